Source: an optimization exercise on an open RTL-to-GDS flow (aim: small area and a short achievable clock period). Production flows keep margins and buffers that such runs may drop.
Where RTL was checked, it was by simulation tests only, not by an equivalence proof against the original.
Runs are listed by start time; runs that overlapped did not see each other's results, and the first one shown may already differ from the original design.
The series may have gaps, and a smaller design here may also do less where the tests do not look.
For runs 2 to 10, 15 to 17, 19, 20, 23, 26, 27 and 32, only the layout was checked, not whether the RTL still works.
Power and IR drop assume default switching activity.

$ cat design/flow/run.sh
#!/bin/bash
# synth_recipe.tcl (not shown) runs the flow's synth.tcl, then flattens the netlist and writes it again
# the make line also repeats each setting of config.mk as NAME=value (left out here)
make -C /OpenROAD-flow-scripts/flow DESIGN_CONFIG=/design/flow/config.mk WORK_HOME=/design/flow/orfs CLKGATE_MAP_FILE= SYNTH_SCRIPT=/design/flow/synth_recipe.tcl finish
$ cat design/flow/config.mk
export PLATFORM = sky130hd
export DESIGN_NAME = tcpStream
export DESIGN_NICKNAME = tcpStream
export VERILOG_FILES = /design/flow/design.v
export SDC_FILE = /design/flow/constraint.sdc
export NUM_CORES = 4
export LEC_CHECK = 0
export CAP_MARGIN = 20
export CORE_MARGIN = 2
export CORE_UTILIZATION = 40
export PLACE_DENSITY = 0.6
export SLEW_MARGIN = 20
$ cat design/flow/constraint.sdc
create_clock -name core_clock -period 5.5 [get_ports {CLOCK}]
set_input_delay 1.1000 -clock core_clock [delete_from_list [all_inputs] [get_ports {CLOCK}]]
set_output_delay 1.1000 -clock core_clock [all_outputs]
set_load 0.01 [all_outputs]
$ cat design/flow/design.v
`default_nettype none
package tcpStreamPkg;
	typedef logic [7:0]  byteT;
	typedef logic [31:0] ipAddrT;
	typedef logic [15:0] portT;
	typedef logic [31:0] seqNumT;
	typedef logic [15:0] lenT;
	typedef logic [5:0]  cntT;
	localparam byteT ETH_TYPE_IPV4_HI = 8'h08;
	localparam byteT ETH_TYPE_IPV4_LO = 8'h00;
	localparam byteT ETH_TYPE_VLAN_HI = 8'h81;
	localparam lenT        IP_TCP_MIN_HDR = 16'd40;	 
	localparam logic [3:0] MIN_HDR_WORDS  = 4'd5;	 
	localparam cntT MAC_BYTES      = 6'd12;	 
	localparam cntT VLAN_BYTES     = 6'd3;	 
	localparam cntT IP_FIXED_BYTES = 6'd20;
	localparam cntT TCP_PORT_BYTES = 6'd4;
	localparam cntT TCP_SEQ_BYTES  = 6'd4;
	localparam cntT TCP_ACK_BYTES  = 6'd4;
	localparam cntT TCP_REST_BYTES = 6'd6;	 
	localparam cntT IP_LEN_HI_POS = 6'd2;
	localparam cntT IP_LEN_LO_POS = 6'd3;
	localparam cntT IP_PROTO_POS  = 6'd9;
	localparam cntT IP_SRC_POS    = 6'd12;
	localparam cntT IP_DST_POS    = 6'd16;
	typedef enum logic [7:0] {
		protoTcp   = 8'd6,
		protoOther = 8'hff	 
	} ipProtoT;
	typedef enum logic [5:0] {
		stIdle,
		stMac,
		stEthTypeHi,
		stEthTypeLo,
		stVlan,
		stIpFixed,
		stIpOpt,
		stTcpPorts,
		stTcpSeq,
		stTcpAck,
		stTcpOffset,
		stTcpFlags,
		stTcpRest,
		stTcpOpt,
		stPayload
	} parseStateT;
endpackage
`default_nettype wire
`timescale 1ns/1ps
`default_nettype none
import tcpStreamPkg::*;
module frameParser (
	input  wire                  CLOCK,
	input  wire                  rst,
	input  wire                  newPkt,
	input  wire                  dataValid,
	input  wire tcpStreamPkg::byteT   data,
	input  wire tcpStreamPkg::ipAddrT srcIp,
	input  wire tcpStreamPkg::ipAddrT dstIp,
	input  wire tcpStreamPkg::portT   srcPort,
	input  wire tcpStreamPkg::portT   dstPort,
	output logic                 payValid,
	output tcpStreamPkg::byteT   payData,
	output logic                 payFirst,
	output logic                 segValid,
	output tcpStreamPkg::seqNumT segSeq,
	output logic                 segSyn,
	output tcpStreamPkg::lenT    segLen
);
	tcpStreamPkg::parseStateT state;
	tcpStreamPkg::cntT        byteCnt;
	tcpStreamPkg::cntT        fieldLen;
	logic       fieldLast;
	logic       hdrDone;
	logic [3:0] ihl;
	logic [3:0] dataOff;
	tcpStreamPkg::lenT        totalLen;
	tcpStreamPkg::ipProtoT    ipProto;
	tcpStreamPkg::seqNumT     seqReg;
	logic       synFlag;
	logic       match;		 
	logic       firstFlag;
	tcpStreamPkg::lenT        payLeft;
	tcpStreamPkg::lenT        ipOptLen;
	tcpStreamPkg::lenT        tcpOptLen;
	tcpStreamPkg::lenT        payLen;
	tcpStreamPkg::ipAddrT     addrWord;
	tcpStreamPkg::byteT       addrByte;
	tcpStreamPkg::portT       portWord;
	tcpStreamPkg::byteT       portByte;
	assign ipOptLen  = {10'd0, 4'(ihl - MIN_HDR_WORDS), 2'b00};
	assign tcpOptLen = {10'd0, 4'(dataOff - MIN_HDR_WORDS), 2'b00};
	assign payLen    = totalLen - IP_TCP_MIN_HDR - ipOptLen - tcpOptLen;
	always_comb begin
		case (state)
			stMac:      fieldLen = MAC_BYTES;
			stVlan:     fieldLen = VLAN_BYTES;
			stIpFixed:  fieldLen = IP_FIXED_BYTES;
			stIpOpt:    fieldLen = ipOptLen[5:0];
			stTcpPorts: fieldLen = TCP_PORT_BYTES;
			stTcpSeq:   fieldLen = TCP_SEQ_BYTES;
			stTcpAck:   fieldLen = TCP_ACK_BYTES;
			stTcpRest:  fieldLen = TCP_REST_BYTES;
			stTcpOpt:   fieldLen = tcpOptLen[5:0];
			default:    fieldLen = 6'd1;	 
		endcase
	end
	assign fieldLast = byteCnt == fieldLen - 1'b1;
	assign hdrDone = dataValid && !newPkt && fieldLast &&
		((state == stTcpRest && dataOff == MIN_HDR_WORDS) || state == stTcpOpt);
	assign addrWord = (byteCnt < IP_DST_POS) ? srcIp : dstIp;
	assign addrByte = addrWord[{~byteCnt[1:0], 3'b000} +: 8];
	assign portWord = byteCnt[1] ? dstPort : srcPort;
	assign portByte = portWord[{~byteCnt[0], 3'b000} +: 8];
	always_ff @(posedge CLOCK) begin
		if (rst) begin
			state     <= stIdle;
			byteCnt   <= '0;
			match     <= 1'b0;
			firstFlag <= 1'b0;
			payLeft   <= '0;
			payValid  <= 1'b0;
			segValid  <= 1'b0;
		end else begin
			payValid <= 1'b0;
			segValid <= 1'b0;
			if (newPkt) begin
				state   <= stMac;
				byteCnt <= '0;
				match   <= 1'b1;
			end else if (dataValid && state != stIdle) begin
				byteCnt <= fieldLast ? '0 : byteCnt + 1'b1;
				case (state)
					stMac:       if (fieldLast) state <= stEthTypeHi;
					stEthTypeHi: begin
						if (data == ETH_TYPE_VLAN_HI)
							state <= stVlan;
						else if (data == ETH_TYPE_IPV4_HI)
							state <= stEthTypeLo;
						else
							state <= stIdle;
					end
					stEthTypeLo: state <= (data == ETH_TYPE_IPV4_LO) ? stIpFixed : stIdle;
					stVlan:      if (fieldLast) state <= stEthTypeHi;	 
					stIpFixed: begin
						if (byteCnt >= IP_SRC_POS && data != addrByte)
							match <= 1'b0;
						if (fieldLast) begin
							if (ihl < MIN_HDR_WORDS)
								state <= stIdle;	 
							else if (ihl != MIN_HDR_WORDS)
								state <= stIpOpt;
							else
								state <= (ipProto == protoTcp) ? stTcpPorts : stIdle;
						end
					end
					stIpOpt: begin
						if (fieldLast)
							state <= (ipProto == protoTcp) ? stTcpPorts : stIdle;
					end
					stTcpPorts: begin
						if (data != portByte)
							match <= 1'b0;
						if (fieldLast) state <= stTcpSeq;
					end
					stTcpSeq:    if (fieldLast) state <= stTcpAck;
					stTcpAck:    if (fieldLast) state <= stTcpOffset;
					stTcpOffset: state <= stTcpFlags;
					stTcpFlags:  state <= stTcpRest;
					stTcpRest: begin
						if (fieldLast)
							state <= (dataOff > MIN_HDR_WORDS) ? stTcpOpt : stIdle;
					end
					stTcpOpt: ;	 
					stPayload: begin
						payValid  <= match;
						firstFlag <= 1'b0;
						payLeft   <= payLeft - 1'b1;
						if (payLeft == 16'd1) state <= stIdle;
					end
					default: state <= stIdle;
				endcase
				if (hdrDone) begin
					segValid <= match;
					if (match && payLen != '0) begin
						state     <= stPayload;
						payLeft   <= payLen;
						firstFlag <= 1'b1;
					end else begin
						state <= stIdle;
					end
				end
			end
		end
	end
	always_ff @(posedge CLOCK) begin
		if (dataValid && !newPkt) begin
			case (state)
				stIpFixed: begin
					if (byteCnt == '0) ihl <= data[3:0];
					if (byteCnt == IP_LEN_HI_POS) totalLen[15:8] <= data;
					if (byteCnt == IP_LEN_LO_POS) totalLen[7:0] <= data;
					if (byteCnt == IP_PROTO_POS)
						ipProto <= (data == 8'(protoTcp)) ? protoTcp : protoOther;
				end
				stTcpSeq:    seqReg <= {seqReg[23:0], data};	 
				stTcpOffset: dataOff <= data[7:4];
				stTcpFlags:  synFlag <= data[1];
				default: ;
			endcase
		end
		payData  <= data;
		payFirst <= firstFlag;
		if (hdrDone) begin
			segSeq <= seqReg;
			segSyn <= synFlag;
			segLen <= payLen;
		end
	end
endmodule
`default_nettype wire
`timescale 1ns/1ps
`default_nettype none
module payloadFifo #(
	parameter int fifoDepth = 64
) (
	input  wire                CLOCK,
	input  wire                rst,
	input  wire                payValid,
	input  wire tcpStreamPkg::byteT payData,
	input  wire                payFirst,
	input  wire                outReady,
	output logic               outValid,
	output tcpStreamPkg::byteT outData,
	output logic               outFirst,
	output logic               dropped
);
	localparam int ptrWidth = $clog2(fifoDepth);
	logic [8:0]          mem [fifoDepth];
	logic [ptrWidth-1:0] wrPtr;
	logic [ptrWidth-1:0] rdPtr;
	logic [ptrWidth:0]   count;
	logic full;
	logic doWrite;
	logic doRead;
	assign full    = count == (ptrWidth + 1)'(fifoDepth);
	assign doWrite = payValid && !full;
	assign outValid = count != '0;
	assign doRead  = outValid && outReady;
	assign {outFirst, outData} = mem[rdPtr];
	always_ff @(posedge CLOCK) begin
		if (doWrite)
			mem[wrPtr] <= {payFirst, payData};
	end
	always_ff @(posedge CLOCK) begin
		if (rst) begin
			wrPtr   <= '0;
			rdPtr   <= '0;
			count   <= '0;
			dropped <= 1'b0;
		end else begin
			if (doWrite) wrPtr <= wrPtr + 1'b1;	 
			if (doRead)  rdPtr <= rdPtr + 1'b1;
			case ({doWrite, doRead})
				2'b10:   count <= count + 1'b1;
				2'b01:   count <= count - 1'b1;
				default: count <= count;
			endcase
			if (payValid && full)
				dropped <= 1'b1;
		end
	end
endmodule
`default_nettype wire
`timescale 1ns/1ps
`default_nettype none
import tcpStreamPkg::*;
module seqTracker (
	input  wire                 CLOCK,
	input  wire                 rst,
	input  wire                 segValid,
	input  wire tcpStreamPkg::seqNumT segSeq,
	input  wire                 segSyn,
	input  wire tcpStreamPkg::lenT    segLen,
	output logic                gapped
);
	tcpStreamPkg::seqNumT expSeq;		 
	logic   synSeen;
	logic   seqMiss;
	assign seqMiss = segSeq != expSeq;
	always_ff @(posedge CLOCK) begin
		if (segValid) begin
			if (segSyn)
				expSeq <= segSeq + 32'd1;	 
			else
				expSeq <= segSeq + 32'(segLen);	 
		end
	end
	always_ff @(posedge CLOCK) begin
		if (rst) begin
			synSeen <= 1'b0;
			gapped  <= 1'b0;
		end else if (segValid) begin
			if (segSyn) begin
				synSeen <= 1'b1;
				gapped  <= 1'b0;
			end else begin
				gapped <= synSeen && seqMiss;
			end
		end
	end
endmodule
`default_nettype wire
`timescale 1ns/1ps
`default_nettype none
import tcpStreamPkg::*;
module tcpStream #(
	parameter int fifoDepth = 64
) (
	input  wire                  CLOCK,
	input  wire                  rst,
	input  wire                  newPkt,
	input  wire                  dataValid,
	input  wire tcpStreamPkg::byteT   data,
	input  wire tcpStreamPkg::ipAddrT srcIp,
	input  wire tcpStreamPkg::portT   srcPort,
	input  wire tcpStreamPkg::ipAddrT dstIp,
	input  wire tcpStreamPkg::portT   dstPort,
	input  wire                  outReady,
	output logic                 outValid,
	output tcpStreamPkg::byteT   outData,
	output logic                 outFirst,
	output logic                 dropped,
	output logic                 gapped
);
	logic   payValid;
	tcpStreamPkg::byteT   payData;
	logic   payFirst;
	logic   segValid;
	tcpStreamPkg::seqNumT segSeq;
	logic   segSyn;
	tcpStreamPkg::lenT    segLen;
	frameParser frameParser_i (
		.CLOCK(CLOCK), .rst(rst),
		.newPkt(newPkt), .dataValid(dataValid), .data(data),
		.srcIp(srcIp), .dstIp(dstIp), .srcPort(srcPort), .dstPort(dstPort),
		.payValid(payValid), .payData(payData), .payFirst(payFirst),
		.segValid(segValid), .segSeq(segSeq), .segSyn(segSyn), .segLen(segLen)
	);
	payloadFifo #(.fifoDepth(fifoDepth)) payloadFifo_i (
		.CLOCK(CLOCK), .rst(rst),
		.payValid(payValid), .payData(payData), .payFirst(payFirst),
		.outReady(outReady), .outValid(outValid), .outData(outData),
		.outFirst(outFirst), .dropped(dropped)
	);
	seqTracker seqTracker_i (
		.CLOCK(CLOCK), .rst(rst),
		.segValid(segValid), .segSeq(segSeq), .segSyn(segSyn), .segLen(segLen),
		.gapped(gapped)
	);
endmodule
`default_nettype wire
==> out/metrics.csv, run 1 <==
metric,value,unit
utilization,46.89,%
row_count,105,
final_cell_mix,"edfxtp_1 (715), mux4_2 (213), nor2_1 (129)",
status,timing/DRC/antenna clean,
hold_class,flop to flop,
synth.area.mux_share,14.88,%
postSynthNetCount,2075,
clock_skew,0.03434,ns
r2r_cells,16,
final_common_cell,edfxtp_1,
combPwrFrac,2.9,%
whs_endpoint,frameParser_i.payFirst$_DFF_P_,
reg2reg_setup_slack,0.92,ns
htreeDepth,3,
swShare,20.38,%
cp.arrival,3.82,ns
fillCellCount,6940,
crit_fanout,41,
dieArea,85640,um2
syn_inst,1914,
clk_pin_slew,0.06,ns
synth_edf_count,715,
vdd.ir_drop.worst,0.0002216,V
fin_crit_sh,89.45,%
antenna_found_initial,0,
synth_flop_cell,edfxtp_1,
drive_above_1_share,19.26,%
holdCritStartpoint,frameParser_i.firstFlag$_SDFFE_PP0P_,
internal-power,0.009800,W
gp_congestion,0.8331,
path_class,flop to primary output,
worstSetupEndpointType,primary output,
place_inst,3045,
viasPerCell,5.624,
insertion_delay,0.64,ns
syn_area_per_cell,17.41,um2
grt_pass1_wl,115300,um
synth_async_sr_flop_share,0,%
max_freq,203.3,MHz
area_growth,15.71,%
clock-root-buffer,clkbuf_16,
r2r-start,frameParser_i.dataOff[0]$_DFFE_PP_,
tns,0,ns
p_leak,12.21,nW
start_util,40.52,%
numCtsBuffers,81,
critPathLaunchType,flop,
design_area,38560,um2
whs_path_depth,0,
reg2reg_to,frameParser_i.state[1]$_SDFFE_PP0P_,
holdBufCountCts,0,
grt-ovfl-total,0,
die_y,292.6,um
max_slew_margin,28.29,%
postPlaceCellArea,35890,um2
yosys.area_share.simple,6.405,%
dp_hpwl,48640,um
die_w,292.6,um
synth_comb_area_leader,multiplexers,
hold_viol,0,
cts_sinks,782,
p_sw,0.002508,W
power_frac_seq,52.8,%
postCtsSetupRepairBufs,0,
tightest_slew,1.072,ns
rsz0062_at_grt,no,
grt_pass1_vias,18530,
layout_min_cycle_time,4.920,ns
fin_cells,3195,
synth-adder-area-share,2.088,%
fin_hold_ws,0.3490,ns
clkPwrFrac,44.3,%
yosysSeqAreaShare,68.45,%
coreArea,82240,um2
cts_resized,0,
drtAntennaViolNets,0,
maxCapViolCount,0,
io_pins,121,
port_buffers,120,
tritoncts,done,
ys_ff_latch,782,
p_per_area,319.2,nW/um2
firstDrtPassIters,7,
wl_per_cell,23.74,um
maxSlewViolCount,0,
yosys.area_share.xor_xnor,2.838,%
drt_iter0_drc,1628,
setup_viol_count_final,0,
synth_compound_area_share,3.706,%
drc,0,
cp.required,4.40,ns
grtUsageTotal,17.87,%
routed_wl,75860,um
fin_nets,2221,
vias,17970,
syn_area,33320,um2
post_synth_num_cell_types,75,
grt_max_degree,65,
yosys_warnings,3,
cts_buffer_depth,3,
layout make-up:
class                   instances  area [um2]  share of cell area (%)
diodes                          1       2.502                0.006490
clock buffers                 104        2165                   5.614
clock inverters                43       478.0                   1.240
inverters                      49       183.9                  0.4770
multi-input cells             993       10010                   25.95
flip-flops and latches        782       22840                   59.23
well taps                    1070        1339                   3.472
repair buffers                153        1544                   4.004
critical path, stage by stage, from the launching register on:
cell and delay, ns:
dfxtp_4 0.63, buf_12 0.38, mux4_2 0.60, mux4_2 0.53, mux4_2 0.50, clkdlybuf4s50_1 0.51
stage by stage:
| step | total power [W] | setup WS [ns] |
|---|---|---|
| finish | 0.01231 | 0.5803 |
| global route | 0.01270 | 0.3644 |
| CTS | 0.01244 | 0.4518 |
| detailed placement | 0.006986 | 0.9770 |
| global placement | 0.006976 | 1.119 |
| floorplan | 0.006805 | 0.6028 |
worst max path at each step:
stage	from	slack, ns	to
floorplan	newPkt	0.60	frameParser_i.seqReg[0]$_DFFE_PP_
global placement	frameParser_i.dataOff[0]$_DFFE_PP_	1.12	frameParser_i.payLeft[7]$_SDFFE_PP0P_
detailed placement	frameParser_i.dataOff[0]$_DFFE_PP_	0.98	frameParser_i.state[1]$_SDFFE_PP0P_
CTS	flop	0.45	outData[2]
global route	flop	0.36	outData[6]
finish	flop	0.58	outData[3]
cells in the mapped netlist (8+ instances only):
| library cell | number | share of area [%] |
|---|---|---|
| a31oi_1 | 12 | 0.23 |
| nor2_1 | 137 | 1.5 |
| dfxtp_1 | 67 | 4.0 |
| inv_1 | 46 | 0.52 |
| o21a_1 | 10 | 0.23 |
| a21o_1 | 9 | 0.20 |
| nand4_1 | 21 | 0.39 |
| a21oi_1 | 58 | 0.87 |
| or3_1 | 12 | 0.23 |
| mux4_2 | 213 | 14 |
| and2_1 | 10 | 0.19 |
| nand2_1 | 64 | 0.72 |
| and3_1 | 11 | 0.21 |
| or2_2 | 8 | 0.15 |
| ha_1 | 46 | 1.7 |
| nand3_1 | 33 | 0.50 |
| buf_1 | 20 | 0.23 |
| nor4_1 | 20 | 0.38 |
| mux2i_1 | 13 | 0.39 |
| xnor2_1 | 42 | 1.1 |
| clkbuf_1 | 59 | 0.66 |
| buf_2 | 9 | 0.14 |
| nor3_1 | 30 | 0.45 |
| xor2_1 | 66 | 1.7 |
| nor2b_1 | 27 | 0.51 |
| o21ai_0 | 29 | 0.44 |
| nand3b_1 | 8 | 0.18 |
| edfxtp_1 | 715 | 64 |
per-layer routing:
metal / track usage (%) / share of wire, % / vias to the layer above
li1: - / - / 7941
met4: 5.366 / 2.3 / 0
met5: 0 / 0 / -
met2: 29.62 / 49 / 620
met1: 23.86 / 42 / 9291
met3: 3.635 / 6.5 / 118
cells by family (layout without fill, tap and decap cells):
group,after synthesis,after routing
AO/OA/AOI/OAI,186,186
XOR/XNOR,108,108
adder cells (fa/ha/maj),52,52
buffers and inverters,139,349
flip-flops,782,782
multiplexers,228,228
other,0,1
AND/OR/NAND/NOR,419,419
state kept, by name, summed over array words and instances, names as in the netlist, 4 cells and up, named ones only:
signal / count
frameParser_i.totalLen: 16
frameParser_i.payData: 8
payloadFifo_i.wrPtr: 6
frameParser_i.byteCnt: 6
frameParser_i.payLeft: 16
seqTracker_i.expSeq: 32
frameParser_i.ihl: 4
payloadFifo_i.rdPtr: 6
payloadFifo_i.count: 7
frameParser_i.seqReg: 32
payloadFifo_i.mem: 576
frameParser_i.state: 4
frameParser_i.segSeq: 32
frameParser_i.segLen: 16
frameParser_i.dataOff: 4
power groups by stage:
stage                     sequential [W]  combinational, W  clock (W)
after detailed placement         0.00663          0.000360          0
after global placement           0.00662          0.000351          0
after floorplan                  0.00663          0.000176          0
after global routing             0.00650          0.000391    0.00581
final                            0.00650          0.000359    0.00545
after CTS                        0.00650          0.000361    0.00558
==> run 2: changes to the inputs <==
--- a/design/flow/design.v
+++ b/design/flow/design.v
@@ -60,7 +60,6 @@
 	input  wire tcpStreamPkg::portT   srcPort,
 	input  wire tcpStreamPkg::portT   dstPort,
 	output logic                 payValid,
-	output tcpStreamPkg::byteT   payData,
 	output logic                 payFirst,
 	output logic                 segValid,
 	output tcpStreamPkg::seqNumT segSeq,
@@ -72,42 +71,48 @@
 	tcpStreamPkg::cntT        fieldLen;
 	logic       fieldLast;
 	logic       hdrDone;
+	logic       byteIn;
 	logic [3:0] ihl;
 	logic [3:0] dataOff;
 	tcpStreamPkg::lenT        totalLen;
-	tcpStreamPkg::ipProtoT    ipProto;
+	logic       isTcp;
 	tcpStreamPkg::seqNumT     seqReg;
 	logic       synFlag;
 	logic       match;		 
 	logic       firstFlag;
 	tcpStreamPkg::lenT        payLeft;
-	tcpStreamPkg::lenT        ipOptLen;
-	tcpStreamPkg::lenT        tcpOptLen;
 	tcpStreamPkg::lenT        payLen;
+	logic [4:0] hdrWords;
 	tcpStreamPkg::ipAddrT     addrWord;
 	tcpStreamPkg::byteT       addrByte;
 	tcpStreamPkg::portT       portWord;
 	tcpStreamPkg::byteT       portByte;
-	assign ipOptLen  = {10'd0, 4'(ihl - MIN_HDR_WORDS), 2'b00};
-	assign tcpOptLen = {10'd0, 4'(dataOff - MIN_HDR_WORDS), 2'b00};
-	assign payLen    = totalLen - IP_TCP_MIN_HDR - ipOptLen - tcpOptLen;
+	assign hdrWords = 5'(ihl) + 5'(dataOff);
+	assign payLen   = {totalLen[15:2] - 14'(hdrWords), totalLen[1:0]};
 	always_comb begin
 		case (state)
 			stMac:      fieldLen = MAC_BYTES;
 			stVlan:     fieldLen = VLAN_BYTES;
 			stIpFixed:  fieldLen = IP_FIXED_BYTES;
-			stIpOpt:    fieldLen = ipOptLen[5:0];
+			stIpOpt:    fieldLen = {4'(ihl - MIN_HDR_WORDS), 2'b00};
 			stTcpPorts: fieldLen = TCP_PORT_BYTES;
 			stTcpSeq:   fieldLen = TCP_SEQ_BYTES;
 			stTcpAck:   fieldLen = TCP_ACK_BYTES;
 			stTcpRest:  fieldLen = TCP_REST_BYTES;
-			stTcpOpt:   fieldLen = tcpOptLen[5:0];
+			stTcpOpt:   fieldLen = {4'(dataOff - MIN_HDR_WORDS), 2'b00};
 			default:    fieldLen = 6'd1;	 
 		endcase
 	end
 	assign fieldLast = byteCnt == fieldLen - 1'b1;
-	assign hdrDone = dataValid && !newPkt && fieldLast &&
+	assign byteIn    = dataValid && !newPkt;
+	assign hdrDone = byteIn && fieldLast &&
 		((state == stTcpRest && dataOff == MIN_HDR_WORDS) || state == stTcpOpt);
+	assign payValid = !rst && byteIn && state == stPayload;
+	assign payFirst = firstFlag;
+	assign segValid = !rst && hdrDone && match;
+	assign segSeq   = seqReg;
+	assign segSyn   = synFlag;
+	assign segLen   = payLeft;	 
 	assign addrWord = (byteCnt < IP_DST_POS) ? srcIp : dstIp;
 	assign addrByte = addrWord[{~byteCnt[1:0], 3'b000} +: 8];
 	assign portWord = byteCnt[1] ? dstPort : srcPort;
@@ -118,12 +123,7 @@
 			byteCnt   <= '0;
 			match     <= 1'b0;
 			firstFlag <= 1'b0;
-			payLeft   <= '0;
-			payValid  <= 1'b0;
-			segValid  <= 1'b0;
 		end else begin
-			payValid <= 1'b0;
-			segValid <= 1'b0;
 			if (newPkt) begin
 				state   <= stMac;
 				byteCnt <= '0;
@@ -151,12 +151,12 @@
 							else if (ihl != MIN_HDR_WORDS)
 								state <= stIpOpt;
 							else
-								state <= (ipProto == protoTcp) ? stTcpPorts : stIdle;
+								state <= isTcp ? stTcpPorts : stIdle;
 						end
 					end
 					stIpOpt: begin
 						if (fieldLast)
-							state <= (ipProto == protoTcp) ? stTcpPorts : stIdle;
+							state <= isTcp ? stTcpPorts : stIdle;
 					end
 					stTcpPorts: begin
 						if (data != portByte)
@@ -173,18 +173,14 @@
 					end
 					stTcpOpt: ;	 
 					stPayload: begin
-						payValid  <= match;
 						firstFlag <= 1'b0;
-						payLeft   <= payLeft - 1'b1;
 						if (payLeft == 16'd1) state <= stIdle;
 					end
 					default: state <= stIdle;
 				endcase
 				if (hdrDone) begin
-					segValid <= match;
 					if (match && payLen != '0) begin
 						state     <= stPayload;
-						payLeft   <= payLen;
 						firstFlag <= 1'b1;
 					end else begin
 						state <= stIdle;
@@ -194,14 +190,19 @@
 		end
 	end
 	always_ff @(posedge CLOCK) begin
-		if (dataValid && !newPkt) begin
+		if (state != stPayload)
+			payLeft <= payLen;
+		else if (byteIn)
+			payLeft <= payLeft - 1'b1;
+	end
+	always_ff @(posedge CLOCK) begin
+		if (byteIn) begin
 			case (state)
 				stIpFixed: begin
 					if (byteCnt == '0) ihl <= data[3:0];
 					if (byteCnt == IP_LEN_HI_POS) totalLen[15:8] <= data;
 					if (byteCnt == IP_LEN_LO_POS) totalLen[7:0] <= data;
-					if (byteCnt == IP_PROTO_POS)
-						ipProto <= (data == 8'(protoTcp)) ? protoTcp : protoOther;
+					if (byteCnt == IP_PROTO_POS)  isTcp <= data == 8'(protoTcp);
 				end
 				stTcpSeq:    seqReg <= {seqReg[23:0], data};	 
 				stTcpOffset: dataOff <= data[7:4];
@@ -209,13 +210,6 @@
 				default: ;
 			endcase
 		end
-		payData  <= data;
-		payFirst <= firstFlag;
-		if (hdrDone) begin
-			segSeq <= seqReg;
-			segSyn <= synFlag;
-			segLen <= payLen;
-		end
 	end
 endmodule
 `default_nettype wire
@@ -236,35 +230,62 @@
 	output logic               dropped
 );
 	localparam int ptrWidth = $clog2(fifoDepth);
-	logic [8:0]          mem [fifoDepth];
-	logic [ptrWidth-1:0] wrPtr;
-	logic [ptrWidth-1:0] rdPtr;
-	logic [ptrWidth:0]   count;
-	logic full;
+	localparam int tailDepth = fifoDepth - 1;
+	logic [8:0]          tail [tailDepth];
+	logic [8:0]          head;
+	logic [8:0]          din;
+	logic [8:0]          snd;
+	logic [ptrWidth-1:0] sndPtr;	 
+	logic                one;	 
+	logic                full;	 
 	logic doWrite;
 	logic doRead;
-	assign full    = count == (ptrWidth + 1)'(fifoDepth);
+	assign din     = {payFirst, payData};
 	assign doWrite = payValid && !full;
-	assign outValid = count != '0;
 	assign doRead  = outValid && outReady;
-	assign {outFirst, outData} = mem[rdPtr];
+	assign {outFirst, outData} = head;
+	logic [8:0] tailRd [fifoDepth];
+	always_comb begin
+		for (int i = 0; i < tailDepth; i++)
+			tailRd[i] = tail[i];
+		tailRd[fifoDepth-1] = '0;	 
+	end
+	assign snd = tailRd[sndPtr];
+	always_ff @(posedge CLOCK) begin
+		if (doWrite) begin
+			tail[0] <= din;
+			for (int i = 1; i < tailDepth; i++)
+				tail[i] <= tail[i-1];
+		end
+	end
 	always_ff @(posedge CLOCK) begin
-		if (doWrite)
-			mem[wrPtr] <= {payFirst, payData};
+		if (doWrite && (!outValid || (doRead && one)))
+			head <= din;
+		else if (doRead)
+			head <= snd;
 	end
 	always_ff @(posedge CLOCK) begin
 		if (rst) begin
-			wrPtr   <= '0;
-			rdPtr   <= '0;
-			count   <= '0;
-			dropped <= 1'b0;
+			sndPtr   <= ptrWidth'(fifoDepth - 2);
+			outValid <= 1'b0;
+			one      <= 1'b0;
+			full     <= 1'b0;
+			dropped  <= 1'b0;
 		end else begin
-			if (doWrite) wrPtr <= wrPtr + 1'b1;	 
-			if (doRead)  rdPtr <= rdPtr + 1'b1;
 			case ({doWrite, doRead})
-				2'b10:   count <= count + 1'b1;
-				2'b01:   count <= count - 1'b1;
-				default: count <= count;
+				2'b10: begin
+					sndPtr   <= sndPtr + 1'b1;
+					outValid <= 1'b1;
+					one      <= !outValid;
+					full     <= sndPtr == ptrWidth'(fifoDepth - 3);
+				end
+				2'b01: begin
+					sndPtr   <= sndPtr - 1'b1;
+					outValid <= !one;
+					one      <= outValid && sndPtr == '0;
+					full     <= 1'b0;
+				end
+				default: ;
 			endcase
 			if (payValid && full)
 				dropped <= 1'b1;
@@ -287,14 +308,15 @@
 	tcpStreamPkg::seqNumT expSeq;		 
 	logic   synSeen;
 	logic   seqMiss;
+	logic   hiPend;
+	logic   loCarry;
 	assign seqMiss = segSeq != expSeq;
 	always_ff @(posedge CLOCK) begin
-		if (segValid) begin
-			if (segSyn)
-				expSeq <= segSeq + 32'd1;	 
-			else
-				expSeq <= segSeq + 32'(segLen);	 
-		end
+		hiPend <= segValid;
+		if (segValid)	 
+			{loCarry, expSeq[15:0]} <= 17'(segSeq[15:0]) + 17'(segSyn ? 16'd1 : segLen);
+		if (hiPend)
+			expSeq[31:16] <= segSeq[31:16] + 16'(loCarry);
 	end
 	always_ff @(posedge CLOCK) begin
 		if (rst) begin
@@ -333,23 +355,32 @@
 	output logic                 dropped,
 	output logic                 gapped
 );
+	logic               rstQ;
+	logic               newPktQ;
+	logic               dataValidQ;
+	tcpStreamPkg::byteT dataQ;
+	always_ff @(posedge CLOCK) begin
+		rstQ       <= rst;
+		newPktQ    <= newPkt;
+		dataValidQ <= dataValid;
+		dataQ      <= data;
+	end
 	logic   payValid;
-	tcpStreamPkg::byteT   payData;
 	logic   payFirst;
 	logic   segValid;
 	tcpStreamPkg::seqNumT segSeq;
 	logic   segSyn;
 	tcpStreamPkg::lenT    segLen;
 	frameParser frameParser_i (
-		.CLOCK(CLOCK), .rst(rst),
-		.newPkt(newPkt), .dataValid(dataValid), .data(data),
+		.CLOCK(CLOCK), .rst(rstQ),
+		.newPkt(newPktQ), .dataValid(dataValidQ), .data(dataQ),
 		.srcIp(srcIp), .dstIp(dstIp), .srcPort(srcPort), .dstPort(dstPort),
-		.payValid(payValid), .payData(payData), .payFirst(payFirst),
+		.payValid(payValid), .payFirst(payFirst),
 		.segValid(segValid), .segSeq(segSeq), .segSyn(segSyn), .segLen(segLen)
 	);
 	payloadFifo #(.fifoDepth(fifoDepth)) payloadFifo_i (
 		.CLOCK(CLOCK), .rst(rst),
-		.payValid(payValid), .payData(payData), .payFirst(payFirst),
+		.payValid(payValid), .payData(dataQ), .payFirst(payFirst),
 		.outReady(outReady), .outValid(outValid), .outData(outData),
 		.outFirst(outFirst), .dropped(dropped)
 	);
==> run 2 against run 1 <==
Effect of this change: critical path depth grew 3; sequential cell count shrank 63; setup slack gained 0.74 ns; die area shrank 11%; via count grew 8.4%.
==> out/metrics.csv, run 2 <==
metric,value,unit
clock_skew,0.03673,ns
synth_flop_cell,edfxtp_1,
maxSlewViolCount,0,
holdBufCountCts,0,
status,timing/DRC/antenna clean,
postSynthNetCount,2065,
start_util,40.47,%
grt-ovfl-total,0,
viasPerCell,6.200,
synth_async_sr_flop_share,0,%
synth_edf_count,683,
drtAntennaViolNets,0,
cpLargestDelayFamily,simple AND/OR/NAND/NOR gates,
cts_resized,0,
dieArea,76270,um2
drive_above_1_share,11.91,%
die_w,276.2,um
crit_fanout,21,
routed_wl,92940,um
io_pins,121,
tritoncts,done,
r2r_cells,8,
holdCritStartpoint,payloadFifo_i.tail[53][3]$_DFFE_PP_,
post_synth_num_cell_types,80,
row_count,99,
cp.required,5.96,ns
fin_crit_sh,76.04,%
path_class,flop to flop,
cts_sinks,719,
postCtsSetupRepairBufs,0,
reg2reg_to,payloadFifo_i.head[4]$_DFFE_PP_,
reg2reg_setup_slack,1.32,ns
drt_iter0_drc,2746,
yosysSeqAreaShare,71.65,%
syn_inst,1909,
crit_path_end,payloadFifo_i.head[4]$_DFFE_PP_,
numCtsBuffers,75,
largest_register,payloadFifo_i.tail,
cp.depth,8,
place_inst,3004,
critPathLaunchType,flop,
tightest_slew,1.267,ns
yosys-top-cells-area,"edfxtp_1 (69%), a22oi_1 (3.0%), xnor2_1 (2.6%), dfxtp_1 (2.4%), a221oi_1 (2.2%)",
clk_pin_slew,0.06,ns
port_buffers,120,
firstDrtPassIters,6,
max_slew_margin,15.24,%
layout_min_cycle_time,4.182,ns
rsz0062_at_grt,no,
maxCapViolCount,0,
drc,0,
die_y,276.2,um
r2r-start,payloadFifo_i.sndPtr[2]$_SDFFE_PP1P_,
syn_area,29630,um2
area_growth,18.11,%
cp_common_cell,or4_1,
cp.arrival,4.64,ns
final_common_cell,edfxtp_1,
max_freq,239.1,MHz
synth_common_cells,"edfxtp_1 (683), nor2_1 (132), a22oi_1 (120)",
ys_ff_latch,719,
vias,19490,
antenna_found_initial,4,
yosysMostFrequentCell,edfxtp_1,
crit_path_start,payloadFifo_i.sndPtr[2]$_SDFFE_PP1P_,
hold_class,flop to flop,
fin_cells,3143,
syn_area_per_cell,15.52,um2
slowest_stage,nor4_4,
grtUsageTotal,23.81,%
fin_nets,2278,
reg.largest.list,"payloadFifo_i.tail x567, frameParser_i.seqReg x32, seqTracker_i.expSeq x32",
insertion_delay,0.65,ns
cts_buffer_depth,3,
largest_reg_flops,567,
grt_pass1_wl,131800,um
max_stage_delay,0.90,ns
worstPathCellList,"nand2b_1, nor2_1, buf_4, or4_1, or4_1, nor4_4, nor4_1, o31ai_1",
synth_top_area_share,69.22,%
coreArea,73210,um2
worstSetupEndpointType,flop,
yosys_warnings,6,
grt_pass1_vias,18930,
grt_max_degree,147,
yosys.area.top_type,edfxtp_1,
wl_per_cell,29.57,um
clock-root-buffer,clkbuf_16,
path_buf_inv,1,
hold_viol,0,
gp_congestion,0.9518,
dp_hpwl,61740,um
final_cell_mix,"edfxtp_1 (683), a22oi_1 (120), clkdlybuf4s50_1 (120)",
htreeDepth,3,
setup_viol_count_final,0,
run 2: worst min-delay path by stage:
| stage | to | slack (ns) | depth (start not counted) |
|---|---|---|---|
| global route | payloadFifo_i.tail[6][2]$_DFFE_PP_ | 0.45 | 0 |
| floorplan | payloadFifo_i.tail[43][1]$_DFFE_PP_ | 0.42 | 0 |
| global placement | payloadFifo_i.tail[50][4]$_DFFE_PP_ | 0.43 | 0 |
| finish | payloadFifo_i.tail[54][3]$_DFFE_PP_ | 0.44 | 0 |
| CTS | payloadFifo_i.tail[34][6]$_DFFE_PP_ | 0.44 | 0 |
| detailed placement | payloadFifo_i.tail[20][8]$_DFFE_PP_ | 0.43 | 0 |
run 2: stage by stage:
stage | worst slack [ns] | cell area, um2 | TNS, ns | util [%] | hold WS [ns]
2_1_floorplan | -4.503 | 29670 | -2553.32 | - | 0.4180
3_3_place_gp | 1.488 | 32470 | 0 | 44.35 | 0.4296
3_5_place_dp | 1.423 | 32470 | 0 | 44.35 | 0.4340
4_1_cts | 1.400 | 34980 | 0 | 47.79 | 0.4379
5_1_grt | 1.024 | 34990 | 0 | 47.80 | 0.4488
6_report | 1.318 | 34990 | 0 | 47.80 | 0.4355
run 2: metal layers:
metal | GRT usage (%) | up-vias | part of all wire [%]
met5 | 0 | - | 0.012
met4 | 12.11 | 2 | 5.2
met3 | 6.279 | 289 | 12
met2 | 35.53 | 1321 | 44
met1 | 32.20 | 9721 | 39
li1 | - | 8153 | -
run 2: final cells by class:
class                           instances  area [um2]
Timing Repair Buffer                  187        1779
Inverter                               34       131.4
Fill cell                            6171       38210
Antenna cell                            1       2.502
Sequential cell                       719       21230
Tap cell                              959        1200
Multi-Input combinational cell       1105        8134
Clock inverter                         50       568.0
Clock buffer                           88        1946
run 2: worst register-to-register path, cell delays in order, from the launching register on:
cell and delay (ns):
dfxtp_1 0.70, nand2b_1 0.71, nor2_1 0.15, buf_4 0.23
or4_1 0.40, or4_1 0.46, nor4_4 0.90, nor4_1 0.19
o31ai_1 0.27
run 2: logic make-up (layout without fill, tap and decap cells):
family,Yosys count,after routing,share of synthesized area (%)
AO/OA/AOI/OAI,414,414,10.65
XOR/XNOR,118,118,3.488
adder cells (fa/ha/maj),47,47,2.111
buffers and inverters,85,359,1.225
flip-flops,719,719,71.65
multiplexers,44,44,2.513
other,0,1,0
AND/OR/NAND/NOR,482,482,8.361
Power of run 2 is not shown: the default activity estimate is doubtful for this run.
==> run 3: changes to the inputs <==
--- a/design/flow/config.mk
+++ b/design/flow/config.mk
@@ -5,8 +5,10 @@
 export SDC_FILE = /design/flow/constraint.sdc
 export NUM_CORES = 4
 export LEC_CHECK = 0
+export ABC_CLOCK_PERIOD_IN_PS = 3500
 export CAP_MARGIN = 20
 export CORE_MARGIN = 2
 export CORE_UTILIZATION = 40
 export PLACE_DENSITY = 0.6
+export SETUP_SLACK_MARGIN = 2.0
 export SLEW_MARGIN = 20
==> run 3 against run 2 <==
Effect of this change: still clean on timing, DRC and antenna; setup slack better by 0.74 ns; routed wire length is 0.11% higher; sequential share of layout area is 0.42 points lower; count of clock-buffer cells in the layout is 9 higher; design area is 0.79% higher; critical path type unchanged.
==> out/metrics.csv, run 3 <==
metric,value,unit
postPlaceCellArea,32400,um2
syn_inst,1909,
grt_max_degree,204,
utilization,48.18,%
crit_fanout,21,
yosys_warnings,6,
synth_top_area_share,69.22,%
worstSetupEndpointType,flop,
max_stage_delay,0.95,ns
ys_ff_latch,719,
layout_min_cycle_time,3.442,ns
setup_viol_count_final,0,
viasPerCell,6.242,
hold_viol,0,
cts_sinks,719,
status,timing/DRC/antenna clean,
die_w,276.2,um
synth_edf_count,683,
yosysSeqAreaShare,71.65,%
yosys.area.top_type,edfxtp_1,
wl_per_cell,29.47,um
path_class,flop to flop,
drtAntennaViolNets,0,
vias,19710,
gp_congestion,0.9762,
cp_common_cell,nor4_1,
postSynthNetCount,2065,
fillCellCount,6154,
rsz0062_at_grt,yes,
final_common_cell,edfxtp_1,
firstDrtPassIters,11,
drt_iter0_drc,3104,
start_util,40.47,%
clock-root-buffer,clkbuf_16,
routed_wl,93050,um
design_area,35270,um2
yosysMostFrequentCell,edfxtp_1,
final_cell_mix,"edfxtp_1 (683), a22oi_1 (120), clkdlybuf4s50_1 (120)",
fin_nets,2292,
syn_area_per_cell,15.52,um2
area_growth,19.04,%
io_pins,121,
critPathLaunchType,flop,
tritoncts,done,
grtUsageTotal,23.61,%
numCtsBuffers,78,
row_count,99,
cts_buffer_depth,3,
maxSlewViolCount,0,
clk_pin_slew,0.06,ns
fin_crit_sh,62.58,%
synth_flop_cell,edfxtp_1,
insertion_delay,0.65,ns
fin_hold_ws,0.4426,ns
max_slew_margin,10.81,%
drc,0,
cp.arrival,3.81,ns
coreArea,73210,um2
hold_class,flop to flop,
largest_reg_flops,567,
slowest_stage,nor2_2,
antenna_found_initial,0,
tightest_slew,1.336,ns
grt_pass1_vias,19180,
reg.largest.list,"payloadFifo_i.tail x567, frameParser_i.seqReg x32, seqTracker_i.expSeq x32",
dp_hpwl,62120,um
synth_async_sr_flop_share,0,%
grt-ovfl-total,0,
htreeDepth,3,
cp.required,5.86,ns
yosys-top-cells-area,"edfxtp_1 (69%), a22oi_1 (3.0%), xnor2_1 (2.6%), dfxtp_1 (2.4%), a221oi_1 (2.2%)",
path_buf_inv,1,
die_y,276.2,um
drive_above_1_share,14.65,%
grt_pass1_wl,131400,um
worstPathCellList,"nor2b_1, nand2_1, nor2_2, nor4_1, nand3_1, nor4_4, buf_4, nor4_1, o31ai_1",
port_buffers,120,
antenna_cells,0,
max_freq,290.5,MHz
syn_area,29630,um2
post_synth_num_cell_types,80,
synth_common_cells,"edfxtp_1 (683), nor2_1 (132), a22oi_1 (120)",
holdBufCountCts,0,
dieArea,76270,um2
largest_register,payloadFifo_i.tail,
cpLargestDelayFamily,simple AND/OR/NAND/NOR gates,
maxCapViolCount,0,
clock_skew,0.03420,ns
## run 3: cell counts after synthesis
No cell type changed its count.
## run 3: layout make-up
cell class | instances | area, um2 | area share, %
flip-flops and latches | 719 | 21260 | 60.26
multi-input cells | 1105 | 8330 | 23.62
clock buffers | 97 | 2054 | 5.825
repair buffers | 198 | 1849 | 5.243
well taps | 959 | 1200 | 3.402
clock inverters | 45 | 450.4 | 1.277
inverters | 34 | 131.4 | 0.3725
## run 3: worst register-to-register path, cell delays in order, from the launching register on
cell	delay, ns
dfxtp_4	0.50
nor2b_1	0.43
nand2_1	0.29
nor2_2	0.95
nor4_1	0.09
nand3_1	0.21
nor4_4	0.08
buf_4	0.17
nor4_1	0.38
o31ai_1	0.10
## run 3: worst paths after layout
| kind | startpoint | to | slack (ns) | cells after the start |
|---|---|---|---|---|
| max | payloadFifo_i.sndPtr[4]$_SDFFE_PP1P_ | payloadFifo_i.head[4]$_DFFE_PP_ | 2.06 | 9 |
| min | payloadFifo_i.tail[28][5]$_DFFE_PP_ | payloadFifo_i.tail[29][5]$_DFFE_PP_ | 0.44 | 0 |
| max reg2reg | payloadFifo_i.sndPtr[4]$_SDFFE_PP1P_ | payloadFifo_i.head[4]$_DFFE_PP_ | 2.06 | 9 |
| min reg2reg | payloadFifo_i.tail[28][5]$_DFFE_PP_ | payloadFifo_i.tail[29][5]$_DFFE_PP_ | 0.44 | 0 |
## run 3: timing repair
action | 4_1_cts | 5_1_grt
pin swaps | 3 | 14
setup buffers | 8 | 11
resized for setup | 38 | 31
setup endpoints to repair | 453 | 439
## run 3: logic make-up (layout without fill, tap and decap cells)
logic type / count (synthesis) / count (layout) / synth area share, %
AOI/OAI and AO/OA: 414 / 414 / 10.65
xor gates and xnor gates: 118 / 118 / 3.488
adders and majority gates: 47 / 47 / 2.111
buffers and inverters: 85 / 374 / 1.225
DFF: 719 / 719 / 71.65
muxes: 44 / 44 / 2.513
and+or+nand+nor: 482 / 482 / 8.361
## run 3: per-stage QoR
step	TNS (ns)	worst slack, ns	std cells
after floorplan	-2553.32	-4.503	1909
after global placement	0	1.634	2996
after detailed placement	0	1.503	2996
after CTS	0	1.987	3146
after global routing	0	1.972	3157
final	0	2.058	3157
## run 3: metal layers
layer	GRT usage [%]	routed length [um]	vias up
li1	-	-	8179
met1	31.25	35630	9779
met2	35.28	40700	1427
met3	7.132	11640	320
met4	11.99	5083	0
met5	0	0	-
Power of run 3 is not shown: the default activity estimate is doubtful for this run.
==> run 4: changes to the inputs <==
==> design/flow/config.mk (replaced) <==
export PLATFORM = sky130hd
export DESIGN_NAME = tcpStream
export DESIGN_NICKNAME = tcpStream
export VERILOG_FILES = /design/flow/design.v
export SDC_FILE = /design/flow/constraint.sdc
export NUM_CORES = 4
export LEC_CHECK = 0
export ABC_CLOCK_PERIOD_IN_PS = 2500
export CAP_MARGIN = 20
export CORE_MARGIN = 2
export CORE_UTILIZATION = 40
export PLACE_DENSITY = 0.6
export SETUP_SLACK_MARGIN = 3.0
export SLEW_MARGIN = 20
==> run 4 against run 3 <==
Effect of this change: die area stayed put; clock skew is 0.0070 ns lower; synthesized cell count stayed put; via count is 5.2% higher; core utilization is 4.5 points higher; first-iteration DRC count is 14% lower; final cell count is 6.1% higher; fmax is 1.2% higher; sequential share of layout area is 5.1 points lower; sequential cell count stayed put; critical path depth is 3 higher; setup slack better by 0.041 ns; critical path type unchanged; critical endpoint is now frameParser_i.state[2]$_SDFFE_PP0P_; highest routed layer unchanged.
==> out/metrics.csv, run 4 <==
metric,value,unit
final_common_cell,edfxtp_1,
whs_endpoint,payloadFifo_i.tail[17][1]$_DFFE_PP_,
io_pins,121,
grt_pass1_wl,138600,um
synth_top_area_share,69.22,%
setup_viol_count_final,0,
layout_min_cycle_time,3.401,ns
maxCapViolCount,0,
grt_pass1_vias,20120,
grt_max_degree,86,
drtAntennaViolNets,0,
synth_common_cells,"edfxtp_1 (683), nor2_1 (132), a22oi_1 (120)",
maxSlewViolCount,0,
tns,0,ns
viasPerCell,6.192,
yosys_warnings,6,
tritoncts,done,
numCtsBuffers,76,
largest_reg_flops,567,
die_y,276.2,um
port_buffers,120,
clock-root-buffer,clkbuf_16,
tightest_slew,1.145,ns
area_growth,30.18,%
synth_async_sr_flop_share,0,%
grtUsageTotal,24.87,%
vias,20740,
wl_per_cell,29.80,um
max_freq,294.0,MHz
grt-ovfl-total,0,
dieArea,76270,um2
place_ws,1.595,ns
coreArea,73210,um2
syn_area_per_cell,15.52,um2
hold_class,flop to flop,
reg2reg_setup_slack,2.10,ns
max_slew_margin,23.62,%
r2r-start,frameParser_i.ihl[3]$_DFFE_PP_,
crit_fanout,3,
reg2reg_to,frameParser_i.state[2]$_SDFFE_PP0P_,
postSynthNetCount,2065,
syn_area,29630,um2
syn_inst,1909,
fin_cells,3349,
clock_skew,0.02715,ns
row_count,99,
fin_crit_sh,61.84,%
reg.largest.list,"payloadFifo_i.tail x567, frameParser_i.seqReg x32, seqTracker_i.expSeq x32",
cts_sinks,719,
largest_register,payloadFifo_i.tail,
antenna_found_initial,0,
holdBufCountCts,0,
place_inst,3006,
cp.required,6.03,ns
fin_nets,2485,
worstSetupEndpointType,flop,
whs_path_depth,0,
status,timing/DRC/antenna clean,
drc,0,
yosysSeqAreaShare,71.65,%
start_util,40.47,%
die_w,276.2,um
hold_viol,0,
postPlaceCellArea,32490,um2
clk_pin_slew,0.06,ns
fin_ws,2.099,ns
post_synth_num_cell_types,80,
routed_wl,99790,um
synth_edf_count,683,
yosys.area.top_type,edfxtp_1,
synth_flop_cell,edfxtp_1,
insertion_delay,0.64,ns
critPathLaunchType,flop,
final_cell_mix,"edfxtp_1 (683), buf_4 (175), a22oi_1 (103)",
yosys-top-cells-area,"edfxtp_1 (69%), a22oi_1 (3.0%), xnor2_1 (2.6%), dfxtp_1 (2.4%), a221oi_1 (2.2%)",
firstDrtPassIters,6,
drt_iter0_drc,2673,
drive_above_1_share,27.79,%
rsz0062_at_grt,yes,
cts_buffer_depth,3,
yosysMostFrequentCell,edfxtp_1,
cp.arrival,3.93,ns
dp_hpwl,63530,um
path_class,flop to flop,
ys_ff_latch,719,
holdCritStartpoint,payloadFifo_i.tail[16][1]$_DFFE_PP_,
htreeDepth,3,
gp_congestion,0.9438,
design_area,38570,um2
r2r_cells,12,
==> run 4: worst max-delay path by stage <==
stage	startpoint	end	slack, ns	cells past startpoint
3_3_place_gp	frameParser_i.state[1]$_SDFFE_PP0P_	payloadFifo_i.tail[5][4]$_DFFE_PP_	1.73	6
3_5_place_dp	frameParser_i.state[1]$_SDFFE_PP0P_	payloadFifo_i.tail[49][6]$_DFFE_PP_	1.59	6
2_1_floorplan	frameParser_i.state[3]$_SDFFE_PP0P_	payloadFifo_i.tail[0][0]$_DFFE_PP_	-4.50	8
4_1_cts	frameParser_i.totalLen[5]$_DFFE_PP_	frameParser_i.state[2]$_SDFFE_PP0P_	2.09	11
5_1_grt	frameParser_i.ihl[3]$_DFFE_PP_	frameParser_i.state[2]$_SDFFE_PP0P_	1.96	12
6_report	frameParser_i.ihl[3]$_DFFE_PP_	frameParser_i.state[2]$_SDFFE_PP0P_	2.10	12
==> run 4: cell families (layout without fill, tap and decap cells) <==
kind of cell | after synthesis | after routing | synth area share [%]
flops | 719 | 719 | 71.65
simple gates | 482 | 485 | 8.361
compound gates | 414 | 414 | 10.65
xor+xnor | 118 | 118 | 3.488
buf+inv | 85 | 562 | 1.225
fa+ha+maj | 47 | 47 | 2.111
mux | 44 | 44 | 2.513
other cells | 0 | 1 | 0
==> run 4: worst max-delay path, stage by stage (launching register included) <==
cell	delay [ns]
edfxtp_1	0.36
inv_2	0.07
fa_2	0.41
ha_4	0.17
or3_4	0.33
or3_4	0.38
a31oi_4	0.17
and2b_1	0.15
xor2_1	0.19
and4b_2	0.28
o32a_1	0.40
nor2b_4	0.15
a2111oi_4	0.26
==> run 4: area by class of cell <==
cell class | instances | area (um2)
Clock inverter | 44 | 523.0
Timing Repair inverter | 1 | 7.507
Clock buffer | 94 | 2011
Sequential cell | 719 | 21280
Multi-Input combinational cell | 1108 | 9437
Tap cell | 959 | 1200
Antenna cell | 1 | 2.502
Timing Repair Buffer | 389 | 3976
Inverter | 34 | 136.4
Fill cell | 5839 | 34630
==> run 4: metrics by stage <==
step	util (%)	hold slack [ns]
6_report	52.69	0.4446
5_1_grt	52.69	0.4558
4_1_cts	50.62	0.4475
3_5_place_dp	44.38	0.4337
3_3_place_gp	44.37	0.4297
2_1_floorplan	-	0.4180
==> run 4: layer usage <==
layer  up-vias  GRT usage (%)  share of wire [%]
li1       8578              -                  -
met1     10330          33.23                 38
met2      1502          38.22                 45
met3       333          6.312                 12
met4         0          11.66                5.4
met5         -              0                  0
==> run 4: timing repair <==
item	in CTS	in global routing
setup buffers	107	86
gates resized for setup	326	162
endpoints found under the setup margin	693	619
pin swaps	55	91
gates cloned	7	4
Power of run 4 is not shown: the default activity estimate is doubtful for this run.
==> run 5: changes to the inputs <==
--- a/design/flow/design.v
+++ b/design/flow/design.v
@@ -74,21 +74,20 @@
 	logic       byteIn;
 	logic [3:0] ihl;
 	logic [3:0] dataOff;
-	tcpStreamPkg::lenT        totalLen;
 	logic       isTcp;
 	tcpStreamPkg::seqNumT     seqReg;
 	logic       synFlag;
 	logic       match;		 
 	logic       firstFlag;
 	tcpStreamPkg::lenT        payLeft;
-	tcpStreamPkg::lenT        payLen;
+	tcpStreamPkg::lenT        payLen;		 
 	logic [4:0] hdrWords;
 	tcpStreamPkg::ipAddrT     addrWord;
 	tcpStreamPkg::byteT       addrByte;
 	tcpStreamPkg::portT       portWord;
 	tcpStreamPkg::byteT       portByte;
-	assign hdrWords = 5'(ihl) + 5'(dataOff);
-	assign payLen   = {totalLen[15:2] - 14'(hdrWords), totalLen[1:0]};
+	assign hdrWords = 5'(ihl) + 5'(data[7:4]);
+	assign payLen   = {payLeft[15:2] - 14'(hdrWords), payLeft[1:0]};
 	always_comb begin
 		case (state)
 			stMac:      fieldLen = MAC_BYTES;
@@ -107,7 +106,7 @@
 	assign byteIn    = dataValid && !newPkt;
 	assign hdrDone = byteIn && fieldLast &&
 		((state == stTcpRest && dataOff == MIN_HDR_WORDS) || state == stTcpOpt);
-	assign payValid = !rst && byteIn && state == stPayload;
+	assign payValid = !rst && byteIn && inPay;
 	assign payFirst = firstFlag;
 	assign segValid = !rst && hdrDone && match;
 	assign segSeq   = seqReg;
@@ -117,91 +116,111 @@
 	assign addrByte = addrWord[{~byteCnt[1:0], 3'b000} +: 8];
 	assign portWord = byteCnt[1] ? dstPort : srcPort;
 	assign portByte = portWord[{~byteCnt[0], 3'b000} +: 8];
+	tcpStreamPkg::parseStateT stateNext;
+	logic       matchNext;
+	logic       firstNext;
+	logic       inPay;		 
+	always_comb begin
+		stateNext = state;
+		matchNext = match;
+		firstNext = firstFlag;
+		if (newPkt) begin
+			stateNext = stMac;
+			matchNext = 1'b1;
+		end else if (dataValid && state != stIdle) begin
+			case (state)
+				stMac:       if (fieldLast) stateNext = stEthTypeHi;
+				stEthTypeHi: begin
+					if (data == ETH_TYPE_VLAN_HI)
+						stateNext = stVlan;
+					else if (data == ETH_TYPE_IPV4_HI)
+						stateNext = stEthTypeLo;
+					else
+						stateNext = stIdle;
+				end
+				stEthTypeLo: stateNext = (data == ETH_TYPE_IPV4_LO) ? stIpFixed : stIdle;
+				stVlan:      if (fieldLast) stateNext = stEthTypeHi;	 
+				stIpFixed: begin
+					if (byteCnt >= IP_SRC_POS && data != addrByte)
+						matchNext = 1'b0;
+					if (fieldLast) begin
+						if (ihl < MIN_HDR_WORDS)
+							stateNext = stIdle;	 
+						else if (ihl != MIN_HDR_WORDS)
+							stateNext = stIpOpt;
+						else
+							stateNext = isTcp ? stTcpPorts : stIdle;
+					end
+				end
+				stIpOpt: begin
+					if (fieldLast)
+						stateNext = isTcp ? stTcpPorts : stIdle;
+				end
+				stTcpPorts: begin
+					if (data != portByte)
+						matchNext = 1'b0;
+					if (fieldLast) stateNext = stTcpSeq;
+				end
+				stTcpSeq:    if (fieldLast) stateNext = stTcpAck;
+				stTcpAck:    if (fieldLast) stateNext = stTcpOffset;
+				stTcpOffset: stateNext = stTcpFlags;
+				stTcpFlags:  stateNext = stTcpRest;
+				stTcpRest: begin
+					if (fieldLast)
+						stateNext = (dataOff > MIN_HDR_WORDS) ? stTcpOpt : stIdle;
+				end
+				stTcpOpt: ;	 
+				stPayload: begin
+					firstNext = 1'b0;
+					if (payLeft == 16'd1) stateNext = stIdle;
+				end
+				default: stateNext = stIdle;
+			endcase
+			if (hdrDone) begin
+				if (match && payLeft != '0) begin
+					stateNext = stPayload;
+					firstNext = 1'b1;
+				end else begin
+					stateNext = stIdle;
+				end
+			end
+		end
+	end
 	always_ff @(posedge CLOCK) begin
 		if (rst) begin
 			state     <= stIdle;
+			inPay     <= 1'b0;
 			byteCnt   <= '0;
 			match     <= 1'b0;
 			firstFlag <= 1'b0;
 		end else begin
-			if (newPkt) begin
-				state   <= stMac;
+			state     <= stateNext;
+			inPay     <= stateNext == stPayload;
+			match     <= matchNext;
+			firstFlag <= firstNext;
+			if (newPkt)
 				byteCnt <= '0;
-				match   <= 1'b1;
-			end else if (dataValid && state != stIdle) begin
+			else if (dataValid && state != stIdle)
 				byteCnt <= fieldLast ? '0 : byteCnt + 1'b1;
-				case (state)
-					stMac:       if (fieldLast) state <= stEthTypeHi;
-					stEthTypeHi: begin
-						if (data == ETH_TYPE_VLAN_HI)
-							state <= stVlan;
-						else if (data == ETH_TYPE_IPV4_HI)
-							state <= stEthTypeLo;
-						else
-							state <= stIdle;
-					end
-					stEthTypeLo: state <= (data == ETH_TYPE_IPV4_LO) ? stIpFixed : stIdle;
-					stVlan:      if (fieldLast) state <= stEthTypeHi;	 
-					stIpFixed: begin
-						if (byteCnt >= IP_SRC_POS && data != addrByte)
-							match <= 1'b0;
-						if (fieldLast) begin
-							if (ihl < MIN_HDR_WORDS)
-								state <= stIdle;	 
-							else if (ihl != MIN_HDR_WORDS)
-								state <= stIpOpt;
-							else
-								state <= isTcp ? stTcpPorts : stIdle;
-						end
-					end
-					stIpOpt: begin
-						if (fieldLast)
-							state <= isTcp ? stTcpPorts : stIdle;
-					end
-					stTcpPorts: begin
-						if (data != portByte)
-							match <= 1'b0;
-						if (fieldLast) state <= stTcpSeq;
-					end
-					stTcpSeq:    if (fieldLast) state <= stTcpAck;
-					stTcpAck:    if (fieldLast) state <= stTcpOffset;
-					stTcpOffset: state <= stTcpFlags;
-					stTcpFlags:  state <= stTcpRest;
-					stTcpRest: begin
-						if (fieldLast)
-							state <= (dataOff > MIN_HDR_WORDS) ? stTcpOpt : stIdle;
-					end
-					stTcpOpt: ;	 
-					stPayload: begin
-						firstFlag <= 1'b0;
-						if (payLeft == 16'd1) state <= stIdle;
-					end
-					default: state <= stIdle;
-				endcase
-				if (hdrDone) begin
-					if (match && payLen != '0) begin
-						state     <= stPayload;
-						firstFlag <= 1'b1;
-					end else begin
-						state <= stIdle;
-					end
-				end
-			end
 		end
 	end
 	always_ff @(posedge CLOCK) begin
-		if (state != stPayload)
-			payLeft <= payLen;
-		else if (byteIn)
-			payLeft <= payLeft - 1'b1;
+		if (byteIn) begin
+			if (inPay)
+				payLeft <= payLeft - 1'b1;
+			else if (state == stIpFixed && byteCnt == IP_LEN_HI_POS)
+				payLeft[15:8] <= data;
+			else if (state == stIpFixed && byteCnt == IP_LEN_LO_POS)
+				payLeft[7:0] <= data;
+			else if (state == stTcpOffset)
+				payLeft <= payLen;
+		end
 	end
 	always_ff @(posedge CLOCK) begin
 		if (byteIn) begin
 			case (state)
 				stIpFixed: begin
 					if (byteCnt == '0) ihl <= data[3:0];
-					if (byteCnt == IP_LEN_HI_POS) totalLen[15:8] <= data;
-					if (byteCnt == IP_LEN_LO_POS) totalLen[7:0] <= data;
 					if (byteCnt == IP_PROTO_POS)  isTcp <= data == 8'(protoTcp);
 				end
 				stTcpSeq:    seqReg <= {seqReg[23:0], data};	 
==> design/flow/config.mk (replaced) <==
export PLATFORM = sky130hd
export DESIGN_NAME = tcpStream
export DESIGN_NICKNAME = tcpStream
export VERILOG_FILES = /design/flow/design.v
export SDC_FILE = /design/flow/constraint.sdc
export NUM_CORES = 4
export LEC_CHECK = 0
export ABC_CLOCK_PERIOD_IN_PS = 3500
export CAP_MARGIN = 20
export CORE_MARGIN = 2
export CORE_UTILIZATION = 40
export PLACE_DENSITY = 0.6
export SETUP_SLACK_MARGIN = 2.0
export SLEW_MARGIN = 20
==> run 5 against run 4 <==
Effect of this change: still clean on timing, DRC and antenna; setup slack worse by 0.035 ns; die area down 0.36%; design area down 8.4%; first-iteration DRC count up 35%; clock skew up 0.00078 ns; global-route usage down 0.11 points; critical endpoint is now payloadFifo_i.head[3]$_DFFE_PP_.
==> out/metrics.csv, run 5 <==
metric,value,unit
setup_viol_count_final,0,
clock-root-buffer,clkbuf_16,
vias,20530,
numCtsBuffers,73,
drtAntennaViolNets,0,
hold_class,flop to flop,
grt_pass1_vias,18860,
row_count,99,
worstSetupEndpointType,flop,
cpLargestDelayFamily,simple AND/OR/NAND/NOR gates,
maxSlewViolCount,0,
grtUsageTotal,24.76,%
clock_skew,0.02793,ns
reg.largest.list,"payloadFifo_i.tail x567, frameParser_i.seqReg x32, seqTracker_i.expSeq x32",
antenna_found_initial,2,
die_w,275.7,um
drc,0,
fin_cells,3234,
viasPerCell,6.349,
syn_inst,1982,
grt_pass1_wl,134100,um
gp_congestion,0.9545,
place_ws,1.502,ns
fin_hold_ws,0.4369,ns
start_util,40.46,%
post_synth_num_cell_types,83,
crit_fanout,11,
routed_wl,96040,um
largest_register,payloadFifo_i.tail,
port_buffers,120,
cts_buffer_depth,3,
tritoncts,done,
grt_max_degree,118,
area_growth,19.64,%
layout_min_cycle_time,3.437,ns
worstPathCellList,"inv_1, ha_2, nand3_1, nor2_1, buf_4, buf_4, a22o_1, a221oi_1, nand4_1, nor4_4, nand2_1, o21ai_0, o21ai_0",
holdBufCountCts,0,
fin_nets,2370,
grt-ovfl-total,0,
firstDrtPassIters,6,
synth_flop_cell,edfxtp_1,
clk_pin_slew,0.06,ns
status,timing/DRC/antenna clean,
p_leak,11.43,nW
critPathLaunchType,flop,
fin_ws,2.063,ns
synth_common_cells,"edfxtp_1 (667), a22oi_1 (170), nor2_1 (152)",
coreArea,72960,um2
yosys.area.top_type,edfxtp_1,
max_freq,291.0,MHz
largest_reg_flops,567,
p_per_area,315.3,nW/um2
fin_crit_sh,62.49,%
final_common_cell,edfxtp_1,
vdd.ir_drop.worst,0.0003535,V
yosysSeqAreaShare,70.49,%
max_slew_margin,19.16,%
path_class,flop to flop,
htreeDepth,3,
ys_ff_latch,706,
maxCapViolCount,0,
syn_area_per_cell,14.89,um2
io_pins,121,
cp.required,5.86,ns
path_buf_inv,3,
drt_iter0_drc,3618,
tightest_slew,1.209,ns
slowest_stage,dfxtp_1,
cp.arrival,3.79,ns
yosys-top-cells-area,"edfxtp_1 (68%), a22oi_1 (4.3%), dfxtp_1 (2.6%), xnor2_1 (2.6%), nor2_1 (1.9%)",
yosys_warnings,6,
yosysMostFrequentCell,edfxtp_1,
cts_sinks,706,
syn_area,29520,um2
wl_per_cell,29.70,um
rsz0062_at_grt,yes,
die_y,275.7,um
dieArea,75990,um2
drive_above_1_share,14.61,%
final_cell_mix,"edfxtp_1 (667), a22oi_1 (170), clkdlybuf4s50_1 (120)",
postSynthNetCount,2138,
place_inst,3082,
max_stage_delay,0.45,ns
dp_hpwl,63390,um
synth_async_sr_flop_share,0,%
synth_edf_count,667,
synth_top_area_share,67.85,%
hold_viol,0,
insertion_delay,0.64,ns
run 5: cell types whose count changed after synthesis, moves of 12 or more:
cell and delta:
a221oi_1 -15, a22o_1 -15, a22oi_1 +50, and3_1 +15
buf_2 -13, clkbuf_1 +26, edfxtp_1 -16, nand2_1 +12
nor2_1 +20
run 5: cells by family (layout without fill, tap and decap cells):
logic type                 count (synthesis)  after routing  share of synthesized area, %
DFF                                      706            706                         70.49
and+or+nand+nor                          515            515                         8.748
AOI/OAI and AO/OA                        465            465                         11.74
xor gates and xnor gates                 110            110                         3.264
buffers and inverters                    103            393                         1.403
adders and majority gates                 47             47                         2.119
muxes                                     36             36                         2.238
other                                      0              3                             0
run 5: metrics by stage:
| step | total power (W) | setup TNS [ns] | area [um2] | utilization, % |
|---|---|---|---|---|
| after floorplan | 0.006036 | -2372.43 | 29550 | - |
| after global placement | 0.006156 | 0 | 32530 | 44.59 |
| after detailed placement | 0.006158 | 0 | 32550 | 44.61 |
| after CTS | 0.01118 | 0 | 35080 | 48.09 |
| after global routing | 0.01140 | 0 | 35310 | 48.40 |
| final | 0.01114 | 0 | 35320 | 48.41 |
run 5: area by class of cell:
cell class	count	area, um2
clock inverter	46	518.0
sequential	706	20830
antenna	3	7.507
fill	6131	37640
tap	959	1200
inverter	41	161.4
clock buffer	87	1932
timing repair buffer	219	2052
multi-input combinational	1173	8623
run 5: layer usage:
metal	GRT usage (%)	share of wire (%)
met5	0	0.014
met2	34.24	41
met1	35.91	40
met3	8.665	15
met4	8.777	3.8
run 5: power breakdown:
part	internal [W]	switching, W	leakage, nW
sequential	0.00580	0.0000122	6.32
combinational	0.000137	0.000107	3.90
clock	0.00292	0.00216	1.20
run 5: timing repair:
item	CTS	global route
resized for setup	21	28
setup buffers	1	15
hold endpoints to repair	0	0
pin swaps	0	4
endpoints found under the setup margin	49	46
run 5: worst paths after layout:
kind | start | to | slack, ns | depth (start not counted)
setup reg to reg | payloadFifo_i.sndPtr[0]$_SDFFE_PP0P_ | payloadFifo_i.head[3]$_DFFE_PP_ | 2.06 | 13
setup / recovery | payloadFifo_i.sndPtr[0]$_SDFFE_PP0P_ | payloadFifo_i.head[3]$_DFFE_PP_ | 2.06 | 13
hold / removal | payloadFifo_i.tail[15][5]$_DFFE_PP_ | payloadFifo_i.tail[16][5]$_DFFE_PP_ | 0.44 | 0
hold reg to reg | payloadFifo_i.tail[15][5]$_DFFE_PP_ | payloadFifo_i.tail[16][5]$_DFFE_PP_ | 0.44 | 0
==> run 6: changes to the inputs <==
==> design/flow/design.v (replaced) <==
`default_nettype none
package tcpStreamPkg;
	typedef logic [7:0]  byteT;
	typedef logic [31:0] ipAddrT;
	typedef logic [15:0] portT;
	typedef logic [31:0] seqNumT;
	typedef logic [15:0] lenT;
	typedef logic [5:0]  cntT;
	localparam byteT ETH_TYPE_IPV4_HI = 8'h08;
	localparam byteT ETH_TYPE_IPV4_LO = 8'h00;
	localparam byteT ETH_TYPE_VLAN_HI = 8'h81;
	localparam lenT        IP_TCP_MIN_HDR = 16'd40;	 
	localparam logic [3:0] MIN_HDR_WORDS  = 4'd5;	 
	localparam cntT MAC_BYTES      = 6'd12;	 
	localparam cntT VLAN_BYTES     = 6'd3;	 
	localparam cntT IP_FIXED_BYTES = 6'd20;
	localparam cntT TCP_PORT_BYTES = 6'd4;
	localparam cntT TCP_SEQ_BYTES  = 6'd4;
	localparam cntT TCP_ACK_BYTES  = 6'd4;
	localparam cntT TCP_REST_BYTES = 6'd6;	 
	localparam cntT IP_LEN_HI_POS = 6'd2;
	localparam cntT IP_LEN_LO_POS = 6'd3;
	localparam cntT IP_PROTO_POS  = 6'd9;
	localparam cntT IP_SRC_POS    = 6'd12;
	localparam cntT IP_DST_POS    = 6'd16;
	typedef enum logic [7:0] {
		protoTcp   = 8'd6,
		protoOther = 8'hff	 
	} ipProtoT;
	typedef enum logic [5:0] {
		stIdle,
		stMac,
		stEthTypeHi,
		stEthTypeLo,
		stVlan,
		stIpFixed,
		stIpOpt,
		stTcpPorts,
		stTcpSeq,
		stTcpAck,
		stTcpOffset,
		stTcpFlags,
		stTcpRest,
		stTcpOpt,
		stPayload
	} parseStateT;
endpackage
`default_nettype wire
`timescale 1ns/1ps
`default_nettype none
import tcpStreamPkg::*;
module frameParser (
	input  wire                  CLOCK,
	input  wire                  rst,
	input  wire                  newPkt,
	input  wire                  byteIn,		 
	input  wire tcpStreamPkg::byteT   data,
	input  wire                  isVlanHi,	 
	input  wire                  isIpv4Hi,
	input  wire                  isIpv4Lo,
	input  wire                  isTcp,
	input  wire tcpStreamPkg::ipAddrT srcIp,
	input  wire tcpStreamPkg::ipAddrT dstIp,
	input  wire tcpStreamPkg::portT   srcPort,
	input  wire tcpStreamPkg::portT   dstPort,
	output logic                 payValid,
	output logic                 payFirst,
	output logic                 segValid,
	output tcpStreamPkg::seqNumT segSeq,
	output logic                 segSyn,
	output tcpStreamPkg::lenT    segLen
);
	logic sMac, sEthHi, sEthLo, sVlan, sIpFixed, sIpOpt, sTcpPorts, sTcpSeq;
	logic sTcpAck, sTcpOffset, sTcpFlags, sTcpRest, sTcpOpt, sPayload;
	tcpStreamPkg::cntT    left;		 
	tcpStreamPkg::cntT    leftLoad;
	logic                 fieldLast;
	logic                 hdrDone;
	logic [3:0]           ihl;
	logic [3:0]           dataOff;
	logic                 ipTcp;
	tcpStreamPkg::seqNumT seqReg;
	logic                 synFlag;
	logic                 match;		 
	logic                 firstFlag;
	tcpStreamPkg::lenT    payLeft;
	tcpStreamPkg::lenT    payLen;
	logic [4:0]           hdrWords;
	logic                 payLast;		 
	logic                 payNonZero;	 
	tcpStreamPkg::byteT   cmpByte;
	logic [3:0]           cmpIdx;		 
	tcpStreamPkg::byteT   cmpNext;
	logic                 cmpIn;
	logic ihlLow, ihlMin, ihlOpt, offMin, offOpt;
	assign ihlLow = ihl < MIN_HDR_WORDS;
	assign ihlMin = ihl == MIN_HDR_WORDS;
	assign ihlOpt = ihl > MIN_HDR_WORDS;
	assign offMin = dataOff == MIN_HDR_WORDS;
	assign offOpt = dataOff > MIN_HDR_WORDS;
	assign fieldLast = left == '0;
	assign hdrDone = byteIn && fieldLast && ((sTcpRest && offMin) || sTcpOpt);
	assign payValid = !rst && byteIn && sPayload;
	assign payFirst = firstFlag;
	assign segValid = !rst && hdrDone && match;
	assign segSeq   = seqReg;
	assign segSyn   = synFlag;
	assign segLen   = payLeft;	 
	assign hdrWords = 5'(ihl) + 5'(data[7:4]);
	assign payLen   = {payLeft[15:2] - 14'(hdrWords), payLeft[1:0]};
	assign leftLoad =
		({6{sEthHi && isVlanHi}}              & (VLAN_BYTES - 1'b1)) |
		({6{sEthLo}}                          & (IP_FIXED_BYTES - 1'b1)) |
		({6{sIpFixed && ihlOpt}}              & {4'(ihl - 4'd6), 2'b11}) |
		({6{(sIpFixed && !ihlOpt) || sIpOpt || sTcpPorts || sTcpSeq}} & (TCP_SEQ_BYTES - 1'b1)) |
		({6{sTcpFlags}}                       & (TCP_REST_BYTES - 1'b1)) |
		({6{sTcpRest}}                        & {4'(dataOff - 4'd6), 2'b11});
	always_ff @(posedge CLOCK) begin
		if (rst) begin
			{sMac, sEthHi, sEthLo, sVlan, sIpFixed, sIpOpt, sTcpPorts, sTcpSeq} <= '0;
			{sTcpAck, sTcpOffset, sTcpFlags, sTcpRest, sTcpOpt, sPayload} <= '0;
			match     <= 1'b0;
			firstFlag <= 1'b0;
		end else if (newPkt) begin
			{sMac, sEthHi, sEthLo, sVlan, sIpFixed, sIpOpt, sTcpPorts, sTcpSeq} <= 8'b1000_0000;
			{sTcpAck, sTcpOffset, sTcpFlags, sTcpRest, sTcpOpt, sPayload} <= '0;
			match <= 1'b1;
		end else if (byteIn) begin
			sMac       <= sMac && !fieldLast;
			sEthHi     <= (sMac || sVlan) && fieldLast;
			sVlan      <= (sEthHi && isVlanHi) || (sVlan && !fieldLast);
			sEthLo     <= sEthHi && !isVlanHi && isIpv4Hi;
			sIpFixed   <= (sEthLo && isIpv4Lo) || (sIpFixed && !fieldLast);
			sIpOpt     <= (sIpFixed && fieldLast && ihlOpt) || (sIpOpt && !fieldLast);
			sTcpPorts  <= (((sIpFixed && ihlMin) || sIpOpt) && fieldLast && ipTcp) ||
				(sTcpPorts && !fieldLast);
			sTcpSeq    <= (sTcpPorts && fieldLast) || (sTcpSeq && !fieldLast);
			sTcpAck    <= (sTcpSeq && fieldLast) || (sTcpAck && !fieldLast);
			sTcpOffset <= sTcpAck && fieldLast;
			sTcpFlags  <= sTcpOffset;
			sTcpRest   <= sTcpFlags || (sTcpRest && !fieldLast);
			sTcpOpt    <= (sTcpRest && fieldLast && offOpt) || (sTcpOpt && !fieldLast);
			sPayload   <= (hdrDone && match && payNonZero) || (sPayload && !payLast);
			if (cmpIn && data != cmpByte)
				match <= 1'b0;
			if (hdrDone && match && payNonZero)
				firstFlag <= 1'b1;
			else if (sPayload)
				firstFlag <= 1'b0;
		end
	end
	always_ff @(posedge CLOCK) begin
		if (newPkt)
			left <= MAC_BYTES - 1'b1;
		else if (byteIn)
			left <= fieldLast ? leftLoad : left - 1'b1;
	end
	assign cmpIn = byteIn && ((sIpFixed && left <= IP_FIXED_BYTES - 1'b1 - IP_SRC_POS) || sTcpPorts);
	always_comb begin
		case (cmpIdx)
			4'd1:    cmpNext = srcIp[23:16];
			4'd2:    cmpNext = srcIp[15:8];
			4'd3:    cmpNext = srcIp[7:0];
			4'd4:    cmpNext = dstIp[31:24];
			4'd5:    cmpNext = dstIp[23:16];
			4'd6:    cmpNext = dstIp[15:8];
			4'd7:    cmpNext = dstIp[7:0];
			4'd8:    cmpNext = srcPort[15:8];
			4'd9:    cmpNext = srcPort[7:0];
			4'd10:   cmpNext = dstPort[15:8];
			default: cmpNext = dstPort[7:0];
		endcase
	end
	always_ff @(posedge CLOCK) begin
		if (newPkt) begin
			cmpByte <= srcIp[31:24];
			cmpIdx  <= 4'd1;
		end else if (cmpIn) begin
			cmpByte <= cmpNext;
			cmpIdx  <= cmpIdx + 1'b1;
		end
	end
	always_ff @(posedge CLOCK) begin
		if (byteIn) begin
			if (sIpFixed && left == IP_FIXED_BYTES - 1'b1)
				ihl <= data[3:0];
			if (sIpFixed && left == IP_FIXED_BYTES - 1'b1 - IP_PROTO_POS)
				ipTcp <= isTcp;
			if (sTcpSeq)
				seqReg <= {seqReg[23:0], data};	 
			if (sTcpOffset)
				dataOff <= data[7:4];
			if (sTcpFlags)
				synFlag <= data[1];
		end
	end
	always_ff @(posedge CLOCK) begin
		if (byteIn) begin
			if (sPayload)
				payLeft <= payLeft - 1'b1;
			else if (sIpFixed && left == IP_FIXED_BYTES - 1'b1 - IP_LEN_HI_POS)
				payLeft[15:8] <= data;
			else if (sIpFixed && left == IP_FIXED_BYTES - 1'b1 - IP_LEN_LO_POS)
				payLeft[7:0] <= data;
			else if (sTcpOffset)
				payLeft <= payLen;
		end
		payLast    <= (byteIn && sPayload) ? payLeft == 16'd2 : payLeft == 16'd1;
		payNonZero <= payLeft != '0;
	end
endmodule
`default_nettype wire
`timescale 1ns/1ps
`default_nettype none
module payloadFifo #(
	parameter int fifoDepth = 64
) (
	input  wire                CLOCK,
	input  wire                rst,
	input  wire                payValid,
	input  wire tcpStreamPkg::byteT payData,
	input  wire                payFirst,
	input  wire                outReady,
	output logic               outValid,
	output tcpStreamPkg::byteT outData,
	output logic               outFirst,
	output logic               dropped
);
	localparam int tailDepth = 63;
	logic [8:0] tail [tailDepth];
	logic [8:0] head;
	logic [8:0] din;
	logic [8:0] snd;
	logic [7:0] sndHi;	 
	logic [7:0] sndLo;	 
	logic       empty;	 
	logic       one;	 
	logic       full;	 
	logic doWrite;
	logic doRead;
	logic inc;
	logic dec;
	assign din     = {payFirst, payData};
	assign doWrite = payValid && !full;
	assign doRead  = !empty && outReady;
	assign inc     = doWrite && !doRead;
	assign dec     = doRead && !doWrite;
	assign {outFirst, outData} = head;
	always_comb begin
		snd = '0;
		for (int i = 0; i < tailDepth; i++)
			snd = snd | (tail[i] & {9{sndHi[i / 8] && sndLo[i % 8]}});
	end
	always_ff @(posedge CLOCK) begin
		if (doWrite) begin
			tail[0] <= din;
			for (int i = 1; i < tailDepth; i++)
				tail[i] <= tail[i-1];
		end
	end
	always_ff @(posedge CLOCK) begin
		if (doWrite && (empty || (doRead && one)))
			head <= din;
		else if (doRead)
			head <= snd;
	end
	always_ff @(posedge CLOCK) begin
		if (rst) begin
			sndHi    <= 8'b1000_0000;	 
			sndLo    <= 8'b0100_0000;
			outValid <= 1'b0;
			empty    <= 1'b1;
			one      <= 1'b0;
			full     <= 1'b0;
			dropped  <= 1'b0;
		end else begin
			if (inc) begin
				sndLo    <= {sndLo[6:0], sndLo[7]};
				if (sndLo[7]) sndHi <= {sndHi[6:0], sndHi[7]};
				outValid <= 1'b1;
				empty    <= 1'b0;
				one      <= empty;
				full     <= sndHi[7] && sndLo[5];	 
			end
			if (dec) begin
				sndLo    <= {sndLo[0], sndLo[7:1]};
				if (sndLo[0]) sndHi <= {sndHi[0], sndHi[7:1]};
				outValid <= !one;
				empty    <= one;
				one      <= sndHi[0] && sndLo[0];	 
				full     <= 1'b0;
			end
			if (payValid && full)
				dropped <= 1'b1;
		end
	end
endmodule
`default_nettype wire
`timescale 1ns/1ps
`default_nettype none
import tcpStreamPkg::*;
module seqTracker (
	input  wire                 CLOCK,
	input  wire                 rst,
	input  wire                 segValid,
	input  wire tcpStreamPkg::seqNumT segSeq,
	input  wire                 segSyn,
	input  wire tcpStreamPkg::lenT    segLen,
	output logic                gapped
);
	tcpStreamPkg::seqNumT expSeq;		 
	logic   synSeen;
	logic   seqMiss;
	logic   loPend;
	logic   hiPend;
	logic   loCarry;
	always_ff @(posedge CLOCK) begin
		seqMiss <= segSeq != expSeq;
		loPend  <= segValid;
		hiPend  <= loPend;
		if (loPend)	 
			{loCarry, expSeq[15:0]} <= 17'(segSeq[15:0]) + 17'(segSyn ? 16'd1 : segLen);
		if (hiPend)
			expSeq[31:16] <= segSeq[31:16] + 16'(loCarry);
	end
	always_ff @(posedge CLOCK) begin
		if (rst) begin
			synSeen <= 1'b0;
			gapped  <= 1'b0;
		end else if (segValid) begin
			if (segSyn) begin
				synSeen <= 1'b1;
				gapped  <= 1'b0;
			end else begin
				gapped <= synSeen && seqMiss;
			end
		end
	end
endmodule
`default_nettype wire
`timescale 1ns/1ps
`default_nettype none
import tcpStreamPkg::*;
module tcpStream #(
	parameter int fifoDepth = 64
) (
	input  wire                  CLOCK,
	input  wire                  rst,
	input  wire                  newPkt,
	input  wire                  dataValid,
	input  wire tcpStreamPkg::byteT   data,
	input  wire tcpStreamPkg::ipAddrT srcIp,
	input  wire tcpStreamPkg::portT   srcPort,
	input  wire tcpStreamPkg::ipAddrT dstIp,
	input  wire tcpStreamPkg::portT   dstPort,
	input  wire                  outReady,
	output logic                 outValid,
	output tcpStreamPkg::byteT   outData,
	output logic                 outFirst,
	output logic                 dropped,
	output logic                 gapped
);
	logic               rstQ;
	logic               newPktQ;
	logic               byteInQ;	 
	tcpStreamPkg::byteT dataQ;
	logic               isVlanHiQ;
	logic               isIpv4HiQ;
	logic               isIpv4LoQ;
	logic               isTcpQ;
	always_ff @(posedge CLOCK) begin
		rstQ      <= rst;
		newPktQ   <= newPkt;
		byteInQ   <= dataValid && !newPkt;
		dataQ     <= data;
		isVlanHiQ <= data == ETH_TYPE_VLAN_HI;
		isIpv4HiQ <= data == ETH_TYPE_IPV4_HI;
		isIpv4LoQ <= data == ETH_TYPE_IPV4_LO;
		isTcpQ    <= data == 8'(protoTcp);
	end
	logic   payValid;
	logic   payFirst;
	logic   segValid;
	tcpStreamPkg::seqNumT segSeq;
	logic   segSyn;
	tcpStreamPkg::lenT    segLen;
	frameParser frameParser_i (
		.CLOCK(CLOCK), .rst(rstQ),
		.newPkt(newPktQ), .byteIn(byteInQ), .data(dataQ),
		.isVlanHi(isVlanHiQ), .isIpv4Hi(isIpv4HiQ), .isIpv4Lo(isIpv4LoQ), .isTcp(isTcpQ),
		.srcIp(srcIp), .dstIp(dstIp), .srcPort(srcPort), .dstPort(dstPort),
		.payValid(payValid), .payFirst(payFirst),
		.segValid(segValid), .segSeq(segSeq), .segSyn(segSyn), .segLen(segLen)
	);
	payloadFifo #(.fifoDepth(fifoDepth)) payloadFifo_i (
		.CLOCK(CLOCK), .rst(rst),
		.payValid(payValid), .payData(dataQ), .payFirst(payFirst),
		.outReady(outReady), .outValid(outValid), .outData(outData),
		.outFirst(outFirst), .dropped(dropped)
	);
	seqTracker seqTracker_i (
		.CLOCK(CLOCK), .rst(rst),
		.segValid(segValid), .segSeq(segSeq), .segSyn(segSyn), .segLen(segLen),
		.gapped(gapped)
	);
endmodule
`default_nettype wire
==> design/flow/config.mk (replaced) <==
export PLATFORM = sky130hd
export DESIGN_NAME = tcpStream
export DESIGN_NICKNAME = tcpStream
export VERILOG_FILES = /design/flow/design.v
export SDC_FILE = /design/flow/constraint.sdc
export NUM_CORES = 4
export LEC_CHECK = 0
export ABC_CLOCK_PERIOD_IN_PS = 3000
export CAP_MARGIN = 20
export CORE_MARGIN = 2
export CORE_UTILIZATION = 40
export PLACE_DENSITY = 0.6
export SETUP_SLACK_MARGIN = 2.5
export SLEW_MARGIN = 20
==> run 6 against run 5 <==
Effect of this change: still clean; sequential share of layout area rose by 3.0 points; fmax rose by 17%; area after synthesis rose by 2.5%; critical endpoint is now payloadFifo_i.head[4]$_DFFE_PP_; largest cell class unchanged.
==> out/metrics.csv, run 6 <==
metric,value,unit
clock-root-buffer,clkbuf_16,
wl_met2,38160,um
die_w,279.0,um
grtUsageTotal,20.64,%
holdCritStartpoint,payloadFifo_i.tail[28][6]$_DFFE_PP_,
syn_inst,2104,
yosys.area.top_type,edfxtp_1,
tightest_slew,1.037,ns
cp.arrival,3.29,ns
layout_min_cycle_time,2.950,ns
vias,19860,
final_common_cell,edfxtp_1,
grt_pass1_vias,19480,
tns,0,ns
insertion_delay,0.62,ns
yosys_warnings,5,
crit_fanout,19,
area_growth,15.65,%
setup_viol_count_final,0,
status,timing/DRC/antenna clean,
fillCellCount,6340,
drc,0,
path_class,flop to flop,
numCtsBuffers,74,
wl_per_cell,25.34,um
synth_async_sr_flop_share,0,%
clk_pin_slew,0.06,ns
grt-ovfl-total,0,
reg.largest.list,"payloadFifo_i.tail x567, frameParser_i.seqReg x32, seqTracker_i.expSeq x32",
dieArea,77850,um2
cts_buffer_depth,3,
cpLargestDelayFamily,buffers and inverters,
yosysMostFrequentCell,edfxtp_1,
worstPathCellList,"buf_4, inv_1, a21oi_1, or4_1, nor4_1, a32oi_1",
drt_iter0_drc,2615,
synth_top_area_share,67.00,%
synth_common_cells,"edfxtp_1 (675), a22oi_1 (173), nand3_1 (115)",
htreeDepth,3,
routed_wl,82070,um
tritoncts,done,
firstDrtPassIters,9,
die_y,279.0,um
reg2reg_to,payloadFifo_i.head[4]$_DFFE_PP_,
max_stage_delay,0.72,ns
path_buf_inv,2,
critPathLaunchType,flop,
antenna_found_initial,1,
cp.required,5.84,ns
top_layer,met5,
rsz0062_at_grt,no,
grt_max_degree,217,
dp_hpwl,49610,um
max_freq,339.0,MHz
drtAntennaViolNets,0,
io_pins,121,
syn_area_per_cell,14.38,um2
row_count,100,
synth_flop_cell,edfxtp_1,
final_cell_mix,"edfxtp_1 (675), a22oi_1 (173), clkdlybuf4s50_1 (119)",
wl_met3,7792,um
grt_pass1_wl,122400,um
r2r_cells,6,
postSynthNetCount,2258,
whs_path_depth,0,
max_slew_margin,30.66,%
r2r-start,payloadFifo_i.sndLo[0]$_SDFFE_PP0P_,
yosysSeqAreaShare,71.56,%
fin_nets,2365,
ys_ff_latch,744,
drive_above_1_share,7.845,%
cts_sinks,744,
hold_viol,0,
post_synth_num_cell_types,61,
coreArea,74700,um2
maxCapViolCount,0,
reg2reg_setup_slack,2.55,ns
maxSlewViolCount,0,
synth_edf_count,675,
port_buffers,120,
worstSetupEndpointType,flop,
clock_skew,0.02508,ns
holdBufCountCts,0,
syn_area,30250,um2
yosys-top-cells-area,"edfxtp_1 (67%), dfxtp_1 (4.6%), a22oi_1 (4.3%), xnor2_1 (2.0%), nand3_1 (1.9%)",
slowest_stage,inv_1,
gp_congestion,0.8355,
largest_reg_flops,567,
whs_endpoint,payloadFifo_i.tail[29][6]$_DFFE_PP_,
hold_class,flop to flop,
viasPerCell,6.131,
m1WireLength,34050,um
fin_crit_sh,53.63,%
start_util,40.50,%
largest_register,payloadFifo_i.tail,
run 6: cell types whose count changed in the layout (fill, tap and decap cells not counted), sizes merged, moves of 34 or more:
cell / delta
a21oi: +42
a221oi: -34
a222oi: +43
buf: -58
nand3: +63
nor2: -61
run 6: metrics by stage:
stage	setup slack, ns	cell area (um2)	util [%]	cells	hold WS [ns]
2_1_floorplan	-4.655	30300	-	2104	0.3855
3_3_place_gp	1.839	32470	43.47	3093	0.4293
3_5_place_dp	1.705	32470	43.47	3093	0.4329
4_1_cts	2.519	34860	46.67	3231	0.4435
5_1_grt	2.500	34990	46.84	3238	0.4492
6_report	2.550	34990	46.84	3239	0.4447
run 6: how the worst max path moves through the flow:
stage                                              from                                   to  slack (ns)  cells after the start
floorplan           frameParser_i.sPayload$_SDFFE_PP0P_    payloadFifo_i.sndHi[6]$_SDFF_PP0_       -4.66                      9
global placement                               outReady      payloadFifo_i.head[4]$_DFFE_PP_        1.84                      7
detailed placement  frameParser_i.sPayload$_SDFFE_PP0P_  payloadFifo_i.tail[10][8]$_DFFE_PP_        1.71                      6
CTS                                            outReady      payloadFifo_i.head[4]$_DFFE_PP_        2.52                      7
global route                           dataQ[4]$_DFF_P_   frameParser_i.payLeft[7]$_DFFE_PP_        2.50                     10
finish              payloadFifo_i.sndLo[0]$_SDFFE_PP0P_      payloadFifo_i.head[4]$_DFFE_PP_        2.55                      6
run 6: worst register-to-register path, stage by stage, from the launching register on:
cell and delay, ns:
dfxtp_2 0.52, buf_4 0.36, inv_1 0.73, a21oi_1 0.08
or4_1 0.54, nor4_1 0.30, a32oi_1 0.15
run 6: routing by layer:
layer	up-vias	GRT usage (%)
met1	10000	28.96
met2	1095	32.48
met3	151	3.866
met5	-	0
li1	8606	-
met4	2	6.755
run 6: what timing repair did:
action	in CTS	in global routing
endpoints found under the setup margin	501	385
gates resized for setup	12	14
pin swaps	0	1
gates cloned	2	1
setup buffers	2	5
run 6: cells by family after synthesis:
| family | synth area share, % |
|---|---|
| flip-flops | 71.56 |
| buffers and inverters | 2.279 |
| AND/OR/NAND/NOR | 7.825 |
| adder cells (fa/ha/maj) | 1.985 |
| AO/OA/AOI/OAI | 13.38 |
| multiplexers | 0.2730 |
| XOR/XNOR | 2.692 |
run 6: cell type report:
type	count	area, um2	area share (%)
clock inverter	16	168.9	0.4828
tap	969	1212	3.465
clock buffer	118	2130	6.086
inverter	48	183.9	0.5257
antenna	1	2.502	0.007152
timing repair inverter	1	5.005	0.01430
sequential	744	21680	61.96
multi-input combinational	1180	7974	22.79
timing repair buffer	162	1633	4.667
Power of run 6 is not shown: the default activity estimate is doubtful for this run.
==> run 7: changes to the inputs <==
==> design/flow/config.mk (replaced) <==
export PLATFORM = sky130hd
export DESIGN_NAME = tcpStream
export DESIGN_NICKNAME = tcpStream
export VERILOG_FILES = /design/flow/design.v
export SDC_FILE = /design/flow/constraint.sdc
export NUM_CORES = 4
export LEC_CHECK = 0
export ABC_CLOCK_PERIOD_IN_PS = 2300
export CAP_MARGIN = 20
export CORE_MARGIN = 2
export CORE_UTILIZATION = 40
export PLACE_DENSITY = 0.6
export SETUP_SLACK_MARGIN = 3.2
export SLEW_MARGIN = 20
==> run 7 against run 6 <==
Effect of this change: still clean; sequential cell count unchanged; design area rose by 4.4%; synthesized cell count stayed put; largest cell class unchanged.
==> out/metrics.csv, run 7 <==
metric,value,unit
status,timing/DRC/antenna clean,
grt_pass1_vias,20010,
yosys.area_share.xor_xnor,2.692,%
maxCapViolCount,0,
max_slew_margin,30.20,%
worstSetupEndpointType,flop,
synth-adder-area-share,1.985,%
cp.arrival,3.06,ns
holdBufCountCts,0,
drive_above_1_share,14.77,%
critPathLaunchType,flop,
tns,0,ns
drc,0,
htreeDepth,3,
tritoncts,done,
cp.required,5.99,ns
clock-root-buffer,clkbuf_16,
firstDrtPassIters,6,
grt_max_degree,109,
design_area,36530,um2
clk_pin_slew,0.07,ns
fin_crit_sh,46.85,%
row_count,100,
grt-ovfl-total,0,
hold_class,flop to flop,
dp_hpwl,49610,um
max_stage_delay,0.53,ns
final_cell_mix,"edfxtp_1 (675), a22oi_1 (172), nand3_1 (115)",
synth_comb_area_leader,compound AO/OA/AOI/OAI gates,
die_w,279.0,um
tightest_slew,1.044,ns
synth_top_area_share,67.00,%
synth_edf_count,675,
fin_hold_ws,0.4423,ns
drtAntennaViolNets,0,
syn_inst,2104,
grtUsageTotal,21.56,%
clock_skew,0.02350,ns
setup_viol_count_final,0,
syn_area_per_cell,14.38,um2
dieArea,77850,um2
area_growth,20.74,%
antenna_found_initial,0,
slowest_stage,fa_1,
routed_wl,88050,um
hold_viol,0,
final_common_cell,edfxtp_1,
port_buffers,120,
largest_reg_flops,567,
yosysMostFrequentCell,edfxtp_1,
postPlaceCellArea,32470,um2
yosys-top-cells-area,"edfxtp_1 (67%), dfxtp_1 (4.6%), a22oi_1 (4.3%), xnor2_1 (2.0%), nand3_1 (1.9%)",
rsz0062_at_grt,yes,
cpLargestDelayFamily,compound AO/OA/AOI/OAI gates,
drt_iter0_drc,2721,
grt_pass1_wl,126900,um
cts_buffer_depth,3,
synth.area.mux_share,0.2730,%
maxSlewViolCount,0,
viasPerCell,6.172,
yosys.area_share.simple,7.825,%
worstPathCellList,"fa_1, inv_1, ha_2, o211ai_1, a21boi_1, o21a_1, or3_1, a311oi_2, a21o_1",
postSynthNetCount,2258,
reg.largest.list,"payloadFifo_i.tail x567, frameParser_i.seqReg x32, seqTracker_i.expSeq x32",
crit_fanout,2,
layout_min_cycle_time,2.577,ns
path_class,flop to flop,
fin_nets,2439,
largest_register,payloadFifo_i.tail,
insertion_delay,0.62,ns
yosys.area.top_type,edfxtp_1,
syn_area,30250,um2
coreArea,74700,um2
io_pins,121,
gp_congestion,0.8355,
post_synth_num_cell_types,61,
synth_compound_area_share,13.38,%
synth_common_cells,"edfxtp_1 (675), a22oi_1 (173), nand3_1 (115)",
numCtsBuffers,74,
path_buf_inv,1,
synth_async_sr_flop_share,0,%
vias,20450,
yosys_warnings,5,
yosysSeqAreaShare,71.56,%
start_util,40.50,%
max_freq,388.1,MHz
die_y,279.0,um
wl_per_cell,26.58,um
synth_flop_cell,edfxtp_1,
cts_sinks,744,
ys_ff_latch,744,
-- run 7: metal layers --
metal  GRT usage [%]  part of all wire [%]
met5               0                     0
met4           7.623                   2.8
met3           4.452                    11
met2           33.93                    47
met1           29.75                    40
-- run 7: per-stage QoR --
| stage | setup WS [ns] | utilization [%] | std cells |
|---|---|---|---|
| finish | 2.923 | 48.90 | 3313 |
| global route | 2.872 | 48.90 | 3312 |
| CTS | 2.930 | 47.90 | 3284 |
| detailed placement | 1.705 | 43.47 | 3093 |
| global placement | 1.839 | 43.47 | 3093 |
| floorplan | -4.655 | - | 2104 |
-- run 7: area by class of cell --
cell class                 instances  area, um2
inverter                          48      216.5
multi-input combinational       1180       8437
clock buffer                     118       2130
antenna                            1      2.502
fill                            6194      38170
sequential                       744      21730
clock inverter                    16      168.9
tap                              969       1212
timing repair buffer             236       2630
timing repair inverter             1      5.005
-- run 7: path summary, 6_finish.rpt --
check,to,slack [ns],start,depth (start not counted)
worst max register to register,frameParser_i.payLeft[7]$_DFFE_PP_,2.92,frameParser_i.payLeft[2]$_DFFE_PP_,9
worst min-delay path,payloadFifo_i.tail[14][4]$_DFFE_PP_,0.44,payloadFifo_i.tail[13][4]$_DFFE_PP_,0
worst max-delay path,frameParser_i.payLeft[7]$_DFFE_PP_,2.92,frameParser_i.payLeft[2]$_DFFE_PP_,9
worst min register to register,payloadFifo_i.tail[14][4]$_DFFE_PP_,0.44,payloadFifo_i.tail[13][4]$_DFFE_PP_,0
-- run 7: logic make-up (layout without fill, tap and decap cells) --
group | Yosys count | in the layout
simple gates | 478 | 478
flops | 744 | 744
buf+inv | 180 | 419
mux | 8 | 8
other cells | 0 | 1
fa+ha+maj | 45 | 45
xor+xnor | 93 | 93
compound gates | 556 | 556
-- run 7: what timing repair did --
| action | 4_1_cts | 5_1_grt |
|---|---|---|
| pin swaps | 34 | 33 |
| gates resized for setup | 186 | 79 |
| gates cloned | 8 | 10 |
| endpoints found under the setup margin | 635 | 435 |
| hold endpoints to repair | 0 | 0 |
| setup buffers | 49 | 18 |
Power of run 7 is not shown: the default activity estimate is doubtful for this run.
==> run 8: changes to the inputs <==
==> design/flow/config.mk (replaced) <==
export PLATFORM = sky130hd
export DESIGN_NAME = tcpStream
export DESIGN_NICKNAME = tcpStream
export VERILOG_FILES = /design/flow/design.v
export SDC_FILE = /design/flow/constraint.sdc
export NUM_CORES = 4
export LEC_CHECK = 0
export ABC_AREA = 1
export ABC_CLOCK_PERIOD_IN_PS = 2300
export CAP_MARGIN = 20
export CORE_MARGIN = 2
export CORE_UTILIZATION = 60
export PLACE_DENSITY = 0.75
export SETUP_SLACK_MARGIN = 3.2
export SLEW_MARGIN = 20
==> run 8 against run 7 <==
Effect of this change: routed wire length increased by 5.9%; hold slack got worse by 0.0052 ns; core utilization increased by 22 points; register-to-register slack improved by 0.32 ns; critical path depth down 8; design area rose by 4.0%; synthesized cell count increased by 49%; sequential cell count stayed put; first-iteration DRC count up 27%; still clean on timing, DRC and antenna; global-route usage increased by 11 points; via count grew 21%; count of clock-buffer cells in the layout is 21 lower.
==> out/metrics.csv, run 8 <==
metric,value,unit
firstDrtPassIters,7,
largest_reg_flops,567,
coreArea,53810,um2
worstPathCellList,buf_2,
tns,0,ns
drt_iter0_drc,3460,
postPlaceCellArea,34510,um2
die_w,237.4,um
synth_top_area_share,62.04,%
antenna_found_initial,1,
cp.required,4.40,ns
setup_viol_count_final,0,
tightest_slew,0.8427,ns
max_stage_delay,0.49,ns
grt_max_degree,93,
postSynthNetCount,3298,
grt_pass1_wl,137800,um
vias,24780,
routed_wl,93280,um
tritoncts,done,
hold_viol,0,
yosys_warnings,5,
fin_nets,3465,
clock_skew,0.02745,ns
synth_flop_cell,edfxtp_1,
maxCapViolCount,0,
worstSetupEndpointType,primary output,
syn_area_per_cell,10.39,um2
design_area,37990,um2
insertion_delay,0.64,ns
slowest_stage,edfxtp_1,
crit_fanout,1,
fin_crit_sh,43.79,%
syn_area,32670,um2
cp.depth,1,
layout_min_cycle_time,2.409,ns
grt-ovfl-total,0,
die_y,237.4,um
final_common_cell,nand2_1,
port_buffers,120,
cpLargestDelayFamily,flip-flops,
drive_above_1_share,11.27,%
multi_input_area,9950,um2
drc,0,
wl_per_cell,22.92,um
r2r_cells,11,
hold_class,flop to flop,
yosysMostFrequentCell,nand2_1,
rsz0062_at_grt,yes,
synth_edf_count,675,
max_freq,415.2,MHz
fin_hold_ws,0.4370,ns
final_cell_mix,"nand2_1 (916), edfxtp_1 (675), nand3_1 (421)",
post_synth_num_cell_types,48,
path_class,flop to primary output,
cts_buffer_depth,3,
start_util,60.71,%
largest_register,payloadFifo_i.tail,
fillCellCount,3818,
cp.arrival,1.31,ns
clk_pin_slew,0.06,ns
drtAntennaViolNets,0,
dp_hpwl,58460,um
max_slew_margin,43.74,%
maxSlewViolCount,0,
seqCellArea,21720,um2
yosysSeqAreaShare,66.27,%
reg.largest.list,"payloadFifo_i.tail x567, frameParser_i.seqReg x32, seqTracker_i.expSeq x32",
viasPerCell,6.090,
clock-root-buffer,clkbuf_16,
area_growth,16.26,%
io_pins,121,
syn_inst,3144,
grtUsageTotal,32.58,%
synth_async_sr_flop_share,0,%
cts_sinks,744,
dieArea,56340,um2
path_buf_inv,1,
row_count,85,
htreeDepth,3,
status,timing/DRC/antenna clean,
whs_path_depth,0,
gp_congestion,0.9171,
grt_pass1_vias,23540,
yosys-top-cells-area,"edfxtp_1 (62%), nand2_1 (11%), nand3_1 (6.5%), dfxtp_1 (4.2%), nor2_1 (3.7%)",
reg2reg_setup_slack,3.24,ns
synth_common_cells,"nand2_1 (926), edfxtp_1 (675), nand3_1 (425)",
yosys.area.top_type,edfxtp_1,
ys_ff_latch,744,
critPathLaunchType,flop,
numCtsBuffers,77,
==> run 8: changes by cell type after synthesis, sizes merged, moves of 40 or more <==
| cell | delta |
|---|---|
| a222oi | -43 |
| a22oi | -172 |
| buf | +40 |
| clkbuf | -68 |
| inv | +190 |
| nand2 | +836 |
| nand3 | +316 |
| nor2 | +251 |
| xnor2 | -42 |
==> run 8: final cells by class <==
class,count,area share (%)
antenna,1,0.006588
clock buffer,97,5.550
clock inverter,43,1.248
inverter,236,2.378
multi-input combinational,2060,26.19
sequential,744,57.17
tap,696,2.293
timing repair buffer,192,5.158
==> run 8: repair_timing <==
action	4_1_cts	5_1_grt
pin swaps	9	29
gates cloned	3	0
setup buffers	23	21
setup endpoints to repair	648	53
gates resized for setup	92	94
hold buffers	0	0
==> run 8: stage by stage <==
stage	util, %	setup slack (ns)	instances
4_1_cts	69.72	3.065	4047
3_5_place_dp	64.13	2.317	3881
3_3_place_gp	64.13	2.398	3881
2_1_floorplan	-	-4.707	3144
5_1_grt	70.58	3.086	4068
6_report	70.59	3.091	4069
==> run 8: routing by layer <==
layer / GRT usage (%) / vias to the layer above / wire (um)
li1: - / 11030 / -
met1: 46.17 / 11790 / 35410
met2: 49.16 / 1754 / 41730
met3: 8.199 / 211 / 13090
met4: 12.18 / 0 / 3048
met5: 0 / - / 0
==> run 8: kinds of logic after synthesis <==
| group | synth area share [%] |
|---|---|
| AOI/OAI and AO/OA | 2.956 |
| xor gates and xnor gates | 1.635 |
| adders and majority gates | 1.838 |
| buffers and inverters | 4.247 |
| DFF | 66.27 |
| and+or+nand+nor | 23.06 |
==> run 8: path summary, 6_finish.rpt <==
path                                           start                             end
setup / recovery     payloadFifo_i.head[1]$_DFFE_PP_                      outData[1]
hold / removal                        isTcpQ$_DFF_P_   frameParser_i.ipTcp$_DFFE_PP_
setup reg to reg  frameParser_i.payLeft[5]$_DFFE_PP_  seqTracker_i.loCarry$_DFFE_PP_
hold reg to reg                       isTcpQ$_DFF_P_   frameParser_i.ipTcp$_DFFE_PP_
Power of run 8 is not shown: the default activity estimate is doubtful for this run.
==> run 9: changes to the inputs <==
--- a/design/flow/design.v
+++ b/design/flow/design.v
@@ -85,7 +85,7 @@
 	logic                 firstFlag;
 	tcpStreamPkg::lenT    payLeft;
 	tcpStreamPkg::lenT    payLen;
-	logic [4:0]           hdrWords;
+	logic [3:0]           hdrWords;
 	logic                 payLast;		 
 	logic                 payNonZero;	 
 	tcpStreamPkg::byteT   cmpByte;
@@ -106,7 +106,7 @@
 	assign segSeq   = seqReg;
 	assign segSyn   = synFlag;
 	assign segLen   = payLeft;	 
-	assign hdrWords = 5'(ihl) + 5'(data[7:4]);
+	assign hdrWords = sTcpOffset ? ihl : dataOff;
 	assign payLen   = {payLeft[15:2] - 14'(hdrWords), payLeft[1:0]};
 	assign leftLoad =
 		({6{sEthHi && isVlanHi}}              & (VLAN_BYTES - 1'b1)) |
@@ -202,7 +202,7 @@
 				payLeft[15:8] <= data;
 			else if (sIpFixed && left == IP_FIXED_BYTES - 1'b1 - IP_LEN_LO_POS)
 				payLeft[7:0] <= data;
-			else if (sTcpOffset)
+			else if (sTcpOffset || sTcpFlags)
 				payLeft <= payLen;
 		end
 		payLast    <= (byteIn && sPayload) ? payLeft == 16'd2 : payLeft == 16'd1;
@@ -274,10 +274,10 @@
 			full     <= 1'b0;
 			dropped  <= 1'b0;
 		end else begin
+			outValid <= inc || (dec ? !one : !empty);
 			if (inc) begin
 				sndLo    <= {sndLo[6:0], sndLo[7]};
 				if (sndLo[7]) sndHi <= {sndHi[6:0], sndHi[7]};
-				outValid <= 1'b1;
 				empty    <= 1'b0;
 				one      <= empty;
 				full     <= sndHi[7] && sndLo[5];	 
@@ -285,7 +285,6 @@
 			if (dec) begin
 				sndLo    <= {sndLo[0], sndLo[7:1]};
 				if (sndLo[0]) sndHi <= {sndHi[0], sndHi[7:1]};
-				outValid <= !one;
 				empty    <= one;
 				one      <= sndHi[0] && sndLo[0];	 
 				full     <= 1'b0;
@@ -311,17 +310,21 @@
 	tcpStreamPkg::seqNumT expSeq;		 
 	logic   synSeen;
 	logic   seqMiss;
-	logic   loPend;
-	logic   hiPend;
-	logic   loCarry;
+	logic [2:0] pend;		 
+	logic   carry;
+	logic [15:0] addend;
+	assign addend = segSyn ? 16'd1 : segLen;	 
 	always_ff @(posedge CLOCK) begin
 		seqMiss <= segSeq != expSeq;
-		loPend  <= segValid;
-		hiPend  <= loPend;
-		if (loPend)	 
-			{loCarry, expSeq[15:0]} <= 17'(segSeq[15:0]) + 17'(segSyn ? 16'd1 : segLen);
-		if (hiPend)
-			expSeq[31:16] <= segSeq[31:16] + 16'(loCarry);
+		pend    <= {pend[1:0], segValid};
+		if (segValid)
+			{carry, expSeq[7:0]}   <= 9'(segSeq[7:0]) + 9'(addend[7:0]);
+		if (pend[0])
+			{carry, expSeq[15:8]}  <= 9'(segSeq[15:8]) + 9'(addend[15:8]) + 9'(carry);
+		if (pend[1])
+			{carry, expSeq[23:16]} <= 9'(segSeq[23:16]) + 9'(carry);
+		if (pend[2])
+			expSeq[31:24]          <= segSeq[31:24] + 8'(carry);
 	end
 	always_ff @(posedge CLOCK) begin
 		if (rst) begin
==> design/flow/config.mk (replaced) <==
export PLATFORM = sky130hd
export DESIGN_NAME = tcpStream
export DESIGN_NICKNAME = tcpStream
export VERILOG_FILES = /design/flow/design.v
export SDC_FILE = /design/flow/constraint.sdc
export NUM_CORES = 4
export LEC_CHECK = 0
export ABC_CLOCK_PERIOD_IN_PS = 2300
export CAP_MARGIN = 20
export CORE_MARGIN = 2
export CORE_UTILIZATION = 40
export PLACE_DENSITY = 0.6
export SETUP_SLACK_MARGIN = 3.2
export SLEW_MARGIN = 20
==> run 9 against run 8 <==
Effect of this change: non-clock buffer count grew 37; hold slack worse by 0.035 ns; die area grew 37%; area after synthesis shrank 8.0%; critical path depth is 5 higher; design area is 4.2% lower; routed wire length is 8.5% lower; register-to-register slack worse by 0.39 ns; via count decreased by 19%; sequential cell count rose by 1; fmax decreased by 9.2%.
==> out/metrics.csv, run 9 <==
metric,value,unit
status,timing/DRC/antenna clean,
grt-ovfl-total,0,
yosys-top-cells-area,"edfxtp_1 (67%), dfxtp_1 (4.7%), a22oi_1 (4.3%), xnor2_1 (2.1%), a222oi_1 (1.8%)",
max_stage_delay,0.59,ns
rsz0062_at_grt,yes,
grt_pass1_vias,19540,
firstDrtPassIters,8,
synth_edf_count,675,
die_w,278.1,um
crit_fanout,6,
final_cell_mix,"edfxtp_1 (675), a22oi_1 (171), nor2_1 (108)",
synth_flop_cell,edfxtp_1,
drtAntennaViolNets,0,
crit_path_end,frameParser_i.payLeft[15]$_DFFE_PP_,
maxCapViolCount,0,
fin_ws,2.848,ns
largest_register,payloadFifo_i.tail,
wl_per_cell,26.00,um
synth_async_sr_flop_share,0,%
fin_nets,2400,
crit_path_start,frameParser_i.payLeft[7]$_DFFE_PP_,
tritoncts,done,
grt_max_degree,135,
yosysMostFrequentCell,edfxtp_1,
io_pins,121,
yosys.area.top_type,edfxtp_1,
reg.largest.list,"payloadFifo_i.tail x567, frameParser_i.seqReg x32, seqTracker_i.expSeq x32",
cts_sinks,745,
r2r-start,frameParser_i.payLeft[7]$_DFFE_PP_,
fin_crit_sh,48.22,%
ys_ff_latch,745,
r2r_cells,6,
critPathLaunchType,flop,
row_count,100,
max_freq,377.1,MHz
tightest_slew,0.8091,ns
cp.required,5.99,ns
clock_skew,0.02879,ns
insertion_delay,0.64,ns
layout_min_cycle_time,2.652,ns
post_synth_num_cell_types,63,
coreArea,74450,um2
htreeDepth,3,
path_buf_inv,0,
die_y,278.1,um
drc,0,
largest_reg_flops,567,
routed_wl,85340,um
synth_common_cells,"edfxtp_1 (675), a22oi_1 (172), nor2_1 (110)",
cp.depth,6,
gp_congestion,0.8355,
drive_above_1_share,15.95,%
clk_pin_slew,0.06,ns
drt_iter0_drc,2874,
max_slew_margin,45.72,%
antenna_found_initial,1,
worstPathCellList,"or4_4, or4_4, or3_4, or4_1, a31oi_1, mux2_4",
synth_top_area_share,67.44,%
maxSlewViolCount,0,
cp.arrival,3.14,ns
hold_class,flop to flop,
syn_area,30050,um2
grtUsageTotal,21.05,%
tns,0,ns
final_common_cell,edfxtp_1,
yosys_warnings,5,
numCtsBuffers,76,
grt_pass1_wl,123000,um
place_ws,2.027,ns
path_class,flop to flop,
syn_inst,2065,
port_buffers,120,
cts_buffer_depth,3,
start_util,40.37,%
dp_hpwl,50440,um
slowest_stage,or4_4,
vias,20080,
yosysSeqAreaShare,72.11,%
worstSetupEndpointType,flop,
cp_common_cell,or4_4,
hold_viol,0,
area_growth,21.05,%
postSynthNetCount,2216,
clock-root-buffer,clkbuf_16,
syn_area_per_cell,14.55,um2
antenna_cells,0,
dieArea,77340,um2
cpLargestDelayFamily,simple AND/OR/NAND/NOR gates,
reg2reg_setup_slack,2.85,ns
setup_viol_count_final,0,
reg2reg_to,frameParser_i.payLeft[15]$_DFFE_PP_,
viasPerCell,6.118,
[run 9: how the worst min path moves through the flow]
| stage | start | to | depth (start not counted) | slack [ns] |
|---|---|---|---|---|
| after floorplan | isTcpQ$_DFF_P_ | frameParser_i.ipTcp$_DFFE_PP_ | 0 | 0.39 |
| after global placement | isTcpQ$_DFF_P_ | frameParser_i.ipTcp$_DFFE_PP_ | 0 | 0.39 |
| after detailed placement | isTcpQ$_DFF_P_ | frameParser_i.ipTcp$_DFFE_PP_ | 0 | 0.39 |
| after CTS | isTcpQ$_DFF_P_ | frameParser_i.ipTcp$_DFFE_PP_ | 0 | 0.40 |
| after global routing | isTcpQ$_DFF_P_ | frameParser_i.ipTcp$_DFFE_PP_ | 0 | 0.44 |
| final | isTcpQ$_DFF_P_ | frameParser_i.ipTcp$_DFFE_PP_ | 0 | 0.40 |
[run 9: cell type report]
cell class / instances / area, um2
tap: 969 / 1212
timing repair buffer: 229 / 2405
clock inverter: 43 / 520.5
timing repair inverter: 2 / 12.51
clock buffer: 99 / 2068
inverter: 48 / 220.2
multi-input combinational: 1147 / 8212
fill: 6287 / 38070
sequential: 745 / 21730
[run 9: worst reg2reg max path, cell delays in order, from the launching register on]
cell,delay (ns)
edfxtp_1,0.40
or4_4,0.59
or4_4,0.44
or3_4,0.36
or4_1,0.40
a31oi_1,0.17
mux2_4,0.16
[run 9: layer usage]
| metal | routed length [um] | GRT usage (%) | share of wire (%) | vias to the layer above |
|---|---|---|---|---|
| met4 | 3048 | 8.482 | 3.6 | 0 |
| met5 | 0 | 0 | 0 | - |
| li1 | - | - | - | 8621 |
| met2 | 38740 | 32.33 | 45 | 1217 |
| met3 | 9608 | 4.886 | 11 | 182 |
| met1 | 33950 | 28.96 | 40 | 10060 |
[run 9: per-stage QoR]
step                cell area [um2]  utilization (%)  hold slack [ns]  instances
detailed placement            32390            43.51           0.3887       3065
finish                        36380            48.87           0.4025       3282
CTS                           35750            48.02           0.4045       3258
floorplan                     30170                -           0.3855       2065
global placement              32390            43.51           0.3943       3065
global route                  36380            48.87           0.4426       3282
[run 9: cells by family (layout without fill, tap and decap cells)]
logic type / Yosys count / count (layout) / synth area share, %
xor+xnor: 87 / 87 / 2.535
mux: 21 / 21 / 0.7244
compound gates: 545 / 545 / 13.10
fa+ha+maj: 42 / 42 / 1.848
flops: 745 / 745 / 72.11
buf+inv: 173 / 421 / 2.186
simple gates: 452 / 452 / 7.498
[run 9: what timing repair did]
action / 4_1_cts / 5_1_grt
resized for setup: 157 / 87
hold buffers: 0 / 0
endpoints found under the hold margin: 0 / 0
pin swaps: 19 / 35
gates cloned: 4 / 4
setup endpoints to repair: 633 / 451
setup buffers: 47 / 20
Power of run 9 is not shown: the default activity estimate is doubtful for this run.
==> run 10: changes to the inputs <==
==> design/flow/config.mk (replaced) <==
export PLATFORM = sky130hd
export DESIGN_NAME = tcpStream
export DESIGN_NICKNAME = tcpStream
export VERILOG_FILES = /design/flow/design.v
export SDC_FILE = /design/flow/constraint.sdc
export NUM_CORES = 4
export LEC_CHECK = 0
export ABC_CLOCK_PERIOD_IN_PS = 2100
export CAP_MARGIN = 20
export CORE_MARGIN = 2
export CORE_UTILIZATION = 55
export PLACE_DENSITY = 0.7
export SETUP_SLACK_MARGIN = 3.4
export SLEW_MARGIN = 20
==> run 10 against run 9 <==
Effect of this change: sequential share of layout area is 2.3 points lower; count of clock-buffer cells in the layout shrank 5; routed wire length grew 4.8%.
==> out/metrics.csv, run 10 <==
metric,value,unit
cp.required,5.98,ns
grt_pass1_vias,20390,
dieArea,56530,um2
largest_register,payloadFifo_i.tail,
maxSlewViolCount,0,
numCtsBuffers,75,
drtAntennaViolNets,0,
yosysSeqAreaShare,72.11,%
post_synth_num_cell_types,63,
final_cell_mix,"edfxtp_1 (675), a22oi_1 (151), buf_4 (127)",
wl_per_cell,28.82,um
grt-ovfl-total,0,
antenna_found_initial,5,
syn_area,30050,um2
yosysMostFrequentCell,edfxtp_1,
synth_top_area_share,67.44,%
vias,21280,
syn_inst,2065,
cp.arrival,3.14,ns
final_common_cell,edfxtp_1,
dp_hpwl,47010,um
critPathLaunchType,flop,
die_y,237.8,um
tritoncts,done,
tightest_slew,1.173,ns
clock_skew,0.02741,ns
yosys_warnings,5,
holdBufCountCts,0,
start_util,55.74,%
met2_usage,45.27,%
port_buffers,120,
yosys.area.top_type,edfxtp_1,
fin_nets,2496,
synth_async_sr_flop_share,0,%
gp_congestion,0.8906,
utilization,70.23,%
routed_wl,89470,um
io_pins,121,
met3_usage,7.339,%
maxCapViolCount,0,
htreeDepth,3,
max_freq,375.8,MHz
fin_crit_sh,48.38,%
layout_min_cycle_time,2.661,ns
firstDrtPassIters,9,
cts_sinks,745,
crit_fanout,4,
coreArea,53920,um2
max_stage_delay,0.56,ns
area_growth,25.99,%
syn_area_per_cell,14.55,um2
drc,0,
max_slew_margin,21.57,%
yosys-top-cells-area,"edfxtp_1 (67%), dfxtp_1 (4.7%), a22oi_1 (4.3%), xnor2_1 (2.1%), a222oi_1 (1.8%)",
worstSetupEndpointType,flop,
slowest_stage,or4_4,
largest_reg_flops,567,
status,timing/DRC/antenna clean,
insertion_delay,0.63,ns
clock-root-buffer,clkbuf_16,
rsz0062_at_grt,yes,
synth_common_cells,"edfxtp_1 (675), a22oi_1 (172), nor2_1 (110)",
hold_viol,0,
die_w,237.8,um
clk_pin_slew,0.06,ns
grt_max_degree,104,
grtUsageTotal,30.40,%
cp_common_cell,or4_4,
reg.largest.list,"payloadFifo_i.tail x567, frameParser_i.seqReg x32, seqTracker_i.expSeq x32",
row_count,85,
worstPathCellList,"or4_4, or4_4, or3_4, or4_1, a31oi_1, mux2_4",
top_usage_layer,met2,
viasPerCell,6.853,
cts_buffer_depth,3,
synth_flop_cell,edfxtp_1,
setup_viol_count_final,0,
use_met1,42.26,%
grt_pass1_wl,127400,um
drive_above_1_share,22.49,%
hold_class,flop to flop,
fillCellCount,3349,
drt_iter0_drc,3820,
synth_edf_count,675,
ys_ff_latch,745,
postSynthNetCount,2216,
reg2reg_setup_slack,2.84,ns
path_class,flop to flop,
## run 10: worst max-delay path, delay by kind of cell, from the launching register on
kind / cells / cell delay (ns)
multiplexers: 1 / 0.17
flip-flops: 1 / 0.42
AND/OR/NAND/NOR: 4 / 1.76
AO/OA/AOI/OAI: 1 / 0.20
## run 10: final cells by class
| class | count | area, um2 | share of cell area, % |
|---|---|---|---|
| inverters | 48 | 234.0 | 0.6179 |
| multi-input cells | 1147 | 8615 | 22.75 |
| clock inverters | 44 | 648.1 | 1.712 |
| repair buffers | 328 | 3705 | 9.784 |
| well taps | 696 | 870.8 | 2.300 |
| flip-flops and latches | 745 | 21760 | 57.45 |
| clock buffers | 94 | 2031 | 5.363 |
| diodes | 3 | 7.507 | 0.01983 |
## run 10: cells by family after synthesis
family                   after synthesis  synth area share, %
AND/OR/NAND/NOR                      452                7.498
multiplexers                          21               0.7244
AO/OA/AOI/OAI                        545                13.10
adder cells (fa/ha/maj)               42                1.848
XOR/XNOR                              87                2.535
buffers and inverters                173                2.186
flip-flops                           745                72.11
## run 10: worst paths after layout
check | to | cells after the start | from
max | frameParser_i.payLeft[15]$_DFFE_PP_ | 6 | frameParser_i.payLeft[9]$_DFFE_PP_
min | frameParser_i.ipTcp$_DFFE_PP_ | 0 | isTcpQ$_DFF_P_
max reg2reg | frameParser_i.payLeft[15]$_DFFE_PP_ | 6 | frameParser_i.payLeft[9]$_DFFE_PP_
min reg2reg | frameParser_i.ipTcp$_DFFE_PP_ | 0 | isTcpQ$_DFF_P_
## run 10: timing repair
action,4_1_cts,5_1_grt
pin swaps,57,94
setup buffers,111,50
hold endpoints to repair,0,0
cloned,13,6
resized for setup,258,126
setup endpoints to repair,665,488
## run 10: routing by layer
metal  part of all wire (%)  wire (um)
met1                     37      32800
met3                     13      11980
met2                     45      40120
met5                  0.010          9
met4                    5.1       4555
## run 10: per-stage QoR
step                      hold WS, ns  worst slack (ns)  cell area [um2]  TNS (ns)  std cells
after floorplan                0.3855            -4.626            30330  -2437.46       2065
after global placement         0.3878             1.991            32100         0       2784
after detailed placement       0.3936             1.859            32100         0       2784
after CTS                      0.4079             2.893            36810         0       3046
after global routing           0.4122             2.800            37860         0       3104
final                          0.4046             2.839            37870         0       3105
Power of run 10 is not shown: the default activity estimate is doubtful for this run.
==> run 11: changes to the inputs <==
--- a/design/flow/design.v
+++ b/design/flow/design.v
@@ -84,8 +84,10 @@
 	logic                 match;		 
 	logic                 firstFlag;
 	tcpStreamPkg::lenT    payLeft;
-	tcpStreamPkg::lenT    payLen;
+	logic [8:0]           payLenLo;	 
 	logic [3:0]           hdrWords;
+	logic                 hiBorrow;	 
+	logic                 loZero;		 
 	logic                 payLast;		 
 	logic                 payNonZero;	 
 	tcpStreamPkg::byteT   cmpByte;
@@ -107,7 +109,7 @@
 	assign segSyn   = synFlag;
 	assign segLen   = payLeft;	 
 	assign hdrWords = sTcpOffset ? ihl : dataOff;
-	assign payLen   = {payLeft[15:2] - 14'(hdrWords), payLeft[1:0]};
+	assign payLenLo = {1'b0, payLeft[7:0]} - {3'b000, hdrWords, 2'b00};
 	assign leftLoad =
 		({6{sEthHi && isVlanHi}}              & (VLAN_BYTES - 1'b1)) |
 		({6{sEthLo}}                          & (IP_FIXED_BYTES - 1'b1)) |
@@ -195,16 +197,23 @@
 		end
 	end
 	always_ff @(posedge CLOCK) begin
+		if (hiBorrow)
+			payLeft[15:8] <= payLeft[15:8] - 1'b1;
+		hiBorrow <= 1'b0;
 		if (byteIn) begin
-			if (sPayload)
-				payLeft <= payLeft - 1'b1;
-			else if (sIpFixed && left == IP_FIXED_BYTES - 1'b1 - IP_LEN_HI_POS)
+			if (sPayload) begin
+				payLeft[7:0] <= payLeft[7:0] - 1'b1;
+				if (loZero) payLeft[15:8] <= payLeft[15:8] - 1'b1;
+			end else if (sIpFixed && left == IP_FIXED_BYTES - 1'b1 - IP_LEN_HI_POS)
 				payLeft[15:8] <= data;
 			else if (sIpFixed && left == IP_FIXED_BYTES - 1'b1 - IP_LEN_LO_POS)
 				payLeft[7:0] <= data;
-			else if (sTcpOffset || sTcpFlags)
-				payLeft <= payLen;
+			else if (sTcpOffset || sTcpFlags) begin
+				payLeft[7:0] <= payLenLo[7:0];
+				hiBorrow     <= payLenLo[8];
+			end
 		end
+		loZero     <= (byteIn && sPayload) ? payLeft[7:0] == 8'd1 : payLeft[7:0] == 8'd0;
 		payLast    <= (byteIn && sPayload) ? payLeft == 16'd2 : payLeft == 16'd1;
 		payNonZero <= payLeft != '0;
 	end
@@ -258,11 +267,14 @@
 				tail[i] <= tail[i-1];
 		end
 	end
+	logic headDin;
+	logic headSnd;
+	logic headHold;
+	assign headDin  = doWrite && (empty || (doRead && one));
+	assign headSnd  = doRead && !headDin;
+	assign headHold = !doRead && !headDin;
 	always_ff @(posedge CLOCK) begin
-		if (doWrite && (empty || (doRead && one)))
-			head <= din;
-		else if (doRead)
-			head <= snd;
+		head <= ({9{headDin}} & din) | ({9{headSnd}} & snd) | ({9{headHold}} & head);
 	end
 	always_ff @(posedge CLOCK) begin
 		if (rst) begin
==> design/flow/config.mk (replaced) <==
export PLATFORM = sky130hd
export DESIGN_NAME = tcpStream
export DESIGN_NICKNAME = tcpStream
export VERILOG_FILES = /design/flow/design.v
export SDC_FILE = /design/flow/constraint.sdc
export NUM_CORES = 4
export LEC_CHECK = 0
export ABC_AREA = 1
export ABC_CLOCK_PERIOD_IN_PS = 2200
export CAP_MARGIN = 20
export CORE_MARGIN = 2
export CORE_UTILIZATION = 60
export PLACE_DENSITY = 0.75
export SETUP_SLACK_MARGIN = 3.3
export SLEW_MARGIN = 20
==> run 11 against run 10 <==
Effect of this change: setup slack improved by 0.43 ns; non-clock buffer count decreased by 109; die area decreased by 1.6%; clock skew increased by 0.0057 ns; count of clock-buffer cells in the layout increased by 7; fmax increased by 19%.
==> out/metrics.csv, run 11 <==
metric,value,unit
hold_class,flop to flop,
synth_async_sr_flop_share,0,%
clock-root-buffer,clkbuf_16,
drc,0,
yosys_warnings,5,
clk_pin_slew,0.06,ns
grt_max_degree,85,
final_cell_mix,"nand2_1 (954), edfxtp_1 (658), nand3_1 (419)",
max_slew_margin,51.86,%
yosysMostFrequentCell,nand2_1,
place_ws,2.158,ns
fin_ws,3.265,ns
area_growth,17.27,%
coreArea,52870,um2
maxCapViolCount,0,
synth_flop_cell,edfxtp_1,
firstDrtPassIters,6,
gp_congestion,0.9490,
largest_register,payloadFifo_i.tail,
insertion_delay,0.64,ns
utilization,71.55,%
clock_skew,0.03309,ns
wl_per_cell,24.03,um
hold_viol,0,
final_common_cell,nand2_1,
antenna_cells,0,
crit_fanout,2,
synth_edf_count,658,
worstPathCellList,buf_6,
postSynthNetCount,3277,
largest_reg_flops,567,
fin_nets,3466,
tritoncts,done,
path_class,flop to primary output,
grt_pass1_wl,142100,um
critPathLaunchType,flop,
yosysSeqAreaShare,66.78,%
syn_inst,3126,
layout_min_cycle_time,2.235,ns
vdd.ir_drop.worst,0.0002628,V
antenna_found_initial,4,
r2r-start,payloadFifo_i.sndHi[4]$_SDFF_PP0_,
path_buf_inv,1,
cpLargestDelayFamily,flip-flops,
grt-ovfl-total,0,
p_per_area,304.3,nW/um2
port_buffers,120,
io_pins,121,
drive_above_1_share,9.689,%
die_w,235.9,um
max_stage_delay,0.40,ns
post_synth_num_cell_types,43,
synth_common_cells,"nand2_1 (965), edfxtp_1 (658), nand3_1 (422)",
setup_viol_count_final,0,
vias,24870,
whs_endpoint,frameParser_i.ipTcp$_DFFE_PP_,
cp.arrival,1.14,ns
holdCritStartpoint,isTcpQ$_DFF_P_,
numCtsBuffers,76,
cp.required,4.40,ns
grtUsageTotal,34.14,%
synth_top_area_share,61.26,%
tightest_slew,0.7213,ns
fin_crit_sh,40.64,%
slowest_stage,dfxtp_4,
grt_pass1_vias,23830,
ys_ff_latch,747,
whs_path_depth,0,
maxSlewViolCount,0,
max_freq,447.3,MHz
p_leak,14.85,nW
viasPerCell,6.122,
die_y,235.9,um
dp_hpwl,62120,um
reg2reg_to,payloadFifo_i.head[7]$_DFF_P_,
yosys.area.top_type,edfxtp_1,
worstSetupEndpointType,primary output,
reg.largest.list,"payloadFifo_i.tail x567, frameParser_i.seqReg x32, seqTracker_i.expSeq x32",
r2r_cells,12,
cts_buffer_depth,3,
fin_hold_ws,0.4097,ns
yosys-top-cells-area,"edfxtp_1 (61%), nand2_1 (11%), nand3_1 (6.5%), dfxtp_1 (5.5%), nor2_1 (3.3%)",
drt_iter0_drc,3835,
row_count,84,
reg2reg_setup_slack,3.30,ns
syn_area,32250,um2
cts_sinks,747,
dieArea,55630,um2
rsz0062_at_grt,yes,
status,timing/DRC/antenna clean,
drtAntennaViolNets,0,
start_util,61.01,%
htreeDepth,3,
syn_area_per_cell,10.32,um2
routed_wl,97650,um
-- run 11: metal layers --
metal | wire (um) | vias to the layer above | share of wire (%) | track usage [%]
met1 | 35430 | 11670 | 36 | 47.05
met4 | 4263 | 6 | 4.4 | 15.42
met3 | 14630 | 277 | 15 | 8.730
li1 | - | 10940 | - | -
met5 | 33 | - | 0.034 | 0
met2 | 43290 | 1975 | 44 | 51.57
-- run 11: layout make-up --
type | count | area (um2)
flip-flops and latches | 747 | 21630
inverters | 245 | 993.5
clock inverters | 37 | 377.9
multi-input cells | 2025 | 9504
fillers | 3642 | 15040
well taps | 688 | 860.8
repair buffers | 219 | 2401
repair inverters | 1 | 7.507
clock buffers | 101 | 2052
-- run 11: timing repair --
action / in CTS / in global routing
hold buffers: 0 / 0
setup buffers: 26 / 39
gates resized for setup: 143 / 71
gates cloned: 5 / 2
pin swaps: 1 / 10
endpoints found under the setup margin: 580 / 484
-- run 11: metrics by stage --
stage	TNS, ns	total power [W]	instances	instance area (um2)
6_report	0	0.01151	4063	37830
5_1_grt	0	0.01174	4063	37830
4_1_cts	0	0.01151	4022	37200
3_5_place_dp	0	0.006485	3853	34150
3_3_place_gp	0	0.006485	3853	34150
2_1_floorplan	-2349.62	0.006329	3126	32280
-- run 11: logic make-up after synthesis --
group	count (synthesis)	share of synthesized area, %
flops	747	66.78
buf+inv	354	4.224
compound gates	187	3.196
simple gates	1732	22.33
fa+ha+maj	42	1.722
xor+xnor	63	1.711
mux	1	0.03103
-- run 11: how the worst max path moves through the flow --
stage	start	slack [ns]	cells after the start	to
after floorplan	byteInQ$_DFF_P_	-4.70	10	payloadFifo_i.sndHi[0]$_SDFF_PP0_
after global placement	outReady	2.29	9	payloadFifo_i.sndHi[7]$_SDFF_PP1_
after detailed placement	outReady	2.16	9	payloadFifo_i.sndHi[7]$_SDFF_PP1_
after CTS	payloadFifo_i.head[4]$_DFF_P_	3.20	1	outData[4]
after global routing	payloadFifo_i.sndHi[4]$_SDFF_PP0_	3.24	12	payloadFifo_i.head[7]$_DFF_P_
final	seqTracker_i.gapped$_SDFFE_PP0P_	3.26	1	gapped
-- run 11: power breakdown --
| group | total [W] | switching (W) | internal [W] | leakage (nW) |
|---|---|---|---|---|
| combinational | 0.000227 | 0.0000982 | 0.000128 | 7.44 |
| clock | 0.00513 | 0.00225 | 0.00288 | 1.18 |
| sequential | 0.00615 | 0.0000439 | 0.00611 | 6.23 |
| total | 0.0115 | 0.00239 | 0.00912 | 14.9 |
==> run 12: changes to the inputs <==
==> design/flow/config.mk (replaced) <==
export PLATFORM = sky130hd
export DESIGN_NAME = tcpStream
export DESIGN_NICKNAME = tcpStream
export VERILOG_FILES = /design/flow/design.v
export SDC_FILE = /design/flow/constraint.sdc
export NUM_CORES = 4
export LEC_CHECK = 0
export ABC_CLOCK_PERIOD_IN_PS = 2200
export CAP_MARGIN = 20
export CORE_MARGIN = 2
export CORE_UTILIZATION = 40
export PLACE_DENSITY = 0.6
export SETUP_SLACK_MARGIN = 3.3
export SLEW_MARGIN = 20
==> run 12 against run 11 <==
Effect of this change: still clean on timing, DRC and antenna; count of clock-buffer cells in the layout shrank 2; register-to-register slack lost 0.06 ns; non-clock buffer count shrank 9; final cell count shrank 19%; fmax shrank 1.3%; critical path depth grew 9; largest cell class unchanged; largest power group unchanged.
==> out/metrics.csv, run 12 <==
metric,value,unit
routed_wl,78930,um
wl_per_cell,23.95,um
grt_pass1_vias,19300,
firstDrtPassIters,8,
clock_skew,0.01756,ns
final_cell_mix,"edfxtp_1 (658), a22oi_1 (177), nand2_1 (128)",
r2r-start,frameParser_i.synFlag$_DFFE_PP_,
maxCapViolCount,0,
tritoncts,done,
yosys.area.top_type,edfxtp_1,
yosys.area_share.simple,8.092,%
p_leak,11.63,nW
io_pins,121,
synth_flop_cell,edfxtp_1,
whs_endpoint,frameParser_i.ipTcp$_DFFE_PP_,
p_per_area,317.9,nW/um2
ys_ff_latch,747,
synth.area.mux_share,0.8258,%
syn_area,30300,um2
setup_viol_count_final,0,
cp_common_cell,fa_2,
fillCellCount,6350,
yosysSeqAreaShare,71.08,%
synth_common_cells,"edfxtp_1 (658), a22oi_1 (178), nand2_1 (130)",
cp.arrival,2.63,ns
status,timing/DRC/antenna clean,
holdBufCountCts,0,
yosysMostFrequentCell,edfxtp_1,
max_stage_delay,0.47,ns
yosys.area_share.xor_xnor,2.572,%
critPathLaunchType,flop,
drtAntennaViolNets,0,
worstPathCellList,"nand2b_4, fa_2, inv_2, fa_2, a21o_1, a21oi_2, nor2b_1, o21a_1, nor2_1, xnor2_1",
dp_hpwl,45870,um
clock-root-buffer,clkbuf_16,
gp_congestion,0.8267,
synth-adder-area-share,1.833,%
maxSlewViolCount,0,
worstSetupEndpointType,flop,
area_growth,19.27,%
antenna_cells,0,
dieArea,77980,um2
syn_inst,2112,
insertion_delay,0.62,ns
r2r_cells,10,
hold_class,flop to flop,
largest_register,payloadFifo_i.tail,
cp.required,5.87,ns
cts_sinks,747,
reg2reg_setup_slack,3.24,ns
max_slew_margin,45.99,%
drive_above_1_share,14.22,%
reg.largest.list,"payloadFifo_i.tail x567, frameParser_i.seqReg x32, seqTracker_i.expSeq x32",
place_ws,1.962,ns
synth_edf_count,658,
drc,0,
postPlaceCellArea,32410,um2
fin_ws,3.236,ns
final_common_cell,edfxtp_1,
numCtsBuffers,77,
yosys_warnings,5,
cts_buffer_depth,3,
vias,19520,
syn_area_per_cell,14.35,um2
coreArea,74700,um2
totalPowerFinal,0.01149,W
synth_comb_area_leader,compound AO/OA/AOI/OAI gates,
synth_top_area_share,65.20,%
place_inst,3094,
postSynthNetCount,2263,
layout_min_cycle_time,2.264,ns
fin_crit_sh,41.16,%
tightest_slew,0.8091,ns
htreeDepth,3,
grt_pass1_wl,117200,um
design_area,36140,um2
fin_cells,3296,
viasPerCell,5.921,
synth_async_sr_flop_share,0,%
port_buffers,120,
die_w,279.2,um
path_class,flop to flop,
grt-ovfl-total,0,
reg2reg_to,seqTracker_i.expSeq[14]$_DFFE_PP_,
clk_pin_slew,0.06,ns
row_count,100,
whs_path_depth,0,
hold_viol,0,
drt_iter0_drc,2468,
antenna_found_initial,2,
rsz0062_at_grt,yes,
synth_compound_area_share,13.16,%
grtUsageTotal,19.49,%
max_freq,441.7,MHz
start_util,40.57,%
largest_reg_flops,567,
holdCritStartpoint,isTcpQ$_DFF_P_,
fin_nets,2417,
grt_max_degree,111,
slowest_stage,edfxtp_1,
yosys-top-cells-area,"edfxtp_1 (65%), dfxtp_1 (5.9%), a22oi_1 (4.4%), a22o_1 (2.6%), xnor2_1 (2.0%)",
vdd.ir_drop.worst,0.0002435,V
utilization,48.39,%
die_y,279.2,um
crit_fanout,6,
post_synth_num_cell_types,71,
run 12: kinds of logic (layout without fill, tap and decap cells):
logic type / count (synthesis) / after routing
AOI/OAI and AO/OA: 541 / 541
xor gates and xnor gates: 89 / 89
adders and majority gates: 42 / 42
buffers and inverters: 177 / 392
DFF: 747 / 747
muxes: 24 / 24
and+or+nand+nor: 492 / 492
run 12: worst max-delay path by stage:
stage | startpoint | end | slack (ns) | cells after the start
6_report | frameParser_i.synFlag$_DFFE_PP_ | seqTracker_i.expSeq[14]$_DFFE_PP_ | 3.24 | 10
5_1_grt | frameParser_i.synFlag$_DFFE_PP_ | seqTracker_i.expSeq[14]$_DFFE_PP_ | 3.12 | 10
4_1_cts | frameParser_i.synFlag$_DFFE_PP_ | seqTracker_i.expSeq[14]$_DFFE_PP_ | 3.23 | 10
3_5_place_dp | outReady | payloadFifo_i.sndLo[7]$_SDFFE_PP0P_ | 1.96 | 8
3_3_place_gp | outReady | payloadFifo_i.sndLo[7]$_SDFFE_PP0P_ | 2.04 | 8
2_1_floorplan | frameParser_i.sPayload$_SDFFE_PP0P_ | payloadFifo_i.sndHi[7]$_SDFF_PP1_ | -4.85 | 10
run 12: worst max-delay path, delay by kind of cell (launching register included):
| kind | cells | cell delay, ns |
|---|---|---|
| xor gates and xnor gates | 1 | 0.08 |
| adders and majority gates | 2 | 0.57 |
| DFF | 1 | 0.47 |
| and+or+nand+nor | 3 | 0.37 |
| AOI/OAI and AO/OA | 3 | 0.49 |
| buffers and inverters | 1 | 0.04 |
run 12: timing repair:
item | 4_1_cts | 5_1_grt
cloned | 3 | 4
setup buffers | 21 | 34
gates resized for setup | 182 | 67
endpoints found under the setup margin | 657 | 307
pin swaps | 13 | 29
run 12: final cells by class:
cell class	count	area (um2)	share of cell area [%]
inverter	42	175.2	0.4847
sequential	747	21640	59.88
tap	969	1212	3.355
multi-input combinational	1188	8393	23.22
clock buffer	99	2113	5.847
timing repair buffer	210	2272	6.287
clock inverter	41	335.3	0.9278
run 12: report_power, final:
| part | internal, W | switching (W) |
|---|---|---|
| Combinational | 0.000143 | 0.0000862 |
| Sequential | 0.00611 | 0.0000497 |
| Clock | 0.00288 | 0.00222 |
| Total | 0.00913 | 0.00236 |
run 12: stage by stage:
step	TNS, ns	hold WS, ns
after floorplan	-2399.27	0.3855
after global placement	0	0.3925
after detailed placement	0	0.3895
after CTS	0	0.4030
after global routing	0	0.4031
final	0	0.3973
run 12: layer usage:
metal	GRT usage [%]	wire length, um	vias up
met4	4.646	1876	0
met1	27.50	34160	9819
li1	-	-	8643
met2	31.21	36620	923
met3	3.657	6274	132
met5	0	0	-
==> run 13: changes to the inputs <==
--- a/design/flow/config.mk
+++ b/design/flow/config.mk
@@ -9,6 +9,8 @@
 export CAP_MARGIN = 20
 export CORE_MARGIN = 2
 export CORE_UTILIZATION = 40
+export CTS_BUF_LIST = sky130_fd_sc_hd__clkbuf_8
+export CTS_CLUSTER_SIZE = 30
 export PLACE_DENSITY = 0.6
 export SETUP_SLACK_MARGIN = 3.3
 export SLEW_MARGIN = 20
==> run 13 against run 12 <==
Effect of this change: fmax shrank 2.5%; setup slack lost 0.057 ns; sequential power is essentially flat; critical endpoint is now outData[5]; routed wire length grew 1.2%; largest power group unchanged.
==> out/metrics.csv, run 13 <==
metric,value,unit
cp.arrival,1.22,ns
vdd.ir_drop.worst,0.0001887,V
max_stage_delay,0.39,ns
grt_max_degree,77,
post_synth_num_cell_types,71,
maxSlewViolCount,0,
yosys.area_share.xor_xnor,2.572,%
vias,19830,
port_buffers,120,
grt_pass1_wl,119400,um
yosys.area_share.simple,8.092,%
place_inst,3094,
cts_sinks,747,
die_y,279.2,um
ys_ff_latch,747,
path_buf_inv,1,
yosysMostFrequentCell,edfxtp_1,
die_w,279.2,um
fillCellCount,6413,
clk_pin_slew,0.07,ns
rsz0062_at_grt,yes,
cts_buffer_depth,3,
synth_flop_cell,edfxtp_1,
worstSetupEndpointType,primary output,
tightest_slew,0.7740,ns
routed_wl,79910,um
hold_class,flop to flop,
postSynthNetCount,2263,
synth-adder-area-share,1.833,%
insertion_delay,0.73,ns
p_leak,11.73,nW
fin_crit_sh,42.20,%
grt-ovfl-total,0,
clock-root-buffer,clkbuf_8,
max_slew_margin,48.33,%
worstPathCellList,buf_6,
synth_compound_area_share,13.16,%
clock_skew,0.03266,ns
synth_comb_area_leader,compound AO/OA/AOI/OAI gates,
yosys_warnings,5,
critPathLaunchType,flop,
numCtsBuffers,116,
dieArea,77980,um2
drt_iter0_drc,2415,
synth_edf_count,658,
antenna_found_initial,3,
hold_viol,0,
dp_hpwl,45870,um
htreeDepth,3,
viasPerCell,5.880,
coreArea,74700,um2
synth_async_sr_flop_share,0,%
synth_top_area_share,65.20,%
grt_pass1_vias,19820,
drive_above_1_share,15.33,%
io_pins,121,
cpLargestDelayFamily,flip-flops,
maxCapViolCount,0,
yosys-top-cells-area,"edfxtp_1 (65%), dfxtp_1 (5.9%), a22oi_1 (4.4%), a22o_1 (2.6%), xnor2_1 (2.0%)",
largest_reg_flops,567,
start_util,40.57,%
layout_min_cycle_time,2.321,ns
cp.required,4.40,ns
setup_viol_count_final,0,
synth.area.mux_share,0.8258,%
yosys.area.top_type,edfxtp_1,
path_class,flop to primary output,
syn_area_per_cell,14.35,um2
max_freq,430.9,MHz
area_growth,18.79,%
tritoncts,done,
crit_fanout,2,
reg.largest.list,"payloadFifo_i.tail x567, frameParser_i.seqReg x32, seqTracker_i.expSeq x32",
status,timing/DRC/antenna clean,
wl_per_cell,23.70,um
drc,0,
syn_area,30300,um2
final_common_cell,edfxtp_1,
largest_register,payloadFifo_i.tail,
fin_cells,3372,
final_cell_mix,"edfxtp_1 (658), a22oi_1 (177), nand2_1 (128)",
drtAntennaViolNets,0,
syn_inst,2112,
yosysSeqAreaShare,71.08,%
fin_nets,2453,
gp_congestion,0.8267,
slowest_stage,dfxtp_4,
row_count,100,
firstDrtPassIters,6,
utilization,48.19,%
synth_common_cells,"edfxtp_1 (658), a22oi_1 (178), nand2_1 (130)",
p_per_area,305.5,nW/um2
grtUsageTotal,19.87,%
## run 13: cell types whose count changed in the layout (fill, tap and decap cells not counted), sizes merged
| cell | change |
|---|---|
| diode | +2 |
| clkinv | +14 |
| dlygate4sd2 | -2 |
| inv | +38 |
| clkbuf | +19 |
| dlymetal6s2s | -2 |
| clkdlybuf4s50 | +4 |
| bufinv | +4 |
| clkinvlp | -1 |
## run 13: what timing repair did
item	4_1_cts	5_1_grt
cloned	7	2
endpoints found under the setup margin	661	223
pin swaps	16	31
setup buffers	23	27
resized for setup	187	66
hold buffers	0	0
## run 13: per-stage QoR
step                      total power [W]  setup WS [ns]  instance area, um2  TNS [ns]  hold WS (ns)
after floorplan                  0.006325         -4.847               30370  -2399.27        0.3855
after global placement           0.006484          2.039               32410         0        0.3925
after detailed placement         0.006488          1.962               32410         0        0.3895
after CTS                         0.01110          3.115               35510         0        0.4052
after global routing              0.01136          3.116               36000         0        0.4062
final                             0.01100          3.179               36000         0        0.4013
## run 13: routing by layer
metal	track usage, %	part of all wire [%]	up-vias
met2	31.78	47	1004
li1	-	-	8735
met1	27.76	43	9955
met5	0	0	-
met3	3.682	8.4	135
met4	5.583	2.3	0
## run 13: kinds of logic (layout without fill, tap and decap cells)
| group | count (synthesis) | in the layout |
|---|---|---|
| AOI/OAI and AO/OA | 541 | 541 |
| xor gates and xnor gates | 89 | 89 |
| adders and majority gates | 42 | 42 |
| buffers and inverters | 177 | 466 |
| DFF | 747 | 747 |
| muxes | 24 | 24 |
| other | 0 | 2 |
| and+or+nand+nor | 492 | 492 |
## run 13: where the power goes
part | switching [W] | leakage, nW | internal, W
Clock | 0.00223 | 1.33 | 0.00238
Combinational | 0.0000853 | 4.04 | 0.000142
Sequential | 0.0000497 | 6.37 | 0.00611
## run 13: worst paths after layout
| path | slack (ns) | start | end | cells past startpoint |
|---|---|---|---|---|
| max | 3.18 | payloadFifo_i.head[5]$_DFF_P_ | outData[5] | 1 |
| max reg2reg | 3.23 | frameParser_i.synFlag$_DFFE_PP_ | seqTracker_i.expSeq[14]$_DFFE_PP_ | 11 |
| min reg2reg | 0.40 | isTcpQ$_DFF_P_ | frameParser_i.ipTcp$_DFFE_PP_ | 0 |
| min | 0.40 | isTcpQ$_DFF_P_ | frameParser_i.ipTcp$_DFFE_PP_ | 0 |
## run 13: area by class of cell
cell class / count / area (um2) / area share (%)
Sequential cell: 747 / 21640 / 60.12
Multi-Input combinational cell: 1188 / 8378 / 23.27
Timing Repair Buffer: 207 / 2308 / 6.413
Clock buffer: 121 / 1665 / 4.626
Tap cell: 969 / 1212 / 3.368
Clock inverter: 96 / 606.8 / 1.686
Inverter: 42 / 178.9 / 0.4970
Antenna cell: 2 / 5.005 / 0.01390
==> run 14: changes to the inputs <==
==> design/flow/flow/run.sh (new file) <==
#!/bin/bash
# The standard layout, with plain buffers on the ports in place of the
# delay buffers that buffer_ports picks by default. Every port still gets
# its own buffer.
set -euo pipefail
export BUFFER_PORTS_ARGS="-buffer_cell sky130_fd_sc_hd__buf_1"
bash standard.sh > standard.log 2>&1
==> design/flow/standard.sh (new file) <==
#!/bin/bash
# synth_recipe.tcl (not shown) runs the flow's synth.tcl, then flattens the netlist and writes it again
# the make line also repeats each setting of config.mk as NAME=value (left out here)
make -C /OpenROAD-flow-scripts/flow DESIGN_CONFIG=/design/flow/config.mk WORK_HOME=/design/flow/orfs CLKGATE_MAP_FILE= SYNTH_SCRIPT=/design/flow/synth_recipe.tcl "${@:-finish}"
--- a/design/flow/config.mk
+++ b/design/flow/config.mk
@@ -9,8 +9,6 @@
 export CAP_MARGIN = 20
 export CORE_MARGIN = 2
 export CORE_UTILIZATION = 40
-export CTS_BUF_LIST = sky130_fd_sc_hd__clkbuf_8
-export CTS_CLUSTER_SIZE = 30
 export PLACE_DENSITY = 0.6
 export SETUP_SLACK_MARGIN = 3.3
 export SLEW_MARGIN = 20
removed: design/flow/run.sh
==> run 14 against run 13 <==
Effect of this change: design area down 1.6%; first-iteration DRC count up 0.87%; clock skew up 0.0026 ns; sequential power about the same; clock power up 9.8%; setup slack better by 0.098 ns; die area unchanged; critical endpoint is now outData[4]; total power up 3.6%; core utilization down 0.77 points; via count down 0.61%; count of clock-buffer cells in the layout down 15.
==> out/metrics.csv, run 14 <==
metric,value,unit
rsz0062_at_grt,yes,
drc,0,
hold_viol,0,
cp.required,4.40,ns
ys_ff_latch,747,
critPathLaunchType,flop,
syn_area,30300,um2
p_per_area,321.8,nW/um2
slowest_stage,dfxtp_4,
max_stage_delay,0.39,ns
path_buf_inv,1,
clock-root-buffer,clkbuf_16,
port_buffers,120,
start_util,40.57,%
hold_class,flop to flop,
met3_usage,4.577,%
path_class,flop to primary output,
htreeDepth,3,
yosysSeqAreaShare,71.08,%
worstSetupEndpointType,primary output,
use_met1,26.83,%
firstDrtPassIters,6,
clk_pin_slew,0.06,ns
crit_fanout,2,
vdd.ir_drop.worst,0.0002259,V
area_growth,16.88,%
cts_sinks,747,
met2_usage,30.57,%
holdBufCountCts,0,
r2r_cells,11,
die_w,279.2,um
grtUsageTotal,19.47,%
holdCritStartpoint,isTcpQ$_DFF_P_,
die_y,279.2,um
final_cell_mix,"edfxtp_1 (658), a22oi_1 (177), nand2_1 (128)",
layout_min_cycle_time,2.222,ns
final_common_cell,edfxtp_1,
tritoncts,done,
row_count,100,
fin_ws,3.278,ns
grt_pass1_wl,116700,um
vias,19710,
drtAntennaViolNets,0,
post_synth_num_cell_types,71,
maxSlewViolCount,0,
fillCellCount,6398,
syn_inst,2112,
r2r-start,frameParser_i.synFlag$_DFFE_PP_,
setup_viol_count_final,0,
worstPathCellList,buf_6,
multi_input_area,8367,um2
max_slew_margin,45.59,%
reg2reg_to,seqTracker_i.expSeq[14]$_DFFE_PP_,
place_ws,2.303,ns
cts_buffer_depth,3,
insertion_delay,0.63,ns
syn_area_per_cell,14.35,um2
clock_skew,0.03527,ns
antenna_found_initial,5,
reg.largest.list,"payloadFifo_i.tail x567, frameParser_i.seqReg x32, seqTracker_i.expSeq x32",
cp.depth,1,
synth_top_area_share,65.20,%
wl_per_cell,24.27,um
top_usage_layer,met2,
crit_path_end,outData[4],
viasPerCell,5.987,
synth_async_sr_flop_share,0,%
dp_hpwl,45430,um
fin_crit_sh,40.41,%
grt-ovfl-total,0,
maxCapViolCount,0,
yosys-top-cells-area,"edfxtp_1 (65%), dfxtp_1 (5.9%), a22oi_1 (4.4%), a22o_1 (2.6%), xnor2_1 (2.0%)",
coreArea,74700,um2
yosys.area.top_type,edfxtp_1,
largest_register,payloadFifo_i.tail,
cp.arrival,1.12,ns
io_pins,121,
yosysMostFrequentCell,edfxtp_1,
gp_congestion,0.8901,
numCtsBuffers,76,
fin_nets,2410,
cpLargestDelayFamily,flip-flops,
grt_max_degree,160,
grt_pass1_vias,19320,
tightest_slew,0.8150,ns
synth_edf_count,658,
postSynthNetCount,2263,
drt_iter0_drc,2436,
p_leak,11.26,nW
reg2reg_setup_slack,3.28,ns
largest_reg_flops,567,
seqCellArea,21640,um2
dieArea,77980,um2
max_freq,450.0,MHz
crit_path_start,payloadFifo_i.head[4]$_DFF_P_,
yosys_warnings,5,
synth_common_cells,"edfxtp_1 (658), a22oi_1 (178), nand2_1 (130)",
utilization,47.42,%
synth_flop_cell,edfxtp_1,
status,timing/DRC/antenna clean,
routed_wl,79890,um
drive_above_1_share,13.93,%
run 14: logic make-up after synthesis:
family	share of synthesized area, %
buffers and inverters	2.436
adder cells (fa/ha/maj)	1.833
flip-flops	71.08
AND/OR/NAND/NOR	8.093
XOR/XNOR	2.572
multiplexers	0.8258
AO/OA/AOI/OAI	13.16
run 14: per-stage QoR:
stage                     hold slack [ns]  TNS [ns]  std cells  total power, W  cell area (um2)
final                              0.4016         0       3292         0.01140            35420
after detailed placement           0.3887         0       3090        0.006418            31640
after CTS                          0.4018         0       3260         0.01150            34800
after global placement             0.3934         0       3090        0.006416            31640
after global routing               0.4144         0       3289         0.01172            35410
after floorplan                    0.3855  -2399.27       2112        0.006325            30370
run 14: layout make-up:
class / instances / area share [%]
antenna: 4 / 0.02826
clock buffer: 106 / 5.920
clock inverter: 32 / 0.9114
inverter: 42 / 0.4945
multi-input combinational: 1188 / 23.62
sequential: 747 / 61.10
tap: 969 / 3.423
timing repair buffer: 204 / 4.500
run 14: layer usage:
layer	wire (um)	vias up
met5	13	-
met4	2180	2
met3	7203	153
met2	36840	995
met1	33660	9919
li1	-	8639
run 14: worst min path at each step:
stage / end / slack (ns) / cells after the start
global placement: frameParser_i.ipTcp$_DFFE_PP_ / 0.39 / 0
CTS: frameParser_i.ipTcp$_DFFE_PP_ / 0.40 / 0
global route: frameParser_i.ipTcp$_DFFE_PP_ / 0.41 / 0
finish: frameParser_i.ipTcp$_DFFE_PP_ / 0.40 / 0
floorplan: frameParser_i.ipTcp$_DFFE_PP_ / 0.39 / 0
detailed placement: frameParser_i.ipTcp$_DFFE_PP_ / 0.39 / 0
run 14: timing repair:
action	4_1_cts	5_1_grt
pin swaps	9	21
endpoints found under the setup margin	676	626
gates cloned	3	7
resized for setup	130	68
setup buffers	29	21
run 14: report_power, final:
part	internal [W]	switching (W)	total [W]
sequential	0.00610	0.0000466	0.00615
combinational	0.0000945	0.0000890	0.000184
clock	0.00288	0.00219	0.00506
total	0.00908	0.00232	0.0114
==> run 15: changes to the inputs <==
--- a/design/flow/design.v
+++ b/design/flow/design.v
@@ -63,7 +63,7 @@
 	input  wire tcpStreamPkg::ipAddrT dstIp,
 	input  wire tcpStreamPkg::portT   srcPort,
 	input  wire tcpStreamPkg::portT   dstPort,
-	output logic                 payValid,
+	output logic                 payNext,	 
 	output logic                 payFirst,
 	output logic                 segValid,
 	output tcpStreamPkg::seqNumT segSeq,
@@ -102,7 +102,6 @@
 	assign offOpt = dataOff > MIN_HDR_WORDS;
 	assign fieldLast = left == '0;
 	assign hdrDone = byteIn && fieldLast && ((sTcpRest && offMin) || sTcpOpt);
-	assign payValid = !rst && byteIn && sPayload;
 	assign payFirst = firstFlag;
 	assign segValid = !rst && hdrDone && match;
 	assign segSeq   = seqReg;
@@ -117,6 +116,8 @@
 		({6{(sIpFixed && !ihlOpt) || sIpOpt || sTcpPorts || sTcpSeq}} & (TCP_SEQ_BYTES - 1'b1)) |
 		({6{sTcpFlags}}                       & (TCP_REST_BYTES - 1'b1)) |
 		({6{sTcpRest}}                        & {4'(dataOff - 4'd6), 2'b11});
+	assign payNext = !rst && !newPkt &&
+		(byteIn ? (hdrDone && match && payNonZero) || (sPayload && !payLast) : sPayload);
 	always_ff @(posedge CLOCK) begin
 		if (rst) begin
 			{sMac, sEthHi, sEthLo, sVlan, sIpFixed, sIpOpt, sTcpPorts, sTcpSeq} <= '0;
@@ -142,7 +143,7 @@
 			sTcpFlags  <= sTcpOffset;
 			sTcpRest   <= sTcpFlags || (sTcpRest && !fieldLast);
 			sTcpOpt    <= (sTcpRest && fieldLast && offOpt) || (sTcpOpt && !fieldLast);
-			sPayload   <= (hdrDone && match && payNonZero) || (sPayload && !payLast);
+			sPayload   <= payNext;
 			if (cmpIn && data != cmpByte)
 				match <= 1'b0;
 			if (hdrDone && match && payNonZero)
@@ -226,7 +227,7 @@
 ) (
 	input  wire                CLOCK,
 	input  wire                rst,
-	input  wire                payValid,
+	input  wire                payValidNext,	 
 	input  wire tcpStreamPkg::byteT payData,
 	input  wire                payFirst,
 	input  wire                outReady,
@@ -245,12 +246,13 @@
 	logic       empty;	 
 	logic       one;	 
 	logic       full;	 
-	logic doWrite;
+	logic payValid;
+	logic doWrite;		 
+	logic fullNext;
 	logic doRead;
 	logic inc;
 	logic dec;
 	assign din     = {payFirst, payData};
-	assign doWrite = payValid && !full;
 	assign doRead  = !empty && outReady;
 	assign inc     = doWrite && !doRead;
 	assign dec     = doRead && !doWrite;
@@ -276,6 +278,14 @@
 	always_ff @(posedge CLOCK) begin
 		head <= ({9{headDin}} & din) | ({9{headSnd}} & snd) | ({9{headHold}} & head);
 	end
+	assign fullNext = rst ? 1'b0 :
+		inc ? sndHi[7] && sndLo[5] :	 
+		dec ? 1'b0 : full;
+	always_ff @(posedge CLOCK) begin
+		payValid <= payValidNext;
+		doWrite  <= payValidNext && !fullNext;
+		full     <= fullNext;
+	end
 	always_ff @(posedge CLOCK) begin
 		if (rst) begin
 			sndHi    <= 8'b1000_0000;	 
@@ -283,7 +293,6 @@
 			outValid <= 1'b0;
 			empty    <= 1'b1;
 			one      <= 1'b0;
-			full     <= 1'b0;
 			dropped  <= 1'b0;
 		end else begin
 			outValid <= inc || (dec ? !one : !empty);
@@ -292,14 +301,12 @@
 				if (sndLo[7]) sndHi <= {sndHi[6:0], sndHi[7]};
 				empty    <= 1'b0;
 				one      <= empty;
-				full     <= sndHi[7] && sndLo[5];	 
 			end
 			if (dec) begin
 				sndLo    <= {sndLo[0], sndLo[7:1]};
 				if (sndLo[0]) sndHi <= {sndHi[0], sndHi[7:1]};
 				empty    <= one;
 				one      <= sndHi[0] && sndLo[0];	 
-				full     <= 1'b0;
 			end
 			if (payValid && full)
 				dropped <= 1'b1;
@@ -322,20 +329,26 @@
 	tcpStreamPkg::seqNumT expSeq;		 
 	logic   synSeen;
 	logic   seqMiss;
-	logic [2:0] pend;		 
+	logic [3:0] pend;		 
+	logic   carry0;		 
+	logic   carry1;		 
 	logic   carry;
 	logic [15:0] addend;
 	assign addend = segSyn ? 16'd1 : segLen;	 
 	always_ff @(posedge CLOCK) begin
 		seqMiss <= segSeq != expSeq;
-		pend    <= {pend[1:0], segValid};
-		if (segValid)
-			{carry, expSeq[7:0]}   <= 9'(segSeq[7:0]) + 9'(addend[7:0]);
-		if (pend[0])
-			{carry, expSeq[15:8]}  <= 9'(segSeq[15:8]) + 9'(addend[15:8]) + 9'(carry);
-		if (pend[1])
-			{carry, expSeq[23:16]} <= 9'(segSeq[23:16]) + 9'(carry);
+		pend    <= {pend[2:0], segValid};
+		if (pend[0]) begin	 
+			{carry0, expSeq[7:0]}  <= 9'(segSeq[7:0]) + 9'(addend[7:0]);
+			{carry1, expSeq[15:8]} <= 9'(segSeq[15:8]) + 9'(addend[15:8]);
+		end
+		if (pend[1]) begin
+			expSeq[15:8] <= expSeq[15:8] + 8'(carry0);
+			carry        <= carry1 || (carry0 && expSeq[15:8] == 8'hff);
+		end
 		if (pend[2])
+			{carry, expSeq[23:16]} <= 9'(segSeq[23:16]) + 9'(carry);
+		if (pend[3])
 			expSeq[31:24]          <= segSeq[31:24] + 8'(carry);
 	end
 	always_ff @(posedge CLOCK) begin
@@ -393,8 +406,10 @@
 		isIpv4LoQ <= data == ETH_TYPE_IPV4_LO;
 		isTcpQ    <= data == 8'(protoTcp);
 	end
-	logic   payValid;
+	logic   payNext;
+	logic   payValidNext;	 
 	logic   payFirst;
+	assign payValidNext = !rst && dataValid && !newPkt && payNext;
 	logic   segValid;
 	tcpStreamPkg::seqNumT segSeq;
 	logic   segSyn;
@@ -404,12 +419,12 @@
 		.newPkt(newPktQ), .byteIn(byteInQ), .data(dataQ),
 		.isVlanHi(isVlanHiQ), .isIpv4Hi(isIpv4HiQ), .isIpv4Lo(isIpv4LoQ), .isTcp(isTcpQ),
 		.srcIp(srcIp), .dstIp(dstIp), .srcPort(srcPort), .dstPort(dstPort),
-		.payValid(payValid), .payFirst(payFirst),
+		.payNext(payNext), .payFirst(payFirst),
 		.segValid(segValid), .segSeq(segSeq), .segSyn(segSyn), .segLen(segLen)
 	);
 	payloadFifo #(.fifoDepth(fifoDepth)) payloadFifo_i (
 		.CLOCK(CLOCK), .rst(rst),
-		.payValid(payValid), .payData(dataQ), .payFirst(payFirst),
+		.payValidNext(payValidNext), .payData(dataQ), .payFirst(payFirst),
 		.outReady(outReady), .outValid(outValid), .outData(outData),
 		.outFirst(outFirst), .dropped(dropped)
 	);
==> run 15 against run 14 <==
Effect of this change: routed wire length is 4.4% higher; sequential cell count up 5; clock power about the same; count of clock-buffer cells in the layout down 2; final cell count increased by 1.6%; sequential share of layout area decreased by 0.099 points; design area is 0.68% higher; hold slack better by 0.00093 ns.
==> out/metrics.csv, run 15 <==
metric,value,unit
status,timing/DRC/antenna clean,
synth_edf_count,660,
fin_hold_ws,0.4025,ns
final_common_cell,edfxtp_1,
holdCritStartpoint,isTcpQ$_DFF_P_,
drive_above_1_share,14.06,%
synth_common_cells,"edfxtp_1 (660), a22oi_1 (173), nand2_1 (130)",
routed_wl,83410,um
synth_flop_cell,edfxtp_1,
firstDrtPassIters,8,
reg.largest.list,"payloadFifo_i.tail x567, frameParser_i.seqReg x32, seqTracker_i.expSeq x32",
grt_pass1_wl,122100,um
worstPathCellList,"inv_2, ha_4, buf_4, a221oi_1, a211oi_1, a2111oi_1, a21oi_1",
fin_crit_sh,43.61,%
grt-ovfl-total,0,
antenna_cells,0,
final_cell_mix,"edfxtp_1 (660), a22oi_1 (173), nand2_1 (129)",
synth-adder-area-share,1.878,%
yosys.area_share.simple,7.280,%
numCtsBuffers,77,
p_per_area,321.0,nW/um2
cpLargestDelayFamily,compound AO/OA/AOI/OAI gates,
syn_inst,2145,
start_util,40.32,%
hold_viol,0,
path_class,flop to flop,
yosys.area_share.xor_xnor,2.669,%
cts_buffer_depth,3,
grt_max_degree,190,
maxSlewViolCount,0,
insertion_delay,0.64,ns
io_pins,121,
drtAntennaViolNets,0,
post_synth_num_cell_types,68,
clock_skew,0.03378,ns
yosys_warnings,5,
p_leak,11.40,nW
synth_async_sr_flop_share,0,%
tritoncts,done,
yosysMostFrequentCell,edfxtp_1,
whs_path_depth,0,
postSynthNetCount,2298,
wl_per_cell,24.93,um
met2_usage,31.89,%
holdBufCountCts,0,
maxCapViolCount,0,
synth.area.mux_share,0.6026,%
crit_fanout,12,
drc,0,
coreArea,75700,um2
cts_sinks,752,
synth_comb_area_leader,compound AO/OA/AOI/OAI gates,
ys_ff_latch,752,
vias,20180,
use_met1,28.31,%
row_count,101,
tightest_slew,1.148,ns
cp.required,5.82,ns
synth_top_area_share,64.93,%
max_stage_delay,0.56,ns
setup_viol_count_final,0,
syn_area,30520,um2
die_y,280.2,um
critPathLaunchType,flop,
dp_hpwl,48300,um
synth_compound_area_share,14.13,%
slowest_stage,a2111oi_1,
max_slew_margin,23.44,%
reg2reg_setup_slack,3.10,ns
die_w,280.2,um
largest_reg_flops,567,
gp_congestion,0.8947,
yosys-top-cells-area,"edfxtp_1 (65%), dfxtp_1 (6.0%), a22oi_1 (4.3%), xnor2_1 (2.1%), a22o_1 (2.0%)",
yosysSeqAreaShare,70.97,%
hold_class,flop to flop,
vdd.ir_drop.worst,0.0002326,V
port_buffers,120,
place_ws,2.453,ns
drt_iter0_drc,2567,
layout_min_cycle_time,2.399,ns
dieArea,78530,um2
worstSetupEndpointType,flop,
path_buf_inv,2,
largest_register,payloadFifo_i.tail,
fin_ws,3.101,ns
crit_path_start,frameParser_i.cmpIdx[0]$_SDFFE_PP1P_,
rsz0062_at_grt,yes,
fin_nets,2458,
viasPerCell,6.031,
r2r-start,frameParser_i.cmpIdx[0]$_SDFFE_PP1P_,
antenna_found_initial,2,
area_growth,16.84,%
met3_usage,4.230,%
yosys.area.top_type,edfxtp_1,
fillCellCount,6513,
syn_area_per_cell,14.23,um2
htreeDepth,3,
clock-root-buffer,clkbuf_16,
top_usage_layer,met2,
grt_pass1_vias,19780,
max_freq,416.9,MHz
clk_pin_slew,0.06,ns
reg2reg_to,frameParser_i.cmpByte[0]$_DFFE_PP_,
grtUsageTotal,20.53,%
cp.arrival,2.72,ns
whs_endpoint,frameParser_i.ipTcp$_DFFE_PP_,
r2r_cells,7,
## run 15: metal layers
layer	vias to the layer above	share of wire, %	wire (um)
met5	-	0.016	13
met4	2	3.3	2761
met3	164	9.7	8108
met2	1109	46	38090
met1	10100	41	34430
li1	8804	-	-
## run 15: cells by family after synthesis
group | count (synthesis)
flops | 752
compound gates | 594
simple gates | 463
buf+inv | 181
xor+xnor | 93
fa+ha+maj | 44
mux | 18
## run 15: final cells by class
type	instances	area, um2	area share [%]
Multi-Input combinational cell	1212	8459	23.72
Tap cell	978	1224	3.431
Clock inverter	38	281.5	0.7894
Sequential cell	752	21750	61.00
Inverter	48	206.4	0.5789
Clock buffer	104	2161	6.059
Timing Repair Buffer	214	1575	4.417
## run 15: stage by stage
stage	util [%]	power, W	cell area (um2)	setup TNS [ns]	std cells
2_1_floorplan	-	0.006363	30650	-7.113	2145
3_3_place_gp	42.16	0.006475	31910	0	3135
3_5_place_dp	42.16	0.006474	31910	0	3135
4_1_cts	46.39	0.01154	35120	0	3317
5_1_grt	47.11	0.01179	35660	0	3346
6_report	47.11	0.01145	35660	0	3346
## run 15: repair_timing
action / in CTS / in global routing
pin swaps: 23 / 23
gates cloned: 0 / 3
resized for setup: 131 / 66
setup buffers: 40 / 26
endpoints found under the setup margin: 306 / 52
## run 15: how the worst max path moves through the flow
stage          cells past startpoint                             endpoint  slack (ns)
2_1_floorplan                      8  payloadFifo_i.sndLo[2]$_SDFFE_PP0P_       -0.33
3_3_place_gp                       8        payloadFifo_i.head[6]$_DFF_P_        2.53
3_5_place_dp                       8        payloadFifo_i.head[4]$_DFF_P_        2.45
4_1_cts                            1                           outData[6]        3.21
5_1_grt                            7   frameParser_i.cmpByte[0]$_DFFE_PP_        3.01
6_report                           7   frameParser_i.cmpByte[0]$_DFFE_PP_        3.10
## run 15: where the power goes
group / internal [W] / switching [W]
clock network: 0.00283 / 0.00222
registers: 0.00615 / 0.0000546
logic: 0.0000992 / 0.000100
total: 0.00907 / 0.00237
==> run 16: changes to the inputs <==
--- a/design/flow/config.mk
+++ b/design/flow/config.mk
@@ -9,6 +9,9 @@
 export CAP_MARGIN = 20
 export CORE_MARGIN = 2
 export CORE_UTILIZATION = 40
+export CTS_BUF_LIST = sky130_fd_sc_hd__clkbuf_16
+export CTS_CLUSTER_DIAMETER = 120
+export CTS_CLUSTER_SIZE = 24
 export PLACE_DENSITY = 0.6
 export SETUP_SLACK_MARGIN = 3.3
 export SLEW_MARGIN = 20
==> run 16 against run 15 <==
Effect of this change: non-clock buffer count fell by 4; design area decreased by 4.0%; clock power down 39%; clock skew shrank 0.012 ns; sequential cell count stayed put; count of clock-buffer cells in the layout fell by 65; combinational power about the same; via count shrank 2.7%; total power decreased by 17%; area after synthesis stayed put; synthesized cell count unchanged; critical path type is now flop to primary output; largest cell class unchanged.
==> out/metrics.csv, run 16 <==
metric,value,unit
antenna_cells,0,
drtAntennaViolNets,0,
fin_crit_sh,40.59,%
htreeDepth,2,
reg2reg_to,frameParser_i.cmpByte[0]$_DFFE_PP_,
holdCritStartpoint,isTcpQ$_DFF_P_,
r2r-start,frameParser_i.cmpIdx[1]$_SDFFE_PP0P_,
final_common_cell,edfxtp_1,
m1WireLength,33790,um
path_buf_inv,1,
vias,19640,
p_per_area,277.0,nW/um2
grt_pass1_vias,19080,
r2r_cells,9,
yosys_warnings,5,
synth_edf_count,660,
top_layer,met5,
place_ws,2.453,ns
io_pins,121,
utilization,45.21,%
maxCapViolCount,0,
area_growth,12.12,%
synth_top_area_share,64.93,%
synth_flop_cell,edfxtp_1,
syn_inst,2145,
place_inst,3135,
cpLargestDelayFamily,flip-flops,
maxSlewViolCount,0,
crit_fanout,2,
synth_common_cells,"edfxtp_1 (660), a22oi_1 (173), nand2_1 (130)",
drt_iter0_drc,2398,
routed_wl,81120,um
postSynthNetCount,2298,
tritoncts,done,
worstSetupEndpointType,primary output,
max_slew_margin,21.76,%
drive_above_1_share,11.31,%
grtUsageTotal,20.12,%
holdBufCountCts,0,
postPlaceCellArea,31910,um2
syn_area_per_cell,14.23,um2
grt-ovfl-total,0,
cts_buffer_depth,3,
setup_viol_count_final,0,
cts_sinks,752,
largest_reg_flops,567,
cp.required,4.40,ns
cp.arrival,1.13,ns
firstDrtPassIters,6,
post_synth_num_cell_types,68,
insertion_delay,0.59,ns
drc,0,
antenna_found_initial,2,
whs_endpoint,frameParser_i.ipTcp$_DFFE_PP_,
clock_skew,0.02154,ns
gp_congestion,0.8947,
tightest_slew,1.174,ns
coreArea,75700,um2
vdd.ir_drop.worst,0.0002131,V
hold_class,flop to flop,
path_class,flop to primary output,
fin_nets,2414,
synth_async_sr_flop_share,0,%
status,timing/DRC/antenna clean,
fin_ws,3.267,ns
die_y,280.2,um
max_stage_delay,0.42,ns
port_buffers,120,
hold_viol,0,
final_cell_mix,"edfxtp_1 (660), a22oi_1 (173), nand2_1 (129)",
fin_hold_ws,0.4126,ns
reg2reg_setup_slack,3.33,ns
clock-root-buffer,clkbuf_16,
reg.largest.list,"payloadFifo_i.tail x567, frameParser_i.seqReg x32, seqTracker_i.expSeq x32",
yosys.area.top_type,edfxtp_1,
wl_met2,37400,um
fin_cells,3268,
yosysMostFrequentCell,edfxtp_1,
p_leak,10.79,nW
die_w,280.2,um
design_area,34220,um2
grt_max_degree,190,
numCtsBuffers,37,
largest_register,payloadFifo_i.tail,
dp_hpwl,48300,um
viasPerCell,6.011,
clk_pin_slew,0.10,ns
yosysSeqAreaShare,70.97,%
ys_ff_latch,752,
rsz0062_at_grt,yes,
syn_area,30520,um2
worstPathCellList,buf_6,
yosys-top-cells-area,"edfxtp_1 (65%), dfxtp_1 (6.0%), a22oi_1 (4.3%), xnor2_1 (2.1%), a22o_1 (2.0%)",
row_count,101,
wl_per_cell,24.82,um
layout_min_cycle_time,2.233,ns
wl_met3,7644,um
grt_pass1_wl,120000,um
dieArea,78530,um2
critPathLaunchType,flop,
slowest_stage,dfxtp_4,
start_util,40.32,%
whs_path_depth,0,
max_freq,447.9,MHz
run 16: cell counts after synthesis:
Identical to the previous run, type by type.
run 16: what timing repair did:
item / 4_1_cts / 5_1_grt
setup endpoints to repair: 231 / 46
setup buffers: 27 / 38
pin swaps: 15 / 33
gates resized for setup: 121 / 71
run 16: area by class of cell:
type	count	area [um2]
fillers	6661	41470
multi-input cells	1212	8449
repair buffers	210	1479
clock inverters	29	126.4
flip-flops and latches	752	21750
inverters	48	212.7
well taps	978	1224
clock buffers	39	975.9
run 16: kinds of logic after synthesis:
kind of cell               count (synthesis)  share of synthesized area (%)
DFF                                      752                          70.97
AOI/OAI and AO/OA                        594                          14.13
and+or+nand+nor                          463                          7.281
buffers and inverters                    181                          2.472
xor gates and xnor gates                  93                          2.669
adders and majority gates                 44                          1.878
muxes                                     18                         0.6026
run 16: layer usage:
metal	up-vias	track usage (%)
met4	2	5.444
met1	9814	28.38
met3	135	3.631
met2	1031	32.04
li1	8662	-
met5	-	0
run 16: stage by stage:
stage	TNS (ns)	power, W
after global placement	0	0.006475
final	0	0.009479
after floorplan	-7.113	0.006363
after global routing	0	0.009772
after CTS	0	0.009550
after detailed placement	0	0.006474
run 16: how the worst max path moves through the flow:
stage | from | endpoint | slack [ns] | cells after the start
3_5_place_dp | outReady | payloadFifo_i.head[4]$_DFF_P_ | 2.45 | 8
6_report | payloadFifo_i.head[8]$_DFF_P_ | outFirst | 3.27 | 1
5_1_grt | frameParser_i.cmpIdx[1]$_SDFFE_PP0P_ | frameParser_i.cmpByte[7]$_DFFE_PP_ | 3.20 | 9
2_1_floorplan | payloadFifo_i.doWrite$_DFF_P_ | payloadFifo_i.sndLo[2]$_SDFFE_PP0P_ | -0.33 | 8
3_3_place_gp | outReady | payloadFifo_i.head[6]$_DFF_P_ | 2.53 | 8
4_1_cts | frameParser_i.cmpIdx[0]$_SDFFE_PP1P_ | frameParser_i.cmpByte[0]$_DFFE_PP_ | 3.21 | 7
run 16: power by group:
group	leakage [nW]	switching, W	total [W]	internal, W
Sequential	6.70	0.0000561	0.00619	0.00614
Combinational	3.45	0.0000997	0.000199	0.0000993
Clock	0.636	0.00178	0.00308	0.00131
Total	10.8	0.00193	0.00948	0.00755
==> run 17: changes to the inputs <==
--- a/design/flow/config.mk
+++ b/design/flow/config.mk
@@ -9,9 +9,7 @@
 export CAP_MARGIN = 20
 export CORE_MARGIN = 2
 export CORE_UTILIZATION = 40
-export CTS_BUF_LIST = sky130_fd_sc_hd__clkbuf_16
-export CTS_CLUSTER_DIAMETER = 120
-export CTS_CLUSTER_SIZE = 24
 export PLACE_DENSITY = 0.6
 export SETUP_SLACK_MARGIN = 3.3
 export SLEW_MARGIN = 20
+export TNS_END_PERCENT = 20
==> run 17 against run 16 <==
Effect of this change: still clean on timing, DRC and antenna; sequential power is essentially flat; setup slack lost 0.13 ns; routed wire length grew 3.9%; die area is the same; via count grew 3.8%; first-iteration DRC count grew 12%; non-clock buffer count grew 1; synthesized cell count is the same; fmax shrank 5.5%; combinational power shrank 11%; core utilization grew 1.9 points; final cell count grew 2.4%.
==> out/metrics.csv, run 17 <==
metric,value,unit
clk_pin_slew,0.06,ns
cp.required,4.40,ns
die_w,280.2,um
fin_nets,2458,
critPathLaunchType,flop,
syn_area_per_cell,14.23,um2
viasPerCell,6.095,
grt_pass1_vias,19940,
path_buf_inv,1,
cts_buffer_depth,3,
largest_reg_flops,567,
grtUsageTotal,20.78,%
hold_viol,0,
gp_congestion,0.9499,
layout_min_cycle_time,2.363,ns
tns,0,ns
crit_fanout,2,
antenna_found_initial,1,
routed_wl,84300,um
setup_viol_count_final,0,
worstPathCellList,buf_1,
p_sw,0.002427,W
cpLargestDelayFamily,flip-flops,
port_buffers,120,
clock_skew,0.03198,ns
reg2reg_to,seqTracker_i.expSeq[12]$_DFFE_PP_,
drc,0,
r2r_cells,12,
utilization,47.06,%
syn_inst,2145,
drtAntennaViolNets,0,
clock-root-buffer,clkbuf_16,
maxCapViolCount,0,
vdd.ir_drop.worst,0.0002126,V
cp.arrival,1.26,ns
p_leak,11.37,nW
internal-power,0.009141,W
grt-ovfl-total,0,
cts_sinks,752,
max_slew_margin,46.82,%
syn_area,30520,um2
yosys-top-cells-area,"edfxtp_1 (65%), dfxtp_1 (6.0%), a22oi_1 (4.3%), xnor2_1 (2.1%), a22o_1 (2.0%)",
dp_hpwl,51160,um
io_pins,121,
crit_path_start,payloadFifo_i.head[1]$_DFF_P_,
tightest_slew,0.7977,ns
ys_ff_latch,752,
numCtsBuffers,80,
grt_max_degree,151,
grt_pass1_wl,123400,um
insertion_delay,0.65,ns
yosysSeqAreaShare,70.97,%
r2r-start,frameParser_i.synFlag$_DFFE_PP_,
final_common_cell,edfxtp_1,
hold_class,flop to flop,
firstDrtPassIters,6,
final_cell_mix,"edfxtp_1 (660), a22oi_1 (171), nand2_1 (128)",
p_per_area,324.7,nW/um2
area_growth,16.72,%
rsz0062_at_grt,yes,
status,timing/DRC/antenna clean,
yosys_warnings,5,
combPwrFrac,1.5,%
drt_iter0_drc,2675,
fin_crit_sh,42.97,%
yosys.area.top_type,edfxtp_1,
whs_path_depth,0,
swShare,20.98,%
die_y,280.2,um
wl_per_cell,25.19,um
clkPwrFrac,44.8,%
tritoncts,done,
reg.largest.list,"payloadFifo_i.tail x567, frameParser_i.seqReg x32, seqTracker_i.expSeq x32",
holdCritStartpoint,isTcpQ$_DFF_P_,
synth_flop_cell,edfxtp_1,
power_frac_seq,53.6,%
max_stage_delay,0.44,ns
path_class,flop to primary output,
maxSlewViolCount,0,
slowest_stage,dfxtp_1,
start_util,40.32,%
synth_edf_count,660,
dieArea,78530,um2
vias,20400,
worstSetupEndpointType,primary output,
synth_async_sr_flop_share,0,%
post_synth_num_cell_types,68,
largest_register,payloadFifo_i.tail,
drive_above_1_share,13.38,%
yosysMostFrequentCell,edfxtp_1,
synth_common_cells,"edfxtp_1 (660), a22oi_1 (173), nand2_1 (130)",
row_count,101,
coreArea,75700,um2
synth_top_area_share,64.93,%
postSynthNetCount,2298,
htreeDepth,3,
antenna_cells,0,
whs_endpoint,frameParser_i.ipTcp$_DFFE_PP_,
holdBufCountCts,0,
reg2reg_setup_slack,3.17,ns
max_freq,423.2,MHz
[run 17: cell types whose count changed in the layout (fill, tap and decap cells not counted), moves of 5 or more]
| cell | delta |
|---|---|
| buf_1 | +5 |
| buf_6 | -7 |
| clkbuf_1 | +22 |
| clkbuf_16 | +41 |
| clkbuf_8 | +7 |
| clkinv_1 | +11 |
| clkinv_2 | +12 |
| dfxtp_1 | +5 |
| dfxtp_2 | -5 |
| inv_1 | -26 |
[run 17: power groups by stage]
stage	Sequential, W	Clock (W)	Combinational, W
2_1_floorplan	0.00629	0	0.0000689
3_3_place_gp	0.00632	0	0.000149
3_5_place_dp	0.00632	0	0.000150
4_1_cts	0.00620	0.00529	0.000153
5_1_grt	0.00620	0.00549	0.000194
6_report	0.00621	0.00518	0.000178
[run 17: worst max path at each step]
stage / end / slack [ns] / cells past startpoint
after floorplan: payloadFifo_i.sndLo[2]$_SDFFE_PP0P_ / -0.33 / 8
after global placement: payloadFifo_i.head[6]$_DFF_P_ / 2.49 / 8
after detailed placement: payloadFifo_i.head[6]$_DFF_P_ / 2.51 / 8
after CTS: outData[7] / 3.03 / 1
after global routing: seqTracker_i.expSeq[12]$_DFFE_PP_ / 2.99 / 12
final: outData[1] / 3.14 / 1
[run 17: layout make-up]
type	count	area, um2
sequential	752	21750
multi-input combinational	1212	8451
inverter	48	203.9
clock buffer	109	2181
timing repair buffer	211	1486
tap	978	1224
fill	6546	40070
clock inverter	37	331.6
[run 17: stage by stage]
stage	instance area (um2)	setup WS [ns]	power, W	cells	hold WS (ns)
after detailed placement	31950	2.511	0.006473	3142	0.3976
after floorplan	30600	-0.3306	0.006363	2145	0.3290
after global routing	35630	2.994	0.01188	3347	0.4109
after CTS	35040	3.031	0.01164	3318	0.3867
after global placement	31950	2.493	0.006474	3142	0.3930
final	35630	3.137	0.01157	3347	0.3899
[run 17: kinds of logic (layout without fill, tap and decap cells)]
family | Yosys count | count (layout) | share of synthesized area [%]
buffers and inverters | 181 | 405 | 2.472
adder cells (fa/ha/maj) | 44 | 44 | 1.878
AO/OA/AOI/OAI | 594 | 594 | 14.13
XOR/XNOR | 93 | 93 | 2.669
flip-flops | 752 | 752 | 70.97
AND/OR/NAND/NOR | 463 | 463 | 7.281
multiplexers | 18 | 18 | 0.6026
[run 17: repair_timing]
| action | 4_1_cts | 5_1_grt |
|---|---|---|
| setup endpoints to repair | 212 | 133 |
| resized for setup | 75 | 106 |
| pin swaps | 28 | 22 |
| setup buffers | 28 | 29 |
| cloned | 2 | 0 |
[run 17: routing by layer]
layer | vias up | track usage, % | share of wire [%] | wire length, um
met2 | 1214 | 31.35 | 45 | 37610
met1 | 10210 | 28.82 | 42 | 35480
met4 | 0 | 8.296 | 3.5 | 2949
met3 | 185 | 5.154 | 9.8 | 8261
li1 | 8794 | - | - | -
met5 | - | 0 | 0 | 0
==> run 18: changes to the inputs <==
--- a/design/flow/design.v
+++ b/design/flow/design.v
@@ -91,7 +91,7 @@
 	logic                 payLast;		 
 	logic                 payNonZero;	 
 	tcpStreamPkg::byteT   cmpByte;
-	logic [3:0]           cmpIdx;		 
+	logic [11:0]          cmpSel;		 
 	tcpStreamPkg::byteT   cmpNext;
 	logic                 cmpIn;
 	logic ihlLow, ihlMin, ihlOpt, offMin, offOpt;
@@ -159,28 +159,20 @@
 			left <= fieldLast ? leftLoad : left - 1'b1;
 	end
 	assign cmpIn = byteIn && ((sIpFixed && left <= IP_FIXED_BYTES - 1'b1 - IP_SRC_POS) || sTcpPorts);
+	logic [95:0] sessBytes;
+	assign sessBytes = {srcIp, dstIp, srcPort, dstPort};
 	always_comb begin
-		case (cmpIdx)
-			4'd1:    cmpNext = srcIp[23:16];
-			4'd2:    cmpNext = srcIp[15:8];
-			4'd3:    cmpNext = srcIp[7:0];
-			4'd4:    cmpNext = dstIp[31:24];
-			4'd5:    cmpNext = dstIp[23:16];
-			4'd6:    cmpNext = dstIp[15:8];
-			4'd7:    cmpNext = dstIp[7:0];
-			4'd8:    cmpNext = srcPort[15:8];
-			4'd9:    cmpNext = srcPort[7:0];
-			4'd10:   cmpNext = dstPort[15:8];
-			default: cmpNext = dstPort[7:0];
-		endcase
+		cmpNext = '0;
+		for (int i = 1; i < 12; i++)
+			cmpNext = cmpNext | (sessBytes[95 - 8 * i -: 8] & {8{cmpSel[i]}});
 	end
 	always_ff @(posedge CLOCK) begin
 		if (newPkt) begin
-			cmpByte <= srcIp[31:24];
-			cmpIdx  <= 4'd1;
+			cmpByte <= sessBytes[95:88];
+			cmpSel  <= 12'b0000_0000_0010;
 		end else if (cmpIn) begin
 			cmpByte <= cmpNext;
-			cmpIdx  <= cmpIdx + 1'b1;
+			cmpSel  <= {cmpSel[10:0], 1'b0};
 		end
 	end
 	always_ff @(posedge CLOCK) begin
@@ -333,14 +325,16 @@
 	logic   carry0;		 
 	logic   carry1;		 
 	logic   carry;
-	logic [15:0] addend;
-	assign addend = segSyn ? 16'd1 : segLen;	 
+	logic [8:0] sumLo;
+	logic [8:0] sumHi;
+	assign sumLo = segSyn ? 9'(segSeq[7:0]) + 9'd1 : 9'(segSeq[7:0]) + 9'(segLen[7:0]);
+	assign sumHi = segSyn ? {1'b0, segSeq[15:8]}   : 9'(segSeq[15:8]) + 9'(segLen[15:8]);
 	always_ff @(posedge CLOCK) begin
 		seqMiss <= segSeq != expSeq;
 		pend    <= {pend[2:0], segValid};
 		if (pend[0]) begin	 
-			{carry0, expSeq[7:0]}  <= 9'(segSeq[7:0]) + 9'(addend[7:0]);
-			{carry1, expSeq[15:8]} <= 9'(segSeq[15:8]) + 9'(addend[15:8]);
+			{carry0, expSeq[7:0]}  <= sumLo;
+			{carry1, expSeq[15:8]} <= sumHi;
 		end
 		if (pend[1]) begin
 			expSeq[15:8] <= expSeq[15:8] + 8'(carry0);
--- a/design/flow/config.mk
+++ b/design/flow/config.mk
@@ -9,7 +9,9 @@
 export CAP_MARGIN = 20
 export CORE_MARGIN = 2
 export CORE_UTILIZATION = 40
+export CTS_BUF_LIST = sky130_fd_sc_hd__clkbuf_16
+export CTS_CLUSTER_DIAMETER = 120
+export CTS_CLUSTER_SIZE = 24
 export PLACE_DENSITY = 0.6
 export SETUP_SLACK_MARGIN = 3.3
 export SLEW_MARGIN = 20
-export TNS_END_PERCENT = 20
==> run 18 against run 17 <==
Effect of this change: global-route usage is 0.84 points lower; sequential power is 0.6% higher; synthesized cell count is 1.2% lower; design area is 4.7% lower; clock skew is 0.0025 ns higher; area after synthesis is 0.15% lower; critical endpoint is now outFirst; highest routed layer unchanged.
==> out/metrics.csv, run 18 <==
metric,value,unit
hold_viol,0,
worstPathCellList,buf_6,
synth_async_sr_flop_share,0,%
final_common_cell,edfxtp_1,
coreArea,75700,um2
synth.area.mux_share,0.8991,%
r2r_cells,7,
hold_class,flop to flop,
whs_endpoint,frameParser_i.ipTcp$_DFFE_PP_,
drc,0,
synth_top_area_share,65.03,%
worstSetupEndpointType,primary output,
p_per_area,280.4,nW/um2
crit_fanout,2,
vias,19640,
cts_buffer_depth,3,
synth-adder-area-share,1.716,%
area_growth,11.39,%
syn_area,30480,um2
synth_comb_area_leader,compound AO/OA/AOI/OAI gates,
grtUsageTotal,19.94,%
multi_input_area,8339,um2
slowest_stage,dfxtp_4,
p_leak,10.77,nW
tritoncts,done,
reg2reg_to,payloadFifo_i.head[7]$_DFF_P_,
drtAntennaViolNets,0,
status,timing/DRC/antenna clean,
syn_area_per_cell,14.38,um2
die_w,280.0,um
place_inst,3116,
max_freq,451.4,MHz
yosys.area_share.xor_xnor,2.673,%
synth_common_cells,"edfxtp_1 (660), a22oi_1 (196), nand2_1 (132)",
yosys.area_share.simple,7.653,%
fin_crit_sh,40.28,%
yosys_warnings,5,
start_util,40.26,%
drive_above_1_share,9.554,%
antenna_found_initial,1,
rsz0062_at_grt,yes,
cp.arrival,1.12,ns
grt_pass1_vias,19070,
yosys.area.top_type,edfxtp_1,
max_stage_delay,0.40,ns
clock_skew,0.03445,ns
cts_sinks,759,
insertion_delay,0.60,ns
yosysSeqAreaShare,71.53,%
grt_pass1_wl,119400,um
grt-ovfl-total,0,
tightest_slew,1.186,ns
reg2reg_setup_slack,3.32,ns
seqCellArea,21900,um2
fillCellCount,6664,
io_pins,121,
path_class,flop to primary output,
ys_ff_latch,759,
layout_min_cycle_time,2.215,ns
totalPowerFinal,0.009517,W
cp.required,4.40,ns
maxCapViolCount,0,
largest_reg_flops,567,
antenna_cells,0,
grt_max_degree,195,
htreeDepth,2,
port_buffers,120,
yosysMostFrequentCell,edfxtp_1,
synth_flop_cell,edfxtp_1,
post_synth_num_cell_types,71,
drt_iter0_drc,2625,
row_count,101,
vdd.ir_drop.worst,0.0001772,V
gp_congestion,0.9444,
synth_compound_area_share,13.42,%
critPathLaunchType,flop,
path_buf_inv,1,
syn_inst,2120,
tns,0,ns
synth_edf_count,660,
holdCritStartpoint,isTcpQ$_DFF_P_,
max_slew_margin,20.95,%
dp_hpwl,48450,um
die_y,280.0,um
dieArea,78420,um2
whs_path_depth,0,
setup_viol_count_final,0,
cpLargestDelayFamily,flip-flops,
wl_per_cell,25.07,um
maxSlewViolCount,0,
numCtsBuffers,37,
clk_pin_slew,0.10,ns
firstDrtPassIters,7,
reg.largest.list,"payloadFifo_i.tail x567, frameParser_i.seqReg x32, seqTracker_i.expSeq x32",
r2r-start,payloadFifo_i.sndHi[0]$_SDFF_PP0_,
postSynthNetCount,2269,
clock-root-buffer,clkbuf_16,
routed_wl,80670,um
fin_cells,3218,
final_cell_mix,"edfxtp_1 (660), a22oi_1 (194), nand2_1 (130)",
fin_nets,2363,
viasPerCell,6.103,
yosys-top-cells-area,"edfxtp_1 (65%), dfxtp_1 (6.5%), a22oi_1 (4.8%), a22o_1 (2.5%), xnor2_1 (2.1%)",
fin_hold_ws,0.4120,ns
largest_register,payloadFifo_i.tail,
-- run 18: cell types whose count changed after synthesis, moves of 10 or more --
cell	change
buf_2	-12
clkbuf_1	+20
a31oi_1	-10
a222oi_1	-12
inv_1	-14
a22o_1	+17
o21ai_0	-21
nand3_1	+30
a22oi_1	+23
nand4_1	+11
a21oi_1	-18
-- run 18: power by group --
| group | switching [W] | internal, W | total, W |
|---|---|---|---|
| sequential | 0.0000536 | 0.00619 | 0.00625 |
| clock | 0.00180 | 0.00128 | 0.00308 |
| combinational | 0.0000942 | 0.0000956 | 0.000190 |
| total | 0.00195 | 0.00757 | 0.00952 |
-- run 18: through the flow --
stage / area [um2] / util [%] / setup slack [ns]
floorplan: 30560 / - / -0.2210
global placement: 31950 / 42.21 / 2.544
detailed placement: 31950 / 42.21 / 2.554
CTS: 33540 / 44.31 / 3.241
global route: 33950 / 44.85 / 3.151
finish: 33950 / 44.85 / 3.285
-- run 18: cell type report --
type	instances	area share, %
Inverter	34	0.4091
Sequential cell	759	64.50
Clock inverter	27	0.4054
Timing Repair Buffer	186	3.715
Tap cell	978	3.605
Multi-Input combinational cell	1196	24.57
Clock buffer	38	2.801
-- run 18: logic make-up after synthesis --
group | count (synthesis)
xor gates and xnor gates | 93
muxes | 27
buffers and inverters | 165
AOI/OAI and AO/OA | 552
adders and majority gates | 40
and+or+nand+nor | 484
DFF | 759
-- run 18: repair_timing --
action	in CTS	in global routing
pin swaps	0	17
resized for setup	92	58
hold buffers	0	0
setup buffers	19	18
endpoints found under the setup margin	466	59
-- run 18: how the worst max path moves through the flow --
| stage | start | slack [ns] | depth (start not counted) | endpoint |
|---|---|---|---|---|
| floorplan | payloadFifo_i.doWrite$_DFF_P_ | -0.22 | 6 | payloadFifo_i.sndHi[6]$_SDFF_PP0_ |
| global placement | outReady | 2.54 | 8 | payloadFifo_i.head[3]$_DFF_P_ |
| detailed placement | outReady | 2.55 | 8 | payloadFifo_i.sndLo[7]$_SDFFE_PP0P_ |
| CTS | payloadFifo_i.head[8]$_DFF_P_ | 3.24 | 1 | outFirst |
| global route | frameParser_i.seqReg[9]$_DFFE_PP_ | 3.15 | 7 | seqTracker_i.expSeq[15]$_DFFE_PP_ |
| finish | payloadFifo_i.head[8]$_DFF_P_ | 3.28 | 1 | outFirst |
-- run 18: layer usage --
layer  part of all wire (%)  GRT usage, %
met5                      0             0
met4                    2.1         4.991
met3                    8.7         3.647
met2                     46         31.59
met1                     43         28.42
==> run 19: changes to the inputs <==
--- a/design/flow/design.v
+++ b/design/flow/design.v
@@ -92,7 +92,6 @@
 	logic                 payNonZero;	 
 	tcpStreamPkg::byteT   cmpByte;
 	logic [11:0]          cmpSel;		 
-	tcpStreamPkg::byteT   cmpNext;
 	logic                 cmpIn;
 	logic ihlLow, ihlMin, ihlOpt, offMin, offOpt;
 	assign ihlLow = ihl < MIN_HDR_WORDS;
@@ -162,18 +161,13 @@
 	logic [95:0] sessBytes;
 	assign sessBytes = {srcIp, dstIp, srcPort, dstPort};
 	always_comb begin
-		cmpNext = '0;
-		for (int i = 1; i < 12; i++)
-			cmpNext = cmpNext | (sessBytes[95 - 8 * i -: 8] & {8{cmpSel[i]}});
-	end
-	always_ff @(posedge CLOCK) begin
-		if (newPkt) begin
-			cmpByte <= sessBytes[95:88];
-			cmpSel  <= 12'b0000_0000_0010;
-		end else if (cmpIn) begin
-			cmpByte <= cmpNext;
-			cmpSel  <= {cmpSel[10:0], 1'b0};
-		end
+		for (int i = 0; i < 8; i++)
+			cmpSel[i] = sIpFixed && left[2:0] == 3'(7 - i);
+		for (int i = 8; i < 12; i++)
+			cmpSel[i] = sTcpPorts && left[1:0] == 2'(11 - i);
+		cmpByte = '0;
+		for (int i = 0; i < 12; i++)
+			cmpByte = cmpByte | (sessBytes[95 - 8 * i -: 8] & {8{cmpSel[i]}});
 	end
 	always_ff @(posedge CLOCK) begin
 		if (byteIn) begin
==> run 19 against run 18 <==
Effect of this change: sequential cell count down 19; final cell count up 1.7%; combinational power increased by 18%; sequential share of layout area decreased by 1.8 points; design area is 0.75% higher; critical endpoint is now frameParser_i.match$_SDFFE_PP0P_; global-route usage rose by 1.4 points; critical path type is now flop to flop; area after synthesis is 1.4% lower; sequential power shrank 3%; synthesized cell count up 0.57%; largest cell class unchanged.
==> out/metrics.csv, run 19 <==
metric,value,unit
ys_ff_latch,740,
grt_pass1_vias,19910,
synth_async_sr_flop_share,0,%
coreArea,74450,um2
grt_max_degree,191,
path_class,flop to flop,
fin_cells,3274,
post_synth_num_cell_types,70,
tightest_slew,1.116,ns
io_pins,121,
cp.required,6.04,ns
place_inst,3112,
multi_input_area,8483,um2
dp_hpwl,51350,um
fin_hold_ws,0.4120,ns
synth.area.mux_share,0.3997,%
p_per_area,274.4,nW/um2
top_layer,met4,
largest_register,payloadFifo_i.tail,
synth_edf_count,652,
clock-root-buffer,clkbuf_16,
die_w,278.1,um
syn_area,30050,um2
yosys.area.top_type,edfxtp_1,
critPathLaunchType,flop,
cp.arrival,2.85,ns
reg2reg_setup_slack,3.20,ns
reg2reg_to,frameParser_i.match$_SDFFE_PP0P_,
maxCapViolCount,0,
wl_met2,39200,um
vdd.ir_drop.worst,0.0001760,V
routed_wl,85090,um
crit_fanout,13,
drive_above_1_share,13.97,%
postSynthNetCount,2282,
p_leak,10.83,nW
area_growth,13.82,%
final_cell_mix,"edfxtp_1 (652), a22oi_1 (143), nand2_1 (116)",
fin_ws,3.196,ns
holdCritStartpoint,isTcpQ$_DFF_P_,
yosys_warnings,5,
cts_buffer_depth,3,
hold_viol,0,
crit_path_start,frameParser_i.left[0]$_SDFFE_PP1P_,
row_count,100,
yosysMostFrequentCell,edfxtp_1,
synth_compound_area_share,14.27,%
dieArea,77330,um2
wl_per_cell,25.99,um
hold_class,flop to flop,
clk_pin_slew,0.10,ns
reg.largest.list,"payloadFifo_i.tail x567, frameParser_i.seqReg x32, seqTracker_i.expSeq x32",
fin_crit_sh,41.89,%
largest_reg_flops,567,
grt_pass1_wl,125300,um
grt-ovfl-total,0,
antenna_found_initial,0,
die_y,278.1,um
synth_comb_area_leader,compound AO/OA/AOI/OAI gates,
fin_nets,2426,
yosys.area_share.simple,7.845,%
start_util,40.36,%
numCtsBuffers,37,
syn_inst,2132,
rsz0062_at_grt,yes,
maxSlewViolCount,0,
drc,0,
setup_viol_count_final,0,
synth-adder-area-share,1.782,%
clock_skew,0.03866,ns
final_common_cell,edfxtp_1,
drtAntennaViolNets,0,
yosys-top-cells-area,"edfxtp_1 (65%), dfxtp_1 (5.9%), a22oi_1 (3.6%), a21oi_1 (1.8%), nand3_1 (1.8%)",
viasPerCell,6.181,
vias,20240,
max_freq,434.1,MHz
status,timing/DRC/antenna clean,
tns,0,ns
grtUsageTotal,21.30,%
max_slew_margin,25.62,%
synth_top_area_share,65.16,%
m1WireLength,34930,um
synth_flop_cell,edfxtp_1,
antenna_cells,0,
wl_met3,8468,um
drt_iter0_drc,2836,
firstDrtPassIters,6,
synth_common_cells,"edfxtp_1 (652), a22oi_1 (146), nand2_1 (119)",
worstSetupEndpointType,flop,
cts_sinks,740,
seqCellArea,21450,um2
tritoncts,done,
place_ws,2.104,ns
yosysSeqAreaShare,71.02,%
r2r-start,frameParser_i.left[0]$_SDFFE_PP1P_,
gp_congestion,0.9104,
whs_path_depth,0,
totalPowerFinal,0.009384,W
layout_min_cycle_time,2.304,ns
insertion_delay,0.62,ns
yosys.area_share.xor_xnor,2.303,%
fillCellCount,6484,
port_buffers,120,
htreeDepth,2,
r2r_cells,10,
whs_endpoint,frameParser_i.ipTcp$_DFFE_PP_,
syn_area_per_cell,14.09,um2
==> run 19: cell types whose count changed in the layout (fill, tap and decap cells not counted), sizes merged, moves of 21 or more <==
| cell | before | now |
|---|---|---|
| buf | 185 | 247 |
| o22ai | 14 | 37 |
| o21ai | 25 | 53 |
| a32oi | 3 | 24 |
| a222oi | 18 | 41 |
| a22o | 86 | 54 |
| a22oi | 196 | 146 |
==> run 19: how the worst max path moves through the flow <==
stage               slack, ns                                  end
finish                   3.20     frameParser_i.match$_SDFFE_PP0P_
CTS                      3.25                           outData[4]
floorplan               -0.05  payloadFifo_i.sndLo[7]$_SDFFE_PP0P_
global route             3.10     frameParser_i.match$_SDFFE_PP0P_
global placement         2.27     seqTracker_i.gapped$_SDFFE_PP0P_
detailed placement       2.10        payloadFifo_i.doWrite$_DFF_P_
==> run 19: worst max-delay path, stage by stage, from the launching register on <==
cell	delay, ns
dfxtp_4	0.38
buf_4	0.14
ha_4	0.16
buf_12	0.14
a221oi_2	0.23
a21oi_1	0.07
o21ai_2	0.19
mux2i_1	0.09
or4_1	0.54
a21oi_2	0.13
a41o_1	0.16
==> run 19: area by class of cell <==
cell class / instances / area share, %
Clock buffer: 37 / 2.707
Clock inverter: 31 / 0.5195
Inverter: 44 / 0.6109
Multi-Input combinational cell: 1206 / 24.80
Sequential cell: 740 / 62.71
Tap cell: 969 / 3.545
Timing Repair Buffer: 247 / 5.107
==> run 19: kinds of logic (layout without fill, tap and decap cells) <==
logic type | after synthesis | count (layout)
flip-flops | 740 | 740
AO/OA/AOI/OAI | 595 | 595
AND/OR/NAND/NOR | 480 | 480
buffers and inverters | 186 | 359
XOR/XNOR | 79 | 79
adder cells (fa/ha/maj) | 41 | 41
multiplexers | 11 | 11
==> run 19: timing repair <==
action / 4_1_cts / 5_1_grt
cloned: 0 / 0
gates resized for setup: 134 / 81
pin swaps: 27 / 35
hold buffers: 0 / 0
endpoints found under the setup margin: 92 / 169
setup buffers: 65 / 29
==> run 19: report_power, final <==
group	internal (W)	leakage (nW)	switching, W
clock network	0.00127	0.628	0.00181
logic	0.000117	3.61	0.000108
registers	0.00603	6.59	0.0000520
==> run 19: stage by stage <==
stage	util (%)	cell area (um2)
2_1_floorplan	-	30220
3_3_place_gp	42.38	31550
3_5_place_dp	42.38	31550
4_1_cts	45.16	33620
5_1_grt	45.94	34200
6_report	45.94	34200
==> run 19: routing by layer <==
layer	vias up	GRT usage, %
li1	8754	-
met3	158	4.122
met2	1210	33.99
met4	0	6.251
met5	-	0
met1	10110	29.63
==> run 20: changes to the inputs <==
--- a/design/flow/design.v
+++ b/design/flow/design.v
@@ -161,15 +161,17 @@
 	logic [95:0] sessBytes;
 	assign sessBytes = {srcIp, dstIp, srcPort, dstPort};
 	always_comb begin
-		for (int i = 0; i < 8; i++)
-			cmpSel[i] = sIpFixed && left[2:0] == 3'(7 - i);
-		for (int i = 8; i < 12; i++)
-			cmpSel[i] = sTcpPorts && left[1:0] == 2'(11 - i);
 		cmpByte = '0;
 		for (int i = 0; i < 12; i++)
 			cmpByte = cmpByte | (sessBytes[95 - 8 * i -: 8] & {8{cmpSel[i]}});
 	end
 	always_ff @(posedge CLOCK) begin
+		if (newPkt)
+			cmpSel <= 12'b0000_0000_0001;
+		else if (cmpIn)
+			cmpSel <= {cmpSel[10:0], 1'b0};
+	end
+	always_ff @(posedge CLOCK) begin
 		if (byteIn) begin
 			if (sIpFixed && left == IP_FIXED_BYTES - 1'b1)
 				ihl <= data[3:0];
==> run 20 against run 19 <==
Effect of this change: final cell count shrank 1.7%; clock skew shrank 0.012 ns; combinational power shrank 27%; area after synthesis is essentially flat; design area shrank 0.49%; count of clock-buffer cells in the layout grew 2; first-iteration DRC count grew 9.3%; largest power group unchanged; highest routed layer unchanged.
==> out/metrics.csv, run 20 <==
metric,value,unit
status,timing/DRC/antenna clean,
fin_hold_ws,0.4146,ns
drive_above_1_share,12.01,%
cp.required,5.95,ns
fillCellCount,6553,
row_count,100,
reg2reg_setup_slack,3.01,ns
tns,0,ns
grt_pass1_wl,122700,um
gp_congestion,0.8847,
post_synth_num_cell_types,67,
grt_pass1_vias,19430,
synth_top_area_share,65.19,%
synth_common_cells,"edfxtp_1 (652), a22oi_1 (151), nand3_1 (125)",
dp_hpwl,50480,um
fin_crit_sh,46.08,%
reg.largest.list,"payloadFifo_i.tail x567, frameParser_i.seqReg x32, seqTracker_i.expSeq x32",
die_y,278.0,um
crit_fanout,2,
io_pins,121,
drtAntennaViolNets,0,
place_ws,2.044,ns
setup_viol_count_final,0,
whs_path_depth,0,
max_freq,394.6,MHz
drt_iter0_drc,3101,
yosysMostFrequentCell,edfxtp_1,
die_w,278.0,um
grt-ovfl-total,0,
cts_buffer_depth,3,
routed_wl,85560,um
htreeDepth,2,
numCtsBuffers,37,
coreArea,74450,um2
firstDrtPassIters,8,
cts_sinks,752,
start_util,40.34,%
fin_nets,2370,
holdCritStartpoint,isTcpQ$_DFF_P_,
area_growth,13.33,%
final_cell_mix,"edfxtp_1 (652), a22oi_1 (151), nand3_1 (121)",
dieArea,77290,um2
insertion_delay,0.60,ns
synth_flop_cell,edfxtp_1,
synth_edf_count,652,
holdBufCountCts,0,
reg2reg_to,payloadFifo_i.head[6]$_DFF_P_,
critPathLaunchType,primary input,
p_leak,10.70,nW
syn_area_per_cell,14.32,um2
clock-root-buffer,clkbuf_16,
p_per_area,277.8,nW/um2
synth_async_sr_flop_share,0,%
tritoncts,done,
maxSlewViolCount,0,
ys_ff_latch,752,
antenna_found_initial,2,
clock_skew,0.02689,ns
r2r-start,payloadFifo_i.sndLo[2]$_SDFFE_PP0P_,
tightest_slew,0.9990,ns
grtUsageTotal,20.95,%
utilization,45.72,%
yosys_warnings,5,
final_common_cell,edfxtp_1,
yosys-top-cells-area,"edfxtp_1 (65%), dfxtp_1 (6.7%), a22oi_1 (3.8%), nand3_1 (2.1%), xnor2_1 (1.8%)",
postSynthNetCount,2246,
fin_ws,2.966,ns
drc,0,
antenna_cells,0,
grt_max_degree,189,
path_class,primary input to flop,
layout_min_cycle_time,2.534,ns
max_slew_margin,33.40,%
largest_reg_flops,567,
whs_endpoint,frameParser_i.ipTcp$_DFFE_PP_,
vias,19900,
r2r_cells,8,
syn_inst,2097,
vdd.ir_drop.worst,0.0002150,V
largest_register,payloadFifo_i.tail,
maxCapViolCount,0,
clk_pin_slew,0.10,ns
worstSetupEndpointType,flop,
rsz0062_at_grt,yes,
viasPerCell,6.187,
yosys.area.top_type,edfxtp_1,
port_buffers,120,
hold_viol,0,
wl_per_cell,26.60,um
syn_area,30030,um2
yosysSeqAreaShare,71.86,%
cp.arrival,2.98,ns
hold_class,flop to flop,
-- run 20: per-layer routing --
metal  wire length (um)  global-route usage, %  share of wire [%]  vias to the layer above
li1                   -                      -                  -                     8549
met3               8791                  3.694                 10                      176
met5                  0                      0                  0                        -
met2              39800                  33.25                 47                     1170
met1              34330                  29.20                 40                    10010
met4               2648                  7.096                3.1                        0
-- run 20: final cells by class --
class / instances / area (um2) / share of cell area [%]
clock inverter: 27 / 116.4 / 0.3419
tap: 969 / 1212 / 3.562
multi-input combinational: 1168 / 8155 / 23.96
clock buffer: 39 / 975.9 / 2.867
timing repair buffer: 218 / 1709 / 5.022
inverter: 44 / 206.4 / 0.6066
sequential: 752 / 21660 / 63.64
-- run 20: worst max-delay path by stage --
stage                                   from                                  end  slack (ns)
6_report                            outReady        payloadFifo_i.head[6]$_DFF_P_        2.97
5_1_grt                             outReady        payloadFifo_i.head[6]$_DFF_P_        2.94
4_1_cts                             outReady        payloadFifo_i.head[6]$_DFF_P_        3.02
3_5_place_dp                        outReady        payloadFifo_i.head[6]$_DFF_P_        2.04
3_3_place_gp                        outReady        payloadFifo_i.head[6]$_DFF_P_        1.98
2_1_floorplan  payloadFifo_i.doWrite$_DFF_P_  payloadFifo_i.sndLo[7]$_SDFFE_PP0P_       -0.04
-- run 20: metrics by stage --
stage | total power [W] | area (um2) | instances
final | 0.009456 | 34040 | 3217
after global routing | 0.009689 | 34040 | 3217
after CTS | 0.009497 | 33450 | 3187
after detailed placement | 0.006436 | 31630 | 3083
after global placement | 0.006432 | 31630 | 3083
after floorplan | 0.006341 | 30290 | 2097
-- run 20: kinds of logic (layout without fill, tap and decap cells) --
logic type	Yosys count	after routing	share of synthesized area [%]
AO/OA/AOI/OAI	539	539	13.04
XOR/XNOR	90	90	2.625
adder cells (fa/ha/maj)	40	40	1.741
buffers and inverters	177	328	2.262
flip-flops	752	752	71.86
multiplexers	21	21	0.7082
AND/OR/NAND/NOR	478	478	7.770
-- run 20: power breakdown --
part	leakage (nW)	switching, W	internal (W)	total, W
Clock	0.622	0.00181	0.00131	0.00312
Combinational	3.39	0.0000825	0.0000829	0.000165
Sequential	6.69	0.0000489	0.00612	0.00617
-- run 20: repair_timing --
action | in CTS | in global routing
endpoints found under the setup margin | 565 | 45
gates cloned | 2 | 4
setup buffers | 36 | 26
resized for setup | 119 | 61
pin swaps | 17 | 27
-- run 20: worst max-delay path: stages --
cell and delay, ns:
buf_4 0.11, nand2b_4 0.07, inv_2 0.08, nand4_1 0.09, or4_1 0.52, or4_1 0.40, or4_1 0.43, o22ai_2 0.11
o21ai_1 0.07
==> run 21: changes to the inputs <==
--- a/design/flow/design.v
+++ b/design/flow/design.v
@@ -92,6 +92,7 @@
 	logic                 payNonZero;	 
 	tcpStreamPkg::byteT   cmpByte;
 	logic [11:0]          cmpSel;		 
+	tcpStreamPkg::byteT   cmpNext;
 	logic                 cmpIn;
 	logic ihlLow, ihlMin, ihlOpt, offMin, offOpt;
 	assign ihlLow = ihl < MIN_HDR_WORDS;
@@ -161,15 +162,18 @@
 	logic [95:0] sessBytes;
 	assign sessBytes = {srcIp, dstIp, srcPort, dstPort};
 	always_comb begin
-		cmpByte = '0;
-		for (int i = 0; i < 12; i++)
-			cmpByte = cmpByte | (sessBytes[95 - 8 * i -: 8] & {8{cmpSel[i]}});
+		cmpNext = '0;
+		for (int i = 1; i < 12; i++)
+			cmpNext = cmpNext | (sessBytes[95 - 8 * i -: 8] & {8{cmpSel[i]}});
 	end
 	always_ff @(posedge CLOCK) begin
-		if (newPkt)
-			cmpSel <= 12'b0000_0000_0001;
-		else if (cmpIn)
-			cmpSel <= {cmpSel[10:0], 1'b0};
+		if (newPkt) begin
+			cmpByte <= sessBytes[95:88];
+			cmpSel  <= 12'b0000_0000_0010;
+		end else if (cmpIn) begin
+			cmpByte <= cmpNext;
+			cmpSel  <= {cmpSel[10:0], 1'b0};
+		end
 	end
 	always_ff @(posedge CLOCK) begin
 		if (byteIn) begin
--- a/design/flow/config.mk
+++ b/design/flow/config.mk
@@ -8,10 +8,10 @@
 export ABC_CLOCK_PERIOD_IN_PS = 2200
 export CAP_MARGIN = 20
 export CORE_MARGIN = 2
-export CORE_UTILIZATION = 40
+export CORE_UTILIZATION = 60
 export CTS_BUF_LIST = sky130_fd_sc_hd__clkbuf_16
 export CTS_CLUSTER_DIAMETER = 120
-export CTS_CLUSTER_SIZE = 24
-export PLACE_DENSITY = 0.6
+export CTS_CLUSTER_SIZE = 28
+export PLACE_DENSITY = 0.75
 export SETUP_SLACK_MARGIN = 3.3
 export SLEW_MARGIN = 20
==> run 21 against run 20 <==
Effect of this change: first-iteration DRC count fell by 5.7%; critical path depth fell by 8; core utilization rose by 21 points.
==> out/metrics.csv, run 21 <==
metric,value,unit
maxSlewViolCount,0,
multi_input_area,8235,um2
grt_pass1_wl,111400,um
synth.area.mux_share,0.8991,%
synth_comb_area_leader,compound AO/OA/AOI/OAI gates,
start_util,60.75,%
syn_inst,2120,
synth_flop_cell,edfxtp_1,
cts_sinks,759,
yosysMostFrequentCell,edfxtp_1,
die_y,229.4,um
critPathLaunchType,flop,
synth_async_sr_flop_share,0,%
gp_congestion,0.9299,
fin_hold_ws,0.4333,ns
wl_per_cell,25.83,um
totalPowerFinal,0.009153,W
slowest_stage,dfxtp_4,
tightest_slew,0.9807,ns
vdd.ir_drop.worst,0.0002455,V
path_class,flop to primary output,
worstSetupEndpointType,primary output,
coreArea,50170,um2
swShare,19.87,%
rsz0062_at_grt,yes,
path_buf_inv,1,
syn_area,30480,um2
synth_edf_count,660,
seqCellArea,21890,um2
antenna_cells,0,
worstPathCellList,buf_6,
port_buffers,120,
antenna_found_initial,3,
max_freq,443.9,MHz
clk_pin_slew,0.11,ns
max_stage_delay,0.38,ns
hold_class,flop to flop,
reg2reg_setup_slack,3.29,ns
fin_crit_sh,40.96,%
final_cell_mix,"edfxtp_1 (660), a22oi_1 (196), nand2_1 (130)",
setup_viol_count_final,0,
die_w,229.4,um
holdBufCountCts,0,
htreeDepth,1,
numCtsBuffers,31,
hold_viol,0,
yosys-top-cells-area,"edfxtp_1 (65%), dfxtp_1 (6.5%), a22oi_1 (4.8%), a22o_1 (2.5%), xnor2_1 (2.1%)",
row_count,82,
crit_fanout,2,
drive_above_1_share,8.651,%
dieArea,52610,um2
p_leak,10.68,nW
fin_nets,2355,
yosys.area.top_type,edfxtp_1,
design_area,33280,um2
dp_hpwl,45730,um
synth-adder-area-share,1.716,%
grt_pass1_vias,18970,
drt_iter0_drc,2923,
power_frac_seq,68.2,%
grtUsageTotal,27.35,%
post_synth_num_cell_types,71,
firstDrtPassIters,9,
clkPwrFrac,29.8,%
fillCellCount,3460,
synth_compound_area_share,13.42,%
synth_top_area_share,65.03,%
largest_reg_flops,567,
insertion_delay,0.65,ns
grt_max_degree,236,
status,timing/DRC/antenna clean,
max_slew_margin,34.62,%
viasPerCell,6.803,
routed_wl,74990,um
yosys.area_share.simple,7.653,%
cp.arrival,1.15,ns
drc,0,
clock-root-buffer,clkbuf_16,
cp.required,4.40,ns
yosysSeqAreaShare,71.53,%
combPwrFrac,1.9,%
maxCapViolCount,0,
clock_skew,0.04541,ns
drtAntennaViolNets,0,
largest_register,payloadFifo_i.tail,
postSynthNetCount,2269,
p_sw,0.001819,W
syn_area_per_cell,14.38,um2
p_per_area,275.1,nW/um2
grt-ovfl-total,0,
reg.largest.list,"payloadFifo_i.tail x567, frameParser_i.seqReg x32, seqTracker_i.expSeq x32",
yosys.area_share.xor_xnor,2.673,%
area_growth,9.188,%
internal-power,0.007334,W
io_pins,121,
vias,19750,
final_common_cell,edfxtp_1,
cts_buffer_depth,3,
ys_ff_latch,759,
postPlaceCellArea,31530,um2
tritoncts,done,
layout_min_cycle_time,2.253,ns
yosys_warnings,5,
cpLargestDelayFamily,flip-flops,
synth_common_cells,"edfxtp_1 (660), a22oi_1 (196), nand2_1 (132)",
## run 21: cell count changes in the layout (fill, tap and decap cells not counted), moves of 13 or more
cell,change
o22ai_1,-22
buf_4,-22
nand3_1,-26
a221oi_2,-13
nand2_1,+45
a22o_1,+42
a222oi_1,-24
a22oi_1,+45
## run 21: final cells by class
cell class                 instances  share of cell area [%]
sequential                       759                   65.80
multi-input combinational       1196                   24.75
clock buffer                      31                   2.331
clock inverter                    27                  0.3986
inverter                          34                  0.4136
tap                              672                   2.527
timing repair buffer             184                   3.786
## run 21: stage by stage
step | TNS, ns | worst slack [ns] | util, % | cells
final | 0 | 3.247 | 66.33 | 2903
after global placement | 0 | 2.704 | 62.85 | 2806
after floorplan | -2.893 | -0.2210 | - | 2120
after global routing | 0 | 3.212 | 66.33 | 2903
after CTS | 0 | 3.157 | 65.50 | 2881
after detailed placement | 0 | 2.598 | 62.85 | 2806
## run 21: logic make-up after synthesis
family / Yosys count
AO/OA/AOI/OAI: 552
XOR/XNOR: 93
adder cells (fa/ha/maj): 40
buffers and inverters: 165
flip-flops: 759
multiplexers: 27
AND/OR/NAND/NOR: 484
## run 21: worst register-to-register path, delay by kind of cell (launching register included)
| kind | cells | cell delay (ns) |
|---|---|---|
| adders and majority gates | 2 | 0.51 |
| DFF | 1 | 0.42 |
| muxes | 2 | 0.46 |
| and+or+nand+nor | 2 | 0.29 |
| AOI/OAI and AO/OA | 2 | 0.16 |
| xor gates and xnor gates | 1 | 0.11 |
## run 21: worst paths after layout
check	end	from	cells past startpoint
worst max register to register	frameParser_i.payLeft[6]$_DFFE_PP_	frameParser_i.ihl[0]$_DFFE_PP_	9
worst max-delay path	outData[2]	payloadFifo_i.head[2]$_DFF_P_	1
worst min register to register	payloadFifo_i.tail[23][2]$_DFFE_PP_	payloadFifo_i.tail[22][2]$_DFFE_PP_	0
worst min-delay path	payloadFifo_i.tail[23][2]$_DFFE_PP_	payloadFifo_i.tail[22][2]$_DFFE_PP_	0
## run 21: per-layer routing
layer | global-route usage, % | vias to the layer above | part of all wire [%]
met5 | 0 | - | 0.037
met4 | 7.589 | 4 | 3.1
met3 | 5.229 | 206 | 11
met2 | 44.18 | 1333 | 47
met1 | 38.41 | 9701 | 39
li1 | - | 8505 | -
## run 21: timing repair
action	4_1_cts	5_1_grt
gates cloned	0	1
pin swaps	1	13
endpoints found under the setup margin	380	181
setup buffers	17	19
gates resized for setup	87	43
## run 21: power by group through the flow
stage / clock (W) / combinational [W] / sequential [W]
after floorplan: 0 / 0.0000740 / 0.00635
after global placement: 0 / 0.000141 / 0.00637
after detailed placement: 0 / 0.000146 / 0.00637
after CTS: 0.00276 / 0.000176 / 0.00624
after global routing: 0.00294 / 0.000194 / 0.00625
final: 0.00273 / 0.000178 / 0.00625
==> run 22: changes to the inputs <==
--- a/design/flow/config.mk
+++ b/design/flow/config.mk
@@ -8,10 +8,10 @@
 export ABC_CLOCK_PERIOD_IN_PS = 2200
 export CAP_MARGIN = 20
 export CORE_MARGIN = 2
-export CORE_UTILIZATION = 60
+export CORE_UTILIZATION = 55
 export CTS_BUF_LIST = sky130_fd_sc_hd__clkbuf_16
 export CTS_CLUSTER_DIAMETER = 120
-export CTS_CLUSTER_SIZE = 28
-export PLACE_DENSITY = 0.75
+export CTS_CLUSTER_SIZE = 24
+export PLACE_DENSITY = 0.7
 export SETUP_SLACK_MARGIN = 3.3
 export SLEW_MARGIN = 20
==> run 22 against run 21 <==
Effect of this change: fmax is 2.2% higher; hold slack worse by 0.010 ns; clock power is 8.8% higher; critical path type unchanged; die area is 8.9% higher; setup slack better by 0.049 ns; global-route usage is 0.87 points lower; via count is 0.12% lower; clock skew is 0.030 ns lower.
==> out/metrics.csv, run 22 <==
metric,value,unit
layout_min_cycle_time,2.204,ns
grt_pass1_vias,19230,
coreArea,54990,um2
area_growth,10.15,%
max_stage_delay,0.40,ns
tritoncts,done,
vias,19730,
cp.arrival,1.10,ns
hold_class,flop to flop,
design_area,33570,um2
holdCritStartpoint,isTcpQ$_DFF_P_,
port_buffers,120,
cpLargestDelayFamily,flip-flops,
syn_area,30480,um2
grt_max_degree,218,
antenna_found_initial,1,
clk_pin_slew,0.10,ns
hold_viol,0,
yosysSeqAreaShare,71.53,%
yosys-top-cells-area,"edfxtp_1 (65%), dfxtp_1 (6.5%), a22oi_1 (4.8%), a22o_1 (2.5%), xnor2_1 (2.1%)",
die_y,239.4,um
synth_async_sr_flop_share,0,%
place_ws,2.499,ns
post_synth_num_cell_types,71,
clock_skew,0.01503,ns
synth_edf_count,660,
largest_register,payloadFifo_i.tail,
viasPerCell,6.591,
syn_area_per_cell,14.38,um2
postPlaceCellArea,31650,um2
clock-root-buffer,clkbuf_16,
grt_pass1_wl,114600,um
row_count,86,
drtAntennaViolNets,0,
reg2reg_setup_slack,3.34,ns
reg2reg_to,frameParser_i.payLeft[6]$_DFFE_PP_,
worstSetupEndpointType,primary output,
fin_crit_sh,40.07,%
drt_iter0_drc,2760,
cts_sinks,759,
htreeDepth,2,
p_per_area,279.9,nW/um2
start_util,55.43,%
postSynthNetCount,2269,
grt-ovfl-total,0,
cts_buffer_depth,3,
path_buf_inv,1,
worstPathCellList,buf_6,
routed_wl,77320,um
final_common_cell,edfxtp_1,
grtUsageTotal,26.48,%
final_cell_mix,"edfxtp_1 (660), a22oi_1 (194), nand2_1 (130)",
dp_hpwl,46510,um
whs_path_depth,0,
slowest_stage,dfxtp_4,
yosys_warnings,5,
tightest_slew,1.064,ns
ys_ff_latch,759,
yosys.area.top_type,edfxtp_1,
r2r-start,frameParser_i.ihl[0]$_DFFE_PP_,
setup_viol_count_final,0,
synth_common_cells,"edfxtp_1 (660), a22oi_1 (196), nand2_1 (132)",
max_freq,453.8,MHz
path_class,flop to primary output,
vdd.ir_drop.worst,0.0002219,V
p_leak,10.79,nW
drc,0,
wl_per_cell,25.83,um
io_pins,121,
insertion_delay,0.58,ns
tns,0,ns
maxCapViolCount,0,
dieArea,57310,um2
max_slew_margin,29.09,%
maxSlewViolCount,0,
syn_inst,2120,
largest_reg_flops,567,
status,timing/DRC/antenna clean,
gp_congestion,0.9118,
fin_nets,2369,
crit_fanout,2,
r2r_cells,9,
antenna_cells,0,
synth_top_area_share,65.03,%
synth_flop_cell,edfxtp_1,
firstDrtPassIters,8,
yosysMostFrequentCell,edfxtp_1,
critPathLaunchType,flop,
rsz0062_at_grt,yes,
numCtsBuffers,37,
die_w,239.4,um
reg.largest.list,"payloadFifo_i.tail x567, frameParser_i.seqReg x32, seqTracker_i.expSeq x32",
cp.required,4.40,ns
whs_endpoint,frameParser_i.ipTcp$_DFFE_PP_,
totalPowerFinal,0.009396,W
fin_ws,3.296,ns
drive_above_1_share,9.443,%
==> run 22: cell counts after synthesis <==
No cell type changed its count.
==> run 22: stage by stage <==
step	util (%)	cells	hold slack [ns]
2_1_floorplan	-	2120	0.3290
3_3_place_gp	57.56	2885	0.4020
3_5_place_dp	57.57	2885	0.3989
4_1_cts	60.25	2969	0.4222
5_1_grt	61.05	2993	0.4385
6_report	61.05	2993	0.4230
==> run 22: worst max-delay path by stage <==
stage | cells after the start | end | startpoint
finish | 1 | outData[6] | payloadFifo_i.head[6]$_DFF_P_
global route | 9 | frameParser_i.payLeft[6]$_DFFE_PP_ | frameParser_i.ihl[0]$_DFFE_PP_
CTS | 1 | outData[6] | payloadFifo_i.head[6]$_DFF_P_
detailed placement | 8 | payloadFifo_i.sndLo[7]$_SDFFE_PP0P_ | outReady
global placement | 8 | payloadFifo_i.sndLo[7]$_SDFFE_PP0P_ | outReady
floorplan | 6 | payloadFifo_i.sndHi[6]$_SDFF_PP0_ | payloadFifo_i.doWrite$_DFF_P_
==> run 22: area by class of cell <==
class / count / area [um2]
Clock buffer: 37 / 925.9
Sequential cell: 759 / 21890
Multi-Input combinational cell: 1196 / 8274
Tap cell: 748 / 935.9
Fill cell: 4132 / 21420
Timing Repair Buffer: 192 / 1290
Inverter: 34 / 146.4
Clock inverter: 27 / 108.9
==> run 22: where the power goes <==
group          internal, W  switching [W]
clock network      0.00124        0.00173
registers          0.00619      0.0000545
logic            0.0000905      0.0000869
total              0.00752        0.00187
==> run 22: kinds of logic after synthesis <==
logic type | after synthesis | synth area share [%]
flip-flops | 759 | 71.53
AO/OA/AOI/OAI | 552 | 13.42
AND/OR/NAND/NOR | 484 | 7.653
buffers and inverters | 165 | 2.106
XOR/XNOR | 93 | 2.673
adder cells (fa/ha/maj) | 40 | 1.716
multiplexers | 27 | 0.8991
==> run 22: metal layers <==
metal / wire [um] / track usage (%)
met4: 2320 / 8.864
met3: 7957 / 5.324
met5: 0 / 0
met2: 36390 / 42.62
met1: 30650 / 36.32
==> run 22: timing repair <==
action,4_1_cts,5_1_grt
endpoints found under the setup margin,564,167
hold buffers,0,0
pin swaps,4,15
resized for setup,81,56
endpoints found under the hold margin,0,0
setup buffers,20,23
==> run 22: worst register-to-register path, stage by stage (launching register included) <==
cell and delay (ns):
edfxtp_1 0.44, mux2_4 0.30, ha_4 0.16, fa_2 0.36, nor2b_4 0.13, o21ai_1 0.06
nand2b_1 0.13, xnor2_1 0.08, mux2i_1 0.13, o21ai_0 0.09
==> run 23: changes to the inputs <==
--- a/design/flow/design.v
+++ b/design/flow/design.v
@@ -249,11 +249,14 @@
 	assign inc     = doWrite && !doRead;
 	assign dec     = doRead && !doWrite;
 	assign {outFirst, outData} = head;
+	logic [9*tailDepth-1:0] tailBus;
 	always_comb begin
-		snd = '0;
 		for (int i = 0; i < tailDepth; i++)
-			snd = snd | (tail[i] & {9{sndHi[i / 8] && sndLo[i % 8]}});
+			tailBus[9*i +: 9] = tail[i];
 	end
+	fifoRead #(.depth(tailDepth)) fifoRead_i (
+		.tailBus(tailBus), .selHi(sndHi), .selLo(sndLo), .entry(snd)
+	);
 	always_ff @(posedge CLOCK) begin
 		if (doWrite) begin
 			tail[0] <= din;
@@ -305,6 +308,20 @@
 		end
 	end
 endmodule
+module fifoRead #(
+	parameter int depth = 63
+) (
+	input  wire [9*depth-1:0] tailBus,
+	input  wire [7:0]         selHi,
+	input  wire [7:0]         selLo,
+	output logic [8:0]        entry
+);
+	always_comb begin
+		entry = '0;
+		for (int i = 0; i < depth; i++)
+			entry = entry | (tailBus[9*i +: 9] & {9{selHi[i / 8] && selLo[i % 8]}});
+	end
+endmodule
 `default_nettype wire
 `timescale 1ns/1ps
 `default_nettype none
--- a/design/flow/config.mk
+++ b/design/flow/config.mk
@@ -15,3 +15,5 @@
 export PLACE_DENSITY = 0.7
 export SETUP_SLACK_MARGIN = 3.3
 export SLEW_MARGIN = 20
+export SYNTH_HIERARCHICAL = 1
+export SYNTH_MINIMUM_KEEP_SIZE = 0
==> run 23 against run 22 <==
Effect of this change: design area increased by 3.8%; core utilization increased by 1.9 points; setup slack worse by 0.32 ns; die area is 1.3% higher; register-to-register slack got worse by 0.36 ns; sequential cell count unchanged; non-clock buffer count is 48 higher; fmax shrank 13%; combinational power increased by 21%; largest power group unchanged.
==> out/metrics.csv, run 23 <==
metric,value,unit
status,timing/DRC/antenna clean,
insertion_delay,0.63,ns
postSynthNetCount,2252,
holdBufCountCts,0,
reg2reg_setup_slack,2.98,ns
clock_skew,0.04637,ns
gp_congestion,0.9166,
p_per_area,272.5,nW/um2
fin_ws,2.976,ns
antenna_cells,0,
rsz0062_at_grt,yes,
drtAntennaViolNets,0,
post_synth_num_cell_types,86,
antenna_found_initial,1,
synth-adder-area-share,1.775,%
start_util,55.83,%
reg.largest.list,"payloadFifo_i.tail x567, frameParser_i.seqReg x32, seqTracker_i.expSeq x32",
tightest_slew,1.044,ns
p_leak,11.15,nW
drc,0,
syn_area,30880,um2
grt_max_degree,208,
yosys.area_share.xor_xnor,2.127,%
synth.area.mux_share,1.876,%
synth_top_area_share,64.18,%
clk_pin_slew,0.10,ns
final_cell_mix,"edfxtp_1 (660), a22oi_1 (140), buf_1 (108)",
synth_comb_area_leader,compound AO/OA/AOI/OAI gates,
maxCapViolCount,0,
dp_hpwl,48390,um
wl_per_cell,27.38,um
die_w,240.9,um
ys_ff_latch,759,
maxSlewViolCount,0,
yosysMostFrequentCell,edfxtp_1,
vdd.ir_drop.worst,0.0002662,V
dieArea,58050,um2
synth_edf_count,660,
synth_async_sr_flop_share,0,%
seqCellArea,21890,um2
layout_min_cycle_time,2.524,ns
critPathLaunchType,flop,
routed_wl,82850,um
row_count,86,
postPlaceCellArea,31980,um2
yosys_warnings,12,
yosys.area.top_type,edfxtp_1,
tritoncts,done,
syn_area_per_cell,14.70,um2
grt_pass1_wl,119800,um
path_class,flop to flop,
cp.required,5.99,ns
design_area,34830,um2
setup_viol_count_final,0,
coreArea,55310,um2
largest_reg_flops,567,
drt_iter0_drc,3253,
place_ws,2.554,ns
hold_viol,0,
yosys.area_share.simple,7.330,%
yosysSeqAreaShare,70.60,%
firstDrtPassIters,7,
syn_inst,2101,
vias,20310,
hold_class,flop to flop,
die_y,240.9,um
largest_register,payloadFifo_i.tail,
worstSetupEndpointType,flop,
multi_input_area,8693,um2
grt_pass1_vias,19440,
grtUsageTotal,27.76,%
synth_common_cells,"edfxtp_1 (660), a22oi_1 (162), nand2_1 (107)",
cp.arrival,3.02,ns
viasPerCell,6.713,
tns,0,ns
io_pins,121,
max_freq,396.3,MHz
cts_sinks,759,
clock-root-buffer,clkbuf_16,
port_buffers,120,
numCtsBuffers,37,
synth_flop_cell,edfxtp_1,
final_common_cell,edfxtp_1,
area_growth,12.80,%
crit_fanout,9,
cts_buffer_depth,3,
fin_nets,2400,
synth_compound_area_share,13.87,%
fillCellCount,4045,
fin_crit_sh,45.88,%
yosys-top-cells-area,"edfxtp_1 (64%), dfxtp_1 (6.4%), a22oi_1 (3.9%), a22o_1 (2.9%), ha_1 (1.6%)",
drive_above_1_share,14.88,%
htreeDepth,2,
max_slew_margin,30.42,%
grt-ovfl-total,0,
run 23: cell count changes after synthesis, moves of 12 or more:
cell / before / now
a32oi_1: 3 / 38
a22oi_1: 196 / 162
nor2_1: 114 / 83
clkbuf_1: 99 / 74
nand2_1: 132 / 107
xnor2_1: 73 / 55
a22o_1: 86 / 103
nand3_1: 96 / 79
mux2_2: 3 / 18
o22a_1: 15 / 0
o21ai_0: 23 / 37
and4_1: 3 / 15
run 23: layout make-up:
type	count	share of cell area, %
inverters	42	0.5029
repair buffers	240	5.906
clock inverters	31	0.4418
flip-flops and latches	759	62.85
clock buffers	37	2.658
multi-input cells	1169	24.96
well taps	748	2.687
run 23: per-layer routing:
layer  global-route usage [%]  up-vias  share of wire (%)
li1                         -     8671                  -
met1                    40.14    10060                 39
met2                    42.38     1416                 46
met3                    5.444      165                 12
met4                    9.783        2                3.1
met5                        0        -              0.016
run 23: timing repair:
item / 4_1_cts / 5_1_grt
pin swaps: 26 / 31
gates cloned: 6 / 4
setup endpoints to repair: 51 / 149
resized for setup: 167 / 59
setup buffers: 48 / 32
run 23: power by group:
part	total [W]	internal [W]	switching, W
registers	0.00623	0.00618	0.0000451
clock network	0.00305	0.00126	0.00179
logic	0.000214	0.000109	0.000105
total	0.00949	0.00755	0.00194
run 23: logic make-up after synthesis:
family                   after synthesis
adder cells (fa/ha/maj)               42
multiplexers                          51
flip-flops                           759
buffers and inverters                173
XOR/XNOR                              75
AND/OR/NAND/NOR                      434
AO/OA/AOI/OAI                        567
run 23: per-stage QoR:
step                      utilization, %  std cells  hold WS, ns  power [W]
after global routing               62.98       3026       0.4545   0.009733
after detailed placement           57.82       2868       0.4328   0.006546
final                              62.98       3026       0.4401   0.009490
after CTS                          61.89       2990       0.4330   0.009527
after global placement             57.82       2868       0.4291   0.006540
after floorplan                        -       2101       0.3839   0.006445
run 23: final timing paths:
path / startpoint / end / depth (start not counted)
worst max-delay path: payloadFifo_i.sndHi[6]$_SDFF_PP0_ / payloadFifo_i.head[8]$_DFF_P_ / 9
worst min-delay path: payloadFifo_i.tail[46][0]$_DFFE_PP_ / payloadFifo_i.tail[47][0]$_DFFE_PP_ / 0
worst max register to register: payloadFifo_i.sndHi[6]$_SDFF_PP0_ / payloadFifo_i.head[8]$_DFF_P_ / 9
worst min register to register: payloadFifo_i.tail[46][0]$_DFFE_PP_ / payloadFifo_i.tail[47][0]$_DFFE_PP_ / 0
run 23: worst max-delay path, cell delays in order (launching register included):
cell and delay (ns):
dfxtp_4 0.39, buf_12 0.16, buf_4 0.18, a22o_1 0.20, o21ai_0 0.18, o2111ai_1 0.24, a2111oi_2 0.33, nand4_1 0.14
mux2_2 0.29, mux2_2 0.26
run 23: Yosys stat by module, one instance, submodules excluded, a selection:
module | flops+latches | times used | cell area, um2
seqTracker | 42 | 1 | 2816
frameParser | 103 | 1 | 5353
tcpStream | 15 | 1 | 400.4
==> run 24: changes to the inputs <==
--- a/design/flow/design.v
+++ b/design/flow/design.v
@@ -249,14 +249,11 @@
 	assign inc     = doWrite && !doRead;
 	assign dec     = doRead && !doWrite;
 	assign {outFirst, outData} = head;
-	logic [9*tailDepth-1:0] tailBus;
 	always_comb begin
+		snd = '0;
 		for (int i = 0; i < tailDepth; i++)
-			tailBus[9*i +: 9] = tail[i];
+			snd = snd | (tail[i] & {9{sndHi[i / 8] && sndLo[i % 8]}});
 	end
-	fifoRead #(.depth(tailDepth)) fifoRead_i (
-		.tailBus(tailBus), .selHi(sndHi), .selLo(sndLo), .entry(snd)
-	);
 	always_ff @(posedge CLOCK) begin
 		if (doWrite) begin
 			tail[0] <= din;
@@ -308,20 +305,6 @@
 		end
 	end
 endmodule
-module fifoRead #(
-	parameter int depth = 63
-) (
-	input  wire [9*depth-1:0] tailBus,
-	input  wire [7:0]         selHi,
-	input  wire [7:0]         selLo,
-	output logic [8:0]        entry
-);
-	always_comb begin
-		entry = '0;
-		for (int i = 0; i < depth; i++)
-			entry = entry | (tailBus[9*i +: 9] & {9{selHi[i / 8] && selLo[i % 8]}});
-	end
-endmodule
 `default_nettype wire
 `timescale 1ns/1ps
 `default_nettype none
--- a/design/flow/config.mk
+++ b/design/flow/config.mk
@@ -5,7 +5,7 @@
 export SDC_FILE = /design/flow/constraint.sdc
 export NUM_CORES = 4
 export LEC_CHECK = 0
-export ABC_CLOCK_PERIOD_IN_PS = 2200
+export ABC_CLOCK_PERIOD_IN_PS = 3000
 export CAP_MARGIN = 20
 export CORE_MARGIN = 2
 export CORE_UTILIZATION = 55
@@ -15,5 +15,3 @@
 export PLACE_DENSITY = 0.7
 export SETUP_SLACK_MARGIN = 3.3
 export SLEW_MARGIN = 20
-export SYNTH_HIERARCHICAL = 1
-export SYNTH_MINIMUM_KEEP_SIZE = 0
==> run 24 against run 23 <==
Effect of this change: fmax is 15% higher; die area decreased by 1.3%; design area is 3.6% lower; routed wire length is 6.7% lower; critical path depth shrank 8; sequential power about the same; clock power shrank 3%; combinational power shrank 17%; sequential cell count unchanged.
==> out/metrics.csv, run 24 <==
metric,value,unit
worstSetupEndpointType,primary output,
combPwrFrac,1.9,%
max_slew_margin,29.09,%
cts_sinks,759,
maxSlewViolCount,0,
p_leak,10.79,nW
holdBufCountCts,0,
synth_top_area_share,65.03,%
synth_async_sr_flop_share,0,%
place_ws,2.499,ns
dp_hpwl,46510,um
yosys-top-cells-area,"edfxtp_1 (65%), dfxtp_1 (6.5%), a22oi_1 (4.8%), a22o_1 (2.5%), xnor2_1 (2.1%)",
start_util,55.43,%
slowest_stage,dfxtp_4,
die_w,239.4,um
cp.arrival,1.10,ns
yosys.area.top_type,edfxtp_1,
synth_edf_count,660,
firstDrtPassIters,8,
tritoncts,done,
status,timing/DRC/antenna clean,
routed_wl,77320,um
yosys_warnings,5,
fin_nets,2369,
r2r-start,frameParser_i.ihl[0]$_DFFE_PP_,
largest_reg_flops,567,
drive_above_1_share,9.443,%
p_sw,0.001871,W
antenna_cells,0,
grt_pass1_vias,19230,
power_frac_seq,66.5,%
crit_fanout,2,
syn_inst,2120,
rsz0062_at_grt,yes,
setup_viol_count_final,0,
die_y,239.4,um
postPlaceCellArea,31650,um2
drt_iter0_drc,2760,
cp.required,4.40,ns
hold_class,flop to flop,
numCtsBuffers,37,
cpLargestDelayFamily,flip-flops,
dieArea,57310,um2
p_per_area,279.9,nW/um2
syn_area,30480,um2
grt_max_degree,218,
internal-power,0.007524,W
antenna_found_initial,1,
coreArea,54990,um2
postSynthNetCount,2269,
gp_congestion,0.9118,
vdd.ir_drop.worst,0.0002219,V
htreeDepth,2,
row_count,86,
wl_per_cell,25.83,um
fin_ws,3.296,ns
max_stage_delay,0.40,ns
path_class,flop to primary output,
cts_buffer_depth,3,
largest_register,payloadFifo_i.tail,
clock-root-buffer,clkbuf_16,
viasPerCell,6.591,
area_growth,10.15,%
hold_viol,0,
yosysSeqAreaShare,71.53,%
path_buf_inv,1,
post_synth_num_cell_types,71,
port_buffers,120,
clkPwrFrac,31.6,%
totalPowerFinal,0.009396,W
fillCellCount,4132,
insertion_delay,0.58,ns
yosysMostFrequentCell,edfxtp_1,
fin_crit_sh,40.07,%
final_cell_mix,"edfxtp_1 (660), a22oi_1 (194), nand2_1 (130)",
synth_flop_cell,edfxtp_1,
critPathLaunchType,flop,
holdCritStartpoint,isTcpQ$_DFF_P_,
crit_path_start,payloadFifo_i.head[6]$_DFF_P_,
max_freq,453.8,MHz
clock_skew,0.01503,ns
tightest_slew,1.064,ns
grt-ovfl-total,0,
maxCapViolCount,0,
design_area,33570,um2
reg.largest.list,"payloadFifo_i.tail x567, frameParser_i.seqReg x32, seqTracker_i.expSeq x32",
vias,19730,
swShare,19.92,%
final_common_cell,edfxtp_1,
ys_ff_latch,759,
io_pins,121,
drc,0,
grt_pass1_wl,114600,um
layout_min_cycle_time,2.204,ns
utilization,61.05,%
syn_area_per_cell,14.38,um2
multi_input_area,8274,um2
synth_common_cells,"edfxtp_1 (660), a22oi_1 (196), nand2_1 (132)",
seqCellArea,21890,um2
drtAntennaViolNets,0,
worstPathCellList,buf_6,
clk_pin_slew,0.10,ns
grtUsageTotal,26.48,%
[run 24: cell types whose count changed after synthesis, moves of 15 or more]
cell      previous run  this run
a22o_1             103        86
a22oi_1            162       196
a32oi_1             38         3
clkbuf_1            74        99
mux2_2              18         3
nand2_1            107       132
nand3_1             79        96
nor2_1              83       114
o22a_1               0        15
xnor2_1             55        73
[run 24: path summary, 6_finish.rpt]
| kind | cells after the start | slack, ns | end |
|---|---|---|---|
| setup / recovery | 1 | 3.30 | outData[6] |
| hold / removal | 0 | 0.42 | frameParser_i.ipTcp$_DFFE_PP_ |
| setup reg to reg | 9 | 3.34 | frameParser_i.payLeft[6]$_DFFE_PP_ |
| hold reg to reg | 0 | 0.42 | frameParser_i.ipTcp$_DFFE_PP_ |
[run 24: metrics by stage]
stage,setup TNS (ns),hold WS [ns],std cells
floorplan,-2.893,0.3290,2120
finish,0,0.4230,2993
detailed placement,0,0.3989,2885
global route,0,0.4385,2993
global placement,0,0.4020,2885
CTS,0,0.4222,2969
[run 24: power groups by stage]
stage | Combinational [W] | Sequential, W | Clock [W]
after CTS | 0.000175 | 0.00624 | 0.00303
after global placement | 0.000145 | 0.00637 | 0
after floorplan | 0.0000740 | 0.00635 | 0
final | 0.000177 | 0.00625 | 0.00297
after global routing | 0.000193 | 0.00625 | 0.00322
after detailed placement | 0.000149 | 0.00637 | 0
[run 24: layer usage]
| layer | global-route usage (%) | vias to the layer above | routed length [um] |
|---|---|---|---|
| li1 | - | 8543 | - |
| met1 | 36.32 | 9783 | 30650 |
| met2 | 42.62 | 1242 | 36390 |
| met3 | 5.324 | 158 | 7957 |
| met4 | 8.864 | 0 | 2320 |
| met5 | 0 | - | 0 |
[run 24: cell families (layout without fill, tap and decap cells)]
family / after synthesis / count (layout) / share of synthesized area [%]
AOI/OAI and AO/OA: 552 / 552 / 13.42
xor gates and xnor gates: 93 / 93 / 2.673
adders and majority gates: 40 / 40 / 1.716
buffers and inverters: 165 / 290 / 2.106
DFF: 759 / 759 / 71.53
muxes: 27 / 27 / 0.8991
and+or+nand+nor: 484 / 484 / 7.653
[run 24: final cells by class]
class,count,area share [%]
clock buffers,37,2.758
repair buffers,192,3.843
flip-flops and latches,759,65.20
clock inverters,27,0.3243
multi-input cells,1196,24.65
well taps,748,2.788
inverters,34,0.4361
[run 24: what timing repair did]
item / CTS / global route
endpoints found under the setup margin: 564 / 167
resized for setup: 81 / 56
pin swaps: 4 / 15
setup buffers: 20 / 23
cloned: 0 / 0
==> run 25: changes to the inputs <==
--- a/design/flow/config.mk
+++ b/design/flow/config.mk
@@ -5,7 +5,7 @@
 export SDC_FILE = /design/flow/constraint.sdc
 export NUM_CORES = 4
 export LEC_CHECK = 0
-export ABC_CLOCK_PERIOD_IN_PS = 3000
+export ABC_CLOCK_PERIOD_IN_PS = 2100
 export CAP_MARGIN = 20
 export CORE_MARGIN = 2
 export CORE_UTILIZATION = 55
@@ -13,5 +13,5 @@
 export CTS_CLUSTER_DIAMETER = 120
 export CTS_CLUSTER_SIZE = 24
 export PLACE_DENSITY = 0.7
-export SETUP_SLACK_MARGIN = 3.3
+export SETUP_SLACK_MARGIN = 3.4
 export SLEW_MARGIN = 20
==> run 25 against run 24 <==
Effect of this change: global-route usage increased by 0.17 points; hold slack improved by 0.0059 ns; clock power increased by 3%; clock skew increased by 0.016 ns; core utilization increased by 0.58 points; count of clock-buffer cells in the layout increased by 2; largest power group unchanged.
==> out/metrics.csv, run 25 <==
metric,value,unit
status,timing/DRC/antenna clean,
hold_viol,0,
postSynthNetCount,2269,
gp_congestion,0.8855,
drtAntennaViolNets,0,
path_buf_inv,1,
max_freq,453.4,MHz
cp.required,4.40,ns
ys_ff_latch,759,
vdd.ir_drop.worst,0.0002581,V
die_y,239.4,um
grt_pass1_wl,115000,um
die_w,239.4,um
path_class,flop to primary output,
cpLargestDelayFamily,flip-flops,
htreeDepth,2,
met3_usage,4.771,%
yosysSeqAreaShare,71.53,%
slowest_stage,dfxtp_4,
internal-power,0.007593,W
fin_crit_sh,40.10,%
syn_inst,2120,
yosys-top-cells-area,"edfxtp_1 (65%), dfxtp_1 (6.5%), a22oi_1 (4.8%), a22o_1 (2.5%), xnor2_1 (2.1%)",
clk_pin_slew,0.10,ns
post_synth_num_cell_types,71,
synth_async_sr_flop_share,0,%
p_per_area,280.3,nW/um2
largest_register,payloadFifo_i.tail,
area_growth,11.20,%
met2_usage,43.15,%
maxCapViolCount,0,
worstPathCellList,buf_6,
use_met1,36.45,%
coreArea,54990,um2
final_cell_mix,"edfxtp_1 (660), a22oi_1 (195), nand2_1 (129)",
holdBufCountCts,0,
drc,0,
power_frac_seq,65.7,%
firstDrtPassIters,6,
cts_sinks,759,
yosysMostFrequentCell,edfxtp_1,
worstSetupEndpointType,primary output,
swShare,20.07,%
rsz0062_at_grt,yes,
port_buffers,120,
tns,0,ns
clock-root-buffer,clkbuf_16,
hold_class,flop to flop,
routed_wl,77990,um
critPathLaunchType,flop,
yosys.area.top_type,edfxtp_1,
max_stage_delay,0.40,ns
yosys_warnings,5,
dieArea,57310,um2
antenna_found_initial,2,
vias,19910,
p_sw,0.001907,W
grt-ovfl-total,0,
layout_min_cycle_time,2.205,ns
largest_reg_flops,567,
tritoncts,done,
synth_flop_cell,edfxtp_1,
design_area,33890,um2
clkPwrFrac,32.3,%
max_slew_margin,36.34,%
drive_above_1_share,11.00,%
grt_max_degree,166,
wl_per_cell,25.89,um
combPwrFrac,1.9,%
reg.largest.list,"payloadFifo_i.tail x567, frameParser_i.seqReg x32, seqTracker_i.expSeq x32",
synth_edf_count,660,
synth_common_cells,"edfxtp_1 (660), a22oi_1 (196), nand2_1 (132)",
insertion_delay,0.61,ns
totalPowerFinal,0.009500,W
syn_area_per_cell,14.38,um2
grtUsageTotal,26.65,%
clock_skew,0.03150,ns
cts_buffer_depth,3,
crit_fanout,2,
postPlaceCellArea,31670,um2
top_usage_layer,met2,
drt_iter0_drc,2808,
grt_pass1_vias,19230,
dp_hpwl,47450,um
numCtsBuffers,37,
tightest_slew,0.9549,ns
viasPerCell,6.610,
syn_area,30480,um2
fin_nets,2384,
synth_top_area_share,65.03,%
p_leak,10.90,nW
cp.arrival,1.11,ns
row_count,86,
final_common_cell,edfxtp_1,
io_pins,121,
start_util,55.43,%
maxSlewViolCount,0,
setup_viol_count_final,0,
==> run 25: cell counts after synthesis <==
No cell type changed its count.
==> run 25: stage by stage <==
step	instances	util [%]	worst slack, ns	hold slack [ns]
6_report	3012	61.63	3.295	0.4289
4_1_cts	2978	60.63	3.265	0.4289
3_5_place_dp	2884	57.60	2.500	0.4062
2_1_floorplan	2120	-	-0.2210	0.3290
3_3_place_gp	2884	57.59	2.593	0.4023
5_1_grt	3012	61.63	3.231	0.4381
==> run 25: cell families after synthesis <==
group / synth area share, %
mux: 0.8991
compound gates: 13.42
flops: 71.53
xor+xnor: 2.673
buf+inv: 2.106
fa+ha+maj: 1.716
simple gates: 7.653
==> run 25: cell type report <==
class / instances / area [um2]
Sequential cell: 759 / 21900
Fill cell: 4073 / 21100
Multi-Input combinational cell: 1196 / 8378
Timing Repair Buffer: 207 / 1429
Clock buffer: 39 / 975.9
Tap cell: 748 / 935.9
Inverter: 34 / 147.6
Clock inverter: 28 / 117.6
Antenna cell: 1 / 2.502
==> run 25: power groups by stage <==
stage / Clock (W) / Combinational [W] / Sequential, W
3_3_place_gp: 0 / 0.000144 / 0.00637
2_1_floorplan: 0 / 0.0000740 / 0.00635
6_report: 0.00307 / 0.000183 / 0.00625
3_5_place_dp: 0 / 0.000149 / 0.00637
5_1_grt: 0.00331 / 0.000200 / 0.00625
4_1_cts: 0.00312 / 0.000180 / 0.00624
==> run 25: what timing repair did <==
item,in CTS,in global routing
setup buffers,27,33
resized for setup,105,57
endpoints found under the setup margin,440,124
pin swaps,5,23
==> run 25: per-layer routing <==
layer  up-vias  part of all wire [%]
li1       8586                     -
met3       203                   9.7
met5         -                     0
met2      1256                    47
met1      9864                    40
met4         0                   3.5
==> run 25: worst paths after layout <==
kind	startpoint	endpoint	slack, ns	depth (start not counted)
worst min-delay path	isTcpQ$_DFF_P_	frameParser_i.ipTcp$_DFFE_PP_	0.43	0
worst max-delay path	payloadFifo_i.head[7]$_DFF_P_	outData[7]	3.29	1
worst min register to register	isTcpQ$_DFF_P_	frameParser_i.ipTcp$_DFFE_PP_	0.43	0
worst max register to register	frameParser_i.ihl[1]$_DFFE_PP_	frameParser_i.payLeft[7]$_DFFE_PP_	3.36	8
==> run 26: changes to the inputs <==
--- a/design/flow/design.v
+++ b/design/flow/design.v
@@ -238,6 +238,7 @@
 	logic       empty;	 
 	logic       one;	 
 	logic       full;	 
+	logic       droppedN;	 
 	logic payValid;
 	logic doWrite;		 
 	logic fullNext;
@@ -267,8 +268,12 @@
 	assign headDin  = doWrite && (empty || (doRead && one));
 	assign headSnd  = doRead && !headDin;
 	assign headHold = !doRead && !headDin;
+	logic [8:0] headNext;
+	logic [8:0] headN;
+	assign headNext = ({9{headDin}} & din) | ({9{headSnd}} & snd) | ({9{headHold}} & ~headN);
 	always_ff @(posedge CLOCK) begin
-		head <= ({9{headDin}} & din) | ({9{headSnd}} & snd) | ({9{headHold}} & head);
+		head  <= headNext;
+		headN <= ~headNext;
 	end
 	assign fullNext = rst ? 1'b0 :
 		inc ? sndHi[7] && sndLo[5] :	 
@@ -286,6 +291,7 @@
 			empty    <= 1'b1;
 			one      <= 1'b0;
 			dropped  <= 1'b0;
+			droppedN <= 1'b1;
 		end else begin
 			outValid <= inc || (dec ? !one : !empty);
 			if (inc) begin
@@ -300,8 +306,8 @@
 				empty    <= one;
 				one      <= sndHi[0] && sndLo[0];	 
 			end
-			if (payValid && full)
-				dropped <= 1'b1;
+			dropped  <= !droppedN || (payValid && full);
+			droppedN <= droppedN && !(payValid && full);
 		end
 	end
 endmodule
@@ -345,17 +351,19 @@
 		if (pend[3])
 			expSeq[31:24]          <= segSeq[31:24] + 8'(carry);
 	end
+	logic gappedNext;
+	logic gappedN;
+	assign gappedNext = segValid ? !segSyn && synSeen && seqMiss : !gappedN;
 	always_ff @(posedge CLOCK) begin
 		if (rst) begin
 			synSeen <= 1'b0;
 			gapped  <= 1'b0;
-		end else if (segValid) begin
-			if (segSyn) begin
+			gappedN <= 1'b1;
+		end else begin
+			if (segValid && segSyn)
 				synSeen <= 1'b1;
-				gapped  <= 1'b0;
-			end else begin
-				gapped <= synSeen && seqMiss;
-			end
+			gapped  <= gappedNext;
+			gappedN <= !gappedNext;
 		end
 	end
 endmodule
--- a/design/flow/config.mk
+++ b/design/flow/config.mk
@@ -5,7 +5,7 @@
 export SDC_FILE = /design/flow/constraint.sdc
 export NUM_CORES = 4
 export LEC_CHECK = 0
-export ABC_CLOCK_PERIOD_IN_PS = 2100
+export ABC_CLOCK_PERIOD_IN_PS = 2200
 export CAP_MARGIN = 20
 export CORE_MARGIN = 2
 export CORE_UTILIZATION = 55
@@ -13,5 +13,5 @@
 export CTS_CLUSTER_DIAMETER = 120
 export CTS_CLUSTER_SIZE = 24
 export PLACE_DENSITY = 0.7
-export SETUP_SLACK_MARGIN = 3.4
+export SETUP_SLACK_MARGIN = 3.3
 export SLEW_MARGIN = 20
==> run 26 against run 25 <==
Effect of this change: final cell count shrank 0.20%; setup slack gained 0.0029 ns; clock power grew 2%; core utilization shrank 0.60 points; global-route usage grew 0.50 points; clock skew shrank 0.010 ns; first-iteration DRC count grew 0.89%; register-to-register slack lost 0.02 ns; total power grew 1.3%; critical endpoint is now outData[1]; largest cell class unchanged; largest power group unchanged.
==> out/metrics.csv, run 26 <==
metric,value,unit
htreeDepth,2,
max_slew_margin,31.66,%
numCtsBuffers,38,
wl_met3,8191,um
yosys.area.top_type,edfxtp_1,
fin_nets,2379,
port_buffers,120,
clock-root-buffer,clkbuf_16,
dieArea,57790,um2
syn_inst,2135,
reg.largest.list,"payloadFifo_i.tail x567, frameParser_i.seqReg x32, seqTracker_i.expSeq x32",
syn_area_per_cell,14.40,um2
coreArea,55200,um2
path_class,flop to primary output,
post_synth_num_cell_types,75,
row_count,86,
clock_skew,0.02116,ns
m1WireLength,32180,um
drc,0,
io_pins,121,
design_area,33690,um2
hold_viol,0,
area_growth,9.616,%
start_util,55.68,%
slowest_stage,dfxtp_4,
vias,19950,
critPathLaunchType,flop,
holdBufCountCts,0,
path_buf_inv,1,
dp_hpwl,47840,um
top_layer,met5,
totalPowerFinal,0.009625,W
antenna_found_initial,2,
viasPerCell,6.638,
routed_wl,79500,um
r2r-start,frameParser_i.synFlag$_DFFE_PP_,
vdd.ir_drop.worst,0.0002393,V
cts_sinks,770,
clk_pin_slew,0.10,ns
grtUsageTotal,27.15,%
yosysMostFrequentCell,edfxtp_1,
insertion_delay,0.60,ns
max_stage_delay,0.38,ns
rsz0062_at_grt,yes,
wl_met2,36780,um
cpLargestDelayFamily,flip-flops,
yosys_warnings,5,
fillCellCount,4139,
postPlaceCellArea,31830,um2
worstPathCellList,buf_6,
cp.required,4.40,ns
whs_path_depth,0,
grt_max_degree,188,
ys_ff_latch,770,
layout_min_cycle_time,2.202,ns
die_w,240.4,um
worstSetupEndpointType,primary output,
maxCapViolCount,0,
fin_crit_sh,40.04,%
p_per_area,285.7,nW/um2
grt-ovfl-total,0,
hold_class,flop to flop,
holdCritStartpoint,isTcpQ$_DFF_P_,
whs_endpoint,frameParser_i.ipTcp$_DFFE_PP_,
syn_area,30730,um2
largest_reg_flops,567,
tightest_slew,1.024,ns
postSynthNetCount,2284,
max_freq,454.0,MHz
wl_per_cell,26.45,um
drive_above_1_share,9.397,%
cts_buffer_depth,3,
gp_congestion,0.9055,
synth_edf_count,660,
synth_top_area_share,64.48,%
yosys-top-cells-area,"edfxtp_1 (64%), dfxtp_1 (7.2%), a22oi_1 (4.3%), nand3_1 (2.1%), xnor2_1 (1.9%)",
status,timing/DRC/antenna clean,
maxSlewViolCount,0,
grt_pass1_wl,117400,um
tns,0,ns
synth_flop_cell,edfxtp_1,
cp.depth,1,
p_leak,10.74,nW
cp.arrival,1.10,ns
final_common_cell,edfxtp_1,
yosysSeqAreaShare,71.65,%
crit_fanout,1,
drtAntennaViolNets,0,
setup_viol_count_final,0,
die_y,240.4,um
drt_iter0_drc,2833,
r2r_cells,10,
final_cell_mix,"edfxtp_1 (660), a22oi_1 (175), nand3_1 (131)",
synth_common_cells,"edfxtp_1 (660), a22oi_1 (175), nand3_1 (131)",
synth_async_sr_flop_share,0,%
largest_register,payloadFifo_i.tail,
reg2reg_setup_slack,3.34,ns
reg2reg_to,seqTracker_i.carry0$_DFFE_PP_,
firstDrtPassIters,6,
tritoncts,done,
grt_pass1_vias,19080,
run 26: cell types whose count changed after synthesis, moves of 8 or more:
cell and change:
buf_1 +9, a222oi_1 +25, dfxtp_1 +11, a221oi_1 -16, a22oi_1 -21, nand2_1 -25, nor2_1 -21, a22o_1 -35
nor4_1 +8, a21oi_1 +14, clkbuf_1 -14, nand3_1 +35, buf_2 +9, o21ai_0 +15
run 26: cell type report:
type	instances	area, um2	share of cell area (%)
Clock inverter	27	148.9	0.4420
Clock buffer	39	975.9	2.897
Timing Repair Buffer	191	1186	3.521
Tap cell	748	935.9	2.778
Antenna cell	2	5.005	0.01486
Sequential cell	770	22090	65.56
Multi-Input combinational cell	1195	8212	24.37
Inverter	34	138.9	0.4122
run 26: worst max path at each step:
stage / slack, ns / startpoint / endpoint
2_1_floorplan: 0.13 / payloadFifo_i.doWrite$_DFF_P_ / payloadFifo_i.one$_SDFFE_PP0P_
5_1_grt: 3.22 / frameParser_i.synFlag$_DFFE_PP_ / seqTracker_i.carry0$_DFFE_PP_
3_3_place_gp: 2.27 / outReady / payloadFifo_i.head[5]$_DFF_P_
4_1_cts: 3.26 / payloadFifo_i.head[1]$_DFF_P_ / outData[1]
3_5_place_dp: 2.23 / outReady / payloadFifo_i.head[5]$_DFF_P_
6_report: 3.30 / payloadFifo_i.head[1]$_DFF_P_ / outData[1]
run 26: kinds of logic (layout without fill, tap and decap cells):
family,Yosys count,after routing,share of synthesized area (%)
xor gates and xnor gates,91,91,2.593
buffers and inverters,170,291,2.198
muxes,22,22,0.7246
adders and majority gates,40,40,1.702
other,0,2,0
DFF,770,770,71.65
AOI/OAI and AO/OA,557,557,13.22
and+or+nand+nor,485,485,7.910
run 26: per-stage QoR:
stage / std cells / hold slack (ns) / util [%] / worst slack [ns]
after floorplan: 2135 / 0.3290 / - / 0.1262
after global placement: 2893 / 0.4044 / 57.67 / 2.266
after detailed placement: 2893 / 0.4002 / 57.67 / 2.235
after CTS: 2980 / 0.4151 / 60.38 / 3.260
after global routing: 3005 / 0.4408 / 61.03 / 3.221
final: 3006 / 0.4231 / 61.03 / 3.298
run 26: per-layer routing:
metal / vias up / track usage (%)
met5: - / 0
met4: 2 / 9.354
met3: 130 / 5.166
met2: 1268 / 41.80
met1: 9905 / 39.06
li1: 8648 / -
run 26: timing repair:
action	4_1_cts	5_1_grt
endpoints found under the setup margin	557	159
gates resized for setup	61	45
pin swaps	1	12
setup buffers	21	24
run 26: where the power goes:
part | internal, W | switching (W) | leakage (nW)
Clock | 0.00132 | 0.00181 | 0.634
Combinational | 0.0000831 | 0.0000883 | 3.26
Sequential | 0.00628 | 0.0000432 | 6.85
==> run 27: changes to the inputs <==
--- a/design/flow/config.mk
+++ b/design/flow/config.mk
@@ -10,8 +10,8 @@
 export CORE_MARGIN = 2
 export CORE_UTILIZATION = 55
 export CTS_BUF_LIST = sky130_fd_sc_hd__clkbuf_16
-export CTS_CLUSTER_DIAMETER = 120
-export CTS_CLUSTER_SIZE = 24
+export CTS_CLUSTER_DIAMETER = 100
+export CTS_CLUSTER_SIZE = 20
 export PLACE_DENSITY = 0.7
 export SETUP_SLACK_MARGIN = 3.3
 export SLEW_MARGIN = 20
==> run 27 against run 26 <==
Effect of this change: via count grew 0.21%; first-iteration DRC count shrank 3.2%; sequential power is essentially flat; core utilization grew 0.20 points; combinational power is essentially flat; sequential cell count is the same; hold slack lost 0.0012 ns; setup slack gained 0.013 ns; area after synthesis is the same; critical endpoint unchanged.
==> out/metrics.csv, run 27 <==
metric,value,unit
dp_hpwl,47840,um
clock-root-buffer,clkbuf_16,
power_frac_seq,64.4,%
path_buf_inv,1,
firstDrtPassIters,7,
setup_viol_count_final,0,
p_sw,0.001961,W
postSynthNetCount,2284,
tightest_slew,1.027,ns
grt_max_degree,188,
grt-ovfl-total,0,
drive_above_1_share,9.484,%
port_buffers,120,
drtAntennaViolNets,0,
worstSetupEndpointType,primary output,
combPwrFrac,1.8,%
largest_reg_flops,567,
htreeDepth,2,
yosysSeqAreaShare,71.65,%
place_ws,2.235,ns
max_slew_margin,31.45,%
numCtsBuffers,44,
maxSlewViolCount,0,
synth_async_sr_flop_share,0,%
antenna_found_initial,1,
yosysMostFrequentCell,edfxtp_1,
yosys_warnings,5,
syn_area,30730,um2
syn_inst,2135,
area_growth,9.978,%
cp.required,4.40,ns
start_util,55.68,%
vdd.ir_drop.worst,0.0002163,V
grt_pass1_vias,19150,
yosys.area.top_type,edfxtp_1,
grtUsageTotal,27.22,%
tritoncts,done,
final_cell_mix,"edfxtp_1 (660), a22oi_1 (175), nand3_1 (131)",
fin_nets,2383,
status,timing/DRC/antenna clean,
wl_per_cell,26.30,um
fin_crit_sh,39.81,%
drt_iter0_drc,2741,
row_count,86,
tns,0,ns
synth_edf_count,660,
internal-power,0.007858,W
crit_fanout,1,
largest_register,payloadFifo_i.tail,
cts_sinks,770,
layout_min_cycle_time,2.189,ns
coreArea,55200,um2
synth_flop_cell,edfxtp_1,
die_y,240.4,um
p_leak,10.83,nW
clock_skew,0.01198,ns
critPathLaunchType,flop,
cts_buffer_depth,3,
rsz0062_at_grt,yes,
post_synth_num_cell_types,75,
reg.largest.list,"payloadFifo_i.tail x567, frameParser_i.seqReg x32, seqTracker_i.expSeq x32",
hold_class,flop to flop,
io_pins,121,
clkPwrFrac,33.9,%
p_per_area,290.5,nW/um2
ys_ff_latch,770,
vias,19990,
yosys-top-cells-area,"edfxtp_1 (64%), dfxtp_1 (7.2%), a22oi_1 (4.3%), nand3_1 (2.1%), xnor2_1 (1.9%)",
cp.arrival,1.09,ns
insertion_delay,0.60,ns
fin_ws,3.311,ns
routed_wl,79310,um
worstPathCellList,buf_6,
cpLargestDelayFamily,flip-flops,
max_stage_delay,0.37,ns
swShare,19.97,%
path_class,flop to primary output,
grt_pass1_wl,117300,um
maxCapViolCount,0,
final_common_cell,edfxtp_1,
drc,0,
syn_area_per_cell,14.40,um2
gp_congestion,0.9055,
max_freq,456.7,MHz
viasPerCell,6.629,
slowest_stage,dfxtp_4,
die_w,240.4,um
clk_pin_slew,0.09,ns
hold_viol,0,
synth_top_area_share,64.48,%
synth_common_cells,"edfxtp_1 (660), a22oi_1 (175), nand3_1 (131)",
dieArea,57790,um2
[run 27: cell counts after synthesis]
Identical to the previous run, type by type.
[run 27: cells by family (layout without fill, tap and decap cells)]
logic type | count (synthesis) | count (layout) | synth area share, %
other | 0 | 1 | 0
adders and majority gates | 40 | 40 | 1.702
AOI/OAI and AO/OA | 557 | 557 | 13.22
buffers and inverters | 170 | 302 | 2.198
and+or+nand+nor | 485 | 485 | 7.910
DFF | 770 | 770 | 71.65
xor gates and xnor gates | 91 | 91 | 2.593
muxes | 22 | 22 | 0.7246
[run 27: through the flow]
stage / area [um2] / std cells / util (%) / total power [W] / hold slack, ns
2_1_floorplan: 30850 / 2135 / - / 0.006510 / 0.3290
3_3_place_gp: 31830 / 2893 / 57.67 / 0.006601 / 0.4044
3_5_place_dp: 31830 / 2893 / 57.67 / 0.006604 / 0.4002
4_1_cts: 33470 / 2994 / 60.63 / 0.009880 / 0.4203
5_1_grt: 33800 / 3016 / 61.23 / 0.01009 / 0.4382
6_report: 33800 / 3016 / 61.23 / 0.009819 / 0.4220
[run 27: worst reg2reg max path, cell delays in order (launching register included)]
cell and delay (ns):
dfxtp_4 0.54, buf_4 0.34, a222oi_1 0.37, nand3_1 0.12
nand2_1 0.08, o211ai_1 0.07, nor4_1 0.36, a31oi_1 0.15
[run 27: power by group through the flow]
stage / Clock, W / Sequential (W) / Combinational [W]
detailed placement: 0 / 0.00645 / 0.000151
global route: 0.00358 / 0.00632 / 0.000188
global placement: 0 / 0.00645 / 0.000148
CTS: 0.00339 / 0.00632 / 0.000171
floorplan: 0 / 0.00644 / 0.0000749
finish: 0.00333 / 0.00632 / 0.000172
[run 27: path summary, 6_finish.rpt]
check                                                        from                            end  slack [ns]  cells after the start
worst min register to register                     isTcpQ$_DFF_P_  frameParser_i.ipTcp$_DFFE_PP_        0.42                      0
worst max register to register  payloadFifo_i.sndHi[5]$_SDFF_PP0_  payloadFifo_i.head[6]$_DFF_P_        3.32                      7
worst max-delay path                payloadFifo_i.head[1]$_DFF_P_                     outData[1]        3.31                      1
worst min-delay path                               isTcpQ$_DFF_P_  frameParser_i.ipTcp$_DFFE_PP_        0.42                      0
[run 27: cell type report]
type	count	area [um2]
clock inverters	34	142.6
flip-flops and latches	770	22090
fillers	4146	21400
clock buffers	45	1126
repair buffers	189	1152
well taps	748	935.9
multi-input cells	1195	8214
inverters	34	137.6
diodes	1	2.502
[run 27: timing repair]
action,in CTS,in global routing
hold buffers,0,0
setup buffers,22,21
setup endpoints to repair,558,144
pin swaps,0,13
resized for setup,59,45
[run 27: per-layer routing]
metal | track usage, % | share of wire (%) | vias up
li1 | - | - | 8655
met1 | 38.68 | 40 | 9932
met2 | 41.61 | 46 | 1240
met3 | 5.775 | 11 | 167
met4 | 10.18 | 3.2 | 0
met5 | 0 | 0 | -
==> run 28: changes to the inputs <==
--- a/design/flow/design.v
+++ b/design/flow/design.v
@@ -238,7 +238,6 @@
 	logic       empty;	 
 	logic       one;	 
 	logic       full;	 
-	logic       droppedN;	 
 	logic payValid;
 	logic doWrite;		 
 	logic fullNext;
@@ -268,12 +267,8 @@
 	assign headDin  = doWrite && (empty || (doRead && one));
 	assign headSnd  = doRead && !headDin;
 	assign headHold = !doRead && !headDin;
-	logic [8:0] headNext;
-	logic [8:0] headN;
-	assign headNext = ({9{headDin}} & din) | ({9{headSnd}} & snd) | ({9{headHold}} & ~headN);
 	always_ff @(posedge CLOCK) begin
-		head  <= headNext;
-		headN <= ~headNext;
+		head <= ({9{headDin}} & din) | ({9{headSnd}} & snd) | ({9{headHold}} & head);
 	end
 	assign fullNext = rst ? 1'b0 :
 		inc ? sndHi[7] && sndLo[5] :	 
@@ -291,7 +286,6 @@
 			empty    <= 1'b1;
 			one      <= 1'b0;
 			dropped  <= 1'b0;
-			droppedN <= 1'b1;
 		end else begin
 			outValid <= inc || (dec ? !one : !empty);
 			if (inc) begin
@@ -306,8 +300,8 @@
 				empty    <= one;
 				one      <= sndHi[0] && sndLo[0];	 
 			end
-			dropped  <= !droppedN || (payValid && full);
-			droppedN <= droppedN && !(payValid && full);
+			if (payValid && full)
+				dropped <= 1'b1;
 		end
 	end
 endmodule
@@ -351,19 +345,17 @@
 		if (pend[3])
 			expSeq[31:24]          <= segSeq[31:24] + 8'(carry);
 	end
-	logic gappedNext;
-	logic gappedN;
-	assign gappedNext = segValid ? !segSyn && synSeen && seqMiss : !gappedN;
 	always_ff @(posedge CLOCK) begin
 		if (rst) begin
 			synSeen <= 1'b0;
 			gapped  <= 1'b0;
-			gappedN <= 1'b1;
-		end else begin
-			if (segValid && segSyn)
+		end else if (segValid) begin
+			if (segSyn) begin
 				synSeen <= 1'b1;
-			gapped  <= gappedNext;
-			gappedN <= !gappedNext;
+				gapped  <= 1'b0;
+			end else begin
+				gapped <= synSeen && seqMiss;
+			end
 		end
 	end
 endmodule
--- a/design/flow/config.mk
+++ b/design/flow/config.mk
@@ -10,8 +10,8 @@
 export CORE_MARGIN = 2
 export CORE_UTILIZATION = 55
 export CTS_BUF_LIST = sky130_fd_sc_hd__clkbuf_16
-export CTS_CLUSTER_DIAMETER = 100
-export CTS_CLUSTER_SIZE = 20
-export PLACE_DENSITY = 0.7
+export CTS_CLUSTER_DIAMETER = 120
+export CTS_CLUSTER_SIZE = 24
+export PLACE_DENSITY = 0.8
 export SETUP_SLACK_MARGIN = 3.3
 export SLEW_MARGIN = 20
==> run 28 against run 27 <==
Effect of this change: critical endpoint is now payloadFifo_i.head[6]$_DFF_P_; clock skew rose by 0.017 ns; setup slack got worse by 0.057 ns; via count rose by 2.1%; sequential share of layout area fell by 0.65 points; count of clock-buffer cells in the layout fell by 7; largest cell class unchanged; largest power group unchanged; global-route usage fell by 1.2 points; routed wire length fell by 1.6%; die area fell by 0.82%; fmax fell by 2.5%; synthesized cell count fell by 0.70%.
==> out/metrics.csv, run 28 <==
metric,value,unit
final_common_cell,edfxtp_1,
drtAntennaViolNets,0,
status,timing/DRC/antenna clean,
area_growth,11.05,%
syn_inst,2120,
row_count,86,
place_ws,2.588,ns
grt_pass1_vias,19220,
synth.area.mux_share,0.8991,%
synth_comb_area_leader,compound AO/OA/AOI/OAI gates,
drive_above_1_share,10.30,%
grt_max_degree,180,
path_buf_inv,1,
p_per_area,280.6,nW/um2
grt_pass1_wl,113300,um
synth_top_area_share,65.03,%
io_pins,121,
die_y,239.4,um
dp_hpwl,46110,um
postSynthNetCount,2269,
synth_flop_cell,edfxtp_1,
cts_sinks,759,
holdBufCountCts,0,
yosys.area.top_type,edfxtp_1,
design_area,33850,um2
grtUsageTotal,26.05,%
syn_area_per_cell,14.38,um2
worstSetupEndpointType,flop,
viasPerCell,6.782,
coreArea,54990,um2
utilization,61.55,%
postPlaceCellArea,31630,um2
synth_compound_area_share,13.42,%
synth_async_sr_flop_share,0,%
drc,0,
place_inst,2882,
grt-ovfl-total,0,
htreeDepth,2,
clk_pin_slew,0.10,ns
maxCapViolCount,0,
layout_min_cycle_time,2.247,ns
tritoncts,done,
cp.arrival,2.78,ns
drt_iter0_drc,3703,
yosys.area_share.simple,7.653,%
cp.required,6.04,ns
hold_class,flop to flop,
antenna_cells,0,
worstPathCellList,"inv_1, o21ai_1, a311oi_1, and4_1, a31oi_1",
wl_per_cell,25.93,um
post_synth_num_cell_types,71,
start_util,55.43,%
clock_skew,0.02931,ns
yosys.area_share.xor_xnor,2.673,%
firstDrtPassIters,9,
yosysSeqAreaShare,71.53,%
max_stage_delay,0.73,ns
yosys-top-cells-area,"edfxtp_1 (65%), dfxtp_1 (6.5%), a22oi_1 (4.8%), a22o_1 (2.5%), xnor2_1 (2.1%)",
reg.largest.list,"payloadFifo_i.tail x567, frameParser_i.seqReg x32, seqTracker_i.expSeq x32",
p_leak,10.92,nW
fin_cells,3010,
tightest_slew,0.9975,ns
max_freq,445.1,MHz
largest_register,payloadFifo_i.tail,
slowest_stage,o21ai_1,
synth_edf_count,660,
fin_crit_sh,40.85,%
ys_ff_latch,759,
hold_viol,0,
gp_congestion,0.9182,
largest_reg_flops,567,
fin_nets,2382,
die_w,239.4,um
final_cell_mix,"edfxtp_1 (660), a22oi_1 (195), nand2_1 (129)",
crit_fanout,42,
synth-adder-area-share,1.716,%
vias,20410,
antenna_found_initial,1,
clock-root-buffer,clkbuf_16,
insertion_delay,0.62,ns
fin_ws,3.253,ns
reg2reg_setup_slack,3.25,ns
yosysMostFrequentCell,edfxtp_1,
path_class,flop to flop,
yosys_warnings,5,
rsz0062_at_grt,yes,
max_slew_margin,33.50,%
critPathLaunchType,flop,
vdd.ir_drop.worst,0.0002181,V
dieArea,57310,um2
cpLargestDelayFamily,compound AO/OA/AOI/OAI gates,
maxSlewViolCount,0,
port_buffers,120,
setup_viol_count_final,0,
routed_wl,78050,um
cts_buffer_depth,3,
syn_area,30480,um2
synth_common_cells,"edfxtp_1 (660), a22oi_1 (196), nand2_1 (132)",
numCtsBuffers,37,
run 28: report_power, final:
part / total (W) / switching [W] / leakage (nW) / internal (W)
registers: 0.00625 / 0.0000560 / 6.75 / 0.00619
logic: 0.000182 / 0.0000876 / 3.53 / 0.0000945
clock network: 0.00307 / 0.00178 / 0.635 / 0.00129
run 28: routing by layer:
layer	up-vias	share of wire, %	GRT usage [%]
met4	2	3.6	9.299
met2	1646	47	41.83
met1	9951	37	35.70
met3	237	12	5.094
li1	8578	-	-
met5	-	0.019	0
run 28: worst register-to-register path, delay by kind of cell (launching register included):
| family | cells | cell delay, ns |
|---|---|---|
| flip-flops | 1 | 0.72 |
| AO/OA/AOI/OAI | 3 | 1.03 |
| AND/OR/NAND/NOR | 1 | 0.23 |
| buffers and inverters | 1 | 0.20 |
run 28: worst paths after layout:
path              cells past startpoint                             to                     startpoint
hold reg to reg                       0  frameParser_i.ipTcp$_DFFE_PP_                 isTcpQ$_DFF_P_
hold / removal                        0  frameParser_i.ipTcp$_DFFE_PP_                 isTcpQ$_DFF_P_
setup / recovery                      5  payloadFifo_i.head[6]$_DFF_P_  payloadFifo_i.doWrite$_DFF_P_
setup reg to reg                      5  payloadFifo_i.head[6]$_DFF_P_  payloadFifo_i.doWrite$_DFF_P_
run 28: area by class of cell:
type	count	area, um2
Tap cell	748	935.9
Multi-Input combinational cell	1196	8307
Clock inverter	30	148.9
Clock buffer	38	950.9
Inverter	34	148.9
Timing Repair Buffer	205	1456
Fill cell	3861	21140
Sequential cell	759	21900
run 28: cell families after synthesis:
| logic type | count (synthesis) |
|---|---|
| AND/OR/NAND/NOR | 484 |
| XOR/XNOR | 93 |
| adder cells (fa/ha/maj) | 40 |
| flip-flops | 759 |
| AO/OA/AOI/OAI | 552 |
| buffers and inverters | 165 |
| multiplexers | 27 |
run 28: metrics by stage:
stage / setup TNS, ns / power (W) / hold slack, ns
after floorplan: -2.893 / 0.006423 / 0.3290
after global placement: 0 / 0.006516 / 0.3897
after detailed placement: 0 / 0.006519 / 0.3911
after CTS: 0 / 0.009503 / 0.4128
after global routing: 0 / 0.009718 / 0.4341
final: 0 / 0.009496 / 0.4123
run 28: what timing repair did:
item | in CTS | in global routing
resized for setup | 107 | 60
setup buffers | 14 | 44
cloned | 1 | 1
pin swaps | 1 | 17
setup endpoints to repair | 355 | 347
==> run 29: changes to the inputs <==
--- a/design/flow/config.mk
+++ b/design/flow/config.mk
@@ -6,12 +6,12 @@
 export NUM_CORES = 4
 export LEC_CHECK = 0
 export ABC_CLOCK_PERIOD_IN_PS = 2200
-export CAP_MARGIN = 20
+export CAP_MARGIN = 10
 export CORE_MARGIN = 2
 export CORE_UTILIZATION = 55
 export CTS_BUF_LIST = sky130_fd_sc_hd__clkbuf_16
 export CTS_CLUSTER_DIAMETER = 120
 export CTS_CLUSTER_SIZE = 24
-export PLACE_DENSITY = 0.8
+export PLACE_DENSITY = 0.7
 export SETUP_SLACK_MARGIN = 3.3
-export SLEW_MARGIN = 20
+export SLEW_MARGIN = 10
==> run 29 against run 28 <==
Effect of this change: still clean on timing, DRC and antenna; count of clock-buffer cells in the layout down 1; sequential power barely moved; combinational power fell by 2%; clock skew shrank 0.011 ns; hold slack better by 0.010 ns; total power is 0.99% lower; fmax up 1.8%; global-route usage up 0.42 points.
==> out/metrics.csv, run 29 <==
metric,value,unit
viasPerCell,6.628,
syn_inst,2120,
rsz0062_at_grt,yes,
fin_cells,2992,
maxSlewViolCount,0,
wl_per_cell,25.90,um
totalPowerFinal,0.009402,W
p_leak,10.78,nW
synth_async_sr_flop_share,0,%
ys_ff_latch,759,
yosys-top-cells-area,"edfxtp_1 (65%), dfxtp_1 (6.5%), a22oi_1 (4.8%), a22o_1 (2.5%), xnor2_1 (2.1%)",
grtUsageTotal,26.48,%
r2r-start,payloadFifo_i.sndLo[7]$_SDFFE_PP0P_,
clk_pin_slew,0.10,ns
final_common_cell,edfxtp_1,
synth_flop_cell,edfxtp_1,
port_buffers,120,
yosys_warnings,5,
cts_buffer_depth,3,
synth_common_cells,"edfxtp_1 (660), a22oi_1 (196), nand2_1 (132)",
antenna_cells,0,
whs_path_depth,0,
synth_top_area_share,65.03,%
r2r_cells,7,
area_growth,10.06,%
max_slew_margin,16.80,%
fillCellCount,4136,
gp_congestion,0.9118,
drt_iter0_drc,2615,
cp.required,5.94,ns
htreeDepth,2,
antenna_found_initial,1,
yosysMostFrequentCell,edfxtp_1,
grt_pass1_wl,114600,um
dp_hpwl,46510,um
synth_edf_count,660,
yosys.area.top_type,edfxtp_1,
numCtsBuffers,37,
cts_sinks,759,
cp.arrival,2.65,ns
final_cell_mix,"edfxtp_1 (660), a22oi_1 (194), nand2_1 (130)",
clock-root-buffer,clkbuf_16,
holdBufCountCts,0,
p_per_area,280.3,nW/um2
dieArea,57310,um2
syn_area,30480,um2
tightest_slew,1.248,ns
start_util,55.43,%
die_w,239.4,um
clock_skew,0.01833,ns
die_y,239.4,um
vias,19830,
reg2reg_to,payloadFifo_i.head[8]$_DFF_P_,
status,timing/DRC/antenna clean,
largest_register,payloadFifo_i.tail,
routed_wl,77490,um
grt-ovfl-total,0,
path_class,flop to flop,
yosysSeqAreaShare,71.53,%
place_inst,2885,
io_pins,121,
grt_pass1_vias,19230,
vdd.ir_drop.worst,0.0002223,V
critPathLaunchType,flop,
row_count,86,
tritoncts,done,
drive_above_1_share,9.403,%
whs_endpoint,frameParser_i.ipTcp$_DFFE_PP_,
drtAntennaViolNets,0,
holdCritStartpoint,isTcpQ$_DFF_P_,
insertion_delay,0.59,ns
grt_max_degree,218,
syn_area_per_cell,14.38,um2
largest_reg_flops,567,
hold_class,flop to flop,
postSynthNetCount,2269,
crit_path_start,payloadFifo_i.sndLo[7]$_SDFFE_PP0P_,
drc,0,
maxCapViolCount,0,
reg2reg_setup_slack,3.29,ns
reg.largest.list,"payloadFifo_i.tail x567, frameParser_i.seqReg x32, seqTracker_i.expSeq x32",
fin_nets,2368,
setup_viol_count_final,0,
coreArea,54990,um2
hold_viol,0,
firstDrtPassIters,7,
layout_min_cycle_time,2.207,ns
fin_crit_sh,40.13,%
worstSetupEndpointType,flop,
crit_fanout,47,
max_freq,453.0,MHz
post_synth_num_cell_types,71,
[run 29: repair_timing]
action / 4_1_cts / 5_1_grt
setup endpoints to repair: 564 / 263
setup buffers: 20 / 23
endpoints found under the hold margin: 0 / 0
pin swaps: 4 / 15
resized for setup: 81 / 56
[run 29: critical path: stages (launching register included)]
cell	delay (ns)
dfxtp_2	0.35
buf_12	0.19
a22o_1	0.24
a22o_1	0.25
a221oi_1	0.27
nand4_1	0.19
nor4_4	0.36
o221ai_1	0.17
[run 29: worst max-delay path by stage]
| stage | to | depth (start not counted) |
|---|---|---|
| floorplan | payloadFifo_i.sndHi[6]$_SDFF_PP0_ | 6 |
| global placement | payloadFifo_i.sndLo[7]$_SDFFE_PP0P_ | 8 |
| detailed placement | payloadFifo_i.sndLo[7]$_SDFFE_PP0P_ | 8 |
| CTS | outData[6] | 1 |
| global route | frameParser_i.payLeft[6]$_DFFE_PP_ | 9 |
| finish | payloadFifo_i.head[8]$_DFF_P_ | 7 |
[run 29: cell type report]
type | instances | area (um2) | share of cell area [%]
Clock buffer | 37 | 925.9 | 2.760
Tap cell | 748 | 935.9 | 2.790
Sequential cell | 759 | 21890 | 65.26
Clock inverter | 27 | 108.9 | 0.3245
Inverter | 34 | 146.4 | 0.4364
Timing Repair Buffer | 191 | 1255 | 3.741
Multi-Input combinational cell | 1196 | 8282 | 24.69
[run 29: power breakdown]
group	internal [W]	leakage (nW)	total, W	switching [W]
Sequential	0.00619	6.75	0.00625	0.0000548
Combinational	0.0000909	3.42	0.000178	0.0000875
Clock	0.00124	0.600	0.00298	0.00173
Total	0.00752	10.8	0.00940	0.00188
[run 29: metal layers]
layer	global-route usage [%]	wire length, um	part of all wire (%)	vias up
met1	36.32	30740	40	9843
met5	0	0	0	-
met2	42.62	36350	47	1276
met4	8.864	2400	3.1	0
met3	5.324	7986	10	167
li1	-	-	-	8545
[run 29: cells by family after synthesis]
logic type	count (synthesis)	share of synthesized area, %
AOI/OAI and AO/OA	552	13.42
xor gates and xnor gates	93	2.673
and+or+nand+nor	484	7.653
adders and majority gates	40	1.716
muxes	27	0.8991
buffers and inverters	165	2.106
DFF	759	71.53
[run 29: stage by stage]
stage / setup TNS [ns] / utilization, % / setup slack (ns) / instance area (um2) / hold WS (ns)
finish: 0 / 61.00 / 3.293 / 33540 / 0.4227
global route: 0 / 61.00 / 3.221 / 33540 / 0.4385
CTS: 0 / 60.25 / 3.283 / 33130 / 0.4222
detailed placement: 0 / 57.57 / 2.499 / 31650 / 0.3989
global placement: 0 / 57.56 / 2.635 / 31650 / 0.4020
floorplan: -2.893 / - / -0.2210 / 30560 / 0.3290
==> run 30: changes to the inputs <==
==> design/flow/config.mk (replaced) <==
export PLATFORM = sky130hd
export DESIGN_NAME = tcpStream
export DESIGN_NICKNAME = tcpStream
export VERILOG_FILES = /design/flow/design.v
export SDC_FILE = /design/flow/constraint.sdc
export NUM_CORES = 4
export LEC_CHECK = 0
export ABC_CLOCK_PERIOD_IN_PS = 2200
export CAP_MARGIN = 20
export CORE_MARGIN = 2
export CORE_UTILIZATION = 50
export CTS_BUF_LIST = sky130_fd_sc_hd__clkbuf_16
export CTS_CLUSTER_DIAMETER = 120
export CTS_CLUSTER_SIZE = 24
export PLACE_DENSITY = 0.65
export SETUP_SLACK_MARGIN = 3.3
export SLEW_MARGIN = 20
==> run 30 against run 29 <==
Effect of this change: area after synthesis unchanged; global-route usage down 2.7 points; non-clock buffer count down 4; still clean on timing, DRC and antenna; count of clock-buffer cells in the layout up 2; sequential cell count unchanged; highest routed layer is now met5; total power up 1.0%; core utilization down 5.4 points; clock skew up 0.010 ns; design area up 0.12%; synthesized cell count unchanged; routed wire length down 0.68%.
==> out/metrics.csv, run 30 <==
metric,value,unit
status,timing/DRC/antenna clean,
reg.largest.list,"payloadFifo_i.tail x567, frameParser_i.seqReg x32, seqTracker_i.expSeq x32",
firstDrtPassIters,8,
final_common_cell,edfxtp_1,
p_leak,10.78,nW
dieArea,62940,um2
rsz0062_at_grt,yes,
drt_iter0_drc,2463,
io_pins,121,
hold_viol,0,
synth_flop_cell,edfxtp_1,
synth_async_sr_flop_share,0,%
yosysSeqAreaShare,71.53,%
yosys.area.top_type,edfxtp_1,
place_inst,2919,
grt_pass1_vias,18920,
htreeDepth,2,
syn_inst,2120,
grt-ovfl-total,0,
p_per_area,282.8,nW/um2
setup_viol_count_final,0,
yosys_warnings,5,
ys_ff_latch,759,
cts_buffer_depth,3,
synth_common_cells,"edfxtp_1 (660), a22oi_1 (196), nand2_1 (132)",
drtAntennaViolNets,0,
die_y,250.9,um
port_buffers,120,
die_w,250.9,um
largest_register,payloadFifo_i.tail,
insertion_delay,0.60,ns
start_util,50.49,%
drive_above_1_share,9.225,%
fin_nets,2364,
worstSetupEndpointType,flop,
crit_fanout,27,
gp_congestion,0.8723,
area_growth,10.19,%
vdd.ir_drop.worst,0.0002156,V
synth_top_area_share,65.03,%
grt_pass1_wl,114900,um
fin_cells,3026,
cp.arrival,2.72,ns
drc,0,
hold_class,flop to flop,
cp.required,5.95,ns
row_count,90,
largest_reg_flops,567,
max_freq,440.1,MHz
postPlaceCellArea,31690,um2
postSynthNetCount,2269,
place_ws,2.595,ns
tightest_slew,0.9363,ns
antenna_found_initial,1,
syn_area_per_cell,14.38,um2
layout_min_cycle_time,2.272,ns
numCtsBuffers,37,
maxCapViolCount,0,
antenna_cells,0,
synth_edf_count,660,
tns,0,ns
fin_hold_ws,0.4139,ns
tritoncts,done,
clock-root-buffer,clkbuf_16,
vias,19560,
routed_wl,76960,um
cts_sinks,759,
critPathLaunchType,flop,
coreArea,60360,um2
design_area,33580,um2
yosys-top-cells-area,"edfxtp_1 (65%), dfxtp_1 (6.5%), a22oi_1 (4.8%), a22o_1 (2.5%), xnor2_1 (2.1%)",
post_synth_num_cell_types,71,
fin_ws,3.228,ns
grtUsageTotal,23.82,%
path_class,flop to flop,
final_cell_mix,"edfxtp_1 (660), a22oi_1 (195), nand2_1 (129)",
clk_pin_slew,0.09,ns
dp_hpwl,46580,um
syn_area,30480,um2
viasPerCell,6.465,
maxSlewViolCount,0,
clock_skew,0.02881,ns
yosysMostFrequentCell,edfxtp_1,
max_slew_margin,37.50,%
wl_per_cell,25.43,um
grt_max_degree,221,
fin_crit_sh,41.31,%
-- run 30: final timing paths --
kind | from | endpoint | slack (ns) | depth (start not counted)
hold reg to reg | isTcpQ$_DFF_P_ | frameParser_i.ipTcp$_DFFE_PP_ | 0.41 | 0
setup reg to reg | payloadFifo_i.sndHi[1]$_SDFF_PP0_ | payloadFifo_i.head[0]$_DFF_P_ | 3.23 | 6
setup / recovery | payloadFifo_i.sndHi[1]$_SDFF_PP0_ | payloadFifo_i.head[0]$_DFF_P_ | 3.23 | 6
hold / removal | isTcpQ$_DFF_P_ | frameParser_i.ipTcp$_DFFE_PP_ | 0.41 | 0
-- run 30: where the power goes --
group	internal, W	switching, W
Combinational	0.000100	0.0000881
Clock	0.00131	0.00175
Sequential	0.00619	0.0000540
Total	0.00760	0.00190
-- run 30: cell type report --
type / count / area, um2
Multi-Input combinational cell: 1196 / 8233
Timing Repair Buffer: 187 / 1239
Inverter: 34 / 148.9
Tap cell: 782 / 978.4
Sequential cell: 759 / 21880
Fill cell: 4821 / 26780
Clock buffer: 39 / 975.9
Clock inverter: 29 / 121.4
-- run 30: worst max-delay path: stages, from the launching register on --
cell and delay, ns:
dfxtp_4 0.50, buf_4 0.32, a22o_1 0.24, a221oi_1 0.21
o221ai_1 0.19, nor4_2 0.45, o221ai_1 0.19
-- run 30: logic make-up (layout without fill, tap and decap cells) --
kind of cell	Yosys count	after routing	share of synthesized area, %
buffers and inverters	165	289	2.106
XOR/XNOR	93	93	2.673
AND/OR/NAND/NOR	484	484	7.653
AO/OA/AOI/OAI	552	552	13.42
flip-flops	759	759	71.53
adder cells (fa/ha/maj)	40	40	1.716
multiplexers	27	27	0.8991
-- run 30: per-layer routing --
layer	global-route usage, %	vias up	share of wire [%]
met3	3.479	142	8.4
li1	-	8533	-
met4	6.650	2	2.5
met1	33.89	9841	42
met2	38.57	1046	47
met5	0	-	0.017
-- run 30: repair_timing --
action	in CTS	in global routing
endpoints found under the setup margin	559	297
setup buffers	22	15
pin swaps	4	16
gates resized for setup	76	51
hold buffers	0	0
-- run 30: stage by stage --
step                      power [W]  util, %
after global placement     0.006522    52.51
final                      0.009497    55.64
after CTS                  0.009548    55.03
after global routing       0.009760    55.64
after detailed placement   0.006523    52.51
after floorplan            0.006423        -
==> run 31: changes to the inputs <==
--- a/design/flow/config.mk
+++ b/design/flow/config.mk
@@ -8,10 +8,11 @@
 export ABC_CLOCK_PERIOD_IN_PS = 2200
 export CAP_MARGIN = 20
 export CORE_MARGIN = 2
-export CORE_UTILIZATION = 50
+export CORE_UTILIZATION = 55
 export CTS_BUF_LIST = sky130_fd_sc_hd__clkbuf_16
 export CTS_CLUSTER_DIAMETER = 120
 export CTS_CLUSTER_SIZE = 24
-export PLACE_DENSITY = 0.65
+export GPL_ROUTABILITY_DRIVEN = 0
+export PLACE_DENSITY = 0.7
 export SETUP_SLACK_MARGIN = 3.3
 export SLEW_MARGIN = 20
==> run 31 against run 30 <==
Effect of this change: still clean; die area decreased by 8.9%; first-iteration DRC count increased by 12%; sequential power about the same; routed wire length increased by 0.47%; clock skew decreased by 0.014 ns; area after synthesis unchanged; count of clock-buffer cells in the layout decreased by 2; design area about the same; critical path type is now flop to primary output; critical endpoint is now outData[6]; largest power group unchanged.
==> out/metrics.csv, run 31 <==
metric,value,unit
fin_nets,2369,
final_common_cell,edfxtp_1,
routed_wl,77320,um
cts_sinks,759,
yosysSeqAreaShare,71.53,%
synth_top_area_share,65.03,%
cp.required,4.40,ns
worstPathCellList,buf_6,
antenna_cells,0,
path_buf_inv,1,
start_util,55.43,%
design_area,33570,um2
yosys_warnings,5,
clock_skew,0.01503,ns
largest_register,payloadFifo_i.tail,
post_synth_num_cell_types,71,
maxSlewViolCount,0,
vdd.ir_drop.worst,0.0002219,V
dp_hpwl,46510,um
max_stage_delay,0.40,ns
crit_fanout,2,
synth_common_cells,"edfxtp_1 (660), a22oi_1 (196), nand2_1 (132)",
syn_area,30480,um2
syn_inst,2120,
postSynthNetCount,2269,
largest_reg_flops,567,
setup_viol_count_final,0,
coreArea,54990,um2
worstSetupEndpointType,primary output,
synth_edf_count,660,
grt_pass1_wl,114600,um
insertion_delay,0.58,ns
numCtsBuffers,37,
cp.arrival,1.10,ns
hold_viol,0,
synth_flop_cell,edfxtp_1,
fin_ws,3.296,ns
cts_buffer_depth,3,
postPlaceCellArea,31650,um2
yosys.area.top_type,edfxtp_1,
viasPerCell,6.591,
tritoncts,done,
port_buffers,120,
grt-ovfl-total,0,
fillCellCount,4132,
drive_above_1_share,9.443,%
hold_class,flop to flop,
clk_pin_slew,0.10,ns
row_count,86,
critPathLaunchType,flop,
htreeDepth,2,
grt_pass1_vias,19230,
drtAntennaViolNets,0,
area_growth,10.15,%
drt_iter0_drc,2760,
ys_ff_latch,759,
die_y,239.4,um
tightest_slew,1.064,ns
maxCapViolCount,0,
p_per_area,279.9,nW/um2
vias,19730,
yosysMostFrequentCell,edfxtp_1,
die_w,239.4,um
reg.largest.list,"payloadFifo_i.tail x567, frameParser_i.seqReg x32, seqTracker_i.expSeq x32",
max_freq,453.8,MHz
grt_max_degree,218,
rsz0062_at_grt,yes,
fin_crit_sh,40.07,%
synth_async_sr_flop_share,0,%
antenna_found_initial,1,
clock-root-buffer,clkbuf_16,
max_slew_margin,29.09,%
place_ws,2.499,ns
wl_per_cell,25.83,um
layout_min_cycle_time,2.204,ns
final_cell_mix,"edfxtp_1 (660), a22oi_1 (194), nand2_1 (130)",
path_class,flop to primary output,
grtUsageTotal,26.48,%
io_pins,121,
status,timing/DRC/antenna clean,
totalPowerFinal,0.009396,W
cpLargestDelayFamily,flip-flops,
syn_area_per_cell,14.38,um2
dieArea,57310,um2
firstDrtPassIters,8,
drc,0,
slowest_stage,dfxtp_4,
yosys-top-cells-area,"edfxtp_1 (65%), dfxtp_1 (6.5%), a22oi_1 (4.8%), a22o_1 (2.5%), xnor2_1 (2.1%)",
p_leak,10.79,nW
==> run 31: cell types whose count changed in the layout (fill, tap and decap cells not counted), sizes merged <==
cell / previous run / this run
buf: 187 / 191
clkbuf: 39 / 38
clkinv: 4 / 3
clkinvlp: 5 / 3
inv: 54 / 55
==> run 31: routing by layer <==
layer	part of all wire (%)	global-route usage, %	vias up	routed length (um)
met5	0	0	-	0
met4	3.0	8.864	0	2320
met3	10	5.324	158	7957
met2	47	42.62	1242	36390
met1	40	36.32	9783	30650
li1	-	-	8543	-
==> run 31: cell type report <==
cell class              instances  area (um2)  share of cell area [%]
clock buffers                  37       925.9                   2.758
multi-input cells            1196        8274                   24.65
flip-flops and latches        759       21890                   65.20
well taps                     748       935.9                   2.788
clock inverters                27       108.9                  0.3243
repair buffers                192        1290                   3.843
inverters                      34       146.4                  0.4361
==> run 31: repair_timing <==
item / in CTS / in global routing
gates resized for setup: 81 / 56
setup endpoints to repair: 564 / 167
setup buffers: 20 / 23
pin swaps: 4 / 15
hold buffers: 0 / 0
cloned: 0 / 0
==> run 31: final timing paths <==
path / from / end / slack [ns] / cells after the start
worst min-delay path: isTcpQ$_DFF_P_ / frameParser_i.ipTcp$_DFFE_PP_ / 0.42 / 0
worst min register to register: isTcpQ$_DFF_P_ / frameParser_i.ipTcp$_DFFE_PP_ / 0.42 / 0
worst max-delay path: payloadFifo_i.head[6]$_DFF_P_ / outData[6] / 3.30 / 1
worst max register to register: frameParser_i.ihl[0]$_DFFE_PP_ / frameParser_i.payLeft[6]$_DFFE_PP_ / 3.34 / 9
==> run 31: through the flow <==
stage,hold slack (ns),std cells,util (%),setup TNS [ns]
floorplan,0.3290,2120,-,-2.893
global placement,0.4020,2885,57.56,0
detailed placement,0.3989,2885,57.57,0
CTS,0.4222,2969,60.25,0
global route,0.4385,2993,61.05,0
finish,0.4230,2993,61.05,0
==> run 31: cell families after synthesis <==
logic type / after synthesis / synth area share [%]
adder cells (fa/ha/maj): 40 / 1.716
AO/OA/AOI/OAI: 552 / 13.42
buffers and inverters: 165 / 2.106
flip-flops: 759 / 71.53
multiplexers: 27 / 0.8991
AND/OR/NAND/NOR: 484 / 7.653
XOR/XNOR: 93 / 2.673
==> run 31: report_power, final <==
group | switching (W) | internal, W | total, W
clock network | 0.00173 | 0.00124 | 0.00297
logic | 0.0000869 | 0.0000905 | 0.000177
registers | 0.0000545 | 0.00619 | 0.00625
==> run 32: changes to the inputs <==
--- a/design/flow/design.v
+++ b/design/flow/design.v
@@ -92,7 +92,6 @@
 	logic                 payNonZero;	 
 	tcpStreamPkg::byteT   cmpByte;
 	logic [11:0]          cmpSel;		 
-	tcpStreamPkg::byteT   cmpNext;
 	logic                 cmpIn;
 	logic ihlLow, ihlMin, ihlOpt, offMin, offOpt;
 	assign ihlLow = ihl < MIN_HDR_WORDS;
@@ -162,18 +161,15 @@
 	logic [95:0] sessBytes;
 	assign sessBytes = {srcIp, dstIp, srcPort, dstPort};
 	always_comb begin
-		cmpNext = '0;
-		for (int i = 1; i < 12; i++)
-			cmpNext = cmpNext | (sessBytes[95 - 8 * i -: 8] & {8{cmpSel[i]}});
+		cmpByte = '0;
+		for (int i = 0; i < 12; i++)
+			cmpByte = cmpByte | (sessBytes[95 - 8 * i -: 8] & {8{cmpSel[i]}});
 	end
 	always_ff @(posedge CLOCK) begin
-		if (newPkt) begin
-			cmpByte <= sessBytes[95:88];
-			cmpSel  <= 12'b0000_0000_0010;
-		end else if (cmpIn) begin
-			cmpByte <= cmpNext;
-			cmpSel  <= {cmpSel[10:0], 1'b0};
-		end
+		if (newPkt)
+			cmpSel <= 12'b0000_0000_0001;
+		else if (cmpIn)
+			cmpSel <= {cmpSel[10:0], 1'b0};
 	end
 	always_ff @(posedge CLOCK) begin
 		if (byteIn) begin
--- a/design/flow/config.mk
+++ b/design/flow/config.mk
@@ -12,7 +12,6 @@
 export CTS_BUF_LIST = sky130_fd_sc_hd__clkbuf_16
 export CTS_CLUSTER_DIAMETER = 120
 export CTS_CLUSTER_SIZE = 24
-export GPL_ROUTABILITY_DRIVEN = 0
 export PLACE_DENSITY = 0.7
 export SETUP_SLACK_MARGIN = 3.3
 export SLEW_MARGIN = 20
==> run 32 against run 31 <==
Effect of this change: critical path depth up 7; non-clock buffer count is 15 higher; largest cell class unchanged; synthesized cell count is 1.1% lower; design area about the same; first-iteration DRC count grew 11%; total power increased by 0.25%; global-route usage grew 1.0 points; final cell count is 1.9% lower; sequential cell count shrank 7; via count up 0.89%.
==> out/metrics.csv, run 32 <==
metric,value,unit
status,timing/DRC/antenna clean,
largest_register,payloadFifo_i.tail,
fillCellCount,3887,
p_leak,10.64,nW
tritoncts,done,
r2r-start,payloadFifo_i.sndLo[6]$_SDFFE_PP1P_,
place_ws,2.149,ns
reg.largest.list,"payloadFifo_i.tail x567, frameParser_i.seqReg x32, seqTracker_i.expSeq x32",
vdd.ir_drop.worst,0.0002525,V
coreArea,53920,um2
yosysSeqAreaShare,71.86,%
rsz0062_at_grt,yes,
viasPerCell,6.781,
fin_hold_ws,0.4133,ns
maxSlewViolCount,0,
drc,0,
max_freq,406.8,MHz
ys_ff_latch,752,
drt_iter0_drc,3062,
fin_ws,3.042,ns
dieArea,56490,um2
largest_reg_flops,567,
cp.required,5.96,ns
cpLargestDelayFamily,simple AND/OR/NAND/NOR gates,
post_synth_num_cell_types,67,
path_buf_inv,1,
tightest_slew,1.098,ns
syn_area,30030,um2
grt_pass1_wl,117400,um
p_per_area,280.6,nW/um2
syn_area_per_cell,14.32,um2
totalPowerFinal,0.009419,W
firstDrtPassIters,7,
holdBufCountCts,0,
start_util,55.70,%
routed_wl,80020,um
final_common_cell,edfxtp_1,
clk_pin_slew,0.10,ns
gp_congestion,0.9018,
r2r_cells,8,
cp.arrival,2.92,ns
clock_skew,0.02396,ns
grt_max_degree,186,
area_growth,11.79,%
final_cell_mix,"edfxtp_1 (652), a22oi_1 (150), nand3_1 (121)",
reg2reg_setup_slack,3.04,ns
drive_above_1_share,11.61,%
yosys-top-cells-area,"edfxtp_1 (65%), dfxtp_1 (6.7%), a22oi_1 (3.8%), nand3_1 (2.1%), xnor2_1 (1.8%)",
synth_async_sr_flop_share,0,%
whs_endpoint,frameParser_i.ipTcp$_DFFE_PP_,
yosys.area.top_type,edfxtp_1,
synth_flop_cell,edfxtp_1,
drtAntennaViolNets,0,
maxCapViolCount,0,
syn_inst,2097,
wl_per_cell,27.27,um
dp_hpwl,46780,um
layout_min_cycle_time,2.458,ns
hold_viol,0,
cp_common_cell,or4_1,
reg2reg_to,payloadFifo_i.head[6]$_DFF_P_,
grt-ovfl-total,0,
holdCritStartpoint,isTcpQ$_DFF_P_,
crit_fanout,5,
hold_class,flop to flop,
antenna_found_initial,1,
max_slew_margin,26.82,%
setup_viol_count_final,0,
whs_path_depth,0,
grt_pass1_vias,19500,
antenna_cells,0,
synth_edf_count,652,
yosys_warnings,5,
htreeDepth,2,
tns,0,ns
yosysMostFrequentCell,edfxtp_1,
numCtsBuffers,37,
synth_top_area_share,65.19,%
row_count,85,
worstSetupEndpointType,flop,
critPathLaunchType,flop,
synth_common_cells,"edfxtp_1 (652), a22oi_1 (151), nand3_1 (125)",
fin_crit_sh,44.69,%
max_stage_delay,0.52,ns
grtUsageTotal,27.49,%
vias,19900,
cts_sinks,752,
clock-root-buffer,clkbuf_16,
slowest_stage,or4_1,
cts_buffer_depth,3,
utilization,62.26,%
fin_nets,2359,
die_y,237.7,um
worstPathCellList,"buf_12, a22oi_2, o22ai_1, or4_1, or4_1, or4_1, o22ai_1, o21ai_1",
io_pins,121,
path_class,flop to flop,
insertion_delay,0.60,ns
die_w,237.7,um
postSynthNetCount,2246,
port_buffers,120,
run 32: cell types whose count changed in the layout (fill, tap and decap cells not counted), sizes merged, moves of 23 or more:
cell    previous run  this run
a22oi            196       153
nand3             96       125
a22o              86        44
o22ai             14        37
nand2            132        88
a222oi            18        42
run 32: how the worst max path moves through the flow:
stage	startpoint	endpoint	slack (ns)	cells after the start
floorplan	payloadFifo_i.doWrite$_DFF_P_	payloadFifo_i.sndLo[7]$_SDFFE_PP0P_	-0.04	6
global placement	outReady	payloadFifo_i.head[6]$_DFF_P_	2.10	9
detailed placement	outReady	payloadFifo_i.head[6]$_DFF_P_	2.15	9
CTS	payloadFifo_i.sndLo[6]$_SDFFE_PP1P_	payloadFifo_i.head[6]$_DFF_P_	3.07	8
global route	payloadFifo_i.sndLo[7]$_SDFFE_PP0P_	payloadFifo_i.head[6]$_DFF_P_	3.00	8
finish	payloadFifo_i.sndLo[6]$_SDFFE_PP1P_	payloadFifo_i.head[6]$_DFF_P_	3.04	8
run 32: layout make-up:
cell class / instances / area, um2 / area share (%)
clock buffer: 39 / 975.9 / 2.907
clock inverter: 29 / 126.4 / 0.3764
inverter: 44 / 207.7 / 0.6186
multi-input combinational: 1168 / 8150 / 24.28
sequential: 752 / 21680 / 64.57
tap: 696 / 870.8 / 2.594
timing repair buffer: 207 / 1563 / 4.655
run 32: power breakdown:
| part | total (W) | switching (W) | internal [W] |
|---|---|---|---|
| Sequential | 0.00617 | 0.0000501 | 0.00612 |
| Clock | 0.00308 | 0.00177 | 0.00131 |
| Combinational | 0.000163 | 0.0000744 | 0.0000886 |
| Total | 0.00942 | 0.00190 | 0.00752 |
run 32: worst reg2reg max path, stage by stage, from the launching register on:
cell     delay (ns)
dfxtp_4        0.37
buf_12         0.14
a22oi_2        0.15
o22ai_1        0.08
or4_1          0.52
or4_1          0.40
or4_1          0.48
o22ai_1        0.12
o21ai_1        0.07
run 32: layer usage:
metal / share of wire [%] / GRT usage (%) / vias to the layer above
li1: - / - / 8536
met1: 39 / 37.99 / 9860
met2: 47 / 43.50 / 1334
met3: 12 / 6.132 / 171
met4: 2.8 / 9.224 / 0
met5: 0 / 0 / -
run 32: stage by stage:
step                      cell area (um2)  std cells
final                               33570       2935
after global routing                33570       2935
after CTS                           33120       2914
after detailed placement            31250       2805
after global placement              31250       2805
after floorplan                     30290       2097
run 32: cells by family (layout without fill, tap and decap cells):
family,count (synthesis),count (layout),share of synthesized area (%)
DFF,752,752,71.86
AOI/OAI and AO/OA,539,539,13.04
and+or+nand+nor,478,478,7.770
buffers and inverters,177,319,2.262
xor gates and xnor gates,90,90,2.625
adders and majority gates,40,40,1.741
muxes,21,21,0.7082
run 32: timing repair:
action / 4_1_cts / 5_1_grt
pin swaps: 21 / 37
setup buffers: 38 / 19
resized for setup: 117 / 61
setup endpoints to repair: 63 / 51
gates cloned: 3 / 2
==> run 33: changes to the inputs <==
--- a/design/flow/design.v
+++ b/design/flow/design.v
@@ -92,6 +92,7 @@
 	logic                 payNonZero;	 
 	tcpStreamPkg::byteT   cmpByte;
 	logic [11:0]          cmpSel;		 
+	tcpStreamPkg::byteT   cmpNext;
 	logic                 cmpIn;
 	logic ihlLow, ihlMin, ihlOpt, offMin, offOpt;
 	assign ihlLow = ihl < MIN_HDR_WORDS;
@@ -161,15 +162,18 @@
 	logic [95:0] sessBytes;
 	assign sessBytes = {srcIp, dstIp, srcPort, dstPort};
 	always_comb begin
-		cmpByte = '0;
-		for (int i = 0; i < 12; i++)
-			cmpByte = cmpByte | (sessBytes[95 - 8 * i -: 8] & {8{cmpSel[i]}});
+		cmpNext = '0;
+		for (int i = 1; i < 12; i++)
+			cmpNext = cmpNext | (sessBytes[95 - 8 * i -: 8] & {8{cmpSel[i]}});
 	end
 	always_ff @(posedge CLOCK) begin
-		if (newPkt)
-			cmpSel <= 12'b0000_0000_0001;
-		else if (cmpIn)
-			cmpSel <= {cmpSel[10:0], 1'b0};
+		if (newPkt) begin
+			cmpByte <= sessBytes[95:88];
+			cmpSel  <= 12'b0000_0000_0010;
+		end else if (cmpIn) begin
+			cmpByte <= cmpNext;
+			cmpSel  <= {cmpSel[10:0], 1'b0};
+		end
 	end
 	always_ff @(posedge CLOCK) begin
 		if (byteIn) begin
--- a/design/flow/config.mk
+++ b/design/flow/config.mk
@@ -8,10 +8,10 @@
 export ABC_CLOCK_PERIOD_IN_PS = 2200
 export CAP_MARGIN = 20
 export CORE_MARGIN = 2
-export CORE_UTILIZATION = 55
+export CORE_UTILIZATION = 58
 export CTS_BUF_LIST = sky130_fd_sc_hd__clkbuf_16
 export CTS_CLUSTER_DIAMETER = 120
 export CTS_CLUSTER_SIZE = 24
-export PLACE_DENSITY = 0.7
+export PLACE_DENSITY = 0.72
 export SETUP_SLACK_MARGIN = 3.3
 export SLEW_MARGIN = 20
==> run 33 against run 32 <==
Effect of this change: design area fell by 0.38%; combinational power grew 9.8%; sequential share of layout area increased by 0.89 points; register-to-register slack improved by 0.19 ns; routed wire length down 4.4%; critical path type unchanged; sequential cell count rose by 7; total power rose by 0.63%.
==> out/metrics.csv, run 33 <==
metric,value,unit
status,timing/DRC/antenna clean,
r2r_cells,7,
cts_buffer_depth,3,
path_class,flop to flop,
synth_edf_count,660,
place_ws,2.541,ns
cp.arrival,2.70,ns
slowest_stage,dfxtp_4,
postSynthNetCount,2269,
maxCapViolCount,0,
clock_skew,0.02517,ns
syn_area,30480,um2
drive_above_1_share,9.119,%
tightest_slew,1.022,ns
maxSlewViolCount,0,
grt_pass1_wl,112300,um
reg.largest.list,"payloadFifo_i.tail x567, frameParser_i.seqReg x32, seqTracker_i.expSeq x32",
final_cell_mix,"edfxtp_1 (660), a22oi_1 (196), nand2_1 (130)",
area_growth,9.742,%
insertion_delay,0.60,ns
worstPathCellList,"buf_12, a22o_1, a22o_1, a221oi_2, nand4_1, nor4_2, o221ai_1",
synth_top_area_share,65.03,%
critPathLaunchType,flop,
max_stage_delay,0.46,ns
vias,19830,
max_slew_margin,31.85,%
port_buffers,120,
cp_common_cell,a22o_1,
grt-ovfl-total,0,
syn_inst,2120,
clk_pin_slew,0.10,ns
grtUsageTotal,27.30,%
totalPowerFinal,0.009479,W
routed_wl,76510,um
utilization,64.03,%
fin_ws,3.231,ns
crit_fanout,34,
die_y,233.2,um
synth_async_sr_flop_share,0,%
reg2reg_setup_slack,3.23,ns
gp_congestion,0.8760,
htreeDepth,2,
max_freq,440.7,MHz
yosys-top-cells-area,"edfxtp_1 (65%), dfxtp_1 (6.5%), a22oi_1 (4.8%), a22o_1 (2.5%), xnor2_1 (2.1%)",
die_w,233.2,um
p_per_area,283.4,nW/um2
drt_iter0_drc,2714,
hold_viol,0,
clock-root-buffer,clkbuf_16,
cp.required,5.93,ns
largest_reg_flops,567,
drc,0,
post_synth_num_cell_types,71,
fin_cells,2929,
postPlaceCellArea,31560,um2
dieArea,54400,um2
drtAntennaViolNets,0,
tritoncts,done,
firstDrtPassIters,8,
worstSetupEndpointType,flop,
grt_pass1_vias,19130,
synth_common_cells,"edfxtp_1 (660), a22oi_1 (196), nand2_1 (132)",
syn_area_per_cell,14.38,um2
whs_path_depth,0,
fin_nets,2357,
yosys.area.top_type,edfxtp_1,
wl_per_cell,26.12,um
rsz0062_at_grt,yes,
dp_hpwl,45570,um
place_inst,2822,
io_pins,121,
vdd.ir_drop.worst,0.0002208,V
largest_register,payloadFifo_i.tail,
fillCellCount,3705,
synth_flop_cell,edfxtp_1,
cts_sinks,759,
setup_viol_count_final,0,
layout_min_cycle_time,2.269,ns
fin_crit_sh,41.26,%
numCtsBuffers,37,
viasPerCell,6.772,
yosysMostFrequentCell,edfxtp_1,
holdBufCountCts,0,
antenna_found_initial,0,
start_util,58.35,%
yosysSeqAreaShare,71.53,%
row_count,84,
grt_max_degree,196,
p_leak,10.76,nW
hold_class,flop to flop,
coreArea,52240,um2
yosys_warnings,5,
design_area,33450,um2
ys_ff_latch,759,
final_common_cell,edfxtp_1,
## run 33: kinds of logic (layout without fill, tap and decap cells)
group / count (synthesis) / after routing / synth area share (%)
flops: 759 / 759 / 71.53
fa+ha+maj: 40 / 40 / 1.716
compound gates: 552 / 552 / 13.42
other cells: 0 / 4 / 0
mux: 27 / 27 / 0.8991
buf+inv: 165 / 282 / 2.106
simple gates: 484 / 484 / 7.653
xor+xnor: 93 / 93 / 2.673
## run 33: power breakdown
group | switching (W) | internal [W] | total [W] | leakage [nW]
Sequential | 0.0000533 | 0.00619 | 0.00624 | 6.75
Clock | 0.00175 | 0.00131 | 0.00306 | 0.635
Combinational | 0.0000864 | 0.0000924 | 0.000179 | 3.37
## run 33: through the flow
| step | setup TNS [ns] | hold WS [ns] |
|---|---|---|
| CTS | 0 | 0.4137 |
| detailed placement | 0 | 0.3906 |
| floorplan | -2.893 | 0.3290 |
| finish | 0 | 0.4111 |
| global placement | 0 | 0.3905 |
| global route | 0 | 0.4267 |
## run 33: final timing paths
kind,start,end
worst max register to register,payloadFifo_i.sndLo[7]$_SDFFE_PP0P_,payloadFifo_i.head[8]$_DFF_P_
worst min-delay path,isTcpQ$_DFF_P_,frameParser_i.ipTcp$_DFFE_PP_
worst max-delay path,payloadFifo_i.sndLo[7]$_SDFFE_PP0P_,payloadFifo_i.head[8]$_DFF_P_
worst min register to register,isTcpQ$_DFF_P_,frameParser_i.ipTcp$_DFFE_PP_
## run 33: per-layer routing
layer	track usage, %	up-vias	wire, um	part of all wire, %
li1	-	8530	-	-
met1	38.07	9909	30150	39
met2	43.76	1249	36460	48
met3	4.541	146	7652	10
met4	9.674	0	2246	2.9
met5	0	-	0	0
## run 33: final cells by class
| type | instances | area (um2) | share of cell area (%) |
|---|---|---|---|
| Antenna cell | 4 | 10.01 | 0.02993 |
| Clock buffer | 39 | 975.9 | 2.918 |
| Clock inverter | 29 | 121.4 | 0.3629 |
| Inverter | 34 | 142.6 | 0.4265 |
| Multi-Input combinational cell | 1196 | 8254 | 24.68 |
| Sequential cell | 759 | 21890 | 65.46 |
| Tap cell | 688 | 860.8 | 2.574 |
| Timing Repair Buffer | 180 | 1186 | 3.546 |
## run 33: worst max-delay path, delay by kind of cell (launching register included)
family / cells / cell delay, ns
buffers and inverters: 1 / 0.23
DFF: 1 / 0.46
AOI/OAI and AO/OA: 4 / 0.91
and+or+nand+nor: 2 / 0.49
## run 33: repair_timing
item / CTS / global route
pin swaps: 1 / 12
cloned: 1 / 0
setup buffers: 15 / 19
endpoints found under the setup margin: 426 / 54
gates resized for setup: 90 / 46
==> run 34: changes to the inputs <==
--- a/design/flow/config.mk
+++ b/design/flow/config.mk
@@ -8,10 +8,10 @@
 export ABC_CLOCK_PERIOD_IN_PS = 2200
 export CAP_MARGIN = 20
 export CORE_MARGIN = 2
-export CORE_UTILIZATION = 58
+export CORE_UTILIZATION = 55
 export CTS_BUF_LIST = sky130_fd_sc_hd__clkbuf_16
-export CTS_CLUSTER_DIAMETER = 120
-export CTS_CLUSTER_SIZE = 24
-export PLACE_DENSITY = 0.72
+export CTS_CLUSTER_DIAMETER = 140
+export CTS_CLUSTER_SIZE = 26
+export PLACE_DENSITY = 0.7
 export SETUP_SLACK_MARGIN = 3.3
 export SLEW_MARGIN = 20
==> run 34 against run 33 <==
Effect of this change: core utilization shrank 3.0 points; via count shrank 0.58%; fmax grew 2.0%; first-iteration DRC count grew 0.81%; design area grew 0.36%; clock skew grew 0.011 ns; sequential cell count is the same; combinational power is essentially flat; final cell count grew 2.1%; register-to-register slack gained 0.08 ns; area after synthesis is the same; total power shrank 0.65%; highest routed layer unchanged.
==> out/metrics.csv, run 34 <==
metric,value,unit
vdd.ir_drop.worst,0.0002324,V
yosys_warnings,5,
holdBufCountCts,0,
final_cell_mix,"edfxtp_1 (660), a22oi_1 (194), nand2_1 (130)",
firstDrtPassIters,6,
setup_viol_count_final,0,
row_count,86,
final_common_cell,edfxtp_1,
routed_wl,77710,um
slowest_stage,dfxtp_4,
start_util,55.43,%
cts_sinks,759,
grt-ovfl-total,0,
gp_congestion,0.9118,
syn_area_per_cell,14.38,um2
p_leak,10.78,nW
dieArea,57310,um2
drive_above_1_share,9.500,%
drt_iter0_drc,2736,
maxSlewViolCount,0,
cp.required,4.40,ns
yosys-top-cells-area,"edfxtp_1 (65%), dfxtp_1 (6.5%), a22oi_1 (4.8%), a22o_1 (2.5%), xnor2_1 (2.1%)",
max_stage_delay,0.40,ns
vias,19720,
synth_common_cells,"edfxtp_1 (660), a22oi_1 (196), nand2_1 (132)",
grt_pass1_vias,19180,
drtAntennaViolNets,0,
wl_per_cell,25.98,um
status,timing/DRC/antenna clean,
cp.arrival,1.13,ns
synth_edf_count,660,
fillCellCount,4131,
cts_buffer_depth,3,
yosys.area.top_type,edfxtp_1,
grtUsageTotal,26.56,%
drc,0,
syn_area,30480,um2
path_class,flop to primary output,
critPathLaunchType,flop,
layout_min_cycle_time,2.225,ns
dp_hpwl,46510,um
totalPowerFinal,0.009417,W
hold_class,flop to flop,
numCtsBuffers,35,
clock_skew,0.03591,ns
path_buf_inv,1,
cpLargestDelayFamily,flip-flops,
fin_crit_sh,40.46,%
insertion_delay,0.60,ns
yosysMostFrequentCell,edfxtp_1,
synth_async_sr_flop_share,0,%
ys_ff_latch,759,
tritoncts,done,
antenna_found_initial,1,
synth_top_area_share,65.03,%
crit_fanout,2,
tightest_slew,1.055,ns
yosysSeqAreaShare,71.53,%
worstPathCellList,buf_6,
reg.largest.list,"payloadFifo_i.tail x567, frameParser_i.seqReg x32, seqTracker_i.expSeq x32",
largest_reg_flops,567,
max_slew_margin,29.65,%
worstSetupEndpointType,primary output,
tns,0,ns
fin_nets,2365,
htreeDepth,2,
grt_pass1_wl,115000,um
p_per_area,280.5,nW/um2
port_buffers,120,
area_growth,10.14,%
post_synth_num_cell_types,71,
coreArea,54990,um2
postSynthNetCount,2269,
die_w,239.4,um
max_freq,449.4,MHz
hold_viol,0,
rsz0062_at_grt,yes,
synth_flop_cell,edfxtp_1,
io_pins,121,
die_y,239.4,um
clock-root-buffer,clkbuf_16,
clk_pin_slew,0.10,ns
maxCapViolCount,0,
largest_register,payloadFifo_i.tail,
syn_inst,2120,
viasPerCell,6.592,
grt_max_degree,218,
[run 34: layout make-up]
class	instances	area [um2]	share of cell area (%)
inverters	34	146.4	0.4361
diodes	1	2.502	0.007455
repair buffers	190	1270	3.783
clock buffers	37	925.9	2.758
clock inverters	26	123.9	0.3690
flip-flops and latches	759	21890	65.21
well taps	748	935.9	2.788
multi-input cells	1196	8273	24.65
[run 34: cell families (layout without fill, tap and decap cells)]
| logic type | Yosys count | in the layout | synth area share, % |
|---|---|---|---|
| flops | 759 | 759 | 71.53 |
| compound gates | 552 | 552 | 13.42 |
| simple gates | 484 | 484 | 7.653 |
| buf+inv | 165 | 287 | 2.106 |
| xor+xnor | 93 | 93 | 2.673 |
| fa+ha+maj | 40 | 40 | 1.716 |
| mux | 27 | 27 | 0.8991 |
| other cells | 0 | 1 | 0 |
[run 34: per-stage QoR]
stage               setup slack (ns)  hold WS [ns]  cells  area [um2]  utilization (%)
floorplan                    -0.2210        0.3290   2120       30560                -
CTS                            3.265        0.4217   2971       33160            60.31
global route                   3.206        0.4395   2990       33560            61.04
finish                         3.275        0.4197   2991       33570            61.05
global placement               2.635        0.4020   2885       31650            57.56
detailed placement             2.499        0.3989   2885       31650            57.57
[run 34: final timing paths]
| path | startpoint | endpoint | slack, ns | depth (start not counted) |
|---|---|---|---|---|
| worst max-delay path | payloadFifo_i.head[6]$_DFF_P_ | outData[6] | 3.27 | 1 |
| worst min-delay path | isTcpQ$_DFF_P_ | frameParser_i.ipTcp$_DFFE_PP_ | 0.42 | 0 |
| worst max register to register | frameParser_i.ihl[0]$_DFFE_PP_ | frameParser_i.payLeft[4]$_DFFE_PP_ | 3.31 | 9 |
| worst min register to register | isTcpQ$_DFF_P_ | frameParser_i.ipTcp$_DFFE_PP_ | 0.42 | 0 |
[run 34: metal layers]
metal / vias up / track usage, % / wire (um) / part of all wire, %
li1: 8525 / - / - / -
met1: 9894 / 36.43 / 30940 / 40
met2: 1164 / 43.33 / 37120 / 48
met3: 135 / 5.440 / 7682 / 9.9
met4: 0 / 7.500 / 1975 / 2.5
met5: - / 0 / 0 / 0
[run 34: timing repair]
item,in CTS,in global routing
resized for setup,79,59
hold endpoints to repair,0,0
setup buffers,23,18
endpoints found under the setup margin,559,222
gates cloned,0,0
pin swaps,4,17
[run 34: report_power, final]
group          switching, W  internal, W
combinational     0.0000859    0.0000917
sequential        0.0000544      0.00619
clock               0.00175      0.00125

what the ideal ports hide:
How much do the figures lean on ideal ports? The routed layouts below were timed once more, with nothing changed but the port constraints. Step 1 sets driving cells, clkbuf_16 on the clock port and buf_2 on the other inputs (assumed; they add their load-dependent delay and slew). Step 2 also shifts input and output timing later by t, the mid clock arrival at the registers, as if the neighbouring blocks saw the same clock. a / b / c = no drivers / after step 1 / after step 2; a / b = the first two.
run	t, ns	setup WS [ns]	worst hold slack (ns)	latest minus earliest clock arrival (ns)
run 1	0.686	0.580 / 0.519 / 0.920	0.349 / 0.349 / 0.349	0.038 / 0.039
run 2	0.698	1.318 / 1.318 / 1.318	0.435 / 0.435 / 0.435	0.038 / 0.039
run 3	0.691	2.058 / 2.058 / 2.058	0.443 / 0.443 / 0.443	0.043 / 0.042
run 4	0.690	2.099 / 2.099 / 2.099	0.445 / 0.445 / 0.445	0.030 / 0.030
run 5	0.686	2.063 / 2.063 / 2.033	0.437 / 0.437 / 0.437	0.034 / 0.034
run 6	0.663	2.550 / 2.550 / 2.187	0.445 / 0.445 / 0.445	0.027 / 0.027
run 7	0.669	2.923 / 2.923 / 2.464	0.442 / 0.442 / 0.442	0.025 / 0.025
run 8	0.682	3.091 / 3.030 / 2.598	0.437 / 0.437 / 0.437	0.034 / 0.034
run 9	0.676	2.848 / 2.848 / 2.563	0.403 / 0.403 / 0.403	0.034 / 0.033
run 10	0.674	2.839 / 2.839 / 2.613	0.405 / 0.405 / 0.405	0.038 / 0.038
run 11	0.684	3.265 / 3.201 / 2.701	0.410 / 0.410 / 0.410	0.038 / 0.038
run 12	0.673	3.236 / 3.226 / 2.667	0.397 / 0.397 / 0.397	0.023 / 0.023
run 13	0.782	3.179 / 3.113 / 2.607	0.401 / 0.401 / 0.401	0.046 / 0.045
run 14	0.679	3.278 / 3.211 / 2.734	0.402 / 0.402 / 0.402	0.044 / 0.044
run 15	0.684	3.101 / 3.101 / 2.579	0.403 / 0.403 / 0.403	0.037 / 0.037
run 16	0.644	3.267 / 3.205 / 2.737	0.413 / 0.413 / 0.413	0.031 / 0.032
run 17	0.696	3.137 / 3.076 / 2.691	0.390 / 0.390 / 0.390	0.038 / 0.039
run 18	0.651	3.285 / 3.220 / 2.687	0.412 / 0.412 / 0.412	0.042 / 0.043
run 19	0.655	3.196 / 3.196 / 2.645	0.412 / 0.412 / 0.412	0.059 / 0.058
run 20	0.647	2.966 / 2.996 / 2.349	0.415 / 0.415 / 0.415	0.033 / 0.033
run 21	0.681	3.247 / 3.190 / 2.693	0.433 / 0.433 / 0.433	0.050 / 0.049
run 22	0.635	3.296 / 3.236 / 2.799	0.423 / 0.423 / 0.423	0.017 / 0.017
run 23	0.669	2.976 / 2.976 / 2.737	0.440 / 0.440 / 0.440	0.054 / 0.053
run 24	0.635	3.296 / 3.236 / 2.799	0.423 / 0.423 / 0.423	0.017 / 0.017
run 25	0.648	3.295 / 3.237 / 2.855	0.429 / 0.429 / 0.429	0.034 / 0.034
run 26	0.657	3.298 / 3.234 / 2.718	0.423 / 0.423 / 0.423	0.031 / 0.031
run 27	0.659	3.311 / 3.247 / 2.713	0.422 / 0.422 / 0.422	0.016 / 0.016
run 28	0.664	3.253 / 3.209 / 2.545	0.412 / 0.412 / 0.412	0.039 / 0.038
run 29	0.637	3.293 / 3.236 / 2.766	0.423 / 0.423 / 0.423	0.021 / 0.021
run 30	0.647	3.228 / 3.225 / 2.683	0.414 / 0.414 / 0.414	0.031 / 0.030
run 31	0.635	3.296 / 3.236 / 2.799	0.423 / 0.423 / 0.423	0.017 / 0.017
run 32	0.637	3.042 / 3.042 / 2.413	0.413 / 0.413 / 0.413	0.038 / 0.038
run 33	0.639	3.231 / 3.202 / 2.778	0.411 / 0.411 / 0.411	0.027 / 0.027
run 34	0.638	3.275 / 3.219 / 2.734	0.420 / 0.420 / 0.420	0.044 / 0.044
After both steps every run listed still meets setup and hold. The setup slack of run 28, which loses most, moves by -0.044 ns with the drivers and by -0.708 ns with both steps.
